Context: an optimization exercise on an open-source flow, tuned for small area and a short achievable clock period. The choices shown serve that exercise and are no tape-out recipe.
At most, simulation tests tie the RTL to the original design; equivalence was not proved.
The runs stand in the order in which they began. Some may have run side by side, so a run need not build on the results above it, and the first need not be the original design.
Some runs may be left out. An edit can pass the tests and still lose a function that they never use.
Only the layout flow was run in runs 1 to 8, 18, 20, 30, 36 and 39; the RTL was not checked for function there.
Power figures rest on the tool's default switching activity, not on a simulated workload.

**flow/run.sh**
```bash
#!/bin/bash
# synth_recipe.tcl (not shown) runs the flow's synth.tcl, then flattens the netlist and writes it again
# the make line also repeats each setting of config.mk as NAME=value (left out here)
make -C /OpenROAD-flow-scripts/flow DESIGN_CONFIG=/design/flow/config.mk WORK_HOME=/design/flow/orfs CLKGATE_MAP_FILE= SYNTH_SCRIPT=/design/flow/synth_recipe.tcl finish
```
**flow/config.mk**
```make
export PLATFORM = sky130hd
export DESIGN_NAME = arena_top
export DESIGN_NICKNAME = arena_top
export VERILOG_FILES = /design/flow/design.v
export SDC_FILE = /design/flow/constraint.sdc
export NUM_CORES = 4
export LEC_CHECK = 0
export CAP_MARGIN = 20
export CORE_MARGIN = 2
export CORE_UTILIZATION = 40
export SLEW_MARGIN = 20
```
**flow/constraint.sdc**
```tcl
create_clock -name core_clock -period 5.8 [get_ports {Clk}]
set_input_delay 1.1600 -clock core_clock [delete_from_list [all_inputs] [get_ports {Clk}]]
set_output_delay 1.1600 -clock core_clock [all_outputs]
set_load 0.01 [all_outputs]
```
**flow/design.v**
```verilog
package arena_pkg;
    typedef logic [10-1:0] coord_t;
    typedef logic [15:0] score_t;
    typedef enum logic [1:0] {
        ST_START = 2'd0,
        ST_PLAY  = 2'd1,
        ST_DEAD  = 2'd2
    } game_state_t;
endpackage
module arena_top
(
    input  logic                    Clk,
    input  logic                    rst_n,
    input  logic                    wb_cyc,
    input  logic                    wb_stb,
    input  logic                    wb_we,
    input  logic [3-1:0] wb_adr,
    input  logic [31:0]             wb_dat_w,
    output logic [31:0]             wb_dat_r,
    output logic                    wb_ack,
    input  arena_pkg::coord_t                  pix_x,
    input  arena_pkg::coord_t                  pix_y,
    input  logic                    pix_valid,
    input  logic                    frame_tick
);
    localparam int CW = 10;
    localparam int NS = 4;
    function automatic logic lt11(input logic [CW:0] a, input logic [CW:0] b);
        logic [15:0] g;
        logic [15:0] e;
        g = '0;
        e = '1;
        g[CW:0] = ~a & b;
        e[CW:0] = ~(a ^ b);
        for (int s = 1; s < 16; s = s * 2) begin
            for (int i = 0; i + s < 16; i = i + 2 * s) begin
                g[i] = g[i+s] | (e[i+s] & g[i]);
                e[i] = e[i+s] & e[i];
            end
        end
        lt11 = g[0];
    endfunction
    function automatic logic in_span(input logic [CW-1:0] p, input logic [CW-1:0] lo,
                                     input logic [CW:0] hi);
        in_span = !lt11({1'b0, p}, {1'b0, lo}) && lt11({1'b0, p}, hi);
    endfunction
    logic          start_cmd;
    logic          play;             
    logic          dead;             
    logic          restart;
    logic [CW-1:0] player_x, player_y;
    logic [CW-1:0] bullet_x, bullet_y;
    logic          bullet_en;
    logic [1:0]    spawn_idx;
    logic [15:0]   score_base;       
    logic [NS-1:0] kill_q;
    logic [NS-1:0] alive;
    logic [NS-1:0][CW-1:0] mon_x;
    logic [NS-1:0][CW-1:0] mon_y;
    logic req, wr;
    assign req = wb_cyc && wb_stb && !wb_ack;
    assign wr  = req && wb_we;
    logic [15:0] score;
    assign score = score_base + 16'(kill_q[0]) + 16'(kill_q[1]) + 16'(kill_q[2]) + 16'(kill_q[3]);
    logic [31:0] rd_data;
    always_comb begin
        rd_data = '0;
        case (wb_adr)
            3'd1: begin
                rd_data[CW-1:0]  = player_x;
                rd_data[16 +: CW] = player_y;
            end
            3'd2: begin
                rd_data[CW-1:0]  = bullet_x;
                rd_data[16 +: CW] = bullet_y;
                rd_data[31]      = bullet_en;
            end
            3'd3: begin
                rd_data[1:0]   = {dead, play};
                rd_data[31:16] = score;
            end
            3'd4, 3'd5, 3'd6, 3'd7: begin
                rd_data[CW-1:0]  = mon_x[wb_adr[1:0]];
                rd_data[16 +: CW] = mon_y[wb_adr[1:0]];
                rd_data[31]      = alive[wb_adr[1:0]];
            end
            default: ;
        endcase
    end
    always_ff @(posedge Clk) begin
        wb_dat_r <= rd_data;
    end
    always_ff @(posedge Clk) begin
        if (!rst_n) begin
            wb_ack    <= 1'b0;
            start_cmd <= 1'b0;
            player_x  <= '0;
            player_y  <= '0;
            bullet_x  <= '0;
            bullet_y  <= '0;
            bullet_en <= 1'b0;
        end else begin
            wb_ack    <= req;
            start_cmd <= wr && (wb_adr == 3'd0) && wb_dat_w[0];
            if (wr && wb_adr == 3'd1) begin
                player_x <= wb_dat_w[CW-1:0];
                player_y <= wb_dat_w[16 +: CW];
            end
            if (wr && wb_adr == 3'd2) begin
                bullet_x  <= wb_dat_w[CW-1:0];
                bullet_y  <= wb_dat_w[16 +: CW];
                bullet_en <= wb_dat_w[31];
            end
        end
    end
    logic [NS-1:0] mon_hit;
    logic [NS-1:0] kill;
    logic          bullet_hit, player_hit, player_dead;
    always_comb begin
        for (int i = 0; i < NS; i++) begin
            mon_hit[i] = pix_valid && alive[i] &&
                         in_span(pix_x, mon_x[i], {1'b0, mon_x[i]} + (CW+1)'(22)) &&
                         in_span(pix_y, mon_y[i], {1'b0, mon_y[i]} + (CW+1)'(22));
        end
    end
    assign bullet_hit = pix_valid && bullet_en &&
        in_span(pix_x, bullet_x, {1'b0, bullet_x} + (CW+1)'(4)) &&
        in_span(pix_y, bullet_y, {1'b0, bullet_y} + (CW+1)'(4));
    assign player_hit = pix_valid &&
        in_span(pix_x, player_x, {1'b0, player_x} + (CW+1)'(25)) &&
        in_span(pix_y, player_y, {1'b0, player_y} + (CW+1)'(30));
    assign kill        = (play && bullet_hit) ? mon_hit : '0;
    assign player_dead = play && player_hit && (|mon_hit);
    always_ff @(posedge Clk) begin
        if (!rst_n) begin
            play    <= 1'b0;
            dead    <= 1'b0;
            restart <= 1'b0;
        end else begin
            restart <= start_cmd && !play;
            if (play) begin
                play <= !player_dead;
                dead <= player_dead;
            end else if (start_cmd) begin
                play <= 1'b1;
                dead <= 1'b0;
            end
        end
    end
    always_ff @(posedge Clk) begin
        if (!rst_n || restart) begin
            score_base <= '0;
            kill_q     <= '0;
        end else begin
            score_base <= score;
            kill_q     <= kill;
        end
    end
    logic [NS-1:0] spawn_load;
    logic [CW-1:0] spawn_x, spawn_y;
    assign spawn_load = (frame_tick && play && !restart) ? (~alive & (alive + 1'b1)) : '0;
    always_comb begin
        case (spawn_idx)
            2'd0: begin spawn_x = CW'(12); spawn_y = CW'(240); end
            2'd1: begin spawn_x = CW'(240); spawn_y = CW'(12); end
            2'd2: begin spawn_x = CW'(468); spawn_y = CW'(240); end
            default: begin spawn_x = CW'(240); spawn_y = CW'(468); end
        endcase
    end
    always_ff @(posedge Clk) begin
        if (!rst_n || restart) begin
            spawn_idx <= 2'd0;
        end else if (|spawn_load) begin
            spawn_idx <= spawn_idx + 2'd1;
        end
    end
    for (genvar i = 0; i < NS; i++) begin : g_slot
        logic x_lt, x_gt, y_lt, y_gt;
        assign x_lt = lt11({1'b0, mon_x[i]}, {1'b0, player_x});
        assign x_gt = lt11({1'b0, player_x}, {1'b0, mon_x[i]});
        assign y_lt = lt11({1'b0, mon_y[i]}, {1'b0, player_y});
        assign y_gt = lt11({1'b0, player_y}, {1'b0, mon_y[i]});
        always_ff @(posedge Clk) begin
            if (!rst_n) begin
                alive[i] <= 1'b0;
                mon_x[i] <= '0;
                mon_y[i] <= '0;
            end else if (restart || kill[i]) begin
                alive[i] <= 1'b0;
            end else if (spawn_load[i]) begin
                alive[i] <= 1'b1;
                mon_x[i] <= spawn_x;
                mon_y[i] <= spawn_y;
            end else if (frame_tick && alive[i]) begin
                if (x_lt) mon_x[i] <= mon_x[i] + 1'b1;
                else if (x_gt) mon_x[i] <= mon_x[i] - 1'b1;
                if (y_lt) mon_y[i] <= mon_y[i] + 1'b1;
                else if (y_gt) mon_y[i] <= mon_y[i] - 1'b1;
            end
        end
    end
endmodule
```
==> results of run 1 <==
==> state kept, by name, indices dropped and copies added, names as in the netlist, 4 cells and up <==
register and flops:
score_base 16, player_y 10, kill_q 4, wb_dat_r 26, player_x 10, mon_x 40
mon_y 40, bullet_y 10, alive 4, bullet_x 10
==> per-stage QoR <==
| step | area (um2) | std cells | hold WS, ns |
|---|---|---|---|
| after floorplan | 20000 | 2412 | 0.410 |
| after global placement | 21600 | 3134 | 0.430 |
| after detailed placement | 21600 | 3134 | 0.434 |
| after CTS | 22200 | 3166 | 0.444 |
| after global routing | 22200 | 3167 | 0.465 |
| final | 22200 | 3167 | 0.442 |
==> critical path: stages, from the launching register on <==
cell	delay, ns
dfxtp_1	0.75
inv_1	0.35
ha_1	0.40
o211ai_1	0.09
a32oi_1	0.58
inv_1	0.37
ha_1	0.36
a21oi_1	0.25
o211ai_1	0.18
o41ai_1	0.47
nor2_1	0.11
a211oi_1	0.30
xnor2_1	0.12
and4_1	0.21
a31o_2	0.20
==> power groups by stage <==
stage / Combinational (mW) / Sequential [mW] / Clock, mW
final: 0.428 / 1.23 / 1.24
after global routing: 0.474 / 1.23 / 1.29
after CTS: 0.424 / 1.23 / 1.25
after detailed placement: 0.423 / 1.26 / 0
after global placement: 0.408 / 1.26 / 0
after floorplan: 0.265 / 1.26 / 0
==> cells in the final DEF (no fill, tap or decap), types with 22 or more instances in the layout <==
| cell | instances |
|---|---|
| nand2_1 | 210 |
| nand4_1 | 40 |
| xnor2_1 | 111 |
| o21a_1 | 24 |
| nor2b_1 | 24 |
| nor2_1 | 191 |
| xor2_1 | 36 |
| o21ai_0 | 102 |
| nand4b_1 | 22 |
| nand3_1 | 58 |
| inv_1 | 167 |
| a211oi_1 | 71 |
| dfxtp_1 | 178 |
| a21o_1 | 30 |
| ha_1 | 441 |
| a21oi_1 | 193 |
| or3_1 | 22 |
| buf_4 | 65 |
| nor3_1 | 27 |
| a2111oi_0 | 23 |
| o211ai_1 | 35 |
| clkdlybuf4s50_1 | 75 |
==> area by class of cell <==
type	count	area share
flip-flops and latches	178	0.160
inverters	169	0.0287
clock buffers	18	0.0193
clock inverters	14	0.00737
repair buffers	142	0.0561
multi-input cells	1981	0.691
well taps	664	0.0374
diodes	1	0.000113
==> metal layers <==
| metal | up-vias | wire length, um |
|---|---|---|
| met5 | - | 0 |
| met4 | 0 | 2860 |
| met3 | 141 | 5110 |
| met2 | 678 | 31100 |
| met1 | 8924 | 30300 |
| li1 | 9029 | - |
==> final timing paths <==
kind | start | end
worst max register to register | player_y[4] | mon_y[29]
worst min register to register | wb_ack | wb_ack
worst min-delay path | wb_ack | wb_ack
worst max-delay path | player_y[4] | mon_y[29]
==> kinds of logic after synthesis <==
family | after synthesis | share of synthesized area
XOR/XNOR | 147 | 0.0645
flip-flops | 178 | 0.178
AO/OA/AOI/OAI | 643 | 0.213
other | 1 | 0.000188
AND/OR/NAND/NOR | 701 | 0.174
buffers and inverters | 253 | 0.0533
multiplexers | 32 | 0.0295
adder cells (fa/ha/maj) | 452 | 0.287
==> metrics.md, run 1 <==
| Metric | Value |
|---|---|
| Layout filler cell count | `4790` |
| Fin. max-slew vios | `0` |
| Fin nets | `3003` |
| Fin crit period | `4.83 ns` |
| Yosys top cell by area | `ha_1` |
| Vias in the first global route | `18167` |
| Most frequent cells after synthesis | `ha_1, nand2_1, a21oi_1, nor2_1, dfxtp_1` |
| CP Data Required Time | `6.19 ns` |
| CTS tree | `done` |
| Io pins | `95` |
| Die area | `51700 um2` |
| GR Util met2 | `0.440` |
| Setup total negative slack | `0 ns` |
| Area contributors post-synth | `ha_1, dfxtp_1, xnor2_1` |
| Number of synthesized flops with an enable pin | `0` |
| Dpl ws | `0.837 ns` |
| IO buf count | `77` |
| Maximum vdd ir drop | `0.198 mV` |
| Netlist cell types | `88` |
| Worst Setup Slack, final | `0.974 ns` |
| Core Area | `49200 um2` |
| Slew @ Worst Pin | `1.15 ns` |
| Share of power burned in registers | `0.425` |
| Fin Clk Skew | `0.0202 ns` |
| Number of remaining DRC errors | `0` |
| Most used DFF post-synth | `dfxtp_1` |
| Rows | `81` |
| Max-cap viol count | `0` |
| Ratio of cells with drive above 1 in the final layout | `0.0592` |
| 1st-pass router iterations | `6` |
| Die width | `227 um` |
| CTS root buf | `clkbuf_16` |
| CP Class | `flip-flop to flip-flop` |
| Avg Inst Size Synth | `8.30 um2` |
| 1st-iter DRT viols | `1476` |
| Finish-stage setup viols | `0` |
| Met1 Use GR | `0.351` |
| H-tree depth | `4` |
| Status | `no timing/DRC/antenna violations` |
| Fin crit share | `0.832` |
| Reg2Reg Depth | `14` |
| Skew-Pair Late Insertion Delay | `0.49 ns` |
| Flops & latches, synth | `178` |
| Critical path fanouts, max | `9` |
| Sw Ratio | `0.304` |
| Post-route ant nets | `0` |
| Slew margin rel. | `0.228` |
| RD Place Congestion | `0.955` |
| Worst EP arrival | `5.22 ns` |
| Yosys warnings | `1` |
| Gr busiest metal | `met2` |
| Post-Syn Area | `20000 um2` |
| Min-delay worst type | `flip-flop to flip-flop` |
| Clock buffer count from CTS | `17` |
| Starting Density | `0.406` |
| Hold path depth | `1` |
| Largest net degree at the start of global routing | `99` |
| Die Height | `227 um` |
| Vias | `18772` |
| Met3 usage | `0.0431` |
| Layout Utilization | `0.453` |
| Synth-to-Final Area Change | `11.4%` |
| CTS Hold Bufs | `0` |
| Yosys top cell area share | `0.276` |
| Clock transition at the registers of the reported paths | `0.09 ns` |
| Psw | `881 uW` |
| Area occupied by multi-input gates | `15400 um2` |
| Vias per inst | `5.93` |
| Pint | `2.01 mW` |
| Clock share of power | `0.427` |
| RSZ-0062 raised after global routing | `false` |
| Final-report hold violation count | `0` |
| Comb pwr share | `0.148` |
| Power Dens Cells | `130 nW/um2` |
| Async SR Flop Fraction | `0` |
| Clock Path Buffers | `2` |
| # clock sinks | `178` |
| Worst setup EP type | `flip-flop` |
| PostCTS Resize Cnt | `0` |
| Crit start category | `flip-flop` |
| Setup bufs post-CTS | `0` |
| Register Area | `3560 um2` |
| Total Routed Length | `69.4 mm` |
| Initial antenna violation count | `1` |
| Total GRT Usage | `0.270` |
| Seq/Total Area, Yosys | `0.178` |
| GRT overflow | `0` |
| First-pass GRT wire length | `106 mm` |
| Maximum clock frequency | `207 MHz` |
| Lkg Pwr | `9.01 nW` |
| FF-to-FF setup slack | `0.97 ns` |
| Cell with the most instances after synthesis | `ha_1` |
| Drt wl/cell | `21.9 um` |
| Synth Instances | `2407` |
| HPWL after DPL | `53.1 mm` |
| Total power draw | `2.89 mW` |
==> inputs of run 2 (changes only) <==
--- a/flow/design.v
+++ b/flow/design.v
@@ -27,15 +27,15 @@
     localparam int NS = 4;
     function automatic logic lt11(input logic [CW:0] a, input logic [CW:0] b);
         logic [15:0] g;
-        logic [15:0] e;
+        logic [15:0] l;
         g = '0;
-        e = '1;
+        l = '0;
         g[CW:0] = ~a & b;
-        e[CW:0] = ~(a ^ b);
+        l[CW:0] = a & ~b;
         for (int s = 1; s < 16; s = s * 2) begin
             for (int i = 0; i + s < 16; i = i + 2 * s) begin
-                g[i] = g[i+s] | (e[i+s] & g[i]);
-                e[i] = e[i+s] & e[i];
+                g[i] = g[i+s] | (~l[i+s] & g[i]);
+                l[i] = l[i+s] | (~g[i+s] & l[i]);
             end
         end
         lt11 = g[0];
==> metrics.md, run 2 <==
| Metric | Value |
|---|---|
| Post-route ant nets | `0` |
| Netlist cell types | `96` |
| Most common cell after layout, fill and taps aside | `nand2_1` |
| Dpl ws | `0.720 ns` |
| Async SR Flop Fraction | `0` |
| Slew margin rel. | `0.282` |
| Critical path fanouts, max | `15` |
| Register Area | `3560 um2` |
| Layout filler cell count | `4678` |
| RR Startpoint | `player_x[5]` |
| Slew @ Worst Pin | `1.08 ns` |
| Fin crit period | `5.01 ns` |
| Power Dens Cells | `140 nW/um2` |
| Min-delay worst type | `flip-flop to flip-flop` |
| Total power draw | `2.87 mW` |
| Worst EP arrival | `5.40 ns` |
| Most used DFF post-synth | `dfxtp_1` |
| Finish-stage setup viols | `0` |
| Total Routed Length | `71.0 mm` |
| Yosys top cell by area | `dfxtp_1` |
| Status | `no timing/DRC/antenna violations` |
| Avg Inst Size Synth | `7.26 um2` |
| Die Height | `220 um` |
| Setup bufs post-CTS | `0` |
| Maximum clock frequency | `200 MHz` |
| CTS tree | `done` |
| Yosys warnings | `1` |
| Hold path depth | `1` |
| Core Area | `46400 um2` |
| Clock buffer count from CTS | `17` |
| Synth Instances | `2577` |
| Drt wl/cell | `22.5 um` |
| Die width | `220 um` |
| Most frequent cells in the layout | `nand2_1, a21oi_1, nor2_1` |
| 1st-pass router iterations | `9` |
| Worst setup EP type | `flip-flop` |
| PostCTS Resize Cnt | `0` |
| CP Class | `flip-flop to flip-flop` |
| Fin nets | `2690` |
| Final-report hold violation count | `0` |
| Die area | `48500 um2` |
| CTS Hold Bufs | `0` |
| Reg2Reg Depth | `17` |
| Biggest regs | `mon_x (40), mon_y (40), wb_dat_r (26)` |
| Crit start category | `flip-flop` |
| Met2 Routed Length | `31.7 mm` |
| Number of remaining DRC errors | `0` |
| Io pins | `95` |
| Setup total negative slack | `0 ns` |
| Number of synthesized flops with an enable pin | `0` |
| First-pass GRT wire length | `108 mm` |
| Largest net degree at the start of global routing | `48` |
| Vias in the first global route | `18293` |
| # clock sinks | `178` |
| Starting Density | `0.404` |
| Seq/Total Area, Yosys | `0.190` |
| H-tree depth | `4` |
| Max Used Layer | `met4` |
| CTS root buf | `clkbuf_16` |
| Skew-Pair Late Insertion Delay | `0.48 ns` |
| Clock Path Buffers | `2` |
| Clock transition at the registers of the reported paths | `0.07 ns` |
| Area occupied by multi-input gates | `13700 um2` |
| Max-cap viol count | `0` |
| Ratio of cells with drive above 1 in the final layout | `0.0722` |
| GRT overflow | `0` |
| Synth-to-Final Area Change | `9.24%` |
| Lkg Pwr | `7.10 nW` |
| Worst Setup SP | `player_x[5]` |
| Met3 wire len | `6.10 mm` |
| Area contributors post-synth | `dfxtp_1, nand2_1, ha_1` |
| Initial antenna violation count | `2` |
| RSZ-0062 raised after global routing | `false` |
| Rows | `79` |
| HPWL after DPL | `53.5 mm` |
| RD Place Congestion | `0.981` |
| Cell with the most instances after synthesis | `nand2_1` |
| Most frequent cells after synthesis | `nand2_1, a21oi_1, nor2_1, dfxtp_1, o21ai_0` |
| Metal-1 WL | `30.1 mm` |
| Yosys top cell area share | `0.190` |
| CP Data Required Time | `6.19 ns` |
| HP Start | `wb_ack` |
| Vias per inst | `6.35` |
| Flops & latches, synth | `178` |
| Vias | `20030` |
| Final antenna diode count | `0` |
| IO buf count | `77` |
| Post-Syn Area | `18700 um2` |
| Fin crit share | `0.864` |
| Fin Clk Skew | `0.0156 ns` |
| Maximum vdd ir drop | `0.201 mV` |
| Worst Setup Slack, final | `0.790 ns` |
| Total GRT Usage | `0.289` |
| 1st-iter DRT viols | `2426` |
| Fin. max-slew vios | `0` |
-- run 2: final timing paths --
kind,to,slack [ns]
max,mon_x[9],0.79
min,wb_ack,0.45
max reg2reg,mon_x[9],0.79
min reg2reg,wb_ack,0.45
-- run 2: power breakdown --
| part | switching (mW) | internal (mW) |
|---|---|---|
| clock | 0.590 | 0.609 |
| sequential | 0.00613 | 1.23 |
| combinational | 0.278 | 0.161 |
| total | 0.874 | 2.00 |
-- run 2: worst max-delay path: stages, from the launching register on --
cell	delay, ns
dfxtp_1	0.76
inv_1	0.20
maj3_1	0.37
maj3_1	0.37
maj3_1	0.38
o221ai_1	0.21
nand2_1	0.32
ha_1	0.39
a21o_1	0.18
a21oi_1	0.21
o21ai_0	0.15
o21ai_0	0.17
nand2b_1	0.08
a21oi_1	0.24
o21ai_0	0.17
xnor2_1	0.15
or4_1	0.43
o32ai_2	0.14
-- run 2: cell type report --
| cell class | instances | share of cell area |
|---|---|---|
| inverters | 130 | 0.0239 |
| repair buffers | 152 | 0.0645 |
| flip-flops and latches | 178 | 0.174 |
| well taps | 607 | 0.0372 |
| clock inverters | 13 | 0.00600 |
| multi-input cells | 2055 | 0.672 |
| clock buffers | 19 | 0.0217 |
-- run 2: logic make-up (layout without fill, tap and decap cells) --
group,count (synthesis),in the layout,synth area share
AND/OR/NAND/NOR,845,845,0.214
other,1,6,0.000200
multiplexers,49,49,0.0403
AO/OA/AOI/OAI,851,851,0.308
adder cells (fa/ha/maj),166,166,0.106
XOR/XNOR,138,138,0.0646
buffers and inverters,349,314,0.0764
flip-flops,178,178,0.190
-- run 2: metrics by stage --
step	util	area [um2]	cells	hold slack, ns
finish	0.441	20400	3154	0.453
global route	0.441	20400	3154	0.468
CTS	0.441	20400	3154	0.455
detailed placement	0.429	19900	3122	0.444
global placement	0.429	19900	3122	0.429
floorplan	-	18700	2582	0.419
-- run 2: routing by layer --
layer / up-vias / global-route usage
met5: - / 0
met4: 0 / 0.133
met3: 173 / 0.0414
met2: 935 / 0.460
met1: 9635 / 0.386
li1: 9287 / -
==> inputs of run 3 (changes only) <==
--- a/flow/config.mk
+++ b/flow/config.mk
@@ -5,7 +5,9 @@
 export SDC_FILE = /design/flow/constraint.sdc
 export NUM_CORES = 4
 export LEC_CHECK = 0
+export ABC_CLOCK_PERIOD_IN_PS = 2500
 export CAP_MARGIN = 20
 export CORE_MARGIN = 2
 export CORE_UTILIZATION = 40
+export SETUP_SLACK_MARGIN = 3.0
 export SLEW_MARGIN = 20
==> metrics.md, run 3 <==
| Metric | Value |
|---|---|
| Yosys top cell by area | `dfxtp_1` |
| Cell with the most instances after synthesis | `nand2_1` |
| Max stage delay cell, worst path | `dfxtp_4` |
| Seq/Total Area, Yosys | `0.190` |
| Yosys top cell area share | `0.190` |
| Post-Syn Area | `18700 um2` |
| Maximum vdd ir drop | `0.198 mV` |
| Hold WS | `0.458 ns` |
| Biggest regs | `mon_x (40), mon_y (40), wb_dat_r (26)` |
| Number of remaining DRC errors | `0` |
| Fin nets | `2935` |
| Simple-gate share of the synthesized area | `0.214` |
| Maximum clock frequency | `263 MHz` |
| Netlist cell types | `96` |
| Fin. max-slew vios | `0` |
| Compound-gate portion of the synthesized area | `0.308` |
| Status | `no timing/DRC/antenna violations` |
| Die area | `48500 um2` |
| Io pins | `95` |
| # clock sinks | `178` |
| Worst Setup SP | `mon_y[10]` |
| Starting Density | `0.404` |
| Total GRT Usage | `0.319` |
| Slew @ Worst Pin | `1.18 ns` |
| Clock transition at the registers of the reported paths | `0.08 ns` |
| CTS Hold Bufs | `0` |
| CP peak stage delay | `0.36 ns` |
| Die width | `220 um` |
| Post-route ant nets | `0` |
| Initial antenna violation count | `2` |
| Die Height | `220 um` |
| Reg2Reg Depth | `16` |
| Most frequent cells after synthesis | `nand2_1, a21oi_1, nor2_1, dfxtp_1, o21ai_0` |
| HP Start | `start_cmd` |
| Lkg Pwr | `9.07 nW` |
| Layout filler cell count | `4256` |
| First-pass GRT wire length | `118 mm` |
| Worst EP arrival | `4.21 ns` |
| Ratio of cells with drive above 1 in the final layout | `0.288` |
| Core Area | `46400 um2` |
| CP Data Required Time | `6.20 ns` |
| Largest net degree at the start of global routing | `67` |
| Setup total negative slack | `0 ns` |
| Hold Crit Endpoint | `restart` |
| Area occupied by multi-input gates | `15600 um2` |
| Cell repeated most along the worst path | `maj3_2` |
| Most used DFF post-synth | `dfxtp_1` |
| Mux share of post-synthesis cell area | `0.0403` |
| GRT overflow | `0` |
| H-tree depth | `4` |
| Largest family of logic cells by synthesized area | `compound AO/OA/AOI/OAI gates` |
| Post-synthesis xor/xnor area fraction | `0.0646` |
| Synth Instances | `2577` |
| Flops & latches, synth | `178` |
| CTS tree | `done` |
| CTS root buf | `clkbuf_16` |
| Drt wl/cell | `23.4 um` |
| HPWL after DPL | `52.3 mm` |
| Crit start category | `flip-flop` |
| 1st-iter DRT viols | `1995` |
| Vias in the first global route | `20048` |
| Vias | `21407` |
| IO buf count | `77` |
| Dpl ws | `0.705 ns` |
| Yosys warnings | `1` |
| Adder-Cell Fraction of Synth Area | `0.106` |
| Fin crit period | `3.81 ns` |
| RR Startpoint | `mon_y[10]` |
| Async SR Flop Fraction | `0` |
| Crit-path leading delay family | `compound AO/OA/AOI/OAI gates` |
| Fin crit share | `0.657` |
| Crit-path cells | `nand2b_4, maj3_2, maj3_2, maj3_2, o221a_4, or2_4, buf_6, ha_4, a21o_1, a21oi_4, o21ai_4, o41ai_4, o21ai_1, xnor2_1, nor4_1, a32o_1` |
| Most common cell after layout, fill and taps aside | `nand2_1` |
| FF-to-FF setup slack | `1.99 ns` |
| Final-report hold violation count | `0` |
| Min-delay worst type | `flip-flop to flip-flop` |
| Fin Clk Skew | `0.0340 ns` |
| Hold path depth | `2` |
| Register Area | `3690 um2` |
| CP Class | `flip-flop to flip-flop` |
| Synth-to-Final Area Change | `34.7%` |
| Clock Path Buffers | `2` |
| Area contributors post-synth | `dfxtp_1, nand2_1, ha_1` |
| Max-cap viol count | `0` |
| Skew-Pair Late Insertion Delay | `0.52 ns` |
| Worst setup EP type | `flip-flop` |
| Finish-stage setup viols | `0` |
| Number of synthesized flops with an enable pin | `0` |
| Critical path fanouts, max | `3` |
| Vias per inst | `6.30` |
| Power Dens Cells | `119 nW/um2` |
| Slew margin rel. | `0.214` |
| Clock buffer count from CTS | `17` |
| Avg Inst Size Synth | `7.26 um2` |
| Total Routed Length | `79.7 mm` |
| R2r endpoint | `mon_y[19]` |
| 1st-pass router iterations | `8` |
| Worst Setup Slack, final | `1.99 ns` |
| Most frequent cells in the layout | `nand2_1, buf_4, nor2_1` |
| Rows | `79` |
| RSZ-0062 raised after global routing | `true` |
| WP buf/inv | `1` |
| RD Place Congestion | `0.968` |
run 3: cell counts after synthesis:
No cell type changed its count.
run 3: where the power goes:
group | switching, mW | total, mW | internal [mW] | leakage (nW)
Sequential | 0.00670 | 1.22 | 1.22 | 1.47
Combinational | 0.333 | 0.578 | 0.245 | 7.32
Clock | 0.616 | 1.20 | 0.585 | 0.274
run 3: final cells by class:
| type | count | share of cell area |
|---|---|---|
| clock buffer | 19 | 0.0180 |
| sequential | 178 | 0.146 |
| inverter | 130 | 0.0211 |
| timing repair buffer | 393 | 0.159 |
| multi-input combinational | 2059 | 0.620 |
| antenna | 1 | 0.0000993 |
| tap | 607 | 0.0301 |
| clock inverter | 13 | 0.00462 |
run 3: worst max path at each step:
stage | to | cells past startpoint
2_1_floorplan | mon_y[9] | 18
3_3_place_gp | mon_x[39] | 11
3_5_place_dp | mon_x[39] | 11
4_1_cts | mon_y[18] | 17
5_1_grt | mon_y[9] | 18
6_report | mon_y[19] | 16
run 3: timing repair:
action	4_1_cts	5_1_grt
endpoints found under the setup margin	131	133
hold endpoints to repair	0	0
gates resized for setup	410	168
setup buffers	191	47
gates cloned	15	3
pin swaps	177	157
run 3: per-stage QoR:
stage / util / total power [mW] / instance area (um2) / std cells
after global routing: 0.544 / 3.09 / 25200 / 3399
final: 0.544 / 3.00 / 25200 / 3400
after CTS: 0.519 / 2.98 / 24100 / 3349
after global placement: 0.441 / 1.70 / 20400 / 3111
after detailed placement: 0.441 / 1.70 / 20400 / 3111
after floorplan: - / 1.56 / 19500 / 2582
run 3: per-layer routing:
metal | routed length, um | GRT usage
met5 | 0 | 0
met4 | 4730 | 0.194
met3 | 6640 | 0.0553
met2 | 36200 | 0.507
met1 | 32100 | 0.402
run 3: kinds of logic after synthesis:
| kind of cell | after synthesis |
|---|---|
| DFF | 178 |
| xor gates and xnor gates | 138 |
| other | 1 |
| adders and majority gates | 166 |
| and+or+nand+nor | 845 |
| AOI/OAI and AO/OA | 851 |
| buffers and inverters | 349 |
| muxes | 49 |
run 3: worst reg2reg max path, cell delays in order, from the launching register on:
cell and delay, ns:
dfxtp_4 0.36, nand2b_4 0.14, maj3_2 0.30, maj3_2 0.30, maj3_2 0.32, o221a_4 0.27
or2_4 0.27, buf_6 0.13, ha_4 0.20, a21o_1 0.18, a21oi_4 0.18, o21ai_4 0.08
o41ai_4 0.32, o21ai_1 0.12, xnor2_1 0.22, nor4_1 0.07, a32o_1 0.24
==> inputs of run 4 (changes only) <==
--- a/flow/config.mk
+++ b/flow/config.mk
@@ -9,5 +9,4 @@
 export CAP_MARGIN = 20
 export CORE_MARGIN = 2
 export CORE_UTILIZATION = 40
-export SETUP_SLACK_MARGIN = 3.0
 export SLEW_MARGIN = 20
==> metrics.md, run 4 <==
| Metric | Value |
|---|---|
| Psw | `874 uW` |
| Worst EP arrival | `5.40 ns` |
| Ratio of cells with drive above 1 in the final layout | `0.0722` |
| Fin. max-slew vios | `0` |
| GRT overflow | `0` |
| Lkg Pwr | `7.10 nW` |
| CP Data Required Time | `6.19 ns` |
| Power Dens Cells | `140 nW/um2` |
| Maximum clock frequency | `200 MHz` |
| Most used DFF post-synth | `dfxtp_1` |
| Io pins | `95` |
| Comb pwr share | `0.153` |
| Post-route ant nets | `0` |
| Vias per inst | `6.35` |
| Biggest regs | `mon_x (40), mon_y (40), wb_dat_r (26)` |
| Finish-stage setup viols | `0` |
| Setup total negative slack | `0 ns` |
| Final antenna diode count | `0` |
| Synth Instances | `2577` |
| Yosys top cell area share | `0.190` |
| Area contributors post-synth | `dfxtp_1, nand2_1, ha_1` |
| Drt wl/cell | `22.5 um` |
| Initial antenna violation count | `2` |
| Flops & latches, synth | `178` |
| H-tree depth | `4` |
| Number of remaining DRC errors | `0` |
| PostCTS Resize Cnt | `0` |
| Core Area | `46400 um2` |
| Share of power burned in registers | `0.429` |
| Dpl ws | `0.720 ns` |
| Cell with the most instances after synthesis | `nand2_1` |
| Fin crit share | `0.864` |
| Max-cap viol count | `0` |
| 1st-iter DRT viols | `2426` |
| Slew margin rel. | `0.282` |
| Clock Path Buffers | `2` |
| Critical path fanouts, max | `15` |
| Vias in the first global route | `18293` |
| Worst setup EP type | `flip-flop` |
| Avg Inst Size Synth | `7.26 um2` |
| Sw Ratio | `0.305` |
| Status | `no timing/DRC/antenna violations` |
| CTS tree | `done` |
| Die Height | `220 um` |
| Post-Syn Area | `18700 um2` |
| Most frequent cells in the layout | `nand2_1, a21oi_1, nor2_1` |
| RD Place Congestion | `0.981` |
| Clock buffer count from CTS | `17` |
| Total GRT Usage | `0.289` |
| Number of synthesized flops with an enable pin | `0` |
| Rows | `79` |
| Yosys warnings | `1` |
| Skew-Pair Late Insertion Delay | `0.48 ns` |
| Async SR Flop Fraction | `0` |
| CTS Hold Bufs | `0` |
| Die width | `220 um` |
| Clock transition at the registers of the reported paths | `0.07 ns` |
| Most frequent cells after synthesis | `nand2_1, a21oi_1, nor2_1, dfxtp_1, o21ai_0` |
| Pint | `2.00 mW` |
| 1st-pass router iterations | `9` |
| # clock sinks | `178` |
| Worst Setup Slack, final | `0.790 ns` |
| HPWL after DPL | `53.5 mm` |
| Fin nets | `2690` |
| Layout filler cell count | `4678` |
| Min-delay worst type | `flip-flop to flip-flop` |
| First-pass GRT wire length | `108 mm` |
| Vias | `20030` |
| Total Routed Length | `71.0 mm` |
| Seq/Total Area, Yosys | `0.190` |
| Die area | `48500 um2` |
| Largest net degree at the start of global routing | `48` |
| Crit start category | `flip-flop` |
| Most common cell after layout, fill and taps aside | `nand2_1` |
| Starting Density | `0.404` |
| Fin crit period | `5.01 ns` |
| Slew @ Worst Pin | `1.08 ns` |
| Yosys top cell by area | `dfxtp_1` |
| Setup bufs post-CTS | `0` |
| CP Class | `flip-flop to flip-flop` |
| Final-report hold violation count | `0` |
| Maximum vdd ir drop | `0.201 mV` |
| CTS root buf | `clkbuf_16` |
| RSZ-0062 raised after global routing | `false` |
| Synth-to-Final Area Change | `9.24%` |
| IO buf count | `77` |
| Clock share of power | `0.418` |
| Fin Clk Skew | `0.0156 ns` |
| Netlist cell types | `96` |
==> run 4: kinds of logic after synthesis <==
kind of cell             Yosys count  share of synthesized area
XOR/XNOR                         138                     0.0646
buffers and inverters            349                     0.0764
multiplexers                      49                     0.0403
adder cells (fa/ha/maj)          166                      0.106
flip-flops                       178                      0.190
AND/OR/NAND/NOR                  845                      0.214
AO/OA/AOI/OAI                    851                      0.308
other                              1                   0.000200
==> run 4: power groups by stage <==
stage	sequential (mW)	combinational, mW	clock (mW)
after global routing	1.23	0.474	1.25
after detailed placement	1.26	0.428	0
after floorplan	1.26	0.278	0
final	1.23	0.439	1.20
after CTS	1.23	0.430	1.21
after global placement	1.26	0.418	0
==> run 4: per-stage QoR <==
stage	area, um2	hold slack [ns]	power, mW	util	std cells
finish	20400	0.453	2.87	0.441	3154
global route	20400	0.468	2.96	0.441	3154
CTS	20400	0.455	2.87	0.441	3154
detailed placement	19900	0.444	1.69	0.429	3122
global placement	19900	0.429	1.68	0.429	3122
floorplan	18700	0.419	1.54	-	2582
==> run 4: critical path, cell delays in order (launching register included) <==
cell and delay [ns]:
dfxtp_1 0.76, inv_1 0.20, maj3_1 0.37, maj3_1 0.37, maj3_1 0.38, o221ai_1 0.21, nand2_1 0.32, ha_1 0.39
a21o_1 0.18, a21oi_1 0.21, o21ai_0 0.15, o21ai_0 0.17, nand2b_1 0.08, a21oi_1 0.24, o21ai_0 0.17, xnor2_1 0.15
or4_1 0.43, o32ai_2 0.14
==> run 4: path summary, 6_finish.rpt <==
check	start	endpoint	slack [ns]	cells after the start
worst max register to register	player_x[5]	mon_x[9]	0.79	17
worst min-delay path	wb_ack	wb_ack	0.45	1
worst min register to register	wb_ack	wb_ack	0.45	1
worst max-delay path	player_x[5]	mon_x[9]	0.79	17
==> run 4: area by class of cell <==
cell class	count	area, um2	share of cell area
clock buffers	19	443	0.0217
clock inverters	13	123	0.00600
inverters	130	489	0.0239
multi-input cells	2055	13700	0.672
flip-flops and latches	178	3560	0.174
well taps	607	759	0.0372
repair buffers	152	1320	0.0645
==> run 4: per-layer routing <==
metal  vias to the layer above  track usage  part of all wire
li1                       9287            -                 -
met1                      9635        0.386              0.42
met2                       935        0.460              0.45
met3                       173       0.0414             0.086
met4                         0        0.133             0.044
met5                         -            0                 0
==> inputs of run 5 (changes only) <==
--- a/flow/design.v
+++ b/flow/design.v
@@ -44,6 +44,16 @@
                                      input logic [CW:0] hi);
         in_span = !lt11({1'b0, p}, {1'b0, lo}) && lt11({1'b0, p}, hi);
     endfunction
+    function automatic logic [CW-1:0] inc10(input logic [CW-1:0] c);
+        for (int i = 0; i < CW; i++) begin
+            inc10[i] = c[i] ^ ((i == 0) ? 1'b1 : &(c & CW'((1 << i) - 1) | ~CW'((1 << i) - 1)));
+        end
+    endfunction
+    function automatic logic [CW-1:0] dec10(input logic [CW-1:0] c);
+        for (int i = 0; i < CW; i++) begin
+            dec10[i] = c[i] ^ ((i == 0) ? 1'b1 : ~|(c & CW'((1 << i) - 1)));
+        end
+    endfunction
     logic          start_cmd;
     logic          play;             
     logic          dead;             
@@ -192,10 +202,10 @@
                 mon_x[i] <= spawn_x;
                 mon_y[i] <= spawn_y;
             end else if (frame_tick && alive[i]) begin
-                if (x_lt) mon_x[i] <= mon_x[i] + 1'b1;
-                else if (x_gt) mon_x[i] <= mon_x[i] - 1'b1;
-                if (y_lt) mon_y[i] <= mon_y[i] + 1'b1;
-                else if (y_gt) mon_y[i] <= mon_y[i] - 1'b1;
+                if (x_lt) mon_x[i] <= inc10(mon_x[i]);
+                else if (x_gt) mon_x[i] <= dec10(mon_x[i]);
+                if (y_lt) mon_y[i] <= inc10(mon_y[i]);
+                else if (y_gt) mon_y[i] <= dec10(mon_y[i]);
             end
         end
     end
--- a/flow/config.mk
+++ b/flow/config.mk
@@ -5,8 +5,9 @@
 export SDC_FILE = /design/flow/constraint.sdc
 export NUM_CORES = 4
 export LEC_CHECK = 0
-export ABC_CLOCK_PERIOD_IN_PS = 2500
+export ABC_AREA = 1
 export CAP_MARGIN = 20
 export CORE_MARGIN = 2
 export CORE_UTILIZATION = 40
+export SETUP_SLACK_MARGIN = 3.0
 export SLEW_MARGIN = 20
==> metrics.md, run 5 <==
| Metric | Value |
|---|---|
| Status | `no timing/DRC/antenna violations` |
| RSZ-0062 raised after global routing | `true` |
| Slew @ Worst Pin | `1.02 ns` |
| Synth Instances | `2903` |
| Yosys warnings | `1` |
| Register Area | `3580 um2` |
| Comb pwr share | `0.155` |
| Vias per inst | `5.78` |
| Final-report hold violation count | `0` |
| Worst setup EP type | `flip-flop` |
| Sw Ratio | `0.314` |
| CP Data Required Time | `6.22 ns` |
| Crit start category | `primary input` |
| Clock transition at the registers of the reported paths | `0.08 ns` |
| Yosys top cell area share | `0.213` |
| Fin. max-slew vios | `0` |
| Clock share of power | `0.420` |
| Layout Utilization | `0.501` |
| Maximum clock frequency | `346 MHz` |
| Io pins | `95` |
| Clock Path Buffers | `2` |
| Vias | `20638` |
| Max-cap viol count | `0` |
| CTS Hold Bufs | `0` |
| H-tree depth | `4` |
| Fin nets | `3138` |
| Async SR Flop Fraction | `0` |
| Die area | `43500 um2` |
| 1st-pass router iterations | `9` |
| Layout filler cell count | `4171` |
| Ratio of cells with drive above 1 in the final layout | `0.153` |
| Share of power burned in registers | `0.425` |
| Cell with the most instances after synthesis | `nand2_1` |
| First-pass GRT wire length | `104 mm` |
| Netlist cell types | `55` |
| Starting Density | `0.407` |
| Synth-to-Final Area Change | `23.1%` |
| Most frequent cells after synthesis | `nand2_1, nor2_1, inv_1, nand3_1, dfxtp_1` |
| # clock sinks | `178` |
| Maximum vdd ir drop | `0.228 mV` |
| Total power draw | `2.92 mW` |
| Slew margin rel. | `0.322` |
| Clock buffer count from CTS | `17` |
| HPWL after DPL | `49.0 mm` |
| Setup total negative slack | `0 ns` |
| Lkg Pwr | `9.37 nW` |
| Drt wl/cell | `19.3 um` |
| Most used DFF post-synth | `dfxtp_1` |
| Fin Clk Skew | `0.0160 ns` |
| Dpl cells | `3401` |
| Most common cell after layout, fill and taps aside | `nand2_1` |
| Number of remaining DRC errors | `0` |
| Area occupied by multi-input gates | `12100 um2` |
| Area of placed instances | `17700 um2` |
| Worst EP arrival | `3.31 ns` |
| Die width | `209 um` |
| Total Routed Length | `69.0 mm` |
| Fin crit share | `0.498` |
| Avg Inst Size Synth | `5.77 um2` |
| Initial antenna violation count | `1` |
| Core Area | `41100 um2` |
| Finish-stage setup viols | `0` |
| Fin crit period | `2.89 ns` |
| Seq/Total Area, Yosys | `0.213` |
| Psw | `916 uW` |
| CTS tree | `done` |
| RD Place Congestion | `0.956` |
| IO buf count | `77` |
| Total GRT Usage | `0.308` |
| GRT overflow | `0` |
| Min-delay worst type | `flip-flop to flip-flop` |
| Vias in the first global route | `18765` |
| Biggest regs | `mon_x (40), mon_y (40), wb_dat_r (26)` |
| Number of synthesized flops with an enable pin | `0` |
| Design Area, Final | `20600 um2` |
| Final Non-Filler Cells | `3568` |
| Pint | `2.00 mW` |
| Skew-Pair Late Insertion Delay | `0.48 ns` |
| Most frequent cells in the layout | `nand2_1, nor2_1, inv_1` |
| Rows | `74` |
| Post-Syn Area | `16800 um2` |
| Post-route ant nets | `0` |
| CTS root buf | `clkbuf_16` |
| 1st-iter DRT viols | `2448` |
| Largest net degree at the start of global routing | `67` |
| Yosys top cell by area | `dfxtp_1` |
| Critical path fanouts, max | `13` |
| Flops & latches, synth | `178` |
| Die Height | `209 um` |
| CP Class | `primary input to flip-flop` |
| Area contributors post-synth | `dfxtp_1, nand2_1, nor2_1` |
| Power Dens Cells | `142 nW/um2` |
## run 5: layout make-up
class / instances / share of cell area
multi-input cells: 2301 / 0.589
inverters: 291 / 0.0589
flip-flops and latches: 178 / 0.174
clock buffers: 18 / 0.0213
repair buffers: 231 / 0.117
clock inverters: 14 / 0.00741
repair inverters: 2 / 0.000607
well taps: 532 / 0.0323
diodes: 1 / 0.000121
## run 5: path summary, 6_finish.rpt
kind | startpoint | to | slack [ns] | cells past startpoint
setup / recovery | pix_x[3] | mon_y[3] | 2.91 | 19
hold / removal | dead | dead | 0.47 | 2
setup reg to reg | bullet_y[2] | mon_y[3] | 2.96 | 15
hold reg to reg | dead | dead | 0.47 | 2
## run 5: power by group through the flow
stage	clock network [mW]	registers [mW]	logic [mW]
floorplan	0	1.27	0.209
global placement	0	1.27	0.342
detailed placement	0	1.27	0.348
CTS	1.24	1.24	0.412
global route	1.28	1.24	0.483
finish	1.22	1.24	0.452
## run 5: timing repair
item,4_1_cts,5_1_grt
endpoints found under the setup margin,166,158
pin swaps,62,79
cloned,22,2
setup buffers,75,35
gates resized for setup,224,178
## run 5: per-layer routing
metal	part of all wire	global-route usage
met1	0.41	0.414
met5	0.00019	0
met4	0.031	0.121
met3	0.10	0.0520
met2	0.45	0.493
## run 5: through the flow
step           hold WS [ns]  setup WS, ns
6_report              0.472          2.91
5_1_grt               0.506          2.79
4_1_cts               0.460          2.77
3_5_place_dp          0.436          1.28
3_3_place_gp          0.440          1.32
2_1_floorplan         0.410          2.98
## run 5: cells by family after synthesis
kind of cell | after synthesis | share of synthesized area
flops | 178 | 0.213
other cells | 1 | 0.000224
simple gates | 1643 | 0.416
xor+xnor | 77 | 0.0403
buf+inv | 440 | 0.110
fa+ha+maj | 54 | 0.0417
compound gates | 510 | 0.180
## run 5: critical path: stages
cell and delay (ns):
buf_12 0.12, clkinvlp_4 0.10, buf_6 0.15, buf_4 0.16, nand2_1 0.08, nand3_1 0.07, nand4_1 0.08, nand3_1 0.11
nand2_1 0.09, nand2_1 0.08, nand3_1 0.11, nand3_2 0.11, a21oi_2 0.17, nand3_4 0.15, buf_6 0.16, buf_16 0.13
nand4_1 0.10, nand2_1 0.07, nor2_1 0.12
==> inputs of run 6 (changes only) <==
--- a/flow/config.mk
+++ b/flow/config.mk
@@ -9,5 +9,4 @@
 export CAP_MARGIN = 20
 export CORE_MARGIN = 2
 export CORE_UTILIZATION = 40
-export SETUP_SLACK_MARGIN = 3.0
 export SLEW_MARGIN = 20
==> metrics.md, run 6 <==
| Metric | Value |
|---|---|
| Status | `no timing/DRC/antenna violations` |
| Setup bufs post-CTS | `0` |
| Slew margin rel. | `0.358` |
| Largest net degree at the start of global routing | `66` |
| Post-Syn Area | `16800 um2` |
| Layout filler cell count | `4396` |
| Psw | `926 uW` |
| First-pass GRT wire length | `101 mm` |
| Share of power burned in registers | `0.427` |
| CP Data Required Time | `6.18 ns` |
| Fin Clk Skew | `0.0166 ns` |
| CTS Hold Bufs | `0` |
| Drt wl/cell | `19.3 um` |
| Crit start category | `primary input` |
| Clock buffer count from CTS | `17` |
| Async SR Flop Fraction | `0` |
| Critical path fanouts, max | `16` |
| Cell repeated most along the worst path | `nand2_1` |
| Final-report hold violation count | `0` |
| Min-delay worst type | `flip-flop to flip-flop` |
| Clock transition at the registers of the reported paths | `0.09 ns` |
| Fin nets | `3003` |
| Biggest regs | `mon_x (40), mon_y (40), wb_dat_r (26)` |
| 1st-pass router iterations | `6` |
| CTS tree | `done` |
| Register Area | `3560 um2` |
| Vias | `19509` |
| Flops & latches, synth | `178` |
| Final antenna diode count | `0` |
| Initial antenna violation count | `0` |
| FF-to-FF setup slack | `2.70 ns` |
| # clock sinks | `178` |
| Area occupied by multi-input gates | `11400 um2` |
| Die width | `209 um` |
| Total Routed Length | `66.4 mm` |
| Netlist cell types | `55` |
| Vias per inst | `5.68` |
| IO buf count | `77` |
| Crit-path cells | `clkdlybuf4s50_1, inv_1, nor2_1, nand2_1, nand2_1, a21oi_1, nand2_1, nand2_1, nand2_1, nand2_1, nor2_1, nand2_2, nor2_4, nand3_4, nand3_4, nand2_1, nand2_1, nor2_1` |
| Sw Ratio | `0.318` |
| Core Area | `41100 um2` |
| Most frequent cells in the layout | `nand2_1, nor2_1, inv_1` |
| Clock Path Buffers | `2` |
| RR Startpoint | `restart` |
| PostCTS Resize Cnt | `0` |
| Pint | `1.98 mW` |
| Cell with the most instances after synthesis | `nand2_1` |
| Fin crit share | `0.726` |
| Fin. max-slew vios | `0` |
| Post-route ant nets | `0` |
| Number of synthesized flops with an enable pin | `0` |
| Slew @ Worst Pin | `0.958 ns` |
| Avg Inst Size Synth | `5.77 um2` |
| Starting Density | `0.407` |
| Die area | `43500 um2` |
| Maximum clock frequency | `238 MHz` |
| Critical path destination | `mon_x[11]` |
| Finish-stage setup viols | `0` |
| 1st-iter DRT viols | `1849` |
| Ratio of cells with drive above 1 in the final layout | `0.0452` |
| Power Dens Cells | `158 nW/um2` |
| CP peak stage delay | `0.89 ns` |
| Number of remaining DRC errors | `0` |
| Most frequent cells after synthesis | `nand2_1, nor2_1, inv_1, nand3_1, dfxtp_1` |
| Die Height | `209 um` |
| Setup total negative slack | `0 ns` |
| RSZ-0062 raised after global routing | `false` |
| Synth-to-Final Area Change | `9.50%` |
| Yosys warnings | `1` |
| HPWL after DPL | `50.5 mm` |
| GRT overflow | `0` |
| Yosys top cell by area | `dfxtp_1` |
| Vias in the first global route | `17503` |
| Reg2Reg Depth | `11` |
| Most used DFF post-synth | `dfxtp_1` |
| CP Class | `primary input to flip-flop` |
| Seq/Total Area, Yosys | `0.213` |
| Area contributors post-synth | `dfxtp_1, nand2_1, nor2_1` |
| CTS root buf | `clkbuf_16` |
| Yosys top cell area share | `0.213` |
| Max stage delay cell, worst path | `clkdlybuf4s50_1` |
| Most common cell after layout, fill and taps aside | `nand2_1` |
| Comb pwr share | `0.125` |
| H-tree depth | `4` |
| Worst setup EP type | `flip-flop` |
| Total power draw | `2.91 mW` |
| Worst Setup SP | `pix_y[4]` |
| Fin crit period | `4.21 ns` |
| Worst EP arrival | `4.58 ns` |
| Skew-Pair Late Insertion Delay | `0.49 ns` |
| Maximum vdd ir drop | `0.160 mV` |
| Synth Instances | `2903` |
| Io pins | `95` |
| Lkg Pwr | `8.52 nW` |
| R2r endpoint | `mon_y[21]` |
| Hold path depth | `2` |
| Clock share of power | `0.448` |
| Max-cap viol count | `0` |
| Rows | `74` |
| RD Place Congestion | `0.934` |
| Total GRT Usage | `0.300` |
-- run 6: per-layer routing --
metal	vias to the layer above	global-route usage	part of all wire
met1	8971	0.386	0.44
met4	0	0.151	0.051
met3	185	0.0389	0.064
li1	9509	-	-
met5	-	0	0
met2	844	0.494	0.45
-- run 6: kinds of logic after synthesis --
| family | count (synthesis) | share of synthesized area |
|---|---|---|
| XOR/XNOR | 77 | 0.0403 |
| AO/OA/AOI/OAI | 510 | 0.180 |
| other | 1 | 0.000224 |
| adder cells (fa/ha/maj) | 54 | 0.0417 |
| AND/OR/NAND/NOR | 1643 | 0.416 |
| flip-flops | 178 | 0.213 |
| buffers and inverters | 440 | 0.110 |
-- run 6: area by class of cell --
cell class                      count  share of cell area
Multi-Input combinational cell   2290               0.620
Inverter                          291              0.0595
Timing Repair Buffer              109              0.0550
Tap cell                          532              0.0363
Sequential cell                   178               0.194
Clock buffer                       17              0.0232
Clock inverter                     15              0.0113
-- run 6: power groups by stage --
stage                     logic (mW)  registers (mW)  clock network [mW]
after global placement         0.351            1.27                   0
after detailed placement       0.355            1.27                   0
after CTS                      0.356            1.24                1.32
after floorplan                0.206            1.27                   0
final                          0.364            1.24                1.30
after global routing           0.392            1.24                1.36
-- run 6: critical path: cells and delay by family --
family                 cells  cell delay [ns]
and+or+nand+nor           15             1.95
buffers and inverters      2             1.39
AOI/OAI and AO/OA          1             0.06
-- run 6: metrics by stage --
| step | util | setup WS [ns] | hold WS (ns) | std cells | area, um2 |
|---|---|---|---|---|---|
| after CTS | 0.446 | 1.65 | 0.447 | 3432 | 18300 |
| final | 0.446 | 1.59 | 0.451 | 3432 | 18300 |
| after floorplan | - | 2.90 | 0.410 | 2908 | 16800 |
| after global routing | 0.446 | 1.40 | 0.489 | 3432 | 18300 |
| after detailed placement | 0.431 | 1.15 | 0.429 | 3400 | 17700 |
| after global placement | 0.431 | 1.13 | 0.430 | 3400 | 17700 |
-- run 6: worst min path at each step --
stage	startpoint	endpoint	slack, ns
2_1_floorplan	start_cmd	restart	0.41
3_3_place_gp	start_cmd	restart	0.43
3_5_place_dp	start_cmd	restart	0.43
4_1_cts	start_cmd	restart	0.45
5_1_grt	start_cmd	restart	0.49
6_report	start_cmd	restart	0.45
==> inputs of run 7 (changes only) <==
--- a/flow/config.mk
+++ b/flow/config.mk
@@ -9,4 +9,6 @@
 export CAP_MARGIN = 20
 export CORE_MARGIN = 2
 export CORE_UTILIZATION = 40
+export SETUP_SLACK_MARGIN = 3.0
 export SLEW_MARGIN = 20
+export TNS_END_PERCENT = 0
==> metrics.md, run 7 <==
| Metric | Value |
|---|---|
| Drt wl/cell | `18.7 um` |
| Met3 usage | `0.0386` |
| Area occupied by multi-input gates | `11800 um2` |
| Max-cap viol count | `0` |
| Min-delay worst type | `flip-flop to flip-flop` |
| CTS tree | `done` |
| Setup total negative slack | `0 ns` |
| Psw | `874 uW` |
| HPWL after DPL | `48.9 mm` |
| Slew margin rel. | `0.330` |
| Yosys top cell by area | `dfxtp_1` |
| Post-route ant nets | `0` |
| Slew @ Worst Pin | `1.00 ns` |
| Yosys top cell area share | `0.213` |
| Layout filler cell count | `4296` |
| RSZ-0062 raised after global routing | `true` |
| Synth Instances | `2903` |
| Pint | `1.95 mW` |
| Clock Path Buffers | `2` |
| Ratio of cells with drive above 1 in the final layout | `0.0991` |
| Dpl ws | `1.27 ns` |
| Critical path fanouts, max | `12` |
| Fin crit period | `2.99 ns` |
| Worst EP arrival | `3.36 ns` |
| Seq/Total Area, Yosys | `0.213` |
| Area contributors post-synth | `dfxtp_1, nand2_1, nor2_1` |
| Skew-Pair Late Insertion Delay | `0.48 ns` |
| Io pins | `95` |
| Largest family of logic cells by synthesized area | `simple AND/OR/NAND/NOR gates` |
| Number of remaining DRC errors | `0` |
| Share of power burned in registers | `0.440` |
| Power Dens Cells | `145 nW/um2` |
| # clock sinks | `178` |
| Simple-gate share of the synthesized area | `0.416` |
| FF-to-FF setup slack | `2.89 ns` |
| Mux share of post-synthesis cell area | `0` |
| Worst Setup Slack, final | `2.81 ns` |
| Cell with the most instances after synthesis | `nand2_1` |
| Total Routed Length | `65.6 mm` |
| CTS root buf | `clkbuf_16` |
| Maximum clock frequency | `335 MHz` |
| Die Height | `209 um` |
| RD Place Congestion | `0.971` |
| Register Area | `3560 um2` |
| Gr busiest metal | `met2` |
| Post-synthesis xor/xnor area fraction | `0.0403` |
| Avg Inst Size Synth | `5.77 um2` |
| Vias in the first global route | `18474` |
| Adder-Cell Fraction of Synth Area | `0.0417` |
| Die width | `209 um` |
| Lkg Pwr | `8.87 nW` |
| CP Class | `primary input to flip-flop` |
| Worst setup EP type | `flip-flop` |
| Fin Clk Skew | `0.0163 ns` |
| Fin nets | `3081` |
| Clock buffer count from CTS | `17` |
| IO buf count | `77` |
| Area of placed instances | `17700 um2` |
| Async SR Flop Fraction | `0` |
| Yosys warnings | `1` |
| 1st-iter DRT viols | `1955` |
| Most used DFF post-synth | `dfxtp_1` |
| Clock transition at the registers of the reported paths | `0.08 ns` |
| Vias per inst | `5.69` |
| Die area | `43500 um2` |
| Clock share of power | `0.423` |
| GR Util met2 | `0.478` |
| Core Area | `41100 um2` |
| Biggest regs | `mon_x (40), mon_y (40), wb_dat_r (26)` |
| Total GRT Usage | `0.296` |
| CP Data Required Time | `6.18 ns` |
| H-tree depth | `4` |
| Fin. max-slew vios | `0` |
| Vias | `19975` |
| Crit start category | `primary input` |
| Largest net degree at the start of global routing | `65` |
| Synth-to-Final Area Change | `16.1%` |
| Finish-stage setup viols | `0` |
| Most common cell after layout, fill and taps aside | `nand2_1` |
| Maximum vdd ir drop | `0.242 mV` |
| Netlist cell types | `55` |
| Post-Syn Area | `16800 um2` |
| GRT overflow | `0` |
| Final-report hold violation count | `0` |
| Layout Utilization | `0.473` |
| Number of synthesized flops with an enable pin | `0` |
| Most frequent cells in the layout | `nand2_1, nor2_1, inv_1` |
| Rows | `74` |
| Starting Density | `0.407` |
| Most frequent cells after synthesis | `nand2_1, nor2_1, inv_1, nand3_1, dfxtp_1` |
| Flops & latches, synth | `178` |
| CTS Hold Bufs | `0` |
| First-pass GRT wire length | `101 mm` |
| Status | `no timing/DRC/antenna violations` |
| Fin crit share | `0.515` |
| Design Area, Final | `19500 um2` |
| Sw Ratio | `0.310` |
| Compound-gate portion of the synthesized area | `0.180` |
| 1st-pass router iterations | `5` |
| Initial antenna violation count | `1` |
| Met1 Use GR | `0.401` |
| Comb pwr share | `0.137` |
## run 7: what timing repair did
item | in CTS | in global routing
cloned | 11 | 2
resized for setup | 144 | 75
pin swaps | 25 | 16
setup buffers | 54 | 16
setup endpoints to repair | 174 | 162
## run 7: worst paths after layout
check / end / cells past startpoint / from
setup / recovery: mon_y[8] / 13 / pix_y[8]
setup reg to reg: play / 14 / player_y[2]
hold / removal: restart / 2 / start_cmd
hold reg to reg: restart / 2 / start_cmd
## run 7: cells by family after synthesis
group / after synthesis
AOI/OAI and AO/OA: 510
xor gates and xnor gates: 77
adders and majority gates: 54
buffers and inverters: 440
DFF: 178
other: 1
and+or+nand+nor: 1643
## run 7: cell type report
type | instances | area share
multi-input cells | 2300 | 0.606
flip-flops and latches | 178 | 0.183
repair buffers | 176 | 0.0866
inverters | 291 | 0.0602
well taps | 532 | 0.0342
clock buffers | 18 | 0.0226
clock inverters | 14 | 0.00720
repair inverters | 1 | 0.000257
diodes | 1 | 0.000129
## run 7: layer usage
metal	vias up	wire length, um
met2	889	29700
met3	129	5700
met5	-	12
met1	9253	28200
met4	2	1960
li1	9702	-
## run 7: per-stage QoR
step | instances | hold WS (ns) | power [mW]
global route | 3510 | 0.499 | 2.91
CTS | 3492 | 0.463 | 2.82
floorplan | 2908 | 0.410 | 1.48
global placement | 3394 | 0.448 | 1.61
finish | 3511 | 0.465 | 2.82
detailed placement | 3395 | 0.439 | 1.62
## run 7: power by group through the flow
stage	combinational (mW)	sequential (mW)	clock, mW
detailed placement	0.346	1.27	0
finish	0.386	1.24	1.20
CTS	0.362	1.24	1.21
floorplan	0.209	1.27	0
global placement	0.340	1.27	0
global route	0.419	1.24	1.25
## run 7: worst max-delay path: stages
cell,delay [ns]
clkdlybuf4s50_1,0.51
buf_12,0.16
clkinvlp_4,0.20
nor2_1,0.15
a21oi_1,0.08
a21oi_2,0.21
nor2_4,0.05
buf_12,0.15
buf_4,0.14
nand3_2,0.15
nand3_4,0.16
nor2_1,0.17
nor2_1,0.06
==> inputs of run 8 (changes only) <==
--- a/flow/config.mk
+++ b/flow/config.mk
@@ -9,6 +9,6 @@
 export CAP_MARGIN = 20
 export CORE_MARGIN = 2
 export CORE_UTILIZATION = 40
-export SETUP_SLACK_MARGIN = 3.0
+export SETUP_SLACK_MARGIN = 3.3
 export SLEW_MARGIN = 20
 export TNS_END_PERCENT = 0
==> metrics.md, run 8 <==
| Metric | Value |
|---|---|
| Status | `no timing/DRC/antenna violations` |
| Synth-to-Final Area Change | `16.6%` |
| Clock transition at the registers of the reported paths | `0.09 ns` |
| Core Area | `41100 um2` |
| Cell with the most instances after synthesis | `nand2_1` |
| Skew-Pair Late Insertion Delay | `0.48 ns` |
| Lkg Pwr | `8.91 nW` |
| Ratio of cells with drive above 1 in the final layout | `0.0997` |
| Most frequent cells in the layout | `nand2_1, nor2_1, inv_1` |
| 1st-iter DRT viols | `1979` |
| Fin crit period | `2.92 ns` |
| Avg Inst Size Synth | `5.77 um2` |
| Setup total negative slack | `0 ns` |
| Layout filler cell count | `4301` |
| Total Routed Length | `65.6 mm` |
| Crit start category | `primary input` |
| Most frequent cells after synthesis | `nand2_1, nor2_1, inv_1, nand3_1, dfxtp_1` |
| Die Height | `209 um` |
| Vias | `20033` |
| H-tree depth | `4` |
| 1st-pass router iterations | `6` |
| Clock Path Buffers | `2` |
| Total GRT Usage | `0.298` |
| Finish-stage setup viols | `0` |
| Fin. max-slew vios | `0` |
| Area contributors post-synth | `dfxtp_1, nand2_1, nor2_1` |
| Max-cap viol count | `0` |
| Fin Clk Skew | `0.0159 ns` |
| Slew @ Worst Pin | `0.846 ns` |
| Worst setup EP type | `flip-flop` |
| Drt wl/cell | `18.7 um` |
| Initial antenna violation count | `0` |
| Maximum clock frequency | `343 MHz` |
| Register Area | `3560 um2` |
| Vias per inst | `5.71` |
| Yosys top cell by area | `dfxtp_1` |
| RD Place Congestion | `0.971` |
| Clock buffer count from CTS | `17` |
| Hold WS | `0.472 ns` |
| Starting Density | `0.407` |
| CP Data Required Time | `6.21 ns` |
| Biggest regs | `mon_x (40), mon_y (40), wb_dat_r (26)` |
| CP Class | `primary input to flip-flop` |
| Yosys top cell area share | `0.213` |
| Post-route ant nets | `0` |
| Worst EP arrival | `3.33 ns` |
| Area of placed instances | `17700 um2` |
| Slew margin rel. | `0.434` |
| Yosys warnings | `1` |
| Async SR Flop Fraction | `0` |
| Total power draw | `2.84 mW` |
| Netlist cell types | `55` |
| Post-Syn Area | `16800 um2` |
| Most common cell after layout, fill and taps aside | `nand2_1` |
| First-pass GRT wire length | `102 mm` |
| Number of synthesized flops with an enable pin | `0` |
| Area occupied by multi-input gates | `11800 um2` |
| Final antenna diode count | `0` |
| Min-delay worst type | `flip-flop to flip-flop` |
| Power Dens Cells | `145 nW/um2` |
| Most used DFF post-synth | `dfxtp_1` |
| Seq/Total Area, Yosys | `0.213` |
| Number of remaining DRC errors | `0` |
| HPWL after DPL | `48.9 mm` |
| CTS root buf | `clkbuf_16` |
| Vias in the first global route | `18592` |
| Die width | `209 um` |
| Design Area, Final | `19500 um2` |
| Flops & latches, synth | `178` |
| Fin crit share | `0.503` |
| CTS tree | `done` |
| Final-report hold violation count | `0` |
| Synth Instances | `2903` |
| RSZ-0062 raised after global routing | `true` |
| Largest net degree at the start of global routing | `65` |
| GRT overflow | `0` |
| Io pins | `95` |
| Fin nets | `3082` |
| # clock sinks | `178` |
| Worst Setup Slack, final | `2.88 ns` |
| Rows | `74` |
| Critical path fanouts, max | `8` |
| Maximum vdd ir drop | `0.233 mV` |
| Dpl ws | `1.27 ns` |
| Die area | `43500 um2` |
| IO buf count | `77` |
-- run 8: cell count changes in the layout (fill, tap and decap cells not counted), sizes merged, moves of 2 or more --
cell           before  now
clkbuf             26   18
buf               108  117
clkdlybuf4s15       0    5
inv               261  263
dlygate4sd2         5    3
nand3             202  200
-- run 8: logic make-up (layout without fill, tap and decap cells) --
logic type,count (synthesis),in the layout,synth area share
AOI/OAI and AO/OA,510,510,0.180
xor gates and xnor gates,77,77,0.0403
adders and majority gates,54,54,0.0417
buffers and inverters,440,503,0.110
DFF,178,178,0.213
other,1,6,0.000224
and+or+nand+nor,1643,1651,0.416
-- run 8: routing by layer --
| layer | share of wire | vias to the layer above | GRT usage |
|---|---|---|---|
| met4 | 0.029 | 0 | 0.118 |
| met3 | 0.090 | 125 | 0.0409 |
| met5 | 0 | - | 0 |
| met2 | 0.45 | 877 | 0.480 |
| li1 | - | 9710 | - |
| met1 | 0.43 | 9321 | 0.403 |
-- run 8: what timing repair did --
item / in CTS / in global routing
endpoints found under the hold margin: 0 / 0
gates resized for setup: 215 / 15
pin swaps: 32 / 14
gates cloned: 11 / 0
setup buffers: 67 / 6
hold buffers: 0 / 0
setup endpoints to repair: 183 / 191
-- run 8: worst paths after layout --
kind | startpoint | to | slack [ns] | cells past startpoint
setup / recovery | pix_y[3] | mon_x[10] | 2.88 | 17
hold / removal | start_cmd | restart | 0.47 | 2
setup reg to reg | player_y[1] | play | 2.96 | 14
hold reg to reg | start_cmd | restart | 0.47 | 2
-- run 8: cell type report --
| type | instances | share of cell area |
|---|---|---|
| multi-input combinational | 2298 | 0.603 |
| inverter | 291 | 0.0599 |
| clock buffer | 18 | 0.0225 |
| timing repair buffer | 179 | 0.0902 |
| timing repair inverter | 1 | 0.000256 |
| tap | 532 | 0.0341 |
| clock inverter | 14 | 0.00718 |
| sequential | 178 | 0.183 |
-- run 8: report_power, final --
group	internal, mW	switching [mW]	total (mW)
Sequential	1.23	0.0102	1.24
Clock	0.581	0.618	1.20
Combinational	0.144	0.251	0.396
-- run 8: stage by stage --
| step | utilization | instances |
|---|---|---|
| 2_1_floorplan | - | 2908 |
| 3_3_place_gp | 0.430 | 3394 |
| 3_5_place_dp | 0.431 | 3395 |
| 4_1_cts | 0.473 | 3505 |
| 5_1_grt | 0.475 | 3511 |
| 6_report | 0.475 | 3511 |
-- run 8: critical path, stage by stage --
cell        delay (ns)
buf_12            0.09
clkinvlp_4        0.23
o211ai_1          0.30
nand3_2           0.10
nand2_2           0.10
nand2_4           0.07
nand2_4           0.06
nand2_2           0.05
nor2_2            0.11
nand2_2           0.07
nor2_4            0.12
buf_12            0.15
nand3_4           0.22
buf_6             0.21
nand4_1           0.06
nand2_1           0.07
nor2_2            0.15
==> inputs of run 9 (changes only) <==
--- a/flow/design.v
+++ b/flow/design.v
@@ -45,33 +45,61 @@
         in_span = !lt11({1'b0, p}, {1'b0, lo}) && lt11({1'b0, p}, hi);
     endfunction
     function automatic logic [CW-1:0] inc10(input logic [CW-1:0] c);
+        logic [CW-1:0] m;    
         for (int i = 0; i < CW; i++) begin
-            inc10[i] = c[i] ^ ((i == 0) ? 1'b1 : &(c & CW'((1 << i) - 1) | ~CW'((1 << i) - 1)));
+            m = {CW{1'b1}} >> (CW - i);
+            inc10[i] = c[i] ^ (&(c | ~m));
         end
     endfunction
     function automatic logic [CW-1:0] dec10(input logic [CW-1:0] c);
+        logic [CW-1:0] m;    
         for (int i = 0; i < CW; i++) begin
-            dec10[i] = c[i] ^ ((i == 0) ? 1'b1 : ~|(c & CW'((1 << i) - 1)));
+            m = {CW{1'b1}} >> (CW - i);
+            dec10[i] = c[i] ^ ~(|(c & m));
         end
     endfunction
     logic          start_cmd;
-    logic          play;             
-    logic          dead;             
+    logic          play_q;           
+    logic          dead_r;           
+    logic          dead_q;           
     logic          restart;
     logic [CW-1:0] player_x, player_y;
     logic [CW-1:0] bullet_x, bullet_y;
     logic          bullet_en;
     logic [1:0]    spawn_idx;
     logic [15:0]   score_base;       
-    logic [NS-1:0] kill_q;
-    logic [NS-1:0] alive;
+    logic [NS-1:0] kill_q;           
+    logic [NS-1:0] alive_q;          
     logic [NS-1:0][CW-1:0] mon_x;
     logic [NS-1:0][CW-1:0] mon_y;
+    logic [NS-1:0][3:0]    mv;       
+    logic          play, dead;
+    logic [NS-1:0] alive;
+    logic [15:0]   score;
+    assign play  = play_q && !dead_q;
+    assign dead  = dead_r || dead_q;
+    assign alive = alive_q & ~kill_q;
+    logic [2:0]  kill_cnt;
+    logic [3:0]  score_lo;
+    assign kill_cnt = 3'(kill_q[0]) + 3'(kill_q[1]) + 3'(kill_q[2]) + 3'(kill_q[3]);
+    assign score_lo = {1'b0, score_base[2:0]} + {1'b0, kill_cnt};
+    always_comb begin
+        logic [12:0] m;      
+        score[2:0] = score_lo[2:0];
+        for (int i = 3; i < 16; i++) begin
+            m = {13{1'b1}} >> (16 - i);
+            score[i] = score_base[i] ^ (score_lo[3] & (&(score_base[15:3] | ~m)));
+        end
+    end
     logic req, wr;
     assign req = wb_cyc && wb_stb && !wb_ack;
     assign wr  = req && wb_we;
-    logic [15:0] score;
-    assign score = score_base + 16'(kill_q[0]) + 16'(kill_q[1]) + 16'(kill_q[2]) + 16'(kill_q[3]);
+    logic [1:0]    rsel;
+    logic [NS-1:0][CW-1:0] slot_rx, slot_ry;
+    logic [CW-1:0] rd_x, rd_y;
+    assign rsel = wb_adr[1:0];
+    assign rd_x = slot_rx[rsel];
+    assign rd_y = slot_ry[rsel];
     logic [31:0] rd_data;
     always_comb begin
         rd_data = '0;
@@ -90,9 +118,9 @@
                 rd_data[31:16] = score;
             end
             3'd4, 3'd5, 3'd6, 3'd7: begin
-                rd_data[CW-1:0]  = mon_x[wb_adr[1:0]];
-                rd_data[16 +: CW] = mon_y[wb_adr[1:0]];
-                rd_data[31]      = alive[wb_adr[1:0]];
+                rd_data[CW-1:0]  = rd_x;
+                rd_data[16 +: CW] = rd_y;
+                rd_data[31]      = alive[rsel];
             end
             default: ;
         endcase
@@ -143,17 +171,22 @@
     assign player_dead = play && player_hit && (|mon_hit);
     always_ff @(posedge Clk) begin
         if (!rst_n) begin
-            play    <= 1'b0;
-            dead    <= 1'b0;
+            play_q  <= 1'b0;
+            dead_r  <= 1'b0;
+            dead_q  <= 1'b0;
             restart <= 1'b0;
         end else begin
             restart <= start_cmd && !play;
+            dead_q  <= player_dead;
             if (play) begin
-                play <= !player_dead;
-                dead <= player_dead;
+                play_q <= 1'b1;
+                dead_r <= 1'b0;
             end else if (start_cmd) begin
-                play <= 1'b1;
-                dead <= 1'b0;
+                play_q <= 1'b1;
+                dead_r <= 1'b0;
+            end else begin
+                play_q <= 1'b0;
+                dead_r <= dead;
             end
         end
     end
@@ -185,27 +218,47 @@
         end
     end
     for (genvar i = 0; i < NS; i++) begin : g_slot
-        logic x_lt, x_gt, y_lt, y_gt;
+        logic x_lt, x_gt, y_lt, y_gt, step;
         assign x_lt = lt11({1'b0, mon_x[i]}, {1'b0, player_x});
         assign x_gt = lt11({1'b0, player_x}, {1'b0, mon_x[i]});
         assign y_lt = lt11({1'b0, mon_y[i]}, {1'b0, player_y});
         assign y_gt = lt11({1'b0, player_y}, {1'b0, mon_y[i]});
+        assign step = frame_tick && alive[i] && !restart;
+        logic [CW-1:0] x_inc, x_dec, y_inc, y_dec;
+        logic [3:0]    back;
+        assign x_inc = inc10(mon_x[i]);
+        assign x_dec = dec10(mon_x[i]);
+        assign y_inc = inc10(mon_y[i]);
+        assign y_dec = dec10(mon_y[i]);
+        assign back  = alive[i] ? 4'b0 : mv[i];
+        always_comb begin
+            slot_rx[i] = mon_x[i];
+            slot_ry[i] = mon_y[i];
+            if (back[3]) slot_rx[i] = x_dec;
+            if (back[2]) slot_rx[i] = x_inc;
+            if (back[1]) slot_ry[i] = y_dec;
+            if (back[0]) slot_ry[i] = y_inc;
+        end
         always_ff @(posedge Clk) begin
             if (!rst_n) begin
-                alive[i] <= 1'b0;
-                mon_x[i] <= '0;
-                mon_y[i] <= '0;
-            end else if (restart || kill[i]) begin
-                alive[i] <= 1'b0;
-            end else if (spawn_load[i]) begin
-                alive[i] <= 1'b1;
-                mon_x[i] <= spawn_x;
-                mon_y[i] <= spawn_y;
-            end else if (frame_tick && alive[i]) begin
-                if (x_lt) mon_x[i] <= inc10(mon_x[i]);
-                else if (x_gt) mon_x[i] <= dec10(mon_x[i]);
-                if (y_lt) mon_y[i] <= inc10(mon_y[i]);
-                else if (y_gt) mon_y[i] <= dec10(mon_y[i]);
+                alive_q[i] <= 1'b0;
+                mon_x[i]   <= '0;
+                mon_y[i]   <= '0;
+                mv[i]      <= '0;
+            end else begin
+                alive_q[i] <= !restart && (alive[i] || spawn_load[i]);
+                if (alive[i] || spawn_load[i]) begin
+                    mv[i] <= step ? {x_lt, x_gt, y_lt, y_gt} : 4'b0;
+                end
+                if (spawn_load[i]) begin
+                    mon_x[i] <= spawn_x;
+                    mon_y[i] <= spawn_y;
+                end else if (step) begin
+                    if (x_lt) mon_x[i] <= x_inc;
+                    else if (x_gt) mon_x[i] <= x_dec;
+                    if (y_lt) mon_y[i] <= y_inc;
+                    else if (y_gt) mon_y[i] <= y_dec;
+                end
             end
         end
     end
--- a/flow/config.mk
+++ b/flow/config.mk
@@ -9,6 +9,6 @@
 export CAP_MARGIN = 20
 export CORE_MARGIN = 2
 export CORE_UTILIZATION = 40
-export SETUP_SLACK_MARGIN = 3.3
+export SETUP_SLACK_MARGIN = 3.2
 export SLEW_MARGIN = 20
 export TNS_END_PERCENT = 0
==> metrics.md, run 9 <==
| Metric | Value |
|---|---|
| Worst EP arrival | `3.19 ns` |
| GRT overflow | `0` |
| Reg2Reg Depth | `17` |
| Area contributors post-synth | `dfxtp_1, nand2_1, nor2_1` |
| Status | `no timing/DRC/antenna violations` |
| Die area | `51700 um2` |
| Vias per inst | `5.70` |
| Yosys top cell by area | `dfxtp_1` |
| Slew margin rel. | `0.435` |
| Total Routed Length | `84.7 mm` |
| IO buf count | `77` |
| Cell with the most instances after synthesis | `nand2_1` |
| Netlist cell types | `60` |
| Share of power burned in registers | `0.416` |
| Largest net degree at the start of global routing | `71` |
| Clock Path Buffers | `2` |
| Slew @ Worst Pin | `0.847 ns` |
| Total GRT Usage | `0.326` |
| Psw | `1.04 mW` |
| RSZ-0062 raised after global routing | `true` |
| Drt wl/cell | `20.5 um` |
| Critical path fanouts, max | `38` |
| Maximum clock frequency | `355 MHz` |
| Biggest regs | `mon_x (40), mon_y (40), wb_dat_r (26)` |
| First-pass GRT wire length | `127 mm` |
| Fin. max-slew vios | `0` |
| Avg Inst Size Synth | `5.81 um2` |
| Dpl ws | `1.45 ns` |
| Fin Clk Skew | `0.0168 ns` |
| Clock transition at the registers of the reported paths | `0.09 ns` |
| Clock share of power | `0.416` |
| Comb pwr share | `0.169` |
| Fin crit period | `2.82 ns` |
| Number of remaining DRC errors | `0` |
| Yosys warnings | `1` |
| Fin nets | `3612` |
| Io pins | `95` |
| HPWL after DPL | `62.6 mm` |
| Total power draw | `3.28 mW` |
| RD Place Congestion | `0.999` |
| FF-to-FF setup slack | `3.01 ns` |
| Number of synthesized flops with an enable pin | `0` |
| Die Height | `227 um` |
| 1st-pass router iterations | `6` |
| Maximum vdd ir drop | `0.218 mV` |
| 1st-iter DRT viols | `2505` |
| Most frequent cells after synthesis | `nand2_1, nor2_1, inv_1, nand3_1, o21ai_0` |
| CP Class | `primary input to flip-flop` |
| Most used DFF post-synth | `dfxtp_1` |
| CTS tree | `done` |
| Pint | `2.24 mW` |
| Ratio of cells with drive above 1 in the final layout | `0.0964` |
| Most common cell after layout, fill and taps aside | `nand2_1` |
| Post-Syn Area | `20000 um2` |
| R2r endpoint | `wb_dat_r[31]` |
| Final antenna diode count | `0` |
| Hold Crit Endpoint | `dead_r` |
| Flops & latches, synth | `195` |
| CP Data Required Time | `6.17 ns` |
| Clock buffer count from CTS | `17` |
| Lkg Pwr | `9.79 nW` |
| HP Start | `start_cmd` |
| Sw Ratio | `0.316` |
| Fin crit share | `0.486` |
| Post-route ant nets | `0` |
| Vias in the first global route | `21005` |
| Starting Density | `0.406` |
| Die width | `227 um` |
| Finish-stage setup viols | `0` |
| Yosys top cell area share | `0.195` |
| Power Dens Cells | `146 nW/um2` |
| Skew-Pair Late Insertion Delay | `0.49 ns` |
| Synth Instances | `3439` |
| H-tree depth | `4` |
| CTS Hold Bufs | `0` |
| Async SR Flop Fraction | `0` |
| Initial antenna violation count | `0` |
| Synth-to-Final Area Change | `12.7%` |
| Hold WS | `0.447 ns` |
| CTS root buf | `clkbuf_16` |
| # clock sinks | `195` |
| Worst Setup Slack, final | `2.98 ns` |
| Vias | `23614` |
| Crit start category | `primary input` |
| Hold path depth | `1` |
| Most frequent cells in the layout | `nand2_1, nor2_1, nand3_1` |
| Seq/Total Area, Yosys | `0.195` |
| Setup total negative slack | `0 ns` |
| Core Area | `49200 um2` |
| Layout Utilization | `0.458` |
| Final-report hold violation count | `0` |
| Worst setup EP type | `flip-flop` |
| Min-delay worst type | `flip-flop to flip-flop` |
| RR Startpoint | `kill_q[0]` |
| Rows | `81` |
| Max-cap viol count | `0` |
run 9: changes by cell type after synthesis, sizes merged, moves of 14 or more:
cell and change:
xnor2 +32, ha +33, inv +54, nor2 +27, clkinv -15, dfxtp +17, nand4 -36, o221ai +25
buf +14, a21oi +71, nand2 +152, nand3 +74, o21ai +79
run 9: how the worst max path moves through the flow:
stage	start	endpoint	slack (ns)	cells past startpoint
final	wb_adr[1]	bullet_y[8]	2.98	10
after global routing	kill_q[0]	wb_dat_r[31]	2.86	17
after CTS	score_base[0]	wb_dat_r[31]	3.06	17
after detailed placement	wb_adr[0]	player_x[0]	1.45	11
after global placement	wb_adr[0]	player_y[1]	1.49	11
after floorplan	kill_q[0]	wb_dat_r[31]	3.21	17
run 9: repair_timing:
| action | CTS | global route |
|---|---|---|
| setup buffers | 55 | 6 |
| gates cloned | 2 | 0 |
| pin swaps | 7 | 8 |
| setup endpoints to repair | 154 | 155 |
| hold endpoints to repair | 0 | 0 |
| resized for setup | 142 | 24 |
run 9: cell families (layout without fill, tap and decap cells):
kind of cell	Yosys count	after routing	share of synthesized area
xor gates and xnor gates	111	111	0.0487
adders and majority gates	87	87	0.0556
buffers and inverters	490	522	0.104
and+or+nand+nor	1857	1857	0.390
AOI/OAI and AO/OA	698	698	0.206
DFF	195	195	0.195
other	1	6	0.000188
run 9: power groups by stage:
| stage | Clock, mW | Sequential [mW] | Combinational [mW] |
|---|---|---|---|
| after floorplan | 0 | 1.39 | 0.302 |
| after global placement | 0 | 1.39 | 0.492 |
| after detailed placement | 0 | 1.39 | 0.491 |
| after CTS | 1.37 | 1.36 | 0.537 |
| after global routing | 1.42 | 1.36 | 0.594 |
| final | 1.36 | 1.36 | 0.552 |
run 9: per-layer routing:
| layer | GRT usage | vias up | part of all wire |
|---|---|---|---|
| met5 | 0 | - | 0 |
| met4 | 0.187 | 0 | 0.061 |
| met3 | 0.0603 | 236 | 0.084 |
| met2 | 0.499 | 1105 | 0.43 |
| met1 | 0.429 | 10806 | 0.43 |
| li1 | - | 11467 | - |
run 9: area by class of cell:
cell class | count | area (um2)
clock buffer | 18 | 429
tap | 664 | 831
timing repair inverter | 1 | 7.51
clock inverter | 14 | 214
timing repair buffer | 159 | 1510
fill | 5430 | 26600
sequential | 195 | 3930
multi-input combinational | 2759 | 14300
inverter | 330 | 1340
run 9: critical path: stages:
cell,delay [ns]
clkdlybuf4s15_2,0.40
inv_2,0.19
nor2_4,0.14
inv_2,0.13
nor2_4,0.16
inv_2,0.22
nor2_4,0.30
inv_6,0.18
o21ai_0,0.22
a21oi_1,0.06
run 9: per-stage QoR:
step,instances,instance area [um2]
after global routing,4140,22500
after detailed placement,4045,20900
after global placement,4045,20900
after CTS,4134,22400
after floorplan,3444,20000
final,4140,22500
==> inputs of run 10 (changes only) <==
--- a/flow/config.mk
+++ b/flow/config.mk
@@ -9,6 +9,6 @@
 export CAP_MARGIN = 20
 export CORE_MARGIN = 2
 export CORE_UTILIZATION = 40
-export SETUP_SLACK_MARGIN = 3.2
+export SETUP_SLACK_MARGIN = 3.5
 export SLEW_MARGIN = 20
 export TNS_END_PERCENT = 0
==> metrics.md, run 10 <==
| Metric | Value |
|---|---|
| GRT overflow | `0` |
| Hold WS | `0.445 ns` |
| Total Routed Length | `85.0 mm` |
| Post-route ant nets | `0` |
| Power Dens Cells | `139 nW/um2` |
| Clock buffer count from CTS | `17` |
| Synth-to-Final Area Change | `13.6%` |
| Synth Instances | `3439` |
| Number of remaining DRC errors | `0` |
| Met3 usage | `0.0586` |
| Met1 Use GR | `0.431` |
| # clock sinks | `195` |
| Fin nets | `3631` |
| Worst Setup Slack, final | `3.10 ns` |
| Initial antenna violation count | `2` |
| Flops & latches, synth | `195` |
| Io pins | `95` |
| Status | `no timing/DRC/antenna violations` |
| Avg Inst Size Synth | `5.81 um2` |
| Fin. max-slew vios | `0` |
| Yosys top cell area share | `0.195` |
| Drt wl/cell | `20.4 um` |
| Total power draw | `3.16 mW` |
| Area contributors post-synth | `dfxtp_1, nand2_1, nor2_1` |
| Layout filler cell count | `5387` |
| Post-Syn Area | `20000 um2` |
| Die Height | `227 um` |
| Worst setup EP type | `flip-flop` |
| Fin crit share | `0.466` |
| Worst EP arrival | `3.14 ns` |
| RSZ-0062 raised after global routing | `true` |
| Biggest regs | `mon_x (40), mon_y (40), wb_dat_r (26)` |
| Largest net degree at the start of global routing | `91` |
| GR Util met2 | `0.505` |
| Clock transition at the registers of the reported paths | `0.08 ns` |
| Netlist cell types | `60` |
| Lkg Pwr | `9.87 nW` |
| Vias per inst | `5.72` |
| Yosys top cell by area | `dfxtp_1` |
| Most used DFF post-synth | `dfxtp_1` |
| Die width | `227 um` |
| Fin crit period | `2.70 ns` |
| Rows | `81` |
| CTS root buf | `clkbuf_16` |
| Yosys warnings | `1` |
| Hold Crit Endpoint | `dead_r` |
| Cell with the most instances after synthesis | `nand2_1` |
| Die area | `51700 um2` |
| Most frequent cells in the layout | `nand2_1, nor2_1, nand3_1` |
| Maximum vdd ir drop | `0.227 mV` |
| CP Data Required Time | `6.24 ns` |
| IO buf count | `77` |
| 1st-pass router iterations | `6` |
| RR Startpoint | `player_y[7]` |
| R2r endpoint | `mon_y[27]` |
| Design Area, Final | `22700 um2` |
| Core Area | `49200 um2` |
| Setup total negative slack | `0 ns` |
| Number of synthesized flops with an enable pin | `0` |
| Most common cell after layout, fill and taps aside | `nand2_1` |
| Maximum clock frequency | `370 MHz` |
| First-pass GRT wire length | `127 mm` |
| Async SR Flop Fraction | `0` |
| CTS tree | `done` |
| Min-delay worst type | `flip-flop to flip-flop` |
| Area of placed instances | `20900 um2` |
| Final-report hold violation count | `0` |
| RD Place Congestion | `0.988` |
| Slew @ Worst Pin | `1.05 ns` |
| Critical path fanouts, max | `11` |
| HPWL after DPL | `62.7 mm` |
| Slew margin rel. | `0.299` |
| Gr busiest metal | `met2` |
| Dpl ws | `1.39 ns` |
| HP Start | `start_cmd` |
| Max-cap viol count | `0` |
| FF-to-FF setup slack | `3.15 ns` |
| Finish-stage setup viols | `0` |
| Hold path depth | `1` |
| Crit start category | `primary input` |
| Vias in the first global route | `21247` |
| Fin Clk Skew | `0.0207 ns` |
| H-tree depth | `4` |
| Clock Path Buffers | `2` |
| Seq/Total Area, Yosys | `0.195` |
| Starting Density | `0.406` |
| Most frequent cells after synthesis | `nand2_1, nor2_1, inv_1, nand3_1, o21ai_0` |
| Skew-Pair Late Insertion Delay | `0.50 ns` |
| Reg2Reg Depth | `15` |
| 1st-iter DRT viols | `2677` |
| Ratio of cells with drive above 1 in the final layout | `0.116` |
| Total GRT Usage | `0.326` |
| Vias | `23781` |
| CP Class | `primary input to flip-flop` |
==> run 10: cell counts after synthesis <==
Identical to the previous run, type by type.
==> run 10: cells by family after synthesis <==
logic type,count (synthesis),share of synthesized area
xor+xnor,111,0.0487
fa+ha+maj,87,0.0556
other cells,1,0.000188
buf+inv,490,0.104
compound gates,698,0.206
flops,195,0.195
simple gates,1857,0.390
==> run 10: final cells by class <==
cell class | count | area (um2) | area share
Timing Repair Buffer | 178 | 1620 | 0.0715
Multi-Input combinational cell | 2759 | 14300 | 0.632
Inverter | 330 | 1370 | 0.0602
Timing Repair inverter | 1 | 7.51 | 0.000331
Antenna cell | 1 | 2.50 | 0.000110
Tap cell | 664 | 831 | 0.0366
Clock buffer | 17 | 425 | 0.0187
Sequential cell | 195 | 3960 | 0.175
Clock inverter | 15 | 139 | 0.00612
==> run 10: report_power, final <==
group | switching (mW) | leakage [nW] | internal, mW
registers | 0.0136 | 1.60 | 1.35
clock network | 0.668 | 0.275 | 0.569
logic | 0.367 | 7.99 | 0.189
==> run 10: worst max-delay path: stages <==
cell             delay, ns
clkdlybuf4s15_1       0.57
buf_4                 0.29
inv_1                 0.17
o31ai_1               0.42
a21oi_1               0.17
nor2_1                0.13
nand3_1               0.10
nor2_1                0.11
==> run 10: per-layer routing <==
metal / up-vias / wire, um
li1: 11529 / -
met1: 10803 / 36200
met2: 1186 / 35800
met3: 261 / 7790
met4: 2 / 5230
met5: - / 16
==> run 10: how the worst max path moves through the flow <==
stage | slack [ns] | end | depth (start not counted) | from
finish | 3.10 | dead_q | 8 | pix_x[8]
global route | 3.05 | dead_q | 15 | pix_y[6]
CTS | 3.07 | score_base[15] | 16 | score_base[0]
detailed placement | 1.39 | bullet_y[9] | 10 | wb_adr[1]
global placement | 1.50 | bullet_x[6] | 10 | wb_adr[1]
floorplan | 3.21 | wb_dat_r[31] | 17 | kill_q[0]
==> run 10: timing repair <==
item / 4_1_cts / 5_1_grt
gates cloned: 1 / 1
setup buffers: 63 / 19
hold buffers: 0 / 0
setup endpoints to repair: 202 / 206
pin swaps: 19 / 29
resized for setup: 157 / 106
==> run 10: through the flow <==
step	utilization	std cells
final	0.462	4160
after global routing	0.462	4160
after CTS	0.454	4139
after detailed placement	0.426	4043
after global placement	0.426	4043
after floorplan	-	3444
==> inputs of run 11 (changes only) <==
==> flow/flow/run.sh (new file) <==
#!/bin/bash
# The standard layout, with the port buffers made of plain buf cells (which the
# timing repair can resize) instead of ORFS's default delay-buffer choice.
set -euo pipefail
export BUFFER_PORTS_ARGS="-buffer_cell sky130_fd_sc_hd__buf_4"
bash standard.sh > standard_flow.log 2>&1
==> flow/standard.sh (new file) <==
#!/bin/bash
# synth_recipe.tcl (not shown) runs the flow's synth.tcl, then flattens the netlist and writes it again
# the make line also repeats each setting of config.mk as NAME=value (left out here)
make -C /OpenROAD-flow-scripts/flow DESIGN_CONFIG=/design/flow/config.mk WORK_HOME=/design/flow/orfs CLKGATE_MAP_FILE= SYNTH_SCRIPT=/design/flow/synth_recipe.tcl "${@:-finish}"
removed: flow/run.sh
==> metrics.md, run 11 <==
| Metric | Value |
|---|---|
| Max stage delay cell, worst path | `nor2_1` |
| Slew @ Worst Pin | `0.850 ns` |
| Cell repeated most along the worst path | `buf_4` |
| Flops & latches, synth | `195` |
| Worst EP arrival | `3.11 ns` |
| Avg Inst Size Synth | `5.81 um2` |
| Status | `no timing/DRC/antenna violations` |
| RD Place Congestion | `1.01` |
| Fin crit share | `0.481` |
| Yosys top cell area share | `0.195` |
| Async SR Flop Fraction | `0` |
| Hold WS | `0.444 ns` |
| Layout filler cell count | `5415` |
| Fin crit period | `2.79 ns` |
| Min-delay worst type | `flip-flop to flip-flop` |
| Yosys warnings | `1` |
| Most frequent cells in the layout | `nand2_1, nor2_1, nand3_1` |
| Crit-path cells | `buf_4, nor2_1, buf_4, inv_1, a221oi_1, o21ai_0, nand3_1, o2111ai_1` |
| Final-report hold violation count | `0` |
| Largest net degree at the start of global routing | `68` |
| Design Area, Final | `21900 um2` |
| Vias per inst | `5.74` |
| Lkg Pwr | `9.70 nW` |
| CP peak stage delay | `0.36 ns` |
| Setup total negative slack | `0 ns` |
| Clock transition at the registers of the reported paths | `0.08 ns` |
| Die area | `51700 um2` |
| Critical path fanouts, max | `12` |
| Total Routed Length | `83.7 mm` |
| Ratio of cells with drive above 1 in the final layout | `0.108` |
| Fin. max-slew vios | `0` |
| Slew margin rel. | `0.433` |
| Met3 wire len | `7.51 mm` |
| Post-route ant nets | `0` |
| Maximum clock frequency | `359 MHz` |
| Worst setup EP type | `flip-flop` |
| Fin Clk Skew | `0.0186 ns` |
| Number of remaining DRC errors | `0` |
| Total GRT Usage | `0.319` |
| Initial antenna violation count | `0` |
| Synth-to-Final Area Change | `9.65%` |
| CP Data Required Time | `6.12 ns` |
| Drt wl/cell | `20.4 um` |
| CP Class | `primary input to flip-flop` |
| RSZ-0062 raised after global routing | `true` |
| Finish-stage setup viols | `0` |
| Biggest regs | `mon_x (40), mon_y (40), wb_dat_r (26)` |
| Vias | `23563` |
| Crit start category | `primary input` |
| H-tree depth | `4` |
| 1st-pass router iterations | `6` |
| CTS tree | `done` |
| IO buf count | `77` |
| Final Non-Filler Cells | `4106` |
| Maximum vdd ir drop | `0.144 mV` |
| Area of placed instances | `20700 um2` |
| Met2 Routed Length | `35.8 mm` |
| Number of synthesized flops with an enable pin | `0` |
| Vias in the first global route | `20697` |
| Final antenna diode count | `0` |
| Dpl ws | `1.88 ns` |
| Dpl cells | `4034` |
| HPWL after DPL | `62.1 mm` |
| Core Area | `49200 um2` |
| Die Height | `227 um` |
| # clock sinks | `195` |
| Skew-Pair Late Insertion Delay | `0.50 ns` |
| Power Dens Cells | `146 nW/um2` |
| Seq/Total Area, Yosys | `0.195` |
| Worst Setup Slack, final | `3.01 ns` |
| Cell with the most instances after synthesis | `nand2_1` |
| GRT overflow | `0` |
| Area contributors post-synth | `dfxtp_1, nand2_1, nor2_1` |
| Clock buffer count from CTS | `17` |
| Clock Path Buffers | `2` |
| Starting Density | `0.406` |
| Total power draw | `3.20 mW` |
| Netlist cell types | `60` |
| Rows | `81` |
| Layout Utilization | `0.446` |
| CTS root buf | `clkbuf_16` |
| Die width | `227 um` |
| Yosys top cell by area | `dfxtp_1` |
| Max Used Layer | `met4` |
| Max-cap viol count | `0` |
| 1st-iter DRT viols | `2880` |
| Most frequent cells after synthesis | `nand2_1, nor2_1, inv_1, nand3_1, o21ai_0` |
| Fin nets | `3578` |
| WP buf/inv | `3` |
| Crit-path leading delay family | `buffers and inverters` |
| Synth Instances | `3439` |
| First-pass GRT wire length | `125 mm` |
| Post-Syn Area | `20000 um2` |
| Io pins | `95` |
| CTS Hold Bufs | `0` |
| Metal-1 WL | `35.9 mm` |
| Most common cell after layout, fill and taps aside | `nand2_1` |
| Most used DFF post-synth | `dfxtp_1` |
-- run 11: worst paths after layout --
check                           depth (start not counted)      endpoint        start  slack (ns)
worst min-delay path                                    1        dead_r    start_cmd        0.44
worst max register to register                         13      mon_x[8]  player_x[6]        3.13
worst min register to register                          1        dead_r    start_cmd        0.44
worst max-delay path                                    8  wb_dat_r[20]    wb_adr[1]        3.01
-- run 11: final cells by class --
cell class	count	area [um2]	share of cell area
clock inverter	14	181	0.00828
timing repair buffer	125	963	0.0440
inverter	330	1330	0.0605
timing repair inverter	1	7.51	0.000343
clock buffer	18	439	0.0201
sequential	195	3960	0.181
tap	664	831	0.0379
multi-input combinational	2759	14200	0.648
-- run 11: where the power goes --
part / internal [mW] / switching (mW)
clock: 0.637 / 0.688
combinational: 0.156 / 0.355
sequential: 1.35 / 0.0132
total: 2.14 / 1.06
-- run 11: cells by family after synthesis --
kind of cell / share of synthesized area
fa+ha+maj: 0.0556
buf+inv: 0.104
simple gates: 0.390
compound gates: 0.206
xor+xnor: 0.0487
other cells: 0.000188
flops: 0.195
-- run 11: worst reg2reg max path: cells and delay by family (launching register included) --
family                 cells  cell delay (ns)
and+or+nand+nor           11             1.44
DFF                        1             0.55
buffers and inverters      2             0.59
-- run 11: routing by layer --
metal,vias up,GRT usage
met5,-,0
met4,0,0.153
met3,234,0.0502
met2,1229,0.493
met1,10708,0.433
li1,11392,-
-- run 11: repair_timing --
item | CTS | global route
cloned | 1 | 0
pin swaps | 12 | 7
setup endpoints to repair | 169 | 178
gates resized for setup | 31 | 82
setup buffers | 19 | 20
==> inputs of run 12 (changes only) <==
==> flow/flow/run.sh (replaced) <==
#!/bin/bash
# The standard layout with two changes:
#  - synthesis maps with the ABC script in flow/abc_area.script (selected by
#    ABC_AREA=1); the rest of the ORFS scripts are unchanged copies
#  - the port buffers are plain buf cells, which the timing repair can resize
set -euo pipefail
rm -rf scripts_copy
cp -r "$FLOW_HOME/scripts" scripts_copy
cp flow/abc_area.script scripts_copy/abc_area.script
export SCRIPTS_DIR="$PWD/scripts_copy"
export BUFFER_PORTS_ARGS="-buffer_cell sky130_fd_sc_hd__buf_4"
bash standard.sh > standard_flow.log 2>&1
==> flow/flow/abc_area.script (new file) <==
strash
dc2
dch
map -a
topo
stime -c
buffer -c
upsize -c
dnsize -c
==> metrics.md, run 12 <==
| Metric | Value |
|---|---|
| Status | `no timing/DRC/antenna violations` |
| RD Place Congestion | `0.992` |
| Crit-path leading delay family | `buffers and inverters` |
| Most common cell after layout, fill and taps aside | `nand2_1` |
| Skew-Pair Late Insertion Delay | `0.52 ns` |
| Flops & latches, synth | `195` |
| 1st-pass router iterations | `6` |
| Worst Setup Slack, final | `2.63 ns` |
| Netlist cell types | `67` |
| Max Used Layer | `met4` |
| Initial antenna violation count | `1` |
| Clock buffer count from CTS | `17` |
| Fin nets | `2833` |
| Fin. max-slew vios | `0` |
| Synth Instances | `2674` |
| Critical path fanouts, max | `37` |
| Number of remaining DRC errors | `0` |
| Seq/Total Area, Yosys | `0.219` |
| Maximum vdd ir drop | `0.167 mV` |
| Most used DFF post-synth | `dfxtp_1` |
| Worst EP arrival | `3.58 ns` |
| Vias in the first global route | `18785` |
| Biggest regs | `mon_x (40), mon_y (40), wb_dat_r (26)` |
| Met2 Routed Length | `35.3 mm` |
| Lkg Pwr | `7.78 nW` |
| Hold path depth | `1` |
| Fin Clk Skew | `0.0213 ns` |
| Area contributors post-synth | `dfxtp_1, nand2_1, a21oi_1` |
| Vias per inst | `6.16` |
| Clock transition at the registers of the reported paths | `0.10 ns` |
| Most frequent cells in the layout | `nand2_1, nor2_1, a21oi_1` |
| Fin crit share | `0.546` |
| Cell repeated most along the worst path | `nor2_4` |
| Min-delay worst type | `flip-flop to flip-flop` |
| FF-to-FF setup slack | `2.64 ns` |
| Crit start category | `primary input` |
| WP buf/inv | `6` |
| Reg2Reg Depth | `12` |
| Yosys top cell by area | `dfxtp_1` |
| CTS root buf | `clkbuf_16` |
| Ratio of cells with drive above 1 in the final layout | `0.114` |
| Fin crit period | `3.17 ns` |
| Max-cap viol count | `0` |
| IO buf count | `77` |
| Post-route ant nets | `0` |
| Drt wl/cell | `24.3 um` |
| RSZ-0062 raised after global routing | `true` |
| Async SR Flop Fraction | `0` |
| Maximum clock frequency | `315 MHz` |
| Largest net degree at the start of global routing | `64` |
| Post-Syn Area | `17800 um2` |
| RR Startpoint | `player_y[2]` |
| HP Start | `start_cmd` |
| Yosys warnings | `1` |
| Design Area, Final | `19500 um2` |
| Total GRT Usage | `0.340` |
| Die area | `46200 um2` |
| Total Routed Length | `79.8 mm` |
| Avg Inst Size Synth | `6.65 um2` |
| Slew margin rel. | `0.396` |
| Simple-gate share of the synthesized area | `0.221` |
| Power Dens Cells | `165 nW/um2` |
| Die width | `215 um` |
| CP peak stage delay | `0.36 ns` |
| Final-report hold violation count | `0` |
| R2r endpoint | `dead_q` |
| Metal-1 WL | `34.3 mm` |
| Setup total negative slack | `0 ns` |
| CP Data Required Time | `6.21 ns` |
| Area of placed instances | `18600 um2` |
| HPWL after DPL | `61.5 mm` |
| Max stage delay cell, worst path | `nor2_4` |
| Hold Crit Endpoint | `dead_r` |
| Met3 wire len | `6.30 mm` |
| Clock Path Buffers | `2` |
| Slew @ Worst Pin | `0.894 ns` |
| Rows | `77` |
| Post-synthesis xor/xnor area fraction | `0.0719` |
| Io pins | `95` |
| H-tree depth | `4` |
| Starting Density | `0.404` |
| Adder-Cell Fraction of Synth Area | `0.0625` |
| Most frequent cells after synthesis | `nand2_1, nor2_1, a21oi_1, inv_1, dfxtp_1` |
| Worst setup EP type | `flip-flop` |
| 1st-iter DRT viols | `2326` |
| Crit-path cells | `buf_4, inv_1, nor2_4, clkinvlp_4, nor2_4, buf_4, inv_2, nor2_4, inv_4, o21ai_0, a21oi_1` |
| Dpl ws | `1.20 ns` |
| # clock sinks | `195` |
| Yosys top cell area share | `0.219` |
| Cell with the most instances after synthesis | `nand2_1` |
| Vias | `20272` |
| Largest family of logic cells by synthesized area | `compound AO/OA/AOI/OAI gates` |
| CP Class | `primary input to flip-flop` |
| Die Height | `215 um` |
| Core Area | `44000 um2` |
| Compound-gate portion of the synthesized area | `0.323` |
| First-pass GRT wire length | `119 mm` |
| GRT overflow | `0` |
| Synth-to-Final Area Change | `9.87%` |
| CTS tree | `done` |
| Number of synthesized flops with an enable pin | `0` |
| Mux share of post-synthesis cell area | `0` |
| Finish-stage setup viols | `0` |
==> run 12: cell count changes after synthesis, sizes merged, moves of 39 or more <==
cell / change
nand2: -651
o21ai: -62
nor2: -65
a22oi: +64
xor2: +57
a21oi: +67
o22ai: +39
nand3: -184
==> run 12: what timing repair did <==
item	CTS	global route
setup buffers	21	4
hold buffers	0	0
gates cloned	0	0
gates resized for setup	24	10
pin swaps	9	9
setup endpoints to repair	172	179
==> run 12: through the flow <==
step	total power [mW]	hold slack (ns)	utilization	std cells
floorplan	1.68	0.401	-	2679
global placement	1.87	0.417	0.422	3232
detailed placement	1.87	0.417	0.422	3232
CTS	3.23	0.432	0.442	3285
global route	3.32	0.470	0.444	3289
finish	3.22	0.435	0.444	3290
==> run 12: layer usage <==
metal | vias to the layer above | track usage
li1 | 9447 | -
met1 | 9525 | 0.455
met2 | 1098 | 0.537
met3 | 202 | 0.0524
met4 | 0 | 0.158
met5 | - | 0
==> run 12: kinds of logic after synthesis <==
group / count (synthesis)
XOR/XNOR: 146
AND/OR/NAND/NOR: 908
adder cells (fa/ha/maj): 87
AO/OA/AOI/OAI: 902
flip-flops: 195
buffers and inverters: 435
other: 1
==> run 12: worst max-delay path by stage <==
stage / from / slack (ns) / cells after the start / end
finish: wb_adr[1] / 2.63 / 11 / bullet_y[8]
global route: kill_q[0] / 2.56 / 19 / score_base[14]
CTS: score_base[0] / 2.73 / 19 / score_base[15]
detailed placement: wb_adr[1] / 1.20 / 11 / bullet_y[8]
global placement: wb_adr[1] / 1.43 / 11 / bullet_y[8]
floorplan: score_base[0] / 2.95 / 19 / wb_dat_r[31]
==> run 12: power by group <==
part	internal, mW	switching [mW]	total (mW)
sequential	1.35	0.0179	1.37
combinational	0.149	0.348	0.497
clock	0.638	0.717	1.35
==> run 12: final cells by class <==
cell class	count	area [um2]
flip-flops and latches	195	3910
multi-input cells	2049	12200
well taps	592	741
clock buffers	17	425
clock inverters	15	231
repair buffers	114	860
diodes	1	2.50
fillers	4705	24500
inverters	307	1190
==> inputs of run 13 (changes only) <==
==> flow/flow/abc_area.script (replaced) <==
strash
dc2
balance
dch -f
map -B 0.9
topo
stime -c
buffer -c
upsize -c
dnsize -c
==> metrics.md, run 13 <==
| Metric | Value |
|---|---|
| Lkg Pwr | `9.09 nW` |
| Yosys top cell by area | `dfxtp_1` |
| Rows | `79` |
| CTS root buf | `clkbuf_16` |
| Hold Crit Endpoint | `dead_r` |
| FF-to-FF setup slack | `2.96 ns` |
| Async SR Flop Fraction | `0` |
| Seq/Total Area, Yosys | `0.207` |
| Most frequent cells in the layout | `nand2_1, inv_1, nor2_1` |
| Io pins | `95` |
| Biggest regs | `mon_x (40), mon_y (40), wb_dat_r (26)` |
| Most common cell after layout, fill and taps aside | `nand2_1` |
| Total Routed Length | `81.0 mm` |
| Maximum vdd ir drop | `0.215 mV` |
| Min-delay worst type | `flip-flop to flip-flop` |
| 1st-pass router iterations | `6` |
| Slew margin rel. | `0.317` |
| Fin crit period | `2.86 ns` |
| Initial antenna violation count | `1` |
| Hold WS | `0.464 ns` |
| Cell with the most instances after synthesis | `nand2_1` |
| Sw Ratio | `0.317` |
| Avg Inst Size Synth | `6.16 um2` |
| Reg2Reg Depth | `9` |
| HP Start | `start_cmd` |
| Clock transition at the registers of the reported paths | `0.08 ns` |
| IO buf count | `77` |
| Synth-to-Final Area Change | `8.63%` |
| RR Startpoint | `kill_q[3]` |
| Starting Density | `0.406` |
| Vias in the first global route | `19820` |
| Setup total negative slack | `0 ns` |
| Maximum clock frequency | `350 MHz` |
| Critical path fanouts, max | `12` |
| Core Area | `46600 um2` |
| CP Data Required Time | `6.09 ns` |
| R2r endpoint | `wb_dat_r[1]` |
| H-tree depth | `4` |
| Pint | `2.09 mW` |
| Yosys top cell area share | `0.207` |
| # clock sinks | `195` |
| Largest net degree at the start of global routing | `58` |
| Clock Path Buffers | `2` |
| First-pass GRT wire length | `122 mm` |
| Fin Clk Skew | `0.0235 ns` |
| Layout filler cell count | `4972` |
| Most frequent cells after synthesis | `nand2_1, inv_1, nor2_1, o21ai_0, a21oi_1` |
| Die Height | `221 um` |
| Number of remaining DRC errors | `0` |
| Area contributors post-synth | `dfxtp_1, nand2_1, inv_1` |
| Most used DFF post-synth | `dfxtp_1` |
| Finish-stage setup viols | `0` |
| Number of synthesized flops with an enable pin | `0` |
| Clock buffer count from CTS | `17` |
| Clock share of power | `0.409` |
| Total GRT Usage | `0.324` |
| Area of placed instances | `19600 um2` |
| CTS tree | `done` |
| Comb pwr share | `0.147` |
| Ratio of cells with drive above 1 in the final layout | `0.116` |
| Area occupied by multi-input gates | `13000 um2` |
| CTS Hold Bufs | `0` |
| Power Dens Cells | `149 nW/um2` |
| Psw | `974 uW` |
| Fin. max-slew vios | `0` |
| Yosys warnings | `1` |
| Register Area | `3950 um2` |
| Flops & latches, synth | `195` |
| Worst setup EP type | `flip-flop` |
| Vias per inst | `5.88` |
| RD Place Congestion | `0.993` |
| Hold path depth | `1` |
| Post-route ant nets | `0` |
| Share of power burned in registers | `0.444` |
| CP Class | `primary input to flip-flop` |
| Fin crit share | `0.492` |
| Vias | `21675` |
| Final-report hold violation count | `0` |
| Max-cap viol count | `0` |
| Slew @ Worst Pin | `1.01 ns` |
| Fin nets | `3213` |
| Worst EP arrival | `3.15 ns` |
| Drt wl/cell | `22.0 um` |
| Post-Syn Area | `18900 um2` |
| Skew-Pair Late Insertion Delay | `0.50 ns` |
| Crit start category | `primary input` |
| Design Area, Final | `20500 um2` |
| HPWL after DPL | `62.8 mm` |
| Synth Instances | `3070` |
| Die area | `49000 um2` |
| GRT overflow | `0` |
| Netlist cell types | `67` |
| RSZ-0062 raised after global routing | `true` |
| 1st-iter DRT viols | `2185` |
| Status | `no timing/DRC/antenna violations` |
| Die width | `221 um` |
run 13: changes by cell type after synthesis, sizes merged, moves of 34 or more:
| cell | before | now |
|---|---|---|
| a21oi | 271 | 198 |
| a22oi | 72 | 16 |
| buf | 60 | 98 |
| inv | 296 | 344 |
| nand2 | 382 | 825 |
| nand3 | 84 | 180 |
| nor2 | 355 | 272 |
| o21ai | 197 | 243 |
| o221ai | 71 | 37 |
run 13: cell families after synthesis:
kind of cell | synth area share
XOR/XNOR | 0.0584
AND/OR/NAND/NOR | 0.321
AO/OA/AOI/OAI | 0.241
buffers and inverters | 0.114
other | 0.000198
adder cells (fa/ha/maj) | 0.0588
flip-flops | 0.207
run 13: layout make-up:
| class | count | share of cell area |
|---|---|---|
| clock buffers | 19 | 0.0211 |
| multi-input cells | 2382 | 0.634 |
| clock inverters | 13 | 0.00713 |
| inverters | 354 | 0.0671 |
| well taps | 607 | 0.0370 |
| diodes | 1 | 0.000122 |
| flip-flops and latches | 195 | 0.192 |
| repair buffers | 114 | 0.0417 |
run 13: critical path, cell delays in order:
cell and delay [ns]:
buf_4 0.15, nand2_1 0.07, buf_4 0.21, inv_1 0.33, o21ai_0 0.17, a221oi_1 0.49, nor3_1 0.15, nand3_1 0.17
o2111ai_1 0.25
run 13: worst max-delay path by stage:
stage | from | endpoint | slack, ns
final | wb_adr[1] | wb_dat_r[1] | 2.94
after CTS | score_base[0] | wb_dat_r[31] | 3.04
after detailed placement | frame_tick | mon_y[39] | 1.66
after global placement | frame_tick | mon_y[39] | 1.73
after global routing | kill_q[0] | wb_dat_r[31] | 2.93
after floorplan | kill_q[0] | score_base[14] | 3.22
run 13: power by group through the flow:
stage	clock, mW	sequential [mW]	combinational (mW)
floorplan	0	1.39	0.271
finish	1.25	1.36	0.451
global placement	0	1.39	0.429
CTS	1.27	1.36	0.436
detailed placement	0	1.40	0.432
global route	1.31	1.36	0.486
run 13: metrics by stage:
stage	std cells	total power, mW	worst slack, ns	util
6_report	3685	3.07	2.94	0.441
3_5_place_dp	3626	1.83	1.66	0.420
2_1_floorplan	3075	1.66	3.22	-
5_1_grt	3684	3.16	2.93	0.441
3_3_place_gp	3626	1.82	1.73	0.420
4_1_cts	3678	3.07	3.04	0.437
run 13: routing by layer:
layer / GRT usage / up-vias / wire length, um
li1: - / 10336 / -
met1: 0.433 / 10112 / 34900
met2: 0.517 / 1022 / 36100
met3: 0.0477 / 205 / 6030
met4: 0.140 / 0 / 3890
met5: 0 / - / 0
run 13: what timing repair did:
| action | in CTS | in global routing |
|---|---|---|
| cloned | 2 | 0 |
| setup endpoints to repair | 167 | 172 |
| setup buffers | 18 | 6 |
| pin swaps | 11 | 11 |
| gates resized for setup | 26 | 54 |
==> inputs of run 14 (changes only) <==
==> flow/flow/run.sh (replaced) <==
#!/bin/bash
# The standard layout with these changes:
#  - synthesis maps with the ABC script in flow/abc_area.script (selected by
#    ABC_AREA=1); the rest of the ORFS scripts are unchanged copies
#  - the port buffers are plain buf cells, which the timing repair can resize
#  - timing repair may resize cells to other footprints
set -euo pipefail
rm -rf scripts_copy
cp -r "$FLOW_HOME/scripts" scripts_copy
cp flow/abc_area.script scripts_copy/abc_area.script
bash standard.sh "SCRIPTS_DIR=$PWD/scripts_copy" \
    "BUFFER_PORTS_ARGS=-buffer_cell sky130_fd_sc_hd__buf_4" \
    MATCH_CELL_FOOTPRINT=0 finish > standard_flow.log 2>&1
--- a/flow/config.mk
+++ b/flow/config.mk
@@ -9,6 +9,6 @@
 export CAP_MARGIN = 20
 export CORE_MARGIN = 2
 export CORE_UTILIZATION = 40
-export SETUP_SLACK_MARGIN = 3.5
+export SETUP_SLACK_MARGIN = 3.8
 export SLEW_MARGIN = 20
 export TNS_END_PERCENT = 0
==> metrics.md, run 14 <==
| Metric | Value |
|---|---|
| Async SR Flop Fraction | `0` |
| Max stage delay cell, worst path | `a221oi_1` |
| CTS tree | `done` |
| Die Height | `221 um` |
| IO buf count | `77` |
| Dpl cells | `3626` |
| RR Startpoint | `kill_q[3]` |
| Max Used Layer | `met4` |
| Worst setup EP type | `flip-flop` |
| First-pass GRT wire length | `122 mm` |
| Core Area | `46600 um2` |
| Most common cell after layout, fill and taps aside | `nand2_1` |
| R2r endpoint | `wb_dat_r[1]` |
| GRT overflow | `0` |
| Design Area, Final | `20500 um2` |
| Biggest regs | `mon_x (40), mon_y (40), wb_dat_r (26)` |
| Min-delay worst type | `flip-flop to flip-flop` |
| Number of remaining DRC errors | `0` |
| Fin. max-slew vios | `0` |
| Flops & latches, synth | `195` |
| Initial antenna violation count | `1` |
| CP peak stage delay | `0.49 ns` |
| Comb pwr share | `0.147` |
| Starting Density | `0.406` |
| Reg2Reg Depth | `9` |
| Cell with the most instances after synthesis | `nand2_1` |
| Io pins | `95` |
| Critical path destination | `wb_dat_r[1]` |
| RSZ-0062 raised after global routing | `true` |
| Vias in the first global route | `19820` |
| Vias | `21684` |
| Area of placed instances | `19600 um2` |
| CP Class | `primary input to flip-flop` |
| Metal-1 WL | `35.0 mm` |
| Worst Setup Slack, final | `2.94 ns` |
| Most frequent cells in the layout | `nand2_1, inv_1, nor2_1` |
| Vias per inst | `5.88` |
| RD Place Congestion | `0.993` |
| Synth Instances | `3070` |
| Final Non-Filler Cells | `3685` |
| Number of synthesized flops with an enable pin | `0` |
| Clock buffer count from CTS | `17` |
| Hold WS | `0.467 ns` |
| Dpl ws | `1.66 ns` |
| Seq/Total Area, Yosys | `0.207` |
| Total Routed Length | `81.1 mm` |
| Total GRT Usage | `0.324` |
| Met3 wire len | `5.96 mm` |
| Clock transition at the registers of the reported paths | `0.08 ns` |
| Lkg Pwr | `9.09 nW` |
| Share of power burned in registers | `0.444` |
| Synth-to-Final Area Change | `8.64%` |
| Most frequent cells after synthesis | `nand2_1, inv_1, nor2_1, o21ai_0, a21oi_1` |
| Critical path fanouts, max | `12` |
| Skew-Pair Late Insertion Delay | `0.50 ns` |
| Status | `no timing/DRC/antenna violations` |
| Finish-stage setup viols | `0` |
| Worst EP arrival | `3.15 ns` |
| Met2 Routed Length | `36.3 mm` |
| Netlist cell types | `67` |
| Slew margin rel. | `0.319` |
| Fin crit period | `2.86 ns` |
| Maximum clock frequency | `350 MHz` |
| Yosys top cell area share | `0.207` |
| Die area | `49000 um2` |
| 1st-pass router iterations | `6` |
| Cell repeated most along the worst path | `buf_4` |
| Worst Setup SP | `wb_adr[1]` |
| Die width | `221 um` |
| Psw | `976 uW` |
| Crit start category | `primary input` |
| Yosys top cell by area | `dfxtp_1` |
| Post-Syn Area | `18900 um2` |
| CTS root buf | `clkbuf_16` |
| HPWL after DPL | `62.8 mm` |
| Max-cap viol count | `0` |
| Power Dens Cells | `150 nW/um2` |
| Clock share of power | `0.409` |
| Slew @ Worst Pin | `1.01 ns` |
| Ratio of cells with drive above 1 in the final layout | `0.116` |
| Final-report hold violation count | `0` |
| Total power draw | `3.07 mW` |
| Avg Inst Size Synth | `6.16 um2` |
| Rows | `79` |
| Largest net degree at the start of global routing | `58` |
| HP Start | `mv[4]` |
| 1st-iter DRT viols | `2197` |
| Area contributors post-synth | `dfxtp_1, nand2_1, inv_1` |
| CP Data Required Time | `6.09 ns` |
| Most used DFF post-synth | `dfxtp_1` |
| Setup total negative slack | `0 ns` |
| Clock Path Buffers | `2` |
| Fin crit share | `0.493` |
| Layout Utilization | `0.441` |
| Maximum vdd ir drop | `0.216 mV` |
| Post-route ant nets | `0` |
| Drt wl/cell | `22.0 um` |
| Crit-path cells | `buf_4, nand2_1, buf_4, inv_1, o21ai_0, a221oi_1, nor3_1, nand3_1, o2111ai_1` |
| FF-to-FF setup slack | `2.95 ns` |
| Sw Ratio | `0.318` |
| Fin nets | `3213` |
| Fin Clk Skew | `0.0206 ns` |
| # clock sinks | `195` |
| Yosys warnings | `1` |
| H-tree depth | `4` |
| Pint | `2.09 mW` |
run 14: logic make-up (layout without fill, tap and decap cells):
family	Yosys count	after routing	synth area share
DFF	195	195	0.207
and+or+nand+nor	1408	1410	0.321
other	1	7	0.000198
AOI/OAI and AO/OA	753	753	0.241
xor gates and xnor gates	126	126	0.0584
buffers and inverters	500	500	0.114
adders and majority gates	87	87	0.0588
run 14: power groups by stage:
stage / logic [mW] / registers, mW / clock network, mW
floorplan: 0.271 / 1.39 / 0
global placement: 0.429 / 1.39 / 0
detailed placement: 0.432 / 1.40 / 0
CTS: 0.436 / 1.36 / 1.27
global route: 0.486 / 1.36 / 1.31
finish: 0.452 / 1.36 / 1.26
run 14: critical path, delay by kind of cell:
kind                   cells  cell delay (ns)
buffers and inverters      3             0.69
and+or+nand+nor            3             0.39
AOI/OAI and AO/OA          3             0.91
run 14: how the worst min path moves through the flow:
stage,cells past startpoint,endpoint
final,2,mv[4]
after floorplan,1,dead_r
after detailed placement,1,dead_r
after CTS,1,dead_r
after global placement,1,dead_r
after global routing,1,dead_r
run 14: final cells by class:
cell class	instances	area (um2)
fillers	4971	26000
clock buffers	19	433
inverters	354	1380
clock inverters	13	146
flip-flops and latches	195	3950
diodes	1	2.50
well taps	607	759
multi-input cells	2382	13000
repair buffers	114	856
run 14: what timing repair did:
action / 4_1_cts / 5_1_grt
setup buffers: 18 / 6
pin swaps: 11 / 11
gates resized for setup: 26 / 54
hold buffers: 0 / 0
gates cloned: 2 / 0
setup endpoints to repair: 213 / 212
run 14: metal layers:
| layer | vias up | global-route usage |
|---|---|---|
| li1 | 10335 | - |
| met1 | 10146 | 0.433 |
| met2 | 1006 | 0.517 |
| met3 | 197 | 0.0477 |
| met4 | 0 | 0.140 |
| met5 | - | 0 |
==> inputs of run 15 (changes only) <==
--- a/flow/config.mk
+++ b/flow/config.mk
@@ -9,6 +9,6 @@
 export CAP_MARGIN = 20
 export CORE_MARGIN = 2
 export CORE_UTILIZATION = 40
-export SETUP_SLACK_MARGIN = 3.8
+export SETUP_SLACK_MARGIN = 3.5
 export SLEW_MARGIN = 20
 export TNS_END_PERCENT = 0
==> metrics.md, run 15 <==
| Metric | Value |
|---|---|
| Clock transition at the registers of the reported paths | `0.08 ns` |
| GRT overflow | `0` |
| Synth-to-Final Area Change | `8.64%` |
| Largest family of logic cells by synthesized area | `simple AND/OR/NAND/NOR gates` |
| Die area | `49000 um2` |
| Register Area | `3950 um2` |
| RSZ-0062 raised after global routing | `true` |
| Slew margin rel. | `0.319` |
| Async SR Flop Fraction | `0` |
| Most used DFF post-synth | `dfxtp_1` |
| Vias in the first global route | `19820` |
| Io pins | `95` |
| Critical path fanouts, max | `12` |
| # clock sinks | `195` |
| Yosys top cell area share | `0.207` |
| Flops & latches, synth | `195` |
| Rows | `79` |
| Worst EP arrival | `3.15 ns` |
| Core Area | `46600 um2` |
| Layout filler cell count | `4971` |
| Worst setup EP type | `flip-flop` |
| Ratio of cells with drive above 1 in the final layout | `0.116` |
| Clock Path Buffers | `2` |
| Post-route ant nets | `0` |
| IO buf count | `77` |
| Final-report hold violation count | `0` |
| Maximum vdd ir drop | `0.216 mV` |
| Slew @ Worst Pin | `1.01 ns` |
| Max-cap viol count | `0` |
| Min-delay worst type | `flip-flop to flip-flop` |
| Most common cell after layout, fill and taps aside | `nand2_1` |
| Initial antenna violation count | `1` |
| Adder-Cell Fraction of Synth Area | `0.0588` |
| First-pass GRT wire length | `122 mm` |
| Netlist cell types | `67` |
| Post-Syn Area | `18900 um2` |
| Die width | `221 um` |
| 1st-pass router iterations | `6` |
| Compound-gate portion of the synthesized area | `0.241` |
| Finish-stage setup viols | `0` |
| Synth Instances | `3070` |
| Most frequent cells after synthesis | `nand2_1, inv_1, nor2_1, o21ai_0, a21oi_1` |
| Biggest regs | `mon_x (40), mon_y (40), wb_dat_r (26)` |
| Clock buffer count from CTS | `17` |
| RD Place Congestion | `0.993` |
| Total Routed Length | `81.1 mm` |
| Dpl cells | `3626` |
| Number of remaining DRC errors | `0` |
| Starting Density | `0.406` |
| Fin. max-slew vios | `0` |
| 1st-iter DRT viols | `2197` |
| Drt wl/cell | `22.0 um` |
| Cell with the most instances after synthesis | `nand2_1` |
| Status | `no timing/DRC/antenna violations` |
| Fin nets | `3213` |
| Yosys top cell by area | `dfxtp_1` |
| CTS tree | `done` |
| Seq/Total Area, Yosys | `0.207` |
| Fin Clk Skew | `0.0206 ns` |
| Simple-gate share of the synthesized area | `0.321` |
| Final Non-Filler Cells | `3685` |
| Vias | `21684` |
| CP Class | `primary input to flip-flop` |
| Area occupied by multi-input gates | `13000 um2` |
| CTS Hold Bufs | `0` |
| Most frequent cells in the layout | `nand2_1, inv_1, nor2_1` |
| Skew-Pair Late Insertion Delay | `0.50 ns` |
| Area contributors post-synth | `dfxtp_1, nand2_1, inv_1` |
| Largest net degree at the start of global routing | `58` |
| Crit start category | `primary input` |
| Yosys warnings | `1` |
| Fin crit share | `0.493` |
| Mux share of post-synthesis cell area | `0` |
| Avg Inst Size Synth | `6.16 um2` |
| Power Dens Cells | `150 nW/um2` |
| H-tree depth | `4` |
| Setup total negative slack | `0 ns` |
| Vias per inst | `5.88` |
| Fin crit period | `2.86 ns` |
| Total power draw | `3.07 mW` |
| CTS root buf | `clkbuf_16` |
| Die Height | `221 um` |
| Number of synthesized flops with an enable pin | `0` |
| CP Data Required Time | `6.09 ns` |
| Post-synthesis xor/xnor area fraction | `0.0584` |
| Lkg Pwr | `9.09 nW` |
| HPWL after DPL | `62.8 mm` |
| Maximum clock frequency | `350 MHz` |
| Total GRT Usage | `0.324` |
## run 15: cell counts in the layout (fill, tap and decap cells not counted)
No cell type changed its count.
## run 15: worst max-delay path, cell delays in order
cell       delay, ns
buf_4           0.15
nand2_1         0.07
buf_4           0.21
inv_1           0.33
o21ai_0         0.17
a221oi_1        0.49
nor3_1          0.15
nand3_1         0.17
o2111ai_1       0.25
## run 15: layout make-up
class,instances,area share
Timing Repair Buffer,114,0.0417
Inverter,354,0.0672
Clock buffer,19,0.0211
Multi-Input combinational cell,2382,0.634
Tap cell,607,0.0370
Clock inverter,13,0.00713
Antenna cell,1,0.000122
Sequential cell,195,0.192
## run 15: layer usage
metal | wire [um] | vias to the layer above | track usage | part of all wire
met5 | 0 | - | 0 | 0
met4 | 3800 | 0 | 0.140 | 0.047
met3 | 5960 | 197 | 0.0477 | 0.074
met2 | 36300 | 1006 | 0.517 | 0.45
met1 | 35000 | 10146 | 0.433 | 0.43
li1 | - | 10335 | - | -
## run 15: cell families (layout without fill, tap and decap cells)
logic type               count (synthesis)  count (layout)
other                                    1               7
adder cells (fa/ha/maj)                 87              87
AO/OA/AOI/OAI                          753             753
flip-flops                             195             195
buffers and inverters                  500             500
AND/OR/NAND/NOR                       1408            1410
XOR/XNOR                               126             126
## run 15: repair_timing
action	in CTS	in global routing
pin swaps	11	11
endpoints found under the setup margin	167	172
resized for setup	26	54
cloned	2	0
setup buffers	18	6
## run 15: worst paths after layout
| kind | from | depth (start not counted) | slack [ns] | end |
|---|---|---|---|---|
| hold reg to reg | mv[4] | 2 | 0.47 | mv[4] |
| setup reg to reg | kill_q[3] | 9 | 2.95 | wb_dat_r[1] |
| setup / recovery | wb_adr[1] | 9 | 2.94 | wb_dat_r[1] |
| hold / removal | mv[4] | 2 | 0.47 | mv[4] |
## run 15: metrics by stage
stage,hold slack [ns],cell area [um2],util,worst slack (ns)
6_report,0.467,20500,0.441,2.94
3_3_place_gp,0.444,19600,0.420,1.73
2_1_floorplan,0.401,18900,-,3.22
3_5_place_dp,0.450,19600,0.420,1.66
4_1_cts,0.461,20400,0.437,3.04
5_1_grt,0.476,20500,0.441,2.93
## run 15: where the power goes
group	internal (mW)	switching, mW	leakage, nW
Sequential	1.35	0.0140	1.59
Clock	0.610	0.645	0.285
Combinational	0.135	0.317	7.21
Total	2.09	0.976	9.09
==> inputs of run 16 (changes only) <==
==> flow/flow/run.sh (replaced) <==
#!/bin/bash
# The standard layout with these changes:
#  - synthesis maps with the ABC script in flow/abc_area.script (selected by
#    ABC_AREA=1) and leaves adders to ABC (no ADDER_MAP_FILE); the rest of the
#    ORFS scripts are unchanged copies
#  - the port buffers are plain buf cells, which the timing repair can resize
#  - timing repair may resize cells to other footprints
set -euo pipefail
rm -rf scripts_copy
cp -r "$FLOW_HOME/scripts" scripts_copy
cp flow/abc_area.script scripts_copy/abc_area.script
bash standard.sh "SCRIPTS_DIR=$PWD/scripts_copy" ADDER_MAP_FILE= \
    "BUFFER_PORTS_ARGS=-buffer_cell sky130_fd_sc_hd__buf_4" \
    MATCH_CELL_FOOTPRINT=0 finish > standard_flow.log 2>&1
==> flow/flow/abc_area.script (replaced) <==
strash
dc2
dch
map -a
topo
stime -c
buffer -c
upsize -c
dnsize -c
==> metrics.md, run 16 <==
| Metric | Value |
|---|---|
| Worst EP arrival | `3.29 ns` |
| Clock share of power | `0.407` |
| Design Area, Final | `20100 um2` |
| Vias in the first global route | `19292` |
| Yosys warnings | `1` |
| Max-cap viol count | `0` |
| CP Class | `primary input to flip-flop` |
| CTS tree | `done` |
| Async SR Flop Fraction | `0` |
| 1st-iter DRT viols | `2601` |
| Total Routed Length | `79.0 mm` |
| Area occupied by multi-input gates | `11800 um2` |
| Core Area | `41800 um2` |
| Starting Density | `0.403` |
| Total power draw | `3.12 mW` |
| Lkg Pwr | `7.47 nW` |
| Post-Syn Area | `16800 um2` |
| Sw Ratio | `0.322` |
| Yosys top cell by area | `dfxtp_1` |
| Fin crit share | `0.501` |
| CP Data Required Time | `6.19 ns` |
| Initial antenna violation count | `1` |
| Pint | `2.12 mW` |
| Yosys top cell area share | `0.232` |
| Critical path fanouts, max | `15` |
| CP peak stage delay | `0.35 ns` |
| Dpl cells | `3387` |
| Seq/Total Area, Yosys | `0.232` |
| Layout Utilization | `0.481` |
| Vias | `21442` |
| Number of remaining DRC errors | `0` |
| Die area | `43800 um2` |
| Most frequent cells in the layout | `nor2_1, nand2_1, inv_1` |
| CTS root buf | `clkbuf_16` |
| Most common cell after layout, fill and taps aside | `nor2_1` |
| Maximum vdd ir drop | `0.171 mV` |
| Fin. max-slew vios | `0` |
| Flops & latches, synth | `195` |
| First-pass GRT wire length | `117 mm` |
| Setup total negative slack | `0 ns` |
| Most used DFF post-synth | `dfxtp_1` |
| Final antenna diode count | `0` |
| GRT overflow | `0` |
| Comb pwr share | `0.157` |
| Biggest regs | `mon_x (40), mon_y (40), wb_dat_r (26)` |
| Psw | `1.01 mW` |
| Hold WS | `0.455 ns` |
| Slew @ Worst Pin | `0.858 ns` |
| Avg Inst Size Synth | `5.87 um2` |
| Register Area | `3980 um2` |
| Clock transition at the registers of the reported paths | `0.08 ns` |
| Synth-to-Final Area Change | `19.3%` |
| Fin Clk Skew | `0.0144 ns` |
| Worst Setup Slack, final | `2.89 ns` |
| H-tree depth | `4` |
| Total GRT Usage | `0.355` |
| Rows | `75` |
| Slew margin rel. | `0.427` |
| Area of placed instances | `17800 um2` |
| Synth Instances | `2868` |
| Crit start category | `primary input` |
| Fin crit period | `2.91 ns` |
| Die Height | `209 um` |
| Finish-stage setup viols | `0` |
| Status | `no timing/DRC/antenna violations` |
| Io pins | `95` |
| Share of power burned in registers | `0.435` |
| Max stage delay cell, worst path | `buf_4` |
| Layout filler cell count | `4479` |
| Drt wl/cell | `22.5 um` |
| Dpl ws | `1.52 ns` |
| HPWL after DPL | `60.0 mm` |
| Clock buffer count from CTS | `17` |
| Skew-Pair Late Insertion Delay | `0.50 ns` |
| Area contributors post-synth | `dfxtp_1, nor2_1, nand2_1` |
| Fin nets | `3027` |
| Die width | `209 um` |
| Netlist cell types | `55` |
| # clock sinks | `195` |
| Cell with the most instances after synthesis | `nor2_1` |
| 1st-pass router iterations | `6` |
| Final-report hold violation count | `0` |
| Worst setup EP type | `flip-flop` |
| IO buf count | `77` |
| Crit-path cells | `buf_4, nand2_4, nor2_4, inv_2, nor3_4, inv_2, nor2_1, buf_4, inv_1, nand4_1, nand2_1, o21ai_0, a21oi_1` |
| Min-delay worst type | `flip-flop to flip-flop` |
| Final Non-Filler Cells | `3517` |
| Maximum clock frequency | `344 MHz` |
| RD Place Congestion | `0.997` |
| Clock Path Buffers | `2` |
| Vias per inst | `6.10` |
| Power Dens Cells | `155 nW/um2` |
| Ratio of cells with drive above 1 in the final layout | `0.162` |
| RSZ-0062 raised after global routing | `true` |
| Most frequent cells after synthesis | `nor2_1, nand2_1, inv_1, a21oi_1, o21ai_0` |
| Largest net degree at the start of global routing | `62` |
| Post-route ant nets | `0` |
| Number of synthesized flops with an enable pin | `0` |
## run 16: changes by cell type in the layout (fill, tap and decap cells not counted), moves of 38 or more
cell / previous run / this run
inv_2: 54 / 16
nor2_1: 241 / 543
xor2_1: 107 / 53
nand2_1: 802 / 415
buf_4: 114 / 185
a21oi_1: 195 / 270
nand3_1: 175 / 65
ha_1: 83 / 0
a22oi_1: 16 / 55
## run 16: layout make-up
cell class | count | share of cell area
clock buffers | 17 | 0.0212
clock inverters | 15 | 0.00847
inverters | 366 | 0.0756
multi-input cells | 2191 | 0.587
flip-flops and latches | 195 | 0.198
well taps | 539 | 0.0336
repair buffers | 192 | 0.0750
repair inverters | 2 | 0.000623
## run 16: worst paths after layout
path          startpoint      endpoint  slack, ns  cells past startpoint
max reg2reg  player_y[3]     mon_y[14]       2.93                     15
max           frame_tick  spawn_idx[1]       2.89                     13
min            start_cmd        dead_r       0.46                      1
min reg2reg    start_cmd        dead_r       0.46                      1
## run 16: metal layers
metal  share of wire  track usage  wire (um)  vias up
li1                -            -          -    10089
met1            0.42        0.466      33000     9958
met2            0.43        0.546      34200     1130
met3           0.081       0.0568       6400      263
met4           0.069        0.215       5440        2
met5         0.00016            0         13        -
## run 16: repair_timing
action                                  4_1_cts  5_1_grt
endpoints found under the setup margin      193      187
pin swaps                                    12       38
gates resized for setup                     131      149
setup buffers                                58       38
hold buffers                                  0        0
gates cloned                                  2        0
## run 16: cells by family (layout without fill, tap and decap cells)
family                     after synthesis  in the layout  synth area share
AOI/OAI and AO/OA                      941            941             0.344
xor gates and xnor gates                61             61            0.0322
adders and majority gates                1              1          0.000817
buffers and inverters                  487            592             0.110
DFF                                    195            195             0.232
other                                    1              6          0.000223
and+or+nand+nor                       1182           1182             0.281
## run 16: critical path: cells and delay by family
family | cells | cell delay [ns]
and+or+nand+nor | 6 | 0.88
AOI/OAI and AO/OA | 2 | 0.27
buffers and inverters | 5 | 0.96
## run 16: power by group through the flow
stage               Clock, mW  Combinational (mW)  Sequential [mW]
finish                   1.27               0.491             1.36
global route             1.34               0.519             1.36
CTS                      1.29               0.448             1.36
detailed placement          0               0.424             1.39
global placement            0               0.422             1.39
floorplan                   0               0.242             1.39
==> inputs of run 17 (changes only) <==
==> flow/flow/abc_area.script (replaced) <==
strash
dc2
balance
dch -f
map -B 0.9
topo
stime -c
buffer -c
upsize -c
dnsize -c
==> metrics.md, run 17 <==
| Metric | Value |
|---|---|
| Status | `no timing/DRC/antenna violations` |
| Die Height | `215 um` |
| Clock Path Buffers | `2` |
| Worst setup EP type | `flip-flop` |
| Async SR Flop Fraction | `0` |
| Largest net degree at the start of global routing | `70` |
| Design Area, Final | `21000 um2` |
| R2r endpoint | `wb_dat_r[16]` |
| CP peak stage delay | `0.28 ns` |
| Crit start category | `primary input` |
| Synth-to-Final Area Change | `18.2%` |
| Reg2Reg Depth | `12` |
| Ratio of cells with drive above 1 in the final layout | `0.164` |
| Lkg Pwr | `9.17 nW` |
| RSZ-0062 raised after global routing | `true` |
| IO buf count | `77` |
| Cell repeated most along the worst path | `buf_4` |
| CP Data Required Time | `6.27 ns` |
| Most frequent cells after synthesis | `nand2_1, inv_1, nor2_1, o21ai_0, a21oi_1` |
| Maximum vdd ir drop | `0.202 mV` |
| Vias in the first global route | `20033` |
| Post-route ant nets | `0` |
| Total Routed Length | `82.4 mm` |
| Seq/Total Area, Yosys | `0.219` |
| Maximum clock frequency | `387 MHz` |
| Min-delay worst type | `flip-flop to flip-flop` |
| Final-report hold violation count | `0` |
| Worst EP arrival | `3.05 ns` |
| Synth Instances | `3106` |
| Core Area | `44000 um2` |
| Area contributors post-synth | `dfxtp_1, nand2_1, o21ai_0` |
| Finish-stage setup viols | `0` |
| Hold path depth | `2` |
| Netlist cell types | `64` |
| Avg Inst Size Synth | `5.73 um2` |
| CTS tree | `done` |
| # clock sinks | `195` |
| Fin crit period | `2.58 ns` |
| CTS root buf | `clkbuf_16` |
| Starting Density | `0.404` |
| Drt wl/cell | `21.8 um` |
| Vias per inst | `5.90` |
| Worst Setup SP | `pix_x[4]` |
| Hold Crit Endpoint | `mv[1]` |
| Vias | `22302` |
| Fin crit share | `0.445` |
| Setup total negative slack | `0 ns` |
| 1st-iter DRT viols | `2468` |
| WP buf/inv | `4` |
| Most common cell after layout, fill and taps aside | `nand2_1` |
| Number of synthesized flops with an enable pin | `0` |
| CTS Hold Bufs | `0` |
| HP Start | `mv[1]` |
| Power Dens Cells | `149 nW/um2` |
| Total power draw | `3.13 mW` |
| Crit-path leading delay family | `buffers and inverters` |
| Max stage delay cell, worst path | `clkinvlp_4` |
| 1st-pass router iterations | `6` |
| CP Class | `primary input to flip-flop` |
| Yosys top cell by area | `dfxtp_1` |
| Io pins | `95` |
| GRT overflow | `0` |
| Fin nets | `3236` |
| Fin. max-slew vios | `0` |
| Layout filler cell count | `4743` |
| Most used DFF post-synth | `dfxtp_1` |
| HPWL after DPL | `60.1 mm` |
| Yosys warnings | `1` |
| Slew @ Worst Pin | `0.887 ns` |
| First-pass GRT wire length | `122 mm` |
| Number of remaining DRC errors | `0` |
| Clock buffer count from CTS | `17` |
| Critical path fanouts, max | `13` |
| Biggest regs | `mon_x (40), mon_y (40), wb_dat_r (26)` |
| RD Place Congestion | `1.01` |
| Area of placed instances | `18700 um2` |
| RR Startpoint | `kill_q[2]` |
| Crit path depth | `12` |
| Most frequent cells in the layout | `nand2_1, inv_1, nor2_1` |
| Skew-Pair Late Insertion Delay | `0.52 ns` |
| FF-to-FF setup slack | `3.24 ns` |
| Slew margin rel. | `0.406` |
| Cell with the most instances after synthesis | `nand2_1` |
| Fin Clk Skew | `0.0190 ns` |
| Die area | `46200 um2` |
| Yosys top cell area share | `0.219` |
| Final antenna diode count | `0` |
| Total GRT Usage | `0.343` |
| Rows | `77` |
| H-tree depth | `4` |
| Max-cap viol count | `0` |
| Initial antenna violation count | `0` |
| Post-Syn Area | `17800 um2` |
| Clock transition at the registers of the reported paths | `0.09 ns` |
| Flops & latches, synth | `195` |
| Crit-path cells | `buf_4, clkinvlp_4, buf_4, o22ai_1, o21bai_1, o21ai_0, o21ai_0, a21oi_1, nor2_1, nand3_2, buf_4, nor2_1` |
| Die width | `215 um` |
-- run 17: cell count changes in the layout (fill, tap and decap cells not counted), moves of 22 or more --
cell,delta
nand2_1,+459
buf_4,-39
nor2_1,-285
nand4_1,+22
a22oi_1,-41
nand3_1,+60
o21ai_1,+39
inv_2,+46
a21oi_1,-31
-- run 17: area by class of cell --
| type | instances | area, um2 | share of cell area |
|---|---|---|---|
| repair inverters | 1 | 7.51 | 0.000357 |
| repair buffers | 180 | 1700 | 0.0807 |
| clock buffers | 19 | 443 | 0.0211 |
| clock inverters | 13 | 133 | 0.00631 |
| well taps | 592 | 741 | 0.0352 |
| inverters | 396 | 1610 | 0.0763 |
| multi-input cells | 2383 | 12400 | 0.590 |
| flip-flops and latches | 195 | 3990 | 0.190 |
-- run 17: logic make-up after synthesis --
logic type	count (synthesis)	synth area share
AO/OA/AOI/OAI	862	0.289
XOR/XNOR	60	0.0295
buffers and inverters	534	0.120
flip-flops	195	0.219
other	1	0.000211
AND/OR/NAND/NOR	1454	0.342
-- run 17: timing repair --
item	in CTS	in global routing
endpoints found under the hold margin	0	0
gates cloned	3	4
setup endpoints to repair	193	160
gates resized for setup	177	128
setup buffers	47	33
pin swaps	26	53
-- run 17: power breakdown --
part	internal [mW]	switching (mW)	leakage (nW)
logic	0.172	0.342	7.29
registers	1.35	0.0115	1.60
clock network	0.585	0.676	0.282
-- run 17: per-stage QoR --
step                      hold slack, ns  cells  setup WS (ns)   util
after floorplan                    0.401   3111           3.19      -
after global placement             0.455   3660           1.78  0.425
after detailed placement           0.461   3660           1.73  0.425
after CTS                          0.473   3742           3.35  0.462
after global routing               0.487   3779           3.17  0.478
final                              0.472   3779           3.22  0.478
-- run 17: worst max path at each step --
stage	to	slack, ns
after floorplan	mon_x[33]	3.19
after CTS	mon_x[33]	3.35
after global routing	dead_q	3.17
after detailed placement	player_x[1]	1.73
final	kill_q[1]	3.22
after global placement	player_y[1]	1.78
-- run 17: worst reg2reg max path, cell delays in order (launching register included) --
cell	delay, ns
dfxtp_1	0.34
inv_1	0.10
nand2_1	0.21
inv_4	0.21
nor2_4	0.10
nor2_1	0.34
inv_2	0.20
a21oi_1	0.15
o21ai_0	0.08
o21ai_1	0.21
nand2_1	0.11
nand3_1	0.20
o2111ai_1	0.16
-- run 17: per-layer routing --
layer  wire length (um)  global-route usage
met3               6870              0.0542
met1              34200               0.445
met4               5240               0.203
met5                  0                   0
met2              36100               0.538
==> inputs of run 18 (changes only) <==
--- a/flow/design.v
+++ b/flow/design.v
@@ -7,6 +7,35 @@
         ST_DEAD  = 2'd2
     } game_state_t;
 endpackage
+module arena_box_hit
+(
+    input  logic [10-1:0] px,
+    input  logic [10-1:0] py,
+    input  logic [10-1:0] lox,
+    input  logic [10-1:0] loy,
+    input  logic [10:0]   hix,
+    input  logic [10:0]   hiy,
+    output logic                      hit
+);
+    localparam int CW = 10;
+    function automatic logic lt11(input logic [CW:0] a, input logic [CW:0] b);
+        logic [15:0] g;
+        logic [15:0] l;
+        g = '0;
+        l = '0;
+        g[CW:0] = ~a & b;
+        l[CW:0] = a & ~b;
+        for (int s = 1; s < 16; s = s * 2) begin
+            for (int i = 0; i + s < 16; i = i + 2 * s) begin
+                g[i] = g[i+s] | (~l[i+s] & g[i]);
+                l[i] = l[i+s] | (~g[i+s] & l[i]);
+            end
+        end
+        lt11 = g[0];
+    endfunction
+    assign hit = !lt11({1'b0, px}, {1'b0, lox}) && lt11({1'b0, px}, hix) &&
+                 !lt11({1'b0, py}, {1'b0, loy}) && lt11({1'b0, py}, hiy);
+endmodule
 module arena_top
 (
     input  logic                    Clk,
@@ -39,10 +68,6 @@
             end
         end
         lt11 = g[0];
-    endfunction
-    function automatic logic in_span(input logic [CW-1:0] p, input logic [CW-1:0] lo,
-                                     input logic [CW:0] hi);
-        in_span = !lt11({1'b0, p}, {1'b0, lo}) && lt11({1'b0, p}, hi);
     endfunction
     function automatic logic [CW-1:0] inc10(input logic [CW-1:0] c);
         logic [CW-1:0] m;    
@@ -94,35 +119,25 @@
     logic req, wr;
     assign req = wb_cyc && wb_stb && !wb_ack;
     assign wr  = req && wb_we;
-    logic [1:0]    rsel;
     logic [NS-1:0][CW-1:0] slot_rx, slot_ry;
-    logic [CW-1:0] rd_x, rd_y;
-    assign rsel = wb_adr[1:0];
-    assign rd_x = slot_rx[rsel];
-    assign rd_y = slot_ry[rsel];
+    function automatic logic [31:0] xy_word(input logic [CW-1:0] x, input logic [CW-1:0] y,
+                                            input logic b31);
+        xy_word = '0;
+        xy_word[CW-1:0]   = x;
+        xy_word[16 +: CW] = y;
+        xy_word[31]       = b31;
+    endfunction
     logic [31:0] rd_data;
     always_comb begin
-        rd_data = '0;
         case (wb_adr)
-            3'd1: begin
-                rd_data[CW-1:0]  = player_x;
-                rd_data[16 +: CW] = player_y;
-            end
-            3'd2: begin
-                rd_data[CW-1:0]  = bullet_x;
-                rd_data[16 +: CW] = bullet_y;
-                rd_data[31]      = bullet_en;
-            end
-            3'd3: begin
-                rd_data[1:0]   = {dead, play};
-                rd_data[31:16] = score;
-            end
-            3'd4, 3'd5, 3'd6, 3'd7: begin
-                rd_data[CW-1:0]  = rd_x;
-                rd_data[16 +: CW] = rd_y;
-                rd_data[31]      = alive[rsel];
-            end
-            default: ;
+            3'd1:    rd_data = xy_word(player_x, player_y, 1'b0);
+            3'd2:    rd_data = xy_word(bullet_x, bullet_y, bullet_en);
+            3'd3:    rd_data = {score, 14'b0, dead, play};
+            3'd4:    rd_data = xy_word(slot_rx[0], slot_ry[0], alive[0]);
+            3'd5:    rd_data = xy_word(slot_rx[1], slot_ry[1], alive[1]);
+            3'd6:    rd_data = xy_word(slot_rx[2], slot_ry[2], alive[2]);
+            3'd7:    rd_data = xy_word(slot_rx[3], slot_ry[3], alive[3]);
+            default: rd_data = '0;
         endcase
     end
     always_ff @(posedge Clk) begin
@@ -154,19 +169,40 @@
     logic [NS-1:0] mon_hit;
     logic [NS-1:0] kill;
     logic          bullet_hit, player_hit, player_dead;
-    always_comb begin
-        for (int i = 0; i < NS; i++) begin
-            mon_hit[i] = pix_valid && alive[i] &&
-                         in_span(pix_x, mon_x[i], {1'b0, mon_x[i]} + (CW+1)'(22)) &&
-                         in_span(pix_y, mon_y[i], {1'b0, mon_y[i]} + (CW+1)'(22));
-        end
-    end
-    assign bullet_hit = pix_valid && bullet_en &&
-        in_span(pix_x, bullet_x, {1'b0, bullet_x} + (CW+1)'(4)) &&
-        in_span(pix_y, bullet_y, {1'b0, bullet_y} + (CW+1)'(4));
-    assign player_hit = pix_valid &&
-        in_span(pix_x, player_x, {1'b0, player_x} + (CW+1)'(25)) &&
-        in_span(pix_y, player_y, {1'b0, player_y} + (CW+1)'(30));
+    logic [NS-1:0] mon_box;
+    logic          bullet_box, player_box;
+    for (genvar i = 0; i < NS; i++) begin : g_hit
+        arena_box_hit mon_box_i (
+            .px  (pix_x),
+            .py  (pix_y),
+            .lox (mon_x[i]),
+            .loy (mon_y[i]),
+            .hix ({1'b0, mon_x[i]} + (CW+1)'(22)),
+            .hiy ({1'b0, mon_y[i]} + (CW+1)'(22)),
+            .hit (mon_box[i])
+        );
+    end
+    arena_box_hit bullet_box_i (
+        .px  (pix_x),
+        .py  (pix_y),
+        .lox (bullet_x),
+        .loy (bullet_y),
+        .hix ({1'b0, bullet_x} + (CW+1)'(4)),
+        .hiy ({1'b0, bullet_y} + (CW+1)'(4)),
+        .hit (bullet_box)
+    );
+    arena_box_hit player_box_i (
+        .px  (pix_x),
+        .py  (pix_y),
+        .lox (player_x),
+        .loy (player_y),
+        .hix ({1'b0, player_x} + (CW+1)'(25)),
+        .hiy ({1'b0, player_y} + (CW+1)'(30)),
+        .hit (player_box)
+    );
+    assign mon_hit    = {NS{pix_valid}} & alive & mon_box;
+    assign bullet_hit = pix_valid && bullet_en && bullet_box;
+    assign player_hit = pix_valid && player_box;
     assign kill        = (play && bullet_hit) ? mon_hit : '0;
     assign player_dead = play && player_hit && (|mon_hit);
     always_ff @(posedge Clk) begin
--- a/flow/config.mk
+++ b/flow/config.mk
@@ -11,4 +11,5 @@
 export CORE_UTILIZATION = 40
 export SETUP_SLACK_MARGIN = 3.5
 export SLEW_MARGIN = 20
+export SYNTH_HIERARCHICAL = 1
 export TNS_END_PERCENT = 0
==> metrics.md, run 18 <==
| Metric | Value |
|---|---|
| Netlist cell types | `57` |
| Crit start category | `flip-flop` |
| H-tree depth | `4` |
| Synth Instances | `3564` |
| Final antenna diode count | `0` |
| Biggest regs | `mon_x (40), mon_y (40), wb_dat_r (26)` |
| Fin nets | `3719` |
| GRT overflow | `0` |
| Initial antenna violation count | `1` |
| Worst EP arrival | `3.02 ns` |
| Avg Inst Size Synth | `5.44 um2` |
| Critical path destination | `mon_y[23]` |
| FF-to-FF setup slack | `3.16 ns` |
| RD Place Congestion | `0.986` |
| Simple-gate share of the synthesized area | `0.371` |
| Status | `no timing/DRC/antenna violations` |
| Die Height | `224 um` |
| IO buf count | `77` |
| R2r endpoint | `mon_y[23]` |
| Clock buffer count from CTS | `17` |
| Rows | `80` |
| 1st-pass router iterations | `6` |
| Fin Clk Skew | `0.0157 ns` |
| Number of synthesized flops with an enable pin | `0` |
| Largest net degree at the start of global routing | `63` |
| Min-delay worst type | `flip-flop to flip-flop` |
| Flops & latches, synth | `195` |
| Register Area | `4040 um2` |
| Vias per inst | `5.16` |
| First-pass GRT wire length | `110 mm` |
| Reg2Reg Depth | `18` |
| Compound-gate portion of the synthesized area | `0.230` |
| Skew-Pair Late Insertion Delay | `0.52 ns` |
| Most frequent cells in the layout | `nand2_1, inv_1, nor2_1` |
| Cell with the most instances after synthesis | `nand2_1` |
| Number of remaining DRC errors | `0` |
| Yosys top cell by area | `nand2_1` |
| Finish-stage setup viols | `0` |
| Clock transition at the registers of the reported paths | `0.09 ns` |
| Most used DFF post-synth | `dfxtp_1` |
| # clock sinks | `195` |
| Slew margin rel. | `0.395` |
| Ratio of cells with drive above 1 in the final layout | `0.160` |
| Fin crit period | `2.64 ns` |
| Post-Syn Area | `19400 um2` |
| Layout filler cell count | `5248` |
| Final-report hold violation count | `0` |
| HPWL after DPL | `56.2 mm` |
| Most common cell after layout, fill and taps aside | `nand2_1` |
| Max-cap viol count | `0` |
| Drt wl/cell | `16.8 um` |
| Worst setup EP type | `flip-flop` |
| Most frequent cells after synthesis | `nand2_1, inv_1, nor2_1, o21ai_0, a21oi_1` |
| CTS tree | `done` |
| Seq/Total Area, Yosys | `0.201` |
| Fin crit share | `0.455` |
| Worst Setup SP | `player_y[4]` |
| RR Startpoint | `player_y[4]` |
| Hold WS | `0.475 ns` |
| Io pins | `95` |
| Setup total negative slack | `0 ns` |
| Clock Path Buffers | `2` |
| CP Class | `flip-flop to flip-flop` |
| Async SR Flop Fraction | `0` |
| Total Routed Length | `72.1 mm` |
| Slew @ Worst Pin | `0.905 ns` |
| RSZ-0062 raised after global routing | `true` |
| Maximum vdd ir drop | `0.265 mV` |
| Synth-to-Final Area Change | `14.7%` |
| Maximum clock frequency | `379 MHz` |
| 1st-iter DRT viols | `2090` |
| Die width | `224 um` |
| Vias in the first global route | `19385` |
| Die area | `50300 um2` |
| Yosys warnings | `8` |
| Vias | `22106` |
| Mux share of post-synthesis cell area | `0` |
| Largest family of logic cells by synthesized area | `simple AND/OR/NAND/NOR gates` |
| Area occupied by multi-input gates | `12900 um2` |
| Post-synthesis xor/xnor area fraction | `0.0379` |
| CP Data Required Time | `6.18 ns` |
| Fin. max-slew vios | `0` |
| Power Dens Cells | `137 nW/um2` |
| Lkg Pwr | `10.7 nW` |
| Core Area | `47800 um2` |
| Post-route ant nets | `0` |
| Starting Density | `0.405` |
| CTS root buf | `clkbuf_16` |
| Total GRT Usage | `0.285` |
| Adder-Cell Fraction of Synth Area | `0` |
| Yosys top cell area share | `0.215` |
| CTS Hold Bufs | `0` |
| Area contributors post-synth | `nand2_1, dfxtp_1, inv_1` |
| Critical path fanouts, max | `9` |
## run 18: cell types whose count changed after synthesis, moves of 31 or more
cell      previous run  this run
buf_2               47        16
inv_1              325       580
inv_2               59       134
nand2_1            890      1109
nand3_1            139        81
nor2_1             286       370
o221ai_1            45        14
## run 18: repair_timing
item | 4_1_cts | 5_1_grt
endpoints found under the setup margin | 187 | 171
setup buffers | 38 | 12
pin swaps | 11 | 16
gates resized for setup | 182 | 34
## run 18: layout make-up
cell class,count,area share
clock buffers,18,0.0197
clock inverters,14,0.00793
inverters,726,0.125
multi-input cells,2570,0.581
flip-flops and latches,195,0.182
well taps,615,0.0346
repair buffers,147,0.0501
## run 18: Yosys stat by module, one instance, submodules excluded
module / times used / flip-flops and latches / area [um2]
arena_top: 1 / 195 / 15100
arena_box_hit: 6 / 0 / 713
## run 18: worst min-delay path by stage
stage,from,to,slack (ns),cells after the start
after floorplan,start_cmd,dead_r,0.40,1
after global placement,mv[13],mv[13],0.46,2
after detailed placement,mv[13],mv[13],0.46,2
after CTS,mv[13],mv[13],0.47,2
after global routing,mv[7],mv[7],0.49,2
final,mv[7],mv[7],0.48,2
## run 18: layer usage
metal	share of wire	GRT usage
met5	0	0
met4	0.058	0.156
met3	0.068	0.0447
met2	0.42	0.437
met1	0.45	0.382
## run 18: worst max-delay path, stage by stage (launching register included)
cell and delay (ns):
dfxtp_1 0.31, buf_4 0.19, clkinvlp_4 0.21, buf_4 0.18, buf_4 0.14, o21ai_0 0.14, nand2_1 0.07, o21a_1 0.20
nand2_1 0.06, nand2_1 0.06, nand2_1 0.06, nand2_1 0.07, nand2_1 0.13, nand2_4 0.11, nor2_8 0.14, clkinv_2 0.08
o21ai_2 0.12, o21bai_1 0.16, a21oi_1 0.08
## run 18: metrics by stage
step	utilization	instance area (um2)	worst slack [ns]	cells	power, mW
2_1_floorplan	-	19500	3.38	3569	1.61
3_3_place_gp	0.431	20600	2.04	4203	1.75
3_5_place_dp	0.431	20600	1.98	4203	1.75
4_1_cts	0.461	22100	3.30	4273	3.06
5_1_grt	0.465	22300	3.02	4285	3.16
6_report	0.465	22300	3.16	4285	3.04
## run 18: kinds of logic (layout without fill, tap and decap cells)
family / count (synthesis) / after routing
DFF: 195 / 195
buffers and inverters: 804 / 905
AOI/OAI and AO/OA: 741 / 741
other: 1 / 6
and+or+nand+nor: 1739 / 1739
xor gates and xnor gates: 84 / 84
## run 18: report_power, final
group / switching, mW / internal [mW] / total [mW]
registers: 0.00818 / 1.33 / 1.34
clock network: 0.676 / 0.633 / 1.31
logic: 0.275 / 0.120 / 0.394
==> inputs of run 19 (changes only) <==
==> flow/design.v: back to that of run 9 <==
--- a/flow/config.mk
+++ b/flow/config.mk
@@ -8,8 +8,7 @@
 export ABC_AREA = 1
 export CAP_MARGIN = 20
 export CORE_MARGIN = 2
-export CORE_UTILIZATION = 40
+export CORE_UTILIZATION = 55
 export SETUP_SLACK_MARGIN = 3.5
 export SLEW_MARGIN = 20
-export SYNTH_HIERARCHICAL = 1
 export TNS_END_PERCENT = 0
==> metrics.md, run 19 <==
| Metric | Value |
|---|---|
| Status | `no timing/DRC/antenna violations` |
| Metal-1 WL | `28.6 mm` |
| Fin nets | `3200` |
| Seq/Total Area, Yosys | `0.219` |
| Vias per inst | `6.32` |
| Lkg Pwr | `8.88 nW` |
| HPWL after DPL | `55.2 mm` |
| CTS root buf | `clkbuf_16` |
| Most common cell after layout, fill and taps aside | `nand2_1` |
| CP Class | `flip-flop to flip-flop` |
| Die Height | `184 um` |
| Critical path fanouts, max | `7` |
| Finish-stage setup viols | `0` |
| Async SR Flop Fraction | `0` |
| Post-route ant nets | `0` |
| Netlist cell types | `64` |
| Yosys top cell area share | `0.219` |
| Starting Density | `0.561` |
| Fin crit share | `0.462` |
| Met2 Routed Length | `31.5 mm` |
| Max Used Layer | `met4` |
| IO buf count | `77` |
| Avg Inst Size Synth | `5.73 um2` |
| Number of synthesized flops with an enable pin | `0` |
| Rows | `65` |
| Layout filler cell count | `3074` |
| Drt wl/cell | `20.8 um` |
| Fin. max-slew vios | `0` |
| Clock transition at the registers of the reported paths | `0.08 ns` |
| Max-cap viol count | `0` |
| Crit start category | `flip-flop` |
| Flops & latches, synth | `195` |
| Synth-to-Final Area Change | `12.5%` |
| Maximum clock frequency | `373 MHz` |
| Yosys warnings | `1` |
| Area contributors post-synth | `dfxtp_1, nand2_1, o21ai_0` |
| 1st-pass router iterations | `8` |
| Clock Path Buffers | `2` |
| Slew margin rel. | `0.244` |
| Most used DFF post-synth | `dfxtp_1` |
| Vias in the first global route | `19588` |
| GRT overflow | `0` |
| Total Routed Length | `73.8 mm` |
| Most frequent cells in the layout | `nand2_1, inv_1, nor2_1` |
| Largest net degree at the start of global routing | `74` |
| Cell with the most instances after synthesis | `nand2_1` |
| Ratio of cells with drive above 1 in the final layout | `0.130` |
| Post-Syn Area | `17800 um2` |
| Io pins | `95` |
| Crit-path cells | `inv_1, nand2_1, inv_2, nor2_1, nor2_2, inv_1, o22ai_1, o21ai_1, nand4_1, o221ai_1` |
| CTS Hold Bufs | `0` |
| CP peak stage delay | `0.45 ns` |
| Fin crit period | `2.68 ns` |
| Number of remaining DRC errors | `0` |
| Yosys top cell by area | `dfxtp_1` |
| Worst EP arrival | `3.01 ns` |
| Most frequent cells after synthesis | `nand2_1, inv_1, nor2_1, o21ai_0, a21oi_1` |
| H-tree depth | `4` |
| First-pass GRT wire length | `111 mm` |
| Die area | `33800 um2` |
| Die width | `184 um` |
| Final Non-Filler Cells | `3552` |
| Fin Clk Skew | `0.0123 ns` |
| Min-delay worst type | `flip-flop to flip-flop` |
| RD Place Congestion | `1.01` |
| Biggest regs | `mon_x (40), mon_y (40), wb_dat_r (26)` |
| Max stage delay cell, worst path | `nor2_1` |
| Synth Instances | `3106` |
| Worst setup EP type | `flip-flop` |
| Cell repeated most along the worst path | `inv_1` |
| Dpl cells | `3471` |
| Initial antenna violation count | `1` |
| Slew @ Worst Pin | `1.12 ns` |
| CP Data Required Time | `6.13 ns` |
| Power Dens Cells | `154 nW/um2` |
| Maximum vdd ir drop | `0.199 mV` |
| 1st-iter DRT viols | `2699` |
| Met3 wire len | `7.58 mm` |
| Final-report hold violation count | `0` |
| RSZ-0062 raised after global routing | `true` |
| Vias | `22436` |
| Skew-Pair Late Insertion Delay | `0.46 ns` |
| Core Area | `31700 um2` |
| Clock buffer count from CTS | `17` |
| # clock sinks | `195` |
| Total GRT Usage | `0.425` |
| CTS tree | `done` |
| Setup total negative slack | `0 ns` |
run 19: cell count changes after synthesis, sizes merged, moves of 31 or more:
cell and delta:
nor2 -122, inv -328, buf +35, nand2 -222, nand3 +60, o221ai +31, o21ai +37
run 19: cell type report:
type	count	area (um2)	area share
Clock inverter	9	118	0.00588
Timing Repair Buffer	144	1220	0.0611
Multi-Input combinational cell	2382	12200	0.608
Timing Repair inverter	2	15.0	0.000750
Sequential cell	195	3950	0.197
Inverter	396	1560	0.0780
Antenna cell	1	2.50	0.000125
Clock buffer	21	470	0.0235
Tap cell	402	503	0.0251
run 19: final timing paths:
path                  start           to  slack (ns)  cells past startpoint
hold / removal    start_cmd       dead_r        0.42                      1
setup reg to reg  kill_q[2]  wb_dat_r[6]        3.12                     10
setup / recovery  kill_q[2]  wb_dat_r[6]        3.12                     10
hold reg to reg   start_cmd       dead_r        0.42                      1
run 19: logic make-up (layout without fill, tap and decap cells):
| family | after synthesis | count (layout) | share of synthesized area |
|---|---|---|---|
| AOI/OAI and AO/OA | 862 | 862 | 0.289 |
| xor gates and xnor gates | 60 | 60 | 0.0295 |
| DFF | 195 | 195 | 0.219 |
| other | 1 | 7 | 0.000211 |
| buffers and inverters | 534 | 572 | 0.120 |
| and+or+nand+nor | 1454 | 1454 | 0.342 |
run 19: metal layers:
layer  global-route usage  vias to the layer above
met5                    0                        -
met2                0.649                     1483
met3               0.0854                      332
met1                0.537                    10127
li1                     -                    10494
met4                0.298                        0
run 19: where the power goes:
part,switching (mW),internal [mW],leakage (nW)
clock network,0.582,0.672,0.279
logic,0.316,0.150,7.01
registers,0.0126,1.35,1.59
total,0.911,2.17,8.88
run 19: metrics by stage:
stage                     total power, mW  worst slack (ns)  cell area, um2   util  hold WS [ns]
after CTS                            3.05              3.33           19800  0.623         0.421
after global placement               1.80              2.22           18500  0.583         0.413
after detailed placement             1.80              2.24           18500  0.583         0.413
after floorplan                      1.65              3.19           17900      -         0.401
after global routing                 3.16              3.07           20000  0.631         0.440
final                                3.08              3.12           20000  0.631         0.420
run 19: critical path: cells and delay by family (launching register included):
| family | cells | cell delay, ns |
|---|---|---|
| and+or+nand+nor | 4 | 1.02 |
| AOI/OAI and AO/OA | 3 | 0.58 |
| buffers and inverters | 3 | 0.51 |
| DFF | 1 | 0.43 |
run 19: what timing repair did:
action                     in CTS  in global routing
setup endpoints to repair     181                162
resized for setup             127                 46
setup buffers                  33                 15
gates cloned                    1                  1
pin swaps                      24                 30
==> inputs of run 20 (changes only) <==
--- a/flow/design.v
+++ b/flow/design.v
@@ -7,6 +7,35 @@
         ST_DEAD  = 2'd2
     } game_state_t;
 endpackage
+module arena_box_hit
+(
+    input  logic [10-1:0] px,
+    input  logic [10-1:0] py,
+    input  logic [10-1:0] lox,
+    input  logic [10-1:0] loy,
+    input  logic [10:0]   hix,
+    input  logic [10:0]   hiy,
+    output logic                      hit
+);
+    localparam int CW = 10;
+    function automatic logic lt11(input logic [CW:0] a, input logic [CW:0] b);
+        logic [15:0] g;
+        logic [15:0] l;
+        g = '0;
+        l = '0;
+        g[CW:0] = ~a & b;
+        l[CW:0] = a & ~b;
+        for (int s = 1; s < 16; s = s * 2) begin
+            for (int i = 0; i + s < 16; i = i + 2 * s) begin
+                g[i] = g[i+s] | (~l[i+s] & g[i]);
+                l[i] = l[i+s] | (~g[i+s] & l[i]);
+            end
+        end
+        lt11 = g[0];
+    endfunction
+    assign hit = !lt11({1'b0, px}, {1'b0, lox}) && lt11({1'b0, px}, hix) &&
+                 !lt11({1'b0, py}, {1'b0, loy}) && lt11({1'b0, py}, hiy);
+endmodule
 module arena_top
 (
     input  logic                    Clk,
@@ -39,10 +68,6 @@
             end
         end
         lt11 = g[0];
-    endfunction
-    function automatic logic in_span(input logic [CW-1:0] p, input logic [CW-1:0] lo,
-                                     input logic [CW:0] hi);
-        in_span = !lt11({1'b0, p}, {1'b0, lo}) && lt11({1'b0, p}, hi);
     endfunction
     function automatic logic [CW-1:0] inc10(input logic [CW-1:0] c);
         logic [CW-1:0] m;    
@@ -95,34 +120,38 @@
     assign req = wb_cyc && wb_stb && !wb_ack;
     assign wr  = req && wb_we;
     logic [1:0]    rsel;
-    logic [NS-1:0][CW-1:0] slot_rx, slot_ry;
-    logic [CW-1:0] rd_x, rd_y;
-    assign rsel = wb_adr[1:0];
-    assign rd_x = slot_rx[rsel];
-    assign rd_y = slot_ry[rsel];
+    logic [CW-1:0] sel_x, sel_y, rd_x, rd_y;
+    logic [3:0]    rd_mv;
+    assign rsel  = wb_adr[1:0];
+    assign sel_x = mon_x[rsel];
+    assign sel_y = mon_y[rsel];
+    assign rd_mv = alive[rsel] ? 4'b0 : mv[rsel];
+    always_comb begin
+        rd_x = sel_x;
+        rd_y = sel_y;
+        if (rd_mv[3]) rd_x = dec10(sel_x);
+        if (rd_mv[2]) rd_x = inc10(sel_x);
+        if (rd_mv[1]) rd_y = dec10(sel_y);
+        if (rd_mv[0]) rd_y = inc10(sel_y);
+    end
+    function automatic logic [31:0] xy_word(input logic [CW-1:0] x, input logic [CW-1:0] y,
+                                            input logic b31);
+        xy_word = '0;
+        xy_word[CW-1:0]   = x;
+        xy_word[16 +: CW] = y;
+        xy_word[31]       = b31;
+    endfunction
     logic [31:0] rd_data;
     always_comb begin
-        rd_data = '0;
         case (wb_adr)
-            3'd1: begin
-                rd_data[CW-1:0]  = player_x;
-                rd_data[16 +: CW] = player_y;
-            end
-            3'd2: begin
-                rd_data[CW-1:0]  = bullet_x;
-                rd_data[16 +: CW] = bullet_y;
-                rd_data[31]      = bullet_en;
-            end
-            3'd3: begin
-                rd_data[1:0]   = {dead, play};
-                rd_data[31:16] = score;
-            end
-            3'd4, 3'd5, 3'd6, 3'd7: begin
-                rd_data[CW-1:0]  = rd_x;
-                rd_data[16 +: CW] = rd_y;
-                rd_data[31]      = alive[rsel];
-            end
-            default: ;
+            3'd1:    rd_data = xy_word(player_x, player_y, 1'b0);
+            3'd2:    rd_data = xy_word(bullet_x, bullet_y, bullet_en);
+            3'd3:    rd_data = {score, 14'b0, dead, play};
+            3'd4:    rd_data = xy_word(rd_x, rd_y, alive[0]);
+            3'd5:    rd_data = xy_word(rd_x, rd_y, alive[1]);
+            3'd6:    rd_data = xy_word(rd_x, rd_y, alive[2]);
+            3'd7:    rd_data = xy_word(rd_x, rd_y, alive[3]);
+            default: rd_data = '0;
         endcase
     end
     always_ff @(posedge Clk) begin
@@ -154,19 +183,40 @@
     logic [NS-1:0] mon_hit;
     logic [NS-1:0] kill;
     logic          bullet_hit, player_hit, player_dead;
-    always_comb begin
-        for (int i = 0; i < NS; i++) begin
-            mon_hit[i] = pix_valid && alive[i] &&
-                         in_span(pix_x, mon_x[i], {1'b0, mon_x[i]} + (CW+1)'(22)) &&
-                         in_span(pix_y, mon_y[i], {1'b0, mon_y[i]} + (CW+1)'(22));
-        end
-    end
-    assign bullet_hit = pix_valid && bullet_en &&
-        in_span(pix_x, bullet_x, {1'b0, bullet_x} + (CW+1)'(4)) &&
-        in_span(pix_y, bullet_y, {1'b0, bullet_y} + (CW+1)'(4));
-    assign player_hit = pix_valid &&
-        in_span(pix_x, player_x, {1'b0, player_x} + (CW+1)'(25)) &&
-        in_span(pix_y, player_y, {1'b0, player_y} + (CW+1)'(30));
+    logic [NS-1:0] mon_box;
+    logic          bullet_box, player_box;
+    for (genvar i = 0; i < NS; i++) begin : g_hit
+        arena_box_hit mon_box_i (
+            .px  (pix_x),
+            .py  (pix_y),
+            .lox (mon_x[i]),
+            .loy (mon_y[i]),
+            .hix ({1'b0, mon_x[i]} + (CW+1)'(22)),
+            .hiy ({1'b0, mon_y[i]} + (CW+1)'(22)),
+            .hit (mon_box[i])
+        );
+    end
+    arena_box_hit bullet_box_i (
+        .px  (pix_x),
+        .py  (pix_y),
+        .lox (bullet_x),
+        .loy (bullet_y),
+        .hix ({1'b0, bullet_x} + (CW+1)'(4)),
+        .hiy ({1'b0, bullet_y} + (CW+1)'(4)),
+        .hit (bullet_box)
+    );
+    arena_box_hit player_box_i (
+        .px  (pix_x),
+        .py  (pix_y),
+        .lox (player_x),
+        .loy (player_y),
+        .hix ({1'b0, player_x} + (CW+1)'(25)),
+        .hiy ({1'b0, player_y} + (CW+1)'(30)),
+        .hit (player_box)
+    );
+    assign mon_hit    = {NS{pix_valid}} & alive & mon_box;
+    assign bullet_hit = pix_valid && bullet_en && bullet_box;
+    assign player_hit = pix_valid && player_box;
     assign kill        = (play && bullet_hit) ? mon_hit : '0;
     assign player_dead = play && player_hit && (|mon_hit);
     always_ff @(posedge Clk) begin
@@ -225,20 +275,10 @@
         assign y_gt = lt11({1'b0, player_y}, {1'b0, mon_y[i]});
         assign step = frame_tick && alive[i] && !restart;
         logic [CW-1:0] x_inc, x_dec, y_inc, y_dec;
-        logic [3:0]    back;
         assign x_inc = inc10(mon_x[i]);
         assign x_dec = dec10(mon_x[i]);
         assign y_inc = inc10(mon_y[i]);
         assign y_dec = dec10(mon_y[i]);
-        assign back  = alive[i] ? 4'b0 : mv[i];
-        always_comb begin
-            slot_rx[i] = mon_x[i];
-            slot_ry[i] = mon_y[i];
-            if (back[3]) slot_rx[i] = x_dec;
-            if (back[2]) slot_rx[i] = x_inc;
-            if (back[1]) slot_ry[i] = y_dec;
-            if (back[0]) slot_ry[i] = y_inc;
-        end
         always_ff @(posedge Clk) begin
             if (!rst_n) begin
                 alive_q[i] <= 1'b0;
==> metrics.md, run 20 <==
| Metric | Value |
|---|---|
| Compound-gate portion of the synthesized area | `0.257` |
| 1st-iter DRT viols | `2352` |
| Critical path fanouts, max | `6` |
| CP Class | `primary input to flip-flop` |
| Crit start category | `primary input` |
| Fin crit period | `2.99 ns` |
| H-tree depth | `4` |
| Number of remaining DRC errors | `0` |
| Flops & latches, synth | `195` |
| Fin crit share | `0.515` |
| Crit path depth | `17` |
| Total Routed Length | `63.3 mm` |
| Maximum vdd ir drop | `0.209 mV` |
| Maximum clock frequency | `335 MHz` |
| Most common cell after layout, fill and taps aside | `nand2_1` |
| CP peak stage delay | `0.25 ns` |
| Met1 Use GR | `0.493` |
| Die width | `176 um` |
| Seq/Total Area, Yosys | `0.241` |
| Crit-path cells | `buf_16, buf_8, nand2_8, inv_4, nand2_4, o21ai_4, nor3_4, buf_6, nand4_1, nor3_2, nand3_1, nor2_2, o21bai_4, nand2_2, a21oi_2, o21ai_2, nand3b_1` |
| Vias | `19855` |
| Total power draw | `3.12 mW` |
| Die Height | `176 um` |
| Slew margin rel. | `0.309` |
| Met3 usage | `0.0554` |
| Gr busiest metal | `met2` |
| Reg2Reg Depth | `16` |
| # clock sinks | `195` |
| Async SR Flop Fraction | `0` |
| Post-Syn Area | `16200 um2` |
| Number of synthesized flops with an enable pin | `0` |
| Layout filler cell count | `2829` |
| Vias in the first global route | `17522` |
| Worst EP arrival | `3.39 ns` |
| GRT overflow | `0` |
| Rows | `62` |
| Min-delay worst type | `flip-flop to flip-flop` |
| Clock buffer count from CTS | `17` |
| Worst setup EP type | `flip-flop` |
| Die area | `30800 um2` |
| Fin nets | `2891` |
| Final-report hold violation count | `0` |
| First-pass GRT wire length | `95.1 mm` |
| Fin Clk Skew | `0.0156 ns` |
| Area occupied by multi-input gates | `10700 um2` |
| Finish-stage setup viols | `0` |
| Io pins | `95` |
| Most used DFF post-synth | `dfxtp_1` |
| Largest net degree at the start of global routing | `63` |
| Cell with the most instances after synthesis | `nand2_1` |
| Yosys warnings | `2` |
| Hold Crit Endpoint | `dead_r` |
| Dpl cells | `3143` |
| Final antenna diode count | `0` |
| Ratio of cells with drive above 1 in the final layout | `0.109` |
| GR Util met2 | `0.638` |
| Yosys top cell area share | `0.241` |
| HPWL after DPL | `46.7 mm` |
| RD Place Congestion | `0.994` |
| Layout Utilization | `0.630` |
| Register Area | `3930 um2` |
| Clock Path Buffers | `2` |
| Post-synthesis xor/xnor area fraction | `0.0362` |
| Drt wl/cell | `19.6 um` |
| Starting Density | `0.561` |
| Simple-gate share of the synthesized area | `0.346` |
| Mux share of post-synthesis cell area | `0.000618` |
| Fin. max-slew vios | `0` |
| Synth-to-Final Area Change | `12.1%` |
| HP Start | `start_cmd` |
| CP Data Required Time | `6.20 ns` |
| Max stage delay cell, worst path | `nor3_2` |
| 1st-pass router iterations | `9` |
| Clock transition at the registers of the reported paths | `0.08 ns` |
| FF-to-FF setup slack | `2.93 ns` |
| Area contributors post-synth | `dfxtp_1, nand2_1, nor2_1` |
| Most frequent cells after synthesis | `nand2_1, nor2_1, inv_1, o21ai_0, a21oi_1` |
| IO buf count | `77` |
| Slew @ Worst Pin | `1.03 ns` |
| WP buf/inv | `4` |
| Synth Instances | `2800` |
| Most frequent cells in the layout | `nand2_1, nor2_1, inv_1` |
| Max-cap viol count | `0` |
| Total GRT Usage | `0.394` |
| Post-route ant nets | `0` |
| Initial antenna violation count | `0` |
| Status | `no timing/DRC/antenna violations` |
| CTS Hold Bufs | `0` |
| Final Non-Filler Cells | `3226` |
| Avg Inst Size Synth | `5.79 um2` |
| Core Area | `28900 um2` |
| RR Startpoint | `mon_x[15]` |
| Skew-Pair Late Insertion Delay | `0.47 ns` |
| Biggest regs | `mon_x (40), mon_y (40), wb_dat_r (26)` |
| Largest family of logic cells by synthesized area | `simple AND/OR/NAND/NOR gates` |
| Lkg Pwr | `7.88 nW` |
| RSZ-0062 raised after global routing | `true` |
| Hold path depth | `1` |
| Setup total negative slack | `0 ns` |
| Power Dens Cells | `172 nW/um2` |
| Vias per inst | `6.15` |
| Netlist cell types | `63` |
| Crit-path leading delay family | `simple AND/OR/NAND/NOR gates` |
| CTS tree | `done` |
| Hold WS | `0.437 ns` |
| CTS root buf | `clkbuf_16` |
| R2r endpoint | `mon_x[14]` |
| Yosys top cell by area | `dfxtp_1` |
| Adder-Cell Fraction of Synth Area | `0.000695` |
==> run 20: cell types whose count changed in the layout (fill, tap and decap cells not counted), sizes merged, moves of 13 or more <==
cell / delta
nand2: -137
o21ai: -70
inv: -43
nor2: +40
a21oi: -36
o22ai: +33
nand3: -31
o211ai: -31
o221ai: -23
a221oi: -14
buf: -14
nor3: +13
==> run 20: timing repair <==
| action | 4_1_cts | 5_1_grt |
|---|---|---|
| pin swaps | 20 | 21 |
| setup endpoints to repair | 161 | 169 |
| gates cloned | 3 | 3 |
| setup buffers | 21 | 24 |
| gates resized for setup | 64 | 52 |
==> run 20: cell families after synthesis <==
kind of cell	after synthesis
AOI/OAI and AO/OA	712
adders and majority gates	1
muxes	1
other	1
and+or+nand+nor	1344
buffers and inverters	479
xor gates and xnor gates	67
DFF	195
==> run 20: worst reg2reg max path: cells and delay by family (launching register included) <==
kind	cells	cell delay (ns)
compound gates	4	0.52
buf+inv	3	0.51
simple gates	9	1.15
flops	1	0.59
==> run 20: area by class of cell <==
type | instances | share of cell area
repair inverters | 1 | 0.000275
inverters | 349 | 0.0749
repair buffers | 130 | 0.0596
clock inverters | 13 | 0.00682
multi-input cells | 2135 | 0.591
flip-flops and latches | 195 | 0.216
clock buffers | 19 | 0.0244
well taps | 384 | 0.0264
==> run 20: layer usage <==
layer / vias to the layer above / routed length [um]
met3: 327 / 6150
li1: 9349 / -
met2: 1258 / 27600
met4: 0 / 4710
met5: - / 0
met1: 8921 / 24800
==> run 20: report_power, final <==
part	switching, mW	internal [mW]	total, mW
sequential	0.0120	1.35	1.36
clock	0.617	0.612	1.23
combinational	0.351	0.180	0.531
==> run 20: worst max-delay path by stage <==
stage,from,end,slack (ns)
global route,player_y[6],mon_y[18],2.74
detailed placement,wb_adr[1],wb_dat_r[7],1.96
floorplan,wb_adr[1],wb_dat_r[25],3.01
global placement,wb_adr[1],wb_dat_r[7],2.04
finish,wb_adr[1],wb_dat_r[23],2.81
CTS,wb_adr[1],wb_dat_r[9],2.92
==> run 20: per-stage QoR <==
step	cell area (um2)	worst slack (ns)
after global routing	18200	2.74
after global placement	16700	2.04
final	18200	2.81
after CTS	17800	2.92
after floorplan	16200	3.01
after detailed placement	16700	1.96
==> inputs of run 21 (changes only) <==
--- a/flow/design.v
+++ b/flow/design.v
@@ -119,21 +119,12 @@
     logic req, wr;
     assign req = wb_cyc && wb_stb && !wb_ack;
     assign wr  = req && wb_we;
+    logic [NS-1:0][CW-1:0] flip_x, flip_y;
     logic [1:0]    rsel;
-    logic [CW-1:0] sel_x, sel_y, rd_x, rd_y;
-    logic [3:0]    rd_mv;
-    assign rsel  = wb_adr[1:0];
-    assign sel_x = mon_x[rsel];
-    assign sel_y = mon_y[rsel];
-    assign rd_mv = alive[rsel] ? 4'b0 : mv[rsel];
-    always_comb begin
-        rd_x = sel_x;
-        rd_y = sel_y;
-        if (rd_mv[3]) rd_x = dec10(sel_x);
-        if (rd_mv[2]) rd_x = inc10(sel_x);
-        if (rd_mv[1]) rd_y = dec10(sel_y);
-        if (rd_mv[0]) rd_y = inc10(sel_y);
-    end
+    logic [CW-1:0] rd_x, rd_y;
+    assign rsel = wb_adr[1:0];
+    assign rd_x = mon_x[rsel] ^ flip_x[rsel];
+    assign rd_y = mon_y[rsel] ^ flip_y[rsel];
     function automatic logic [31:0] xy_word(input logic [CW-1:0] x, input logic [CW-1:0] y,
                                             input logic b31);
         xy_word = '0;
@@ -279,6 +270,16 @@
         assign x_dec = dec10(mon_x[i]);
         assign y_inc = inc10(mon_y[i]);
         assign y_dec = dec10(mon_y[i]);
+        logic [3:0] back;
+        assign back = alive[i] ? 4'b0 : mv[i];
+        always_comb begin
+            flip_x[i] = '0;
+            flip_y[i] = '0;
+            if (back[3]) flip_x[i] = x_dec ^ mon_x[i];
+            if (back[2]) flip_x[i] = x_inc ^ mon_x[i];
+            if (back[1]) flip_y[i] = y_dec ^ mon_y[i];
+            if (back[0]) flip_y[i] = y_inc ^ mon_y[i];
+        end
         always_ff @(posedge Clk) begin
             if (!rst_n) begin
                 alive_q[i] <= 1'b0;
==> metrics.md, run 21 <==
| Metric | Value |
|---|---|
| Synth-to-Final Area Change | `13.7%` |
| Largest net degree at the start of global routing | `64` |
| Critical path fanouts, max | `15` |
| GRT overflow | `0` |
| Rows | `64` |
| CTS tree | `done` |
| Clock buffer count from CTS | `17` |
| RSZ-0062 raised after global routing | `true` |
| Drt wl/cell | `22.0 um` |
| Worst Setup SP | `wb_adr[1]` |
| Skew-Pair Late Insertion Delay | `0.49 ns` |
| Clock transition at the registers of the reported paths | `0.09 ns` |
| Vias per inst | `6.49` |
| Psw | `1.02 mW` |
| Pint | `2.13 mW` |
| Yosys warnings | `2` |
| Die Height | `180 um` |
| Clock share of power | `0.405` |
| Yosys top cell area share | `0.229` |
| Most used DFF post-synth | `dfxtp_1` |
| Yosys top cell by area | `dfxtp_1` |
| Io pins | `95` |
| Hold path depth | `1` |
| Fin crit share | `0.465` |
| Biggest regs | `mon_x (40), mon_y (40), wb_dat_r (26)` |
| Post-Syn Area | `17000 um2` |
| Hold Crit Endpoint | `dead_r` |
| CTS Hold Bufs | `0` |
| Total GRT Usage | `0.442` |
| Slew @ Worst Pin | `0.900 ns` |
| CTS root buf | `clkbuf_16` |
| HP Start | `start_cmd` |
| Setup total negative slack | `0 ns` |
| Avg Inst Size Synth | `5.76 um2` |
| Crit start category | `primary input` |
| Fin crit period | `2.70 ns` |
| Min-delay worst type | `flip-flop to flip-flop` |
| Seq/Total Area, Yosys | `0.229` |
| Most frequent cells after synthesis | `nand2_1, nor2_1, inv_1, o21ai_0, a21oi_1` |
| Lkg Pwr | `8.00 nW` |
| Clock Path Buffers | `2` |
| Status | `no timing/DRC/antenna violations` |
| Most frequent cells in the layout | `nand2_1, nor2_1, inv_1` |
| Area contributors post-synth | `dfxtp_1, nand2_1, nor2_1` |
| Number of synthesized flops with an enable pin | `0` |
| Total Routed Length | `74.9 mm` |
| Maximum vdd ir drop | `0.277 mV` |
| Cell with the most instances after synthesis | `nand2_1` |
| Core Area | `30500 um2` |
| 1st-iter DRT viols | `3334` |
| IO buf count | `77` |
| Netlist cell types | `64` |
| Total power draw | `3.15 mW` |
| Number of remaining DRC errors | `0` |
| Final-report hold violation count | `0` |
| Power Dens Cells | `163 nW/um2` |
| # clock sinks | `195` |
| Async SR Flop Fraction | `0` |
| Maximum clock frequency | `371 MHz` |
| FF-to-FF setup slack | `3.13 ns` |
| Initial antenna violation count | `0` |
| Most common cell after layout, fill and taps aside | `nand2_1` |
| Die area | `32400 um2` |
| RR Startpoint | `mon_x[12]` |
| Die width | `180 um` |
| Ratio of cells with drive above 1 in the final layout | `0.138` |
| Final antenna diode count | `0` |
| Vias in the first global route | `19538` |
| Flops & latches, synth | `195` |
| H-tree depth | `4` |
| CP Class | `primary input to flip-flop` |
| RD Place Congestion | `1.02` |
| Slew margin rel. | `0.399` |
| Fin. max-slew vios | `0` |
| Finish-stage setup viols | `0` |
| R2r endpoint | `wb_dat_r[8]` |
| Sw Ratio | `0.323` |
| Vias | `22105` |
| Starting Density | `0.558` |
| Worst EP arrival | `3.04 ns` |
| Share of power burned in registers | `0.432` |
| Layout filler cell count | `2940` |
| Comb pwr share | `0.163` |
| Worst setup EP type | `flip-flop` |
| First-pass GRT wire length | `111 mm` |
| Fin Clk Skew | `0.0226 ns` |
| 1st-pass router iterations | `7` |
| Reg2Reg Depth | `11` |
| Fin nets | `3058` |
| HPWL after DPL | `56.1 mm` |
| Max-cap viol count | `0` |
| CP Data Required Time | `6.14 ns` |
| Synth Instances | `2955` |
| Post-route ant nets | `0` |
[run 21: routing by layer]
metal | vias up | track usage | share of wire
met2 | 1575 | 0.645 | 0.41
met3 | 281 | 0.151 | 0.16
met1 | 10205 | 0.599 | 0.38
met5 | - | 0 | 0
li1 | 10044 | - | -
met4 | 0 | 0.171 | 0.046
[run 21: power groups by stage]
stage,combinational [mW],clock (mW),sequential (mW)
6_report,0.514,1.28,1.36
5_1_grt,0.545,1.32,1.36
2_1_floorplan,0.284,0,1.39
4_1_cts,0.479,1.27,1.36
3_5_place_dp,0.437,0,1.39
3_3_place_gp,0.429,0,1.39
[run 21: final cells by class]
type                            instances  area (um2)  area share
Tap cell                              396         495      0.0256
Clock buffer                           17         425      0.0220
Clock inverter                         15         171     0.00886
Sequential cell                       195        3980       0.206
Inverter                              382        1520      0.0786
Timing Repair Buffer                  151        1290      0.0668
Multi-Input combinational cell       2249       11500       0.593
[run 21: cell families (layout without fill, tap and decap cells)]
group,count (synthesis),after routing,synth area share
XOR/XNOR,53,53,0.0273
AND/OR/NAND/NOR,1355,1356,0.331
other,1,6,0.000220
flip-flops,195,195,0.229
AO/OA/AOI/OAI,834,834,0.291
buffers and inverters,517,565,0.121
[run 21: critical path, cell delays in order]
cell	delay, ns
buf_4	0.13
inv_1	0.07
nor2_4	0.14
buf_12	0.17
clkinvlp_4	0.12
buf_4	0.18
a221oi_1	0.48
nor3_1	0.13
o21ai_0	0.16
nand2_1	0.09
nand2_1	0.07
o221ai_1	0.13
[run 21: how the worst max path moves through the flow]
stage                     cells after the start      endpoint
after floorplan                              13        dead_q
after global placement                       13     mon_x[17]
after detailed placement                     13     mon_x[17]
after CTS                                    15        dead_q
after global routing                         18        dead_q
final                                        12  wb_dat_r[19]
[run 21: stage by stage]
step | util | setup slack [ns] | area [um2] | hold WS, ns | instances
after detailed placement | 0.579 | 2.11 | 17700 | 0.444 | 3312
after floorplan | - | 3.30 | 17100 | 0.399 | 2960
after global routing | 0.634 | 3.02 | 19300 | 0.488 | 3405
after CTS | 0.622 | 3.24 | 19000 | 0.446 | 3384
final | 0.634 | 3.10 | 19300 | 0.457 | 3405
after global placement | 0.579 | 2.15 | 17700 | 0.427 | 3312
[run 21: timing repair]
| item | CTS | global route |
|---|---|---|
| setup buffers | 37 | 21 |
| pin swaps | 26 | 20 |
| endpoints found under the setup margin | 188 | 176 |
| resized for setup | 137 | 71 |
| cloned | 3 | 0 |
==> inputs of run 22 (changes only) <==
--- a/flow/config.mk
+++ b/flow/config.mk
@@ -9,6 +9,6 @@
 export CAP_MARGIN = 20
 export CORE_MARGIN = 2
 export CORE_UTILIZATION = 55
-export SETUP_SLACK_MARGIN = 3.5
+export SETUP_SLACK_MARGIN = 3.0
 export SLEW_MARGIN = 20
 export TNS_END_PERCENT = 0
==> metrics.md, run 22 <==
| Metric | Value |
|---|---|
| Area contributors post-synth | `dfxtp_1, nand2_1, nor2_1` |
| Maximum vdd ir drop | `0.234 mV` |
| Synth Instances | `2955` |
| Flops & latches, synth | `195` |
| Maximum clock frequency | `341 MHz` |
| Yosys top cell area share | `0.229` |
| Yosys warnings | `2` |
| Most common cell after layout, fill and taps aside | `nand2_1` |
| Skew-Pair Late Insertion Delay | `0.49 ns` |
| Number of synthesized flops with an enable pin | `0` |
| Fin Clk Skew | `0.0259 ns` |
| Final antenna diode count | `0` |
| Vias | `21574` |
| Min-delay worst type | `flip-flop to flip-flop` |
| Clock Path Buffers | `2` |
| Seq/Total Area, Yosys | `0.229` |
| Most frequent cells in the layout | `nand2_1, nor2_1, inv_1` |
| Rows | `64` |
| Io pins | `95` |
| Layout filler cell count | `3124` |
| Final-report hold violation count | `0` |
| Vias in the first global route | `19224` |
| Register Area | `3940 um2` |
| CP Class | `primary input to flip-flop` |
| Total Routed Length | `72.4 mm` |
| Most used DFF post-synth | `dfxtp_1` |
| Power Dens Cells | `165 nW/um2` |
| Die Height | `180 um` |
| Setup total negative slack | `0 ns` |
| Number of remaining DRC errors | `0` |
| Async SR Flop Fraction | `0` |
| CTS tree | `done` |
| GRT overflow | `0` |
| Lkg Pwr | `7.71 nW` |
| 1st-iter DRT viols | `2928` |
| Synth-to-Final Area Change | `8.96%` |
| Total power draw | `3.06 mW` |
| Clock buffer count from CTS | `17` |
| Fin. max-slew vios | `0` |
| Layout Utilization | `0.608` |
| Core Area | `30500 um2` |
| Design Area, Final | `18500 um2` |
| Fin crit period | `2.94 ns` |
| # clock sinks | `195` |
| Avg Inst Size Synth | `5.76 um2` |
| Max-cap viol count | `0` |
| Post-Syn Area | `17000 um2` |
| Post-route ant nets | `0` |
| Ratio of cells with drive above 1 in the final layout | `0.100` |
| 1st-pass router iterations | `9` |
| CP Data Required Time | `6.06 ns` |
| Die width | `180 um` |
| Biggest regs | `mon_x (40), mon_y (40), wb_dat_r (26)` |
| Vias per inst | `6.41` |
| First-pass GRT wire length | `108 mm` |
| Area occupied by multi-input gates | `11200 um2` |
| Slew margin rel. | `0.350` |
| Initial antenna violation count | `0` |
| Crit start category | `primary input` |
| Fin crit share | `0.506` |
| RSZ-0062 raised after global routing | `true` |
| Clock transition at the registers of the reported paths | `0.09 ns` |
| Critical path fanouts, max | `29` |
| CTS root buf | `clkbuf_16` |
| Finish-stage setup viols | `0` |
| Status | `no timing/DRC/antenna violations` |
| Slew @ Worst Pin | `0.975 ns` |
| Starting Density | `0.558` |
| Worst setup EP type | `flip-flop` |
| Worst EP arrival | `3.20 ns` |
| IO buf count | `77` |
| HPWL after DPL | `55.9 mm` |
| Fin nets | `3021` |
| RD Place Congestion | `1.05` |
| Die area | `32400 um2` |
| H-tree depth | `4` |
| Total GRT Usage | `0.427` |
| Cell with the most instances after synthesis | `nand2_1` |
| Most frequent cells after synthesis | `nand2_1, nor2_1, inv_1, o21ai_0, a21oi_1` |
| Drt wl/cell | `21.5 um` |
| Yosys top cell by area | `dfxtp_1` |
| Netlist cell types | `64` |
| Largest net degree at the start of global routing | `69` |
| Area of placed instances | `17600 um2` |
run 22: cell families (layout without fill, tap and decap cells):
family,count (synthesis),count (layout),share of synthesized area
AO/OA/AOI/OAI,834,834,0.291
XOR/XNOR,53,53,0.0273
flip-flops,195,195,0.229
buffers and inverters,517,529,0.121
other,1,6,0.000220
AND/OR/NAND/NOR,1355,1355,0.331
run 22: layout make-up:
class,instances,area share
Clock inverter,14,0.00648
Inverter,382,0.0797
Sequential cell,195,0.212
Multi-Input combinational cell,2248,0.604
Clock buffer,18,0.0237
Timing Repair Buffer,115,0.0474
Tap cell,396,0.0267
run 22: where the power goes:
group	internal, mW	leakage [nW]	switching, mW
Clock	0.576	0.273	0.644
Sequential	1.35	1.59	0.0138
Combinational	0.151	5.85	0.328
Total	2.08	7.71	0.985
run 22: worst paths after layout:
| check | from | endpoint | slack (ns) | depth (start not counted) |
|---|---|---|---|---|
| worst max-delay path | wb_adr[1] | wb_dat_r[1] | 2.86 | 8 |
| worst min register to register | mv[1] | mv[1] | 0.47 | 2 |
| worst min-delay path | mv[1] | mv[1] | 0.47 | 2 |
| worst max register to register | mon_x[21] | dead_q | 3.01 | 19 |
run 22: worst max-delay path, cell delays in order:
cell	delay (ns)
buf_4	0.12
nand2_1	0.06
buf_4	0.36
nor2_2	0.24
inv_1	0.63
o21ai_0	0.19
a21oi_1	0.19
o21ai_0	0.21
run 22: stage by stage:
step / instances / setup slack [ns] / hold slack [ns]
5_1_grt: 3368 / 2.84 / 0.490
2_1_floorplan: 2960 / 3.07 / 0.399
4_1_cts: 3345 / 2.88 / 0.472
3_5_place_dp: 3310 / 1.80 / 0.457
6_report: 3368 / 2.86 / 0.475
3_3_place_gp: 3310 / 1.90 / 0.453
run 22: metal layers:
metal	wire [um]	vias up	global-route usage
li1	-	9980	-
met1	28400	9929	0.581
met2	30300	1472	0.631
met3	11000	193	0.131
met4	2670	0	0.167
met5	0	-	0
run 22: what timing repair did:
item	in CTS	in global routing
setup buffers	3	23
hold endpoints to repair	0	0
pin swaps	1	4
endpoints found under the setup margin	89	130
gates resized for setup	13	64
hold buffers	0	0
==> inputs of run 23 (changes only) <==
--- a/flow/config.mk
+++ b/flow/config.mk
@@ -9,6 +9,6 @@
 export CAP_MARGIN = 20
 export CORE_MARGIN = 2
 export CORE_UTILIZATION = 55
-export SETUP_SLACK_MARGIN = 3.0
+export SETUP_SLACK_MARGIN = 2.8
 export SLEW_MARGIN = 20
 export TNS_END_PERCENT = 0
==> metrics.md, run 23 <==
| Metric | Value |
|---|---|
| Max-cap viol count | `0` |
| Avg Inst Size Synth | `5.76 um2` |
| CP peak stage delay | `0.76 ns` |
| HPWL after DPL | `55.9 mm` |
| Die width | `180 um` |
| Comb pwr share | `0.154` |
| RD Place Congestion | `1.05` |
| Crit start category | `flip-flop` |
| Clock transition at the registers of the reported paths | `0.09 ns` |
| Final-report hold violation count | `0` |
| Status | `no timing/DRC/antenna violations` |
| Psw | `984 uW` |
| Core Area | `30500 um2` |
| Drt wl/cell | `21.5 um` |
| Fin crit period | `2.99 ns` |
| Die area | `32400 um2` |
| Fin nets | `3006` |
| Rows | `64` |
| Fin Clk Skew | `0.0238 ns` |
| RSZ-0062 raised after global routing | `true` |
| Flops & latches, synth | `195` |
| Die Height | `180 um` |
| Post-Syn Area | `17000 um2` |
| Hold Crit Endpoint | `mv[1]` |
| Slew margin rel. | `0.350` |
| Ratio of cells with drive above 1 in the final layout | `0.0852` |
| Reg2Reg Depth | `9` |
| Final antenna diode count | `0` |
| Hold WS | `0.472 ns` |
| Synth-to-Final Area Change | `7.80%` |
| Post-route ant nets | `0` |
| Yosys warnings | `2` |
| Area occupied by multi-input gates | `11200 um2` |
| Yosys top cell by area | `dfxtp_1` |
| Lkg Pwr | `7.64 nW` |
| Post-synthesis xor/xnor area fraction | `0.0273` |
| CTS tree | `done` |
| CP Class | `flip-flop to flip-flop` |
| Synth Instances | `2955` |
| Adder-Cell Fraction of Synth Area | `0` |
| Worst setup EP type | `flip-flop` |
| Share of power burned in registers | `0.447` |
| CTS root buf | `clkbuf_16` |
| HP Start | `mv[1]` |
| 1st-pass router iterations | `6` |
| Skew-Pair Late Insertion Delay | `0.49 ns` |
| Most common cell after layout, fill and taps aside | `nand2_1` |
| 1st-iter DRT viols | `3001` |
| Biggest regs | `mon_x (40), mon_y (40), wb_dat_r (26)` |
| Number of synthesized flops with an enable pin | `0` |
| Initial antenna violation count | `0` |
| Layout filler cell count | `3131` |
| Most frequent cells after synthesis | `nand2_1, nor2_1, inv_1, o21ai_0, a21oi_1` |
| Fin. max-slew vios | `0` |
| WP buf/inv | `2` |
| Simple-gate share of the synthesized area | `0.331` |
| Total GRT Usage | `0.427` |
| Starting Density | `0.558` |
| CP Data Required Time | `6.13 ns` |
| GRT overflow | `0` |
| Fin crit share | `0.516` |
| Critical path fanouts, max | `7` |
| Yosys top cell area share | `0.229` |
| Netlist cell types | `64` |
| Cell with the most instances after synthesis | `nand2_1` |
| Total Routed Length | `72.1 mm` |
| Sw Ratio | `0.322` |
| Dpl ws | `1.80 ns` |
| Number of remaining DRC errors | `0` |
| FF-to-FF setup slack | `2.81 ns` |
| # clock sinks | `195` |
| Vias | `21591` |
| Compound-gate portion of the synthesized area | `0.291` |
| Register Area | `3920 um2` |
| Crit-path leading delay family | `compound AO/OA/AOI/OAI gates` |
| Vias per inst | `6.44` |
| First-pass GRT wire length | `108 mm` |
| Most used DFF post-synth | `dfxtp_1` |
| Min-delay worst type | `flip-flop to flip-flop` |
| R2r endpoint | `wb_dat_r[20]` |
| Clock Path Buffers | `2` |
| Hold path depth | `2` |
| Worst Setup Slack, final | `2.81 ns` |
| Slew @ Worst Pin | `0.975 ns` |
| Crit-path cells | `nor2_2, inv_1, nand2_1, nor2_2, inv_1, o311ai_0, o2111ai_1, o21ai_0, o2111ai_1` |
| Clock buffer count from CTS | `17` |
| Largest family of logic cells by synthesized area | `simple AND/OR/NAND/NOR gates` |
| Mux share of post-synthesis cell area | `0` |
| Max stage delay cell, worst path | `o311ai_0` |
| Pint | `2.07 mW` |
| Vias in the first global route | `19240` |
| Maximum clock frequency | `334 MHz` |
| H-tree depth | `4` |
| Clock share of power | `0.399` |
| IO buf count | `77` |
| Finish-stage setup viols | `0` |
| Async SR Flop Fraction | `0` |
| Largest net degree at the start of global routing | `69` |
| Power Dens Cells | `167 nW/um2` |
| Setup total negative slack | `0 ns` |
| Maximum vdd ir drop | `0.236 mV` |
| Worst EP arrival | `3.32 ns` |
| Most frequent cells in the layout | `nand2_1, nor2_1, inv_1` |
| Io pins | `95` |
| Area contributors post-synth | `dfxtp_1, nand2_1, nor2_1` |
| Seq/Total Area, Yosys | `0.229` |
| RR Startpoint | `kill_q[0]` |
## run 23: cell counts after synthesis
No cell type changed its count.
## run 23: worst max-delay path by stage
| stage | end | start | slack [ns] | cells after the start |
|---|---|---|---|---|
| final | wb_dat_r[20] | kill_q[0] | 2.81 | 9 |
| after global routing | bullet_y[5] | wb_adr[0] | 2.75 | 10 |
| after CTS | mon_x[17] | frame_tick | 2.70 | 13 |
| after detailed placement | player_y[2] | wb_adr[1] | 1.80 | 10 |
| after global placement | player_x[6] | wb_adr[1] | 1.90 | 10 |
| after floorplan | kill_q[0] | pix_y[2] | 3.07 | 12 |
## run 23: kinds of logic after synthesis
group                  after synthesis
AO/OA/AOI/OAI                      834
XOR/XNOR                            53
buffers and inverters              517
flip-flops                         195
other                                1
AND/OR/NAND/NOR                   1355
## run 23: layout make-up
class	instances	area share
clock buffer	18	0.0239
inverter	382	0.0796
multi-input combinational	2248	0.608
clock inverter	14	0.00655
tap	396	0.0270
timing repair buffer	100	0.0415
sequential	195	0.213
## run 23: layer usage
| metal | part of all wire | track usage | up-vias |
|---|---|---|---|
| met2 | 0.42 | 0.629 | 1519 |
| met5 | 0 | 0 | - |
| met4 | 0.036 | 0.168 | 0 |
| li1 | - | - | 9924 |
| met1 | 0.39 | 0.579 | 9949 |
| met3 | 0.16 | 0.135 | 199 |
## run 23: per-stage QoR
stage	instances	utilization	area [um2]	power, mW
4_1_cts	3344	0.596	18200	3.02
3_3_place_gp	3310	0.576	17600	1.82
3_5_place_dp	3310	0.576	17600	1.83
2_1_floorplan	2960	-	17000	1.67
5_1_grt	3353	0.601	18300	3.12
6_report	3353	0.601	18300	3.06
## run 23: power groups by stage
stage	sequential (mW)	combinational, mW	clock, mW
4_1_cts	1.36	0.441	1.21
5_1_grt	1.37	0.501	1.26
2_1_floorplan	1.39	0.280	0
3_3_place_gp	1.39	0.429	0
3_5_place_dp	1.40	0.436	0
6_report	1.37	0.471	1.22
## run 23: timing repair
item                                    in CTS  in global routing
setup buffers                                2                  9
endpoints found under the setup margin      59                 91
pin swaps                                    1                  0
gates resized for setup                      4                 33
hold buffers                                 0                  0
## run 23: tightest hold or removal path, delay by kind of cell (launching register included)
| family | cells | cell delay, ns |
|---|---|---|
| AO/OA/AOI/OAI | 1 | 0.06 |
| flip-flops | 1 | 0.32 |
| AND/OR/NAND/NOR | 1 | 0.06 |
==> inputs of run 24 (changes only) <==
--- a/flow/flow/run.sh
+++ b/flow/flow/run.sh
@@ -10,5 +10,5 @@
 cp -r "$FLOW_HOME/scripts" scripts_copy
 cp flow/abc_area.script scripts_copy/abc_area.script
 bash standard.sh "SCRIPTS_DIR=$PWD/scripts_copy" ADDER_MAP_FILE= \
-    "BUFFER_PORTS_ARGS=-buffer_cell sky130_fd_sc_hd__buf_4" \
+    "BUFFER_PORTS_ARGS=-buffer_cell sky130_fd_sc_hd__buf_2" \
     MATCH_CELL_FOOTPRINT=0 finish > standard_flow.log 2>&1
--- a/flow/config.mk
+++ b/flow/config.mk
@@ -9,6 +9,7 @@
 export CAP_MARGIN = 20
 export CORE_MARGIN = 2
 export CORE_UTILIZATION = 55
-export SETUP_SLACK_MARGIN = 2.8
+export CTS_BUF_LIST = sky130_fd_sc_hd__clkbuf_4 sky130_fd_sc_hd__clkbuf_8
+export SETUP_SLACK_MARGIN = 3.5
 export SLEW_MARGIN = 20
 export TNS_END_PERCENT = 0
==> metrics.md, run 24 <==
| Metric | Value |
|---|---|
| Fin crit share | `0.453` |
| Max-cap viol count | `0` |
| Clock buffer count from CTS | `17` |
| Dpl cells | `3310` |
| Number of remaining DRC errors | `0` |
| Ratio of cells with drive above 1 in the final layout | `0.151` |
| Most used DFF post-synth | `dfxtp_1` |
| Vias in the first global route | `20039` |
| Fin nets | `3061` |
| Dpl ws | `1.94 ns` |
| Final Non-Filler Cells | `3408` |
| Flops & latches, synth | `195` |
| Critical path fanouts, max | `7` |
| Min-delay worst type | `flip-flop to flip-flop` |
| Maximum vdd ir drop | `0.203 mV` |
| IO buf count | `77` |
| Met1 Use GR | `0.572` |
| Yosys top cell by area | `dfxtp_1` |
| Die area | `32400 um2` |
| Die Height | `180 um` |
| Post-route ant nets | `0` |
| Total GRT Usage | `0.431` |
| Power Dens Cells | `146 nW/um2` |
| RD Place Congestion | `1.03` |
| Skew-Pair Late Insertion Delay | `0.55 ns` |
| Clock share of power | `0.332` |
| Sw Ratio | `0.336` |
| WP buf/inv | `2` |
| Biggest regs | `mon_x (40), mon_y (40), wb_dat_r (26)` |
| Setup total negative slack | `0 ns` |
| Netlist cell types | `64` |
| Max stage delay cell, worst path | `clkinvlp_4` |
| GR Util met2 | `0.645` |
| Lkg Pwr | `7.89 nW` |
| Post-Syn Area | `17000 um2` |
| RSZ-0062 raised after global routing | `true` |
| Fin Clk Skew | `0.0248 ns` |
| Drt wl/cell | `21.4 um` |
| # clock sinks | `195` |
| Cell with the most instances after synthesis | `nand2_1` |
| Met3 usage | `0.138` |
| CP Class | `primary input to flip-flop` |
| Starting Density | `0.558` |
| Maximum clock frequency | `381 MHz` |
| Io pins | `95` |
| CTS Hold Bufs | `0` |
| Seq/Total Area, Yosys | `0.229` |
| Number of synthesized flops with an enable pin | `0` |
| Largest net degree at the start of global routing | `69` |
| FF-to-FF setup slack | `3.20 ns` |
| Yosys warnings | `2` |
| Crit start category | `primary input` |
| Worst Setup Slack, final | `3.18 ns` |
| Avg Inst Size Synth | `5.76 um2` |
| Area contributors post-synth | `dfxtp_1, nand2_1, nor2_1` |
| CTS tree | `done` |
| Crit-path cells | `buf_12, clkinvlp_4, nand3_2, nand2_1, nand3_1, o21ai_0, o21ai_0, nand3_1, a22oi_1, nor2_1, o21ai_1, nand2_1, nor2_1, nand3_2, nand3_2, nor2_4, nor2_1` |
| Synth Instances | `2955` |
| HPWL after DPL | `54.5 mm` |
| Finish-stage setup viols | `0` |
| Slew margin rel. | `0.355` |
| Most frequent cells in the layout | `nand2_1, inv_1, nor2_1` |
| 1st-iter DRT viols | `3117` |
| Clock transition at the registers of the reported paths | `0.12 ns` |
| Most common cell after layout, fill and taps aside | `nand2_1` |
| Fin crit period | `2.62 ns` |
| Vias per inst | `6.44` |
| First-pass GRT wire length | `109 mm` |
| H-tree depth | `4` |
| Vias | `21933` |
| Most frequent cells after synthesis | `nand2_1, nor2_1, inv_1, o21ai_0, a21oi_1` |
| Pint | `1.85 mW` |
| Comb pwr share | `0.180` |
| Gr busiest metal | `met2` |
| Async SR Flop Fraction | `0` |
| Crit-path leading delay family | `simple AND/OR/NAND/NOR gates` |
| Status | `no timing/DRC/antenna violations` |
| CTS root buf | `clkbuf_8` |
| Fin. max-slew vios | `0` |
| Worst setup EP type | `flip-flop` |
| Clock Path Buffers | `2` |
| CP Data Required Time | `6.30 ns` |
| Initial antenna violation count | `0` |
| 1st-pass router iterations | `7` |
| Rows | `64` |
| Slew @ Worst Pin | `0.967 ns` |
| Layout Utilization | `0.627` |
| Die width | `180 um` |
| Yosys top cell area share | `0.229` |
| Psw | `936 uW` |
| Core Area | `30500 um2` |
| Share of power burned in registers | `0.488` |
| Final-report hold violation count | `0` |
| Synth-to-Final Area Change | `12.4%` |
| GRT overflow | `0` |
| Worst EP arrival | `3.12 ns` |
| Total Routed Length | `72.8 mm` |
| CP peak stage delay | `0.23 ns` |
run 24: kinds of logic (layout without fill, tap and decap cells):
logic type,Yosys count,in the layout,share of synthesized area
other,1,7,0.000220
and+or+nand+nor,1355,1357,0.331
DFF,195,195,0.229
xor gates and xnor gates,53,53,0.0273
buffers and inverters,517,566,0.121
AOI/OAI and AO/OA,834,834,0.291
run 24: metal layers:
metal | routed length (um) | up-vias
met5 | 0 | -
met4 | 3010 | 0
met1 | 28100 | 10095
met3 | 11400 | 261
met2 | 30300 | 1515
li1 | - | 10062
run 24: layout make-up:
| type | instances | area [um2] |
|---|---|---|
| clock inverter | 14 | 130 |
| sequential | 195 | 4010 |
| multi-input combinational | 2250 | 11600 |
| timing repair buffer | 152 | 1110 |
| antenna | 1 | 2.50 |
| tap | 396 | 495 |
| fill | 3065 | 11400 |
| timing repair inverter | 1 | 7.51 |
| clock buffer | 17 | 234 |
| inverter | 382 | 1510 |
run 24: through the flow:
step / instance area (um2) / hold slack (ns) / power [mW]
after floorplan: 17100 / 0.399 / 1.68
after global routing: 19100 / 0.498 / 2.85
after global placement: 17400 / 0.455 / 1.81
after detailed placement: 17400 / 0.463 / 1.82
final: 19100 / 0.482 / 2.78
after CTS: 18700 / 0.461 / 2.75
run 24: power groups by stage:
| stage | Clock [mW] | Combinational (mW) | Sequential, mW |
|---|---|---|---|
| after floorplan | 0 | 0.284 | 1.39 |
| after global placement | 0 | 0.413 | 1.39 |
| after detailed placement | 0 | 0.421 | 1.39 |
| after CTS | 0.921 | 0.464 | 1.36 |
| after global routing | 0.965 | 0.530 | 1.36 |
| final | 0.924 | 0.500 | 1.36 |
run 24: repair_timing:
item	CTS	global route
gates cloned	3	0
gates resized for setup	195	105
setup buffers	50	13
endpoints found under the hold margin	0	0
pin swaps	41	47
endpoints found under the setup margin	162	164
run 24: worst min-delay path, cell delays in order, from the launching register on:
cell     delay, ns
dfxtp_1       0.33
nand2_1       0.06
a21oi_1       0.06
run 24: final timing paths:
path	cells past startpoint	start	end
worst max-delay path	17	pix_y[1]	dead_q
worst min-delay path	2	mv[2]	mv[2]
worst max register to register	12	mon_x[1]	wb_dat_r[6]
worst min register to register	2	mv[2]	mv[2]
==> inputs of run 25 (changes only) <==
--- a/flow/config.mk
+++ b/flow/config.mk
@@ -9,7 +9,6 @@
 export CAP_MARGIN = 20
 export CORE_MARGIN = 2
 export CORE_UTILIZATION = 55
-export CTS_BUF_LIST = sky130_fd_sc_hd__clkbuf_4 sky130_fd_sc_hd__clkbuf_8
-export SETUP_SLACK_MARGIN = 3.5
+export SETUP_SLACK_MARGIN = 4.5
 export SLEW_MARGIN = 20
 export TNS_END_PERCENT = 0
==> metrics.md, run 25 <==
| Metric | Value |
|---|---|
| Status | `no timing/DRC/antenna violations` |
| GRT overflow | `0` |
| IO buf count | `77` |
| Maximum clock frequency | `370 MHz` |
| Met3 usage | `0.124` |
| Post-route ant nets | `0` |
| Largest family of logic cells by synthesized area | `simple AND/OR/NAND/NOR gates` |
| H-tree depth | `4` |
| Reg2Reg Depth | `16` |
| Rows | `64` |
| Vias per inst | `6.43` |
| Vias in the first global route | `19934` |
| # clock sinks | `195` |
| Critical path fanouts, max | `7` |
| Fin crit period | `2.70 ns` |
| HPWL after DPL | `54.5 mm` |
| Mux share of post-synthesis cell area | `0` |
| 1st-iter DRT viols | `2955` |
| Yosys warnings | `2` |
| Clock transition at the registers of the reported paths | `0.09 ns` |
| Design Area, Final | `19000 um2` |
| FF-to-FF setup slack | `3.12 ns` |
| Most frequent cells in the layout | `nand2_1, nor2_1, inv_1` |
| Crit start category | `primary input` |
| Slew @ Worst Pin | `0.955 ns` |
| CTS root buf | `clkbuf_16` |
| Layout Utilization | `0.621` |
| Crit-path cells | `buf_8, clkinvlp_4, nand3_1, nand2_1, nand3_1, o21ai_0, o21ai_0, nand3_1, a22oi_1, nor2_1, o21ai_1, nand2_1, nor2_1, nand3_2, nand3_2, nor2_4, nor2_1` |
| Hold WS | `0.477 ns` |
| Initial antenna violation count | `0` |
| Vias | `21823` |
| Lkg Pwr | `7.85 nW` |
| CP Data Required Time | `6.22 ns` |
| Netlist cell types | `64` |
| Io pins | `95` |
| Die area | `32400 um2` |
| Die width | `180 um` |
| Async SR Flop Fraction | `0` |
| CTS tree | `done` |
| RD Place Congestion | `1.03` |
| Gr busiest metal | `met2` |
| Post-Syn Area | `17000 um2` |
| Max stage delay cell, worst path | `clkinvlp_4` |
| Most frequent cells after synthesis | `nand2_1, nor2_1, inv_1, o21ai_0, a21oi_1` |
| Worst EP arrival | `3.12 ns` |
| Simple-gate share of the synthesized area | `0.331` |
| Fin crit share | `0.466` |
| Area contributors post-synth | `dfxtp_1, nand2_1, nor2_1` |
| Fin nets | `3049` |
| CP Class | `primary input to flip-flop` |
| Total power draw | `3.07 mW` |
| Starting Density | `0.558` |
| Most common cell after layout, fill and taps aside | `nand2_1` |
| Drt wl/cell | `21.4 um` |
| GR Util met2 | `0.651` |
| Maximum vdd ir drop | `0.226 mV` |
| Synth-to-Final Area Change | `11.4%` |
| Yosys top cell by area | `dfxtp_1` |
| Die Height | `180 um` |
| Hold path depth | `2` |
| Number of synthesized flops with an enable pin | `0` |
| Final antenna diode count | `0` |
| Setup total negative slack | `0 ns` |
| Cell with the most instances after synthesis | `nand2_1` |
| First-pass GRT wire length | `109 mm` |
| Total Routed Length | `72.5 mm` |
| Worst Setup Slack, final | `3.10 ns` |
| 1st-pass router iterations | `7` |
| Min-delay worst type | `flip-flop to flip-flop` |
| Most used DFF post-synth | `dfxtp_1` |
| Ratio of cells with drive above 1 in the final layout | `0.132` |
| Finish-stage setup viols | `0` |
| Biggest regs | `mon_x (40), mon_y (40), wb_dat_r (26)` |
| Fin Clk Skew | `0.0171 ns` |
| Avg Inst Size Synth | `5.76 um2` |
| Max-cap viol count | `0` |
| Skew-Pair Late Insertion Delay | `0.48 ns` |
| Number of remaining DRC errors | `0` |
| Clock buffer count from CTS | `17` |
| Adder-Cell Fraction of Synth Area | `0` |
| Dpl ws | `1.94 ns` |
| Core Area | `30500 um2` |
| Final Non-Filler Cells | `3395` |
| Largest net degree at the start of global routing | `69` |
| Seq/Total Area, Yosys | `0.229` |
| Yosys top cell area share | `0.229` |
| Post-synthesis xor/xnor area fraction | `0.0273` |
| Compound-gate portion of the synthesized area | `0.291` |
| CTS Hold Bufs | `0` |
| Power Dens Cells | `162 nW/um2` |
| Dpl cells | `3310` |
| Total GRT Usage | `0.429` |
| Met1 Use GR | `0.575` |
| Fin. max-slew vios | `0` |
| Worst setup EP type | `flip-flop` |
| RSZ-0062 raised after global routing | `true` |
| CP peak stage delay | `0.21 ns` |
| Final-report hold violation count | `0` |
| Area of placed instances | `17400 um2` |
| Clock Path Buffers | `2` |
| Slew margin rel. | `0.363` |
| Synth Instances | `2955` |
| Flops & latches, synth | `195` |
## run 25: cell counts after synthesis
No cell type changed its count.
## run 25: timing repair
action / in CTS / in global routing
setup endpoints to repair: 222 / 222
setup buffers: 42 / 10
pin swaps: 40 / 26
cloned: 2 / 0
resized for setup: 159 / 41
## run 25: final cells by class
cell class | instances | area, um2
clock inverter | 14 | 130
sequential | 195 | 3970
fill | 3054 | 11600
tap | 396 | 495
timing repair buffer | 141 | 1000
multi-input combinational | 2250 | 11400
inverter | 382 | 1500
clock buffer | 17 | 425
## run 25: worst paths after layout
check,from,to
min,mv[1],mv[1]
max,pix_y[0],dead_q
max reg2reg,player_x[5],mon_x[33]
min reg2reg,mv[1],mv[1]
## run 25: cells by family after synthesis
kind of cell    Yosys count
simple gates           1355
compound gates          834
buf+inv                 517
flops                   195
xor+xnor                 53
other cells               1
## run 25: critical path: cells and delay by family
kind / cells / cell delay (ns)
AND/OR/NAND/NOR: 11 / 1.20
AO/OA/AOI/OAI: 4 / 0.44
buffers and inverters: 2 / 0.31
## run 25: power by group
part,internal (mW),switching [mW]
Sequential,1.35,0.0134
Clock,0.597,0.621
Combinational,0.154,0.337
## run 25: metal layers
layer,share of wire,vias to the layer above
met5,0,-
met4,0.038,0
met3,0.15,237
met2,0.42,1469
met1,0.39,10094
li1,-,10023
==> inputs of run 26 (changes only) <==
--- a/flow/config.mk
+++ b/flow/config.mk
@@ -9,6 +9,7 @@
 export CAP_MARGIN = 20
 export CORE_MARGIN = 2
 export CORE_UTILIZATION = 55
-export SETUP_SLACK_MARGIN = 4.5
+export CTS_BUF_LIST = sky130_fd_sc_hd__clkbuf_8
+export SETUP_SLACK_MARGIN = 3.5
 export SLEW_MARGIN = 20
 export TNS_END_PERCENT = 0
==> metrics.md, run 26 <==
| Metric | Value |
|---|---|
| Vias | `21933` |
| Share of power burned in registers | `0.488` |
| Clock share of power | `0.332` |
| Fin crit share | `0.453` |
| Largest net degree at the start of global routing | `69` |
| Slew margin rel. | `0.355` |
| Cell with the most instances after synthesis | `nand2_1` |
| Io pins | `95` |
| Max stage delay cell, worst path | `clkinvlp_4` |
| Register Area | `4010 um2` |
| Maximum vdd ir drop | `0.203 mV` |
| # clock sinks | `195` |
| Seq/Total Area, Yosys | `0.229` |
| RSZ-0062 raised after global routing | `true` |
| Area occupied by multi-input gates | `11600 um2` |
| Total power draw | `2.78 mW` |
| Sw Ratio | `0.336` |
| Flops & latches, synth | `195` |
| Crit-path cells | `buf_12, clkinvlp_4, nand3_2, nand2_1, nand3_1, o21ai_0, o21ai_0, nand3_1, a22oi_1, nor2_1, o21ai_1, nand2_1, nor2_1, nand3_2, nand3_2, nor2_4, nor2_1` |
| RD Place Congestion | `1.03` |
| CTS tree | `done` |
| Drt wl/cell | `21.4 um` |
| Total Routed Length | `72.8 mm` |
| Min-delay worst type | `flip-flop to flip-flop` |
| Finish-stage setup viols | `0` |
| Setup total negative slack | `0 ns` |
| Initial antenna violation count | `0` |
| Clock buffer count from CTS | `17` |
| Dpl ws | `1.94 ns` |
| Comb pwr share | `0.180` |
| Worst Setup Slack, final | `3.18 ns` |
| Rows | `64` |
| Synth-to-Final Area Change | `12.4%` |
| Worst setup EP type | `flip-flop` |
| IO buf count | `77` |
| Number of remaining DRC errors | `0` |
| Fin Clk Skew | `0.0248 ns` |
| CTS root buf | `clkbuf_8` |
| Design Area, Final | `19100 um2` |
| Clock transition at the registers of the reported paths | `0.12 ns` |
| First-pass GRT wire length | `109 mm` |
| Fin. max-slew vios | `0` |
| Vias per inst | `6.44` |
| Most common cell after layout, fill and taps aside | `nand2_1` |
| Ratio of cells with drive above 1 in the final layout | `0.151` |
| Yosys warnings | `2` |
| Async SR Flop Fraction | `0` |
| Core Area | `30500 um2` |
| Die Height | `180 um` |
| Psw | `936 uW` |
| Fin nets | `3061` |
| Critical path fanouts, max | `7` |
| Final Non-Filler Cells | `3408` |
| Clock Path Buffers | `2` |
| Pint | `1.85 mW` |
| Most frequent cells in the layout | `nand2_1, inv_1, nor2_1` |
| Die width | `180 um` |
| Post-route ant nets | `0` |
| Number of synthesized flops with an enable pin | `0` |
| Slew @ Worst Pin | `0.967 ns` |
| CP Data Required Time | `6.30 ns` |
| Status | `no timing/DRC/antenna violations` |
| Area contributors post-synth | `dfxtp_1, nand2_1, nor2_1` |
| Fin crit period | `2.62 ns` |
| Layout filler cell count | `3065` |
| CP peak stage delay | `0.23 ns` |
| Area of placed instances | `17400 um2` |
| CP Class | `primary input to flip-flop` |
| Starting Density | `0.558` |
| Final-report hold violation count | `0` |
| Avg Inst Size Synth | `5.76 um2` |
| Synth Instances | `2955` |
| Biggest regs | `mon_x (40), mon_y (40), wb_dat_r (26)` |
| Die area | `32400 um2` |
| Post-Syn Area | `17000 um2` |
| Lkg Pwr | `7.89 nW` |
| Dpl cells | `3310` |
| Skew-Pair Late Insertion Delay | `0.55 ns` |
| Worst EP arrival | `3.12 ns` |
| Yosys top cell by area | `dfxtp_1` |
| Crit start category | `primary input` |
| Most frequent cells after synthesis | `nand2_1, nor2_1, inv_1, o21ai_0, a21oi_1` |
| HPWL after DPL | `54.5 mm` |
| Max-cap viol count | `0` |
| Vias in the first global route | `20039` |
| 1st-iter DRT viols | `3117` |
| Netlist cell types | `64` |
| GRT overflow | `0` |
| Yosys top cell area share | `0.229` |
| Power Dens Cells | `146 nW/um2` |
| H-tree depth | `4` |
| Maximum clock frequency | `381 MHz` |
| Total GRT Usage | `0.431` |
| Most used DFF post-synth | `dfxtp_1` |
| 1st-pass router iterations | `7` |
-- run 26: cell counts after synthesis --
No cell type changed its count.
-- run 26: worst paths after layout --
kind,startpoint,to,slack (ns),depth (start not counted)
worst min-delay path,mv[2],mv[2],0.48,2
worst max-delay path,pix_y[1],dead_q,3.18,17
worst min register to register,mv[2],mv[2],0.48,2
worst max register to register,mon_x[1],wb_dat_r[6],3.20,12
-- run 26: repair_timing --
item / 4_1_cts / 5_1_grt
gates cloned: 3 / 0
endpoints found under the setup margin: 162 / 164
hold buffers: 0 / 0
setup buffers: 50 / 13
resized for setup: 195 / 105
pin swaps: 41 / 47
-- run 26: cells by family (layout without fill, tap and decap cells) --
logic type             count (synthesis)  after routing  share of synthesized area
AND/OR/NAND/NOR                     1355           1357                      0.331
buffers and inverters                517            566                      0.121
flip-flops                           195            195                      0.229
AO/OA/AOI/OAI                        834            834                      0.291
XOR/XNOR                              53             53                     0.0273
other                                  1              7                   0.000220
-- run 26: worst max-delay path, delay by kind of cell --
family	cells	cell delay (ns)
AOI/OAI and AO/OA	4	0.48
and+or+nand+nor	11	1.13
buffers and inverters	2	0.33
-- run 26: power by group through the flow --
stage / logic, mW / registers [mW] / clock network, mW
final: 0.500 / 1.36 / 0.924
after global routing: 0.530 / 1.36 / 0.965
after CTS: 0.464 / 1.36 / 0.921
after detailed placement: 0.421 / 1.39 / 0
after global placement: 0.413 / 1.39 / 0
after floorplan: 0.284 / 1.39 / 0
-- run 26: final cells by class --
| cell class | instances | share of cell area |
|---|---|---|
| diodes | 1 | 0.000131 |
| repair inverters | 1 | 0.000393 |
| clock buffers | 17 | 0.0122 |
| repair buffers | 152 | 0.0580 |
| well taps | 396 | 0.0259 |
| flip-flops and latches | 195 | 0.210 |
| inverters | 382 | 0.0791 |
| clock inverters | 14 | 0.00681 |
| multi-input cells | 2250 | 0.608 |
-- run 26: metrics by stage --
| step | hold WS (ns) | util |
|---|---|---|
| floorplan | 0.399 | - |
| global placement | 0.455 | 0.572 |
| detailed placement | 0.463 | 0.572 |
| CTS | 0.461 | 0.614 |
| global route | 0.498 | 0.627 |
| finish | 0.482 | 0.627 |
-- run 26: per-layer routing --
metal	vias up	global-route usage	wire length (um)	part of all wire
li1	10062	-	-	-
met1	10095	0.572	28100	0.39
met2	1515	0.645	30300	0.42
met3	261	0.138	11400	0.16
met4	0	0.173	3010	0.041
met5	-	0	0	0
==> inputs of run 27 (changes only) <==
--- a/flow/config.mk
+++ b/flow/config.mk
@@ -9,7 +9,7 @@
 export CAP_MARGIN = 20
 export CORE_MARGIN = 2
 export CORE_UTILIZATION = 55
-export CTS_BUF_LIST = sky130_fd_sc_hd__clkbuf_8
+export PLACE_DENSITY = 0.75
 export SETUP_SLACK_MARGIN = 3.5
 export SLEW_MARGIN = 20
 export TNS_END_PERCENT = 0
==> metrics.md, run 27 <==
| Metric | Value |
|---|---|
| Status | `no timing/DRC/antenna violations` |
| IO buf count | `77` |
| Die width | `180 um` |
| Seq/Total Area, Yosys | `0.229` |
| Crit-path leading delay family | `compound AO/OA/AOI/OAI gates` |
| Netlist cell types | `64` |
| Cell repeated most along the worst path | `o21ai_1` |
| # clock sinks | `195` |
| Slew @ Worst Pin | `0.910 ns` |
| Pint | `2.07 mW` |
| Min-delay worst type | `flip-flop to flip-flop` |
| Hold WS | `0.426 ns` |
| Biggest regs | `mon_x (40), mon_y (40), wb_dat_r (26)` |
| Finish-stage setup viols | `0` |
| RSZ-0062 raised after global routing | `true` |
| Reg2Reg Depth | `9` |
| Share of power burned in registers | `0.450` |
| Total power draw | `3.03 mW` |
| Total GRT Usage | `0.428` |
| Maximum vdd ir drop | `0.237 mV` |
| Yosys top cell area share | `0.229` |
| Most common cell after layout, fill and taps aside | `nand2_1` |
| HPWL after DPL | `55.5 mm` |
| Async SR Flop Fraction | `0` |
| Max stage delay cell, worst path | `clkinvlp_4` |
| Setup total negative slack | `0 ns` |
| Sw Ratio | `0.318` |
| Area of placed instances | `17400 um2` |
| Die area | `32400 um2` |
| Design Area, Final | `18900 um2` |
| CTS root buf | `clkbuf_16` |
| Crit-path cells | `buf_12, clkinvlp_4, nand2_1, o21ai_0, o21ai_2, o21ai_1, o21ai_0, o221ai_1, o21ai_1, a21oi_1, o21ai_1, nand3_1, nor2_1, o21ai_2, nor2_1` |
| Lkg Pwr | `7.79 nW` |
| Vias | `21916` |
| Initial antenna violation count | `1` |
| Synth-to-Final Area Change | `10.9%` |
| Largest net degree at the start of global routing | `63` |
| Slew margin rel. | `0.393` |
| Most used DFF post-synth | `dfxtp_1` |
| RD Place Congestion | `1.04` |
| Core Area | `30500 um2` |
| Max-cap viol count | `0` |
| Number of remaining DRC errors | `0` |
| Worst EP arrival | `3.16 ns` |
| Comb pwr share | `0.160` |
| Clock buffer count from CTS | `17` |
| 1st-pass router iterations | `9` |
| Dpl ws | `1.88 ns` |
| CP peak stage delay | `0.24 ns` |
| Worst setup EP type | `flip-flop` |
| Io pins | `95` |
| Ratio of cells with drive above 1 in the final layout | `0.128` |
| Fin crit share | `0.472` |
| CP Class | `primary input to flip-flop` |
| Synth Instances | `2955` |
| Post-route ant nets | `0` |
| Fin crit period | `2.74 ns` |
| Most frequent cells after synthesis | `nand2_1, nor2_1, inv_1, o21ai_0, a21oi_1` |
| Post-Syn Area | `17000 um2` |
| CP Data Required Time | `6.22 ns` |
| GRT overflow | `0` |
| Hold path depth | `1` |
| Fin. max-slew vios | `0` |
| Dpl cells | `3310` |
| Total Routed Length | `73.0 mm` |
| Power Dens Cells | `161 nW/um2` |
| Drt wl/cell | `21.6 um` |
| Number of synthesized flops with an enable pin | `0` |
| Vias in the first global route | `19409` |
| Flops & latches, synth | `195` |
| Starting Density | `0.558` |
| Crit path depth | `15` |
| First-pass GRT wire length | `108 mm` |
| Psw | `963 uW` |
| Crit start category | `primary input` |
| Rows | `64` |
| Maximum clock frequency | `365 MHz` |
| Clock share of power | `0.390` |
| Avg Inst Size Synth | `5.76 um2` |
| Clock transition at the registers of the reported paths | `0.08 ns` |
| CTS tree | `done` |
| Most frequent cells in the layout | `nand2_1, nor2_1, inv_1` |
| Fin nets | `3035` |
| Layout Utilization | `0.618` |
| 1st-iter DRT viols | `3247` |
| Vias per inst | `6.48` |
| H-tree depth | `4` |
| Yosys warnings | `2` |
| Clock Path Buffers | `2` |
| Skew-Pair Late Insertion Delay | `0.48 ns` |
| Worst Setup Slack, final | `3.06 ns` |
| Cell with the most instances after synthesis | `nand2_1` |
| Final Non-Filler Cells | `3383` |
| Final-report hold violation count | `0` |
| Yosys top cell by area | `dfxtp_1` |
| Area contributors post-synth | `dfxtp_1, nand2_1, nor2_1` |
| Fin Clk Skew | `0.0140 ns` |
| WP buf/inv | `2` |
| Die Height | `180 um` |
| Critical path fanouts, max | `7` |
==> run 27: cell counts after synthesis <==
No cell type changed its count.
==> run 27: worst register-to-register path: cells and delay by family (launching register included) <==
kind / cells / cell delay, ns
and+or+nand+nor: 4 / 1.16
buffers and inverters: 1 / 0.26
AOI/OAI and AO/OA: 4 / 0.69
DFF: 1 / 0.40
==> run 27: cell type report <==
cell class                 count  area [um2]
timing repair buffer         128         893
inverter                     382        1530
multi-input combinational   2248       11400
clock buffer                  19         443
sequential                   195        3960
clock inverter                13         100
timing repair inverter         1        7.51
antenna                        1        2.50
tap                          396         495
fill                        3061       11600
==> run 27: logic make-up after synthesis <==
logic type / share of synthesized area
buffers and inverters: 0.121
DFF: 0.229
AOI/OAI and AO/OA: 0.291
and+or+nand+nor: 0.331
other: 0.000220
xor gates and xnor gates: 0.0273
==> run 27: repair_timing <==
action / CTS / global route
endpoints found under the setup margin: 176 / 181
gates cloned: 1 / 0
setup buffers: 23 / 16
gates resized for setup: 117 / 87
hold buffers: 0 / 0
pin swaps: 21 / 19
==> run 27: path summary, 6_finish.rpt <==
check	startpoint	endpoint	slack [ns]
setup / recovery	pix_y[0]	kill_q[1]	3.06
hold / removal	start_cmd	dead_r	0.43
setup reg to reg	kill_q[0]	wb_dat_r[5]	3.14
hold reg to reg	start_cmd	dead_r	0.43
==> run 27: power groups by stage <==
stage | Clock [mW] | Sequential (mW) | Combinational [mW]
finish | 1.18 | 1.36 | 0.486
global route | 1.22 | 1.36 | 0.516
CTS | 1.18 | 1.36 | 0.451
detailed placement | 0 | 1.39 | 0.422
global placement | 0 | 1.39 | 0.416
floorplan | 0 | 1.39 | 0.284
==> run 27: layer usage <==
layer,vias to the layer above,global-route usage,share of wire
met3,218,0.109,0.16
met5,-,0.00593,0
li1,10000,-,-
met4,0,0.175,0.039
met2,1613,0.634,0.41
met1,10085,0.589,0.39
==> inputs of run 28 (changes only) <==
--- a/flow/config.mk
+++ b/flow/config.mk
@@ -9,7 +9,6 @@
 export CAP_MARGIN = 20
 export CORE_MARGIN = 2
 export CORE_UTILIZATION = 55
-export PLACE_DENSITY = 0.75
 export SETUP_SLACK_MARGIN = 3.5
 export SLEW_MARGIN = 20
 export TNS_END_PERCENT = 0
==> metrics.md, run 28 <==
| Metric | Value |
|---|---|
| RD Place Congestion | `1.03` |
| Compound-gate portion of the synthesized area | `0.291` |
| Clock buffer count from CTS | `17` |
| Slew @ Worst Pin | `0.955 ns` |
| Die area | `32400 um2` |
| Mux share of post-synthesis cell area | `0` |
| Maximum clock frequency | `370 MHz` |
| IO buf count | `77` |
| 1st-iter DRT viols | `2955` |
| Post-Syn Area | `17000 um2` |
| Worst Setup SP | `pix_y[0]` |
| Fin. max-slew vios | `0` |
| GR Util met2 | `0.651` |
| Max-cap viol count | `0` |
| Worst EP arrival | `3.12 ns` |
| Number of remaining DRC errors | `0` |
| Largest family of logic cells by synthesized area | `simple AND/OR/NAND/NOR gates` |
| Flops & latches, synth | `195` |
| Yosys top cell area share | `0.229` |
| Core Area | `30500 um2` |
| Largest net degree at the start of global routing | `69` |
| Starting Density | `0.558` |
| Biggest regs | `mon_x (40), mon_y (40), wb_dat_r (26)` |
| Adder-Cell Fraction of Synth Area | `0` |
| Most frequent cells in the layout | `nand2_1, nor2_1, inv_1` |
| HP Start | `mv[1]` |
| Lkg Pwr | `7.85 nW` |
| Maximum vdd ir drop | `0.226 mV` |
| CTS root buf | `clkbuf_16` |
| Async SR Flop Fraction | `0` |
| Met3 usage | `0.124` |
| HPWL after DPL | `54.5 mm` |
| Skew-Pair Late Insertion Delay | `0.48 ns` |
| Fin crit share | `0.466` |
| 1st-pass router iterations | `7` |
| Fin Clk Skew | `0.0171 ns` |
| RR Startpoint | `player_x[5]` |
| Total Routed Length | `72.5 mm` |
| Min-delay worst type | `flip-flop to flip-flop` |
| Netlist cell types | `64` |
| Met1 Use GR | `0.575` |
| # clock sinks | `195` |
| Worst setup EP type | `flip-flop` |
| Vias in the first global route | `19934` |
| Yosys top cell by area | `dfxtp_1` |
| CTS tree | `done` |
| Most common cell after layout, fill and taps aside | `nand2_1` |
| Avg Inst Size Synth | `5.76 um2` |
| Yosys warnings | `2` |
| Fin crit period | `2.70 ns` |
| Clock transition at the registers of the reported paths | `0.09 ns` |
| GRT overflow | `0` |
| Synth-to-Final Area Change | `11.4%` |
| RSZ-0062 raised after global routing | `true` |
| Critical path fanouts, max | `7` |
| Most used DFF post-synth | `dfxtp_1` |
| Die Height | `180 um` |
| Seq/Total Area, Yosys | `0.229` |
| Cell with the most instances after synthesis | `nand2_1` |
| Clock Path Buffers | `2` |
| CTS Hold Bufs | `0` |
| FF-to-FF setup slack | `3.12 ns` |
| Area contributors post-synth | `dfxtp_1, nand2_1, nor2_1` |
| Post-synthesis xor/xnor area fraction | `0.0273` |
| Most frequent cells after synthesis | `nand2_1, nor2_1, inv_1, o21ai_0, a21oi_1` |
| Reg2Reg Depth | `16` |
| Ratio of cells with drive above 1 in the final layout | `0.132` |
| Vias per inst | `6.43` |
| CP Data Required Time | `6.22 ns` |
| Power Dens Cells | `162 nW/um2` |
| CP Class | `primary input to flip-flop` |
| Total GRT Usage | `0.429` |
| Drt wl/cell | `21.4 um` |
| Number of synthesized flops with an enable pin | `0` |
| Synth Instances | `2955` |
| Post-route ant nets | `0` |
| Die width | `180 um` |
| Finish-stage setup viols | `0` |
| Initial antenna violation count | `0` |
| Final-report hold violation count | `0` |
| Io pins | `95` |
| Crit start category | `primary input` |
| Status | `no timing/DRC/antenna violations` |
| Setup total negative slack | `0 ns` |
| Vias | `21823` |
| Fin nets | `3049` |
| First-pass GRT wire length | `109 mm` |
| R2r endpoint | `mon_x[33]` |
| Final antenna diode count | `0` |
| Hold WS | `0.477 ns` |
| Slew margin rel. | `0.363` |
| H-tree depth | `4` |
| Total power draw | `3.07 mW` |
| Simple-gate share of the synthesized area | `0.331` |
| Critical path destination | `dead_q` |
| Gr busiest metal | `met2` |
| Rows | `64` |
[run 28: worst max-delay path, cell delays in order]
cell	delay, ns
buf_8	0.10
clkinvlp_4	0.21
nand3_1	0.17
nand2_1	0.06
nand3_1	0.06
o21ai_0	0.07
o21ai_0	0.08
nand3_1	0.09
a22oi_1	0.14
nor2_1	0.06
o21ai_1	0.15
nand2_1	0.10
nor2_1	0.14
nand3_2	0.21
nand3_2	0.16
nor2_4	0.06
nor2_1	0.09
[run 28: per-stage QoR]
step / setup WS (ns) / area (um2) / utilization / std cells
floorplan: 3.30 / 17100 / - / 2960
global route: 3.03 / 19000 / 0.621 / 3395
CTS: 3.24 / 18800 / 0.616 / 3385
detailed placement: 1.94 / 17400 / 0.572 / 3310
finish: 3.10 / 19000 / 0.621 / 3395
global placement: 1.98 / 17400 / 0.572 / 3310
[run 28: area by class of cell]
class / count / area (um2)
fill: 3054 / 11600
multi-input combinational: 2250 / 11400
sequential: 195 / 3970
inverter: 382 / 1500
timing repair buffer: 141 / 1000
tap: 396 / 495
clock buffer: 17 / 425
clock inverter: 14 / 130
[run 28: cell families after synthesis]
group                     after synthesis
DFF                                   195
AOI/OAI and AO/OA                     834
buffers and inverters                 517
and+or+nand+nor                      1355
xor gates and xnor gates               53
other                                   1
[run 28: per-layer routing]
metal	up-vias	wire [um]
met4	0	2780
met5	-	0
met2	1469	30500
met1	10094	28100
met3	237	11100
li1	10023	-
[run 28: worst min-delay path by stage]
stage / end / slack [ns] / cells past startpoint
2_1_floorplan: dead_r / 0.40 / 1
3_3_place_gp: mv[1] / 0.45 / 2
3_5_place_dp: mv[7] / 0.46 / 2
4_1_cts: dead_r / 0.47 / 1
5_1_grt: mv[1] / 0.49 / 2
6_report: mv[1] / 0.48 / 2
[run 28: where the power goes]
group	leakage [nW]	switching (mW)	total [mW]	internal, mW
logic	5.98	0.337	0.490	0.154
clock network	0.270	0.621	1.22	0.597
registers	1.60	0.0134	1.36	1.35
[run 28: repair_timing]
item,in CTS,in global routing
hold endpoints to repair,0,0
setup buffers,42,10
resized for setup,159,41
endpoints found under the setup margin,162,164
gates cloned,2,0
pin swaps,40,26
==> inputs of run 29 (changes only) <==
--- a/flow/config.mk
+++ b/flow/config.mk
@@ -8,7 +8,7 @@
 export ABC_AREA = 1
 export CAP_MARGIN = 20
 export CORE_MARGIN = 2
-export CORE_UTILIZATION = 55
+export CORE_UTILIZATION = 60
 export SETUP_SLACK_MARGIN = 3.5
 export SLEW_MARGIN = 20
 export TNS_END_PERCENT = 0
==> metrics.md, run 29 <==
| Metric | Value |
|---|---|
| Core Area | `27900 um2` |
| Power Dens Cells | `164 nW/um2` |
| Slew margin rel. | `0.280` |
| Seq/Total Area, Yosys | `0.229` |
| RSZ-0062 raised after global routing | `true` |
| Flops & latches, synth | `195` |
| CTS root buf | `clkbuf_16` |
| 1st-pass router iterations | `9` |
| Fin. max-slew vios | `0` |
| Total Routed Length | `72.7 mm` |
| Worst EP arrival | `3.00 ns` |
| Lkg Pwr | `8.01 nW` |
| CTS tree | `done` |
| Worst setup EP type | `flip-flop` |
| Clock buffer count from CTS | `17` |
| Simple-gate share of the synthesized area | `0.331` |
| Vias | `22394` |
| Most common cell after layout, fill and taps aside | `nand2_1` |
| Async SR Flop Fraction | `0` |
| Fin Clk Skew | `0.0218 ns` |
| Rows | `61` |
| Yosys warnings | `2` |
| Die area | `29700 um2` |
| Final-report hold violation count | `0` |
| Die width | `172 um` |
| Mux share of post-synthesis cell area | `0` |
| Post-synthesis xor/xnor area fraction | `0.0273` |
| Most frequent cells in the layout | `nand2_1, nor2_1, inv_1` |
| Area contributors post-synth | `dfxtp_1, nand2_1, nor2_1` |
| Adder-Cell Fraction of Synth Area | `0` |
| First-pass GRT wire length | `106 mm` |
| Initial antenna violation count | `2` |
| Ratio of cells with drive above 1 in the final layout | `0.149` |
| Largest net degree at the start of global routing | `68` |
| Biggest regs | `mon_x (40), mon_y (40), wb_dat_r (26)` |
| Setup total negative slack | `0 ns` |
| Fin nets | `3068` |
| Most frequent cells after synthesis | `nand2_1, nor2_1, inv_1, o21ai_0, a21oi_1` |
| Yosys top cell area share | `0.229` |
| Synth-to-Final Area Change | `13.8%` |
| 1st-iter DRT viols | `3376` |
| Post-route ant nets | `0` |
| Io pins | `95` |
| Fin crit share | `0.460` |
| Max-cap viol count | `0` |
| Clock transition at the registers of the reported paths | `0.09 ns` |
| Crit start category | `flip-flop` |
| Layout filler cell count | `2565` |
| Status | `no timing/DRC/antenna violations` |
| IO buf count | `77` |
| Number of synthesized flops with an enable pin | `0` |
| H-tree depth | `4` |
| Clock Path Buffers | `2` |
| Die Height | `172 um` |
| Finish-stage setup viols | `0` |
| CP Class | `flip-flop to flip-flop` |
| Synth Instances | `2955` |
| Slew @ Worst Pin | `1.08 ns` |
| HPWL after DPL | `53.5 mm` |
| Post-Syn Area | `17000 um2` |
| Cell with the most instances after synthesis | `nand2_1` |
| Compound-gate portion of the synthesized area | `0.291` |
| Most used DFF post-synth | `dfxtp_1` |
| Skew-Pair Late Insertion Delay | `0.49 ns` |
| Total GRT Usage | `0.471` |
| Number of remaining DRC errors | `0` |
| Fin crit period | `2.67 ns` |
| Vias per inst | `6.59` |
| RD Place Congestion | `1.05` |
| Maximum vdd ir drop | `0.283 mV` |
| Vias in the first global route | `19734` |
| Min-delay worst type | `flip-flop to flip-flop` |
| Final antenna diode count | `0` |
| GRT overflow | `0` |
| Netlist cell types | `64` |
| Drt wl/cell | `21.4 um` |
| Starting Density | `0.611` |
| CTS Hold Bufs | `0` |
| Avg Inst Size Synth | `5.76 um2` |
| # clock sinks | `195` |
| Total power draw | `3.17 mW` |
| Critical path fanouts, max | `7` |
| Yosys top cell by area | `dfxtp_1` |
| Largest family of logic cells by synthesized area | `simple AND/OR/NAND/NOR gates` |
| Maximum clock frequency | `375 MHz` |
| CP Data Required Time | `6.14 ns` |
run 29: final cells by class:
type,instances,area (um2),share of cell area
Clock buffer,17,425,0.0220
Clock inverter,15,191,0.00989
Inverter,382,1530,0.0790
Multi-Input combinational cell,2249,11600,0.598
Sequential cell,195,4000,0.207
Tap cell,378,473,0.0244
Timing Repair Buffer,161,1160,0.0597
run 29: cell families after synthesis:
group,Yosys count
compound gates,834
xor+xnor,53
buf+inv,517
flops,195
other cells,1
simple gates,1355
run 29: layer usage:
layer,wire length [um],part of all wire,vias to the layer above,global-route usage
met5,17,0.00023,-,0
met4,3700,0.051,2,0.216
met3,12700,0.17,324,0.161
met2,29700,0.41,1790,0.696
met1,26500,0.36,10215,0.617
li1,-,-,10063,-
run 29: report_power, final:
group          switching, mW  leakage [nW]  total [mW]  internal [mW]
combinational          0.338          6.11       0.498          0.160
sequential            0.0146          1.60        1.36           1.35
clock                  0.652         0.297        1.31          0.660
run 29: worst paths after layout:
kind / from / to / slack [ns] / cells after the start
setup / recovery: alive_q[0] / mon_x[33] / 3.13 / 13
hold / removal: mv[2] / mv[2] / 0.47 / 2
setup reg to reg: alive_q[0] / mon_x[33] / 3.13 / 13
hold reg to reg: mv[2] / mv[2] / 0.47 / 2
run 29: through the flow:
stage                     worst slack (ns)  instance area, um2  instances  utilization  hold WS (ns)
after floorplan                       3.30               17100       2960            -         0.399
after global placement                2.07               17400       3291        0.625         0.453
after detailed placement              1.98               17400       3291        0.625         0.456
after CTS                             3.24               18700       3362        0.670         0.469
after global routing                  2.98               19400       3397        0.695         0.479
final                                 3.13               19400       3397        0.695         0.472
run 29: repair_timing:
item | CTS | global route
setup endpoints to repair | 176 | 166
cloned | 1 | 1
setup buffers | 38 | 34
pin swaps | 25 | 39
resized for setup | 128 | 139
run 29: critical path: stages (launching register included):
cell	delay (ns)
dfxtp_1	0.33
inv_1	0.07
nor2_4	0.29
clkinvlp_4	0.29
nor2_1	0.14
inv_1	0.07
nor2_1	0.29
inv_1	0.15
nor3_1	0.20
inv_1	0.12
nand2_2	0.14
inv_2	0.08
a221oi_1	0.28
nor2_1	0.06
==> inputs of run 30 (changes only) <==
==> flow/design.v (replaced) <==
package arena_pkg;
    typedef logic [10-1:0] coord_t;
    typedef logic [15:0] score_t;
    typedef enum logic [1:0] {
        ST_START = 2'd0,
        ST_PLAY  = 2'd1,
        ST_DEAD  = 2'd2
    } game_state_t;
endpackage
module arena_top
(
    input  logic                    Clk,
    input  logic                    rst_n,
    input  logic                    wb_cyc,
    input  logic                    wb_stb,
    input  logic                    wb_we,
    input  logic [3-1:0] wb_adr,
    input  logic [31:0]             wb_dat_w,
    output logic [31:0]             wb_dat_r,
    output logic                    wb_ack,
    input  arena_pkg::coord_t                  pix_x,
    input  arena_pkg::coord_t                  pix_y,
    input  logic                    pix_valid,
    input  logic                    frame_tick
);
    localparam int CW = 10;
    localparam int NS = 4;
    function automatic logic lt11(input logic [CW:0] a, input logic [CW:0] b);
        logic [15:0] g;
        logic [15:0] l;
        g = '0;
        l = '0;
        g[CW:0] = ~a & b;
        l[CW:0] = a & ~b;
        for (int s = 1; s < 16; s = s * 2) begin
            for (int i = 0; i + s < 16; i = i + 2 * s) begin
                g[i] = g[i+s] | (~l[i+s] & g[i]);
                l[i] = l[i+s] | (~g[i+s] & l[i]);
            end
        end
        lt11 = g[0];
    endfunction
    function automatic logic in_span(input logic [CW-1:0] p, input logic [CW-1:0] lo,
                                     input logic [CW:0] hi);
        in_span = !lt11({1'b0, p}, {1'b0, lo}) && lt11({1'b0, p}, hi);
    endfunction
    function automatic logic [CW-1:0] inc10(input logic [CW-1:0] c);
        logic [CW-1:0] m;    
        for (int i = 0; i < CW; i++) begin
            m = {CW{1'b1}} >> (CW - i);
            inc10[i] = c[i] ^ (&(c | ~m));
        end
    endfunction
    function automatic logic [CW-1:0] dec10(input logic [CW-1:0] c);
        logic [CW-1:0] m;    
        for (int i = 0; i < CW; i++) begin
            m = {CW{1'b1}} >> (CW - i);
            dec10[i] = c[i] ^ ~(|(c & m));
        end
    endfunction
    logic          start_cmd;
    logic          play;             
    logic          dead;             
    logic          restart;
    logic [CW-1:0] player_x, player_y;
    logic [CW-1:0] bullet_x, bullet_y;
    logic          bullet_en;
    logic [1:0]    spawn_idx;
    logic [15:0]   score_base;       
    logic [NS-1:0] kill_q;
    logic [NS-1:0] alive;
    logic [NS-1:0][CW-1:0] mon_x;
    logic [NS-1:0][CW-1:0] mon_y;
    logic req, wr;
    assign req = wb_cyc && wb_stb && !wb_ack;
    assign wr  = req && wb_we;
    logic [15:0] score;
    assign score = score_base + 16'(kill_q[0]) + 16'(kill_q[1]) + 16'(kill_q[2]) + 16'(kill_q[3]);
    logic [31:0] rd_data;
    always_comb begin
        rd_data = '0;
        case (wb_adr)
            3'd1: begin
                rd_data[CW-1:0]  = player_x;
                rd_data[16 +: CW] = player_y;
            end
            3'd2: begin
                rd_data[CW-1:0]  = bullet_x;
                rd_data[16 +: CW] = bullet_y;
                rd_data[31]      = bullet_en;
            end
            3'd3: begin
                rd_data[1:0]   = {dead, play};
                rd_data[31:16] = score;
            end
            3'd4, 3'd5, 3'd6, 3'd7: begin
                rd_data[CW-1:0]  = mon_x[wb_adr[1:0]];
                rd_data[16 +: CW] = mon_y[wb_adr[1:0]];
                rd_data[31]      = alive[wb_adr[1:0]];
            end
            default: ;
        endcase
    end
    always_ff @(posedge Clk) begin
        wb_dat_r <= rd_data;
    end
    always_ff @(posedge Clk) begin
        if (!rst_n) begin
            wb_ack    <= 1'b0;
            start_cmd <= 1'b0;
            player_x  <= '0;
            player_y  <= '0;
            bullet_x  <= '0;
            bullet_y  <= '0;
            bullet_en <= 1'b0;
        end else begin
            wb_ack    <= req;
            start_cmd <= wr && (wb_adr == 3'd0) && wb_dat_w[0];
            if (wr && wb_adr == 3'd1) begin
                player_x <= wb_dat_w[CW-1:0];
                player_y <= wb_dat_w[16 +: CW];
            end
            if (wr && wb_adr == 3'd2) begin
                bullet_x  <= wb_dat_w[CW-1:0];
                bullet_y  <= wb_dat_w[16 +: CW];
                bullet_en <= wb_dat_w[31];
            end
        end
    end
    logic [NS-1:0] mon_hit;
    logic [NS-1:0] kill;
    logic          bullet_hit, player_hit, player_dead;
    always_comb begin
        for (int i = 0; i < NS; i++) begin
            mon_hit[i] = pix_valid && alive[i] &&
                         in_span(pix_x, mon_x[i], {1'b0, mon_x[i]} + (CW+1)'(22)) &&
                         in_span(pix_y, mon_y[i], {1'b0, mon_y[i]} + (CW+1)'(22));
        end
    end
    assign bullet_hit = pix_valid && bullet_en &&
        in_span(pix_x, bullet_x, {1'b0, bullet_x} + (CW+1)'(4)) &&
        in_span(pix_y, bullet_y, {1'b0, bullet_y} + (CW+1)'(4));
    assign player_hit = pix_valid &&
        in_span(pix_x, player_x, {1'b0, player_x} + (CW+1)'(25)) &&
        in_span(pix_y, player_y, {1'b0, player_y} + (CW+1)'(30));
    assign kill        = (play && bullet_hit) ? mon_hit : '0;
    assign player_dead = play && player_hit && (|mon_hit);
    always_ff @(posedge Clk) begin
        if (!rst_n) begin
            play    <= 1'b0;
            dead    <= 1'b0;
            restart <= 1'b0;
        end else begin
            restart <= start_cmd && !play;
            if (play) begin
                play <= !player_dead;
                dead <= player_dead;
            end else if (start_cmd) begin
                play <= 1'b1;
                dead <= 1'b0;
            end
        end
    end
    always_ff @(posedge Clk) begin
        if (!rst_n || restart) begin
            score_base <= '0;
            kill_q     <= '0;
        end else begin
            score_base <= score;
            kill_q     <= kill;
        end
    end
    logic [NS-1:0] spawn_load;
    logic [CW-1:0] spawn_x, spawn_y;
    assign spawn_load = (frame_tick && play && !restart) ? (~alive & (alive + 1'b1)) : '0;
    always_comb begin
        case (spawn_idx)
            2'd0: begin spawn_x = CW'(12); spawn_y = CW'(240); end
            2'd1: begin spawn_x = CW'(240); spawn_y = CW'(12); end
            2'd2: begin spawn_x = CW'(468); spawn_y = CW'(240); end
            default: begin spawn_x = CW'(240); spawn_y = CW'(468); end
        endcase
    end
    always_ff @(posedge Clk) begin
        if (!rst_n || restart) begin
            spawn_idx <= 2'd0;
        end else if (|spawn_load) begin
            spawn_idx <= spawn_idx + 2'd1;
        end
    end
    for (genvar i = 0; i < NS; i++) begin : g_slot
        logic x_lt, x_gt, y_lt, y_gt;
        assign x_lt = lt11({1'b0, mon_x[i]}, {1'b0, player_x});
        assign x_gt = lt11({1'b0, player_x}, {1'b0, mon_x[i]});
        assign y_lt = lt11({1'b0, mon_y[i]}, {1'b0, player_y});
        assign y_gt = lt11({1'b0, player_y}, {1'b0, mon_y[i]});
        always_ff @(posedge Clk) begin
            if (!rst_n) begin
                alive[i] <= 1'b0;
                mon_x[i] <= '0;
                mon_y[i] <= '0;
            end else if (restart || kill[i]) begin
                alive[i] <= 1'b0;
            end else if (spawn_load[i]) begin
                alive[i] <= 1'b1;
                mon_x[i] <= spawn_x;
                mon_y[i] <= spawn_y;
            end else if (frame_tick && alive[i]) begin
                if (x_lt) mon_x[i] <= inc10(mon_x[i]);
                else if (x_gt) mon_x[i] <= dec10(mon_x[i]);
                if (y_lt) mon_y[i] <= inc10(mon_y[i]);
                else if (y_gt) mon_y[i] <= dec10(mon_y[i]);
            end
        end
    end
endmodule
--- a/flow/config.mk
+++ b/flow/config.mk
@@ -8,7 +8,7 @@
 export ABC_AREA = 1
 export CAP_MARGIN = 20
 export CORE_MARGIN = 2
-export CORE_UTILIZATION = 60
+export CORE_UTILIZATION = 55
 export SETUP_SLACK_MARGIN = 3.5
 export SLEW_MARGIN = 20
 export TNS_END_PERCENT = 0
==> metrics.md, run 30 <==
| Metric | Value |
|---|---|
| Status | `no timing/DRC/antenna violations` |
| Register Area | `3570 um2` |
| RD Place Congestion | `0.984` |
| Fin Clk Skew | `0.0190 ns` |
| First-pass GRT wire length | `94.9 mm` |
| Max-cap viol count | `0` |
| CTS Hold Bufs | `0` |
| Maximum vdd ir drop | `0.263 mV` |
| GRT overflow | `0` |
| Finish-stage setup viols | `0` |
| Cell repeated most along the worst path | `nand2_2` |
| Hold path depth | `2` |
| Avg Inst Size Synth | `5.60 um2` |
| Slew @ Worst Pin | `0.994 ns` |
| Synth Instances | `2847` |
| FF-to-FF setup slack | `2.87 ns` |
| Yosys top cell by area | `dfxtp_1` |
| Most used DFF post-synth | `dfxtp_1` |
| Drt wl/cell | `18.9 um` |
| Synth-to-Final Area Change | `11.8%` |
| Lkg Pwr | `8.04 nW` |
| Flops & latches, synth | `178` |
| Rows | `62` |
| IO buf count | `77` |
| CTS root buf | `clkbuf_16` |
| Number of remaining DRC errors | `0` |
| 1st-pass router iterations | `6` |
| Io pins | `95` |
| Final antenna diode count | `0` |
| Final-report hold violation count | `0` |
| Seq/Total Area, Yosys | `0.223` |
| CTS tree | `done` |
| Clock buffer count from CTS | `17` |
| Total power draw | `2.99 mW` |
| Min-delay worst type | `flip-flop to flip-flop` |
| Vias per inst | `6.02` |
| Max stage delay cell, worst path | `nor2_1` |
| Clock Path Buffers | `2` |
| Number of synthesized flops with an enable pin | `0` |
| Layout filler cell count | `2827` |
| Cell with the most instances after synthesis | `nand2_1` |
| Yosys warnings | `1` |
| CP peak stage delay | `0.37 ns` |
| Most frequent cells in the layout | `nand2_1, nor2_1, inv_1` |
| Design Area, Final | `17800 um2` |
| Starting Density | `0.557` |
| # clock sinks | `178` |
| Critical path fanouts, max | `6` |
| Die area | `30400 um2` |
| Area of placed instances | `16300 um2` |
| Vias in the first global route | `17292` |
| Skew-Pair Late Insertion Delay | `0.47 ns` |
| Area contributors post-synth | `dfxtp_1, nand2_1, nor2_1` |
| Worst setup EP type | `flip-flop` |
| Biggest regs | `mon_x (40), mon_y (40), wb_dat_r (26)` |
| Post-route ant nets | `0` |
| Die width | `174 um` |
| Most frequent cells after synthesis | `nand2_1, nor2_1, inv_1, nand3_1, o21ai_0` |
| Largest net degree at the start of global routing | `82` |
| Slew margin rel. | `0.337` |
| Most common cell after layout, fill and taps aside | `nand2_1` |
| Fin nets | `2945` |
| HPWL after DPL | `45.4 mm` |
| Netlist cell types | `59` |
| 1st-iter DRT viols | `2376` |
| CP Data Required Time | `6.11 ns` |
| Maximum clock frequency | `322 MHz` |
| Total Routed Length | `61.8 mm` |
| RSZ-0062 raised after global routing | `true` |
| Total GRT Usage | `0.396` |
| Fin. max-slew vios | `0` |
| Clock transition at the registers of the reported paths | `0.09 ns` |
| Vias | `19744` |
| Initial antenna violation count | `0` |
| Power Dens Cells | `168 nW/um2` |
| Reg2Reg Depth | `15` |
| Core Area | `28600 um2` |
| Die Height | `174 um` |
| Fin crit share | `0.535` |
| Setup total negative slack | `0 ns` |
| CP Class | `primary input to flip-flop` |
| Yosys top cell area share | `0.223` |
| Async SR Flop Fraction | `0` |
| Post-Syn Area | `16000 um2` |
| Crit start category | `primary input` |
| Ratio of cells with drive above 1 in the final layout | `0.125` |
| Fin crit period | `3.10 ns` |
| Worst EP arrival | `3.41 ns` |
| H-tree depth | `4` |
| Area occupied by multi-input gates | `10800 um2` |
| Crit-path cells | `buf_12, clkinvlp_4, nand2_1, nand2_1, o21ai_4, o21ai_1, nand3_2, nand2_2, nand2_2, nand2_2, nand2_2, nand2_1, nand4_1, nor2_4, buf_12, nand3_4, buf_4, nor2_1` |
-- run 30: worst max-delay path, delay by kind of cell --
family / cells / cell delay, ns
AOI/OAI and AO/OA: 2 / 0.24
buffers and inverters: 4 / 0.53
and+or+nand+nor: 12 / 1.45
-- run 30: kinds of logic after synthesis --
logic type / count (synthesis) / share of synthesized area
AND/OR/NAND/NOR: 1515 / 0.406
XOR/XNOR: 29 / 0.0159
buffers and inverters: 470 / 0.121
other: 1 / 0.000235
flip-flops: 178 / 0.223
AO/OA/AOI/OAI: 654 / 0.233
-- run 30: metrics by stage --
stage,std cells,hold WS (ns),setup slack (ns),utilization
4_1_cts,3261,0.441,2.89,0.613
5_1_grt,3280,0.477,2.69,0.623
3_5_place_dp,3187,0.429,1.49,0.569
6_report,3280,0.443,2.70,0.623
2_1_floorplan,2852,0.410,2.95,-
3_3_place_gp,3187,0.433,1.49,0.569
-- run 30: layout make-up --
type                            instances  share of cell area
Clock inverter                         14              0.0107
Multi-Input combinational cell       2209               0.606
Timing Repair inverter                  1            0.000281
Tap cell                              384              0.0269
Timing Repair Buffer                  144              0.0579
Inverter                              332              0.0738
Clock buffer                           18              0.0241
Sequential cell                       178               0.200
-- run 30: repair_timing --
| item | 4_1_cts | 5_1_grt |
|---|---|---|
| endpoints found under the setup margin | 161 | 164 |
| gates cloned | 5 | 1 |
| pin swaps | 26 | 29 |
| gates resized for setup | 86 | 43 |
| setup buffers | 37 | 18 |
-- run 30: metal layers --
metal,GRT usage,vias up,wire [um]
li1,-,9556,-
met1,0.506,8856,24600
met2,0.628,1118,27600
met3,0.0652,214,5900
met4,0.236,0,3770
met5,0,-,0
-- run 30: path summary, 6_finish.rpt --
kind / from / end
min: start_cmd / restart
max reg2reg: player_x[4] / mon_x[19]
max: pix_x[1] / kill_q[1]
min reg2reg: start_cmd / restart
-- run 30: report_power, final --
group | leakage [nW] | switching, mW | internal [mW]
sequential | 1.44 | 0.0106 | 1.23
combinational | 6.30 | 0.333 | 0.152
clock | 0.298 | 0.604 | 0.659
total | 8.04 | 0.948 | 2.04
==> inputs of run 31 (changes only) <==
==> flow/design.v: back to that of run 21 <==
--- a/flow/flow/run.sh
+++ b/flow/flow/run.sh
@@ -5,10 +5,15 @@
 #    ORFS scripts are unchanged copies
 #  - the port buffers are plain buf cells, which the timing repair can resize
 #  - timing repair may resize cells to other footprints
+#  - the slow low-power clock inverters (clkinvlp) are added to the platform's
+#    don't-use list, so logic is not mapped onto them
 set -euo pipefail
+PLATFORM_DONT_USE="sky130_fd_sc_hd__probe_p_8 sky130_fd_sc_hd__probec_p_8 sky130_fd_sc_hd__lpflow_bleeder_1 sky130_fd_sc_hd__lpflow_clkbufkapwr_1 sky130_fd_sc_hd__lpflow_clkbufkapwr_16 sky130_fd_sc_hd__lpflow_clkbufkapwr_2 sky130_fd_sc_hd__lpflow_clkbufkapwr_4 sky130_fd_sc_hd__lpflow_clkbufkapwr_8 sky130_fd_sc_hd__lpflow_clkinvkapwr_1 sky130_fd_sc_hd__lpflow_clkinvkapwr_16 sky130_fd_sc_hd__lpflow_clkinvkapwr_2 sky130_fd_sc_hd__lpflow_clkinvkapwr_4 sky130_fd_sc_hd__lpflow_clkinvkapwr_8 sky130_fd_sc_hd__lpflow_decapkapwr_12 sky130_fd_sc_hd__lpflow_decapkapwr_3 sky130_fd_sc_hd__lpflow_decapkapwr_4 sky130_fd_sc_hd__lpflow_decapkapwr_6 sky130_fd_sc_hd__lpflow_decapkapwr_8 sky130_fd_sc_hd__lpflow_inputiso0n_1 sky130_fd_sc_hd__lpflow_inputiso0p_1 sky130_fd_sc_hd__lpflow_inputiso1n_1 sky130_fd_sc_hd__lpflow_inputiso1p_1 sky130_fd_sc_hd__lpflow_inputisolatch_1 sky130_fd_sc_hd__lpflow_isobufsrc_1 sky130_fd_sc_hd__lpflow_isobufsrc_16 sky130_fd_sc_hd__lpflow_isobufsrc_2 sky130_fd_sc_hd__lpflow_isobufsrc_4 sky130_fd_sc_hd__lpflow_isobufsrc_8 sky130_fd_sc_hd__lpflow_isobufsrckapwr_16 sky130_fd_sc_hd__lpflow_lsbuf_lh_hl_isowell_tap_1 sky130_fd_sc_hd__lpflow_lsbuf_lh_hl_isowell_tap_2 sky130_fd_sc_hd__lpflow_lsbuf_lh_hl_isowell_tap_4 sky130_fd_sc_hd__lpflow_lsbuf_lh_isowell_4 sky130_fd_sc_hd__lpflow_lsbuf_lh_isowell_tap_1 sky130_fd_sc_hd__lpflow_lsbuf_lh_isowell_tap_2 sky130_fd_sc_hd__lpflow_lsbuf_lh_isowell_tap_4"
 rm -rf scripts_copy
 cp -r "$FLOW_HOME/scripts" scripts_copy
 cp flow/abc_area.script scripts_copy/abc_area.script
 bash standard.sh "SCRIPTS_DIR=$PWD/scripts_copy" ADDER_MAP_FILE= \
     "BUFFER_PORTS_ARGS=-buffer_cell sky130_fd_sc_hd__buf_2" \
-    MATCH_CELL_FOOTPRINT=0 finish > standard_flow.log 2>&1
+    MATCH_CELL_FOOTPRINT=0 \
+    "DONT_USE_CELLS=$PLATFORM_DONT_USE sky130_fd_sc_hd__clkinvlp_2 sky130_fd_sc_hd__clkinvlp_4" \
+    finish > standard_flow.log 2>&1
==> metrics.md, run 31 <==
| Metric | Value |
|---|---|
| RD Place Congestion | `1.06` |
| R2r endpoint | `wb_dat_r[6]` |
| Clock Path Buffers | `2` |
| Io pins | `95` |
| 1st-iter DRT viols | `3132` |
| Min-delay worst type | `flip-flop to flip-flop` |
| RR Startpoint | `mon_x[2]` |
| Hold Crit Endpoint | `dead_r` |
| FF-to-FF setup slack | `3.35 ns` |
| Lkg Pwr | `9.02 nW` |
| HPWL after DPL | `56.8 mm` |
| Layout filler cell count | `2977` |
| CTS root buf | `clkbuf_16` |
| Most used DFF post-synth | `dfxtp_1` |
| CP Data Required Time | `6.15 ns` |
| Skew-Pair Late Insertion Delay | `0.49 ns` |
| Drt wl/cell | `21.5 um` |
| Largest net degree at the start of global routing | `66` |
| Status | `no timing/DRC/antenna violations` |
| Max-cap viol count | `0` |
| 1st-pass router iterations | `7` |
| Fin crit share | `0.425` |
| Critical path fanouts, max | `8` |
| Post-Syn Area | `17500 um2` |
| Crit start category | `primary input` |
| Synth Instances | `3045` |
| WP buf/inv | `4` |
| Met2 Routed Length | `31.5 mm` |
| Die width | `182 um` |
| Fin. max-slew vios | `0` |
| Biggest regs | `mon_x (40), mon_y (40), wb_dat_r (26)` |
| Maximum clock frequency | `406 MHz` |
| Vias in the first global route | `19714` |
| Metal-1 WL | `29.7 mm` |
| Most frequent cells in the layout | `nand2_1, inv_1, nor2_1` |
| Max Used Layer | `met5` |
| Netlist cell types | `56` |
| Dpl cells | `3413` |
| Worst setup EP type | `flip-flop` |
| Fin nets | `3163` |
| Final-report hold violation count | `0` |
| Async SR Flop Fraction | `0` |
| Maximum vdd ir drop | `0.245 mV` |
| Rows | `65` |
| Most frequent cells after synthesis | `nand2_1, inv_1, nor2_1, o21ai_0, dfxtp_1` |
| Hold path depth | `1` |
| Avg Inst Size Synth | `5.74 um2` |
| CTS Hold Bufs | `0` |
| Slew @ Worst Pin | `0.856 ns` |
| Crit-path leading delay family | `simple AND/OR/NAND/NOR gates` |
| Die Height | `182 um` |
| Vias | `22389` |
| Clock transition at the registers of the reported paths | `0.09 ns` |
| Most common cell after layout, fill and taps aside | `nand2_1` |
| Ratio of cells with drive above 1 in the final layout | `0.179` |
| IO buf count | `77` |
| Cell with the most instances after synthesis | `nand2_1` |
| Initial antenna violation count | `2` |
| Layout Utilization | `0.641` |
| Final Non-Filler Cells | `3517` |
| Total Routed Length | `75.7 mm` |
| Area occupied by multi-input gates | `12000 um2` |
| Total GRT Usage | `0.438` |
| Synth-to-Final Area Change | `15.1%` |
| Seq/Total Area, Yosys | `0.223` |
| Die area | `33200 um2` |
| Yosys top cell area share | `0.223` |
| Finish-stage setup viols | `0` |
| CP Class | `primary input to flip-flop` |
| CP peak stage delay | `0.23 ns` |
| First-pass GRT wire length | `111 mm` |
| Core Area | `31400 um2` |
| Setup total negative slack | `0 ns` |
| Power Dens Cells | `157 nW/um2` |
| Register Area | `4040 um2` |
| Slew margin rel. | `0.429` |
| Met3 wire len | `11.3 mm` |
| Clock buffer count from CTS | `17` |
| RSZ-0062 raised after global routing | `true` |
| GRT overflow | `0` |
| Yosys top cell by area | `dfxtp_1` |
| # clock sinks | `195` |
| Crit-path cells | `buf_2, nand2_4, nor2_4, inv_2, nor3_4, inv_2, nor2_4, inv_2, nor2_2, nor2_1, a21oi_1, a211oi_1` |
| Number of remaining DRC errors | `0` |
| Worst EP arrival | `2.81 ns` |
| Vias per inst | `6.37` |
| Yosys warnings | `2` |
| Reg2Reg Depth | `10` |
| Area contributors post-synth | `dfxtp_1, nand2_1, inv_1` |
| CTS tree | `done` |
| Max stage delay cell, worst path | `nor2_4` |
| Fin Clk Skew | `0.0217 ns` |
| Cell repeated most along the worst path | `inv_2` |
| Flops & latches, synth | `195` |
| H-tree depth | `4` |
| HP Start | `start_cmd` |
| Number of synthesized flops with an enable pin | `0` |
| Starting Density | `0.557` |
| Post-route ant nets | `0` |
| Total power draw | `3.16 mW` |
| Fin crit period | `2.46 ns` |
[run 31: changes by cell type in the layout (fill, tap and decap cells not counted), moves of 22 or more]
cell	delta
inv_1	+67
o211ai_1	+66
nand3_1	-64
inv_2	+49
dfxtp_1	-45
dfxtp_2	+40
o21ai_0	-35
nand4_1	-23
dfxtp_4	+22
[run 31: worst max path at each step]
| stage | start | endpoint | slack [ns] | cells after the start |
|---|---|---|---|---|
| 6_report | frame_tick | mon_x[16] | 3.34 | 12 |
| 5_1_grt | mon_y[23] | wb_dat_r[25] | 3.23 | 13 |
| 4_1_cts | pix_x[0] | kill_q[2] | 3.43 | 15 |
| 3_5_place_dp | wb_adr[1] | bullet_x[3] | 1.96 | 11 |
| 3_3_place_gp | wb_adr[1] | bullet_en | 2.03 | 11 |
| 2_1_floorplan | pix_x[1] | kill_q[2] | 3.28 | 14 |
[run 31: kinds of logic after synthesis]
kind of cell,Yosys count,synth area share
and+or+nand+nor,1468,0.353
AOI/OAI and AO/OA,756,0.267
buffers and inverters,573,0.130
DFF,195,0.223
xor gates and xnor gates,52,0.0261
other,1,0.000215
[run 31: routing by layer]
metal | global-route usage | vias to the layer above
met4 | 0.177 | 2
met2 | 0.646 | 1517
met5 | 0 | -
met3 | 0.127 | 232
li1 | - | 10258
met1 | 0.598 | 10380
[run 31: cell type report]
class / count / area share
inverters: 439 / 0.0869
well taps: 402 / 0.0250
repair buffers: 161 / 0.0587
clock inverters: 15 / 0.00821
flip-flops and latches: 195 / 0.201
repair inverters: 5 / 0.00174
multi-input cells: 2282 / 0.597
clock buffers: 17 / 0.0211
diodes: 1 / 0.000124
[run 31: through the flow]
stage | cell area (um2) | worst slack (ns) | hold WS (ns)
2_1_floorplan | 17600 | 3.28 | 0.400
3_3_place_gp | 17900 | 2.03 | 0.410
3_5_place_dp | 17900 | 1.96 | 0.418
4_1_cts | 19400 | 3.43 | 0.415
5_1_grt | 20100 | 3.23 | 0.434
6_report | 20100 | 3.34 | 0.416
[run 31: worst reg2reg max path: cells and delay by family, from the launching register on]
kind / cells / cell delay, ns
and+or+nand+nor: 5 / 0.81
xor gates and xnor gates: 1 / 0.41
buffers and inverters: 1 / 0.18
AOI/OAI and AO/OA: 3 / 0.49
DFF: 1 / 0.39
[run 31: power breakdown]
group | switching [mW] | internal [mW]
logic | 0.358 | 0.163
registers | 0.0107 | 1.34
clock network | 0.644 | 0.649
total | 1.01 | 2.15
[run 31: repair_timing]
item | CTS | global route
gates cloned | 4 | 1
setup buffers | 25 | 41
endpoints found under the setup margin | 167 | 153
pin swaps | 30 | 33
resized for setup | 274 | 146
endpoints found under the hold margin | 0 | 0
==> inputs of run 32 (changes only) <==
==> flow/flow/run.sh (replaced) <==
#!/bin/bash
# The standard layout with these changes:
#  - synthesis maps with the ABC script in flow/abc_area.script (selected by
#    ABC_AREA=1) and leaves adders to ABC (no ADDER_MAP_FILE); the rest of the
#    ORFS scripts are unchanged copies
#  - the port buffers are plain buf cells, which the timing repair can resize
#  - timing repair may resize cells to other footprints
#  - the slow low-power clock inverters (clkinvlp) and the slower variants of
#    cells that have a faster one of the same area are added to the
#    platform's don't-use list, so logic is not mapped onto them
set -euo pipefail
PLATFORM_DONT_USE="sky130_fd_sc_hd__probe_p_8 sky130_fd_sc_hd__probec_p_8 sky130_fd_sc_hd__lpflow_bleeder_1 sky130_fd_sc_hd__lpflow_clkbufkapwr_1 sky130_fd_sc_hd__lpflow_clkbufkapwr_16 sky130_fd_sc_hd__lpflow_clkbufkapwr_2 sky130_fd_sc_hd__lpflow_clkbufkapwr_4 sky130_fd_sc_hd__lpflow_clkbufkapwr_8 sky130_fd_sc_hd__lpflow_clkinvkapwr_1 sky130_fd_sc_hd__lpflow_clkinvkapwr_16 sky130_fd_sc_hd__lpflow_clkinvkapwr_2 sky130_fd_sc_hd__lpflow_clkinvkapwr_4 sky130_fd_sc_hd__lpflow_clkinvkapwr_8 sky130_fd_sc_hd__lpflow_decapkapwr_12 sky130_fd_sc_hd__lpflow_decapkapwr_3 sky130_fd_sc_hd__lpflow_decapkapwr_4 sky130_fd_sc_hd__lpflow_decapkapwr_6 sky130_fd_sc_hd__lpflow_decapkapwr_8 sky130_fd_sc_hd__lpflow_inputiso0n_1 sky130_fd_sc_hd__lpflow_inputiso0p_1 sky130_fd_sc_hd__lpflow_inputiso1n_1 sky130_fd_sc_hd__lpflow_inputiso1p_1 sky130_fd_sc_hd__lpflow_inputisolatch_1 sky130_fd_sc_hd__lpflow_isobufsrc_1 sky130_fd_sc_hd__lpflow_isobufsrc_16 sky130_fd_sc_hd__lpflow_isobufsrc_2 sky130_fd_sc_hd__lpflow_isobufsrc_4 sky130_fd_sc_hd__lpflow_isobufsrc_8 sky130_fd_sc_hd__lpflow_isobufsrckapwr_16 sky130_fd_sc_hd__lpflow_lsbuf_lh_hl_isowell_tap_1 sky130_fd_sc_hd__lpflow_lsbuf_lh_hl_isowell_tap_2 sky130_fd_sc_hd__lpflow_lsbuf_lh_hl_isowell_tap_4 sky130_fd_sc_hd__lpflow_lsbuf_lh_isowell_4 sky130_fd_sc_hd__lpflow_lsbuf_lh_isowell_tap_1 sky130_fd_sc_hd__lpflow_lsbuf_lh_isowell_tap_2 sky130_fd_sc_hd__lpflow_lsbuf_lh_isowell_tap_4"
SLOW_SAME_AREA="sky130_fd_sc_hd__o21ai_0 sky130_fd_sc_hd__a21boi_0 sky130_fd_sc_hd__and2_0 sky130_fd_sc_hd__o311ai_0 sky130_fd_sc_hd__or2_0 sky130_fd_sc_hd__clkinv_1 sky130_fd_sc_hd__clkbuf_1"
rm -rf scripts_copy
cp -r "$FLOW_HOME/scripts" scripts_copy
cp flow/abc_area.script scripts_copy/abc_area.script
bash standard.sh "SCRIPTS_DIR=$PWD/scripts_copy" ADDER_MAP_FILE= \
    "BUFFER_PORTS_ARGS=-buffer_cell sky130_fd_sc_hd__buf_2" \
    MATCH_CELL_FOOTPRINT=0 \
    "DONT_USE_CELLS=$PLATFORM_DONT_USE sky130_fd_sc_hd__clkinvlp_2 sky130_fd_sc_hd__clkinvlp_4 $SLOW_SAME_AREA" \
    finish > standard_flow.log 2>&1
==> metrics.md, run 32 <==
| Metric | Value |
|---|---|
| Number of synthesized flops with an enable pin | `0` |
| Post-route ant nets | `0` |
| Die width | `182 um` |
| Total power draw | `3.20 mW` |
| Fin. max-slew vios | `0` |
| Synth Instances | `3047` |
| 1st-pass router iterations | `9` |
| Min-delay worst type | `flip-flop to flip-flop` |
| Starting Density | `0.557` |
| H-tree depth | `4` |
| Netlist cell types | `61` |
| Power Dens Cells | `162 nW/um2` |
| CP Data Required Time | `6.14 ns` |
| Vias per inst | `6.39` |
| Flops & latches, synth | `195` |
| HPWL after DPL | `56.8 mm` |
| Area contributors post-synth | `dfxtp_1, nand2_1, inv_1` |
| Slew margin rel. | `0.411` |
| Final antenna diode count | `0` |
| Fin crit share | `0.436` |
| Total GRT Usage | `0.443` |
| Clock Path Buffers | `2` |
| Worst EP arrival | `2.87 ns` |
| Cell with the most instances after synthesis | `nand2_1` |
| Dpl ws | `2.08 ns` |
| Setup total negative slack | `0 ns` |
| RD Place Congestion | `1.06` |
| Maximum vdd ir drop | `0.183 mV` |
| # clock sinks | `195` |
| WP buf/inv | `2` |
| Hold WS | `0.460 ns` |
| Slew @ Worst Pin | `0.882 ns` |
| Skew-Pair Late Insertion Delay | `0.48 ns` |
| IO buf count | `77` |
| First-pass GRT wire length | `113 mm` |
| Seq/Total Area, Yosys | `0.223` |
| Max stage delay cell, worst path | `dfxtp_1` |
| Final-report hold violation count | `0` |
| Core Area | `31400 um2` |
| Finish-stage setup viols | `0` |
| Post-Syn Area | `17500 um2` |
| Area occupied by multi-input gates | `12000 um2` |
| Worst setup EP type | `flip-flop` |
| Die Height | `182 um` |
| Fin nets | `3107` |
| GRT overflow | `0` |
| Fin Clk Skew | `0.0118 ns` |
| Cell repeated most along the worst path | `o21ai_1` |
| Initial antenna violation count | `0` |
| Fin crit period | `2.53 ns` |
| Vias | `22115` |
| Biggest regs | `mon_x (40), mon_y (40), wb_dat_r (26)` |
| Drt wl/cell | `22.0 um` |
| Async SR Flop Fraction | `0` |
| 1st-iter DRT viols | `2874` |
| Most frequent cells after synthesis | `nand2_1, inv_1, nor2_1, o21ai_1, dfxtp_1` |
| Most used DFF post-synth | `dfxtp_1` |
| CP peak stage delay | `0.38 ns` |
| Lkg Pwr | `8.76 nW` |
| Status | `no timing/DRC/antenna violations` |
| Ratio of cells with drive above 1 in the final layout | `0.164` |
| Crit-path leading delay family | `compound AO/OA/AOI/OAI gates` |
| Worst Setup Slack, final | `3.27 ns` |
| Most common cell after layout, fill and taps aside | `nand2_1` |
| Clock transition at the registers of the reported paths | `0.08 ns` |
| Rows | `65` |
| Register Area | `4040 um2` |
| Clock buffer count from CTS | `17` |
| Layout filler cell count | `3001` |
| Critical path fanouts, max | `7` |
| Largest net degree at the start of global routing | `64` |
| Vias in the first global route | `20046` |
| RSZ-0062 raised after global routing | `true` |
| Maximum clock frequency | `396 MHz` |
| Yosys warnings | `2` |
| CTS Hold Bufs | `0` |
| CTS root buf | `clkbuf_16` |
| Max-cap viol count | `0` |
| Most frequent cells in the layout | `nand2_1, inv_1, nor2_1` |
| Yosys top cell area share | `0.223` |
| Crit-path cells | `inv_2, nand2_4, inv_2, nor2_2, nand2_2, o21ai_4, o21ai_1, o21ai_1, nand2_1, a211oi_2, a21oi_1, o21ai_1, o2111ai_1` |
| CTS tree | `done` |
| Die area | `33200 um2` |
| Avg Inst Size Synth | `5.73 um2` |
| Synth-to-Final Area Change | `13.5%` |
| Yosys top cell by area | `dfxtp_1` |
| Layout Utilization | `0.631` |
| Crit start category | `flip-flop` |
| Total Routed Length | `76.2 mm` |
| Number of remaining DRC errors | `0` |
| CP Class | `flip-flop to flip-flop` |
| Io pins | `95` |
[run 32: changes by cell type after synthesis, sizes merged, moves of 6 or more]
cell / before / now
buf: 60 / 146
clkbuf: 74 / 1
clkinv: 8 / 0
inv: 431 / 447
nand2: 874 / 842
nand3: 148 / 142
nor3: 69 / 62
o21ai: 216 / 243
o31ai: 3 / 14
[run 32: final cells by class]
type / count / area share
sequential: 195 / 0.204
inverter: 447 / 0.0891
clock buffer: 17 / 0.0215
tap: 402 / 0.0254
clock inverter: 15 / 0.00972
timing repair inverter: 1 / 0.000568
multi-input combinational: 2263 / 0.603
timing repair buffer: 120 / 0.0468
[run 32: where the power goes]
| group | leakage [nW] | switching, mW | internal (mW) |
|---|---|---|---|
| logic | 6.84 | 0.366 | 0.167 |
| clock network | 0.306 | 0.658 | 0.659 |
| registers | 1.61 | 0.0113 | 1.34 |
| total | 8.76 | 1.04 | 2.17 |
[run 32: metal layers]
| layer | GRT usage | part of all wire | routed length, um | vias up |
|---|---|---|---|---|
| li1 | - | - | - | 10143 |
| met1 | 0.532 | 0.37 | 27900 | 9903 |
| met2 | 0.681 | 0.42 | 32000 | 1606 |
| met3 | 0.0866 | 0.11 | 8460 | 463 |
| met4 | 0.375 | 0.10 | 7750 | 0 |
| met5 | 0 | 0 | 0 | - |
[run 32: cells by family (layout without fill, tap and decap cells)]
family                    count (synthesis)  after routing  share of synthesized area
xor gates and xnor gates                 49             49                     0.0246
DFF                                     195            195                      0.223
and+or+nand+nor                        1419           1419                      0.341
other                                     1              6                   0.000215
AOI/OAI and AO/OA                       789            789                      0.276
buffers and inverters                   594            600                      0.135
[run 32: stage by stage]
stage	cells	cell area [um2]
after global placement	3400	17900
final	3460	19800
after CTS	3448	19200
after floorplan	3052	17600
after global routing	3460	19800
after detailed placement	3400	17900
[run 32: worst paths after layout]
path	startpoint	to	slack (ns)	cells after the start
worst max-delay path	kill_q[0]	wb_dat_r[24]	3.27	13
worst max register to register	kill_q[0]	wb_dat_r[24]	3.27	13
worst min register to register	start_cmd	dead_r	0.46	1
worst min-delay path	start_cmd	dead_r	0.46	1
[run 32: what timing repair did]
item	CTS	global route
gates resized for setup	194	166
pin swaps	18	27
setup buffers	15	10
gates cloned	1	2
setup endpoints to repair	150	165
==> inputs of run 33 (changes only) <==
--- a/flow/flow/run.sh
+++ b/flow/flow/run.sh
@@ -10,7 +10,7 @@
 #    platform's don't-use list, so logic is not mapped onto them
 set -euo pipefail
 PLATFORM_DONT_USE="sky130_fd_sc_hd__probe_p_8 sky130_fd_sc_hd__probec_p_8 sky130_fd_sc_hd__lpflow_bleeder_1 sky130_fd_sc_hd__lpflow_clkbufkapwr_1 sky130_fd_sc_hd__lpflow_clkbufkapwr_16 sky130_fd_sc_hd__lpflow_clkbufkapwr_2 sky130_fd_sc_hd__lpflow_clkbufkapwr_4 sky130_fd_sc_hd__lpflow_clkbufkapwr_8 sky130_fd_sc_hd__lpflow_clkinvkapwr_1 sky130_fd_sc_hd__lpflow_clkinvkapwr_16 sky130_fd_sc_hd__lpflow_clkinvkapwr_2 sky130_fd_sc_hd__lpflow_clkinvkapwr_4 sky130_fd_sc_hd__lpflow_clkinvkapwr_8 sky130_fd_sc_hd__lpflow_decapkapwr_12 sky130_fd_sc_hd__lpflow_decapkapwr_3 sky130_fd_sc_hd__lpflow_decapkapwr_4 sky130_fd_sc_hd__lpflow_decapkapwr_6 sky130_fd_sc_hd__lpflow_decapkapwr_8 sky130_fd_sc_hd__lpflow_inputiso0n_1 sky130_fd_sc_hd__lpflow_inputiso0p_1 sky130_fd_sc_hd__lpflow_inputiso1n_1 sky130_fd_sc_hd__lpflow_inputiso1p_1 sky130_fd_sc_hd__lpflow_inputisolatch_1 sky130_fd_sc_hd__lpflow_isobufsrc_1 sky130_fd_sc_hd__lpflow_isobufsrc_16 sky130_fd_sc_hd__lpflow_isobufsrc_2 sky130_fd_sc_hd__lpflow_isobufsrc_4 sky130_fd_sc_hd__lpflow_isobufsrc_8 sky130_fd_sc_hd__lpflow_isobufsrckapwr_16 sky130_fd_sc_hd__lpflow_lsbuf_lh_hl_isowell_tap_1 sky130_fd_sc_hd__lpflow_lsbuf_lh_hl_isowell_tap_2 sky130_fd_sc_hd__lpflow_lsbuf_lh_hl_isowell_tap_4 sky130_fd_sc_hd__lpflow_lsbuf_lh_isowell_4 sky130_fd_sc_hd__lpflow_lsbuf_lh_isowell_tap_1 sky130_fd_sc_hd__lpflow_lsbuf_lh_isowell_tap_2 sky130_fd_sc_hd__lpflow_lsbuf_lh_isowell_tap_4"
-SLOW_SAME_AREA="sky130_fd_sc_hd__o21ai_0 sky130_fd_sc_hd__a21boi_0 sky130_fd_sc_hd__and2_0 sky130_fd_sc_hd__o311ai_0 sky130_fd_sc_hd__or2_0 sky130_fd_sc_hd__clkinv_1 sky130_fd_sc_hd__clkbuf_1"
+SLOW_SAME_AREA="sky130_fd_sc_hd__o21ai_0 sky130_fd_sc_hd__a21boi_0 sky130_fd_sc_hd__and2_0 sky130_fd_sc_hd__o311ai_0 sky130_fd_sc_hd__or2_0"
 rm -rf scripts_copy
 cp -r "$FLOW_HOME/scripts" scripts_copy
 cp flow/abc_area.script scripts_copy/abc_area.script
==> metrics.md, run 33 <==
| Metric | Value |
|---|---|
| Status | `no timing/DRC/antenna violations` |
| Netlist cell types | `60` |
| Total GRT Usage | `0.444` |
| Hold Crit Endpoint | `mv[14]` |
| Largest family of logic cells by synthesized area | `simple AND/OR/NAND/NOR gates` |
| Io pins | `95` |
| Flops & latches, synth | `195` |
| Hold WS | `0.471 ns` |
| Post-Syn Area | `17600 um2` |
| CTS root buf | `clkbuf_16` |
| Slew margin rel. | `0.386` |
| Simple-gate share of the synthesized area | `0.354` |
| Biggest regs | `mon_x (40), mon_y (40), wb_dat_r (26)` |
| Core Area | `31600 um2` |
| Yosys top cell by area | `dfxtp_1` |
| IO buf count | `77` |
| Fin Clk Skew | `0.0128 ns` |
| Die Height | `183 um` |
| Most frequent cells after synthesis | `nand2_1, inv_1, nor2_1, o21ai_1, dfxtp_1` |
| GRT overflow | `0` |
| CTS tree | `done` |
| Maximum vdd ir drop | `0.219 mV` |
| Critical path fanouts, max | `26` |
| Max-cap viol count | `0` |
| Vias in the first global route | `20087` |
| Fin crit share | `0.431` |
| Fin crit period | `2.50 ns` |
| Synth Instances | `3053` |
| Maximum clock frequency | `400 MHz` |
| Vias per inst | `6.30` |
| Drt wl/cell | `21.5 um` |
| 1st-pass router iterations | `6` |
| RR Startpoint | `kill_q[2]` |
| Ratio of cells with drive above 1 in the final layout | `0.163` |
| Vias | `21883` |
| Fin. max-slew vios | `0` |
| Largest net degree at the start of global routing | `67` |
| Initial antenna violation count | `0` |
| Number of synthesized flops with an enable pin | `0` |
| Post-route ant nets | `0` |
| Setup total negative slack | `0 ns` |
| Die area | `33400 um2` |
| Number of remaining DRC errors | `0` |
| HPWL after DPL | `57.1 mm` |
| Worst EP arrival | `2.82 ns` |
| Avg Inst Size Synth | `5.76 um2` |
| HP Start | `mv[14]` |
| FF-to-FF setup slack | `3.33 ns` |
| Synth-to-Final Area Change | `11.6%` |
| Crit start category | `primary input` |
| Seq/Total Area, Yosys | `0.222` |
| Yosys warnings | `2` |
| Power Dens Cells | `159 nW/um2` |
| Most used DFF post-synth | `dfxtp_1` |
| Post-synthesis xor/xnor area fraction | `0.0259` |
| Cell with the most instances after synthesis | `nand2_1` |
| CTS Hold Bufs | `0` |
| Starting Density | `0.557` |
| Worst setup EP type | `flip-flop` |
| CP Class | `primary input to flip-flop` |
| R2r endpoint | `wb_dat_r[4]` |
| Reg2Reg Depth | `13` |
| Rows | `65` |
| Lkg Pwr | `8.72 nW` |
| Fin nets | `3121` |
| Final-report hold violation count | `0` |
| Clock buffer count from CTS | `17` |
| H-tree depth | `4` |
| Worst Setup Slack, final | `3.30 ns` |
| # clock sinks | `195` |
| Layout Utilization | `0.622` |
| First-pass GRT wire length | `114 mm` |
| Min-delay worst type | `flip-flop to flip-flop` |
| Total power draw | `3.12 mW` |
| Mux share of post-synthesis cell area | `0` |
| Clock Path Buffers | `2` |
| 1st-iter DRT viols | `2695` |
| RSZ-0062 raised after global routing | `true` |
| Dpl ws | `1.82 ns` |
| Finish-stage setup viols | `0` |
| Most common cell after layout, fill and taps aside | `nand2_1` |
| Slew @ Worst Pin | `0.921 ns` |
| Compound-gate portion of the synthesized area | `0.265` |
| Async SR Flop Fraction | `0` |
| CP Data Required Time | `6.12 ns` |
| Hold path depth | `2` |
| Skew-Pair Late Insertion Delay | `0.47 ns` |
| Total Routed Length | `74.9 mm` |
| Final antenna diode count | `0` |
| Layout filler cell count | `3069` |
| Adder-Cell Fraction of Synth Area | `0` |
| Area contributors post-synth | `dfxtp_1, nand2_1, inv_1` |
| Most frequent cells in the layout | `nand2_1, inv_1, nor2_1` |
| Yosys top cell area share | `0.222` |
| RD Place Congestion | `1.01` |
| Die width | `183 um` |
| Clock transition at the registers of the reported paths | `0.08 ns` |
run 33: cell types whose count changed in the layout (fill, tap and decap cells not counted), moves of 7 or more:
cell | before | now
nor3_1 | 51 | 58
nand2_2 | 20 | 29
inv_2 | 68 | 84
nand2_1 | 806 | 827
o21ai_1 | 226 | 201
inv_1 | 361 | 338
run 33: per-layer routing:
layer,share of wire,track usage,wire length (um),vias up
met5,0,0,0,-
met4,0.099,0.379,7390,0
met3,0.097,0.0818,7230,364
li1,-,-,-,10193
met1,0.37,0.527,28000,9879
met2,0.43,0.695,32200,1447
run 33: how the worst max path moves through the flow:
stage / cells after the start / from / endpoint / slack, ns
after floorplan: 16 / pix_x[2] / dead_q / 3.35
after global placement: 13 / frame_tick / mon_x[23] / 1.93
after detailed placement: 11 / wb_adr[1] / bullet_x[5] / 1.82
after CTS: 19 / score_base[0] / wb_dat_r[31] / 3.42
after global routing: 15 / pix_x[0] / dead_q / 3.23
final: 11 / wb_adr[1] / wb_dat_r[7] / 3.30
run 33: kinds of logic (layout without fill, tap and decap cells):
group	Yosys count	count (layout)
AOI/OAI and AO/OA	755	755
other	1	6
and+or+nand+nor	1465	1468
buffers and inverters	585	596
DFF	195	195
xor gates and xnor gates	52	52
run 33: repair_timing:
action                     CTS  global route
pin swaps                   30            13
cloned                       5             0
setup endpoints to repair  166           161
gates resized for setup    247            54
setup buffers               23             5
run 33: critical path, stage by stage:
cell       delay, ns
buf_2           0.12
nand2_1         0.08
buf_8           0.18
inv_2           0.27
nand2_1         0.13
o21ai_1         0.17
a21oi_1         0.06
o2111ai_1       0.14
a21oi_1         0.13
o21ai_2         0.16
o221ai_1        0.19
run 33: stage by stage:
stage          instances  area (um2)
3_3_place_gp        3409       18000
3_5_place_dp        3409       18000
5_1_grt             3474       19600
4_1_cts             3469       19400
6_report            3474       19600
2_1_floorplan       3058       17700
run 33: final cells by class:
| class | count | area, um2 | share of cell area |
|---|---|---|---|
| clock buffer | 17 | 425 | 0.0217 |
| multi-input combinational | 2281 | 11900 | 0.605 |
| tap | 402 | 503 | 0.0256 |
| timing repair buffer | 121 | 870 | 0.0443 |
| sequential | 195 | 4030 | 0.206 |
| timing repair inverter | 2 | 15.0 | 0.000765 |
| inverter | 441 | 1740 | 0.0886 |
| clock inverter | 15 | 168 | 0.00855 |
run 33: report_power, final:
part,internal [mW],total (mW),switching [mW]
Sequential,1.34,1.35,0.0112
Clock,0.615,1.26,0.643
Combinational,0.152,0.506,0.354
==> inputs of run 34 (changes only) <==
==> flow/flow/abc_area.script (replaced) <==
strash
dc2
balance
dc2
balance
dch -f
map -B 0.9
topo
stime -c
buffer -c
upsize -c
dnsize -c
==> metrics.md, run 34 <==
| Metric | Value |
|---|---|
| Status | `no timing/DRC/antenna violations` |
| GRT overflow | `0` |
| Pint | `2.14 mW` |
| Ratio of cells with drive above 1 in the final layout | `0.167` |
| Seq/Total Area, Yosys | `0.223` |
| Drt wl/cell | `22.3 um` |
| Dpl cells | `3420` |
| CP Data Required Time | `6.12 ns` |
| Fin. max-slew vios | `0` |
| HPWL after DPL | `57.4 mm` |
| Post-Syn Area | `17500 um2` |
| Design Area, Final | `19900 um2` |
| Clock share of power | `0.394` |
| Critical path fanouts, max | `12` |
| Fin Clk Skew | `0.0195 ns` |
| Starting Density | `0.556` |
| # clock sinks | `195` |
| Avg Inst Size Synth | `5.72 um2` |
| Rows | `65` |
| Vias per inst | `6.46` |
| Total power draw | `3.13 mW` |
| Yosys warnings | `2` |
| Total GRT Usage | `0.461` |
| Post-route ant nets | `0` |
| CTS tree | `done` |
| Area of placed instances | `17900 um2` |
| Async SR Flop Fraction | `0` |
| Worst Setup Slack, final | `3.31 ns` |
| Min-delay worst type | `flip-flop to flip-flop` |
| Comb pwr share | `0.173` |
| Clock transition at the registers of the reported paths | `0.09 ns` |
| Most common cell after layout, fill and taps aside | `nand2_1` |
| Final-report hold violation count | `0` |
| RSZ-0062 raised after global routing | `true` |
| Fin crit period | `2.49 ns` |
| First-pass GRT wire length | `117 mm` |
| Slew @ Worst Pin | `0.903 ns` |
| Hold WS | `0.442 ns` |
| Yosys top cell by area | `dfxtp_1` |
| Setup total negative slack | `0 ns` |
| Flops & latches, synth | `195` |
| Die Height | `182 um` |
| RD Place Congestion | `1.02` |
| Worst setup EP type | `flip-flop` |
| Maximum clock frequency | `401 MHz` |
| Power Dens Cells | `157 nW/um2` |
| Number of synthesized flops with an enable pin | `0` |
| Fin crit share | `0.430` |
| Clock buffer count from CTS | `17` |
| 1st-iter DRT viols | `3215` |
| Biggest regs | `mon_x (40), mon_y (40), wb_dat_r (26)` |
| CP Class | `primary input to flip-flop` |
| FF-to-FF setup slack | `3.32 ns` |
| Max-cap viol count | `0` |
| Final Non-Filler Cells | `3509` |
| Most frequent cells after synthesis | `nand2_1, inv_1, nor2_1, o21ai_1, dfxtp_1` |
| Maximum vdd ir drop | `0.255 mV` |
| Dpl ws | `1.85 ns` |
| Vias | `22667` |
| Most frequent cells in the layout | `nand2_1, inv_1, nor2_1` |
| Cell with the most instances after synthesis | `nand2_1` |
| Share of power burned in registers | `0.433` |
| Slew margin rel. | `0.397` |
| Number of remaining DRC errors | `0` |
| Synth-to-Final Area Change | `13.9%` |
| Synth Instances | `3061` |
| Finish-stage setup viols | `0` |
| Sw Ratio | `0.317` |
| Fin nets | `3153` |
| Initial antenna violation count | `1` |
| Yosys top cell area share | `0.223` |
| Most used DFF post-synth | `dfxtp_1` |
| IO buf count | `77` |
| Skew-Pair Late Insertion Delay | `0.48 ns` |
| Layout Utilization | `0.633` |
| Clock Path Buffers | `2` |
| Core Area | `31500 um2` |
| Netlist cell types | `58` |
| H-tree depth | `4` |
| Area contributors post-synth | `dfxtp_1, nand2_1, inv_1` |
| Total Routed Length | `78.3 mm` |
| Io pins | `95` |
| Worst EP arrival | `2.81 ns` |
| Largest net degree at the start of global routing | `63` |
| Psw | `994 uW` |
| Crit start category | `primary input` |
| Vias in the first global route | `20774` |
| 1st-pass router iterations | `8` |
| CTS root buf | `clkbuf_16` |
| Die width | `182 um` |
| Lkg Pwr | `8.95 nW` |
| Die area | `33300 um2` |
-- run 34: changes by cell type after synthesis, sizes merged, moves of 4 or more --
cell	previous run	this run
nand3	149	175
o211ai	86	66
inv	434	451
nor3	66	53
a21oi	192	182
nor2	334	325
o221ai	28	36
buf	79	72
nand4	20	27
o21ai	210	217
o21bai	10	3
nand2	867	872
a211oi	14	18
xnor2	11	7
-- run 34: cell type report --
cell class              count  area, um2
multi-input cells        2273      11800
fillers                  3025      11500
flip-flops and latches    195       4030
inverters                 458       1860
repair buffers            143       1180
well taps                 402        503
clock buffers              20        467
clock inverters            12        105
repair inverters            3       22.5
diodes                      3       7.51
-- run 34: cells by family (layout without fill, tap and decap cells) --
family / Yosys count / after routing / synth area share
simple gates: 1482 / 1482 / 0.359
compound gates: 735 / 735 / 0.257
buf+inv: 598 / 636 / 0.136
flops: 195 / 195 / 0.223
xor+xnor: 49 / 49 / 0.0245
other cells: 1 / 9 / 0.000214
mux: 1 / 1 / 0.000572
-- run 34: worst paths after layout --
path / startpoint / end / depth (start not counted)
setup reg to reg: mon_x[14] / wb_dat_r[8] / 9
hold reg to reg: start_cmd / dead_r / 1
setup / recovery: wb_adr[0] / wb_dat_r[16] / 11
hold / removal: start_cmd / dead_r / 1
-- run 34: timing repair --
| action | CTS | global route |
|---|---|---|
| hold buffers | 0 | 0 |
| endpoints found under the hold margin | 0 | 0 |
| setup buffers | 27 | 17 |
| setup endpoints to repair | 155 | 155 |
| resized for setup | 296 | 70 |
| gates cloned | 10 | 0 |
| pin swaps | 32 | 12 |
-- run 34: critical path: stages --
cell       delay [ns]
buf_4            0.14
inv_1            0.08
nor2_4           0.19
buf_4            0.19
clkbuf_16        0.19
nand3_1          0.16
nand4_1          0.13
inv_1            0.05
nand2_1          0.05
nand2_1          0.05
o221ai_1         0.40
-- run 34: layer usage --
| metal | routed length (um) | track usage | vias to the layer above |
|---|---|---|---|
| met3 | 12400 | 0.159 | 326 |
| met4 | 4090 | 0.225 | 4 |
| met1 | 29600 | 0.596 | 10413 |
| met5 | 117 | 0.0193 | - |
| met2 | 32100 | 0.684 | 1659 |
| li1 | - | - | 10265 |
-- run 34: power by group through the flow --
stage	clock, mW	combinational (mW)	sequential (mW)
after detailed placement	0	0.446	1.39
after global placement	0	0.438	1.39
final	1.23	0.543	1.36
after CTS	1.21	0.506	1.36
after floorplan	0	0.300	1.39
after global routing	1.27	0.573	1.36
==> inputs of run 35 (changes only) <==
==> flow/flow/abc_area.script (replaced) <==
strash
dc2
balance
dch -f
map -B 0.9
topo
stime -c
buffer -c
upsize -c
dnsize -c
--- a/flow/config.mk
+++ b/flow/config.mk
@@ -8,7 +8,7 @@
 export ABC_AREA = 1
 export CAP_MARGIN = 20
 export CORE_MARGIN = 2
-export CORE_UTILIZATION = 55
+export CORE_UTILIZATION = 50
 export SETUP_SLACK_MARGIN = 3.5
 export SLEW_MARGIN = 20
 export TNS_END_PERCENT = 0
==> metrics.md, run 35 <==
| Metric | Value |
|---|---|
| Vias | `21632` |
| Netlist cell types | `60` |
| Fin crit share | `0.436` |
| Seq/Total Area, Yosys | `0.222` |
| Yosys warnings | `2` |
| FF-to-FF setup slack | `3.35 ns` |
| H-tree depth | `4` |
| RR Startpoint | `mon_x[3]` |
| Biggest regs | `mon_x (40), mon_y (40), wb_dat_r (26)` |
| Die area | `36700 um2` |
| 1st-pass router iterations | `6` |
| Yosys top cell by area | `dfxtp_1` |
| Vias per inst | `6.09` |
| Number of remaining DRC errors | `0` |
| Worst setup EP type | `flip-flop` |
| Final-report hold violation count | `0` |
| Post-route ant nets | `0` |
| Status | `no timing/DRC/antenna violations` |
| Fin. max-slew vios | `0` |
| Ratio of cells with drive above 1 in the final layout | `0.175` |
| IO buf count | `77` |
| Core Area | `34500 um2` |
| Worst EP arrival | `2.86 ns` |
| Layout Utilization | `0.583` |
| HPWL after DPL | `58.0 mm` |
| RSZ-0062 raised after global routing | `true` |
| HP Start | `start_cmd` |
| Most used DFF post-synth | `dfxtp_1` |
| Fin crit period | `2.53 ns` |
| Number of synthesized flops with an enable pin | `0` |
| # clock sinks | `195` |
| Most frequent cells in the layout | `nand2_1, inv_1, nor2_1` |
| Async SR Flop Fraction | `0` |
| Rows | `68` |
| Register Area | `4040 um2` |
| Comb pwr share | `0.175` |
| Lkg Pwr | `8.91 nW` |
| RD Place Congestion | `1.03` |
| Reg2Reg Depth | `11` |
| Share of power burned in registers | `0.434` |
| Fin nets | `3143` |
| Maximum clock frequency | `395 MHz` |
| 1st-iter DRT viols | `2307` |
| Finish-stage setup viols | `0` |
| Most common cell after layout, fill and taps aside | `nand2_1` |
| Power Dens Cells | `155 nW/um2` |
| Slew margin rel. | `0.423` |
| Synth Instances | `3053` |
| Sw Ratio | `0.324` |
| Maximum vdd ir drop | `0.210 mV` |
| CTS tree | `done` |
| Most frequent cells after synthesis | `nand2_1, inv_1, nor2_1, o21ai_1, dfxtp_1` |
| Io pins | `95` |
| Fin Clk Skew | `0.0145 ns` |
| Hold Crit Endpoint | `dead_r` |
| Post-Syn Area | `17600 um2` |
| R2r endpoint | `wb_dat_r[9]` |
| Starting Density | `0.509` |
| Clock share of power | `0.391` |
| Pint | `2.11 mW` |
| CTS root buf | `clkbuf_16` |
| Area contributors post-synth | `dfxtp_1, nand2_1, inv_1` |
| Psw | `1.01 mW` |
| Layout filler cell count | `3537` |
| Die width | `192 um` |
| CP Class | `primary input to flip-flop` |
| Drt wl/cell | `21.5 um` |
| Skew-Pair Late Insertion Delay | `0.49 ns` |
| Crit start category | `primary input` |
| Initial antenna violation count | `2` |
| Largest net degree at the start of global routing | `67` |
| GRT overflow | `0` |
| Critical path fanouts, max | `10` |
| Min-delay worst type | `flip-flop to flip-flop` |
| First-pass GRT wire length | `110 mm` |
| Setup total negative slack | `0 ns` |
| Vias in the first global route | `18748` |
| Clock buffer count from CTS | `17` |
| Hold WS | `0.452 ns` |
| Max-cap viol count | `0` |
| Flops & latches, synth | `195` |
| Total power draw | `3.12 mW` |
| Clock transition at the registers of the reported paths | `0.08 ns` |
| Synth-to-Final Area Change | `14.5%` |
| Total GRT Usage | `0.402` |
| Hold path depth | `1` |
| Total Routed Length | `76.3 mm` |
| Yosys top cell area share | `0.222` |
| Slew @ Worst Pin | `0.865 ns` |
| CP Data Required Time | `6.14 ns` |
| Clock Path Buffers | `2` |
| Area occupied by multi-input gates | `12000 um2` |
| Die Height | `192 um` |
| Avg Inst Size Synth | `5.76 um2` |
| Cell with the most instances after synthesis | `nand2_1` |
## run 35: changes by cell type after synthesis, moves of 8 or more
cell,previous run,this run
nand3_1,172,145
o211ai_1,66,86
inv_1,391,372
nand2_1,847,836
nor3_1,48,59
nor2_1,301,311
a21oi_1,182,191
o221ai_1,36,28
## run 35: worst max-delay path, cell delays in order
cell,delay (ns)
buf_6,0.11
nor2_4,0.12
buf_12,0.16
inv_8,0.05
buf_12,0.13
buf_4,0.14
nor3_2,0.27
a21oi_1,0.07
o311ai_1,0.12
a21oi_1,0.14
o21ai_2,0.18
o221ai_1,0.19
## run 35: kinds of logic after synthesis
group                     synth area share
buffers and inverters                0.133
xor gates and xnor gates            0.0259
DFF                                  0.222
other                             0.000213
and+or+nand+nor                      0.354
AOI/OAI and AO/OA                    0.265
## run 35: metrics by stage
step | cells | worst slack [ns] | cell area, um2
floorplan | 3058 | 3.35 | 17700
global placement | 3467 | 2.29 | 18100
detailed placement | 3467 | 2.28 | 18100
CTS | 3507 | 3.14 | 18900
global route | 3549 | 3.23 | 20100
finish | 3551 | 3.27 | 20100
## run 35: worst max-delay path by stage
| stage | start | to | slack, ns | depth (start not counted) |
|---|---|---|---|---|
| 2_1_floorplan | pix_x[2] | dead_q | 3.35 | 16 |
| 3_3_place_gp | wb_adr[1] | wb_dat_r[3] | 2.29 | 11 |
| 3_5_place_dp | wb_adr[1] | wb_dat_r[7] | 2.28 | 11 |
| 4_1_cts | pix_x[1] | dead_q | 3.14 | 18 |
| 5_1_grt | pix_y[0] | kill_q[3] | 3.23 | 15 |
| 6_report | wb_adr[0] | wb_dat_r[4] | 3.27 | 12 |
## run 35: power by group through the flow
stage | Combinational, mW | Clock, mW | Sequential (mW)
4_1_cts | 0.468 | 1.22 | 1.36
2_1_floorplan | 0.307 | 0 | 1.39
3_5_place_dp | 0.459 | 0 | 1.39
5_1_grt | 0.581 | 1.27 | 1.35
6_report | 0.546 | 1.22 | 1.35
3_3_place_gp | 0.454 | 0 | 1.39
## run 35: routing by layer
| metal | GRT usage | routed length [um] |
|---|---|---|
| met1 | 0.505 | 30600 |
| met2 | 0.630 | 33600 |
| met3 | 0.0545 | 5900 |
| met4 | 0.289 | 6180 |
| met5 | 0 | 0 |
## run 35: final cells by class
class	instances	share of cell area
diodes	2	0.000249
clock buffers	19	0.0225
clock inverters	13	0.00566
inverters	441	0.0867
multi-input cells	2281	0.598
flip-flops and latches	195	0.200
well taps	455	0.0283
repair buffers	143	0.0568
repair inverters	2	0.000870
## run 35: what timing repair did
item / CTS / global route
endpoints found under the setup margin: 151 / 151
pin swaps: 7 / 50
setup buffers: 5 / 38
cloned: 3 / 4
hold buffers: 0 / 0
gates resized for setup: 47 / 315
==> inputs of run 36 (changes only) <==
--- a/flow/design.v
+++ b/flow/design.v
@@ -176,16 +176,14 @@
     logic          bullet_hit, player_hit, player_dead;
     logic [NS-1:0] mon_box;
     logic          bullet_box, player_box;
+    logic [CW:0] pix_x_lo, pix_y_lo;
+    assign pix_x_lo = {1'b0, pix_x} - (CW+1)'(22 - 1);
+    assign pix_y_lo = {1'b0, pix_y} - (CW+1)'(22 - 1);
     for (genvar i = 0; i < NS; i++) begin : g_hit
-        arena_box_hit mon_box_i (
-            .px  (pix_x),
-            .py  (pix_y),
-            .lox (mon_x[i]),
-            .loy (mon_y[i]),
-            .hix ({1'b0, mon_x[i]} + (CW+1)'(22)),
-            .hiy ({1'b0, mon_y[i]} + (CW+1)'(22)),
-            .hit (mon_box[i])
-        );
+        assign mon_box[i] = !lt11({1'b0, pix_x}, {1'b0, mon_x[i]}) &&
+                            (pix_x_lo[CW] || !lt11({1'b0, mon_x[i]}, pix_x_lo)) &&
+                            !lt11({1'b0, pix_y}, {1'b0, mon_y[i]}) &&
+                            (pix_y_lo[CW] || !lt11({1'b0, mon_y[i]}, pix_y_lo));
     end
     arena_box_hit bullet_box_i (
         .px  (pix_x),
--- a/flow/config.mk
+++ b/flow/config.mk
@@ -8,7 +8,7 @@
 export ABC_AREA = 1
 export CAP_MARGIN = 20
 export CORE_MARGIN = 2
-export CORE_UTILIZATION = 50
+export CORE_UTILIZATION = 55
 export SETUP_SLACK_MARGIN = 3.5
 export SLEW_MARGIN = 20
 export TNS_END_PERCENT = 0
==> metrics.md, run 36 <==
| Metric | Value |
|---|---|
| Worst Setup Slack, final | `3.03 ns` |
| GRT overflow | `0` |
| Io pins | `95` |
| Number of remaining DRC errors | `0` |
| Clock Path Buffers | `2` |
| Core Area | `30500 um2` |
| Slew margin rel. | `0.261` |
| Die width | `180 um` |
| Synth Instances | `2927` |
| Fin Clk Skew | `0.0189 ns` |
| H-tree depth | `4` |
| Most used DFF post-synth | `dfxtp_1` |
| IO buf count | `77` |
| Vias per inst | `6.35` |
| Yosys top cell area share | `0.230` |
| RD Place Congestion | `1.09` |
| Clock buffer count from CTS | `17` |
| Power Dens Cells | `166 nW/um2` |
| Cell with the most instances after synthesis | `nand2_1` |
| Yosys top cell by area | `dfxtp_1` |
| Maximum vdd ir drop | `0.265 mV` |
| Flops & latches, synth | `195` |
| Max-cap viol count | `0` |
| Finish-stage setup viols | `0` |
| Async SR Flop Fraction | `0` |
| CTS tree | `done` |
| Synth-to-Final Area Change | `11.8%` |
| 1st-iter DRT viols | `3019` |
| CTS root buf | `clkbuf_16` |
| Clock transition at the registers of the reported paths | `0.08 ns` |
| Layout filler cell count | `3020` |
| Slew @ Worst Pin | `1.11 ns` |
| Netlist cell types | `60` |
| Setup total negative slack | `0 ns` |
| CP Class | `primary input to flip-flop` |
| Total GRT Usage | `0.430` |
| Lkg Pwr | `8.36 nW` |
| Final-report hold violation count | `0` |
| Rows | `64` |
| Die area | `32300 um2` |
| Starting Density | `0.557` |
| Fin. max-slew vios | `0` |
| Most frequent cells in the layout | `nand2_1, inv_1, nor2_1` |
| Die Height | `180 um` |
| HPWL after DPL | `55.8 mm` |
| Fin nets | `3025` |
| Total Routed Length | `72.5 mm` |
| Crit start category | `primary input` |
| Maximum clock frequency | `361 MHz` |
| Fin crit share | `0.478` |
| Most frequent cells after synthesis | `nand2_1, inv_1, nor2_1, dfxtp_1, o21ai_1` |
| Initial antenna violation count | `1` |
| Critical path fanouts, max | `12` |
| Status | `no timing/DRC/antenna violations` |
| CTS Hold Bufs | `0` |
| Dpl ws | `1.60 ns` |
| Area of placed instances | `17500 um2` |
| Number of synthesized flops with an enable pin | `0` |
| Ratio of cells with drive above 1 in the final layout | `0.151` |
| Worst EP arrival | `3.15 ns` |
| Area contributors post-synth | `dfxtp_1, nand2_1, inv_1` |
| Largest net degree at the start of global routing | `57` |
| Worst setup EP type | `flip-flop` |
| Post-Syn Area | `17000 um2` |
| Design Area, Final | `19000 um2` |
| RSZ-0062 raised after global routing | `true` |
| Skew-Pair Late Insertion Delay | `0.48 ns` |
| Layout Utilization | `0.623` |
| CP Data Required Time | `6.18 ns` |
| Vias | `21422` |
| Biggest regs | `mon_x (40), mon_y (40), wb_dat_r (26)` |
| # clock sinks | `195` |
| Vias in the first global route | `19050` |
| Seq/Total Area, Yosys | `0.230` |
| Yosys warnings | `2` |
| Drt wl/cell | `21.5 um` |
| Avg Inst Size Synth | `5.81 um2` |
| Fin crit period | `2.77 ns` |
| Most common cell after layout, fill and taps aside | `nand2_1` |
| First-pass GRT wire length | `108 mm` |
| Post-route ant nets | `0` |
| 1st-pass router iterations | `14` |
| Min-delay worst type | `flip-flop to flip-flop` |
==> run 36: cell types whose count changed in the layout (fill, tap and decap cells not counted), sizes merged, moves of 10 or more <==
cell    before  now
nor2       337  320
buf        134  123
nand2      867  857
inv        450  416
a21oi      192  168
o211ai      86   68
clkinv       6   16
o21ai      210  191
==> run 36: area by class of cell <==
cell class                      instances  area, um2  area share
Tap cell                              396        495      0.0261
Clock buffer                           22        464      0.0244
Multi-Input combinational cell       2199      11400       0.601
Sequential cell                       195       3940       0.207
Inverter                              423       1650      0.0867
Antenna cell                            1       2.50    0.000132
Timing Repair Buffer                  127        941      0.0495
Clock inverter                         10       97.6     0.00514
==> run 36: per-layer routing <==
layer	wire length [um]	GRT usage	share of wire
met5	0	0	0
met3	11200	0.122	0.15
met1	28600	0.598	0.39
met2	30100	0.627	0.42
met4	2560	0.168	0.035
==> run 36: cell families after synthesis <==
logic type,share of synthesized area
and+or+nand+nor,0.359
AOI/OAI and AO/OA,0.261
buffers and inverters,0.127
DFF,0.230
xor gates and xnor gates,0.0227
other,0.000221
==> run 36: through the flow <==
stage               hold slack [ns]  power (mW)  instances
global route                  0.445        3.23       3373
floorplan                     0.401        1.73       2932
detailed placement            0.424        1.89       3300
global placement              0.414        1.88       3300
finish                        0.428        3.15       3373
CTS                           0.426        3.10       3361
==> run 36: report_power, final <==
part / total (mW) / internal, mW / switching, mW
Combinational: 0.572 / 0.178 / 0.394
Sequential: 1.37 / 1.35 / 0.0147
Clock: 1.21 / 0.620 / 0.589
Total: 3.15 / 2.15 / 0.997
==> run 36: what timing repair did <==
item	4_1_cts	5_1_grt
cloned	2	0
endpoints found under the setup margin	183	181
setup buffers	27	11
pin swaps	21	22
gates resized for setup	147	72
==> run 36: final timing paths <==
check	from	endpoint	slack [ns]	depth (start not counted)
worst max-delay path	pix_x[4]	dead_q	3.03	18
worst min-delay path	start_cmd	dead_r	0.43	1
worst max register to register	player_y[7]	mon_y[12]	3.10	15
worst min register to register	start_cmd	dead_r	0.43	1
==> run 36: critical path: stages <==
cell,delay (ns)
buf_2,0.32
inv_2,0.20
nand3_1,0.14
nand2_2,0.10
inv_2,0.10
nand2_1,0.05
nand2_1,0.06
nand3_1,0.08
nand3_1,0.09
nand3_1,0.09
nand2_1,0.10
nand2_1,0.08
a21oi_2,0.18
nor2_2,0.06
nand2_1,0.05
nand2_1,0.05
nor2_2,0.14
nor2_1,0.06
==> inputs of run 37 (changes only) <==
--- a/flow/design.v
+++ b/flow/design.v
@@ -176,14 +176,16 @@
     logic          bullet_hit, player_hit, player_dead;
     logic [NS-1:0] mon_box;
     logic          bullet_box, player_box;
-    logic [CW:0] pix_x_lo, pix_y_lo;
-    assign pix_x_lo = {1'b0, pix_x} - (CW+1)'(22 - 1);
-    assign pix_y_lo = {1'b0, pix_y} - (CW+1)'(22 - 1);
     for (genvar i = 0; i < NS; i++) begin : g_hit
-        assign mon_box[i] = !lt11({1'b0, pix_x}, {1'b0, mon_x[i]}) &&
-                            (pix_x_lo[CW] || !lt11({1'b0, mon_x[i]}, pix_x_lo)) &&
-                            !lt11({1'b0, pix_y}, {1'b0, mon_y[i]}) &&
-                            (pix_y_lo[CW] || !lt11({1'b0, mon_y[i]}, pix_y_lo));
+        arena_box_hit mon_box_i (
+            .px  (pix_x),
+            .py  (pix_y),
+            .lox (mon_x[i]),
+            .loy (mon_y[i]),
+            .hix ({1'b0, mon_x[i]} + (CW+1)'(22)),
+            .hiy ({1'b0, mon_y[i]} + (CW+1)'(22)),
+            .hit (mon_box[i])
+        );
     end
     arena_box_hit bullet_box_i (
         .px  (pix_x),
--- a/flow/config.mk
+++ b/flow/config.mk
@@ -9,6 +9,7 @@
 export CAP_MARGIN = 20
 export CORE_MARGIN = 2
 export CORE_UTILIZATION = 55
+export GPL_ROUTABILITY_DRIVEN = 0
 export SETUP_SLACK_MARGIN = 3.5
 export SLEW_MARGIN = 20
 export TNS_END_PERCENT = 0
==> metrics.md, run 37 <==
| Metric | Value |
|---|---|
| Clock transition at the registers of the reported paths | `0.08 ns` |
| Number of remaining DRC errors | `0` |
| Crit path depth | `10` |
| Crit start category | `primary input` |
| Finish-stage setup viols | `0` |
| Yosys warnings | `2` |
| Crit-path cells | `buf_2, inv_1, nor2_4, inv_1, buf_8, nor3_1, a311oi_1, xnor2_1, nand2_1, o2111ai_1` |
| Fin nets | `3128` |
| Vias per inst | `6.20` |
| Worst EP arrival | `2.87 ns` |
| Slew @ Worst Pin | `0.851 ns` |
| 1st-pass router iterations | `6` |
| Most frequent cells in the layout | `nand2_1, inv_1, nor2_1` |
| Starting Density | `0.557` |
| Post-Syn Area | `17600 um2` |
| Vias in the first global route | `19061` |
| Most common cell after layout, fill and taps aside | `nand2_1` |
| Critical path destination | `wb_dat_r[16]` |
| Maximum vdd ir drop | `0.230 mV` |
| CTS tree | `done` |
| Avg Inst Size Synth | `5.76 um2` |
| 1st-iter DRT viols | `2734` |
| Most used DFF post-synth | `dfxtp_1` |
| Layout Utilization | `0.631` |
| Yosys top cell area share | `0.222` |
| RR Startpoint | `player_y[3]` |
| IO buf count | `77` |
| Max stage delay cell, worst path | `a311oi_1` |
| Initial antenna violation count | `2` |
| CP Data Required Time | `6.13 ns` |
| CTS Hold Bufs | `0` |
| Seq/Total Area, Yosys | `0.222` |
| Yosys top cell by area | `dfxtp_1` |
| Setup total negative slack | `0 ns` |
| Largest net degree at the start of global routing | `65` |
| RSZ-0062 raised after global routing | `true` |
| Cell with the most instances after synthesis | `nand2_1` |
| Clock buffer count from CTS | `17` |
| Layout filler cell count | `3190` |
| Flops & latches, synth | `195` |
| R2r endpoint | `mon_y[36]` |
| Lkg Pwr | `8.83 nW` |
| Post-route ant nets | `0` |
| Fin crit share | `0.437` |
| Fin crit period | `2.53 ns` |
| Crit-path leading delay family | `compound AO/OA/AOI/OAI gates` |
| Critical path fanouts, max | `13` |
| WP buf/inv | `4` |
| Async SR Flop Fraction | `0` |
| Total Routed Length | `72.7 mm` |
| Biggest regs | `mon_x (40), mon_y (40), wb_dat_r (26)` |
| Power Dens Cells | `154 nW/um2` |
| Ratio of cells with drive above 1 in the final layout | `0.171` |
| # clock sinks | `195` |
| FF-to-FF setup slack | `3.34 ns` |
| Cell repeated most along the worst path | `inv_1` |
| Most frequent cells after synthesis | `nand2_1, inv_1, nor2_1, o21ai_1, dfxtp_1` |
| Number of synthesized flops with an enable pin | `0` |
| Max-cap viol count | `0` |
| Worst setup EP type | `flip-flop` |
| Io pins | `95` |
| Worst Setup SP | `wb_adr[0]` |
| Fin. max-slew vios | `0` |
| Die width | `183 um` |
| Skew-Pair Late Insertion Delay | `0.48 ns` |
| Synth Instances | `3053` |
| Min-delay worst type | `flip-flop to flip-flop` |
| H-tree depth | `4` |
| Vias | `21595` |
| Area contributors post-synth | `dfxtp_1, nand2_1, inv_1` |
| Clock Path Buffers | `2` |
| Core Area | `31600 um2` |
| Final-report hold violation count | `0` |
| CP peak stage delay | `0.61 ns` |
| First-pass GRT wire length | `109 mm` |
| Drt wl/cell | `20.9 um` |
| Netlist cell types | `60` |
| GRT overflow | `0` |
| HPWL after DPL | `54.0 mm` |
| Synth-to-Final Area Change | `13.3%` |
| Status | `no timing/DRC/antenna violations` |
| Total GRT Usage | `0.422` |
| Rows | `65` |
| CP Class | `primary input to flip-flop` |
| Fin Clk Skew | `0.0157 ns` |
| CTS root buf | `clkbuf_16` |
| Die area | `33400 um2` |
| Slew margin rel. | `0.433` |
| Maximum clock frequency | `394 MHz` |
| Die Height | `183 um` |
| Reg2Reg Depth | `14` |
[run 37: cell count changes in the layout (fill, tap and decap cells not counted), sizes merged, moves of 8 or more]
| cell | delta |
|---|---|
| inv | +32 |
| a21oi | +24 |
| o21ai | +19 |
| nor2 | +18 |
| o211ai | +18 |
| clkinv | -11 |
| nand2 | +10 |
| a31oi | -8 |
| nor4 | +8 |
| o221ai | -8 |
| o22ai | +8 |
| or2 | -8 |
[run 37: routing by layer]
| layer | wire (um) | global-route usage | vias up |
|---|---|---|---|
| li1 | - | - | 10238 |
| met2 | 30500 | 0.645 | 1391 |
| met1 | 28500 | 0.537 | 9637 |
| met3 | 7180 | 0.0669 | 327 |
| met4 | 6490 | 0.314 | 2 |
| met5 | 11 | 0 | - |
[run 37: cells by family (layout without fill, tap and decap cells)]
kind of cell / count (synthesis) / after routing / synth area share
compound gates: 755 / 755 / 0.265
xor+xnor: 52 / 52 / 0.0259
buf+inv: 585 / 602 / 0.133
flops: 195 / 195 / 0.222
other cells: 1 / 8 / 0.000213
simple gates: 1465 / 1469 / 0.354
[run 37: layout make-up]
| cell class | instances | area (um2) | area share |
|---|---|---|---|
| Multi-Input combinational cell | 2282 | 12100 | 0.605 |
| Sequential cell | 195 | 4040 | 0.203 |
| Inverter | 441 | 1760 | 0.0881 |
| Timing Repair Buffer | 129 | 1020 | 0.0510 |
| Tap cell | 402 | 503 | 0.0252 |
| Clock buffer | 20 | 457 | 0.0229 |
| Clock inverter | 12 | 92.6 | 0.00465 |
| Antenna cell | 2 | 5.00 | 0.000251 |
[run 37: worst register-to-register path: cells and delay by family, from the launching register on]
kind	cells	cell delay (ns)
buf+inv	2	0.35
compound gates	3	0.57
simple gates	9	1.00
flops	1	0.44
[run 37: timing repair]
action                     4_1_cts  5_1_grt
setup buffers                   12       21
pin swaps                       16       35
cloned                           6        1
setup endpoints to repair      173      166
resized for setup              130      220
[run 37: how the worst min path moves through the flow]
stage | start | to | cells after the start
2_1_floorplan | start_cmd | dead_r | 1
3_3_place_gp | start_cmd | dead_r | 1
3_5_place_dp | start_cmd | dead_r | 1
4_1_cts | start_cmd | dead_r | 1
5_1_grt | start_cmd | dead_r | 1
6_report | start_cmd | dead_r | 1
[run 37: power breakdown]
group / internal (mW) / switching [mW]
Combinational: 0.162 / 0.356
Sequential: 1.34 / 0.0113
Clock: 0.581 / 0.607
[run 37: through the flow]
| step | area, um2 | total power [mW] | worst slack (ns) | hold slack, ns | cells |
|---|---|---|---|---|---|
| after floorplan | 17700 | 1.70 | 3.35 | 0.400 | 3058 |
| after global placement | 18000 | 1.83 | 1.89 | 0.439 | 3409 |
| after detailed placement | 18000 | 1.84 | 1.82 | 0.442 | 3409 |
| after CTS | 19000 | 3.03 | 3.33 | 0.440 | 3459 |
| after global routing | 19900 | 3.14 | 3.20 | 0.463 | 3482 |
| final | 19900 | 3.06 | 3.27 | 0.448 | 3483 |
==> inputs of run 38 (changes only) <==
--- a/flow/config.mk
+++ b/flow/config.mk
@@ -9,7 +9,6 @@
 export CAP_MARGIN = 20
 export CORE_MARGIN = 2
 export CORE_UTILIZATION = 55
-export GPL_ROUTABILITY_DRIVEN = 0
 export SETUP_SLACK_MARGIN = 3.5
 export SLEW_MARGIN = 20
-export TNS_END_PERCENT = 0
+export TNS_END_PERCENT = 5
==> metrics.md, run 38 <==
| Metric | Value |
|---|---|
| Status | `no timing/DRC/antenna violations` |
| RD Place Congestion | `1.06` |
| RSZ-0062 raised after global routing | `true` |
| Starting Density | `0.557` |
| GRT overflow | `0` |
| Die area | `33400 um2` |
| RR Startpoint | `kill_q[3]` |
| Worst Setup Slack, final | `3.10 ns` |
| Clock Path Buffers | `2` |
| Max stage delay cell, worst path | `nor4_1` |
| FF-to-FF setup slack | `3.30 ns` |
| Min-delay worst type | `flip-flop to flip-flop` |
| HP Start | `start_cmd` |
| Core Area | `31600 um2` |
| CP Data Required Time | `6.21 ns` |
| Vias | `22370` |
| Maximum vdd ir drop | `0.219 mV` |
| Number of remaining DRC errors | `0` |
| 1st-pass router iterations | `9` |
| CP peak stage delay | `0.40 ns` |
| Met3 wire len | `7.81 mm` |
| Final Non-Filler Cells | `3495` |
| H-tree depth | `4` |
| Setup total negative slack | `0 ns` |
| Total power draw | `3.17 mW` |
| Synth Instances | `3053` |
| Metal-1 WL | `28.8 mm` |
| Sw Ratio | `0.335` |
| Crit start category | `primary input` |
| IO buf count | `77` |
| Comb pwr share | `0.174` |
| Seq/Total Area, Yosys | `0.222` |
| Layout filler cell count | `2909` |
| Most common cell after layout, fill and taps aside | `nand2_1` |
| Clock share of power | `0.399` |
| Rows | `65` |
| Fin. max-slew vios | `0` |
| Avg Inst Size Synth | `5.76 um2` |
| Area occupied by multi-input gates | `12200 um2` |
| Hold path depth | `1` |
| Fin crit period | `2.70 ns` |
| Yosys top cell area share | `0.222` |
| Cell repeated most along the worst path | `nor2_1` |
| Fin crit share | `0.466` |
| Finish-stage setup viols | `0` |
| Area of placed instances | `18000 um2` |
| Lkg Pwr | `9.00 nW` |
| Io pins | `95` |
| Worst setup EP type | `flip-flop` |
| Slew @ Worst Pin | `1.05 ns` |
| Ratio of cells with drive above 1 in the final layout | `0.184` |
| Async SR Flop Fraction | `0` |
| Vias per inst | `6.40` |
| Netlist cell types | `60` |
| CP Class | `primary input to flip-flop` |
| Yosys warnings | `2` |
| Skew-Pair Late Insertion Delay | `0.48 ns` |
| Drt wl/cell | `22.3 um` |
| Cell with the most instances after synthesis | `nand2_1` |
| Fin nets | `3142` |
| Design Area, Final | `20300 um2` |
| Most frequent cells after synthesis | `nand2_1, inv_1, nor2_1, o21ai_1, dfxtp_1` |
| Die Height | `183 um` |
| Slew margin rel. | `0.297` |
| Final antenna diode count | `0` |
| Met2 Routed Length | `33.7 mm` |
| Pint | `2.11 mW` |
| Critical path fanouts, max | `11` |
| CTS Hold Bufs | `0` |
| Max-cap viol count | `0` |
| Clock buffer count from CTS | `17` |
| Flops & latches, synth | `195` |
| Number of synthesized flops with an enable pin | `0` |
| Max Used Layer | `met4` |
| Total GRT Usage | `0.445` |
| Dpl cells | `3406` |
| Biggest regs | `mon_x (40), mon_y (40), wb_dat_r (26)` |
| Psw | `1.06 mW` |
| Area contributors post-synth | `dfxtp_1, nand2_1, inv_1` |
| Die width | `183 um` |
| 1st-iter DRT viols | `2961` |
| Vias in the first global route | `20178` |
| CTS tree | `done` |
| Hold Crit Endpoint | `dead_r` |
| Clock transition at the registers of the reported paths | `0.10 ns` |
| CTS root buf | `clkbuf_16` |
| Share of power burned in registers | `0.427` |
| First-pass GRT wire length | `115 mm` |
| Final-report hold violation count | `0` |
| Yosys top cell by area | `dfxtp_1` |
| Largest net degree at the start of global routing | `67` |
| Synth-to-Final Area Change | `15.6%` |
| Worst EP arrival | `3.11 ns` |
| Post-Syn Area | `17600 um2` |
| R2r endpoint | `wb_dat_r[25]` |
| Dpl ws | `1.80 ns` |
| Most frequent cells in the layout | `nand2_1, inv_1, nor2_1` |
| Register Area | `4030 um2` |
| Crit-path cells | `buf_2, inv_2, nor2_1, nor3_1, nor4_1, o221ai_1, a21oi_1, nand2_1, a21oi_2, nand2_2, nor2_1` |
| Most used DFF post-synth | `dfxtp_1` |
| Maximum clock frequency | `370 MHz` |
| HPWL after DPL | `57.2 mm` |
| Total Routed Length | `78.0 mm` |
| Initial antenna violation count | `0` |
| Reg2Reg Depth | `15` |
| Power Dens Cells | `156 nW/um2` |
| Fin Clk Skew | `0.0233 ns` |
| Post-route ant nets | `0` |
| # clock sinks | `195` |
## run 38: worst max-delay path by stage
stage,startpoint,end,slack (ns)
2_1_floorplan,pix_y[2],dead_q,3.36
3_3_place_gp,wb_adr[1],bullet_y[1],1.93
3_5_place_dp,wb_adr[1],bullet_y[3],1.80
4_1_cts,pix_y[0],kill_q[1],3.39
5_1_grt,pix_y[9],kill_q[1],3.12
6_report,pix_y[9],kill_q[1],3.10
## run 38: cell type report
cell class	count	area share
clock buffers	18	0.0216
clock inverters	14	0.00776
inverters	441	0.0878
multi-input cells	2281	0.601
flip-flops and latches	195	0.198
well taps	402	0.0247
repair buffers	141	0.0582
repair inverters	3	0.00129
## run 38: cell families (layout without fill, tap and decap cells)
logic type	Yosys count	after routing	share of synthesized area
DFF	195	195	0.222
buffers and inverters	585	617	0.133
xor gates and xnor gates	52	52	0.0259
AOI/OAI and AO/OA	755	755	0.265
other	1	6	0.000213
and+or+nand+nor	1465	1468	0.354
## run 38: what timing repair did
action	CTS	global route
gates resized for setup	223	184
gates cloned	4	6
pin swaps	27	36
setup buffers	20	27
endpoints found under the setup margin	173	160
## run 38: power by group through the flow
stage	registers (mW)	logic (mW)	clock network, mW
after floorplan	1.39	0.308	0
after global placement	1.39	0.443	0
after detailed placement	1.39	0.450	0
after CTS	1.36	0.487	1.25
after global routing	1.35	0.583	1.30
final	1.35	0.551	1.27
## run 38: routing by layer
metal	vias to the layer above	track usage
li1	10211	-
met1	10153	0.524
met2	1570	0.694
met3	436	0.0880
met4	0	0.388
met5	-	0
## run 38: stage by stage
| stage | hold WS [ns] | util |
|---|---|---|
| global route | 0.440 | 0.644 |
| detailed placement | 0.420 | 0.570 |
| finish | 0.446 | 0.644 |
| CTS | 0.434 | 0.613 |
| global placement | 0.422 | 0.570 |
| floorplan | 0.400 | - |
## run 38: worst max-delay path: cells and delay by family
family          cells  cell delay [ns]
simple gates        6             0.97
compound gates      3             0.59
buf+inv             2             0.38
==> inputs of run 39 (changes only) <==
--- a/flow/design.v
+++ b/flow/design.v
@@ -119,12 +119,21 @@
     logic req, wr;
     assign req = wb_cyc && wb_stb && !wb_ack;
     assign wr  = req && wb_we;
-    logic [NS-1:0][CW-1:0] flip_x, flip_y;
     logic [1:0]    rsel;
-    logic [CW-1:0] rd_x, rd_y;
-    assign rsel = wb_adr[1:0];
-    assign rd_x = mon_x[rsel] ^ flip_x[rsel];
-    assign rd_y = mon_y[rsel] ^ flip_y[rsel];
+    logic [CW-1:0] sel_x, sel_y, rd_x, rd_y;
+    logic [3:0]    rd_mv;
+    assign rsel  = wb_adr[1:0];
+    assign sel_x = mon_x[rsel];
+    assign sel_y = mon_y[rsel];
+    assign rd_mv = alive[rsel] ? 4'b0 : mv[rsel];
+    always_comb begin
+        rd_x = sel_x;
+        rd_y = sel_y;
+        if (rd_mv[3]) rd_x = dec10(sel_x);
+        if (rd_mv[2]) rd_x = inc10(sel_x);
+        if (rd_mv[1]) rd_y = dec10(sel_y);
+        if (rd_mv[0]) rd_y = inc10(sel_y);
+    end
     function automatic logic [31:0] xy_word(input logic [CW-1:0] x, input logic [CW-1:0] y,
                                             input logic b31);
         xy_word = '0;
@@ -270,16 +279,6 @@
         assign x_dec = dec10(mon_x[i]);
         assign y_inc = inc10(mon_y[i]);
         assign y_dec = dec10(mon_y[i]);
-        logic [3:0] back;
-        assign back = alive[i] ? 4'b0 : mv[i];
-        always_comb begin
-            flip_x[i] = '0;
-            flip_y[i] = '0;
-            if (back[3]) flip_x[i] = x_dec ^ mon_x[i];
-            if (back[2]) flip_x[i] = x_inc ^ mon_x[i];
-            if (back[1]) flip_y[i] = y_dec ^ mon_y[i];
-            if (back[0]) flip_y[i] = y_inc ^ mon_y[i];
-        end
         always_ff @(posedge Clk) begin
             if (!rst_n) begin
                 alive_q[i] <= 1'b0;
--- a/flow/config.mk
+++ b/flow/config.mk
@@ -11,4 +11,4 @@
 export CORE_UTILIZATION = 55
 export SETUP_SLACK_MARGIN = 3.5
 export SLEW_MARGIN = 20
-export TNS_END_PERCENT = 5
+export TNS_END_PERCENT = 0
==> metrics.md, run 39 <==
| Metric | Value |
|---|---|
| Lkg Pwr | `8.33 nW` |
| Netlist cell types | `58` |
| Synth Instances | `2852` |
| Cell with the most instances after synthesis | `nand2_1` |
| Worst setup EP type | `flip-flop` |
| Yosys top cell area share | `0.238` |
| Critical path fanouts, max | `5` |
| 1st-pass router iterations | `8` |
| Fin crit period | `2.98 ns` |
| Worst EP arrival | `3.33 ns` |
| IO buf count | `77` |
| GR Util met2 | `0.638` |
| Number of synthesized flops with an enable pin | `0` |
| Fin crit share | `0.513` |
| 1st-iter DRT viols | `2312` |
| Initial antenna violation count | `1` |
| Maximum vdd ir drop | `0.217 mV` |
| Starting Density | `0.556` |
| Yosys top cell by area | `dfxtp_1` |
| Slew margin rel. | `0.404` |
| Die width | `177 um` |
| Max-cap viol count | `0` |
| CP Class | `primary input to flip-flop` |
| Most common cell after layout, fill and taps aside | `nand2_1` |
| Rows | `63` |
| RD Place Congestion | `1.02` |
| Ratio of cells with drive above 1 in the final layout | `0.111` |
| Psw | `971 uW` |
| Io pins | `95` |
| Biggest regs | `mon_x (40), mon_y (40), wb_dat_r (26)` |
| Slew @ Worst Pin | `0.894 ns` |
| Setup total negative slack | `0 ns` |
| Core Area | `29500 um2` |
| Clock transition at the registers of the reported paths | `0.08 ns` |
| Synth-to-Final Area Change | `11.8%` |
| Seq/Total Area, Yosys | `0.238` |
| Share of power burned in registers | `0.437` |
| Number of remaining DRC errors | `0` |
| First-pass GRT wire length | `97.4 mm` |
| # clock sinks | `195` |
| Power Dens Cells | `171 nW/um2` |
| Post-route ant nets | `0` |
| Fin. max-slew vios | `0` |
| Hold WS | `0.451 ns` |
| CTS root buf | `clkbuf_16` |
| Total Routed Length | `64.2 mm` |
| Clock Path Buffers | `2` |
| Maximum clock frequency | `336 MHz` |
| Most frequent cells in the layout | `nand2_1, inv_1, nor2_1` |
| Most used DFF post-synth | `dfxtp_1` |
| Async SR Flop Fraction | `0` |
| Min-delay worst type | `flip-flop to flip-flop` |
| HPWL after DPL | `47.5 mm` |
| Fin nets | `2956` |
| Vias in the first global route | `17432` |
| Crit start category | `primary input` |
| Gr busiest metal | `met2` |
| Largest net degree at the start of global routing | `65` |
| Die Height | `177 um` |
| Clock buffer count from CTS | `17` |
| Post-Syn Area | `16400 um2` |
| Area contributors post-synth | `dfxtp_1, nand2_1, inv_1` |
| GRT overflow | `0` |
| Pint | `2.15 mW` |
| RSZ-0062 raised after global routing | `true` |
| Sw Ratio | `0.311` |
| Drt wl/cell | `19.5 um` |
| Skew-Pair Late Insertion Delay | `0.46 ns` |
| CTS tree | `done` |
| Most frequent cells after synthesis | `nand2_1, inv_1, nor2_1, o21ai_1, dfxtp_1` |
| Total GRT Usage | `0.402` |
| Avg Inst Size Synth | `5.74 um2` |
| CP Data Required Time | `6.15 ns` |
| Dpl ws | `1.64 ns` |
| Clock share of power | `0.390` |
| Flops & latches, synth | `195` |
| Finish-stage setup viols | `0` |
| Vias per inst | `6.05` |
| H-tree depth | `4` |
| Final-report hold violation count | `0` |
| Worst Setup Slack, final | `2.82 ns` |
| Comb pwr share | `0.173` |
| Fin Clk Skew | `0.0128 ns` |
| Status | `no timing/DRC/antenna violations` |
| Total power draw | `3.13 mW` |
| Die area | `31200 um2` |
| Met1 Use GR | `0.522` |
| Yosys warnings | `2` |
| Vias | `19964` |
| Met3 usage | `0.0730` |
## run 39: cell types whose count changed in the layout (fill, tap and decap cells not counted), sizes merged, moves of 10 or more
cell     change
nand2       -56
a21oi       -44
nor2        -41
a31oi       +26
inv         -25
o211ai      -15
o2111ai     -10
## run 39: cell type report
class | instances | area, um2
multi-input combinational | 2117 | 10700
sequential | 195 | 3920
inverter | 423 | 1620
fill | 2940 | 11200
tap | 390 | 488
antenna | 1 | 2.50
timing repair inverter | 1 | 8.76
clock buffer | 19 | 453
timing repair buffer | 139 | 957
clock inverter | 13 | 130
## run 39: what timing repair did
action / 4_1_cts / 5_1_grt
hold endpoints to repair: 0 / 0
setup endpoints to repair: 174 / 178
setup buffers: 31 / 20
hold buffers: 0 / 0
cloned: 5 / 2
resized for setup: 62 / 66
pin swaps: 17 / 21
## run 39: power by group through the flow
stage / combinational (mW) / sequential [mW] / clock [mW]
floorplan: 0.315 / 1.40 / 0
global placement: 0.450 / 1.39 / 0
detailed placement: 0.458 / 1.40 / 0
CTS: 0.501 / 1.36 / 1.23
global route: 0.582 / 1.37 / 1.28
finish: 0.541 / 1.36 / 1.22
## run 39: critical path, cell delays in order
cell and delay, ns:
buf_2 0.13, nand2_1 0.17, nor2_1 0.18, inv_1 0.16
nor4_2 0.52, nand2_1 0.39, inv_1 0.15, nand2_1 0.15
nand2_1 0.11, inv_1 0.06, o21ai_1 0.07, nor2_1 0.06
## run 39: metrics by stage
stage	cell area (um2)	cells	util
2_1_floorplan	16400	2857	-
3_3_place_gp	16800	3207	0.571
3_5_place_dp	16800	3207	0.571
4_1_cts	18000	3275	0.609
5_1_grt	18300	3297	0.621
6_report	18300	3298	0.621
## run 39: per-layer routing
metal,vias up,wire length (um)
met4,0,3570
li1,9527,-
met3,235,5870
met2,1184,28300
met1,9018,26400
met5,-,0
## run 39: final timing paths
path	startpoint	end	slack [ns]	cells after the start
hold reg to reg	start_cmd	dead_r	0.45	1
setup reg to reg	mon_y[23]	mon_y[25]	2.95	16
hold / removal	start_cmd	dead_r	0.45	1
setup / recovery	frame_tick	mon_y[37]	2.82	12
## run 39: logic make-up after synthesis
family / synth area share
and+or+nand+nor: 0.347
AOI/OAI and AO/OA: 0.251
buffers and inverters: 0.132
DFF: 0.238
xor gates and xnor gates: 0.0305
adders and majority gates: 0.000611
other: 0.000229
==> inputs of run 40 (changes only) <==
--- a/flow/design.v
+++ b/flow/design.v
@@ -119,21 +119,12 @@
     logic req, wr;
     assign req = wb_cyc && wb_stb && !wb_ack;
     assign wr  = req && wb_we;
+    logic [NS-1:0][CW-1:0] flip_x, flip_y;
     logic [1:0]    rsel;
-    logic [CW-1:0] sel_x, sel_y, rd_x, rd_y;
-    logic [3:0]    rd_mv;
-    assign rsel  = wb_adr[1:0];
-    assign sel_x = mon_x[rsel];
-    assign sel_y = mon_y[rsel];
-    assign rd_mv = alive[rsel] ? 4'b0 : mv[rsel];
-    always_comb begin
-        rd_x = sel_x;
-        rd_y = sel_y;
-        if (rd_mv[3]) rd_x = dec10(sel_x);
-        if (rd_mv[2]) rd_x = inc10(sel_x);
-        if (rd_mv[1]) rd_y = dec10(sel_y);
-        if (rd_mv[0]) rd_y = inc10(sel_y);
-    end
+    logic [CW-1:0] rd_x, rd_y;
+    assign rsel = wb_adr[1:0];
+    assign rd_x = mon_x[rsel] ^ flip_x[rsel];
+    assign rd_y = mon_y[rsel] ^ flip_y[rsel];
     function automatic logic [31:0] xy_word(input logic [CW-1:0] x, input logic [CW-1:0] y,
                                             input logic b31);
         xy_word = '0;
@@ -279,6 +270,16 @@
         assign x_dec = dec10(mon_x[i]);
         assign y_inc = inc10(mon_y[i]);
         assign y_dec = dec10(mon_y[i]);
+        logic [3:0] back;
+        assign back = alive[i] ? 4'b0 : mv[i];
+        always_comb begin
+            flip_x[i] = '0;
+            flip_y[i] = '0;
+            if (back[3]) flip_x[i] = x_dec ^ mon_x[i];
+            if (back[2]) flip_x[i] = x_inc ^ mon_x[i];
+            if (back[1]) flip_y[i] = y_dec ^ mon_y[i];
+            if (back[0]) flip_y[i] = y_inc ^ mon_y[i];
+        end
         always_ff @(posedge Clk) begin
             if (!rst_n) begin
                 alive_q[i] <= 1'b0;
==> flow/flow/abc_area.script (replaced) <==
strash
balance
rewrite
refactor
balance
rewrite
rewrite -z
balance
refactor -z
rewrite -z
balance
dc2
balance
dch -f
map -B 0.9
topo
stime -c
buffer -c
upsize -c
dnsize -c
==> metrics.md, run 40 <==
| Metric | Value |
|---|---|
| Status | `no timing/DRC/antenna violations` |
| Worst setup EP type | `flip-flop` |
| Sw Ratio | `0.328` |
| RSZ-0062 raised after global routing | `true` |
| CTS Hold Bufs | `0` |
| Ratio of cells with drive above 1 in the final layout | `0.181` |
| Maximum vdd ir drop | `0.216 mV` |
| H-tree depth | `4` |
| Fin crit share | `0.438` |
| Max stage delay cell, worst path | `a221oi_2` |
| Flops & latches, synth | `195` |
| Biggest regs | `mon_x (40), mon_y (40), wb_dat_r (26)` |
| HPWL after DPL | `58.9 mm` |
| Netlist cell types | `64` |
| Die width | `185 um` |
| Core Area | `32500 um2` |
| Share of power burned in registers | `0.417` |
| Pint | `2.19 mW` |
| Skew-Pair Late Insertion Delay | `0.48 ns` |
| Initial antenna violation count | `0` |
| Clock transition at the registers of the reported paths | `0.08 ns` |
| Yosys top cell by area | `dfxtp_1` |
| Fin. max-slew vios | `0` |
| Hold path depth | `1` |
| CTS tree | `done` |
| Critical path fanouts, max | `17` |
| Vias | `22420` |
| Clock Path Buffers | `2` |
| CP Class | `primary input to flip-flop` |
| Async SR Flop Fraction | `0` |
| Clock share of power | `0.404` |
| Io pins | `95` |
| Crit-path cells | `buf_6, inv_4, nor2_4, inv_4, a221oi_2, a221o_1, a21oi_1, o21ai_1, o2111ai_1` |
| Reg2Reg Depth | `14` |
| Post-Syn Area | `18100 um2` |
| CP Data Required Time | `6.12 ns` |
| Worst Setup Slack, final | `3.26 ns` |
| Number of synthesized flops with an enable pin | `0` |
| Most frequent cells after synthesis | `nand2_1, inv_1, o21ai_1, nor2_1, dfxtp_1` |
| Power Dens Cells | `162 nW/um2` |
| Synth-to-Final Area Change | `11.4%` |
| Total Routed Length | `77.8 mm` |
| 1st-iter DRT viols | `2953` |
| Crit start category | `primary input` |
| Total GRT Usage | `0.449` |
| Die Height | `185 um` |
| Avg Inst Size Synth | `5.87 um2` |
| IO buf count | `77` |
| Worst EP arrival | `2.86 ns` |
| Hold WS | `0.449 ns` |
| Most used DFF post-synth | `dfxtp_1` |
| First-pass GRT wire length | `116 mm` |
| # clock sinks | `195` |
| Yosys warnings | `2` |
| Clock buffer count from CTS | `17` |
| Maximum clock frequency | `394 MHz` |
| Vias in the first global route | `20159` |
| GRT overflow | `0` |
| RD Place Congestion | `1.08` |
| Setup total negative slack | `0 ns` |
| Rows | `66` |
| Area contributors post-synth | `dfxtp_1, nand2_1, o21ai_1` |
| Post-route ant nets | `0` |
| Lkg Pwr | `8.95 nW` |
| CP peak stage delay | `0.28 ns` |
| Min-delay worst type | `flip-flop to flip-flop` |
| Comb pwr share | `0.179` |
| Finish-stage setup viols | `0` |
| Vias per inst | `6.36` |
| Fin Clk Skew | `0.0147 ns` |
| Fin nets | `3132` |
| Synth Instances | `3082` |
| Most frequent cells in the layout | `nand2_1, inv_1, o21ai_1` |
| Final-report hold violation count | `0` |
| Largest net degree at the start of global routing | `71` |
| Drt wl/cell | `22.1 um` |
| Starting Density | `0.557` |
| Final antenna diode count | `0` |
| Slew @ Worst Pin | `0.839 ns` |
| Psw | `1.07 mW` |
| Cell with the most instances after synthesis | `nand2_1` |
| Fin crit period | `2.54 ns` |
| Max-cap viol count | `0` |
| Seq/Total Area, Yosys | `0.216` |
| 1st-pass router iterations | `9` |
| Cell repeated most along the worst path | `inv_4` |
| Slew margin rel. | `0.439` |
| Die area | `34300 um2` |
| Yosys top cell area share | `0.216` |
| Number of remaining DRC errors | `0` |
| CTS root buf | `clkbuf_16` |
| Dpl ws | `1.35 ns` |
| Most common cell after layout, fill and taps aside | `nand2_1` |
-- run 40: cell count changes after synthesis, moves of 18 or more --
cell	previous run	this run
nand3_1	155	180
o21ai_1	204	274
inv_2	15	74
nor2_2	7	32
inv_1	397	360
nor2_1	282	261
a21oi_1	147	193
nand2_1	797	779
nand2_2	12	33
-- run 40: cells by family (layout without fill, tap and decap cells) --
family / count (synthesis) / count (layout) / synth area share
and+or+nand+nor: 1409 / 1410 / 0.342
DFF: 195 / 195 / 0.216
other: 1 / 6 / 0.000207
buffers and inverters: 602 / 596 / 0.139
AOI/OAI and AO/OA: 821 / 821 / 0.276
xor gates and xnor gates: 52 / 52 / 0.0252
adders and majority gates: 2 / 2 / 0.00111
-- run 40: worst paths after layout --
| path | startpoint | slack (ns) | end |
|---|---|---|---|
| max reg2reg | mon_y[30] | 3.30 | wb_dat_r[23] |
| max | wb_adr[0] | 3.26 | wb_dat_r[19] |
| min | start_cmd | 0.45 | dead_r |
| min reg2reg | start_cmd | 0.45 | dead_r |
-- run 40: stage by stage --
stage / cells / power (mW) / util / instance area [um2]
global route: 3524 / 3.34 / 0.621 / 20100
global placement: 3463 / 1.91 / 0.564 / 18300
CTS: 3513 / 3.22 / 0.604 / 19600
finish: 3524 / 3.25 / 0.621 / 20100
floorplan: 3087 / 1.75 / - / 18100
detailed placement: 3463 / 1.92 / 0.564 / 18300
-- run 40: what timing repair did --
item,in CTS,in global routing
setup buffers,18,10
pin swaps,21,24
gates resized for setup,222,141
endpoints found under the setup margin,174,155
hold endpoints to repair,0,0
cloned,1,1
-- run 40: final cells by class --
type / instances / area, um2
clock inverter: 14 / 193
tap: 442 / 553
multi-input combinational: 2291 / 12200
fill: 3119 / 12300
clock buffer: 17 / 425
timing repair buffer: 114 / 870
sequential: 195 / 4060
inverter: 451 / 1810
-- run 40: power groups by stage --
stage / registers, mW / clock network (mW) / logic [mW]
floorplan: 1.40 / 0 / 0.348
global placement: 1.40 / 0 / 0.511
detailed placement: 1.40 / 0 / 0.518
CTS: 1.36 / 1.31 / 0.546
global route: 1.36 / 1.36 / 0.622
finish: 1.36 / 1.31 / 0.582
-- run 40: critical path: cells and delay by family --
family | cells | cell delay [ns]
AND/OR/NAND/NOR | 1 | 0.17
AO/OA/AOI/OAI | 5 | 0.99
buffers and inverters | 3 | 0.52
-- run 40: metal layers --
metal  GRT usage  vias to the layer above  routed length, um
li1            -                    10298                  -
met1       0.542                    10130              28700
met2       0.697                     1573              33600
met3      0.0877                      419               8030
met4       0.354                        0               7420
met5           0                        -                  0
==> inputs of run 41 (changes only) <==
==> flow/flow/abc_area.script (replaced) <==
strash
dc2
balance
dch -f
map -B 0.9
strash
dch -f
map -B 0.9
topo
stime -c
buffer -c
upsize -c
dnsize -c
==> metrics.md, run 41 <==
| Metric | Value |
|---|---|
| Setup total negative slack | `0 ns` |
| Fin nets | `3160` |
| # clock sinks | `195` |
| Biggest regs | `mon_x (40), mon_y (40), wb_dat_r (26)` |
| CP peak stage delay | `0.29 ns` |
| Skew-Pair Late Insertion Delay | `0.47 ns` |
| Total power draw | `3.14 mW` |
| Die Height | `182 um` |
| Yosys warnings | `2` |
| Fin Clk Skew | `0.0156 ns` |
| CTS Hold Bufs | `0` |
| H-tree depth | `4` |
| Hold path depth | `1` |
| Cell with the most instances after synthesis | `nand2_1` |
| Status | `no timing/DRC/antenna violations` |
| Area contributors post-synth | `dfxtp_1, nand2_1, inv_1` |
| Clock buffer count from CTS | `17` |
| Min-delay worst type | `flip-flop to flip-flop` |
| Comb pwr share | `0.175` |
| CP Data Required Time | `6.17 ns` |
| Slew margin rel. | `0.427` |
| Most used DFF post-synth | `dfxtp_1` |
| Starting Density | `0.555` |
| Maximum vdd ir drop | `0.227 mV` |
| Vias | `22319` |
| Fin crit share | `0.433` |
| Seq/Total Area, Yosys | `0.225` |
| Synth-to-Final Area Change | `16.6%` |
| Core Area | `31300 um2` |
| Total Routed Length | `75.6 mm` |
| Vias per inst | `6.35` |
| RSZ-0062 raised after global routing | `true` |
| Ratio of cells with drive above 1 in the final layout | `0.191` |
| Drt wl/cell | `21.5 um` |
| HPWL after DPL | `56.8 mm` |
| Io pins | `95` |
| Pint | `2.14 mW` |
| Psw | `1.00 mW` |
| Worst setup EP type | `flip-flop` |
| Reg2Reg Depth | `10` |
| First-pass GRT wire length | `113 mm` |
| Netlist cell types | `62` |
| Share of power burned in registers | `0.430` |
| Crit start category | `primary input` |
| WP buf/inv | `3` |
| Most frequent cells after synthesis | `nand2_1, inv_1, nor2_1, o21ai_1, a21oi_1` |
| Critical path fanouts, max | `13` |
| RR Startpoint | `mon_y[0]` |
| HP Start | `start_cmd` |
| Async SR Flop Fraction | `0` |
| Clock Path Buffers | `2` |
| Number of synthesized flops with an enable pin | `0` |
| Synth Instances | `3059` |
| CP Class | `primary input to flip-flop` |
| Flops & latches, synth | `195` |
| Crit-path cells | `buf_6, nor2_1, buf_6, clkinv_8, nor2_1, o31ai_1, a21boi_2, nand4_1, nand2_1, nand2_1, o221ai_2` |
| Fin. max-slew vios | `0` |
| Lkg Pwr | `9.08 nW` |
| IO buf count | `77` |
| Die width | `182 um` |
| Most frequent cells in the layout | `nand2_1, inv_1, o21ai_1` |
| Slew @ Worst Pin | `0.858 ns` |
| Sw Ratio | `0.319` |
| CTS root buf | `clkbuf_16` |
| Largest net degree at the start of global routing | `57` |
| Vias in the first global route | `19952` |
| Crit-path leading delay family | `compound AO/OA/AOI/OAI gates` |
| Die area | `33000 um2` |
| Rows | `65` |
| RD Place Congestion | `1.06` |
| 1st-pass router iterations | `8` |
| Initial antenna violation count | `1` |
| Most common cell after layout, fill and taps aside | `nand2_1` |
| Number of remaining DRC errors | `0` |
| Crit path depth | `11` |
| Post-Syn Area | `17400 um2` |
| Avg Inst Size Synth | `5.68 um2` |
| Worst EP arrival | `2.88 ns` |
| 1st-iter DRT viols | `2651` |
| Finish-stage setup viols | `0` |
| Total GRT Usage | `0.445` |
| Yosys top cell area share | `0.225` |
| Final-report hold violation count | `0` |
| GRT overflow | `0` |
| Max-cap viol count | `0` |
| Max stage delay cell, worst path | `o31ai_1` |
| Clock transition at the registers of the reported paths | `0.08 ns` |
| Clock share of power | `0.395` |
| Worst Setup SP | `wb_adr[0]` |
| Maximum clock frequency | `398 MHz` |
| Fin crit period | `2.51 ns` |
| Power Dens Cells | `155 nW/um2` |
| Layout filler cell count | `2984` |
| Post-route ant nets | `0` |
| Yosys top cell by area | `dfxtp_1` |
| CTS tree | `done` |
[run 41: cell types whose count changed in the layout (fill, tap and decap cells not counted), sizes merged, moves of 6 or more]
cell,change
o22ai,-16
o211ai,-39
o21ai,+11
xor2,-11
buf,+37
a21oi,+19
a221oi,+6
nor2,+23
a22oi,+7
a31oi,-12
[run 41: worst paths after layout]
| path | end | slack [ns] |
|---|---|---|
| worst max-delay path | wb_dat_r[23] | 3.29 |
| worst min register to register | dead_r | 0.45 |
| worst min-delay path | dead_r | 0.45 |
| worst max register to register | wb_dat_r[23] | 3.30 |
[run 41: what timing repair did]
action                                  CTS  global route
endpoints found under the setup margin  181           151
cloned                                    3             0
pin swaps                                23            52
setup buffers                            26            36
gates resized for setup                 271           221
endpoints found under the hold margin     0             0
[run 41: kinds of logic (layout without fill, tap and decap cells)]
family                 count (synthesis)  in the layout  share of synthesized area
XOR/XNOR                              43             43                     0.0217
AO/OA/AOI/OAI                        796            796                      0.274
flip-flops                           195            195                      0.225
AND/OR/NAND/NOR                     1435           1435                      0.346
buffers and inverters                589            635                      0.134
other                                  1              7                   0.000216
[run 41: power groups by stage]
stage               Clock [mW]  Sequential, mW  Combinational [mW]
floorplan                    0            1.39               0.302
global placement             0            1.39               0.449
detailed placement           0            1.39               0.456
CTS                       1.23            1.36               0.510
global route              1.28            1.35               0.584
finish                    1.24            1.35               0.550
[run 41: routing by layer]
metal | global-route usage | vias to the layer above | routed length, um | part of all wire
met5 | 0 | - | 0 | 0
met4 | 0.348 | 0 | 7030 | 0.093
met3 | 0.0720 | 418 | 7620 | 0.10
met2 | 0.704 | 1543 | 32900 | 0.44
met1 | 0.541 | 10088 | 28000 | 0.37
li1 | - | 10270 | - | -
[run 41: stage by stage]
stage | setup WS, ns | hold WS, ns | util | instances | instance area [um2]
global placement | 1.70 | 0.438 | 0.567 | 3415 | 17800
detailed placement | 1.84 | 0.444 | 0.568 | 3416 | 17800
floorplan | 3.31 | 0.400 | - | 3064 | 17500
global route | 3.29 | 0.460 | 0.646 | 3512 | 20200
CTS | 3.39 | 0.449 | 0.617 | 3476 | 19300
finish | 3.29 | 0.450 | 0.646 | 3513 | 20200
[run 41: worst reg2reg max path, stage by stage (launching register included)]
cell,delay [ns]
dfxtp_4,0.39
inv_1,0.29
nand2_1,0.22
nor2_4,0.18
a21oi_2,0.09
o31ai_1,0.30
a21boi_2,0.22
nand4_1,0.27
nand2_1,0.15
nand2_1,0.08
o221ai_2,0.20
[run 41: layout make-up]
class	instances	area [um2]	share of cell area
Sequential cell	195	4060	0.201
Timing Repair inverter	1	8.76	0.000433
Timing Repair Buffer	153	1200	0.0595
Multi-Input combinational cell	2280	12100	0.598
Clock buffer	20	447	0.0221
Tap cell	402	503	0.0248
Antenna cell	1	2.50	0.000124
Clock inverter	11	118	0.00581
Inverter	450	1800	0.0889

-- afterwards: timing with drivers on the ports --
In the flow no input, the clock included, has a driving cell. The finished layouts below were timed again as built, in two steps.
Step 1 sets driving cells, clkbuf_16 on the clock port and buf_2 on the other inputs (assumed; they add their load-dependent delay and slew).
Step 2 moves the port delays by t, midway between the first and last clock arrival at a register: inputs arrive t later, outputs are due t later. That takes back most of the time a late clock gives input paths.
a / b / c = no drivers / after step 1 / after step 2; a / b = the first two.
run	shift t [ns]	setup WS [ns]	worst hold slack (ns)	pins driven straight from the clock port
run 1	0.528	0.974 / 0.974 / 0.766	0.442 / 0.442 / 0.442	1
run 2	0.532	0.790 / 0.790 / 0.688	0.453 / 0.453 / 0.453	1
run 3	0.559	1.992 / 1.992 / 1.694	0.458 / 0.458 / 0.458	1
run 4	0.532	0.790 / 0.790 / 0.688	0.453 / 0.453 / 0.453	1
run 5	0.534	2.909 / 2.906 / 2.372	0.472 / 0.472 / 0.472	1
run 6	0.540	1.592 / 1.617 / 1.077	0.451 / 0.451 / 0.451	1
run 7	0.534	2.812 / 2.837 / 2.303	0.465 / 0.465 / 0.465	1
run 8	0.534	2.880 / 2.877 / 2.343	0.472 / 0.472 / 0.472	1
run 9	0.536	2.984 / 3.007 / 2.472	0.447 / 0.447 / 0.447	1
run 10	0.548	3.097 / 3.126 / 2.578	0.445 / 0.445 / 0.445	1
run 11	0.538	3.012 / 3.044 / 2.505	0.444 / 0.444 / 0.444	1
run 12	0.570	2.630 / 2.644 / 2.089	0.435 / 0.435 / 0.435	1
run 13	0.550	2.945 / 2.958 / 2.427	0.464 / 0.464 / 0.464	1
run 14	0.552	2.942 / 2.952 / 2.422	0.467 / 0.467 / 0.467	1
run 15	0.552	2.942 / 2.952 / 2.422	0.467 / 0.467 / 0.467	1
run 16	0.554	2.893 / 2.917 / 2.363	0.455 / 0.455 / 0.455	1
run 17	0.573	3.218 / 3.242 / 2.671	0.472 / 0.472 / 0.472	1
run 18	0.567	3.160 / 3.160 / 2.630	0.475 / 0.475 / 0.475	1
run 19	0.507	3.121 / 3.121 / 2.651	0.420 / 0.420 / 0.420	1
run 20	0.516	2.811 / 2.780 / 2.264	0.437 / 0.437 / 0.437	1
run 21	0.526	3.104 / 3.108 / 2.581	0.457 / 0.457 / 0.457	1
run 22	0.528	2.865 / 2.898 / 2.370	0.475 / 0.475 / 0.475	1
run 23	0.531	2.805 / 2.805 / 2.353	0.472 / 0.472 / 0.472	1
run 24	0.593	3.175 / 3.158 / 2.565	0.482 / 0.482 / 0.482	1
run 25	0.530	3.100 / 3.102 / 2.572	0.477 / 0.477 / 0.477	1
run 26	0.593	3.175 / 3.158 / 2.565	0.482 / 0.482 / 0.482	1
run 27	0.520	3.060 / 3.048 / 2.528	0.426 / 0.426 / 0.426	1
run 28	0.530	3.100 / 3.102 / 2.572	0.477 / 0.477 / 0.477	1
run 29	0.528	3.134 / 3.134 / 2.644	0.472 / 0.472 / 0.472	1
run 30	0.514	2.697 / 2.698 / 2.183	0.443 / 0.443 / 0.443	1
run 31	0.542	3.338 / 3.353 / 2.831	0.416 / 0.416 / 0.416	1
run 32	0.523	3.272 / 3.272 / 2.769	0.460 / 0.460 / 0.460	1
run 33	0.520	3.301 / 3.329 / 2.809	0.471 / 0.471 / 0.471	1
run 34	0.529	3.306 / 3.313 / 2.784	0.442 / 0.442 / 0.442	1
run 35	0.538	3.270 / 3.295 / 2.757	0.452 / 0.452 / 0.452	1
run 36	0.525	3.029 / 3.031 / 2.506	0.428 / 0.428 / 0.428	1
run 37	0.523	3.265 / 3.299 / 2.776	0.448 / 0.448 / 0.448	1
run 38	0.526	3.097 / 3.131 / 2.606	0.446 / 0.446 / 0.446	1
run 39	0.514	2.822 / 2.837 / 2.323	0.451 / 0.451 / 0.451	1
run 40	0.529	3.261 / 3.249 / 2.720	0.449 / 0.449 / 0.449	1
run 41	0.518	3.289 / 3.299 / 2.788	0.450 / 0.450 / 0.450	1
After both steps setup and hold are still met in every run listed.
